Background: an optimization exercise with open tools, aiming at small area and a short achievable clock period. Do not read the settings as production practice. At most, simulation tests tie the RTL to the original design; equivalence was not proved. The runs stand in the order in which they began. Some may have run side by side, so a run need not build on the results above it, and the first need not be the original design. The series may have gaps, and a smaller design here may also do less where the tests do not look. The RTL of runs 2 to 20, 23, 26, 28, 37 and 38 was laid out without a check of its function.

==> flow/config.mk <==
export PLATFORM = sky130hd
export DESIGN_NAME = deflate_stored_top
export DESIGN_NICKNAME = deflate_stored_top
export VERILOG_FILES = /design/flow/design.v
export SDC_FILE = /design/flow/constraint.sdc
export NUM_CORES = 4
export LEC_CHECK = 0
export CAP_MARGIN = 20
export CORE_MARGIN = 2
export CORE_UTILIZATION = 40
export SLEW_MARGIN = 20
==> flow/constraint.sdc <==
create_clock -name core_clock -period 6.0 [get_ports {clk}]
set_input_delay 1.2000 -clock core_clock [delete_from_list [all_inputs] [get_ports {clk}]]
set_output_delay 1.2000 -clock core_clock [all_outputs]
set_load 0.01 [all_outputs]
==> flow/design.v <==
package deflate_pkg;
	typedef struct packed {
		logic [32-26:0]    unused_hi;
		logic                           bfinal;
		logic [23-16:0]     unused_mid;
		logic [16-1:0]      len;
	} hdr_view_t;
	typedef union packed {
		hdr_view_t                              hdr;
		logic [32/8-1:0][7:0]      data;   
	} in_word_u;
	typedef enum logic [1:0] {
		KIND_NONE   = 2'd0,
		KIND_HEADER = 2'd1,
		KIND_DATA   = 2'd2
	} word_kind_e;
	typedef struct packed {
		word_kind_e kind;
		in_word_u   word;
		logic [2:0] nbytes;        
		logic       block_end;     
		logic       is_final;      
	} dec_word_t;
	typedef struct packed {
		logic [40-1:0] bits;
		logic [6-1:0]  size;
		logic                        last;     
	} field_t;
endpackage
`timescale 1ns/1ps
module block_decoder (
	input  logic                   clk,
	input  logic                   rst_n,
	input  logic                   word_valid,
	input  deflate_pkg::in_word_u  word,
	output logic                   dec_valid,
	output deflate_pkg::dec_word_t dec,
	output logic                   protocol_error
);
	typedef enum logic [1:0] {EXP_HEADER, EXP_DATA, EXP_ENDED} exp_kind_e;
	exp_kind_e                 exp_q;          
	logic [16-1:0] bytes_left;     
	logic                      final_q;        
	logic                      gap_q;          
	logic                      violation;
	logic                      accept;
	logic [2:0]                nbytes_c;
	deflate_pkg::dec_word_t                 dec_c;
	assign violation = word_valid & (gap_q | (exp_q == EXP_ENDED));
	assign accept    = word_valid & ~violation;
	assign nbytes_c  = (bytes_left >= 4) ? 3'd4 : bytes_left[2:0];
	always_comb begin
		dec_c           = '0;
		dec_c.word      = word;
		dec_c.kind      = deflate_pkg::KIND_NONE;
		if (exp_q == EXP_HEADER) begin
			dec_c.kind      = deflate_pkg::KIND_HEADER;
			dec_c.block_end = (word.hdr.len == '0);    
			dec_c.is_final  = word.hdr.bfinal;
		end else begin
			dec_c.kind      = deflate_pkg::KIND_DATA;
			dec_c.nbytes    = nbytes_c;
			dec_c.block_end = (bytes_left <= 4);
			dec_c.is_final  = final_q;
		end
	end
	always_ff @(posedge clk or negedge rst_n) begin
		if (!rst_n) begin
			exp_q          <= EXP_HEADER;
			bytes_left     <= '0;
			final_q        <= 1'b0;
			gap_q          <= 1'b0;
			dec_valid      <= 1'b0;
			protocol_error <= 1'b0;
		end else begin
			dec_valid <= accept;
			gap_q     <= accept & (exp_q == EXP_HEADER);
			if (violation)
				protocol_error <= 1'b1;    
			if (accept) begin
				if (exp_q == EXP_HEADER) begin
					bytes_left <= word.hdr.len;
					final_q    <= word.hdr.bfinal;
				end else begin
					bytes_left <= bytes_left - nbytes_c;
				end
				if (dec_c.block_end)
					exp_q <= dec_c.is_final ? EXP_ENDED : EXP_HEADER;
				else
					exp_q <= EXP_DATA;
			end
		end
	end
	always_ff @(posedge clk) begin
		if (accept)
			dec <= dec_c;
	end
endmodule
`timescale 1ns/1ps
module crc32_engine (
	input  logic                       clk,
	input  logic                       rst_n,
	input  logic                       crc_valid,
	input  logic [32-1:0] crc_data,
	input  logic [2:0]                 crc_nbytes,
	output logic [32-1:0] crc_out
);
	localparam int NUM_BYTES = 32 / 8;
	logic [32-1:0] crc_q;         
	logic [32-1:0] crc_next;
	always_comb begin
		logic [32-1:0] c;
		c = crc_q;
		for (int i = 0; i < NUM_BYTES; i++) begin
			if (i < crc_nbytes) begin
				c[7:0] = c[7:0] ^ crc_data[i*8 +: 8];
				for (int b = 0; b < 8; b++)
					c = c[0] ? ((c >> 1) ^ 32'hEDB8_8320) : (c >> 1);   
			end
		end
		crc_next = c;
	end
	always_ff @(posedge clk or negedge rst_n) begin
		if (!rst_n)
			crc_q <= 32'hFFFF_FFFF;
		else if (crc_valid)
			crc_q <= crc_next;     
	end
	assign crc_out = crc_q ^ 32'hFFFF_FFFF;   
endmodule
`timescale 1ns/1ps
module stored_sequencer (
	input  logic                   clk,
	input  logic                   rst_n,
	input  logic                   dec_valid,
	input  deflate_pkg::dec_word_t dec,
	output logic                   field_valid,
	output deflate_pkg::field_t    field
);
	typedef enum logic [1:0] {SEQ_STREAM, SEQ_CRC, SEQ_ISIZE} seq_state_e;
	localparam logic [6-1:0] HDR_SIZE  = 40;
	localparam logic [6-1:0] WORD_SIZE = 32;
	seq_state_e                 state_q;
	logic [32-1:0] isize_q;       
	logic [32-1:0] crc_value;
	logic [32-1:0] data_masked;
	logic                       crc_valid;
	logic                       trailer_go;
	logic                       field_valid_c;
	deflate_pkg::field_t                     field_c;
	assign crc_valid  = dec_valid & (dec.kind == deflate_pkg::KIND_DATA);
	assign trailer_go = dec_valid & dec.block_end & dec.is_final;   
	crc32_engine crc32_engine_i (
		.clk        (clk),
		.rst_n      (rst_n),
		.crc_valid  (crc_valid),
		.crc_data   (dec.word.data),
		.crc_nbytes (dec.nbytes),
		.crc_out    (crc_value)
	);
	always_comb begin
		for (int i = 0; i < 32/8; i++)
			data_masked[i*8 +: 8] = (i < dec.nbytes) ? dec.word.data[i] : 8'h00;
	end
	always_comb begin
		field_c       = '0;
		field_valid_c = 1'b0;
		if (dec_valid && dec.kind == deflate_pkg::KIND_HEADER) begin
			field_valid_c = 1'b1;
			field_c.bits  = {~dec.word.hdr.len, dec.word.hdr.len, 7'b0, dec.word.hdr.bfinal};
			field_c.size  = HDR_SIZE;
		end else if (dec_valid && dec.kind == deflate_pkg::KIND_DATA) begin
			field_valid_c                     = 1'b1;
			field_c.bits[32-1:0] = data_masked;
			field_c.size                      = {dec.nbytes, 3'b000};
		end else if (state_q == SEQ_CRC) begin
			field_valid_c                     = 1'b1;
			field_c.bits[32-1:0] = crc_value;    
			field_c.size                      = WORD_SIZE;
		end else if (state_q == SEQ_ISIZE) begin
			field_valid_c                     = 1'b1;
			field_c.bits[32-1:0] = isize_q;
			field_c.size                      = WORD_SIZE;
			field_c.last                      = 1'b1;         
		end
	end
	always_ff @(posedge clk or negedge rst_n) begin
		if (!rst_n) begin
			state_q     <= SEQ_STREAM;
			isize_q     <= '0;
			field_valid <= 1'b0;
		end else begin
			field_valid <= field_valid_c;
			if (dec_valid && dec.kind == deflate_pkg::KIND_HEADER)
				isize_q <= isize_q + dec.word.hdr.len;
			if (trailer_go)
				state_q <= SEQ_CRC;
			else if (state_q == SEQ_CRC)
				state_q <= SEQ_ISIZE;
			else if (state_q == SEQ_ISIZE)
				state_q <= SEQ_STREAM;
		end
	end
	always_ff @(posedge clk) begin
		if (field_valid_c)
			field <= field_c;
	end
endmodule
`timescale 1ns/1ps
module bit_packer (
	input  logic                        clk,
	input  logic                        rst_n,
	input  logic                        field_valid,
	input  deflate_pkg::field_t         field,
	output logic                        out_valid,
	output logic [32-1:0]  out_word,
	output logic                        out_last,
	output logic [3-1:0] out_bytes,
	output logic                        done
);
	localparam int CNT_BITS   = $clog2(72 + 1);
	localparam int BYTES_BITS = 3;
	localparam logic [CNT_BITS-1:0] WORD_CNT = CNT_BITS'(32);
	logic [72-1:0] acc_q;          
	logic [72-1:0] acc_in;
	logic [CNT_BITS-1:0]       cnt_q;          
	logic [CNT_BITS-1:0]       cnt_in;
	logic                      drain_q;        
	logic                      last_seen;
	logic                      emit;
	logic                      emit_last;
	always_comb begin
		acc_in = acc_q;
		cnt_in = cnt_q;
		if (field_valid) begin
			acc_in = acc_q | ({{(72-40){1'b0}}, field.bits} << cnt_q);
			cnt_in = cnt_q + CNT_BITS'(field.size);
		end
	end
	assign last_seen = drain_q | (field_valid & field.last);
	assign emit      = (cnt_in >= WORD_CNT) | (last_seen & (cnt_in != '0));
	assign emit_last = last_seen & (cnt_in != '0) & (cnt_in <= WORD_CNT);
	always_ff @(posedge clk or negedge rst_n) begin
		if (!rst_n) begin
			acc_q     <= '0;
			cnt_q     <= '0;
			drain_q   <= 1'b0;
			out_valid <= 1'b0;
			out_last  <= 1'b0;
			out_bytes <= BYTES_BITS'(4);
			done      <= 1'b0;
		end else begin
			out_valid <= emit;
			out_last  <= emit_last;
			out_bytes <= emit_last ? BYTES_BITS'(cnt_in >> 3) : BYTES_BITS'(4);   
			drain_q   <= last_seen & ~emit_last;
			done      <= done | emit_last;                   
			if (emit) begin
				acc_q <= acc_in >> 32;
				cnt_q <= emit_last ? '0 : cnt_in - WORD_CNT;
			end else begin
				acc_q <= acc_in;
				cnt_q <= cnt_in;
			end
		end
	end
	always_ff @(posedge clk) begin
		if (emit)
			out_word <= acc_in[32-1:0];
	end
endmodule
`timescale 1ns/1ps
module deflate_stored_top (
	input  logic                        clk,
	input  logic                        rst_n,
	input  logic                        word_valid,
	input  logic [32-1:0]  word,           
	output logic                        out_valid,
	output logic [32-1:0]  out_word,
	output logic                        out_last,
	output logic [3-1:0] out_bytes,
	output logic                        done,
	output logic                        protocol_error
);
	logic      dec_valid;      
	deflate_pkg::dec_word_t dec;
	logic      field_valid;    
	deflate_pkg::field_t    field;
	block_decoder block_decoder_i (
		.clk            (clk),
		.rst_n          (rst_n),
		.word_valid     (word_valid),
		.word           (word),
		.dec_valid      (dec_valid),
		.dec            (dec),
		.protocol_error (protocol_error)
	);
	stored_sequencer stored_sequencer_i (
		.clk         (clk),
		.rst_n       (rst_n),
		.dec_valid   (dec_valid),
		.dec         (dec),
		.field_valid (field_valid),
		.field       (field)
	);
	bit_packer bit_packer_i (
		.clk         (clk),
		.rst_n       (rst_n),
		.field_valid (field_valid),
		.field       (field),
		.out_valid   (out_valid),
		.out_word    (out_word),
		.out_last    (out_last),
		.out_bytes   (out_bytes),
		.done        (done)
	);
endmodule
==> flow/run.sh <==
#!/bin/bash
# synth_recipe.tcl (not shown) runs the flow's synth.tcl, then flattens the netlist and writes it again
# the make line also repeats each setting of config.mk as NAME=value (left out here)
make -C /OpenROAD-flow-scripts/flow DESIGN_CONFIG=/design/flow/config.mk WORK_HOME=/design/flow/orfs CLKGATE_MAP_FILE= SYNTH_SCRIPT=/design/flow/synth_recipe.tcl finish
==> results.py, run 1 <==
metrics = {
    "status": {
        "status": "no timing/DRC/antenna violations",
    },
    "drt": {
        "ant_nets": 0,
        "drt_iter0_drc": 1443,
        "drt_first_pass_iters": 6,
        "drc_errors": 0,
        "viasPerCell": 5.60,
        "post_drt_wl_per_cell_um": 22.3,
        "vias": 14443,
        "routed_wl_um": 57500,
    },
    "timing": {
        "fin_crit_sh": 0.966,
        "setup_violations": 0,
        "slew_viol_final": 0,
        "min_period_ns": 5.80,
        "tightest_slew_ns": 1.12,
        "rsz0062_at_grt": "false",
        "setup_tns_ns": 0,
        "relSlewSlack": 0.251,
        "max_freq_mhz": 173,
        "hold_ws_ns": 0.471,
        "hold_violations": 0,
        "finalClockSkew_ns": 0.0161,
    },
    "cells_and_area": {
        "nets": 2012,
        "stdcell_count": 2580,
        "area_growth_syn_to_layout_pct": 15.0,
        "layout-drive-gt1-share": 0.112,
        "postLayoutCoreUtil": 0.467,
        "antenna_cells": 0,
    },
    "floorplanning": {
        "start_util": 0.406,
        "rows": 78,
        "num_io_pins": 74,
        "die_w_um": 219,
        "core_area_mm2": 0.0456,
        "die_area_mm2": 0.0480,
        "die_height_um": 219,
    },
    "synth": {
        "avgSynthCellArea_um2": 9.76,
        "synth_nets": 1957,
        "async_reset_ff_frac": 0.599,
        "synthMuxAreaShare": 0.0600,
        "ys_seq_elements": 287,
        "synth-main-ff-cell": "dfrtp_1",
        "synth-simple-area-share": 0.121,
        "synth-seq-area-share": 0.421,
        "syn-cell-area_mm2": 0.0185,
        "synth-xor-area-share": 0.185,
        "synth_comb_area_leader": "XOR/XNOR gates",
        "yosys_warnings": 4,
        "yosys.area_share.adder": 0.0177,
        "synth_edf_count": 115,
        "synth.distinct_cells": 80,
        "synthCells": 1897,
        "synth-compound-area-share": 0.163,
    },
    "cts": {
        "cts_setup_buffers": 0,
        "cts_num_sinks": 287,
        "clockBufferDepth": 3,
        "htree_levels": 2,
        "cts_inserted_buffers": 36,
        "cts_tree": "built",
        "cts_root_buffer": "clkbuf_16",
        "clk_pin_slew_ns": 0.06,
        "insertion_delay_ns": 0.57,
    },
    "worst_setup_path": {
        "slowest_delay_ns": 0.66,
        "cpMaxStageDelayCell": "dfstp_2",
        "crit_type": "flop to flop",
        "critPathCaptureType": "flop",
        "critPathBufInv": 4,
        "critical_path.top_delay_family": "XOR/XNOR gates",
        "critPathLaunchType": "flop",
        "crit_top_cell": "xnor2_2",
        "worstPathCellList": "xnor2_2 > buf_4 > xnor2_2 > xor3_1 > mux2i_4 > xor2_4 > buf_4 > xnor3_1 > a21oi_2 > xnor3_1 > xnor3_1 > mux2i_1 > buf_4 > xnor2_2 > xnor2_2 > buf_4 > xnor2_2 > xnor3_1 > a21oi_1 > nor2_1",
        "required_ns": 6.48,
        "crit_arrival_ns": 6.28,
        "path_max_fanout": 8,
    },
    "placement": {
        "dp_hpwl_um": 42400,
        "port-buffer-count": 73,
        "gp_congestion": 0.962,
        "dp.cells": 2514,
    },
    "global_route": {
        "grt_pass1_wl_um": 87200,
        "grt_max_degree": 147,
        "overflow": 0,
        "antenna_found_initial": 1,
        "grt.total_usage": 0.242,
        "grt_pass1_vias": 14050,
    },
    "job": {
        "max_cap_violations": 0,
    },
    "min_path": {
        "hold_path.class": "flop to flop",
    },
}
-- through the flow --
step                      setup WS (ns)  cell area [um2]
after floorplan                   0.460            18500
after global placement            0.350            20000
after detailed placement          0.279            20100
after CTS                         0.241            21300
after global routing             0.0290            21300
final                             0.204            21300
-- final cells by class --
cell class,count,area (um2)
repair buffers,130,1200
clock inverters,22,216
clock buffers,44,1010
multi-input cells,1457,10200
flip-flops and latches,287,7800
fillers,4310,24300
well taps,600,751
inverters,40,150
-- worst paths after layout --
kind / depth (start not counted) / start / to / slack [ns]
max: 20 / stored_sequencer_i.crc32_engine_i.crc_q[3] / stored_sequencer_i.crc32_engine_i.crc_q[5] / 0.20
min reg2reg: 1 / block_decoder_i.dec[0] / stored_sequencer_i.state_q[1] / 0.47
min: 1 / block_decoder_i.dec[0] / stored_sequencer_i.state_q[1] / 0.47
min in group asynchronous: 1 / rst_n / block_decoder_i.bytes_left[12] / 0.52
max in group asynchronous: 2 / rst_n / bit_packer_i.cnt_q[3] / 4.15
max reg2reg: 20 / stored_sequencer_i.crc32_engine_i.crc_q[3] / stored_sequencer_i.crc32_engine_i.crc_q[5] / 0.20
-- cells in the final DEF (no fill, tap or decap), types with 7 or more instances in the layout --
cell type	count
nor2_1	230
a21oi_1	213
nand2_1	168
xnor2_1	163
o21ai_0	139
dfrtp_1	137
edfxtp_1	115
mux2i_1	86
xor2_1	76
clkdlybuf4s50_1	72
buf_4	54
clkbuf_16	39
inv_1	38
xnor3_1	37
a21o_1	36
dfstp_2	33
a22o_1	24
ha_1	23
mux2_2	19
a22oi_1	18
nand3_1	18
nor3_1	17
a221oi_1	15
and3_1	13
xnor2_2	11
and2_1	10
nor4_1	10
nor2b_1	9
clkinv_2	9
o31ai_1	8
or2_2	7
a31oi_1	7
-- repair_timing --
action | CTS | global route
hold buffers | 0 | 0
gates resized for setup | 0 | 1
setup endpoints to repair | 0 | 1
-- kinds of logic (layout without fill, tap and decap cells) --
kind of cell / count (synthesis) / after routing
buffers and inverters: 153 / 236
DFF: 287 / 287
other: 1 / 1
xor gates and xnor gates: 301 / 301
AOI/OAI and AO/OA: 505 / 505
adders and majority gates: 25 / 25
and+or+nand+nor: 518 / 518
muxes: 107 / 107
-- synth_stat cells (all sizes together), types with 37 or more instances --
cell      n  area share
nor2    232       0.047
clkbuf   87       0.018
xor2     80       0.040
nand2   169       0.034
xnor3    37       0.045
a21oi   216       0.059
xnor2   178       0.092
dfrtp   139        0.19
inv      39      0.0079
edfxtp  115        0.19
o21ai   141       0.038
mux2i    88       0.048
-- sequential cells by signal, summed over array words and instances, names as in the netlist, 2 cells and up --
| name | cells |
|---|---|
| bit_packer_i.acc_q | 72 |
| bit_packer_i.cnt_q | 4 |
| bit_packer_i.out_bytes | 3 |
| bit_packer_i.out_word | 32 |
| block_decoder_i.bytes_left | 16 |
| block_decoder_i.dec | 39 |
| block_decoder_i.exp_q | 2 |
| stored_sequencer_i.crc32_engine_i.crc_q | 32 |
| stored_sequencer_i.field | 44 |
| stored_sequencer_i.isize_q | 32 |
| stored_sequencer_i.state_q | 2 |
-- routing by layer --
| metal | GRT usage | part of all wire |
|---|---|---|
| met5 | 0 | 0 |
| met4 | 0.0827 | 0.034 |
| met3 | 0.0342 | 0.058 |
| met2 | 0.401 | 0.47 |
| met1 | 0.324 | 0.44 |
Power of run 1 is left out: the tool's default activity adds up to more than one toggle a clock period on the data nets, which glitch-free logic cannot reach.
==> inputs of run 2 (changes only) <==
==> flow/design.v (replaced) <==
package deflate_pkg;
	function automatic logic [31:0] crc_shift(input logic [31:0] x, input integer n);
		crc_shift = x;
		for (int b = 0; b < n; b++)
			crc_shift = crc_shift[0] ? ((crc_shift >> 1) ^ 32'hEDB8_8320) : (crc_shift >> 1);
	endfunction
endpackage
`timescale 1ns/1ps
module block_decoder (
	input  logic        clk,
	input  logic        rst_n,
	input  logic        word_valid,
	input  logic [31:0] word,
	output logic        a_hdr,           
	output logic        a_dat,           
	output logic [1:0]  a_k,             
	output logic        a_trl,           
	output logic [31:0] a_word,
	output logic        protocol_error
);
	logic        in_data_q;      
	logic        ended_q;        
	logic        final_q;        
	logic [15:0] bytes_left;     
	logic        accept;
	logic        block_end;
	logic        is_final;
	logic        bl_le4;
	assign accept    = word_valid & ~a_hdr & ~ended_q;    
	assign bl_le4    = (bytes_left[15:3] == '0) & ~(bytes_left[2] & (bytes_left[1:0] != 2'b00));
	assign block_end = in_data_q ? bl_le4 : (word[15:0] == '0);
	assign is_final  = in_data_q ? final_q : word[24];
	always_ff @(posedge clk or negedge rst_n) begin
		if (!rst_n) begin
			in_data_q      <= 1'b0;
			ended_q        <= 1'b0;
			a_hdr          <= 1'b0;
			a_dat          <= 1'b0;
			a_trl          <= 1'b0;
			protocol_error <= 1'b0;
		end else begin
			a_hdr <= accept & ~in_data_q;
			a_dat <= accept & in_data_q;
			a_trl <= accept & block_end & is_final;
			if (word_valid & ~accept)
				protocol_error <= 1'b1;
			if (accept) begin
				in_data_q <= ~block_end;
				ended_q   <= block_end & is_final;
			end
		end
	end
	always_ff @(posedge clk) begin
		a_word <= word;
		a_k    <= bytes_left[1:0] & {2{bl_le4}};
		if (accept) begin
			if (in_data_q) begin
				bytes_left[15:2] <= bytes_left[15:2] - 14'd1;
			end else begin
				bytes_left <= word[15:0];
				final_q    <= word[24];
			end
		end
	end
endmodule
`timescale 1ns/1ps
module crc32_engine (
	input  logic        clk,
	input  logic        rst_n,
	input  logic        crc_valid,
	input  logic [31:0] crc_data,
	input  logic [1:0]  crc_k,           
	output logic [31:0] crc_out
);
	logic [31:0] inv_q;          
	logic [31:0] c;
	logic [31:0] x;
	logic [31:0] c_next;
	assign c = ~inv_q;
	assign x = c ^ crc_data;
	always_comb begin
		case (crc_k)
			2'd1:    c_next = deflate_pkg::crc_shift({24'b0, x[7:0]},  8)  ^ {8'b0,  c[31:8]};
			2'd2:    c_next = deflate_pkg::crc_shift({16'b0, x[15:0]}, 16) ^ {16'b0, c[31:16]};
			2'd3:    c_next = deflate_pkg::crc_shift({8'b0,  x[23:0]}, 24) ^ {24'b0, c[31:24]};
			default: c_next = deflate_pkg::crc_shift(x, 32);
		endcase
	end
	always_ff @(posedge clk or negedge rst_n) begin
		if (!rst_n)
			inv_q <= '0;
		else if (crc_valid)
			inv_q <= ~c_next;
	end
	assign crc_out = inv_q;
endmodule
`timescale 1ns/1ps
module stored_sequencer (
	input  logic        clk,
	input  logic        rst_n,
	input  logic        a_hdr,
	input  logic        a_dat,
	input  logic [1:0]  a_k,
	input  logic        a_trl,
	input  logic [31:0] a_word,
	output logic [2:0]  b_n,             
	output logic        b_last,          
	output logic        b_bf,            
	output logic [31:0] b_lanes          
);
	logic        st_crc_q;               
	logic        st_isize_q;             
	logic [1:0]  pos_q;                  
	logic [15:0] isize_lo_q;             
	logic        isize_c_q;
	logic [15:0] isize_hi_q;
	logic [31:0] crc_value;
	logic [31:0] g;                      
	logic [2:0]  n_c;
	logic [16:0] lo_sum;
	crc32_engine crc32_engine_i (
		.clk       (clk),
		.rst_n     (rst_n),
		.crc_valid (a_dat),
		.crc_data  (a_word),
		.crc_k     (a_k),
		.crc_out   (crc_value)
	);
	always_comb begin
		if (a_hdr)
			g = {~a_word[7:0], a_word[15:8], a_word[7:0], ~a_word[15:8]};
		else if (a_dat)
			g = a_word;
		else if (st_crc_q)
			g = crc_value;
		else
			g = {isize_hi_q, isize_lo_q};
	end
	always_comb begin
		if (a_hdr)
			n_c = 3'd5;
		else if (a_dat)
			n_c = {a_k == 2'd0, a_k};
		else if (st_crc_q | st_isize_q)
			n_c = 3'd4;
		else
			n_c = 3'd0;
	end
	assign lo_sum = {1'b0, isize_lo_q} + {1'b0, a_word[15:0] & {16{a_hdr}}};
	always_ff @(posedge clk or negedge rst_n) begin
		if (!rst_n) begin
			st_crc_q   <= 1'b0;
			st_isize_q <= 1'b0;
			pos_q      <= '0;
			isize_lo_q <= '0;
			isize_c_q  <= 1'b0;
			isize_hi_q <= '0;
			b_n        <= '0;
			b_last     <= 1'b0;
		end else begin
			st_crc_q   <= a_trl;
			st_isize_q <= st_crc_q;
			pos_q      <= pos_q + n_c[1:0];            
			isize_lo_q <= lo_sum[15:0];
			isize_c_q  <= lo_sum[16];
			isize_hi_q <= isize_hi_q + {15'b0, isize_c_q};
			b_n        <= n_c;
			b_last     <= st_isize_q;
		end
	end
	always_ff @(posedge clk) begin
		b_bf    <= a_word[24];
		case (pos_q)
			2'd0: b_lanes <= g;
			2'd1: b_lanes <= {g[23:0], g[31:24]};
			2'd2: b_lanes <= {g[15:0], g[31:16]};
			2'd3: b_lanes <= {g[7:0],  g[31:8]};
		endcase
	end
endmodule
`timescale 1ns/1ps
module bit_packer (
	input  logic        clk,
	input  logic        rst_n,
	input  logic [2:0]  b_n,
	input  logic        b_last,
	input  logic        b_bf,
	input  logic [31:0] b_lanes,
	output logic        out_valid,
	output logic [31:0] out_word,
	output logic        out_last,
	output logic [2:0]  out_bytes,
	output logic        done
);
	logic [2:0]  cnt_q;          
	logic        drain_q;        
	logic [31:0] acc_q;          
	logic [3:0]  cnt_in;
	logic        last_seen;
	logic        emit;
	logic        emit_last;
	logic        hdr;
	logic [3:0]  sel_acc;        
	logic [3:0]  sel_fld;        
	logic [3:0]  sel_bf;         
	logic [31:0] word_c;
	assign cnt_in    = {1'b0, cnt_q} + {1'b0, b_n};
	assign last_seen = drain_q | b_last;
	assign emit      = (cnt_in >= 4'd4) | (last_seen & (cnt_in != '0));
	assign emit_last = last_seen & (cnt_in != '0) & (cnt_in <= 4'd4);
	assign hdr       = (b_n == 3'd5);
	always_comb begin
		for (int j = 0; j < 4; j++) begin
			sel_acc[j] = (cnt_q > 3'(j));
			sel_fld[j] = ~sel_acc[j] & (b_n != '0);
			sel_bf[j]  = hdr & (cnt_q[1:0] == 2'(j));
		end
		for (int j = 0; j < 4; j++) begin
			word_c[j*8 +: 8] = ({8{sel_acc[j]}} & acc_q[j*8 +: 8])
			                 | ({8{sel_fld[j] & ~sel_bf[j]}} & b_lanes[j*8 +: 8])
			                 | {7'b0, sel_bf[j] & b_bf};
		end
	end
	always_ff @(posedge clk or negedge rst_n) begin
		if (!rst_n) begin
			cnt_q     <= '0;
			drain_q   <= 1'b0;
			out_valid <= 1'b0;
			done      <= 1'b0;
		end else begin
			out_valid <= emit;
			drain_q   <= last_seen & ~emit_last;
			done      <= done | emit_last;
			if (emit)
				cnt_q <= emit_last ? '0 : 3'(cnt_in - 4'd4);
			else
				cnt_q <= 3'(cnt_in);
		end
	end
	always_ff @(posedge clk) begin
		out_last  <= emit_last;
		out_bytes <= emit_last ? 3'(cnt_in) : 3'd4;
		out_word  <= word_c;
		for (int j = 0; j < 4; j++)
			if (emit | ~sel_acc[j])
				acc_q[j*8 +: 8] <= b_lanes[j*8 +: 8];
	end
endmodule
`timescale 1ns/1ps
module deflate_stored_top (
	input  logic                        clk,
	input  logic                        rst_n,
	input  logic                        word_valid,
	input  logic [32-1:0]  word,           
	output logic                        out_valid,
	output logic [32-1:0]  out_word,
	output logic                        out_last,
	output logic [3-1:0] out_bytes,
	output logic                        done,
	output logic                        protocol_error
);
	logic        a_hdr, a_dat, a_trl;   
	logic [1:0]  a_k;
	logic [31:0] a_word;
	logic [2:0]  b_n;                   
	logic        b_last, b_bf;
	logic [31:0] b_lanes;
	block_decoder block_decoder_i (
		.clk            (clk),
		.rst_n          (rst_n),
		.word_valid     (word_valid),
		.word           (word),
		.a_hdr          (a_hdr),
		.a_dat          (a_dat),
		.a_k            (a_k),
		.a_trl          (a_trl),
		.a_word         (a_word),
		.protocol_error (protocol_error)
	);
	stored_sequencer stored_sequencer_i (
		.clk     (clk),
		.rst_n   (rst_n),
		.a_hdr   (a_hdr),
		.a_dat   (a_dat),
		.a_k     (a_k),
		.a_trl   (a_trl),
		.a_word  (a_word),
		.b_n     (b_n),
		.b_last  (b_last),
		.b_bf    (b_bf),
		.b_lanes (b_lanes)
	);
	bit_packer bit_packer_i (
		.clk       (clk),
		.rst_n     (rst_n),
		.b_n       (b_n),
		.b_last    (b_last),
		.b_bf      (b_bf),
		.b_lanes   (b_lanes),
		.out_valid (out_valid),
		.out_word  (out_word),
		.out_last  (out_last),
		.out_bytes (out_bytes),
		.done      (done)
	);
endmodule
--- a/flow/config.mk
+++ b/flow/config.mk
@@ -7,2 +7,3 @@
 export LEC_CHECK = 0
+export ABC_CLOCK_PERIOD_IN_PS = 2500
 export CAP_MARGIN = 20
@@ -10,2 +11,3 @@
 export CORE_UTILIZATION = 40
+export SETUP_SLACK_MARGIN = 3.5
 export SLEW_MARGIN = 20
==> results.py, run 2 <==
metrics = {
    "worst_setup_path": {
        "critPathBufInv": 2,
        "r2r_setup_slack_ns": 1.93,
        "critPathCaptureType": "flop",
        "reg2reg_from": "stored_sequencer_i.crc32_engine_i.inv_q[19]",
        "critical_path.top_delay_family": "XOR/XNOR gates",
        "path_max_fanout": 4,
        "r2r-end": "stored_sequencer_i.crc32_engine_i.inv_q[7]",
        "cpMaxStageDelayCell": "mux4_2",
        "crit_type": "flop to flop",
        "worstPathCellList": "xnor3_2 > xor2_4 > xnor3_2 > buf_12 > xor2_4 > buf_12 > xnor2_4 > xnor2_2 > xnor2_1 > xnor2_1 > xnor2_1 > mux4_2 > mux2_4",
        "critPathLaunchType": "flop",
        "required_ns": 6.43,
        "r2r_cells": 13,
        "crit_arrival_ns": 4.51,
        "slowest_delay_ns": 0.54,
        "crit_top_cell": "xnor2_1",
    },
    "floorplanning": {
        "num_io_pins": 74,
        "die_w_um": 193,
        "core_area_mm2": 0.0353,
        "rows": 69,
        "start_util": 0.403,
        "die_height_um": 193,
        "die_area_mm2": 0.0371,
    },
    "drt": {
        "vias": 11349,
        "post_drt_wl_per_cell_um": 23.4,
        "ant_nets": 0,
        "viasPerCell": 5.48,
        "drc_errors": 0,
        "drt_first_pass_iters": 5,
        "routed_wl_um": 48500,
        "drt_iter0_drc": 1044,
    },
    "cts": {
        "clk_pin_slew_ns": 0.06,
        "clockBufferDepth": 3,
        "ctsHoldBuffers": 0,
        "htree_levels": 1,
        "cts_tree": "built",
        "cts_root_buffer": "clkbuf_16",
        "cts_inserted_buffers": 27,
        "insertion_delay_ns": 0.55,
        "cts_num_sinks": 237,
    },
    "synth": {
        "syn-cell-area_mm2": 0.0142,
        "synthTopCellsByCount": "246 x xnor2_1, 114 x nor2_1, 103 x dfxtp_1",
        "synth_top_cell_area_share": 0.152,
        "synthCells": 1336,
        "synth-main-ff-cell": "dfxtp_1",
        "ys_top_cells_by_area": "xnor2_1 15%, dfrtp_1 15%, dfxtp_1 15%",
        "synth_most_common_cell": "xnor2_1",
        "yosysTopAreaCell": "xnor2_1",
        "synth.distinct_cells": 54,
        "avgSynthCellArea_um2": 10.6,
        "async_reset_ff_frac": 0.359,
        "synth_edf_count": 49,
        "ys_seq_elements": 237,
        "synth-seq-area-share": 0.398,
        "synth_nets": 1396,
        "yosys_warnings": 4,
    },
    "timing": {
        "slew_viol_final": 0,
        "fin_crit_sh": 0.679,
        "setup_violations": 0,
        "hold_violations": 0,
        "relSlewSlack": 0.291,
        "rsz0062_at_grt": "true",
        "setup_tns_ns": 0,
        "max_freq_mhz": 245,
        "min_period_ns": 4.07,
        "tightest_slew_ns": 1.06,
        "finalClockSkew_ns": 0.0232,
    },
    "global_route": {
        "met2_usage": 0.421,
        "grt_max_degree": 89,
        "grt_util_met1": 0.327,
        "grt.busiest_layer": "met2",
        "overflow": 0,
        "grtUsageMet3": 0.0529,
        "grt_pass1_wl_um": 69400,
        "grt_pass1_vias": 10757,
        "grt.total_usage": 0.255,
        "antenna_found_initial": 0,
    },
    "cells_and_area": {
        "layout-drive-gt1-share": 0.322,
        "layout_common_cells": "161 x xnor2_1, 145 x buf_4, 111 x nor2_1",
        "nets": 1650,
        "final_common_cell": "xnor2_1",
        "area_growth_syn_to_layout_pct": 42.0,
        "nFillCells": 2810,
        "antenna_cells": 0,
    },
    "job": {
        "max_cap_violations": 0,
    },
    "min_path": {
        "hold_path_end": "stored_sequencer_i.st_crc_q",
        "whs_path_depth": 0,
        "hp-start": "block_decoder_i.a_trl",
        "hold_path.class": "flop to flop",
    },
    "status": {
        "status": "no timing/DRC/antenna violations",
    },
    "placement": {
        "dp_hpwl_um": 33600,
        "port-buffer-count": 73,
        "gp_congestion": 0.989,
    },
}
-- run 2: changes by cell type after synthesis, sizes merged, moves of 33 or more --
cell    delta
xnor2     +98
dfrtp     -54
nor2     -118
o21ai     -98
dfstp     -33
edfxtp    -66
nand2    -116
clkbuf    -38
a21oi    -119
dfxtp    +103
-- run 2: per-layer routing --
metal	vias to the layer above	wire [um]
li1	5097	-
met1	5543	19500
met2	561	22700
met3	148	3870
met4	0	2440
met5	-	0
-- run 2: repair_timing --
item,in CTS,in global routing
gates resized for setup,181,120
pin swaps,88,76
setup buffers,111,77
cloned,2,0
endpoints found under the setup margin,140,83
-- run 2: worst reg2reg max path, cell delays in order (launching register included) --
cell and delay, ns:
dfrtp_2 0.48, xnor3_2 0.47, xor2_4 0.20, xnor3_2 0.53
buf_12 0.16, xor2_4 0.18, buf_12 0.15, xnor2_4 0.24
xnor2_2 0.13, xnor2_1 0.30, xnor2_1 0.19, xnor2_1 0.11
mux4_2 0.54, mux2_4 0.28
-- run 2: how the worst max path moves through the flow --
stage,start,end,slack [ns],cells past startpoint
floorplan,stored_sequencer_i.crc32_engine_i.inv_q[4],stored_sequencer_i.crc32_engine_i.inv_q[21],2.13,12
global placement,block_decoder_i.a_word[3],stored_sequencer_i.crc32_engine_i.inv_q[7],0.99,11
detailed placement,block_decoder_i.a_word[3],stored_sequencer_i.crc32_engine_i.inv_q[7],1.07,11
CTS,stored_sequencer_i.crc32_engine_i.inv_q[3],stored_sequencer_i.crc32_engine_i.inv_q[7],1.90,11
global route,stored_sequencer_i.crc32_engine_i.inv_q[19],stored_sequencer_i.crc32_engine_i.inv_q[20],1.88,14
finish,stored_sequencer_i.crc32_engine_i.inv_q[19],stored_sequencer_i.crc32_engine_i.inv_q[7],1.93,13
-- run 2: metrics by stage --
step	utilization	hold slack, ns	area (um2)	setup slack (ns)	instances
2_1_floorplan	-	0.331	14700	2.13	1336
3_3_place_gp	0.450	0.339	15900	0.988	1832
3_5_place_dp	0.450	0.339	15900	1.07	1832
4_1_cts	0.531	0.352	18700	1.90	1995
5_1_grt	0.572	0.371	20200	1.88	2072
6_report	0.572	0.351	20200	1.93	2072
-- run 2: final cells by class --
cell class / count / area [um2] / share of cell area
sequential: 237 / 5700 / 0.282
multi-input combinational: 1011 / 10100 / 0.500
clock inverter: 22 / 209 / 0.0104
inverter: 30 / 116 / 0.00577
tap: 461 / 577 / 0.0286
timing repair buffer: 283 / 2800 / 0.139
clock buffer: 28 / 689 / 0.0342
-- run 2: logic make-up after synthesis --
kind of cell / Yosys count / synth area share
xor+xnor: 390 / 0.284
mux: 118 / 0.0922
fa+ha+maj: 25 / 0.0231
compound gates: 230 / 0.101
buf+inv: 88 / 0.0236
simple gates: 248 / 0.0783
flops: 237 / 0.398
Power of run 2 is left out for the same reason.
==> inputs of run 3 (changes only) <==
--- a/flow/config.mk
+++ b/flow/config.mk
@@ -7,3 +7,2 @@
 export LEC_CHECK = 0
-export ABC_CLOCK_PERIOD_IN_PS = 2500
 export CAP_MARGIN = 20
@@ -11,3 +10,2 @@
 export CORE_UTILIZATION = 40
-export SETUP_SLACK_MARGIN = 3.5
 export SLEW_MARGIN = 20
==> results.py, run 3 <==
metrics = {
    "synth": {
        "syn-cell-area_mm2": 0.0142,
        "synth-seq-area-share": 0.398,
        "synth_edf_count": 49,
        "yosysTopAreaCell": "xnor2_1",
        "synth_top_cell_area_share": 0.152,
        "avgSynthCellArea_um2": 10.6,
        "synth_most_common_cell": "xnor2_1",
        "synthTopCellsByCount": "246 x xnor2_1, 114 x nor2_1, 103 x dfxtp_1",
        "synth-main-ff-cell": "dfxtp_1",
        "yosys_warnings": 4,
        "synthCells": 1336,
        "async_reset_ff_frac": 0.359,
        "ys_seq_elements": 237,
        "synth_nets": 1396,
        "synth.distinct_cells": 54,
        "ys_top_cells_by_area": "xnor2_1 15%, dfrtp_1 15%, dfxtp_1 15%",
    },
    "timing": {
        "setup_violations": 0,
        "fin_crit_sh": 0.867,
        "max_freq_mhz": 192,
        "min_period_ns": 5.20,
        "tightest_slew_ns": 1.05,
        "slew_viol_final": 0,
        "setup_tns_ns": 0,
        "rsz0062_at_grt": "false",
        "hold_violations": 0,
        "hold_ws_ns": 0.361,
        "finalClockSkew_ns": 0.0230,
        "relSlewSlack": 0.297,
    },
    "job": {
        "max_cap_violations": 0,
    },
    "cts": {
        "htree_levels": 1,
        "cts_inserted_buffers": 28,
        "cts_tree": "built",
        "clockBufferDepth": 3,
        "cts_num_sinks": 237,
        "cts_root_buffer": "clkbuf_16",
        "clk_pin_slew_ns": 0.06,
        "insertion_delay_ns": 0.56,
        "ctsResizeCount": 0,
        "cts_setup_buffers": 0,
        "ctsHoldBuffers": 0,
    },
    "floorplanning": {
        "num_io_pins": 74,
        "rows": 69,
        "die_w_um": 193,
        "die_area_mm2": 0.0371,
        "die_height_um": 193,
        "core_area_mm2": 0.0353,
        "start_util": 0.403,
    },
    "drt": {
        "drt_iter0_drc": 788,
        "routed_wl_um": 43600,
        "drc_errors": 0,
        "ant_nets": 0,
        "viasPerCell": 5.35,
        "drt_first_pass_iters": 5,
        "post_drt_wl_per_cell_um": 23.2,
        "vias": 10072,
    },
    "global_route": {
        "grt_max_degree": 89,
        "grt.total_usage": 0.236,
        "overflow": 0,
        "grt_pass1_vias": 9813,
        "antenna_found_initial": 1,
        "grt_pass1_wl_um": 64000,
    },
    "cells_and_area": {
        "antenna_cells": 0,
        "final_common_cell": "xnor2_1",
        "final_cell_area_mm2": 0.0164,
        "layout-drive-gt1-share": 0.0984,
        "area_growth_syn_to_layout_pct": 15.4,
        "layout_common_cells": "246 x xnor2_1, 114 x nor2_1, 102 x dfxtp_1",
        "postLayoutCoreUtil": 0.465,
        "nets": 1461,
    },
    "placement": {
        "dp_hpwl_um": 34100,
        "gp_congestion": 0.953,
        "port-buffer-count": 73,
        "placed_area_mm2": 0.0155,
    },
    "worst_setup_path": {
        "critPathCaptureType": "flop",
        "critPathLaunchType": "flop",
        "path_max_fanout": 7,
        "required_ns": 6.43,
        "crit_arrival_ns": 5.64,
        "crit_type": "flop to flop",
    },
    "min_path": {
        "hold_path.class": "flop to flop",
    },
    "status": {
        "status": "no timing/DRC/antenna violations",
    },
}
## run 3: cell counts after synthesis
Identical to the previous run, type by type.
## run 3: cells by family after synthesis
kind of cell,Yosys count,synth area share
AOI/OAI and AO/OA,230,0.101
xor gates and xnor gates,390,0.284
adders and majority gates,25,0.0231
buffers and inverters,88,0.0236
DFF,237,0.398
muxes,118,0.0922
and+or+nand+nor,248,0.0783
## run 3: per-layer routing
layer	GRT usage	vias up	wire length, um
met1	0.314	4875	18600
met4	0.0925	2	1870
met5	0	-	13
met3	0.0318	85	2730
li1	-	4727	-
met2	0.390	383	20400
## run 3: cell type report
| class | count | area, um2 |
|---|---|---|
| Clock buffer | 39 | 812 |
| Clock inverter | 13 | 139 |
| Fill cell | 3339 | 18900 |
| Inverter | 30 | 113 |
| Multi-Input combinational cell | 1011 | 8220 |
| Sequential cell | 237 | 5670 |
| Tap cell | 461 | 577 |
| Timing Repair Buffer | 93 | 878 |
## run 3: stage by stage
stage / cells / setup WS [ns]
2_1_floorplan: 1336 / 1.65
3_3_place_gp: 1832 / 0.770
3_5_place_dp: 1832 / 0.862
4_1_cts: 1884 / 0.858
5_1_grt: 1884 / 0.698
6_report: 1884 / 0.797
## run 3: worst paths after layout
check | slack, ns | startpoint | end | depth (start not counted)
max in group asynchronous | 4.25 | rst_n | stored_sequencer_i.crc32_engine_i.inv_q[4] | 2
min in group asynchronous | 0.60 | rst_n | stored_sequencer_i.crc32_engine_i.inv_q[13] | 1
min | 0.36 | block_decoder_i.a_trl | stored_sequencer_i.st_crc_q | 0
max reg2reg | 0.80 | stored_sequencer_i.crc32_engine_i.inv_q[1] | stored_sequencer_i.crc32_engine_i.inv_q[14] | 10
min reg2reg | 0.36 | block_decoder_i.a_trl | stored_sequencer_i.st_crc_q | 0
max | 0.80 | stored_sequencer_i.crc32_engine_i.inv_q[1] | stored_sequencer_i.crc32_engine_i.inv_q[14] | 10
## run 3: worst max-delay path, cell delays in order (launching register included)
cell,delay (ns)
dfrtp_1,0.45
xnor2_2,0.57
xor3_2,0.63
xnor3_1,0.58
xnor2_1,0.47
xnor2_1,0.28
xnor2_1,0.68
xor2_1,0.53
xnor2_1,0.13
mux4_2,0.46
mux2_2,0.27
Power of run 3 is left out for the same reason.
==> run 4: too many edits to list; what changed since run 3 <==
flow/design.v: 306 -> 435 lines; modules unchanged: 4
  crc32_engine: edited, 30 -> 159 lines, shown in part
==> module crc32_engine, changes in run 4, first 38 of 142 lines <==
@@ -14,8 +14,137 @@
 	assign x = c ^ crc_data;
+	logic [31:0] f1, f2, f3, f4;
+	assign f1[0] = x[2] ^ c[8];
+	assign f1[1] = x[0] ^ x[3] ^ c[9];
+	assign f1[2] = x[0] ^ x[1] ^ x[4] ^ c[10];
+	assign f1[3] = x[1] ^ x[2] ^ x[5] ^ c[11];
+	assign f1[4] = x[0] ^ x[2] ^ x[3] ^ x[6] ^ c[12];
+	assign f1[5] = x[1] ^ x[3] ^ x[4] ^ x[7] ^ c[13];
+	assign f1[6] = x[4] ^ x[5] ^ c[14];
+	assign f1[7] = x[0] ^ x[5] ^ x[6] ^ c[15];
+	assign f1[8] = x[1] ^ x[6] ^ x[7] ^ c[16];
+	assign f1[9] = x[7] ^ c[17];
+	assign f1[10] = x[2] ^ c[18];
+	assign f1[11] = x[3] ^ c[19];
+	assign f1[12] = x[0] ^ x[4] ^ c[20];
+	assign f1[13] = x[0] ^ x[1] ^ x[5] ^ c[21];
+	assign f1[14] = x[1] ^ x[2] ^ x[6] ^ c[22];
+	assign f1[15] = x[2] ^ x[3] ^ x[7] ^ c[23];
+	assign f1[16] = x[0] ^ x[2] ^ x[3] ^ x[4] ^ c[24];
+	assign f1[17] = x[0] ^ x[1] ^ x[3] ^ x[4] ^ x[5] ^ c[25];
+	assign f1[18] = x[0] ^ x[1] ^ x[2] ^ x[4] ^ x[5] ^ x[6] ^ c[26];
+	assign f1[19] = x[1] ^ x[2] ^ x[3] ^ x[5] ^ x[6] ^ x[7] ^ c[27];
+	assign f1[20] = x[3] ^ x[4] ^ x[6] ^ x[7] ^ c[28];
+	assign f1[21] = x[2] ^ x[4] ^ x[5] ^ x[7] ^ c[29];
+	assign f1[22] = x[2] ^ x[3] ^ x[5] ^ x[6] ^ c[30];
+	assign f1[23] = x[3] ^ x[4] ^ x[6] ^ x[7] ^ c[31];
+	assign f1[24] = x[0] ^ x[2] ^ x[4] ^ x[5] ^ x[7];
+	assign f1[25] = x[0] ^ x[1] ^ x[2] ^ x[3] ^ x[5] ^ x[6];
+	assign f1[26] = x[0] ^ x[1] ^ x[2] ^ x[3] ^ x[4] ^ x[6] ^ x[7];
+	assign f1[27] = x[1] ^ x[3] ^ x[4] ^ x[5] ^ x[7];
+	assign f1[28] = x[0] ^ x[4] ^ x[5] ^ x[6];
+	assign f1[29] = x[0] ^ x[1] ^ x[5] ^ x[6] ^ x[7];
+	assign f1[30] = x[0] ^ x[1] ^ x[6] ^ x[7];
+	assign f1[31] = x[1] ^ x[7];
+	assign f2[0] = x[0] ^ x[4] ^ x[6] ^ x[7] ^ x[10] ^ c[16];
+	assign f2[1] = x[1] ^ x[5] ^ x[7] ^ x[8] ^ x[11] ^ c[17];
+	assign f2[2] = x[2] ^ x[6] ^ x[8] ^ x[9] ^ x[12] ^ c[18];
==> results.py, run 4 <==
metrics = {
    "cts": {
        "cts_setup_buffers": 0,
        "clk_pin_slew_ns": 0.06,
        "cts_num_sinks": 237,
        "ctsResizeCount": 0,
        "cts_inserted_buffers": 28,
        "clockBufferDepth": 3,
        "cts_root_buffer": "clkbuf_16",
        "ctsHoldBuffers": 0,
        "htree_levels": 1,
        "cts_tree": "built",
        "insertion_delay_ns": 0.59,
    },
    "floorplanning": {
        "rows": 74,
        "die_area_mm2": 0.0426,
        "start_util": 0.403,
        "die_height_um": 206,
        "core_area_mm2": 0.0406,
        "die_w_um": 206,
        "num_io_pins": 74,
    },
    "worst_setup_path": {
        "critPathCaptureType": "flop",
        "crit_top_cell": "o21ai_0",
        "path_max_fanout": 52,
        "critPathLaunchType": "flop",
        "cpMaxStageDelayCell": "dfrtp_2",
        "slowest_delay_ns": 1.02,
        "required_ns": 6.46,
        "crit_arrival_ns": 3.97,
        "crit_type": "flop to flop",
        "worstPathCellList": "and2_1 > ha_1 > inv_1 > fa_1 > nor2b_1 > o21ai_0 > a21boi_0 > o21ai_0 > a21oi_1 > o21a_1 > a221oi_1 > xnor2_1",
    },
    "drt": {
        "post_drt_wl_per_cell_um": 25.0,
        "viasPerCell": 5.54,
        "drc_errors": 0,
        "met3_length_um": 4800,
        "top_layer": "met5",
        "ant_nets": 0,
        "wirelength_met1_um": 21900,
        "wl_met2_um": 24500,
        "routed_wl_um": 54300,
        "drt_first_pass_iters": 5,
        "drt_iter0_drc": 1184,
        "vias": 12057,
    },
    "global_route": {
        "grt_pass1_wl_um": 79300,
        "grt.total_usage": 0.256,
        "grt_max_degree": 60,
        "antenna_found_initial": 1,
        "grt_pass1_vias": 11871,
        "overflow": 0,
    },
    "synth": {
        "synth-main-ff-cell": "dfxtp_1",
        "synth_comb_area_leader": "XOR/XNOR gates",
        "synthCells": 1570,
        "synth_top_cell_area_share": 0.239,
        "yosys.area_share.adder": 0.0200,
        "syn-cell-area_mm2": 0.0164,
        "synth_nets": 1630,
        "synth-simple-area-share": 0.0743,
        "synthTopCellsByCount": "447 x xnor2_1, 117 x mux2i_1, 107 x nor2_1",
        "yosys_warnings": 4,
        "synth_edf_count": 49,
        "synth-seq-area-share": 0.346,
        "synth.distinct_cells": 67,
        "avgSynthCellArea_um2": 10.4,
        "synth-compound-area-share": 0.0908,
        "synth-xor-area-share": 0.355,
        "ys_top_cells_by_area": "xnor2_1 24%, dfrtp_1 13%, dfxtp_1 13%",
        "ys_seq_elements": 237,
        "yosysTopAreaCell": "xnor2_1",
        "async_reset_ff_frac": 0.359,
        "synth_most_common_cell": "xnor2_1",
        "synthMuxAreaShare": 0.0855,
    },
    "cells_and_area": {
        "layout-drive-gt1-share": 0.0956,
        "nets": 1681,
        "area_growth_syn_to_layout_pct": 14.0,
        "layout_common_cells": "442 x xnor2_1, 117 x mux2i_1, 106 x nor2_1",
        "antenna_cells": 0,
        "final_common_cell": "xnor2_1",
        "stdcell_count": 2175,
    },
    "timing": {
        "tightest_slew_ns": 1.15,
        "hold_violations": 0,
        "rsz0062_at_grt": "false",
        "finalClockSkew_ns": 0.0394,
        "slew_viol_final": 0,
        "setup_violations": 0,
        "relSlewSlack": 0.229,
        "fin_crit_sh": 0.585,
        "min_period_ns": 3.51,
        "max_freq_mhz": 285,
        "final.setup.worst_slack_ns": 2.49,
        "setup_tns_ns": 0,
    },
    "placement": {
        "dp_slack_ns": 2.58,
        "gp_congestion": 1.02,
        "port-buffer-count": 73,
        "dp_hpwl_um": 40400,
        "dp.cells": 2123,
    },
    "job": {
        "max_cap_violations": 0,
    },
    "min_path": {
        "hold_path.class": "flop to flop",
    },
    "status": {
        "status": "no timing/DRC/antenna violations",
    },
}
run 4: changes by cell type after synthesis, moves of 10 or more:
cell	before	now
xnor2_1	246	447
o21ai_0	43	18
mux2i_1	96	117
xnor2_4	3	18
nand2_1	53	43
xnor3_1	17	7
run 4: worst paths after layout:
kind | start | to | slack [ns] | cells past startpoint
setup / recovery | block_decoder_i.a_hdr | stored_sequencer_i.isize_lo_q[14] | 2.49 | 12
hold / removal | block_decoder_i.a_trl | stored_sequencer_i.st_crc_q | 0.35 | 0
setup reg to reg | block_decoder_i.a_hdr | stored_sequencer_i.isize_lo_q[14] | 2.49 | 12
hold reg to reg | block_decoder_i.a_trl | stored_sequencer_i.st_crc_q | 0.35 | 0
max in group asynchronous | rst_n | block_decoder_i.a_dat | 4.15 | 2
min in group asynchronous | rst_n | bit_packer_i.done | 0.62 | 1
run 4: logic make-up after synthesis:
family,after synthesis
AND/OR/NAND/NOR,256
flip-flops,237
AO/OA/AOI/OAI,230
adder cells (fa/ha/maj),25
buffers and inverters,104
XOR/XNOR,587
multiplexers,131
run 4: layer usage:
metal / vias to the layer above / global-route usage
li1: 5456 / -
met1: 5884 / 0.329
met2: 554 / 0.404
met3: 161 / 0.0547
met4: 2 / 0.138
met5: - / 0
run 4: stage by stage:
step | hold slack, ns | util | area (um2)
2_1_floorplan | 0.331 | - | 16400
3_3_place_gp | 0.333 | 0.434 | 17600
3_5_place_dp | 0.347 | 0.434 | 17700
4_1_cts | 0.353 | 0.459 | 18700
5_1_grt | 0.355 | 0.459 | 18700
6_report | 0.350 | 0.459 | 18700
run 4: worst max-delay path: cells and delay by family (launching register included):
kind / cells / cell delay (ns)
adder cells (fa/ha/maj): 2 / 0.61
XOR/XNOR: 1 / 0.16
buffers and inverters: 1 / 0.06
flip-flops: 1 / 1.02
AND/OR/NAND/NOR: 2 / 0.40
AO/OA/AOI/OAI: 6 / 1.10
run 4: cell type report:
cell class,count,area [um2]
Clock buffer,30,739
Clock inverter,22,279
Fill cell,3771,22000
Inverter,25,93.8
Multi-Input combinational cell,1229,10300
Sequential cell,237,5670
Tap cell,532,666
Timing Repair Buffer,100,931
Power of run 4 is left out for the same reason.
## Run 5: large edit since run 4, in outline
flow/design.v: 435 -> 359 lines; modules unchanged: 1
  block_decoder: edited, 57 -> 68 lines
  crc32_engine: edited, 159 -> 70 lines, shown in part
  stored_sequencer: edited, 83 -> 85 lines
  deflate_stored_top: edited, 57 -> 57 lines
==> module block_decoder, changes in run 5 <==
@@ -7,5 +7,5 @@
 	output logic        a_dat,           
-	output logic [1:0]  a_k,             
+	output logic [1:0]  a_ra,            
 	output logic        a_trl,           
-	output logic [31:0] a_word,
+	output logic [31:0] a_word,          
 	output logic        protocol_error
@@ -20,2 +20,4 @@
 	logic        bl_le4;
+	logic [1:0]  ra;
+	logic [31:0] word_up;
 	assign accept    = word_valid & ~a_hdr & ~ended_q;    
@@ -24,2 +26,11 @@
 	assign is_final  = in_data_q ? final_q : word[24];
+	assign ra = (2'd0 - bytes_left[1:0]) & {2{in_data_q & bl_le4}};
+	always_comb begin
+		case (ra)
+			2'd0: word_up = word;
+			2'd1: word_up = {word[23:0], 8'b0};
+			2'd2: word_up = {word[15:0], 16'b0};
+			2'd3: word_up = {word[7:0],  24'b0};
+		endcase
+	end
 	always_ff @(posedge clk or negedge rst_n) begin
@@ -45,4 +56,4 @@
 	always_ff @(posedge clk) begin
-		a_word <= word;
-		a_k    <= bytes_left[1:0] & {2{bl_le4}};
+		a_word <= word_up;
+		a_ra   <= ra;
 		if (accept) begin
==> module crc32_engine, changes in run 5, first 44 of 204 lines <==
@@ -4,4 +4,4 @@
 	input  logic        crc_valid,
-	input  logic [31:0] crc_data,
-	input  logic [1:0]  crc_k,           
+	input  logic [31:0] crc_data,        
+	input  logic [1:0]  crc_ra,          
 	output logic [31:0] crc_out
@@ -10,143 +10,54 @@
 	logic [31:0] c;
-	logic [31:0] x;
+	logic [31:0] t_in;           
+	logic [31:0] r_lo;           
 	logic [31:0] c_next;
+	logic [3:0]  sel;
 	assign c = ~inv_q;
-	assign x = c ^ crc_data;
-	logic [31:0] f1, f2, f3, f4;
-	assign f1[0] = x[2] ^ c[8];
-	assign f1[1] = x[0] ^ x[3] ^ c[9];
-	assign f1[2] = x[0] ^ x[1] ^ x[4] ^ c[10];
-	assign f1[3] = x[1] ^ x[2] ^ x[5] ^ c[11];
-	assign f1[4] = x[0] ^ x[2] ^ x[3] ^ x[6] ^ c[12];
-	assign f1[5] = x[1] ^ x[3] ^ x[4] ^ x[7] ^ c[13];
-	assign f1[6] = x[4] ^ x[5] ^ c[14];
-	assign f1[7] = x[0] ^ x[5] ^ x[6] ^ c[15];
-	assign f1[8] = x[1] ^ x[6] ^ x[7] ^ c[16];
-	assign f1[9] = x[7] ^ c[17];
-	assign f1[10] = x[2] ^ c[18];
-	assign f1[11] = x[3] ^ c[19];
-	assign f1[12] = x[0] ^ x[4] ^ c[20];
-	assign f1[13] = x[0] ^ x[1] ^ x[5] ^ c[21];
-	assign f1[14] = x[1] ^ x[2] ^ x[6] ^ c[22];
-	assign f1[15] = x[2] ^ x[3] ^ x[7] ^ c[23];
-	assign f1[16] = x[0] ^ x[2] ^ x[3] ^ x[4] ^ c[24];
-	assign f1[17] = x[0] ^ x[1] ^ x[3] ^ x[4] ^ x[5] ^ c[25];
-	assign f1[18] = x[0] ^ x[1] ^ x[2] ^ x[4] ^ x[5] ^ x[6] ^ c[26];
-	assign f1[19] = x[1] ^ x[2] ^ x[3] ^ x[5] ^ x[6] ^ x[7] ^ c[27];
-	assign f1[20] = x[3] ^ x[4] ^ x[6] ^ x[7] ^ c[28];
-	assign f1[21] = x[2] ^ x[4] ^ x[5] ^ x[7] ^ c[29];
-	assign f1[22] = x[2] ^ x[3] ^ x[5] ^ x[6] ^ c[30];
-	assign f1[23] = x[3] ^ x[4] ^ x[6] ^ x[7] ^ c[31];
-	assign f1[24] = x[0] ^ x[2] ^ x[4] ^ x[5] ^ x[7];
-	assign f1[25] = x[0] ^ x[1] ^ x[2] ^ x[3] ^ x[5] ^ x[6];
-	assign f1[26] = x[0] ^ x[1] ^ x[2] ^ x[3] ^ x[4] ^ x[6] ^ x[7];
==> module stored_sequencer, changes in run 5 <==
@@ -5,3 +5,3 @@
 	input  logic        a_dat,
-	input  logic [1:0]  a_k,
+	input  logic [1:0]  a_ra,
 	input  logic        a_trl,
@@ -23,2 +23,3 @@
 	logic [16:0] lo_sum;
+	logic [1:0]  rot;
 	crc32_engine crc32_engine_i (
@@ -28,3 +29,3 @@
 		.crc_data  (a_word),
-		.crc_k     (a_k),
+		.crc_ra    (a_ra),
 		.crc_out   (crc_value)
@@ -45,3 +46,3 @@
 		else if (a_dat)
-			n_c = {a_k == 2'd0, a_k};
+			n_c = {a_ra == 2'd0, 2'd0 - a_ra};
 		else if (st_crc_q | st_isize_q)
@@ -51,2 +52,3 @@
 	end
+	assign rot = pos_q - (a_ra & {2{a_dat}});
 	assign lo_sum = {1'b0, isize_lo_q} + {1'b0, a_word[15:0] & {16{a_hdr}}};
@@ -75,3 +77,3 @@
 		b_bf    <= a_word[24];
-		case (pos_q)
+		case (rot)
 			2'd0: b_lanes <= g;
==> module deflate_stored_top, changes in run 5 <==
@@ -13,3 +13,3 @@
 	logic        a_hdr, a_dat, a_trl;   
-	logic [1:0]  a_k;
+	logic [1:0]  a_ra;
 	logic [31:0] a_word;
@@ -25,3 +25,3 @@
 		.a_dat          (a_dat),
-		.a_k            (a_k),
+		.a_ra            (a_ra),
 		.a_trl          (a_trl),
@@ -35,3 +35,3 @@
 		.a_dat   (a_dat),
-		.a_k     (a_k),
+		.a_ra     (a_ra),
 		.a_trl   (a_trl),
==> results.py, run 5 <==
metrics = {
    "job": {
        "max_cap_violations": 0,
    },
    "cts": {
        "clockBufferDepth": 3,
        "clk_pin_slew_ns": 0.06,
        "insertion_delay_ns": 0.57,
        "cts_num_sinks": 237,
        "cts_root_buffer": "clkbuf_16",
        "ctsHoldBuffers": 0,
        "cts_tree": "built",
        "cts_setup_buffers": 0,
        "ctsResizeCount": 0,
        "htree_levels": 1,
        "cts_inserted_buffers": 28,
    },
    "timing": {
        "setup_tns_ns": 0,
        "max_freq_mhz": 263,
        "relSlewSlack": 0.246,
        "setup_violations": 0,
        "slew_viol_final": 0,
        "tightest_slew_ns": 1.12,
        "finalClockSkew_ns": 0.0234,
        "min_period_ns": 3.81,
        "rsz0062_at_grt": "false",
        "hold_violations": 0,
        "fin_crit_sh": 0.634,
    },
    "synth": {
        "avgSynthCellArea_um2": 10.3,
        "yosys_warnings": 4,
        "synth-seq-area-share": 0.377,
        "synth_most_common_cell": "xnor2_1",
        "synth_nets": 1529,
        "synth_top_cell_area_share": 0.142,
        "async_reset_ff_frac": 0.359,
        "synth_edf_count": 49,
        "synthTopCellsByCount": "153 x xnor2_1, 125 x mux2i_1, 103 x dfxtp_1",
        "syn-cell-area_mm2": 0.0150,
        "ys_seq_elements": 237,
        "synthCells": 1463,
        "synth-main-ff-cell": "dfxtp_1",
        "ys_top_cells_by_area": "dfrtp_1 14%, dfxtp_1 14%, edfxtp_1 9.8%",
        "synth.distinct_cells": 71,
        "yosysTopAreaCell": "dfrtp_1",
    },
    "cells_and_area": {
        "layout-drive-gt1-share": 0.0681,
        "multiInputGateArea_mm2": 0.00884,
        "antenna_cells": 0,
        "nets": 1572,
        "nFillCells": 3489,
        "layout_common_cells": "152 x xnor2_1, 125 x mux2i_1, 103 x dfxtp_1",
        "final_common_cell": "xnor2_1",
        "area_growth_syn_to_layout_pct": 13.7,
        "seq_area_mm2": 0.00567,
    },
    "floorplanning": {
        "die_area_mm2": 0.0391,
        "start_util": 0.408,
        "core_area_mm2": 0.0368,
        "rows": 70,
        "die_w_um": 198,
        "die_height_um": 198,
        "num_io_pins": 74,
    },
    "drt": {
        "ant_nets": 0,
        "drt_first_pass_iters": 7,
        "met3_length_um": 3350,
        "vias": 11198,
        "post_drt_wl_per_cell_um": 23.4,
        "drc_errors": 0,
        "routed_wl_um": 46700,
        "wirelength_met1_um": 20100,
        "wl_met2_um": 21500,
        "viasPerCell": 5.61,
        "top_layer": "met4",
        "drt_iter0_drc": 1037,
    },
    "status": {
        "status": "no timing/DRC/antenna violations",
    },
    "worst_setup_path": {
        "crit_type": "flop to flop",
        "crit_arrival_ns": 4.24,
        "slowest_delay_ns": 0.64,
        "critPathLaunchType": "flop",
        "critical_path.top_delay_family": "XOR/XNOR gates",
        "required_ns": 6.43,
        "path_max_fanout": 18,
        "cpMaxStageDelayCell": "ha_1",
        "critPathCaptureType": "flop",
        "critPathBufInv": 2,
        "worstPathCellList": "inv_1 > ha_1 > inv_2 > o2111ai_1 > xor2_1 > nand2_1 > xnor3_2 > xnor3_1 > xor3_1",
    },
    "global_route": {
        "grt_pass1_vias": 10889,
        "grt.total_usage": 0.240,
        "grt_max_degree": 90,
        "grt_pass1_wl_um": 69600,
        "antenna_found_initial": 0,
        "overflow": 0,
    },
    "placement": {
        "port-buffer-count": 73,
        "gp_congestion": 0.958,
        "dp_hpwl_um": 35200,
    },
    "min_path": {
        "hold_path.class": "flop to flop",
    },
}
-- run 5: cell types whose count changed in the layout (fill, tap and decap cells not counted), moves of 17 or more --
cell | previous run | this run
nor2_1 | 106 | 79
buf_4 | 28 | 11
xnor2_1 | 442 | 152
nand2b_1 | 6 | 34
xnor2_4 | 18 | 1
nand2_1 | 43 | 96
xor2_1 | 85 | 58
nor2b_1 | 5 | 50
xnor2_2 | 29 | 7
a21oi_1 | 99 | 69
o21ai_0 | 18 | 85
xnor3_1 | 7 | 45
inv_1 | 25 | 56
-- run 5: logic make-up after synthesis --
logic type	after synthesis	share of synthesized area
AO/OA/AOI/OAI	278	0.122
XOR/XNOR	276	0.216
adder cells (fa/ha/maj)	31	0.0268
buffers and inverters	128	0.0372
flip-flops	237	0.377
multiplexers	133	0.0917
AND/OR/NAND/NOR	380	0.130
-- run 5: area by class of cell --
class	count	share of cell area
timing repair buffer	84	0.0482
sequential	237	0.332
clock buffer	40	0.0467
clock inverter	12	0.00887
multi-input combinational	1098	0.518
tap	468	0.0343
inverter	57	0.0125
-- run 5: final timing paths --
| path | slack [ns] | from | cells after the start | endpoint |
|---|---|---|---|---|
| min in group asynchronous | 0.63 | rst_n | 1 | bit_packer_i.done |
| hold reg to reg | 0.35 | block_decoder_i.a_trl | 0 | stored_sequencer_i.st_crc_q |
| hold / removal | 0.35 | block_decoder_i.a_trl | 0 | stored_sequencer_i.st_crc_q |
| setup / recovery | 2.19 | block_decoder_i.a_ra[0] | 9 | stored_sequencer_i.crc32_engine_i.inv_q[27] |
| setup reg to reg | 2.19 | block_decoder_i.a_ra[0] | 9 | stored_sequencer_i.crc32_engine_i.inv_q[27] |
| max in group asynchronous | 4.22 | rst_n | 2 | block_decoder_i.a_dat |
-- run 5: stage by stage --
stage          utilization  worst slack [ns]  hold WS [ns]  instance area, um2  instances
2_1_floorplan            -              2.46         0.331               15000       1463
3_3_place_gp         0.438              2.33         0.332               16100       1944
3_5_place_dp         0.438              2.29         0.343               16100       1944
4_1_cts              0.464              2.27         0.357               17100       1996
5_1_grt              0.464              2.05         0.364               17100       1996
6_report             0.464              2.19         0.354               17100       1996
-- run 5: per-layer routing --
metal	vias up	global-route usage
met1	5438	0.322
li1	5218	-
met4	0	0.0830
met3	97	0.0393
met2	445	0.394
met5	-	0
Power of run 5 is not shown: the default activity estimate is doubtful for this run.
==> inputs of run 6 (changes only) <==
--- a/flow/design.v
+++ b/flow/design.v
@@ -201,3 +201,3 @@
 	assign rot = pos_q - (a_ra & {2{a_dat}});
-	assign lo_sum = {1'b0, isize_lo_q} + {1'b0, a_word[15:0] & {16{a_hdr}}};
+	assign lo_sum = {1'b0, isize_lo_q} + {1'b0, a_word[15:0]};
 	always_ff @(posedge clk or negedge rst_n) begin
@@ -216,4 +216,5 @@
 			pos_q      <= pos_q + n_c[1:0];            
-			isize_lo_q <= lo_sum[15:0];
-			isize_c_q  <= lo_sum[16];
+			if (a_hdr)
+				isize_lo_q <= lo_sum[15:0];
+			isize_c_q  <= a_hdr & lo_sum[16];
 			isize_hi_q <= isize_hi_q + {15'b0, isize_c_q};
@@ -249,3 +250,4 @@
 	logic        drain_q;        
-	logic [31:0] acc_q;          
+	logic [31:0] ovf_q;          
+	logic [31:0] held;           
 	logic [3:0]  cnt_in;
@@ -270,4 +272,5 @@
 		end
+		held = out_valid ? ovf_q : out_word;
 		for (int j = 0; j < 4; j++) begin
-			word_c[j*8 +: 8] = ({8{sel_acc[j]}} & acc_q[j*8 +: 8])
+			word_c[j*8 +: 8] = ({8{sel_acc[j]}} & held[j*8 +: 8])
 			                 | ({8{sel_fld[j] & ~sel_bf[j]}} & b_lanes[j*8 +: 8])
@@ -296,5 +299,3 @@
 		out_word  <= word_c;
-		for (int j = 0; j < 4; j++)
-			if (emit | ~sel_acc[j])
-				acc_q[j*8 +: 8] <= b_lanes[j*8 +: 8];
+		ovf_q     <= b_lanes;
 	end
==> results.py, run 6 <==
metrics = {
    "cts": {
        "cts_setup_buffers": 0,
        "ctsResizeCount": 0,
        "insertion_delay_ns": 0.56,
        "cts_inserted_buffers": 27,
        "cts_num_sinks": 237,
        "clk_pin_slew_ns": 0.07,
        "clockBufferDepth": 3,
        "cts_root_buffer": "clkbuf_16",
        "htree_levels": 1,
        "cts_tree": "built",
        "ctsHoldBuffers": 0,
    },
    "drt": {
        "drc_errors": 0,
        "viasPerCell": 5.53,
        "drt_iter0_drc": 1005,
        "vias": 11437,
        "post_drt_wl_per_cell_um": 22.3,
        "ant_nets": 0,
        "routed_wl_um": 46100,
        "drt_first_pass_iters": 9,
    },
    "global_route": {
        "grt_max_degree": 67,
        "grt.total_usage": 0.241,
        "overflow": 0,
        "grt_pass1_vias": 11292,
        "grt_pass1_wl_um": 70400,
        "antenna_found_initial": 0,
    },
    "synth": {
        "synth_edf_count": 17,
        "synth-seq-area-share": 0.366,
        "ys_top_cells_by_area": "dfxtp_1 19%, dfrtp_1 15%, xnor2_1 13%",
        "avgSynthCellArea_um2": 9.37,
        "yosys_warnings": 4,
        "synth-main-ff-cell": "dfxtp_1",
        "synth_nets": 1625,
        "async_reset_ff_frac": 0.359,
        "syn-cell-area_mm2": 0.0146,
        "synth_top_cell_area_share": 0.185,
        "synthCells": 1559,
        "ys_seq_elements": 237,
        "synth.distinct_cells": 70,
        "yosysTopAreaCell": "dfxtp_1",
        "synth_most_common_cell": "xnor2_1",
        "synthTopCellsByCount": "219 x xnor2_1, 150 x mux2i_1, 135 x dfxtp_1",
    },
    "timing": {
        "fin_crit_sh": 0.651,
        "relSlewSlack": 0.215,
        "finalClockSkew_ns": 0.0226,
        "rsz0062_at_grt": "false",
        "tightest_slew_ns": 1.17,
        "setup_tns_ns": 0,
        "setup_violations": 0,
        "slew_viol_final": 0,
        "min_period_ns": 3.90,
        "hold_violations": 0,
        "max_freq_mhz": 256,
    },
    "cells_and_area": {
        "layout_common_cells": "218 x xnor2_1, 150 x mux2i_1, 135 x dfxtp_1",
        "nets": 1652,
        "area_growth_syn_to_layout_pct": 13.9,
        "antenna_cells": 0,
        "final_common_cell": "xnor2_1",
        "layout-drive-gt1-share": 0.0660,
        "final_cell_area_mm2": 0.0166,
        "stdcell_count": 2068,
    },
    "worst_setup_path": {
        "required_ns": 6.48,
        "path_max_fanout": 21,
        "critPathCaptureType": "flop",
        "r2r_setup_slack_ns": 2.10,
        "crit_type": "flop to flop",
        "crit_arrival_ns": 4.38,
        "reg2reg_from": "block_decoder_i.a_ra[0]",
        "cp-startpoint": "block_decoder_i.a_ra[0]",
        "r2r_cells": 9,
        "r2r-end": "stored_sequencer_i.crc32_engine_i.inv_q[27]",
        "critPathLaunchType": "flop",
        "endpoint": "stored_sequencer_i.crc32_engine_i.inv_q[27]",
    },
    "job": {
        "max_cap_violations": 0,
    },
    "floorplanning": {
        "core_area_mm2": 0.0357,
        "die_w_um": 195,
        "num_io_pins": 74,
        "start_util": 0.409,
        "die_height_um": 195,
        "rows": 69,
        "die_area_mm2": 0.0381,
    },
    "placement": {
        "dp_hpwl_um": 34200,
        "gp_congestion": 1.02,
        "port-buffer-count": 73,
        "dp.cells": 2018,
        "placed_area_mm2": 0.0156,
    },
    "status": {
        "status": "no timing/DRC/antenna violations",
    },
    "min_path": {
        "hold_path.class": "flop to flop",
    },
}
[run 6: cell types whose count changed in the layout (fill, tap and decap cells not counted), moves of 20 or more]
cell,before,now
a21oi_1,69,93
a22o_1,28,7
and2_1,26,6
dfxtp_1,103,135
edfxtp_1,49,17
mux2_2,4,25
mux2i_1,125,150
xnor2_1,152,218
xnor3_1,45,6
xor2_1,58,86
[run 6: cells by family after synthesis]
family	after synthesis	synth area share
buf+inv	136	0.0375
mux	176	0.123
compound gates	298	0.123
simple gates	362	0.122
fa+ha+maj	31	0.0276
xor+xnor	319	0.202
flops	237	0.366
[run 6: worst min path at each step]
stage                                              start                           to  depth (start not counted)
final                     stored_sequencer_i.b_lanes[17]       bit_packer_i.ovf_q[17]                          0
after global routing      stored_sequencer_i.b_lanes[19]       bit_packer_i.ovf_q[19]                          0
after CTS                 stored_sequencer_i.b_lanes[27]       bit_packer_i.ovf_q[27]                          0
after detailed placement   stored_sequencer_i.b_lanes[7]        bit_packer_i.ovf_q[7]                          0
after global placement             block_decoder_i.a_trl  stored_sequencer_i.st_crc_q                          0
after floorplan           stored_sequencer_i.b_lanes[10]       bit_packer_i.ovf_q[10]                          0
[run 6: final cells by class]
type                       count  area [um2]
clock inverter                17         200
tap                          461         577
sequential                   237        5350
clock buffer                  33         771
timing repair buffer          81         788
inverter                      53         199
multi-input combinational   1186        8750
fill                        3485       19100
[run 6: critical path, cell delays in order, from the launching register on]
cell and delay (ns):
dfxtp_1 0.40, ha_1 0.74, inv_1 0.43, o2111ai_1 0.41, mux2i_1 0.55, xor2_2 0.32
xnor3_1 0.46, xnor2_1 0.22, xnor2_1 0.15, xnor2_1 0.14
[run 6: metal layers]
metal | track usage | vias to the layer above | share of wire | wire (um)
met5 | 0 | - | 0 | 0
met4 | 0.0828 | 0 | 0.035 | 1630
met3 | 0.0321 | 99 | 0.066 | 3040
met2 | 0.384 | 447 | 0.45 | 20800
met1 | 0.336 | 5474 | 0.45 | 20600
li1 | - | 5417 | - | -
[run 6: per-stage QoR]
step / hold slack, ns / setup WS, ns / utilization
final: 0.344 / 2.10 / 0.465
after global routing: 0.351 / 1.92 / 0.465
after CTS: 0.345 / 2.22 / 0.465
after detailed placement: 0.336 / 2.23 / 0.438
after global placement: 0.332 / 2.25 / 0.438
after floorplan: 0.331 / 2.19 / -
Power of run 6 is not shown: the default activity estimate is doubtful for this run.
==> inputs of run 7 (changes only) <==
--- a/flow/config.mk
+++ b/flow/config.mk
@@ -7,2 +7,3 @@
 export LEC_CHECK = 0
+export ABC_AREA = 1
 export CAP_MARGIN = 20
==> results.py, run 7 <==
metrics = {
    "floorplanning": {
        "die_height_um": 211,
        "die_w_um": 211,
        "die_area_mm2": 0.0445,
        "core_area_mm2": 0.0421,
        "start_util": 0.407,
        "rows": 75,
        "num_io_pins": 74,
    },
    "synth": {
        "yosys_warnings": 4,
        "synth-main-ff-cell": "dfxtp_1",
        "synth-seq-area-share": 0.312,
        "async_reset_ff_frac": 0.359,
        "synth_nets": 2723,
        "synth_edf_count": 17,
        "ys_seq_elements": 237,
        "synthCells": 2657,
        "yosysTopAreaCell": "nand2_1",
        "ys_top_cells_by_area": "nand2_1 22%, dfxtp_1 16%, dfrtp_1 12%",
        "synth_top_cell_area_share": 0.224,
        "synthTopCellsByCount": "1025 x nand2_1, 286 x inv_1, 213 x nand3_1",
        "synth_most_common_cell": "nand2_1",
        "avgSynthCellArea_um2": 6.45,
        "syn-cell-area_mm2": 0.0171,
        "synth.distinct_cells": 61,
    },
    "min_path": {
        "hold_path.class": "flop to flop",
        "whs_path_depth": 0,
    },
    "cts": {
        "cts_tree": "built",
        "cts_root_buffer": "clkbuf_16",
        "ctsHoldBuffers": 0,
        "htree_levels": 1,
        "ctsResizeCount": 0,
        "clk_pin_slew_ns": 0.07,
        "insertion_delay_ns": 0.57,
        "cts_num_sinks": 237,
        "cts_setup_buffers": 0,
        "cts_inserted_buffers": 28,
        "clockBufferDepth": 3,
    },
    "drt": {
        "drt_iter0_drc": 2105,
        "post_drt_wl_per_cell_um": 20.6,
        "drt_first_pass_iters": 6,
        "routed_wl_um": 67300,
        "viasPerCell": 5.56,
        "drc_errors": 0,
        "vias": 18172,
        "ant_nets": 0,
    },
    "placement": {
        "gp_congestion": 1.05,
        "port-buffer-count": 73,
        "dp_slack_ns": 2.39,
        "dp_hpwl_um": 51000,
        "placed_area_mm2": 0.0183,
    },
    "timing": {
        "tightest_slew_ns": 0.954,
        "hold_violations": 0,
        "finalClockSkew_ns": 0.0154,
        "max_freq_mhz": 264,
        "final.setup.worst_slack_ns": 2.22,
        "setup_tns_ns": 0,
        "fin_crit_sh": 0.630,
        "relSlewSlack": 0.359,
        "min_period_ns": 3.78,
        "slew_viol_final": 0,
        "setup_violations": 0,
        "rsz0062_at_grt": "false",
    },
    "global_route": {
        "grt.total_usage": 0.302,
        "grt_max_degree": 55,
        "antenna_found_initial": 0,
        "grt_pass1_vias": 16860,
        "grt_pass1_wl_um": 101000,
        "overflow": 0,
    },
    "worst_setup_path": {
        "r2r_cells": 18,
        "slowest_delay_ns": 0.65,
        "path_max_fanout": 33,
        "cpMaxStageDelayCell": "dfrtp_2",
        "required_ns": 6.47,
        "worstPathCellList": "buf_4 > nand2_4 > inv_2 > nand2_1 > nand3_1 > nand2_1 > nand2_1 > nand2_1 > nand2_1 > inv_2 > nand2_1 > nand2_1 > nand2_1 > nand2_1 > inv_1 > nand3_1 > nand2_1 > inv_1",
        "crit_top_cell": "nand2_1",
        "crit_arrival_ns": 4.26,
        "critPathLaunchType": "flop",
        "r2r_setup_slack_ns": 2.22,
        "critPathCaptureType": "flop",
        "crit_type": "flop to flop",
    },
    "cells_and_area": {
        "final_cell_area_mm2": 0.0192,
        "layout-drive-gt1-share": 0.0638,
        "area_growth_syn_to_layout_pct": 12.3,
        "multiInputGateArea_mm2": 0.0103,
        "nets": 2772,
        "postLayoutCoreUtil": 0.457,
        "seq_area_mm2": 0.00534,
        "nFillCells": 4422,
        "final_common_cell": "nand2_1",
        "layout_common_cells": "1025 x nand2_1, 286 x inv_1, 213 x nand3_1",
    },
    "status": {
        "status": "no timing/DRC/antenna violations",
    },
    "job": {
        "max_cap_violations": 0,
    },
}
==> run 7: changes by cell type in the layout (fill, tap and decap cells not counted), moves of 21 or more <==
| cell | before | now |
|---|---|---|
| o211ai_1 | 0 | 28 |
| inv_1 | 52 | 286 |
| mux2_2 | 25 | 0 |
| xnor2_1 | 218 | 47 |
| nand2b_1 | 27 | 2 |
| nand2_1 | 104 | 1025 |
| nor2_1 | 91 | 175 |
| nand2_2 | 0 | 42 |
| mux2i_1 | 150 | 1 |
| and3_1 | 21 | 0 |
| nand3_1 | 22 | 213 |
| a21oi_1 | 93 | 67 |
| nor2b_1 | 40 | 0 |
==> run 7: worst paths after layout <==
path	to	from
setup reg to reg	stored_sequencer_i.crc32_engine_i.inv_q[24]	block_decoder_i.a_dat
hold reg to reg	bit_packer_i.ovf_q[7]	stored_sequencer_i.b_lanes[7]
hold / removal	bit_packer_i.ovf_q[7]	stored_sequencer_i.b_lanes[7]
min in group asynchronous	block_decoder_i.ended_q	rst_n
max in group asynchronous	block_decoder_i.a_dat	rst_n
setup / recovery	stored_sequencer_i.crc32_engine_i.inv_q[24]	block_decoder_i.a_dat
==> run 7: metal layers <==
metal,GRT usage,part of all wire,vias up
met5,0,0,-
met4,0.164,0.061,0
met3,0.0572,0.098,232
met2,0.471,0.43,960
met1,0.396,0.41,8331
li1,-,-,8649
==> run 7: cells by family after synthesis <==
kind of cell / synth area share
adder cells (fa/ha/maj): 0.0235
AND/OR/NAND/NOR: 0.379
XOR/XNOR: 0.0759
AO/OA/AOI/OAI: 0.120
multiplexers: 0.000584
buffers and inverters: 0.0887
flip-flops: 0.312
==> run 7: stage by stage <==
step	hold slack (ns)	instances
6_report	0.348	3268
5_1_grt	0.355	3267
4_1_cts	0.349	3267
3_5_place_dp	0.335	3215
3_3_place_gp	0.335	3215
2_1_floorplan	0.331	2657
==> run 7: cell type report <==
cell class	instances	area share
Sequential cell	237	0.277
Inverter	306	0.0598
Clock inverter	16	0.00929
Timing Repair Buffer	84	0.0421
Tap cell	539	0.0350
Antenna cell	1	0.000130
Clock buffer	36	0.0422
Multi-Input combinational cell	2049	0.534
==> run 7: worst max-delay path, delay by kind of cell (launching register included) <==
family                 cells  cell delay, ns
DFF                        1            0.65
buffers and inverters      5            1.09
and+or+nand+nor           13            1.91
Power of run 7 is not shown: the default activity estimate is doubtful for this run.
==> inputs of run 8 (changes only) <==
--- a/flow/design.v
+++ b/flow/design.v
@@ -16,4 +16,6 @@
 	output logic [1:0]  a_ra,            
+	output logic [3:0]  a_sel,           
 	output logic        a_trl,           
 	output logic [31:0] a_word,          
+	output logic [1:0]  ra,              
 	output logic        protocol_error
@@ -28,3 +30,2 @@
 	logic        bl_le4;
-	logic [1:0]  ra;
 	logic [31:0] word_up;
@@ -50,2 +51,3 @@
 			a_trl          <= 1'b0;
+			a_sel          <= '0;
 			protocol_error <= 1'b0;
@@ -55,2 +57,4 @@
 			a_trl <= accept & block_end & is_final;
+			for (int r = 0; r < 4; r++)
+				a_sel[r] <= accept & in_data_q & (ra == 2'(r));
 			if (word_valid & ~accept)
@@ -65,3 +69,2 @@
 		a_word <= word_up;
-		a_ra   <= ra;
 		if (accept) begin
@@ -75,2 +78,3 @@
 	end
+	assign a_ra = {a_sel[2] | a_sel[3], a_sel[1] | a_sel[3]};
 endmodule
@@ -81,4 +85,4 @@
 	input  logic        crc_valid,
+	input  logic [3:0]  crc_sel,         
 	input  logic [31:0] crc_data,        
-	input  logic [1:0]  crc_ra,          
 	output logic [31:0] crc_out
@@ -90,7 +94,4 @@
 	logic [31:0] c_next;
-	logic [3:0]  sel;
 	assign c = ~inv_q;
 	always_comb begin
-		for (int r = 0; r < 4; r++)
-			sel[r] = crc_valid & (crc_ra == 2'(r));
 		for (int p = 0; p < 4; p++) begin
@@ -100,5 +101,5 @@
 				if (p >= r)
-					t_in[p*8 +: 8] = t_in[p*8 +: 8] | (c[(p-r)*8 +: 8] & {8{sel[r]}});
+					t_in[p*8 +: 8] = t_in[p*8 +: 8] | (c[(p-r)*8 +: 8] & {8{crc_sel[r]}});
 				else
-					r_lo[p*8 +: 8] = r_lo[p*8 +: 8] | (c[(p-r+4)*8 +: 8] & {8{sel[r]}});
+					r_lo[p*8 +: 8] = r_lo[p*8 +: 8] | (c[(p-r+4)*8 +: 8] & {8{crc_sel[r]}});
 			end
@@ -154,2 +155,4 @@
 	input  logic [1:0]  a_ra,
+	input  logic [3:0]  a_sel,
+	input  logic [1:0]  ra_next,         
 	input  logic        a_trl,
@@ -171,3 +174,4 @@
 	logic [16:0] lo_sum;
-	logic [1:0]  rot;
+	logic [1:0]  rot_next;
+	logic [3:0]  rot_q;                  
 	crc32_engine crc32_engine_i (
@@ -177,3 +181,3 @@
 		.crc_data  (a_word),
-		.crc_ra    (a_ra),
+		.crc_sel   (a_sel),
 		.crc_out   (crc_value)
@@ -200,3 +204,3 @@
 	end
-	assign rot = pos_q - (a_ra & {2{a_dat}});
+	assign rot_next = pos_q + {1'b0, a_hdr} - a_ra - ra_next;
 	assign lo_sum = {1'b0, isize_lo_q} + {1'b0, a_word[15:0]};
@@ -226,8 +230,8 @@
 		b_bf    <= a_word[24];
-		case (rot)
-			2'd0: b_lanes <= g;
-			2'd1: b_lanes <= {g[23:0], g[31:24]};
-			2'd2: b_lanes <= {g[15:0], g[31:16]};
-			2'd3: b_lanes <= {g[7:0],  g[31:8]};
-		endcase
+		for (int r = 0; r < 4; r++)
+			rot_q[r] <= (rot_next == 2'(r));
+		b_lanes <= ({32{rot_q[0]}} & g)
+		         | ({32{rot_q[1]}} & {g[23:0], g[31:24]})
+		         | ({32{rot_q[2]}} & {g[15:0], g[31:16]})
+		         | ({32{rot_q[3]}} & {g[7:0],  g[31:8]});
 	end
@@ -317,2 +321,4 @@
 	logic [1:0]  a_ra;
+	logic [3:0]  a_sel;
+	logic [1:0]  ra_next;
 	logic [31:0] a_word;
@@ -329,2 +335,4 @@
 		.a_ra            (a_ra),
+		.a_sel           (a_sel),
+		.ra              (ra_next),
 		.a_trl          (a_trl),
@@ -339,2 +347,4 @@
 		.a_ra     (a_ra),
+		.a_sel    (a_sel),
+		.ra_next  (ra_next),
 		.a_trl   (a_trl),
--- a/flow/config.mk
+++ b/flow/config.mk
@@ -7,3 +7,2 @@
 export LEC_CHECK = 0
-export ABC_AREA = 1
 export CAP_MARGIN = 20
==> results.py, run 8 <==
metrics = {
    "drt": {
        "vias": 11095,
        "viasPerCell": 5.51,
        "drt_first_pass_iters": 8,
        "routed_wl_um": 43600,
        "drt_iter0_drc": 987,
        "ant_nets": 0,
        "post_drt_wl_per_cell_um": 21.6,
        "drc_errors": 0,
    },
    "timing": {
        "fin_crit_sh": 0.617,
        "setup_violations": 0,
        "min_period_ns": 3.70,
        "rsz0062_at_grt": "false",
        "hold_ws_ns": 0.345,
        "tightest_slew_ns": 1.12,
        "relSlewSlack": 0.255,
        "hold_violations": 0,
        "max_freq_mhz": 270,
        "setup_tns_ns": 0,
        "finalClockSkew_ns": 0.0118,
        "slew_viol_final": 0,
    },
    "cells_and_area": {
        "final_common_cell": "xnor2_1",
        "area_growth_syn_to_layout_pct": 14.0,
        "multiInputGateArea_mm2": 0.00861,
        "layout-drive-gt1-share": 0.102,
        "nets": 1588,
        "layout_common_cells": "238 x xnor2_1, 137 x dfxtp_1, 134 x nand2_1",
        "nFillCells": 3463,
        "stdcell_count": 2015,
        "seq_area_mm2": 0.00548,
    },
    "placement": {
        "port-buffer-count": 73,
        "dp_hpwl_um": 32500,
        "gp_congestion": 0.944,
        "dp.cells": 1962,
    },
    "cts": {
        "cts_setup_buffers": 0,
        "ctsResizeCount": 0,
        "ctsHoldBuffers": 0,
        "cts_tree": "built",
        "cts_num_sinks": 243,
        "clockBufferDepth": 3,
        "htree_levels": 1,
        "cts_root_buffer": "clkbuf_16",
        "insertion_delay_ns": 0.56,
        "clk_pin_slew_ns": 0.06,
        "cts_inserted_buffers": 28,
    },
    "synth": {
        "synth-main-ff-cell": "dfxtp_1",
        "synthCells": 1482,
        "ys_seq_elements": 243,
        "synth_edf_count": 17,
        "synth.distinct_cells": 70,
        "avgSynthCellArea_um2": 9.86,
        "synthTopCellsByCount": "238 x xnor2_1, 137 x dfxtp_1, 134 x nand2_1",
        "async_reset_ff_frac": 0.366,
        "synth-seq-area-share": 0.375,
        "syn-cell-area_mm2": 0.0146,
        "synth_top_cell_area_share": 0.188,
        "yosys_warnings": 4,
        "ys_top_cells_by_area": "dfxtp_1 19%, dfrtp_1 15%, xnor2_1 14%",
        "synth_most_common_cell": "xnor2_1",
        "synth_nets": 1546,
        "yosysTopAreaCell": "dfxtp_1",
    },
    "floorplanning": {
        "die_w_um": 195,
        "num_io_pins": 74,
        "start_util": 0.403,
        "core_area_mm2": 0.0363,
        "rows": 70,
        "die_height_um": 195,
        "die_area_mm2": 0.0381,
    },
    "global_route": {
        "grt_pass1_wl_um": 66000,
        "overflow": 0,
        "antenna_found_initial": 0,
        "grt_pass1_vias": 10837,
        "grt_max_degree": 62,
        "grt.total_usage": 0.227,
    },
    "status": {
        "status": "no timing/DRC/antenna violations",
    },
    "worst_setup_path": {
        "crit_arrival_ns": 4.20,
        "required_ns": 6.50,
        "critPathCaptureType": "flop",
        "path_max_fanout": 27,
        "crit_type": "flop to flop",
        "critPathLaunchType": "flop",
    },
    "job": {
        "max_cap_violations": 0,
    },
    "min_path": {
        "hold_path.class": "flop to flop",
    },
}
-- run 8: cell types whose count changed in the layout (fill, tap and decap cells not counted), moves of 24 or more --
cell / previous run / this run
nand2_1: 1025 / 134
inv_1: 286 / 46
nand3_1: 213 / 11
xnor2_1: 47 / 238
nor2_1: 175 / 71
a22oi_1: 12 / 80
mux2i_1: 1 / 67
nand2_2: 42 / 0
mux2_2: 0 / 38
o211ai_1: 28 / 3
a21oi_1: 67 / 43
-- run 8: area by class of cell --
type	instances	share of cell area
Multi-Input combinational cell	1117	0.517
Sequential cell	243	0.329
Clock buffer	41	0.0511
Timing Repair Buffer	82	0.0478
Tap cell	468	0.0351
Inverter	52	0.0119
Clock inverter	11	0.00788
Antenna cell	1	0.000150
-- run 8: cells by family after synthesis --
logic type,share of synthesized area
xor+xnor,0.233
simple gates,0.0909
buf+inv,0.0356
flops,0.375
compound gates,0.164
mux,0.0752
fa+ha+maj,0.0264
-- run 8: critical path: stages (launching register included) --
cell	delay [ns]
edfxtp_1	0.83
inv_1	0.20
ha_1	0.25
o211a_1	0.21
and4_1	0.25
nand2_1	0.15
inv_1	0.10
fa_1	0.51
inv_1	0.05
ha_1	0.19
xor2_1	0.15
xnor2_1	0.14
xnor2_1	0.15
xnor2_1	0.29
nor2b_1	0.17
-- run 8: path summary, 6_finish.rpt --
check | from | depth (start not counted) | slack, ns | to
hold / removal | stored_sequencer_i.b_lanes[0] | 0 | 0.34 | bit_packer_i.ovf_q[0]
min in group asynchronous | rst_n | 1 | 0.67 | stored_sequencer_i.crc32_engine_i.inv_q[27]
max in group asynchronous | rst_n | 2 | 4.20 | block_decoder_i.a_dat
setup reg to reg | block_decoder_i.bytes_left[0] | 14 | 2.30 | stored_sequencer_i.rot_q[2]
hold reg to reg | stored_sequencer_i.b_lanes[0] | 0 | 0.34 | bit_packer_i.ovf_q[0]
setup / recovery | block_decoder_i.bytes_left[0] | 14 | 2.30 | stored_sequencer_i.rot_q[2]
-- run 8: per-stage QoR --
step	util	worst slack (ns)	area (um2)
global placement	0.432	2.43	15700
CTS	0.459	2.31	16700
detailed placement	0.432	2.34	15700
floorplan	-	2.83	14600
global route	0.459	2.03	16700
finish	0.460	2.30	16700
-- run 8: layer usage --
layer / part of all wire / GRT usage / vias to the layer above
met2: 0.45 / 0.360 / 398
met5: 0 / 0 / -
li1: - / - / 5250
met1: 0.45 / 0.317 / 5370
met4: 0.031 / 0.0792 / 0
met3: 0.061 / 0.0313 / 77
Power of run 8 is not shown: the default activity estimate is doubtful for this run.
==> inputs of run 9 (changes only) <==
--- a/flow/config.mk
+++ b/flow/config.mk
@@ -10,2 +10,3 @@
 export CORE_UTILIZATION = 40
+export SETUP_SLACK_MARGIN = 3.5
 export SLEW_MARGIN = 20
==> results.py, run 9 <==
metrics = {
    "drt": {
        "drc_errors": 0,
        "viasPerCell": 5.61,
        "ant_nets": 0,
        "vias": 11932,
        "post_drt_wl_per_cell_um": 22.1,
        "routed_wl_um": 46900,
        "drt_first_pass_iters": 6,
        "drt_iter0_drc": 1111,
    },
    "worst_setup_path": {
        "reg2reg_from": "block_decoder_i.bytes_left[5]",
        "required_ns": 6.45,
        "r2r-end": "block_decoder_i.a_word[23]",
        "r2r_cells": 6,
        "critPathLaunchType": "flop",
        "crit_arrival_ns": 3.48,
        "r2r_setup_slack_ns": 2.97,
        "critPathCaptureType": "flop",
        "path_max_fanout": 20,
        "crit_type": "flop to flop",
    },
    "cts": {
        "htree_levels": 1,
        "insertion_delay_ns": 0.56,
        "cts_tree": "built",
        "cts_root_buffer": "clkbuf_16",
        "clk_pin_slew_ns": 0.06,
        "cts_inserted_buffers": 27,
        "clockBufferDepth": 3,
        "cts_num_sinks": 243,
    },
    "placement": {
        "port-buffer-count": 73,
        "dp_hpwl_um": 32700,
        "gp_congestion": 0.936,
        "dp_slack_ns": 2.44,
        "placed_area_mm2": 0.0157,
    },
    "global_route": {
        "grt_pass1_wl_um": 68100,
        "grt_pass1_vias": 11097,
        "overflow": 0,
        "grt.total_usage": 0.234,
        "grt_max_degree": 62,
        "antenna_found_initial": 2,
    },
    "timing": {
        "rsz0062_at_grt": "true",
        "relSlewSlack": 0.262,
        "setup_violations": 0,
        "hold_ws_ns": 0.350,
        "min_period_ns": 3.03,
        "max_freq_mhz": 330,
        "finalClockSkew_ns": 0.0176,
        "fin_crit_sh": 0.504,
        "tightest_slew_ns": 1.11,
        "hold_violations": 0,
        "final.setup.worst_slack_ns": 2.97,
        "setup_tns_ns": 0,
        "slew_viol_final": 0,
    },
    "synth": {
        "synth_top_cell_area_share": 0.188,
        "avgSynthCellArea_um2": 9.86,
        "synth-main-ff-cell": "dfxtp_1",
        "synth.distinct_cells": 70,
        "yosys_warnings": 4,
        "synthCells": 1482,
        "synth-seq-area-share": 0.375,
        "syn-cell-area_mm2": 0.0146,
        "synth_edf_count": 17,
        "async_reset_ff_frac": 0.366,
        "ys_seq_elements": 243,
        "yosysTopAreaCell": "dfxtp_1",
        "synthTopCellsByCount": "238 x xnor2_1, 137 x dfxtp_1, 134 x nand2_1",
        "synth_nets": 1546,
        "ys_top_cells_by_area": "dfxtp_1 19%, dfrtp_1 15%, xnor2_1 14%",
        "synth_most_common_cell": "xnor2_1",
    },
    "cells_and_area": {
        "multiInputGateArea_mm2": 0.00949,
        "final_cell_area_mm2": 0.0186,
        "area_growth_syn_to_layout_pct": 27.1,
        "layout-drive-gt1-share": 0.231,
        "seq_area_mm2": 0.00552,
        "antenna_cells": 0,
        "final_common_cell": "xnor2_1",
        "layout_common_cells": "194 x xnor2_1, 132 x nand2_1, 132 x dfxtp_1",
        "nets": 1702,
        "nFillCells": 3293,
    },
    "status": {
        "status": "no timing/DRC/antenna violations",
    },
    "min_path": {
        "hp-start": "block_decoder_i.a_trl",
        "hold_path.class": "flop to flop",
        "hold_path_end": "stored_sequencer_i.st_crc_q",
        "whs_path_depth": 0,
    },
    "floorplanning": {
        "rows": 70,
        "die_height_um": 195,
        "die_area_mm2": 0.0381,
        "start_util": 0.403,
        "num_io_pins": 74,
        "die_w_um": 195,
        "core_area_mm2": 0.0363,
    },
    "job": {
        "max_cap_violations": 0,
    },
}
## run 9: cell counts after synthesis
No cell type changed its count.
## run 9: critical path, stage by stage, from the launching register on
cell and delay (ns):
edfxtp_1 0.38, or4_4 0.57, nor3_4 0.16, nand4_1 0.77, nor3_2 0.74, a22oi_1 0.13
o21ai_0 0.17
## run 9: cell type report
class                           instances  share of cell area
Inverter                               52              0.0130
Multi-Input combinational cell       1117               0.511
Clock inverter                         13             0.00566
Clock buffer                           37              0.0423
Timing Repair inverter                  3             0.00141
Timing Repair Buffer                  194              0.0986
Sequential cell                       243               0.297
Tap cell                              468              0.0315
## run 9: cell families (layout without fill, tap and decap cells)
family / after synthesis / count (layout) / synth area share
AO/OA/AOI/OAI: 337 / 337 / 0.164
XOR/XNOR: 349 / 349 / 0.233
adder cells (fa/ha/maj): 29 / 29 / 0.0264
buffers and inverters: 122 / 299 / 0.0356
flip-flops: 243 / 243 / 0.375
multiplexers: 105 / 105 / 0.0752
AND/OR/NAND/NOR: 297 / 297 / 0.0909
## run 9: timing repair
item | 4_1_cts | 5_1_grt
hold buffers | 0 | 0
cloned | 1 | 4
setup endpoints to repair | 147 | 64
setup buffers | 29 | 82
gates resized for setup | 95 | 109
pin swaps | 17 | 64
## run 9: worst max-delay path by stage
stage               cells past startpoint                     startpoint                     endpoint  slack, ns
floorplan                              13  block_decoder_i.bytes_left[5]  stored_sequencer_i.rot_q[2]       2.96
global placement                       14  block_decoder_i.bytes_left[0]  stored_sequencer_i.rot_q[3]       2.54
detailed placement                     14  block_decoder_i.bytes_left[0]  stored_sequencer_i.rot_q[2]       2.44
CTS                                    13  block_decoder_i.bytes_left[5]  stored_sequencer_i.rot_q[2]       2.94
global route                            6  block_decoder_i.bytes_left[5]   block_decoder_i.a_word[23]       2.73
finish                                  6  block_decoder_i.bytes_left[5]   block_decoder_i.a_word[23]       2.97
## run 9: routing by layer
metal,GRT usage,wire length (um),part of all wire
met2,0.375,21500,0.46
met4,0.0922,2090,0.045
met5,0,0,0
met1,0.320,19800,0.42
met3,0.0351,3600,0.077
## run 9: through the flow
step,instances,utilization
floorplan,1482,-
global placement,1961,0.433
detailed placement,1961,0.433
CTS,2041,0.472
global route,2127,0.512
finish,2127,0.512
Power of run 9 is not shown: the default activity estimate is doubtful for this run.
==> inputs of run 10 (changes only) <==
--- a/flow/design.v
+++ b/flow/design.v
@@ -29,16 +29,16 @@
 	logic        is_final;
-	logic        bl_le4;
+	logic        last_q;         
+	logic [3:0]  ra_oh;
 	logic [31:0] word_up;
 	assign accept    = word_valid & ~a_hdr & ~ended_q;    
-	assign bl_le4    = (bytes_left[15:3] == '0) & ~(bytes_left[2] & (bytes_left[1:0] != 2'b00));
-	assign block_end = in_data_q ? bl_le4 : (word[15:0] == '0);
+	assign block_end = in_data_q ? last_q : (word[15:0] == '0);
 	assign is_final  = in_data_q ? final_q : word[24];
-	assign ra = (2'd0 - bytes_left[1:0]) & {2{in_data_q & bl_le4}};
+	assign ra = {bytes_left[1] ^ bytes_left[0], bytes_left[0]} & {2{in_data_q & last_q}};   
 	always_comb begin
-		case (ra)
-			2'd0: word_up = word;
-			2'd1: word_up = {word[23:0], 8'b0};
-			2'd2: word_up = {word[15:0], 16'b0};
-			2'd3: word_up = {word[7:0],  24'b0};
-		endcase
+		for (int r = 0; r < 4; r++)
+			ra_oh[r] = (ra == 2'(r));
+		word_up = ({32{ra_oh[0]}} & word)
+		        | ({32{ra_oh[1]}} & {word[23:0], 8'b0})
+		        | ({32{ra_oh[2]}} & {word[15:0], 16'b0})
+		        | ({32{ra_oh[3]}} & {word[7:0],  24'b0});
 	end
@@ -58,3 +58,3 @@
 			for (int r = 0; r < 4; r++)
-				a_sel[r] <= accept & in_data_q & (ra == 2'(r));
+				a_sel[r] <= accept & in_data_q & ra_oh[r];
 			if (word_valid & ~accept)
@@ -72,2 +72,3 @@
 				bytes_left[15:2] <= bytes_left[15:2] - 14'd1;
+				last_q           <= (bytes_left[15:4] == '0) & ~(bytes_left[3] & (bytes_left[2:0] != 3'b000));
 			end else begin
@@ -75,2 +76,3 @@
 				final_q    <= word[24];
+				last_q     <= (word[15:3] == '0) & ~(word[2] & (word[1:0] != 2'b00));
 			end
@@ -204,3 +206,8 @@
 	end
-	assign rot_next = pos_q + {1'b0, a_hdr} - a_ra - ra_next;
+	always_comb begin
+		logic [1:0] p, m;
+		p = {pos_q[1] ^ (pos_q[0] & a_hdr), pos_q[0] ^ a_hdr};
+		m = {a_ra[1] ^ ra_next[1] ^ (a_ra[0] & ra_next[0]), a_ra[0] ^ ra_next[0]};
+		rot_next = {p[1] ^ m[1] ^ (~p[0] & m[0]), p[0] ^ m[0]};
+	end
 	assign lo_sum = {1'b0, isize_lo_q} + {1'b0, a_word[15:0]};
@@ -219,3 +226,3 @@
 			st_isize_q <= st_crc_q;
-			pos_q      <= pos_q + n_c[1:0];            
+			pos_q      <= {pos_q[1] ^ (pos_q[0] & a_hdr), pos_q[0] ^ a_hdr} - a_ra;   
 			if (a_hdr)
@@ -256,2 +263,3 @@
 	logic [31:0] held;           
+	logic        emitted_q;      
 	logic [3:0]  cnt_in;
@@ -276,3 +284,3 @@
 		end
-		held = out_valid ? ovf_q : out_word;
+		held = emitted_q ? ovf_q : out_word;
 		for (int j = 0; j < 4; j++) begin
@@ -304,2 +312,3 @@
 		ovf_q     <= b_lanes;
+		emitted_q <= emit;
 	end
--- a/flow/config.mk
+++ b/flow/config.mk
@@ -10,3 +10,3 @@
 export CORE_UTILIZATION = 40
-export SETUP_SLACK_MARGIN = 3.5
+export SETUP_SLACK_MARGIN = 4.0
 export SLEW_MARGIN = 20
==> results.py, run 10 <==
metrics = {
    "status": {
        "status": "no timing/DRC/antenna violations",
    },
    "floorplanning": {
        "start_util": 0.405,
        "rows": 70,
        "core_area_mm2": 0.0365,
        "die_height_um": 196,
        "num_io_pins": 74,
        "die_w_um": 196,
        "die_area_mm2": 0.0385,
    },
    "placement": {
        "dp_hpwl_um": 33700,
        "port-buffer-count": 73,
        "gp_congestion": 0.946,
        "dp.cells": 1946,
    },
    "cells_and_area": {
        "final_common_cell": "xnor2_1",
        "layout_common_cells": "145 x xnor2_1, 134 x buf_4, 128 x nand2_1",
        "layout-drive-gt1-share": 0.398,
        "nets": 1756,
        "area_growth_syn_to_layout_pct": 42.6,
        "stdcell_count": 2181,
        "antenna_cells": 0,
    },
    "timing": {
        "setup_tns_ns": 0,
        "max_freq_mhz": 375,
        "relSlewSlack": 0.239,
        "slew_viol_final": 0,
        "hold_violations": 0,
        "tightest_slew_ns": 1.14,
        "rsz0062_at_grt": "true",
        "min_period_ns": 2.67,
        "fin_crit_sh": 0.444,
        "finalClockSkew_ns": 0.0228,
        "setup_violations": 0,
    },
    "job": {
        "max_cap_violations": 0,
    },
    "cts": {
        "htree_levels": 1,
        "clk_pin_slew_ns": 0.08,
        "insertion_delay_ns": 0.57,
        "cts_inserted_buffers": 28,
        "ctsHoldBuffers": 0,
        "cts_tree": "built",
        "clockBufferDepth": 3,
        "cts_num_sinks": 245,
        "cts_root_buffer": "clkbuf_16",
    },
    "synth": {
        "synth-seq-area-share": 0.374,
        "synth_nets": 1531,
        "synth_most_common_cell": "xnor2_1",
        "synth_top_cell_area_share": 0.187,
        "ys_top_cells_by_area": "dfxtp_1 19%, dfrtp_1 15%, xnor2_1 13%",
        "ys_seq_elements": 245,
        "synthCells": 1466,
        "avgSynthCellArea_um2": 10.1,
        "async_reset_ff_frac": 0.363,
        "synth_edf_count": 18,
        "synthTopCellsByCount": "224 x xnor2_1, 138 x dfxtp_1, 138 x nand2_1",
        "syn-cell-area_mm2": 0.0148,
        "synth.distinct_cells": 75,
        "yosysTopAreaCell": "dfxtp_1",
        "synth-main-ff-cell": "dfxtp_1",
        "yosys_warnings": 4,
    },
    "global_route": {
        "grt.busiest_layer": "met2",
        "grt_util_met1": 0.353,
        "met2_usage": 0.405,
        "antenna_found_initial": 0,
        "grt_pass1_vias": 12230,
        "overflow": 0,
        "grt_max_degree": 50,
        "grt_pass1_wl_um": 75700,
        "grtUsageMet3": 0.0337,
        "grt.total_usage": 0.259,
    },
    "drt": {
        "vias": 12575,
        "viasPerCell": 5.77,
        "ant_nets": 0,
        "drc_errors": 0,
        "drt_iter0_drc": 1253,
        "post_drt_wl_per_cell_um": 24.2,
        "drt_first_pass_iters": 7,
        "routed_wl_um": 52700,
    },
    "min_path": {
        "hold_path.class": "flop to flop",
    },
    "worst_setup_path": {
        "required_ns": 6.48,
        "critPathLaunchType": "flop",
        "crit_arrival_ns": 3.15,
        "critPathCaptureType": "flop",
        "path_max_fanout": 6,
        "crit_type": "flop to flop",
    },
}
-- run 10: changes by cell type in the layout (fill, tap and decap cells not counted), sizes merged, moves of 8 or more --
| cell | change |
|---|---|
| a22oi | -20 |
| dlygate4sd2 | -38 |
| nor2b | +9 |
| clkbuf | +8 |
| clkdlybuf4s50 | -16 |
| buf | +116 |
| a221o | +9 |
| nor2 | -11 |
| and3 | +9 |
| and2 | -13 |
| nand3 | +11 |
-- run 10: path summary, 6_finish.rpt --
kind / from / to / slack [ns] / cells past startpoint
max in group asynchronous: rst_n / stored_sequencer_i.st_crc_q / 4.34 / 2
min reg2reg: stored_sequencer_i.b_lanes[24] / bit_packer_i.ovf_q[24] / 0.35 / 0
max: stored_sequencer_i.crc32_engine_i.inv_q[4] / stored_sequencer_i.crc32_engine_i.inv_q[22] / 3.33 / 8
min: stored_sequencer_i.b_lanes[24] / bit_packer_i.ovf_q[24] / 0.35 / 0
min in group asynchronous: rst_n / stored_sequencer_i.crc32_engine_i.inv_q[7] / 0.62 / 1
max reg2reg: stored_sequencer_i.crc32_engine_i.inv_q[4] / stored_sequencer_i.crc32_engine_i.inv_q[22] / 3.33 / 8
-- run 10: metal layers --
| metal | vias up | wire [um] |
|---|---|---|
| li1 | 5573 | - |
| met1 | 6087 | 21400 |
| met2 | 687 | 23700 |
| met3 | 228 | 4060 |
| met4 | 0 | 3540 |
| met5 | - | 0 |
-- run 10: kinds of logic (layout without fill, tap and decap cells) --
| logic type | Yosys count | count (layout) | share of synthesized area |
|---|---|---|---|
| muxes | 99 | 99 | 0.0699 |
| xor gates and xnor gates | 348 | 348 | 0.241 |
| AOI/OAI and AO/OA | 324 | 324 | 0.162 |
| DFF | 245 | 245 | 0.374 |
| adders and majority gates | 30 | 30 | 0.0264 |
| buffers and inverters | 116 | 363 | 0.0337 |
| and+or+nand+nor | 304 | 304 | 0.0928 |
-- run 10: cell type report --
| type | instances | area (um2) |
|---|---|---|
| inverter | 46 | 221 |
| timing repair buffer | 264 | 2750 |
| tap | 468 | 586 |
| fill | 2879 | 15400 |
| timing repair inverter | 1 | 20.0 |
| clock buffer | 42 | 952 |
| multi-input combinational | 1105 | 10900 |
| sequential | 245 | 5630 |
| clock inverter | 10 | 77.6 |
-- run 10: stage by stage --
| stage | setup slack (ns) | utilization | area [um2] | hold WS, ns |
|---|---|---|---|---|
| 2_1_floorplan | 3.69 | - | 15200 | 0.330 |
| 3_3_place_gp | 2.83 | 0.445 | 16200 | 0.333 |
| 3_5_place_dp | 2.79 | 0.445 | 16200 | 0.338 |
| 4_1_cts | 3.47 | 0.540 | 19700 | 0.350 |
| 5_1_grt | 3.29 | 0.578 | 21100 | 0.359 |
| 6_report | 3.33 | 0.578 | 21100 | 0.349 |
-- run 10: critical path, cell delays in order (launching register included) --
cell and delay, ns:
dfrtp_1 0.56, inv_1 0.11, a222oi_1 0.59, xnor2_4 0.25
buf_8 0.23, xor2_2 0.19, xnor2_2 0.23, xor2_1 0.25
xnor2_1 0.17
-- run 10: repair_timing --
action                                  4_1_cts  5_1_grt
gates cloned                                  4        4
gates resized for setup                     473      179
setup buffers                               129       46
pin swaps                                    81      102
endpoints found under the setup margin      200      177
Power of run 10 is not shown: the default activity estimate is doubtful for this run.
==> inputs of run 11 (changes only) <==
--- a/flow/config.mk
+++ b/flow/config.mk
@@ -10,3 +10,3 @@
 export CORE_UTILIZATION = 40
-export SETUP_SLACK_MARGIN = 4.0
+export SETUP_SLACK_MARGIN = 3.5
 export SLEW_MARGIN = 20
==> results.py, run 11 <==
metrics = {
    "synth": {
        "yosys_warnings": 4,
        "synth-main-ff-cell": "dfxtp_1",
        "synth.distinct_cells": 75,
        "async_reset_ff_frac": 0.363,
        "synth-seq-area-share": 0.374,
        "synth_most_common_cell": "xnor2_1",
        "ys_seq_elements": 245,
        "syn-cell-area_mm2": 0.0148,
        "synthCells": 1466,
        "synthTopCellsByCount": "224 x xnor2_1, 138 x dfxtp_1, 138 x nand2_1",
        "yosysTopAreaCell": "dfxtp_1",
        "synth_edf_count": 18,
        "synth_top_cell_area_share": 0.187,
        "ys_top_cells_by_area": "dfxtp_1 19%, dfrtp_1 15%, xnor2_1 13%",
        "avgSynthCellArea_um2": 10.1,
        "synth_nets": 1531,
    },
    "floorplanning": {
        "num_io_pins": 74,
        "die_w_um": 196,
        "die_height_um": 196,
        "die_area_mm2": 0.0385,
        "start_util": 0.405,
        "rows": 70,
        "core_area_mm2": 0.0365,
    },
    "worst_setup_path": {
        "crit_arrival_ns": 3.05,
        "r2r_setup_slack_ns": 3.39,
        "critPathCaptureType": "flop",
        "r2r_cells": 8,
        "required_ns": 6.43,
        "critPathLaunchType": "flop",
        "r2r-end": "stored_sequencer_i.crc32_engine_i.inv_q[27]",
        "crit_type": "flop to flop",
        "path_max_fanout": 5,
        "reg2reg_from": "stored_sequencer_i.crc32_engine_i.inv_q[12]",
    },
    "cts": {
        "cts_num_sinks": 245,
        "cts_root_buffer": "clkbuf_16",
        "cts_inserted_buffers": 28,
        "htree_levels": 1,
        "insertion_delay_ns": 0.56,
        "ctsHoldBuffers": 0,
        "cts_tree": "built",
        "clk_pin_slew_ns": 0.06,
        "clockBufferDepth": 3,
    },
    "timing": {
        "min_period_ns": 2.61,
        "slew_viol_final": 0,
        "relSlewSlack": 0.263,
        "tightest_slew_ns": 1.10,
        "setup_tns_ns": 0,
        "rsz0062_at_grt": "true",
        "setup_violations": 0,
        "fin_crit_sh": 0.436,
        "max_freq_mhz": 382,
        "final.setup.worst_slack_ns": 3.39,
        "hold_violations": 0,
        "finalClockSkew_ns": 0.0164,
    },
    "cells_and_area": {
        "area_growth_syn_to_layout_pct": 31.6,
        "layout-drive-gt1-share": 0.266,
        "final_common_cell": "xnor2_1",
        "antenna_cells": 0,
        "nFillCells": 3135,
        "stdcell_count": 2136,
        "layout_common_cells": "171 x xnor2_1, 138 x nand2_1, 131 x dfxtp_1",
        "nets": 1711,
    },
    "drt": {
        "drt_iter0_drc": 1105,
        "drt_first_pass_iters": 6,
        "viasPerCell": 5.64,
        "drc_errors": 0,
        "post_drt_wl_per_cell_um": 22.9,
        "vias": 12049,
        "ant_nets": 0,
        "routed_wl_um": 48800,
    },
    "min_path": {
        "hold_path.class": "flop to flop",
        "hold_path_end": "stored_sequencer_i.st_crc_q",
        "hp-start": "block_decoder_i.a_trl",
        "whs_path_depth": 0,
    },
    "placement": {
        "dp.cells": 1946,
        "gp_congestion": 0.967,
        "port-buffer-count": 73,
        "dp_hpwl_um": 33800,
        "dp_slack_ns": 2.49,
    },
    "global_route": {
        "overflow": 0,
        "grt.total_usage": 0.245,
        "grt_pass1_vias": 11558,
        "grt_max_degree": 46,
        "grt_pass1_wl_um": 71700,
        "antenna_found_initial": 0,
    },
    "status": {
        "status": "no timing/DRC/antenna violations",
    },
    "job": {
        "max_cap_violations": 0,
    },
}
-- run 11: cell types whose count changed in the layout (fill, tap and decap cells not counted), sizes merged --
| cell | previous run | this run |
|---|---|---|
| dlymetal6s2s | 3 | 5 |
| clkdlybuf4s15 | 1 | 0 |
| clkinv | 6 | 5 |
| dlygate4sd2 | 0 | 39 |
| inv | 49 | 46 |
| clkbuf | 47 | 46 |
| bufbuf | 2 | 1 |
| clkdlybuf4s50 | 17 | 28 |
| buf | 236 | 146 |
-- run 11: cell families after synthesis --
kind of cell	after synthesis	synth area share
AO/OA/AOI/OAI	324	0.162
adder cells (fa/ha/maj)	30	0.0264
flip-flops	245	0.374
multiplexers	99	0.0699
XOR/XNOR	348	0.241
AND/OR/NAND/NOR	304	0.0928
buffers and inverters	116	0.0337
-- run 11: stage by stage --
| stage | area [um2] | utilization | hold slack [ns] |
|---|---|---|---|
| floorplan | 14800 | - | 0.330 |
| global placement | 15900 | 0.434 | 0.334 |
| detailed placement | 15900 | 0.435 | 0.336 |
| CTS | 18000 | 0.494 | 0.349 |
| global route | 19500 | 0.533 | 0.360 |
| finish | 19500 | 0.533 | 0.347 |
-- run 11: worst max path at each step --
| stage | startpoint | to | slack, ns | depth (start not counted) |
|---|---|---|---|---|
| after floorplan | block_decoder_i.a_word[0] | stored_sequencer_i.isize_lo_q[14] | 3.51 | 11 |
| after global placement | block_decoder_i.a_dat | stored_sequencer_i.crc32_engine_i.inv_q[2] | 2.51 | 7 |
| after detailed placement | block_decoder_i.a_dat | stored_sequencer_i.crc32_engine_i.inv_q[28] | 2.49 | 8 |
| after CTS | block_decoder_i.a_sel[1] | stored_sequencer_i.crc32_engine_i.inv_q[27] | 3.33 | 7 |
| after global routing | block_decoder_i.a_sel[1] | stored_sequencer_i.crc32_engine_i.inv_q[27] | 3.35 | 7 |
| final | stored_sequencer_i.crc32_engine_i.inv_q[12] | stored_sequencer_i.crc32_engine_i.inv_q[27] | 3.39 | 8 |
-- run 11: critical path, cell delays in order, from the launching register on --
cell	delay (ns)
dfrtp_2	0.49
inv_1	0.10
a222oi_1	0.67
xnor2_4	0.26
xnor2_4	0.23
xor2_1	0.18
xnor3_1	0.27
xnor2_2	0.15
xnor2_1	0.14
-- run 11: area by class of cell --
type                       instances  area, um2  share of cell area
tap                              468        586              0.0301
timing repair buffer             219       2040               0.105
inverter                          46        211              0.0109
clock inverter                     6       40.0             0.00206
clock buffer                      46        947              0.0487
sequential                       245       5580               0.287
timing repair inverter             1       11.3            0.000578
multi-input combinational       1105      10100               0.516
-- run 11: layer usage --
layer  wire (um)  GRT usage  part of all wire  vias to the layer above
met1       20800      0.332              0.43                     5862
li1            -          -                 -                     5478
met5           0          0                 0                        -
met2       21800      0.390              0.45                      557
met3        3620     0.0361             0.074                      152
met4        2570      0.106             0.053                        0
-- run 11: repair_timing --
item,CTS,global route
cloned,2,0
pin swaps,41,82
resized for setup,138,129
setup endpoints to repair,134,59
setup buffers,69,67
Power of run 11 is not shown: the default activity estimate is doubtful for this run.
==> inputs of run 12 (changes only) <==
--- a/flow/design.v
+++ b/flow/design.v
@@ -110,34 +110,103 @@
 	end
-	assign c_next[0] = t_in[0] ^ t_in[1] ^ t_in[2] ^ t_in[3] ^ t_in[4] ^ t_in[6] ^ t_in[7] ^ t_in[8] ^ t_in[16] ^ t_in[20] ^ t_in[22] ^ t_in[23] ^ t_in[26] ^ r_lo[0];
-	assign c_next[1] = t_in[1] ^ t_in[2] ^ t_in[3] ^ t_in[4] ^ t_in[5] ^ t_in[7] ^ t_in[8] ^ t_in[9] ^ t_in[17] ^ t_in[21] ^ t_in[23] ^ t_in[24] ^ t_in[27] ^ r_lo[1];
-	assign c_next[2] = t_in[0] ^ t_in[2] ^ t_in[3] ^ t_in[4] ^ t_in[5] ^ t_in[6] ^ t_in[8] ^ t_in[9] ^ t_in[10] ^ t_in[18] ^ t_in[22] ^ t_in[24] ^ t_in[25] ^ t_in[28] ^ r_lo[2];
-	assign c_next[3] = t_in[1] ^ t_in[3] ^ t_in[4] ^ t_in[5] ^ t_in[6] ^ t_in[7] ^ t_in[9] ^ t_in[10] ^ t_in[11] ^ t_in[19] ^ t_in[23] ^ t_in[25] ^ t_in[26] ^ t_in[29] ^ r_lo[3];
-	assign c_next[4] = t_in[2] ^ t_in[4] ^ t_in[5] ^ t_in[6] ^ t_in[7] ^ t_in[8] ^ t_in[10] ^ t_in[11] ^ t_in[12] ^ t_in[20] ^ t_in[24] ^ t_in[26] ^ t_in[27] ^ t_in[30] ^ r_lo[4];
-	assign c_next[5] = t_in[0] ^ t_in[3] ^ t_in[5] ^ t_in[6] ^ t_in[7] ^ t_in[8] ^ t_in[9] ^ t_in[11] ^ t_in[12] ^ t_in[13] ^ t_in[21] ^ t_in[25] ^ t_in[27] ^ t_in[28] ^ t_in[31] ^ r_lo[5];
-	assign c_next[6] = t_in[0] ^ t_in[2] ^ t_in[3] ^ t_in[9] ^ t_in[10] ^ t_in[12] ^ t_in[13] ^ t_in[14] ^ t_in[16] ^ t_in[20] ^ t_in[23] ^ t_in[28] ^ t_in[29] ^ r_lo[6];
-	assign c_next[7] = t_in[1] ^ t_in[3] ^ t_in[4] ^ t_in[10] ^ t_in[11] ^ t_in[13] ^ t_in[14] ^ t_in[15] ^ t_in[17] ^ t_in[21] ^ t_in[24] ^ t_in[29] ^ t_in[30] ^ r_lo[7];
-	assign c_next[8] = t_in[0] ^ t_in[2] ^ t_in[4] ^ t_in[5] ^ t_in[11] ^ t_in[12] ^ t_in[14] ^ t_in[15] ^ t_in[16] ^ t_in[18] ^ t_in[22] ^ t_in[25] ^ t_in[30] ^ t_in[31] ^ r_lo[8];
-	assign c_next[9] = t_in[0] ^ t_in[2] ^ t_in[4] ^ t_in[5] ^ t_in[7] ^ t_in[8] ^ t_in[12] ^ t_in[13] ^ t_in[15] ^ t_in[17] ^ t_in[19] ^ t_in[20] ^ t_in[22] ^ t_in[31] ^ r_lo[9];
-	assign c_next[10] = t_in[0] ^ t_in[2] ^ t_in[4] ^ t_in[5] ^ t_in[7] ^ t_in[9] ^ t_in[13] ^ t_in[14] ^ t_in[18] ^ t_in[21] ^ t_in[22] ^ t_in[26] ^ r_lo[10];
-	assign c_next[11] = t_in[1] ^ t_in[3] ^ t_in[5] ^ t_in[6] ^ t_in[8] ^ t_in[10] ^ t_in[14] ^ t_in[15] ^ t_in[19] ^ t_in[22] ^ t_in[23] ^ t_in[27] ^ r_lo[11];
-	assign c_next[12] = t_in[2] ^ t_in[4] ^ t_in[6] ^ t_in[7] ^ t_in[9] ^ t_in[11] ^ t_in[15] ^ t_in[16] ^ t_in[20] ^ t_in[23] ^ t_in[24] ^ t_in[28] ^ r_lo[12];
-	assign c_next[13] = t_in[0] ^ t_in[3] ^ t_in[5] ^ t_in[7] ^ t_in[8] ^ t_in[10] ^ t_in[12] ^ t_in[16] ^ t_in[17] ^ t_in[21] ^ t_in[24] ^ t_in[25] ^ t_in[29] ^ r_lo[13];
-	assign c_next[14] = t_in[0] ^ t_in[1] ^ t_in[4] ^ t_in[6] ^ t_in[8] ^ t_in[9] ^ t_in[11] ^ t_in[13] ^ t_in[17] ^ t_in[18] ^ t_in[22] ^ t_in[25] ^ t_in[26] ^ t_in[30] ^ r_lo[14];
-	assign c_next[15] = t_in[1] ^ t_in[2] ^ t_in[5] ^ t_in[7] ^ t_in[9] ^ t_in[10] ^ t_in[12] ^ t_in[14] ^ t_in[18] ^ t_in[19] ^ t_in[23] ^ t_in[26] ^ t_in[27] ^ t_in[31] ^ r_lo[15];
-	assign c_next[16] = t_in[1] ^ t_in[4] ^ t_in[7] ^ t_in[10] ^ t_in[11] ^ t_in[13] ^ t_in[15] ^ t_in[16] ^ t_in[19] ^ t_in[22] ^ t_in[23] ^ t_in[24] ^ t_in[26] ^ t_in[27] ^ t_in[28] ^ r_lo[16];
-	assign c_next[17] = t_in[2] ^ t_in[5] ^ t_in[8] ^ t_in[11] ^ t_in[12] ^ t_in[14] ^ t_in[16] ^ t_in[17] ^ t_in[20] ^ t_in[23] ^ t_in[24] ^ t_in[25] ^ t_in[27] ^ t_in[28] ^ t_in[29] ^ r_lo[17];
-	assign c_next[18] = t_in[0] ^ t_in[3] ^ t_in[6] ^ t_in[9] ^ t_in[12] ^ t_in[13] ^ t_in[15] ^ t_in[17] ^ t_in[18] ^ t_in[21] ^ t_in[24] ^ t_in[25] ^ t_in[26] ^ t_in[28] ^ t_in[29] ^ t_in[30] ^ r_lo[18];
-	assign c_next[19] = t_in[0] ^ t_in[1] ^ t_in[4] ^ t_in[7] ^ t_in[10] ^ t_in[13] ^ t_in[14] ^ t_in[16] ^ t_in[18] ^ t_in[19] ^ t_in[22] ^ t_in[25] ^ t_in[26] ^ t_in[27] ^ t_in[29] ^ t_in[30] ^ t_in[31] ^ r_lo[19];
-	assign c_next[20] = t_in[0] ^ t_in[3] ^ t_in[4] ^ t_in[5] ^ t_in[6] ^ t_in[7] ^ t_in[11] ^ t_in[14] ^ t_in[15] ^ t_in[16] ^ t_in[17] ^ t_in[19] ^ t_in[22] ^ t_in[27] ^ t_in[28] ^ t_in[30] ^ t_in[31] ^ r_lo[20];
-	assign c_next[21] = t_in[0] ^ t_in[2] ^ t_in[3] ^ t_in[5] ^ t_in[12] ^ t_in[15] ^ t_in[17] ^ t_in[18] ^ t_in[22] ^ t_in[26] ^ t_in[28] ^ t_in[29] ^ t_in[31] ^ r_lo[21];
-	assign c_next[22] = t_in[2] ^ t_in[7] ^ t_in[8] ^ t_in[13] ^ t_in[18] ^ t_in[19] ^ t_in[20] ^ t_in[22] ^ t_in[26] ^ t_in[27] ^ t_in[29] ^ t_in[30] ^ r_lo[22];
-	assign c_next[23] = t_in[0] ^ t_in[3] ^ t_in[8] ^ t_in[9] ^ t_in[14] ^ t_in[19] ^ t_in[20] ^ t_in[21] ^ t_in[23] ^ t_in[27] ^ t_in[28] ^ t_in[30] ^ t_in[31] ^ r_lo[23];
-	assign c_next[24] = t_in[2] ^ t_in[3] ^ t_in[6] ^ t_in[7] ^ t_in[8] ^ t_in[9] ^ t_in[10] ^ t_in[15] ^ t_in[16] ^ t_in[21] ^ t_in[23] ^ t_in[24] ^ t_in[26] ^ t_in[28] ^ t_in[29] ^ t_in[31] ^ r_lo[24];
-	assign c_next[25] = t_in[1] ^ t_in[2] ^ t_in[6] ^ t_in[9] ^ t_in[10] ^ t_in[11] ^ t_in[17] ^ t_in[20] ^ t_in[23] ^ t_in[24] ^ t_in[25] ^ t_in[26] ^ t_in[27] ^ t_in[29] ^ t_in[30] ^ r_lo[25];
-	assign c_next[26] = t_in[2] ^ t_in[3] ^ t_in[7] ^ t_in[10] ^ t_in[11] ^ t_in[12] ^ t_in[18] ^ t_in[21] ^ t_in[24] ^ t_in[25] ^ t_in[26] ^ t_in[27] ^ t_in[28] ^ t_in[30] ^ t_in[31] ^ r_lo[26];
-	assign c_next[27] = t_in[0] ^ t_in[1] ^ t_in[2] ^ t_in[6] ^ t_in[7] ^ t_in[11] ^ t_in[12] ^ t_in[13] ^ t_in[16] ^ t_in[19] ^ t_in[20] ^ t_in[23] ^ t_in[25] ^ t_in[27] ^ t_in[28] ^ t_in[29] ^ t_in[31] ^ r_lo[27];
-	assign c_next[28] = t_in[0] ^ t_in[4] ^ t_in[6] ^ t_in[12] ^ t_in[13] ^ t_in[14] ^ t_in[16] ^ t_in[17] ^ t_in[21] ^ t_in[22] ^ t_in[23] ^ t_in[24] ^ t_in[28] ^ t_in[29] ^ t_in[30] ^ r_lo[28];
-	assign c_next[29] = t_in[0] ^ t_in[1] ^ t_in[5] ^ t_in[7] ^ t_in[13] ^ t_in[14] ^ t_in[15] ^ t_in[17] ^ t_in[18] ^ t_in[22] ^ t_in[23] ^ t_in[24] ^ t_in[25] ^ t_in[29] ^ t_in[30] ^ t_in[31] ^ r_lo[29];
-	assign c_next[30] = t_in[3] ^ t_in[4] ^ t_in[7] ^ t_in[14] ^ t_in[15] ^ t_in[18] ^ t_in[19] ^ t_in[20] ^ t_in[22] ^ t_in[24] ^ t_in[25] ^ t_in[30] ^ t_in[31] ^ r_lo[30];
-	assign c_next[31] = t_in[0] ^ t_in[1] ^ t_in[2] ^ t_in[3] ^ t_in[5] ^ t_in[6] ^ t_in[7] ^ t_in[15] ^ t_in[19] ^ t_in[21] ^ t_in[22] ^ t_in[25] ^ t_in[31] ^ r_lo[31];
+	logic [67:0] s;             
+	assign s[0] = t_in[2] ^ t_in[7];
+	assign s[1] = t_in[0] ^ t_in[22];
+	assign s[2] = t_in[3] ^ t_in[21];
+	assign s[3] = t_in[4] ^ s[1];
+	assign s[4] = t_in[1] ^ t_in[23];
+	assign s[5] = t_in[10] ^ t_in[26];
+	assign s[6] = t_in[12] ^ t_in[28];
+	assign s[7] = t_in[5] ^ t_in[8];
+	assign s[8] = t_in[6] ^ t_in[25];
+	assign s[9] = t_in[19] ^ t_in[27];
+	assign s[10] = t_in[13] ^ t_in[29];
+	assign s[11] = t_in[14] ^ t_in[30];
+	assign s[12] = t_in[17] ^ t_in[24];
+	assign s[13] = t_in[15] ^ t_in[31];
+	assign s[14] = t_in[11] ^ t_in[16];
+	assign s[15] = t_in[9] ^ s[8];
+	assign s[16] = t_in[20] ^ s[0];
+	assign s[17] = t_in[5] ^ s[13];
+	assign s[18] = t_in[18] ^ t_in[26];
+	assign s[19] = t_in[18] ^ t_in[25];
+	assign s[20] = t_in[11] ^ t_in[27];
+	assign s[21] = s[4] ^ s[9];
+	assign s[22] = t_in[0] ^ s[6];
+	assign s[23] = s[10] ^ s[11];
+	assign s[24] = t_in[24] ^ t_in[28];
+	assign s[25] = t_in[9] ^ s[0];
+	assign s[26] = s[2] ^ s[12];
+	assign s[27] = t_in[2] ^ t_in[29];
+	assign s[28] = t_in[4] ^ t_in[15];
+	assign s[29] = t_in[9] ^ t_in[23];
+	assign s[30] = t_in[7] ^ s[19];
+	assign s[31] = t_in[30] ^ s[5];
+	assign s[32] = t_in[17] ^ s[3];
+	assign s[33] = t_in[3] ^ t_in[10];
+	assign s[34] = s[1] ^ s[17];
+	assign s[35] = t_in[6] ^ s[16];
+	assign s[36] = t_in[12] ^ s[7];
+	assign s[37] = t_in[31] ^ s[2];
+	assign s[38] = s[10] ^ s[22];
+	assign s[39] = t_in[30] ^ s[18];
+	assign s[40] = s[20] ^ s[31];
+	assign s[41] = t_in[16] ^ s[3];
+	assign s[42] = s[14] ^ s[21];
+	assign s[43] = s[14] ^ s[17];
+	assign s[44] = t_in[11] ^ s[15];
+	assign s[45] = t_in[5] ^ s[25];
+	assign s[46] = t_in[14] ^ s[33];
+	assign s[47] = t_in[4] ^ s[4];
+	assign s[48] = s[24] ^ s[28];
+	assign s[49] = t_in[2] ^ s[3];
+	assign s[50] = t_in[19] ^ s[13];
+	assign s[51] = s[11] ^ s[43];
+	assign s[52] = s[7] ^ s[15];
+	assign s[53] = t_in[10] ^ s[26];
+	assign s[54] = t_in[7] ^ s[5];
+	assign s[55] = t_in[23] ^ s[12];
+	assign s[56] = t_in[28] ^ s[9];
+	assign s[57] = s[4] ^ s[12];
+	assign s[58] = t_in[14] ^ s[45];
+	assign s[59] = t_in[27] ^ s[7];
+	assign s[60] = t_in[20] ^ s[29];
+	assign s[61] = s[6] ^ s[27];
+	assign s[62] = t_in[4] ^ t_in[24];
+	assign s[63] = t_in[31] ^ s[5];
+	assign s[64] = t_in[16] ^ t_in[29];
+	assign s[65] = t_in[1] ^ s[23];
+	assign s[66] = t_in[8] ^ s[39];
+	assign s[67] = t_in[13] ^ s[32];
+	assign c_next[0] = (s[41] ^ ((s[4] ^ (t_in[8] ^ (t_in[26] ^ t_in[3]))) ^ s[35])) ^ r_lo[0];
+	assign c_next[1] = ((s[25] ^ s[26]) ^ (s[47] ^ s[59])) ^ r_lo[1];
+	assign c_next[2] = (s[52] ^ ((s[33] ^ (t_in[18] ^ s[24])) ^ s[49])) ^ r_lo[2];
+	assign c_next[3] = (s[44] ^ (s[54] ^ (((t_in[19] ^ t_in[29]) ^ (t_in[3] ^ t_in[5])) ^ s[47]))) ^ r_lo[3];
+	assign c_next[4] = (s[40] ^ ((s[62] ^ s[36]) ^ s[35])) ^ r_lo[4];
+	assign c_next[5] = (s[52] ^ (s[37] ^ (((t_in[13] ^ t_in[7]) ^ s[20]) ^ s[22]))) ^ r_lo[5];
+	assign c_next[6] = (s[38] ^ (s[60] ^ ((t_in[16] ^ t_in[2]) ^ s[46]))) ^ r_lo[6];
+	assign c_next[7] = (s[65] ^ ((t_in[11] ^ s[28]) ^ s[53])) ^ r_lo[7];
+	assign c_next[8] = (((t_in[12] ^ s[19]) ^ s[49]) ^ s[51]) ^ r_lo[8];
+	assign c_next[9] = ((s[50] ^ (s[16] ^ s[36])) ^ s[67]) ^ r_lo[9];
+	assign c_next[10] = ((((t_in[13] ^ t_in[21]) ^ s[18]) ^ s[3]) ^ s[58]) ^ r_lo[10];
+	assign c_next[11] = ((s[21] ^ s[46]) ^ (s[7] ^ (t_in[6] ^ (t_in[15] ^ t_in[22])))) ^ r_lo[11];
+	assign c_next[12] = (((s[14] ^ s[29]) ^ s[48]) ^ s[35]) ^ r_lo[12];
+	assign c_next[13] = (s[53] ^ (s[36] ^ (s[64] ^ (t_in[7] ^ (t_in[0] ^ t_in[25]))))) ^ r_lo[13];
+	assign c_next[14] = (s[67] ^ (s[66] ^ (t_in[1] ^ s[44]))) ^ r_lo[14];
+	assign c_next[15] = ((s[63] ^ ((t_in[12] ^ t_in[18]) ^ s[21])) ^ s[58]) ^ r_lo[15];
+	assign c_next[16] = (s[42] ^ (s[54] ^ ((t_in[13] ^ t_in[22]) ^ s[48]))) ^ r_lo[16];
+	assign c_next[17] = ((s[55] ^ s[59]) ^ (s[61] ^ (s[14] ^ (t_in[25] ^ (t_in[14] ^ t_in[20]))))) ^ r_lo[17];
+	assign c_next[18] = (s[38] ^ ((s[26] ^ s[39]) ^ (t_in[15] ^ s[15]))) ^ r_lo[18];
+	assign c_next[19] = ((s[41] ^ s[65]) ^ (s[63] ^ (s[9] ^ s[30]))) ^ r_lo[19];
+	assign c_next[20] = ((((t_in[7] ^ (t_in[3] ^ t_in[6])) ^ s[56]) ^ s[32]) ^ s[51]) ^ r_lo[20];
+	assign c_next[21] = ((((t_in[17] ^ t_in[3]) ^ s[18]) ^ s[61]) ^ s[34]) ^ r_lo[21];
+	assign c_next[22] = (s[66] ^ (s[16] ^ (s[9] ^ (t_in[22] ^ s[10])))) ^ r_lo[22];
+	assign c_next[23] = ((((t_in[0] ^ t_in[8]) ^ s[11]) ^ s[37]) ^ (s[56] ^ s[60])) ^ r_lo[23];
+	assign c_next[24] = ((s[64] ^ (s[13] ^ s[24])) ^ (s[25] ^ ((s[2] ^ s[5]) ^ (t_in[8] ^ (t_in[23] ^ t_in[6]))))) ^ r_lo[24];
+	assign c_next[25] = (s[40] ^ (s[57] ^ ((t_in[20] ^ s[27]) ^ s[15]))) ^ r_lo[25];
+	assign c_next[26] = (s[40] ^ (s[37] ^ ((s[19] ^ s[6]) ^ (t_in[24] ^ s[0])))) ^ r_lo[26];
+	assign c_next[27] = (s[42] ^ (((t_in[31] ^ s[8]) ^ s[16]) ^ s[38])) ^ r_lo[27];
+	assign c_next[28] = (s[41] ^ (s[55] ^ (((t_in[21] ^ t_in[6]) ^ s[6]) ^ s[23]))) ^ r_lo[28];
+	assign c_next[29] = (s[34] ^ (s[57] ^ (s[23] ^ s[30]))) ^ r_lo[29];
+	assign c_next[30] = (((s[11] ^ s[62]) ^ (t_in[3] ^ (t_in[20] ^ t_in[22]))) ^ (s[30] ^ s[50])) ^ r_lo[30];
+	assign c_next[31] = ((((t_in[19] ^ t_in[1]) ^ s[0]) ^ (s[2] ^ s[8])) ^ s[34]) ^ r_lo[31];
 	always_ff @(posedge clk or negedge rst_n) begin
--- a/flow/config.mk
+++ b/flow/config.mk
@@ -12 +12,2 @@
 export SLEW_MARGIN = 20
+export TNS_END_PERCENT = 5
==> results.py, run 12 <==
metrics = {
    "status": {
        "status": "no timing/DRC/antenna violations",
    },
    "drt": {
        "vias": 11686,
        "ant_nets": 0,
        "post_drt_wl_per_cell_um": 22.5,
        "viasPerCell": 5.64,
        "routed_wl_um": 46700,
        "drt_iter0_drc": 1114,
        "drc_errors": 0,
        "drt_first_pass_iters": 6,
    },
    "min_path": {
        "hold_path.class": "flop to flop",
    },
    "worst_setup_path": {
        "required_ns": 6.48,
        "critPathLaunchType": "flop",
        "slowest_delay_ns": 0.53,
        "critPathCaptureType": "flop",
        "crit_top_cell": "buf_4",
        "critPathBufInv": 4,
        "critical_path.top_delay_family": "XOR/XNOR gates",
        "crit_type": "flop to flop",
        "crit_arrival_ns": 3.21,
        "cpMaxStageDelayCell": "dfrtp_4",
        "path_max_fanout": 6,
        "worstPathCellList": "buf_6 > buf_4 > a2111oi_4 > buf_4 > xnor2_4 > buf_4 > xor3_1 > xnor2_1 > xnor2_1 > xor2_1",
    },
    "global_route": {
        "grt_pass1_wl_um": 69800,
        "grt_max_degree": 51,
        "grt.total_usage": 0.250,
        "overflow": 0,
        "antenna_found_initial": 3,
        "grt_pass1_vias": 11283,
    },
    "floorplanning": {
        "num_io_pins": 74,
        "die_height_um": 193,
        "rows": 69,
        "core_area_mm2": 0.0354,
        "die_w_um": 193,
        "die_area_mm2": 0.0373,
        "start_util": 0.404,
    },
    "timing": {
        "hold_violations": 0,
        "fin_crit_sh": 0.456,
        "slew_viol_final": 0,
        "hold_ws_ns": 0.348,
        "max_freq_mhz": 366,
        "min_period_ns": 2.73,
        "setup_tns_ns": 0,
        "rsz0062_at_grt": "true",
        "relSlewSlack": 0.284,
        "setup_violations": 0,
        "tightest_slew_ns": 1.07,
        "finalClockSkew_ns": 0.0131,
    },
    "synth": {
        "synth_nets": 1532,
        "yosys_warnings": 4,
        "ys_top_cells_by_area": "dfxtp_1 19%, dfrtp_1 16%, xnor2_1 12%",
        "yosysTopAreaCell": "dfxtp_1",
        "synthCells": 1467,
        "ys_seq_elements": 245,
        "synth_most_common_cell": "xnor2_1",
        "syn-cell-area_mm2": 0.0143,
        "synth_top_cell_area_share": 0.193,
        "synth-seq-area-share": 0.387,
        "synth.distinct_cells": 66,
        "synth-main-ff-cell": "dfxtp_1",
        "avgSynthCellArea_um2": 9.75,
        "async_reset_ff_frac": 0.363,
        "synth_edf_count": 18,
        "synthTopCellsByCount": "197 x xnor2_1, 138 x dfxtp_1, 127 x nand2_1",
    },
    "placement": {
        "dp_hpwl_um": 33400,
        "port-buffer-count": 73,
        "gp_congestion": 1.06,
        "dp.cells": 1943,
    },
    "cts": {
        "cts_inserted_buffers": 28,
        "insertion_delay_ns": 0.55,
        "clockBufferDepth": 3,
        "cts_tree": "built",
        "ctsHoldBuffers": 0,
        "clk_pin_slew_ns": 0.06,
        "cts_num_sinks": 245,
        "htree_levels": 1,
        "cts_root_buffer": "clkbuf_16",
    },
    "cells_and_area": {
        "stdcell_count": 2072,
        "postLayoutCoreUtil": 0.504,
        "area_growth_syn_to_layout_pct": 24.8,
        "layout_common_cells": "162 x xnor2_1, 136 x dfxtp_1, 126 x nand2_1",
        "nets": 1653,
        "layout-drive-gt1-share": 0.181,
        "nFillCells": 3297,
        "final_common_cell": "xnor2_1",
    },
    "job": {
        "max_cap_violations": 0,
    },
}
==> run 12: cell types whose count changed after synthesis, moves of 13 or more <==
cell	before	now
a221o_1	15	2
xnor2_1	224	197
nor2b_1	16	39
o21ai_0	88	110
xnor3_1	2	16
clkbuf_1	38	52
a21oi_1	37	59
xnor2_2	24	5
==> run 12: worst paths after layout <==
check | slack, ns | start | end | cells after the start
setup / recovery | 3.27 | block_decoder_i.a_sel[1] | stored_sequencer_i.crc32_engine_i.inv_q[4] | 10
hold / removal | 0.35 | stored_sequencer_i.b_lanes[20] | bit_packer_i.ovf_q[20] | 0
setup reg to reg | 3.27 | block_decoder_i.a_sel[1] | stored_sequencer_i.crc32_engine_i.inv_q[4] | 10
hold reg to reg | 0.35 | stored_sequencer_i.b_lanes[20] | bit_packer_i.ovf_q[20] | 0
max in group asynchronous | 4.25 | rst_n | block_decoder_i.a_sel[2] | 2
min in group asynchronous | 0.68 | rst_n | stored_sequencer_i.crc32_engine_i.inv_q[4] | 1
==> run 12: kinds of logic (layout without fill, tap and decap cells) <==
logic type | after synthesis | in the layout | synth area share
xor+xnor | 299 | 299 | 0.215
buf+inv | 120 | 263 | 0.0336
fa+ha+maj | 30 | 30 | 0.0273
mux | 93 | 93 | 0.0682
flops | 245 | 245 | 0.387
simple gates | 325 | 325 | 0.106
other cells | 0 | 1 | 0
compound gates | 355 | 355 | 0.163
==> run 12: per-stage QoR <==
stage                     setup slack [ns]  instance area, um2
after floorplan                       3.36               14300
after global placement                2.24               15400
after detailed placement              2.19               15400
after CTS                             3.31               17600
after global routing                  3.23               17900
final                                 3.27               17900
==> run 12: layer usage <==
metal	vias up	routed length [um]	GRT usage
met2	555	20500	0.389
met5	-	29	0
li1	5402	-	-
met1	5568	19600	0.329
met3	157	3970	0.0615
met4	4	2570	0.116
==> run 12: repair_timing <==
action,in CTS,in global routing
setup endpoints to repair,130,116
pin swaps,43,21
resized for setup,102,27
setup buffers,60,15
gates cloned,1,0
==> run 12: final cells by class <==
| type | instances | area [um2] | share of cell area |
|---|---|---|---|
| antenna | 1 | 2.50 | 0.000140 |
| clock buffer | 41 | 885 | 0.0495 |
| clock inverter | 11 | 113 | 0.00631 |
| inverter | 50 | 196 | 0.0110 |
| multi-input combinational | 1102 | 9060 | 0.507 |
| sequential | 245 | 5560 | 0.311 |
| tap | 461 | 577 | 0.0323 |
| timing repair buffer | 160 | 1460 | 0.0815 |
| timing repair inverter | 1 | 5.00 | 0.000280 |
Power of run 12 is not shown: the default activity estimate is doubtful for this run.
==> inputs of run 13 (changes only) <==
--- a/flow/config.mk
+++ b/flow/config.mk
@@ -12,2 +12 @@
 export SLEW_MARGIN = 20
-export TNS_END_PERCENT = 5
==> results.py, run 13 <==
metrics = {
    "floorplanning": {
        "die_w_um": 193,
        "rows": 69,
        "die_height_um": 193,
        "core_area_mm2": 0.0354,
        "start_util": 0.404,
        "die_area_mm2": 0.0373,
        "num_io_pins": 74,
    },
    "timing": {
        "rsz0062_at_grt": "true",
        "fin_crit_sh": 0.475,
        "min_period_ns": 2.85,
        "slew_viol_final": 0,
        "relSlewSlack": 0.275,
        "max_freq_mhz": 351,
        "setup_tns_ns": 0,
        "hold_violations": 0,
        "tightest_slew_ns": 1.09,
        "finalClockSkew_ns": 0.0183,
        "setup_violations": 0,
    },
    "worst_setup_path": {
        "worstPathCellList": "inv_1 > a222oi_1 > buf_4 > xor3_2 > xnor2_4 > xnor2_2 > xnor3_1 > xnor2_1",
        "path_max_fanout": 4,
        "critPathCaptureType": "flop",
        "slowest_delay_ns": 0.50,
        "critical_path.top_delay_family": "XOR/XNOR gates",
        "critPathBufInv": 2,
        "crit_arrival_ns": 3.30,
        "cp-startpoint": "stored_sequencer_i.crc32_engine_i.inv_q[18]",
        "reg2reg_from": "stored_sequencer_i.crc32_engine_i.inv_q[18]",
        "cpMaxStageDelayCell": "a222oi_1",
        "critPathLaunchType": "flop",
        "required_ns": 6.45,
        "crit_type": "flop to flop",
    },
    "global_route": {
        "overflow": 0,
        "antenna_found_initial": 1,
        "grt_pass1_vias": 12079,
        "grt_max_degree": 55,
        "grt_pass1_wl_um": 72600,
        "grt.total_usage": 0.258,
    },
    "synth": {
        "synth_edf_count": 18,
        "syn-cell-area_mm2": 0.0143,
        "synthCells": 1467,
        "avgSynthCellArea_um2": 9.75,
        "synth-main-ff-cell": "dfxtp_1",
        "synth_top_cell_area_share": 0.193,
        "ys_seq_elements": 245,
        "synth.distinct_cells": 66,
        "synth_nets": 1532,
        "synthTopCellsByCount": "197 x xnor2_1, 138 x dfxtp_1, 127 x nand2_1",
        "async_reset_ff_frac": 0.363,
        "yosys_warnings": 4,
        "synth-seq-area-share": 0.387,
        "yosysTopAreaCell": "dfxtp_1",
        "synth_most_common_cell": "xnor2_1",
        "ys_top_cells_by_area": "dfxtp_1 19%, dfrtp_1 16%, xnor2_1 12%",
    },
    "placement": {
        "gp_congestion": 0.969,
        "placed_area_mm2": 0.0155,
        "port-buffer-count": 73,
        "dp_hpwl_um": 32500,
    },
    "min_path": {
        "hp-start": "stored_sequencer_i.b_lanes[3]",
        "hold_path.class": "flop to flop",
    },
    "cells_and_area": {
        "nets": 1736,
        "final_common_cell": "dfxtp_1",
        "area_growth_syn_to_layout_pct": 34.7,
        "final_cell_area_mm2": 0.0193,
        "layout-drive-gt1-share": 0.263,
        "antenna_cells": 0,
        "layout_common_cells": "134 x dfxtp_1, 130 x buf_4, 128 x xnor2_1",
    },
    "cts": {
        "htree_levels": 1,
        "clockBufferDepth": 3,
        "cts_num_sinks": 245,
        "insertion_delay_ns": 0.56,
        "cts_root_buffer": "clkbuf_16",
        "cts_inserted_buffers": 28,
        "cts_tree": "built",
        "clk_pin_slew_ns": 0.06,
    },
    "drt": {
        "routed_wl_um": 51100,
        "drt_iter0_drc": 1512,
        "viasPerCell": 5.90,
        "vias": 12698,
        "ant_nets": 0,
        "post_drt_wl_per_cell_um": 23.7,
        "drt_first_pass_iters": 9,
        "drc_errors": 0,
    },
    "job": {
        "max_cap_violations": 0,
    },
    "status": {
        "status": "no timing/DRC/antenna violations",
    },
}
run 13: cell counts after synthesis:
Identical to the previous run, type by type.
run 13: metrics by stage:
| step | setup slack [ns] | cells | hold slack [ns] | utilization |
|---|---|---|---|---|
| 2_1_floorplan | 3.44 | 1467 | 0.330 | - |
| 3_3_place_gp | 2.45 | 1945 | 0.332 | 0.438 |
| 3_5_place_dp | 2.39 | 1945 | 0.337 | 0.438 |
| 4_1_cts | 3.25 | 2097 | 0.350 | 0.512 |
| 5_1_grt | 2.99 | 2154 | 0.351 | 0.544 |
| 6_report | 3.15 | 2154 | 0.349 | 0.544 |
run 13: per-layer routing:
layer	part of all wire	GRT usage	vias up
met2	0.44	0.402	780
li1	-	-	5564
met1	0.39	0.335	6086
met4	0.072	0.138	0
met3	0.10	0.0579	268
met5	0	0	-
run 13: timing repair:
item | 4_1_cts | 5_1_grt
setup endpoints to repair | 129 | 51
gates cloned | 3 | 2
endpoints found under the hold margin | 0 | 0
hold buffers | 0 | 0
setup buffers | 97 | 55
pin swaps | 74 | 79
resized for setup | 181 | 110
run 13: worst register-to-register path, delay by kind of cell (launching register included):
kind,cells,cell delay [ns]
AO/OA/AOI/OAI,1,0.50
buffers and inverters,2,0.41
flip-flops,1,0.48
XOR/XNOR,5,1.35
run 13: final timing paths:
| kind | cells past startpoint | slack, ns | endpoint |
|---|---|---|---|
| setup / recovery | 8 | 3.15 | stored_sequencer_i.crc32_engine_i.inv_q[22] |
| hold / removal | 0 | 0.35 | bit_packer_i.ovf_q[3] |
| setup reg to reg | 8 | 3.15 | stored_sequencer_i.crc32_engine_i.inv_q[22] |
| hold reg to reg | 0 | 0.35 | bit_packer_i.ovf_q[3] |
| max in group asynchronous | 2 | 4.23 | stored_sequencer_i.isize_lo_q[1] |
| min in group asynchronous | 1 | 0.71 | stored_sequencer_i.crc32_engine_i.inv_q[30] |
run 13: final cells by class:
type                            count  area [um2]
Sequential cell                   245        5560
Tap cell                          461         577
Inverter                           50         215
Clock inverter                     12         135
Timing Repair Buffer              243        2250
Fill cell                        3042       16100
Multi-Input combinational cell   1102        9710
Clock buffer                       40         817
Timing Repair inverter              1        5.00
run 13: kinds of logic after synthesis:
logic type	count (synthesis)	synth area share
AO/OA/AOI/OAI	355	0.163
XOR/XNOR	299	0.215
adder cells (fa/ha/maj)	30	0.0273
buffers and inverters	120	0.0336
flip-flops	245	0.387
multiplexers	93	0.0682
AND/OR/NAND/NOR	325	0.106
Power of run 13 is not shown: the default activity estimate is doubtful for this run.
==> inputs of run 14 (changes only) <==
--- a/flow/design.v
+++ b/flow/design.v
@@ -19,2 +19,3 @@
 	output logic [31:0] a_word,          
+	output logic        a_bf,            
 	output logic [1:0]  ra,              
@@ -39,6 +40,7 @@
 			ra_oh[r] = (ra == 2'(r));
-		word_up = ({32{ra_oh[0]}} & word)
+		word_up = ({32{ra_oh[0] & in_data_q}} & word)
 		        | ({32{ra_oh[1]}} & {word[23:0], 8'b0})
 		        | ({32{ra_oh[2]}} & {word[15:0], 16'b0})
-		        | ({32{ra_oh[3]}} & {word[7:0],  24'b0});
+		        | ({32{ra_oh[3]}} & {word[7:0],  24'b0})
+		        | ({32{~in_data_q}} & {~word[7:0], word[15:0], ~word[15:8]});
 	end
@@ -69,2 +71,3 @@
 		a_word <= word_up;
+		a_bf   <= word[24];
 		if (accept) begin
@@ -89,2 +92,4 @@
 	input  logic [31:0] crc_data,        
+	input  logic        load,            
+	input  logic [31:0] load_value,
 	output logic [31:0] crc_out
@@ -100,3 +105,3 @@
 			t_in[p*8 +: 8] = '0;
-			r_lo[p*8 +: 8] = c[p*8 +: 8] & {8{~crc_valid}};
+			r_lo[p*8 +: 8] = (c[p*8 +: 8] & {8{~crc_valid & ~load}}) | (~load_value[p*8 +: 8] & {8{load}});
 			for (int r = 0; r < 4; r++) begin
@@ -230,2 +235,3 @@
 	input  logic [31:0] a_word,
+	input  logic        a_bf,
 	output logic [2:0]  b_n,             
@@ -241,2 +247,3 @@
 	logic [15:0] isize_hi_q;
+	logic [15:0] isize_hi_next;
 	logic [31:0] crc_value;
@@ -246,2 +253,3 @@
 	logic [1:0]  rot_next;
+	logic [1:0]  pos_next;
 	logic [3:0]  rot_q;                  
@@ -253,14 +261,7 @@
 		.crc_sel   (a_sel),
+		.load      (st_crc_q),                    
+		.load_value({isize_hi_next, isize_lo_q}),
 		.crc_out   (crc_value)
 	);
-	always_comb begin
-		if (a_hdr)
-			g = {~a_word[7:0], a_word[15:8], a_word[7:0], ~a_word[15:8]};
-		else if (a_dat)
-			g = a_word;
-		else if (st_crc_q)
-			g = crc_value;
-		else
-			g = {isize_hi_q, isize_lo_q};
-	end
+	assign g = (st_crc_q | st_isize_q) ? crc_value : a_word;
 	always_comb begin
@@ -276,8 +277,9 @@
 	always_comb begin
-		logic [1:0] p, m;
-		p = {pos_q[1] ^ (pos_q[0] & a_hdr), pos_q[0] ^ a_hdr};
-		m = {a_ra[1] ^ ra_next[1] ^ (a_ra[0] & ra_next[0]), a_ra[0] ^ ra_next[0]};
-		rot_next = {p[1] ^ m[1] ^ (~p[0] & m[0]), p[0] ^ m[0]};
+		logic [1:0] p;
+		p        = {pos_q[1] ^ (pos_q[0] & a_hdr), pos_q[0] ^ a_hdr};    
+		pos_next = {p[1] ^ a_ra[1] ^ (~p[0] & a_ra[0]), p[0] ^ a_ra[0]};
+		rot_next = {pos_next[1] ^ ra_next[1] ^ (~pos_next[0] & ra_next[0]), pos_next[0] ^ ra_next[0]};
 	end
-	assign lo_sum = {1'b0, isize_lo_q} + {1'b0, a_word[15:0]};
+	assign lo_sum        = {1'b0, isize_lo_q} + {1'b0, a_word[23:8]};    
+	assign isize_hi_next = isize_hi_q + {15'b0, isize_c_q};
 	always_ff @(posedge clk or negedge rst_n) begin
@@ -295,3 +297,3 @@
 			st_isize_q <= st_crc_q;
-			pos_q      <= {pos_q[1] ^ (pos_q[0] & a_hdr), pos_q[0] ^ a_hdr} - a_ra;   
+			pos_q      <= pos_next;
 			if (a_hdr)
@@ -299,3 +301,3 @@
 			isize_c_q  <= a_hdr & lo_sum[16];
-			isize_hi_q <= isize_hi_q + {15'b0, isize_c_q};
+			isize_hi_q <= isize_hi_next;
 			b_n        <= n_c;
@@ -305,3 +307,3 @@
 	always_ff @(posedge clk) begin
-		b_bf    <= a_word[24];
+		b_bf    <= a_bf;
 		for (int r = 0; r < 4; r++)
@@ -402,2 +404,3 @@
 	logic [31:0] a_word;
+	logic        a_bf;
 	logic [2:0]  b_n;                   
@@ -417,2 +420,3 @@
 		.a_word         (a_word),
+		.a_bf           (a_bf),
 		.protocol_error (protocol_error)
@@ -429,2 +433,3 @@
 		.a_word  (a_word),
+		.a_bf    (a_bf),
 		.b_n     (b_n),
--- a/flow/config.mk
+++ b/flow/config.mk
@@ -9,4 +9,5 @@
 export CORE_MARGIN = 2
-export CORE_UTILIZATION = 40
+export CORE_UTILIZATION = 60
 export SETUP_SLACK_MARGIN = 3.5
 export SLEW_MARGIN = 20
+export TNS_END_PERCENT = 5
==> results.py, run 14 <==
metrics = {
    "cts": {
        "cts_inserted_buffers": 27,
        "cts_tree": "built",
        "clk_pin_slew_ns": 0.06,
        "cts_num_sinks": 246,
        "clockBufferDepth": 3,
        "cts_root_buffer": "clkbuf_16",
        "insertion_delay_ns": 0.56,
        "ctsHoldBuffers": 0,
        "htree_levels": 1,
    },
    "cells_and_area": {
        "final_common_cell": "dfxtp_1",
        "nets": 1577,
        "antenna_cells": 0,
        "nFillCells": 1637,
        "layout-drive-gt1-share": 0.198,
        "stdcell_count": 1853,
        "layout_common_cells": "138 x dfxtp_1, 136 x nand2_1, 130 x xnor2_1",
        "area_growth_syn_to_layout_pct": 23.4,
    },
    "job": {
        "max_cap_violations": 0,
    },
    "worst_setup_path": {
        "path_max_fanout": 6,
        "crit_arrival_ns": 3.17,
        "worstPathCellList": "inv_2 > a222oi_1 > buf_4 > xor3_2 > buf_6 > xnor2_2 > xnor2_1 > xnor3_1 > xnor2_1",
        "critPathCaptureType": "flop",
        "required_ns": 6.43,
        "critPathLaunchType": "flop",
        "slowest_delay_ns": 0.54,
        "cpMaxStageDelayCell": "xor3_2",
        "crit_top_cell": "xnor2_1",
        "crit_type": "flop to flop",
    },
    "synth": {
        "yosysTopAreaCell": "dfxtp_1",
        "synth_most_common_cell": "xnor2_1",
        "ys_top_cells_by_area": "dfxtp_1 20%, dfrtp_1 16%, xnor2_1 10%",
        "synthTopCellsByCount": "169 x xnor2_1, 139 x dfxtp_1, 136 x nand2_1",
        "synth_edf_count": 18,
        "synthCells": 1397,
        "synth-main-ff-cell": "dfxtp_1",
        "avgSynthCellArea_um2": 10.2,
        "synth_nets": 1461,
        "synth_top_cell_area_share": 0.196,
        "yosys_warnings": 4,
        "syn-cell-area_mm2": 0.0142,
        "synth.distinct_cells": 79,
        "ys_seq_elements": 246,
        "synth-seq-area-share": 0.391,
        "async_reset_ff_frac": 0.362,
    },
    "status": {
        "status": "no timing/DRC/antenna violations",
    },
    "placement": {
        "dp_slack_ns": 2.56,
        "port-buffer-count": 73,
        "dp.cells": 1729,
        "dp_hpwl_um": 31800,
        "gp_congestion": 1.01,
    },
    "timing": {
        "hold_ws_ns": 0.331,
        "min_period_ns": 2.73,
        "finalClockSkew_ns": 0.0250,
        "rsz0062_at_grt": "true",
        "tightest_slew_ns": 1.08,
        "max_freq_mhz": 366,
        "setup_violations": 0,
        "fin_crit_sh": 0.456,
        "slew_viol_final": 0,
        "final.setup.worst_slack_ns": 3.27,
        "relSlewSlack": 0.281,
        "setup_tns_ns": 0,
        "hold_violations": 0,
    },
    "floorplanning": {
        "die_area_mm2": 0.0249,
        "core_area_mm2": 0.0233,
        "num_io_pins": 74,
        "rows": 56,
        "start_util": 0.608,
        "die_height_um": 158,
        "die_w_um": 158,
    },
    "drt": {
        "post_drt_wl_per_cell_um": 24.1,
        "drt_first_pass_iters": 8,
        "vias": 11554,
        "viasPerCell": 6.24,
        "ant_nets": 0,
        "routed_wl_um": 44700,
        "drc_errors": 0,
        "drt_iter0_drc": 1663,
    },
    "global_route": {
        "antenna_found_initial": 1,
        "grt.total_usage": 0.355,
        "grt_max_degree": 51,
        "grt_pass1_wl_um": 65700,
        "grt_pass1_vias": 10722,
        "overflow": 0,
    },
    "min_path": {
        "hold_path.class": "flop to flop",
    },
}
## run 14: cell types whose count changed in the layout (fill, tap and decap cells not counted), sizes merged, moves of 12 or more
| cell | previous run | this run |
|---|---|---|
| a21oi | 59 | 34 |
| dlygate4sd2 | 39 | 1 |
| xor2 | 70 | 83 |
| xnor3 | 16 | 32 |
| nor2b | 39 | 14 |
| nor2 | 73 | 59 |
| o21ai | 112 | 61 |
| mux2i | 57 | 35 |
| o22ai | 28 | 40 |
| clkdlybuf4s50 | 30 | 71 |
| buf | 167 | 82 |
| xnor2 | 202 | 179 |
## run 14: path summary, 6_finish.rpt
| path | from | to | slack [ns] | cells past startpoint |
|---|---|---|---|---|
| max in group asynchronous | rst_n | bit_packer_i.cnt_q[0] | 4.23 | 2 |
| worst min-delay path | block_decoder_i.a_bf | stored_sequencer_i.b_bf | 0.33 | 0 |
| min in group asynchronous | rst_n | stored_sequencer_i.isize_hi_q[0] | 0.63 | 1 |
| worst min register to register | block_decoder_i.a_bf | stored_sequencer_i.b_bf | 0.33 | 0 |
| worst max register to register | stored_sequencer_i.crc32_engine_i.inv_q[3] | stored_sequencer_i.crc32_engine_i.inv_q[19] | 3.27 | 9 |
| worst max-delay path | stored_sequencer_i.crc32_engine_i.inv_q[3] | stored_sequencer_i.crc32_engine_i.inv_q[19] | 3.27 | 9 |
## run 14: routing by layer
metal  global-route usage  wire length [um]
met5                    0                11
met4                0.135              2150
met3               0.0750              4520
met2                0.548             20000
met1                0.492             18000
## run 14: final cells by class
type                            instances  area [um2]  area share
Clock buffer                           37         817      0.0467
Tap cell                              319         399      0.0228
Inverter                               58         236      0.0135
Clock inverter                         13         104     0.00593
Multi-Input combinational cell       1026        8980       0.513
Timing Repair Buffer                  154        1400      0.0801
Sequential cell                       246        5570       0.318
## run 14: kinds of logic after synthesis
kind of cell	Yosys count	share of synthesized area
fa+ha+maj	29	0.0266
mux	67	0.0501
compound gates	313	0.160
simple gates	320	0.106
buf+inv	125	0.0366
flops	246	0.391
xor+xnor	297	0.230
## run 14: worst max-delay path, delay by kind of cell (launching register included)
kind | cells | cell delay, ns
flops | 1 | 0.52
xor+xnor | 5 | 1.33
buf+inv | 3 | 0.42
compound gates | 1 | 0.34
## run 14: what timing repair did
item                       4_1_cts  5_1_grt
resized for setup               91       44
pin swaps                       35       26
setup endpoints to repair      116      143
setup buffers                   55       19
## run 14: through the flow
stage               cell area [um2]   util
floorplan                     14200      -
global placement              15100  0.648
detailed placement            15100  0.648
CTS                           17100  0.733
global route                  17500  0.751
finish                        17500  0.751
Power of run 14 is not shown: the default activity estimate is doubtful for this run.
==> inputs of run 15 (changes only) <==
--- a/flow/config.mk
+++ b/flow/config.mk
@@ -9,3 +9,3 @@
 export CORE_MARGIN = 2
-export CORE_UTILIZATION = 60
+export CORE_UTILIZATION = 40
 export SETUP_SLACK_MARGIN = 3.5
==> results.py, run 15 <==
metrics = {
    "worst_setup_path": {
        "crit_type": "flop to flop",
        "cpMaxStageDelayCell": "xnor3_2",
        "worstPathCellList": "and2b_1 > xnor2_4 > xnor3_2 > xnor2_4 > xnor3_1 > xnor2_1 > xnor2_1",
        "critPathLaunchType": "flop",
        "crit_arrival_ns": 3.20,
        "path_max_fanout": 6,
        "critPathCaptureType": "flop",
        "r2r_cells": 7,
        "slowest_delay_ns": 0.58,
        "required_ns": 6.47,
    },
    "floorplanning": {
        "rows": 68,
        "core_area_mm2": 0.0347,
        "start_util": 0.409,
        "die_height_um": 192,
        "die_area_mm2": 0.0370,
        "num_io_pins": 74,
        "die_w_um": 192,
    },
    "status": {
        "status": "no timing/DRC/antenna violations",
    },
    "cts": {
        "clk_pin_slew_ns": 0.07,
        "htree_levels": 1,
        "cts_tree": "built",
        "cts_inserted_buffers": 28,
        "insertion_delay_ns": 0.57,
        "clockBufferDepth": 3,
        "cts_root_buffer": "clkbuf_16",
        "cts_num_sinks": 246,
        "ctsHoldBuffers": 0,
    },
    "timing": {
        "max_freq_mhz": 366,
        "finalClockSkew_ns": 0.0277,
        "relSlewSlack": 0.262,
        "setup_violations": 0,
        "rsz0062_at_grt": "true",
        "hold_ws_ns": 0.341,
        "hold_violations": 0,
        "fin_crit_sh": 0.455,
        "tightest_slew_ns": 1.11,
        "setup_tns_ns": 0,
        "slew_viol_final": 0,
        "min_period_ns": 2.73,
    },
    "synth": {
        "synth_edf_count": 18,
        "synth_nets": 1461,
        "syn-cell-area_mm2": 0.0142,
        "yosysTopAreaCell": "dfxtp_1",
        "synth_most_common_cell": "xnor2_1",
        "async_reset_ff_frac": 0.362,
        "synth.distinct_cells": 79,
        "ys_top_cells_by_area": "dfxtp_1 20%, dfrtp_1 16%, xnor2_1 10%",
        "avgSynthCellArea_um2": 10.2,
        "synth-main-ff-cell": "dfxtp_1",
        "synthTopCellsByCount": "169 x xnor2_1, 139 x dfxtp_1, 136 x nand2_1",
        "synthCells": 1397,
        "synth-seq-area-share": 0.391,
        "synth_top_cell_area_share": 0.196,
        "ys_seq_elements": 246,
        "yosys_warnings": 4,
    },
    "drt": {
        "drc_errors": 0,
        "drt_first_pass_iters": 8,
        "ant_nets": 0,
        "drt_iter0_drc": 1460,
        "post_drt_wl_per_cell_um": 23.6,
        "viasPerCell": 5.71,
        "routed_wl_um": 47200,
        "vias": 11395,
    },
    "placement": {
        "gp_congestion": 1.02,
        "placed_area_mm2": 0.0153,
        "dp_hpwl_um": 34100,
        "port-buffer-count": 73,
    },
    "global_route": {
        "grt.total_usage": 0.256,
        "grt_max_degree": 49,
        "grt_pass1_vias": 11186,
        "antenna_found_initial": 0,
        "overflow": 0,
        "grt_pass1_wl_um": 70200,
    },
    "cells_and_area": {
        "layout_common_cells": "138 x dfxtp_1, 137 x xnor2_1, 136 x nand2_1",
        "antenna_cells": 0,
        "final_cell_area_mm2": 0.0177,
        "final_common_cell": "dfxtp_1",
        "nets": 1584,
        "area_growth_syn_to_layout_pct": 24.6,
        "layout-drive-gt1-share": 0.193,
    },
    "job": {
        "max_cap_violations": 0,
    },
    "min_path": {
        "whs_path_depth": 0,
        "hold_path.class": "flop to flop",
    },
}
-- run 15: cell type report --
class                   count  area, um2
well taps                 455        569
clock inverters            12        171
inverters                  58        235
fillers                  3135      17000
clock buffers              40        857
flip-flops and latches    246       5580
repair buffers            159       1420
multi-input cells        1027       8860
-- run 15: logic make-up (layout without fill, tap and decap cells) --
group / after synthesis / after routing / synth area share
AND/OR/NAND/NOR: 320 / 321 / 0.106
AO/OA/AOI/OAI: 313 / 313 / 0.160
XOR/XNOR: 297 / 297 / 0.230
flip-flops: 246 / 246 / 0.391
buffers and inverters: 125 / 269 / 0.0366
multiplexers: 67 / 67 / 0.0501
adder cells (fa/ha/maj): 29 / 29 / 0.0266
-- run 15: final timing paths --
kind | startpoint | to | slack, ns
hold / removal | stored_sequencer_i.b_lanes[5] | bit_packer_i.ovf_q[5] | 0.34
max in group asynchronous | rst_n | block_decoder_i.a_sel[3] | 4.20
hold reg to reg | stored_sequencer_i.b_lanes[5] | bit_packer_i.ovf_q[5] | 0.34
setup / recovery | stored_sequencer_i.crc32_engine_i.inv_q[5] | stored_sequencer_i.crc32_engine_i.inv_q[4] | 3.27
setup reg to reg | stored_sequencer_i.crc32_engine_i.inv_q[5] | stored_sequencer_i.crc32_engine_i.inv_q[4] | 3.27
min in group asynchronous | rst_n | stored_sequencer_i.isize_hi_q[8] | 0.64
-- run 15: worst max-delay path, delay by kind of cell (launching register included) --
family	cells	cell delay [ns]
xor+xnor	6	1.76
flops	1	0.57
simple gates	1	0.30
-- run 15: metal layers --
layer	global-route usage	share of wire	vias to the layer above	routed length, um
met3	0.0562	0.094	161	4420
met5	0	0	-	0
met1	0.342	0.41	5480	19500
met2	0.396	0.44	592	20700
met4	0.116	0.055	0	2590
li1	-	-	5162	-
-- run 15: repair_timing --
action / CTS / global route
cloned: 0 / 1
pin swaps: 37 / 13
setup endpoints to repair: 168 / 150
setup buffers: 68 / 10
resized for setup: 96 / 17
-- run 15: per-stage QoR --
stage                     setup slack (ns)  instances  utilization
final                                 3.27       1997        0.509
after global routing                  3.24       1997        0.509
after CTS                             3.31       1986        0.504
after detailed placement              2.41       1866        0.441
after global placement                2.48       1866        0.441
after floorplan                       3.46       1397            -
Power of run 15 is not shown: the default activity estimate is doubtful for this run.
==> inputs of run 16 (changes only) <==
--- a/flow/config.mk
+++ b/flow/config.mk
@@ -10,2 +10,3 @@
 export CORE_UTILIZATION = 40
+export CTS_BUF_LIST = sky130_fd_sc_hd__clkbuf_4
 export SETUP_SLACK_MARGIN = 3.5
==> results.py, run 16 <==
metrics = {
    "synth": {
        "synthCells": 1397,
        "synth_most_common_cell": "xnor2_1",
        "syn-cell-area_mm2": 0.0142,
        "synth-seq-area-share": 0.391,
        "ys_top_cells_by_area": "dfxtp_1 20%, dfrtp_1 16%, xnor2_1 10%",
        "synth.distinct_cells": 79,
        "synth_top_cell_area_share": 0.196,
        "synth_nets": 1461,
        "synthTopCellsByCount": "169 x xnor2_1, 139 x dfxtp_1, 136 x nand2_1",
        "synth_edf_count": 18,
        "synth-main-ff-cell": "dfxtp_1",
        "async_reset_ff_frac": 0.362,
        "avgSynthCellArea_um2": 10.2,
        "ys_seq_elements": 246,
        "yosysTopAreaCell": "dfxtp_1",
        "yosys_warnings": 4,
    },
    "worst_setup_path": {
        "r2r_setup_slack_ns": 3.25,
        "crit_type": "flop to flop",
        "path_max_fanout": 6,
        "slowest_delay_ns": 0.57,
        "critPathCaptureType": "flop",
        "worstPathCellList": "and2b_2 > xnor2_4 > xnor3_2 > buf_12 > xor2_4 > xnor3_1 > xor2_1 > xnor2_1",
        "critPathLaunchType": "flop",
        "cpMaxStageDelayCell": "xnor3_2",
        "critPathBufInv": 1,
        "r2r-end": "stored_sequencer_i.crc32_engine_i.inv_q[17]",
        "critical_path.top_delay_family": "XOR/XNOR gates",
        "reg2reg_from": "stored_sequencer_i.crc32_engine_i.inv_q[5]",
        "r2r_cells": 8,
        "crit_arrival_ns": 3.34,
        "required_ns": 6.59,
    },
    "cts": {
        "clockBufferDepth": 3,
        "insertion_delay_ns": 0.74,
        "clk_pin_slew_ns": 0.08,
        "cts_tree": "built",
        "cts_root_buffer": "clkbuf_4",
        "ctsHoldBuffers": 0,
        "cts_num_sinks": 246,
        "cts_inserted_buffers": 68,
        "htree_levels": 3,
    },
    "drt": {
        "drt_first_pass_iters": 6,
        "vias": 11694,
        "routed_wl_um": 47600,
        "ant_nets": 0,
        "post_drt_wl_per_cell_um": 23.0,
        "viasPerCell": 5.65,
        "drt_iter0_drc": 1351,
        "drc_errors": 0,
    },
    "floorplanning": {
        "core_area_mm2": 0.0347,
        "die_w_um": 192,
        "start_util": 0.409,
        "die_area_mm2": 0.0370,
        "die_height_um": 192,
        "rows": 68,
        "num_io_pins": 74,
    },
    "timing": {
        "min_period_ns": 2.75,
        "relSlewSlack": 0.267,
        "slew_viol_final": 0,
        "setup_violations": 0,
        "tightest_slew_ns": 1.10,
        "hold_violations": 0,
        "finalClockSkew_ns": 0.0415,
        "fin_crit_sh": 0.458,
        "rsz0062_at_grt": "true",
        "setup_tns_ns": 0,
        "max_freq_mhz": 364,
    },
    "placement": {
        "placed_area_mm2": 0.0153,
        "dp_hpwl_um": 34100,
        "port-buffer-count": 73,
        "gp_congestion": 1.02,
    },
    "cells_and_area": {
        "final_cell_area_mm2": 0.0177,
        "nFillCells": 3173,
        "area_growth_syn_to_layout_pct": 24.9,
        "layout_common_cells": "138 x dfxtp_1, 135 x nand2_1, 128 x xnor2_1",
        "layout-drive-gt1-share": 0.233,
        "final_common_cell": "dfxtp_1",
        "nets": 1630,
    },
    "global_route": {
        "grt_max_degree": 49,
        "grt_pass1_wl_um": 71300,
        "overflow": 0,
        "grt_pass1_vias": 11484,
        "grt.total_usage": 0.262,
        "antenna_found_initial": 2,
    },
    "min_path": {
        "hold_path.class": "flop to flop",
        "hp-start": "block_decoder_i.a_bf",
        "whs_path_depth": 0,
        "hold_path_end": "stored_sequencer_i.b_bf",
    },
    "status": {
        "status": "no timing/DRC/antenna violations",
    },
    "job": {
        "max_cap_violations": 0,
    },
}
## run 16: changes by cell type in the layout (fill, tap and decap cells not counted), sizes merged, moves of 2 or more
cell,before,now
clkbuf,40,100
clkdlybuf4s50,71,33
dlygate4sd2,1,39
clkinv,5,13
buf,87,94
bufinv,4,1
diode,0,2
inv,56,58
## run 16: layout make-up
cell class,count,area (um2),area share
Multi-Input combinational cell,1026,9000,0.508
Sequential cell,246,5580,0.314
Timing Repair Buffer,166,1490,0.0837
Clock buffer,100,751,0.0423
Tap cell,455,569,0.0321
Inverter,58,238,0.0134
Clock inverter,18,108,0.00607
Antenna cell,2,5.00,0.000282
## run 16: worst max path at each step
stage / start / to / slack [ns] / cells after the start
6_report: stored_sequencer_i.crc32_engine_i.inv_q[5] / stored_sequencer_i.crc32_engine_i.inv_q[17] / 3.25 / 8
5_1_grt: block_decoder_i.a_sel[0] / stored_sequencer_i.crc32_engine_i.inv_q[2] / 3.22 / 9
4_1_cts: block_decoder_i.a_sel[0] / stored_sequencer_i.crc32_engine_i.inv_q[17] / 3.35 / 8
3_5_place_dp: block_decoder_i.a_dat / stored_sequencer_i.crc32_engine_i.inv_q[20] / 2.41 / 7
3_3_place_gp: block_decoder_i.a_sel[0] / stored_sequencer_i.crc32_engine_i.inv_q[8] / 2.48 / 7
2_1_floorplan: block_decoder_i.a_sel[2] / stored_sequencer_i.crc32_engine_i.inv_q[25] / 3.46 / 8
## run 16: per-layer routing
layer	track usage	routed length (um)	part of all wire
met5	0	0	0
met2	0.401	21200	0.45
met4	0.133	2420	0.051
met1	0.347	20000	0.42
met3	0.0602	4010	0.084
## run 16: cells by family after synthesis
group                    after synthesis  synth area share
AO/OA/AOI/OAI                        313             0.160
XOR/XNOR                             297             0.230
adder cells (fa/ha/maj)               29            0.0266
buffers and inverters                125            0.0366
flip-flops                           246             0.391
multiplexers                          67            0.0501
AND/OR/NAND/NOR                      320             0.106
## run 16: stage by stage
step                worst slack, ns  utilization  hold WS [ns]  cells
CTS                            3.35        0.501         0.341   2051
global route                   3.22        0.511         0.341   2071
floorplan                      3.46            -         0.310   1397
global placement               2.48        0.441         0.324   1866
detailed placement             2.41        0.441         0.334   1866
finish                         3.25        0.511         0.341   2071
## run 16: repair_timing
| item | CTS | global route |
|---|---|---|
| pin swaps | 43 | 22 |
| resized for setup | 155 | 31 |
| setup buffers | 67 | 18 |
| endpoints found under the setup margin | 161 | 126 |
Power of run 16 is not shown: the default activity estimate is doubtful for this run.
==> inputs of run 17 (changes only) <==
--- a/flow/config.mk
+++ b/flow/config.mk
@@ -10,3 +10,3 @@
 export CORE_UTILIZATION = 40
-export CTS_BUF_LIST = sky130_fd_sc_hd__clkbuf_4
+export CTS_BUF_LIST = sky130_fd_sc_hd__clkbuf_8
 export SETUP_SLACK_MARGIN = 3.5
==> results.py, run 17 <==
metrics = {
    "status": {
        "status": "no timing/DRC/antenna violations",
    },
    "global_route": {
        "grt.total_usage": 0.259,
        "antenna_found_initial": 0,
        "grt_max_degree": 49,
        "grt_util_met1": 0.346,
        "grt.busiest_layer": "met2",
        "overflow": 0,
        "grt_pass1_vias": 11336,
        "grt_pass1_wl_um": 70900,
        "grtUsageMet3": 0.0515,
        "met2_usage": 0.400,
    },
    "worst_setup_path": {
        "slowest_delay_ns": 0.48,
        "critPathLaunchType": "flop",
        "critPathBufInv": 1,
        "reg2reg_from": "block_decoder_i.a_sel[0]",
        "r2r-end": "stored_sequencer_i.crc32_engine_i.inv_q[17]",
        "crit_type": "flop to flop",
        "cpMaxStageDelayCell": "dfrtp_4",
        "worstPathCellList": "buf_4 > and2b_1 > xnor2_4 > xnor3_2 > xor2_4 > xnor3_1 > xor2_1 > xnor2_1",
        "r2r_cells": 8,
        "r2r_setup_slack_ns": 3.26,
        "critical_path.top_delay_family": "XOR/XNOR gates",
        "crit_arrival_ns": 3.18,
        "required_ns": 6.44,
        "critPathCaptureType": "flop",
        "path_max_fanout": 3,
    },
    "timing": {
        "fin_crit_sh": 0.457,
        "hold_ws_ns": 0.341,
        "hold_violations": 0,
        "tightest_slew_ns": 1.09,
        "finalClockSkew_ns": 0.0179,
        "max_freq_mhz": 365,
        "rsz0062_at_grt": "true",
        "setup_violations": 0,
        "min_period_ns": 2.74,
        "relSlewSlack": 0.270,
        "setup_tns_ns": 0,
        "slew_viol_final": 0,
    },
    "cells_and_area": {
        "postLayoutCoreUtil": 0.515,
        "area_growth_syn_to_layout_pct": 25.9,
        "layout_common_cells": "140 x xnor2_1, 138 x dfxtp_1, 136 x nand2_1",
        "antenna_cells": 0,
        "seq_area_mm2": 0.00557,
        "nets": 1612,
        "multiInputGateArea_mm2": 0.00887,
        "nFillCells": 3132,
        "final_common_cell": "xnor2_1",
        "final_cell_area_mm2": 0.0179,
        "layout-drive-gt1-share": 0.208,
    },
    "cts": {
        "cts_tree": "built",
        "cts_root_buffer": "clkbuf_8",
        "cts_inserted_buffers": 45,
        "ctsHoldBuffers": 0,
        "cts_num_sinks": 246,
        "htree_levels": 2,
        "insertion_delay_ns": 0.57,
        "clk_pin_slew_ns": 0.06,
        "clockBufferDepth": 3,
    },
    "job": {
        "max_cap_violations": 0,
    },
    "synth": {
        "synthTopCellsByCount": "169 x xnor2_1, 139 x dfxtp_1, 136 x nand2_1",
        "synth_edf_count": 18,
        "yosysTopAreaCell": "dfxtp_1",
        "synth_nets": 1461,
        "synth-main-ff-cell": "dfxtp_1",
        "avgSynthCellArea_um2": 10.2,
        "synthCells": 1397,
        "syn-cell-area_mm2": 0.0142,
        "ys_top_cells_by_area": "dfxtp_1 20%, dfrtp_1 16%, xnor2_1 10%",
        "synth.distinct_cells": 79,
        "synth-seq-area-share": 0.391,
        "async_reset_ff_frac": 0.362,
        "synth_top_cell_area_share": 0.196,
        "ys_seq_elements": 246,
        "synth_most_common_cell": "xnor2_1",
        "yosys_warnings": 4,
    },
    "placement": {
        "dp_hpwl_um": 34100,
        "placed_area_mm2": 0.0153,
        "gp_congestion": 1.02,
        "port-buffer-count": 73,
    },
    "drt": {
        "viasPerCell": 5.66,
        "vias": 11534,
        "drc_errors": 0,
        "drt_iter0_drc": 1281,
        "ant_nets": 0,
        "post_drt_wl_per_cell_um": 23.4,
        "drt_first_pass_iters": 9,
        "routed_wl_um": 47600,
    },
    "floorplanning": {
        "core_area_mm2": 0.0347,
        "die_w_um": 192,
        "die_area_mm2": 0.0370,
        "start_util": 0.409,
        "die_height_um": 192,
        "num_io_pins": 74,
        "rows": 68,
    },
    "min_path": {
        "hold_path.class": "flop to flop",
        "hold_path_end": "stored_sequencer_i.b_bf",
        "hp-start": "block_decoder_i.a_bf",
        "whs_path_depth": 0,
    },
}
## run 17: changes by cell type in the layout (fill, tap and decap cells not counted), sizes merged, moves of 4 or more
| cell | before | now |
|---|---|---|
| clkbuf | 100 | 57 |
| clkdlybuf4s50 | 33 | 72 |
| dlygate4sd2 | 39 | 0 |
| inv | 58 | 68 |
| clkinv | 13 | 5 |
| bufinv | 1 | 6 |
| buf | 94 | 98 |
## run 17: kinds of logic after synthesis
| family | Yosys count | synth area share |
|---|---|---|
| AOI/OAI and AO/OA | 313 | 0.160 |
| xor gates and xnor gates | 297 | 0.230 |
| adders and majority gates | 29 | 0.0266 |
| buffers and inverters | 125 | 0.0366 |
| DFF | 246 | 0.391 |
| muxes | 67 | 0.0501 |
| and+or+nand+nor | 320 | 0.106 |
## run 17: what timing repair did
action,in CTS,in global routing
setup buffers,69,20
resized for setup,99,23
pin swaps,36,12
gates cloned,0,1
setup endpoints to repair,168,172
endpoints found under the hold margin,0,0
## run 17: how the worst max path moves through the flow
stage,end,depth (start not counted),slack (ns),start
floorplan,stored_sequencer_i.crc32_engine_i.inv_q[25],8,3.46,block_decoder_i.a_sel[2]
global placement,stored_sequencer_i.crc32_engine_i.inv_q[8],7,2.48,block_decoder_i.a_sel[0]
detailed placement,stored_sequencer_i.crc32_engine_i.inv_q[20],7,2.41,block_decoder_i.a_dat
CTS,stored_sequencer_i.isize_lo_q[13],8,3.25,stored_sequencer_i.isize_lo_q[1]
global route,stored_sequencer_i.crc32_engine_i.inv_q[28],9,3.23,stored_sequencer_i.crc32_engine_i.inv_q[9]
finish,stored_sequencer_i.crc32_engine_i.inv_q[17],8,3.26,block_decoder_i.a_sel[0]
## run 17: layout make-up
class / count / area share
clock buffer: 57 / 0.0439
clock inverter: 26 / 0.0157
inverter: 58 / 0.0136
multi-input combinational: 1027 / 0.496
sequential: 246 / 0.312
tap: 455 / 0.0319
timing repair buffer: 170 / 0.0868
## run 17: stage by stage
stage	worst slack, ns	cells
finish	3.26	2039
global route	3.23	2039
CTS	3.25	2018
detailed placement	2.41	1866
global placement	2.48	1866
floorplan	3.46	1397
## run 17: per-layer routing
layer | vias up | part of all wire
met4 | 0 | 0.052
met5 | - | 0
met3 | 150 | 0.082
met2 | 563 | 0.45
met1 | 5586 | 0.42
li1 | 5235 | -
Power of run 17 is not shown: the default activity estimate is doubtful for this run.
==> inputs of run 18 (changes only) <==
==> flow/flow/run.sh (new file) <==
#!/bin/bash
# The standard layout, with the port buffers made of plain buffers instead of the
# slow delay buffers buffer_ports picks by default. Every port still gets its buffer.
set -euo pipefail
export BUFFER_PORTS_ARGS="-buffer_cell sky130_fd_sc_hd__buf_2"
bash standard.sh > standard.log 2>&1
==> flow/standard.sh (new file) <==
#!/bin/bash
# synth_recipe.tcl (not shown) runs the flow's synth.tcl, then flattens the netlist and writes it again
# the make line also repeats each setting of config.mk as NAME=value (left out here)
make -C /OpenROAD-flow-scripts/flow DESIGN_CONFIG=/design/flow/config.mk WORK_HOME=/design/flow/orfs CLKGATE_MAP_FILE= SYNTH_SCRIPT=/design/flow/synth_recipe.tcl "${@:-finish}"
--- a/flow/config.mk
+++ b/flow/config.mk
@@ -10,3 +10,2 @@
 export CORE_UTILIZATION = 40
-export CTS_BUF_LIST = sky130_fd_sc_hd__clkbuf_8
 export SETUP_SLACK_MARGIN = 3.5
removed: flow/run.sh
==> results.py, run 18 <==
metrics = {
    "global_route": {
        "grt_max_degree": 49,
        "grt_pass1_wl_um": 69100,
        "grt.total_usage": 0.251,
        "grt.busiest_layer": "met2",
        "grt_pass1_vias": 10876,
        "met2_usage": 0.380,
        "antenna_found_initial": 0,
        "grt_util_met1": 0.343,
        "overflow": 0,
        "grtUsageMet3": 0.0511,
    },
    "min_path": {
        "hp-start": "block_decoder_i.a_bf",
        "hold_path_end": "stored_sequencer_i.b_bf",
        "hold_path.class": "flop to flop",
        "whs_path_depth": 0,
    },
    "worst_setup_path": {
        "reg2reg_from": "block_decoder_i.a_sel[0]",
        "r2r_setup_slack_ns": 3.28,
        "path_max_fanout": 20,
        "crit_arrival_ns": 3.13,
        "slowest_delay_ns": 0.47,
        "critPathCaptureType": "flop",
        "worstPathCellList": "buf_12 > clkinv_8 > o221ai_2 > xor2_4 > buf_12 > xor2_4 > xnor2_4 > xnor3_1 > xor2_1",
        "crit_type": "flop to flop",
        "required_ns": 6.41,
        "critPathLaunchType": "flop",
        "cpMaxStageDelayCell": "dfrtp_4",
        "r2r-end": "stored_sequencer_i.crc32_engine_i.inv_q[25]",
        "r2r_cells": 9,
    },
    "job": {
        "max_cap_violations": 0,
    },
    "timing": {
        "hold_ws_ns": 0.341,
        "relSlewSlack": 0.259,
        "rsz0062_at_grt": "true",
        "finalClockSkew_ns": 0.0335,
        "fin_crit_sh": 0.453,
        "setup_violations": 0,
        "hold_violations": 0,
        "min_period_ns": 2.72,
        "max_freq_mhz": 368,
        "tightest_slew_ns": 1.11,
        "slew_viol_final": 0,
        "setup_tns_ns": 0,
    },
    "synth": {
        "yosys_warnings": 4,
        "yosysTopAreaCell": "dfxtp_1",
        "syn-cell-area_mm2": 0.0142,
        "avgSynthCellArea_um2": 10.2,
        "ys_seq_elements": 246,
        "synth-main-ff-cell": "dfxtp_1",
        "ys_top_cells_by_area": "dfxtp_1 20%, dfrtp_1 16%, xnor2_1 10%",
        "synth-seq-area-share": 0.391,
        "synth_nets": 1461,
        "synthTopCellsByCount": "169 x xnor2_1, 139 x dfxtp_1, 136 x nand2_1",
        "synth.distinct_cells": 79,
        "synth_edf_count": 18,
        "synth_most_common_cell": "xnor2_1",
        "synthCells": 1397,
        "async_reset_ff_frac": 0.362,
        "synth_top_cell_area_share": 0.196,
    },
    "cells_and_area": {
        "postLayoutCoreUtil": 0.502,
        "layout-drive-gt1-share": 0.242,
        "nets": 1581,
        "antenna_cells": 0,
        "layout_common_cells": "136 x nand2_1, 136 x dfxtp_1, 132 x xnor2_1",
        "area_growth_syn_to_layout_pct": 22.8,
    },
    "cts": {
        "clockBufferDepth": 3,
        "clk_pin_slew_ns": 0.06,
        "insertion_delay_ns": 0.57,
        "cts_num_sinks": 246,
        "cts_inserted_buffers": 28,
        "cts_root_buffer": "clkbuf_16",
        "htree_levels": 1,
        "cts_tree": "built",
    },
    "drt": {
        "drc_errors": 0,
        "ant_nets": 0,
        "viasPerCell": 5.77,
        "post_drt_wl_per_cell_um": 23.6,
        "drt_first_pass_iters": 10,
        "vias": 11480,
        "drt_iter0_drc": 1371,
        "routed_wl_um": 47000,
    },
    "floorplanning": {
        "start_util": 0.409,
        "rows": 68,
        "die_w_um": 192,
        "die_area_mm2": 0.0370,
        "num_io_pins": 74,
        "die_height_um": 192,
        "core_area_mm2": 0.0347,
    },
    "status": {
        "status": "no timing/DRC/antenna violations",
    },
    "placement": {
        "port-buffer-count": 73,
        "gp_congestion": 0.989,
        "dp_hpwl_um": 33800,
    },
}
==> run 18: cell counts after synthesis <==
No cell type changed its count.
==> run 18: cell families after synthesis <==
family	synth area share
compound gates	0.160
flops	0.391
mux	0.0501
simple gates	0.106
xor+xnor	0.230
buf+inv	0.0366
fa+ha+maj	0.0266
==> run 18: worst max-delay path by stage <==
stage / endpoint / slack, ns / start / depth (start not counted)
3_5_place_dp: stored_sequencer_i.crc32_engine_i.inv_q[31] / 2.42 / block_decoder_i.a_sel[0] / 6
3_3_place_gp: stored_sequencer_i.crc32_engine_i.inv_q[4] / 2.49 / block_decoder_i.a_sel[0] / 7
4_1_cts: stored_sequencer_i.crc32_engine_i.inv_q[28] / 3.37 / block_decoder_i.a_sel[0] / 9
5_1_grt: stored_sequencer_i.crc32_engine_i.inv_q[25] / 3.24 / block_decoder_i.a_sel[0] / 9
6_report: stored_sequencer_i.crc32_engine_i.inv_q[25] / 3.28 / block_decoder_i.a_sel[0] / 9
2_1_floorplan: stored_sequencer_i.crc32_engine_i.inv_q[25] / 3.46 / block_decoder_i.a_sel[2] / 8
==> run 18: final cells by class <==
| cell class | count | area, um2 |
|---|---|---|
| fill | 3128 | 17300 |
| multi-input combinational | 1026 | 9000 |
| sequential | 246 | 5580 |
| timing repair buffer | 157 | 1080 |
| clock buffer | 42 | 901 |
| tap | 455 | 569 |
| inverter | 58 | 240 |
| clock inverter | 7 | 70.1 |
==> run 18: repair_timing <==
| action | in CTS | in global routing |
|---|---|---|
| pin swaps | 39 | 17 |
| setup endpoints to repair | 85 | 66 |
| hold buffers | 0 | 0 |
| setup buffers | 56 | 19 |
| resized for setup | 104 | 30 |
| gates cloned | 0 | 0 |
==> run 18: routing by layer <==
metal | part of all wire | vias up
met5 | 0.0017 | -
met1 | 0.41 | 5574
met4 | 0.054 | 2
li1 | - | 5174
met3 | 0.093 | 134
met2 | 0.44 | 596
==> run 18: critical path, delay by kind of cell, from the launching register on <==
kind | cells | cell delay (ns)
XOR/XNOR | 5 | 1.36
flip-flops | 1 | 0.47
buffers and inverters | 3 | 0.42
AO/OA/AOI/OAI | 1 | 0.31
==> run 18: per-stage QoR <==
| step | setup slack [ns] | cell area (um2) | cells |
|---|---|---|---|
| 6_report | 3.28 | 17400 | 1991 |
| 5_1_grt | 3.24 | 17400 | 1991 |
| 4_1_cts | 3.37 | 17000 | 1972 |
| 3_5_place_dp | 2.42 | 15000 | 1867 |
| 3_3_place_gp | 2.49 | 14900 | 1866 |
| 2_1_floorplan | 3.46 | 14200 | 1397 |
Power of run 18 is not shown: the default activity estimate is doubtful for this run.
==> inputs of run 19 (changes only) <==
==> flow/run.sh (new file) <==
#!/bin/bash
# synth_recipe.tcl (not shown) runs the flow's synth.tcl, then flattens the netlist and writes it again
# the make line also repeats each setting of config.mk as NAME=value (left out here)
make -C /OpenROAD-flow-scripts/flow DESIGN_CONFIG=/design/flow/config.mk WORK_HOME=/design/flow/orfs CLKGATE_MAP_FILE= SYNTH_SCRIPT=/design/flow/synth_recipe.tcl finish
--- a/flow/config.mk
+++ b/flow/config.mk
@@ -10,2 +10,4 @@
 export CORE_UTILIZATION = 40
+export CTS_CLUSTER_DIAMETER = 80
+export CTS_CLUSTER_SIZE = 24
 export SETUP_SLACK_MARGIN = 3.5
removed: flow/flow/run.sh
removed: flow/standard.sh
==> results.py, run 19 <==
metrics = {
    "status": {
        "status": "no timing/DRC/antenna violations",
    },
    "floorplanning": {
        "core_area_mm2": 0.0347,
        "start_util": 0.409,
        "die_height_um": 192,
        "die_w_um": 192,
        "num_io_pins": 74,
        "die_area_mm2": 0.0370,
        "rows": 68,
    },
    "cells_and_area": {
        "layout-drive-gt1-share": 0.180,
        "final_cell_area_mm2": 0.0173,
        "final_common_cell": "dfxtp_1",
        "nets": 1573,
        "antenna_cells": 0,
        "seq_area_mm2": 0.00558,
        "layout_common_cells": "138 x dfxtp_1, 137 x xnor2_1, 136 x nand2_1",
        "area_growth_syn_to_layout_pct": 21.5,
        "multiInputGateArea_mm2": 0.00883,
        "postLayoutCoreUtil": 0.497,
        "nFillCells": 3158,
    },
    "global_route": {
        "grt.total_usage": 0.254,
        "grt_pass1_vias": 10995,
        "antenna_found_initial": 0,
        "overflow": 0,
        "grt_pass1_wl_um": 69600,
        "grt_max_degree": 49,
    },
    "timing": {
        "finalClockSkew_ns": 0.0257,
        "hold_ws_ns": 0.344,
        "tightest_slew_ns": 1.11,
        "min_period_ns": 2.73,
        "setup_tns_ns": 0,
        "slew_viol_final": 0,
        "max_freq_mhz": 367,
        "relSlewSlack": 0.256,
        "setup_violations": 0,
        "hold_violations": 0,
        "fin_crit_sh": 0.454,
        "rsz0062_at_grt": "true",
    },
    "synth": {
        "synth-seq-area-share": 0.391,
        "ys_top_cells_by_area": "dfxtp_1 20%, dfrtp_1 16%, xnor2_1 10%",
        "synthCells": 1397,
        "synth_most_common_cell": "xnor2_1",
        "synth_edf_count": 18,
        "ys_seq_elements": 246,
        "synth-main-ff-cell": "dfxtp_1",
        "yosysTopAreaCell": "dfxtp_1",
        "synth_top_cell_area_share": 0.196,
        "synth.distinct_cells": 79,
        "async_reset_ff_frac": 0.362,
        "yosys_warnings": 4,
        "synthTopCellsByCount": "169 x xnor2_1, 139 x dfxtp_1, 136 x nand2_1",
        "synth_nets": 1461,
        "syn-cell-area_mm2": 0.0142,
        "avgSynthCellArea_um2": 10.2,
    },
    "job": {
        "max_cap_violations": 0,
    },
    "placement": {
        "placed_area_mm2": 0.0153,
        "gp_congestion": 1.02,
        "port-buffer-count": 73,
        "dp_hpwl_um": 34100,
    },
    "cts": {
        "htree_levels": 1,
        "insertion_delay_ns": 0.53,
        "cts_tree": "built",
        "clk_pin_slew_ns": 0.09,
        "cts_root_buffer": "clkbuf_16",
        "cts_inserted_buffers": 17,
        "clockBufferDepth": 3,
        "cts_num_sinks": 246,
    },
    "drt": {
        "drc_errors": 0,
        "post_drt_wl_per_cell_um": 23.7,
        "drt_first_pass_iters": 8,
        "vias": 11406,
        "viasPerCell": 5.78,
        "routed_wl_um": 46800,
        "ant_nets": 0,
        "drt_iter0_drc": 1272,
    },
    "min_path": {
        "hold_path.class": "flop to flop",
        "hp-start": "stored_sequencer_i.b_lanes[5]",
    },
    "worst_setup_path": {
        "r2r_setup_slack_ns": 3.27,
        "required_ns": 6.39,
        "critPathLaunchType": "flop",
        "endpoint": "stored_sequencer_i.crc32_engine_i.inv_q[17]",
        "reg2reg_from": "block_decoder_i.a_sel[0]",
        "r2r-end": "stored_sequencer_i.crc32_engine_i.inv_q[17]",
        "r2r_cells": 8,
        "crit_arrival_ns": 3.12,
        "cp-startpoint": "block_decoder_i.a_sel[0]",
        "crit_type": "flop to flop",
        "critPathCaptureType": "flop",
        "path_max_fanout": 20,
    },
}
==> run 19: worst min path at each step <==
| stage | slack (ns) | depth (start not counted) | end |
|---|---|---|---|
| after global routing | 0.34 | 0 | bit_packer_i.ovf_q[5] |
| final | 0.34 | 0 | bit_packer_i.ovf_q[5] |
| after detailed placement | 0.33 | 0 | stored_sequencer_i.b_bf |
| after CTS | 0.34 | 0 | bit_packer_i.ovf_q[5] |
| after global placement | 0.32 | 0 | stored_sequencer_i.b_bf |
| after floorplan | 0.31 | 0 | stored_sequencer_i.b_bf |
==> run 19: layout make-up <==
type	instances	share of cell area
timing repair buffer	160	0.0859
sequential	246	0.323
inverter	58	0.0143
tap	455	0.0330
clock buffer	20	0.0253
multi-input combinational	1026	0.512
clock inverter	8	0.00638
==> run 19: logic make-up after synthesis <==
kind of cell | share of synthesized area
AO/OA/AOI/OAI | 0.160
XOR/XNOR | 0.230
adder cells (fa/ha/maj) | 0.0266
buffers and inverters | 0.0366
flip-flops | 0.391
multiplexers | 0.0501
AND/OR/NAND/NOR | 0.106
==> run 19: layer usage <==
layer / vias to the layer above / routed length [um] / share of wire / global-route usage
met2: 597 / 20700 / 0.44 / 0.393
met5: - / 0 / 0 / 0
li1: 5128 / - / - / -
met4: 0 / 2780 / 0.059 / 0.117
met3: 153 / 3950 / 0.084 / 0.0389
met1: 5528 / 19400 / 0.41 / 0.348
==> run 19: through the flow <==
| stage | setup WS (ns) | instances |
|---|---|---|
| after floorplan | 3.46 | 1397 |
| after global placement | 2.48 | 1866 |
| after detailed placement | 2.41 | 1866 |
| after CTS | 3.34 | 1955 |
| after global routing | 3.22 | 1973 |
| final | 3.27 | 1973 |
==> run 19: what timing repair did <==
item | CTS | global route
endpoints found under the setup margin | 168 | 131
pin swaps | 36 | 12
setup buffers | 61 | 18
hold buffers | 0 | 0
resized for setup | 90 | 26
==> run 19: worst max-delay path, cell delays in order (launching register included) <==
cell      delay [ns]
dfrtp_4         0.42
buf_4           0.18
clkinv_8        0.14
o221ai_2        0.24
xor2_2          0.34
xor2_1          0.43
xnor3_1         0.54
xor2_1          0.17
xnor2_1         0.14
Power of run 19 is not shown: the default activity estimate is doubtful for this run.
==> inputs of run 20 (changes only) <==
==> flow/flow/run.sh (new file) <==
#!/bin/bash
# The standard layout, with the port buffers made of plain buffers instead of the
# slow delay buffers buffer_ports picks by default. Every port still gets its buffer.
set -euo pipefail
export BUFFER_PORTS_ARGS="-buffer_cell sky130_fd_sc_hd__buf_2"
bash standard.sh > standard.log 2>&1
==> flow/standard.sh (new file) <==
#!/bin/bash
# synth_recipe.tcl (not shown) runs the flow's synth.tcl, then flattens the netlist and writes it again
# the make line also repeats each setting of config.mk as NAME=value (left out here)
make -C /OpenROAD-flow-scripts/flow DESIGN_CONFIG=/design/flow/config.mk WORK_HOME=/design/flow/orfs CLKGATE_MAP_FILE= SYNTH_SCRIPT=/design/flow/synth_recipe.tcl "${@:-finish}"
--- a/flow/config.mk
+++ b/flow/config.mk
@@ -10,5 +10,3 @@
 export CORE_UTILIZATION = 40
-export CTS_CLUSTER_DIAMETER = 80
-export CTS_CLUSTER_SIZE = 24
-export SETUP_SLACK_MARGIN = 3.5
+export SETUP_SLACK_MARGIN = 3.8
 export SLEW_MARGIN = 20
removed: flow/run.sh
==> results.py, run 20 <==
metrics = {
    "global_route": {
        "grt_max_degree": 63,
        "grt.total_usage": 0.249,
        "antenna_found_initial": 1,
        "grt_pass1_wl_um": 69000,
        "overflow": 0,
        "grt_pass1_vias": 11092,
    },
    "cells_and_area": {
        "nets": 1599,
        "layout-drive-gt1-share": 0.259,
        "final_common_cell": "dfxtp_1",
        "area_growth_syn_to_layout_pct": 24.5,
        "nFillCells": 3106,
        "postLayoutCoreUtil": 0.509,
        "layout_common_cells": "137 x dfxtp_1, 136 x nand2_1, 127 x xnor2_1",
    },
    "synth": {
        "synth_most_common_cell": "xnor2_1",
        "synth-seq-area-share": 0.391,
        "async_reset_ff_frac": 0.362,
        "synthTopCellsByCount": "169 x xnor2_1, 139 x dfxtp_1, 136 x nand2_1",
        "synth_top_cell_area_share": 0.196,
        "yosysTopAreaCell": "dfxtp_1",
        "avgSynthCellArea_um2": 10.2,
        "ys_seq_elements": 246,
        "synthCells": 1397,
        "synth.distinct_cells": 79,
        "synth_edf_count": 18,
        "synth-main-ff-cell": "dfxtp_1",
        "syn-cell-area_mm2": 0.0142,
        "synth_nets": 1461,
        "ys_top_cells_by_area": "dfxtp_1 20%, dfrtp_1 16%, xnor2_1 10%",
        "yosys_warnings": 4,
    },
    "cts": {
        "htree_levels": 1,
        "cts_tree": "built",
        "clockBufferDepth": 3,
        "insertion_delay_ns": 0.55,
        "clk_pin_slew_ns": 0.06,
        "cts_root_buffer": "clkbuf_16",
        "cts_inserted_buffers": 27,
        "cts_num_sinks": 246,
        "ctsHoldBuffers": 0,
    },
    "timing": {
        "relSlewSlack": 0.271,
        "final.setup.worst_slack_ns": 3.23,
        "setup_violations": 0,
        "rsz0062_at_grt": "true",
        "fin_crit_sh": 0.462,
        "finalClockSkew_ns": 0.0102,
        "tightest_slew_ns": 1.09,
        "slew_viol_final": 0,
        "setup_tns_ns": 0,
        "max_freq_mhz": 361,
        "hold_ws_ns": 0.348,
        "hold_violations": 0,
        "min_period_ns": 2.77,
    },
    "status": {
        "status": "no timing/DRC/antenna violations",
    },
    "worst_setup_path": {
        "required_ns": 6.43,
        "slowest_delay_ns": 0.52,
        "cp-startpoint": "block_decoder_i.a_sel[0]",
        "worstPathCellList": "inv_8 > o221ai_2 > xor2_4 > buf_12 > xor2_4 > xor2_2 > buf_4 > xnor2_2 > xnor3_1",
        "r2r-end": "stored_sequencer_i.crc32_engine_i.inv_q[24]",
        "crit_arrival_ns": 3.20,
        "crit_top_cell": "xor2_4",
        "endpoint": "stored_sequencer_i.crc32_engine_i.inv_q[24]",
        "critPathLaunchType": "flop",
        "r2r_setup_slack_ns": 3.23,
        "critPathBufInv": 3,
        "path_max_fanout": 20,
        "critPathCaptureType": "flop",
        "r2r_cells": 9,
        "worstSetupPathDepth": 9,
        "reg2reg_from": "block_decoder_i.a_sel[0]",
        "crit_type": "flop to flop",
        "cpMaxStageDelayCell": "dfrtp_4",
        "critical_path.top_delay_family": "XOR/XNOR gates",
    },
    "floorplanning": {
        "num_io_pins": 74,
        "start_util": 0.409,
        "core_area_mm2": 0.0347,
        "die_area_mm2": 0.0370,
        "die_w_um": 192,
        "die_height_um": 192,
        "rows": 68,
    },
    "drt": {
        "drc_errors": 0,
        "post_drt_wl_per_cell_um": 23.2,
        "routed_wl_um": 46700,
        "drt_iter0_drc": 1176,
        "vias": 11555,
        "viasPerCell": 5.74,
        "ant_nets": 0,
        "drt_first_pass_iters": 9,
    },
    "placement": {
        "gp_congestion": 0.981,
        "dp_slack_ns": 2.62,
        "dp_hpwl_um": 33400,
        "port-buffer-count": 73,
    },
    "job": {
        "max_cap_violations": 0,
    },
    "min_path": {
        "hold_path.class": "flop to flop",
        "hp-start": "stored_sequencer_i.b_lanes[22]",
    },
}
-- run 20: cell counts after synthesis --
Identical to the previous run, type by type.
-- run 20: routing by layer --
layer | wire length (um) | GRT usage
met5 | 0 | 0
met4 | 2600 | 0.114
met3 | 4070 | 0.0467
met2 | 20500 | 0.385
met1 | 19500 | 0.339
-- run 20: worst min-delay path by stage --
stage | endpoint | slack, ns | cells after the start
after floorplan | stored_sequencer_i.b_bf | 0.31 | 0
after global placement | stored_sequencer_i.st_crc_q | 0.33 | 0
after detailed placement | bit_packer_i.ovf_q[2] | 0.34 | 0
after CTS | bit_packer_i.ovf_q[22] | 0.35 | 0
after global routing | stored_sequencer_i.st_crc_q | 0.35 | 0
final | bit_packer_i.ovf_q[22] | 0.35 | 0
-- run 20: metrics by stage --
step / area [um2] / std cells
after detailed placement: 15100 / 1865
after CTS: 17200 / 1989
after global routing: 17700 / 2012
after global placement: 15100 / 1865
final: 17700 / 2012
after floorplan: 14500 / 1397
-- run 20: logic make-up after synthesis --
family                   Yosys count  synth area share
buffers and inverters            125            0.0366
AO/OA/AOI/OAI                    313             0.160
adder cells (fa/ha/maj)           29            0.0266
multiplexers                      67            0.0501
XOR/XNOR                         297             0.230
flip-flops                       246             0.391
AND/OR/NAND/NOR                  320             0.106
-- run 20: area by class of cell --
type / instances / area [um2] / area share
clock inverter: 15 / 185 / 0.0105
timing repair inverter: 1 / 5.00 / 0.000283
multi-input combinational: 1026 / 9120 / 0.516
inverter: 58 / 238 / 0.0135
sequential: 246 / 5570 / 0.315
antenna: 1 / 2.50 / 0.000142
timing repair buffer: 175 / 1260 / 0.0711
tap: 455 / 569 / 0.0322
clock buffer: 35 / 726 / 0.0411
-- run 20: repair_timing --
action | CTS | global route
setup endpoints to repair | 142 | 162
gates cloned | 0 | 3
setup buffers | 74 | 19
gates resized for setup | 77 | 50
pin swaps | 39 | 34
Power of run 20 is not shown: the default activity estimate is doubtful for this run.
==> inputs of run 21 (changes only) <==
--- a/flow/design.v
+++ b/flow/design.v
@@ -216,8 +216,4 @@
 	assign c_next[31] = ((((t_in[19] ^ t_in[1]) ^ s[0]) ^ (s[2] ^ s[8])) ^ s[34]) ^ r_lo[31];
-	always_ff @(posedge clk or negedge rst_n) begin
-		if (!rst_n)
-			inv_q <= '0;
-		else
-			inv_q <= ~c_next;
-	end
+	always_ff @(posedge clk)
+		inv_q <= ~c_next;
 	assign crc_out = inv_q;
@@ -242,2 +238,4 @@
 	logic        st_crc_q;               
+	logic        hdr_seen_q;             
+	logic        crc_init;
 	logic        st_isize_q;             
@@ -261,6 +259,7 @@
 		.crc_sel   (a_sel),
-		.load      (st_crc_q),                    
-		.load_value({isize_hi_next, isize_lo_q}),
+		.load      (st_crc_q | crc_init),         
+		.load_value({isize_hi_next, isize_lo_q} & {32{st_crc_q}}),
 		.crc_out   (crc_value)
 	);
+ 	assign crc_init = a_hdr & ~hdr_seen_q;   
 	assign g = (st_crc_q | st_isize_q) ? crc_value : a_word;
@@ -287,2 +286,3 @@
 			st_crc_q   <= 1'b0;
+			hdr_seen_q <= 1'b0;
 			st_isize_q <= 1'b0;
@@ -296,2 +296,3 @@
 			st_crc_q   <= a_trl;
+			hdr_seen_q <= hdr_seen_q | a_hdr;
 			st_isize_q <= st_crc_q;
--- a/flow/config.mk
+++ b/flow/config.mk
@@ -10,3 +10,3 @@
 export CORE_UTILIZATION = 40
-export SETUP_SLACK_MARGIN = 3.8
+export SETUP_SLACK_MARGIN = 3.5
 export SLEW_MARGIN = 20
==> results.py, run 21 <==
metrics = {
    "cells_and_area": {
        "layout_common_cells": "180 x xnor2_1, 162 x dfxtp_1, 124 x nand2_1",
        "stdcell_count": 2003,
        "antenna_cells": 0,
        "seq_area_mm2": 0.00544,
        "nFillCells": 3238,
        "layout-drive-gt1-share": 0.246,
        "multiInputGateArea_mm2": 0.00885,
        "area_growth_syn_to_layout_pct": 19.0,
        "final_common_cell": "xnor2_1",
        "nets": 1584,
    },
    "worst_setup_path": {
        "critical_path.top_delay_family": "XOR/XNOR gates",
        "critPathLaunchType": "flop",
        "worstPathCellList": "nor2b_1 > a2111oi_4 > xor2_2 > xor2_1 > xnor2_1 > xnor2_2 > buf_4 > xnor2_2 > xnor2_1",
        "crit_type": "flop to flop",
        "cpMaxStageDelayCell": "dfxtp_1",
        "required_ns": 6.45,
        "path_max_fanout": 6,
        "critPathBufInv": 1,
        "critPathCaptureType": "flop",
        "crit_arrival_ns": 3.06,
        "slowest_delay_ns": 0.59,
    },
    "timing": {
        "rsz0062_at_grt": "true",
        "fin_crit_sh": 0.435,
        "finalClockSkew_ns": 0.0132,
        "max_freq_mhz": 383,
        "final.setup.worst_slack_ns": 3.39,
        "setup_violations": 0,
        "tightest_slew_ns": 1.10,
        "relSlewSlack": 0.268,
        "min_period_ns": 2.61,
        "setup_tns_ns": 0,
        "hold_violations": 0,
        "slew_viol_final": 0,
    },
    "floorplanning": {
        "rows": 69,
        "start_util": 0.404,
        "num_io_pins": 74,
        "core_area_mm2": 0.0353,
        "die_height_um": 193,
        "die_w_um": 193,
        "die_area_mm2": 0.0372,
    },
    "cts": {
        "cts_root_buffer": "clkbuf_16",
        "cts_num_sinks": 247,
        "cts_inserted_buffers": 28,
        "clk_pin_slew_ns": 0.06,
        "cts_tree": "built",
        "insertion_delay_ns": 0.57,
        "ctsHoldBuffers": 0,
        "clockBufferDepth": 3,
        "htree_levels": 1,
    },
    "drt": {
        "ant_nets": 0,
        "viasPerCell": 5.57,
        "met3_length_um": 3080,
        "drc_errors": 0,
        "vias": 11154,
        "top_layer": "met4",
        "drt_iter0_drc": 1080,
        "wirelength_met1_um": 19400,
        "drt_first_pass_iters": 5,
        "post_drt_wl_per_cell_um": 22.3,
        "wl_met2_um": 20400,
        "routed_wl_um": 44800,
    },
    "min_path": {
        "hold_path.class": "flop to flop",
    },
    "synth": {
        "synth-main-ff-cell": "dfxtp_1",
        "ys_seq_elements": 247,
        "synth_nets": 1479,
        "yosys_warnings": 4,
        "synthCells": 1415,
        "synthTopCellsByCount": "199 x xnor2_1, 171 x dfxtp_1, 124 x nand2_1",
        "async_reset_ff_frac": 0.235,
        "synth_top_cell_area_share": 0.240,
        "ys_top_cells_by_area": "dfxtp_1 24%, xnor2_1 12%, dfrtp_1 10%",
        "synth_edf_count": 18,
        "yosysTopAreaCell": "dfxtp_1",
        "synth-seq-area-share": 0.380,
        "syn-cell-area_mm2": 0.0143,
        "synth.distinct_cells": 80,
        "avgSynthCellArea_um2": 10.1,
        "synth_most_common_cell": "xnor2_1",
    },
    "global_route": {
        "grt_max_degree": 59,
        "grt_pass1_vias": 10674,
        "antenna_found_initial": 0,
        "overflow": 0,
        "grt.total_usage": 0.235,
        "grt_pass1_wl_um": 65500,
    },
    "placement": {
        "dp_hpwl_um": 32200,
        "dp.cells": 1887,
        "port-buffer-count": 73,
        "dp_slack_ns": 2.61,
        "gp_congestion": 0.961,
    },
    "status": {
        "status": "no timing/DRC/antenna violations",
    },
    "job": {
        "max_cap_violations": 0,
    },
}
[run 21: cell type report]
| type | instances | area share |
|---|---|---|
| Clock buffer | 41 | 0.0495 |
| Clock inverter | 11 | 0.00693 |
| Inverter | 47 | 0.0119 |
| Multi-Input combinational cell | 1054 | 0.522 |
| Sequential cell | 247 | 0.321 |
| Tap cell | 461 | 0.0340 |
| Timing Repair Buffer | 141 | 0.0551 |
| Timing Repair inverter | 1 | 0.000295 |
[run 21: cell families (layout without fill, tap and decap cells)]
kind of cell,after synthesis,count (layout),share of synthesized area
xor gates and xnor gates,321,321,0.233
AOI/OAI and AO/OA,316,316,0.166
and+or+nand+nor,311,312,0.103
DFF,247,247,0.380
buffers and inverters,115,241,0.0342
muxes,76,76,0.0570
adders and majority gates,29,29,0.0265
[run 21: worst paths after layout]
check / start / endpoint / slack (ns) / cells after the start
worst max-delay path: stored_sequencer_i.crc32_engine_i.inv_q[11] / stored_sequencer_i.crc32_engine_i.inv_q[26] / 3.39 / 9
worst min-delay path: block_decoder_i.a_bf / stored_sequencer_i.b_bf / 0.33 / 0
worst max register to register: stored_sequencer_i.crc32_engine_i.inv_q[11] / stored_sequencer_i.crc32_engine_i.inv_q[26] / 3.39 / 9
worst min register to register: block_decoder_i.a_bf / stored_sequencer_i.b_bf / 0.33 / 0
max in group asynchronous: rst_n / block_decoder_i.a_sel[0] / 4.54 / 2
min in group asynchronous: rst_n / stored_sequencer_i.isize_hi_q[13] / 0.81 / 2
[run 21: stage by stage]
| stage | utilization | hold slack, ns | cell area, um2 |
|---|---|---|---|
| final | 0.481 | 0.333 | 17000 |
| after global routing | 0.481 | 0.345 | 17000 |
| after CTS | 0.463 | 0.332 | 16400 |
| after detailed placement | 0.423 | 0.317 | 15000 |
| after global placement | 0.423 | 0.319 | 15000 |
| after floorplan | - | 0.310 | 14300 |
[run 21: routing by layer]
layer,track usage,vias up
met5,0,-
met4,0.0904,0
met3,0.0280,125
met2,0.373,476
met1,0.328,5376
li1,-,5177
[run 21: what timing repair did]
action                     CTS  global route
resized for setup           43            51
setup endpoints to repair   76            60
gates cloned                 1             1
setup buffers               26            36
pin swaps                   12            28
Power of run 21 is not shown: the default activity estimate is doubtful for this run.
==> inputs of run 22 (changes only) <==
--- a/flow/config.mk
+++ b/flow/config.mk
@@ -10,3 +10,5 @@
 export CORE_UTILIZATION = 40
-export SETUP_SLACK_MARGIN = 3.5
+export CTS_CLUSTER_DIAMETER = 80
+export CTS_CLUSTER_SIZE = 24
+export SETUP_SLACK_MARGIN = 3.7
 export SLEW_MARGIN = 20
==> results.py, run 22 <==
metrics = {
    "status": {
        "status": "no timing/DRC/antenna violations",
    },
    "worst_setup_path": {
        "critPathLaunchType": "flop",
        "required_ns": 6.44,
        "critPathCaptureType": "flop",
        "path_max_fanout": 5,
        "crit_arrival_ns": 3.07,
        "crit_type": "flop to flop",
    },
    "floorplanning": {
        "num_io_pins": 74,
        "start_util": 0.404,
        "rows": 69,
        "die_w_um": 193,
        "die_area_mm2": 0.0372,
        "core_area_mm2": 0.0353,
        "die_height_um": 193,
    },
    "cells_and_area": {
        "layout-drive-gt1-share": 0.245,
        "final_common_cell": "xnor2_1",
        "area_growth_syn_to_layout_pct": 18.6,
        "layout_common_cells": "172 x xnor2_1, 163 x dfxtp_1, 124 x nand2_1",
        "nets": 1569,
    },
    "global_route": {
        "grt.total_usage": 0.234,
        "overflow": 0,
        "grt_max_degree": 59,
        "antenna_found_initial": 0,
        "grt_pass1_wl_um": 65300,
        "grt_pass1_vias": 10626,
    },
    "placement": {
        "port-buffer-count": 73,
        "dp_hpwl_um": 31800,
        "gp_congestion": 0.981,
    },
    "drt": {
        "vias": 11190,
        "viasPerCell": 5.66,
        "drt_iter0_drc": 1063,
        "routed_wl_um": 43800,
        "drc_errors": 0,
        "post_drt_wl_per_cell_um": 22.2,
        "ant_nets": 0,
        "drt_first_pass_iters": 10,
    },
    "cts": {
        "cts_root_buffer": "clkbuf_16",
        "clockBufferDepth": 3,
        "cts_tree": "built",
        "htree_levels": 1,
        "cts_inserted_buffers": 16,
        "cts_num_sinks": 247,
        "insertion_delay_ns": 0.51,
        "clk_pin_slew_ns": 0.10,
    },
    "synth": {
        "yosysTopAreaCell": "dfxtp_1",
        "synth_top_cell_area_share": 0.240,
        "yosys_warnings": 4,
        "synth.distinct_cells": 80,
        "synthTopCellsByCount": "199 x xnor2_1, 171 x dfxtp_1, 124 x nand2_1",
        "synth_nets": 1479,
        "synth_most_common_cell": "xnor2_1",
        "synthCells": 1415,
        "ys_seq_elements": 247,
        "async_reset_ff_frac": 0.235,
        "synth_edf_count": 18,
        "syn-cell-area_mm2": 0.0143,
        "avgSynthCellArea_um2": 10.1,
        "ys_top_cells_by_area": "dfxtp_1 24%, xnor2_1 12%, dfrtp_1 10%",
        "synth-seq-area-share": 0.380,
        "synth-main-ff-cell": "dfxtp_1",
    },
    "timing": {
        "min_period_ns": 2.63,
        "slew_viol_final": 0,
        "fin_crit_sh": 0.438,
        "relSlewSlack": 0.283,
        "max_freq_mhz": 381,
        "setup_tns_ns": 0,
        "hold_ws_ns": 0.341,
        "setup_violations": 0,
        "tightest_slew_ns": 1.07,
        "hold_violations": 0,
        "rsz0062_at_grt": "true",
        "finalClockSkew_ns": 0.0159,
    },
    "min_path": {
        "hold_path.class": "flop to flop",
    },
    "job": {
        "max_cap_violations": 0,
    },
}
run 22: cell counts after synthesis:
No cell type changed its count.
run 22: layout make-up:
class                   count  area (um2)
clock inverters             7        80.1
well taps                 461         577
multi-input cells        1054        9150
repair inverters            2        13.8
repair buffers            137         996
diodes                      2        5.00
clock buffers              20         437
inverters                  47         213
fillers                  3184       18400
flip-flops and latches    247        5440
run 22: repair_timing:
| action | 4_1_cts | 5_1_grt |
|---|---|---|
| gates cloned | 2 | 1 |
| setup buffers | 41 | 17 |
| resized for setup | 94 | 36 |
| hold buffers | 0 | 0 |
| hold endpoints to repair | 0 | 0 |
| setup endpoints to repair | 99 | 104 |
| pin swaps | 29 | 26 |
run 22: kinds of logic (layout without fill, tap and decap cells):
family	after synthesis	in the layout	share of synthesized area
xor+xnor	321	321	0.233
flops	247	247	0.380
mux	76	76	0.0570
other cells	0	2	0
fa+ha+maj	29	29	0.0265
simple gates	311	312	0.103
compound gates	316	316	0.166
buf+inv	115	213	0.0342
run 22: layer usage:
layer,track usage,share of wire
met3,0.0340,0.075
met4,0.0960,0.047
met5,0,0
met2,0.371,0.46
met1,0.318,0.42
run 22: stage by stage:
step	area, um2	std cells	utilization	setup slack (ns)
floorplan	14300	1415	-	3.61
CTS	16500	1957	0.467	3.47
global route	16900	1975	0.479	3.37
global placement	15000	1887	0.424	2.82
finish	16900	1977	0.479	3.37
detailed placement	15000	1887	0.424	2.78
run 22: final timing paths:
check,startpoint,end,slack [ns],cells after the start
worst max-delay path,stored_sequencer_i.crc32_engine_i.inv_q[9],stored_sequencer_i.crc32_engine_i.inv_q[18],3.37,11
worst max register to register,stored_sequencer_i.crc32_engine_i.inv_q[9],stored_sequencer_i.crc32_engine_i.inv_q[18],3.37,11
min in group asynchronous,rst_n,stored_sequencer_i.isize_hi_q[12],0.85,2
worst min register to register,block_decoder_i.a_bf,stored_sequencer_i.b_bf,0.34,0
worst min-delay path,block_decoder_i.a_bf,stored_sequencer_i.b_bf,0.34,0
max in group asynchronous,rst_n,block_decoder_i.a_sel[2],4.53,2
run 22: critical path, cell delays in order (launching register included):
cell      delay (ns)
dfxtp_2         0.45
clkinv_1        0.14
a222oi_1        0.41
buf_4           0.22
buf_12          0.11
xor2_4          0.20
xnor2_4         0.15
buf_12          0.16
xor2_4          0.20
xor2_2          0.21
xnor2_1         0.15
xnor2_1         0.13
Power of run 22 is not shown: the default activity estimate is doubtful for this run.
==> inputs of run 23 (changes only) <==
--- a/flow/design.v
+++ b/flow/design.v
@@ -260,3 +260,3 @@
 		.load      (st_crc_q | crc_init),         
-		.load_value({isize_hi_next, isize_lo_q} & {32{st_crc_q}}),
+		.load_value({isize_hi_next, isize_lo_q}),    
 		.crc_out   (crc_value)
@@ -281,3 +281,3 @@
 	end
-	assign lo_sum        = {1'b0, isize_lo_q} + {1'b0, a_word[23:8]};    
+	assign lo_sum        = {1'b0, isize_lo_q} + {1'b0, a_word[23:8] & {16{a_hdr}}};    
 	assign isize_hi_next = isize_hi_q + {15'b0, isize_c_q};
@@ -299,5 +299,4 @@
 			pos_q      <= pos_next;
-			if (a_hdr)
-				isize_lo_q <= lo_sum[15:0];
-			isize_c_q  <= a_hdr & lo_sum[16];
+			isize_lo_q <= lo_sum[15:0];
+			isize_c_q  <= lo_sum[16];
 			isize_hi_q <= isize_hi_next;
--- a/flow/config.mk
+++ b/flow/config.mk
@@ -12,3 +12,3 @@
 export CTS_CLUSTER_SIZE = 24
-export SETUP_SLACK_MARGIN = 3.7
+export SETUP_SLACK_MARGIN = 3.5
 export SLEW_MARGIN = 20
==> results.py, run 23 <==
metrics = {
    "cells_and_area": {
        "final_common_cell": "xnor2_1",
        "layout-drive-gt1-share": 0.189,
        "multiInputGateArea_mm2": 0.00850,
        "seq_area_mm2": 0.00544,
        "antenna_cells": 0,
        "nFillCells": 3181,
        "area_growth_syn_to_layout_pct": 18.6,
        "nets": 1585,
        "layout_common_cells": "196 x xnor2_1, 164 x dfxtp_1, 144 x nand2_1",
    },
    "worst_setup_path": {
        "r2r_setup_slack_ns": 3.27,
        "critical_path.top_delay_family": "XOR/XNOR gates",
        "crit_type": "flop to flop",
        "path_max_fanout": 5,
        "worstPathCellList": "inv_1 > a222oi_1 > xor2_2 > xor2_2 > xnor2_2 > xnor2_1 > xnor2_1 > xnor2_1",
        "r2r_cells": 8,
        "critPathBufInv": 1,
        "critPathCaptureType": "flop",
        "crit_top_cell": "xnor2_1",
        "crit_arrival_ns": 3.19,
        "slowest_delay_ns": 0.57,
        "cpMaxStageDelayCell": "dfxtp_1",
        "r2r-end": "stored_sequencer_i.crc32_engine_i.inv_q[22]",
        "required_ns": 6.45,
        "reg2reg_from": "stored_sequencer_i.crc32_engine_i.inv_q[4]",
        "critPathLaunchType": "flop",
    },
    "timing": {
        "slew_viol_final": 0,
        "min_period_ns": 2.73,
        "hold_violations": 0,
        "fin_crit_sh": 0.456,
        "finalClockSkew_ns": 0.0153,
        "rsz0062_at_grt": "true",
        "setup_tns_ns": 0,
        "tightest_slew_ns": 1.17,
        "setup_violations": 0,
        "max_freq_mhz": 366,
        "relSlewSlack": 0.220,
    },
    "min_path": {
        "hp-start": "stored_sequencer_i.b_lanes[21]",
        "hold_path_end": "bit_packer_i.ovf_q[21]",
        "whs_path_depth": 0,
        "hold_path.class": "flop to flop",
    },
    "synth": {
        "synthCells": 1438,
        "synth-xor-area-share": 0.221,
        "synth-main-ff-cell": "dfxtp_1",
        "synth-seq-area-share": 0.397,
        "synth_top_cell_area_share": 0.251,
        "ys_top_cells_by_area": "dfxtp_1 25%, xnor2_1 15%, dfrtp_1 11%",
        "synthTopCellsByCount": "230 x xnor2_1, 171 x dfxtp_1, 144 x nand2_1",
        "ys_seq_elements": 247,
        "synth_nets": 1502,
        "yosys.area_share.adder": 0.0277,
        "synth_edf_count": 18,
        "yosysTopAreaCell": "dfxtp_1",
        "synth_most_common_cell": "xnor2_1",
        "synth.distinct_cells": 70,
        "synth_comb_area_leader": "XOR/XNOR gates",
        "synth-simple-area-share": 0.118,
        "synthMuxAreaShare": 0.0398,
        "synth-compound-area-share": 0.158,
        "syn-cell-area_mm2": 0.0136,
        "yosys_warnings": 4,
        "avgSynthCellArea_um2": 9.49,
        "async_reset_ff_frac": 0.235,
    },
    "drt": {
        "drc_errors": 0,
        "ant_nets": 0,
        "drt_first_pass_iters": 8,
        "routed_wl_um": 44000,
        "post_drt_wl_per_cell_um": 22.3,
        "vias": 11100,
        "viasPerCell": 5.61,
        "drt_iter0_drc": 1033,
    },
    "floorplanning": {
        "core_area_mm2": 0.0335,
        "num_io_pins": 74,
        "die_w_um": 189,
        "start_util": 0.407,
        "die_area_mm2": 0.0356,
        "die_height_um": 189,
        "rows": 67,
    },
    "job": {
        "max_cap_violations": 0,
    },
    "global_route": {
        "grt.total_usage": 0.244,
        "overflow": 0,
        "grt_pass1_wl_um": 66300,
        "antenna_found_initial": 0,
        "grt_max_degree": 59,
        "grt_pass1_vias": 10793,
    },
    "placement": {
        "dp_hpwl_um": 31800,
        "gp_congestion": 1.03,
        "port-buffer-count": 73,
    },
    "status": {
        "status": "no timing/DRC/antenna violations",
    },
    "cts": {
        "htree_levels": 1,
        "cts_num_sinks": 247,
        "insertion_delay_ns": 0.52,
        "clockBufferDepth": 3,
        "clk_pin_slew_ns": 0.10,
        "cts_tree": "built",
        "cts_root_buffer": "clkbuf_16",
        "cts_inserted_buffers": 17,
    },
}
## run 23: worst max path at each step
stage,from,to,cells after the start
finish,stored_sequencer_i.crc32_engine_i.inv_q[4],stored_sequencer_i.crc32_engine_i.inv_q[22],8
global route,block_decoder_i.a_sel[1],stored_sequencer_i.crc32_engine_i.inv_q[0],9
CTS,block_decoder_i.a_sel[0],stored_sequencer_i.crc32_engine_i.inv_q[27],9
detailed placement,block_decoder_i.a_dat,stored_sequencer_i.crc32_engine_i.inv_q[0],8
global placement,block_decoder_i.a_dat,stored_sequencer_i.crc32_engine_i.inv_q[0],8
floorplan,block_decoder_i.a_hdr,stored_sequencer_i.isize_lo_q[12],12
## run 23: metrics by stage
step	cells	utilization	hold WS, ns	setup WS, ns	instance area, um2
after floorplan	1438	-	0.310	3.45	13700
after global placement	1895	0.428	0.325	2.35	14300
after detailed placement	1895	0.428	0.333	2.35	14300
after CTS	1976	0.480	0.349	3.33	16100
after global routing	1979	0.483	0.343	3.20	16200
final	1979	0.483	0.347	3.27	16200
## run 23: final cells by class
type / count / share of cell area
repair buffers: 132 / 0.0549
flip-flops and latches: 247 / 0.336
inverters: 61 / 0.0148
clock inverters: 9 / 0.00703
well taps: 448 / 0.0346
clock buffers: 20 / 0.0276
multi-input cells: 1062 / 0.525
## run 23: what timing repair did
item,CTS,global route
pin swaps,40,1
hold buffers,0,0
gates resized for setup,104,13
setup buffers,51,3
setup endpoints to repair,85,98
cloned,1,0
## run 23: routing by layer
metal  wire length [um]  global-route usage
met3               3370              0.0438
met2              19700               0.388
met4               2020              0.0980
met5                  0                   0
met1              19000               0.329
## run 23: logic make-up after synthesis
logic type,count (synthesis)
buffers and inverters,130
DFF,247
AOI/OAI and AO/OA,306
muxes,52
adders and majority gates,29
xor gates and xnor gates,328
and+or+nand+nor,346
Power of run 23 is not shown: the default activity estimate is doubtful for this run.
==> inputs of run 24 (changes only) <==
--- a/flow/design.v
+++ b/flow/design.v
@@ -260,3 +260,3 @@
 		.load      (st_crc_q | crc_init),         
-		.load_value({isize_hi_next, isize_lo_q}),    
+		.load_value({isize_hi_next, isize_lo_q} & {32{st_crc_q}}),
 		.crc_out   (crc_value)
@@ -281,3 +281,3 @@
 	end
-	assign lo_sum        = {1'b0, isize_lo_q} + {1'b0, a_word[23:8] & {16{a_hdr}}};    
+	assign lo_sum        = {1'b0, isize_lo_q} + {1'b0, a_word[23:8]};    
 	assign isize_hi_next = isize_hi_q + {15'b0, isize_c_q};
@@ -299,4 +299,5 @@
 			pos_q      <= pos_next;
-			isize_lo_q <= lo_sum[15:0];
-			isize_c_q  <= lo_sum[16];
+			if (a_hdr)
+				isize_lo_q <= lo_sum[15:0];
+			isize_c_q  <= a_hdr & lo_sum[16];
 			isize_hi_q <= isize_hi_next;
==> results.py, run 24 <==
metrics = {
    "synth": {
        "synth_top_cell_area_share": 0.240,
        "synth_edf_count": 18,
        "synthTopCellsByCount": "199 x xnor2_1, 171 x dfxtp_1, 124 x nand2_1",
        "synthCells": 1415,
        "synth-seq-area-share": 0.380,
        "syn-cell-area_mm2": 0.0143,
        "synth_nets": 1479,
        "yosys_warnings": 4,
        "ys_seq_elements": 247,
        "async_reset_ff_frac": 0.235,
        "yosysTopAreaCell": "dfxtp_1",
        "ys_top_cells_by_area": "dfxtp_1 24%, xnor2_1 12%, dfrtp_1 10%",
        "synth-main-ff-cell": "dfxtp_1",
        "synth_most_common_cell": "xnor2_1",
        "avgSynthCellArea_um2": 10.1,
        "synth.distinct_cells": 80,
    },
    "drt": {
        "drt_first_pass_iters": 6,
        "drt_iter0_drc": 1088,
        "ant_nets": 0,
        "viasPerCell": 5.60,
        "wirelength_met1_um": 18900,
        "wl_met2_um": 20000,
        "post_drt_wl_per_cell_um": 22.2,
        "drc_errors": 0,
        "vias": 11122,
        "top_layer": "met4",
        "met3_length_um": 3360,
        "routed_wl_um": 44100,
    },
    "worst_setup_path": {
        "crit_type": "flop to flop",
        "required_ns": 6.46,
        "crit_arrival_ns": 3.07,
        "r2r_cells": 9,
        "critPathLaunchType": "flop",
        "critPathCaptureType": "flop",
        "path_max_fanout": 6,
    },
    "cells_and_area": {
        "nFillCells": 3284,
        "antenna_cells": 0,
        "layout_common_cells": "181 x xnor2_1, 165 x dfxtp_1, 124 x nand2_1",
        "area_growth_syn_to_layout_pct": 16.4,
        "nets": 1579,
        "layout-drive-gt1-share": 0.236,
        "final_common_cell": "xnor2_1",
    },
    "timing": {
        "hold_violations": 0,
        "relSlewSlack": 0.272,
        "tightest_slew_ns": 1.09,
        "min_period_ns": 2.62,
        "fin_crit_sh": 0.436,
        "rsz0062_at_grt": "true",
        "slew_viol_final": 0,
        "setup_violations": 0,
        "max_freq_mhz": 382,
        "finalClockSkew_ns": 0.0283,
        "setup_tns_ns": 0,
    },
    "cts": {
        "clockBufferDepth": 3,
        "clk_pin_slew_ns": 0.09,
        "cts_root_buffer": "clkbuf_16",
        "cts_num_sinks": 247,
        "cts_tree": "built",
        "insertion_delay_ns": 0.52,
        "cts_inserted_buffers": 17,
        "htree_levels": 1,
    },
    "global_route": {
        "overflow": 0,
        "grt.total_usage": 0.234,
        "grt_pass1_vias": 10472,
        "antenna_found_initial": 0,
        "grt_max_degree": 59,
        "grt_pass1_wl_um": 65000,
    },
    "floorplanning": {
        "start_util": 0.404,
        "num_io_pins": 74,
        "die_area_mm2": 0.0372,
        "rows": 69,
        "die_height_um": 193,
        "die_w_um": 193,
        "core_area_mm2": 0.0353,
    },
    "min_path": {
        "hold_path.class": "flop to flop",
        "whs_path_depth": 0,
    },
    "job": {
        "max_cap_violations": 0,
    },
    "status": {
        "status": "no timing/DRC/antenna violations",
    },
    "placement": {
        "port-buffer-count": 73,
        "dp_hpwl_um": 32200,
        "gp_congestion": 0.961,
    },
}
## run 24: kinds of logic (layout without fill, tap and decap cells)
group | Yosys count | after routing | synth area share
adder cells (fa/ha/maj) | 29 | 29 | 0.0265
XOR/XNOR | 321 | 321 | 0.233
flip-flops | 247 | 247 | 0.380
AO/OA/AOI/OAI | 316 | 316 | 0.166
AND/OR/NAND/NOR | 311 | 312 | 0.103
multiplexers | 76 | 76 | 0.0570
buffers and inverters | 115 | 225 | 0.0342
## run 24: per-stage QoR
| stage | hold slack, ns | setup slack [ns] | utilization | instances | instance area [um2] |
|---|---|---|---|---|---|
| final | 0.340 | 3.38 | 0.470 | 1987 | 16600 |
| after global routing | 0.352 | 3.29 | 0.470 | 1987 | 16600 |
| after CTS | 0.340 | 3.38 | 0.452 | 1945 | 16000 |
| after detailed placement | 0.317 | 2.61 | 0.423 | 1887 | 15000 |
| after global placement | 0.319 | 2.63 | 0.423 | 1887 | 15000 |
| after floorplan | 0.310 | 3.52 | - | 1415 | 14300 |
## run 24: final timing paths
| kind | from | end | slack (ns) |
|---|---|---|---|
| setup / recovery | stored_sequencer_i.crc32_engine_i.inv_q[18] | stored_sequencer_i.crc32_engine_i.inv_q[16] | 3.38 |
| hold reg to reg | block_decoder_i.a_bf | stored_sequencer_i.b_bf | 0.34 |
| setup reg to reg | stored_sequencer_i.crc32_engine_i.inv_q[18] | stored_sequencer_i.crc32_engine_i.inv_q[16] | 3.38 |
| hold / removal | block_decoder_i.a_bf | stored_sequencer_i.b_bf | 0.34 |
| min in group asynchronous | rst_n | stored_sequencer_i.isize_hi_q[10] | 0.84 |
| max in group asynchronous | rst_n | block_decoder_i.a_sel[0] | 4.50 |
## run 24: routing by layer
metal	track usage	vias to the layer above
li1	-	5162
met1	0.327	5370
met2	0.368	490
met3	0.0267	100
met4	0.0907	0
met5	0	-
## run 24: layout make-up
cell class	count	area, um2	share of cell area
clock inverter	9	103	0.00618
tap	461	577	0.0347
clock buffer	21	440	0.0265
multi-input combinational	1054	8890	0.535
timing repair inverter	1	5.00	0.000301
sequential	247	5440	0.328
timing repair buffer	147	946	0.0570
inverter	47	203	0.0122
## run 24: what timing repair did
item / 4_1_cts / 5_1_grt
pin swaps: 12 / 25
cloned: 1 / 1
setup buffers: 27 / 41
setup endpoints to repair: 76 / 62
hold endpoints to repair: 0 / 0
gates resized for setup: 44 / 49
hold buffers: 0 / 0
## run 24: worst max-delay path, stage by stage, from the launching register on
cell and delay [ns]:
dfxtp_1 0.66, or2b_1 0.18, o2111a_2 0.32, xor2_4 0.25
xor2_4 0.26, buf_4 0.17, xnor2_2 0.16, xnor2_1 0.14
xnor2_1 0.24, xor2_1 0.16
Power of run 24 is not shown: the default activity estimate is doubtful for this run.
==> inputs of run 25 (changes only) <==
--- a/flow/design.v
+++ b/flow/design.v
@@ -17,2 +17,3 @@
 	output logic [3:0]  a_sel,           
+	output logic        a_crcv,          
 	output logic        a_trl,           
@@ -53,3 +54,3 @@
 			a_trl          <= 1'b0;
-			a_sel          <= '0;
+			a_ra           <= '0;
 			protocol_error <= 1'b0;
@@ -59,4 +60,3 @@
 			a_trl <= accept & block_end & is_final;
-			for (int r = 0; r < 4; r++)
-				a_sel[r] <= accept & in_data_q & ra_oh[r];
+			a_ra  <= ra & {2{accept & in_data_q}};
 			if (word_valid & ~accept)
@@ -70,2 +70,5 @@
 	always_ff @(posedge clk) begin
+		for (int r = 0; r < 4; r++)
+			a_sel[r] <= accept & in_data_q & ra_oh[r];
+		a_crcv <= accept & in_data_q;
 		a_word <= word_up;
@@ -83,3 +86,2 @@
 	end
-	assign a_ra = {a_sel[2] | a_sel[3], a_sel[1] | a_sel[3]};
 endmodule
@@ -228,2 +230,3 @@
 	input  logic [3:0]  a_sel,
+	input  logic        a_crcv,
 	input  logic [1:0]  ra_next,         
@@ -256,3 +259,3 @@
 		.rst_n     (rst_n),
-		.crc_valid (a_dat),
+		.crc_valid (a_crcv),
 		.crc_data  (a_word),
@@ -260,3 +263,3 @@
 		.load      (st_crc_q | crc_init),         
-		.load_value({isize_hi_next, isize_lo_q} & {32{st_crc_q}}),
+		.load_value({isize_hi_next, isize_lo_q}),    
 		.crc_out   (crc_value)
@@ -281,3 +284,3 @@
 	end
-	assign lo_sum        = {1'b0, isize_lo_q} + {1'b0, a_word[23:8]};    
+	assign lo_sum        = {1'b0, isize_lo_q} + {1'b0, a_word[23:8] & {16{a_hdr}}};    
 	assign isize_hi_next = isize_hi_q + {15'b0, isize_c_q};
@@ -299,5 +302,4 @@
 			pos_q      <= pos_next;
-			if (a_hdr)
-				isize_lo_q <= lo_sum[15:0];
-			isize_c_q  <= a_hdr & lo_sum[16];
+			isize_lo_q <= lo_sum[15:0];
+			isize_c_q  <= lo_sum[16];
 			isize_hi_q <= isize_hi_next;
@@ -403,2 +405,3 @@
 	logic [3:0]  a_sel;
+	logic        a_crcv;
 	logic [1:0]  ra_next;
@@ -418,2 +421,3 @@
 		.a_sel           (a_sel),
+		.a_crcv          (a_crcv),
 		.ra              (ra_next),
@@ -431,2 +435,3 @@
 		.a_sel    (a_sel),
+		.a_crcv   (a_crcv),
 		.ra_next  (ra_next),
==> results.py, run 25 <==
metrics = {
    "worst_setup_path": {
        "r2r-end": "stored_sequencer_i.crc32_engine_i.inv_q[14]",
        "critPathCaptureType": "flop",
        "worstSetupPathDepth": 10,
        "critPathBufInv": 3,
        "cp-startpoint": "stored_sequencer_i.crc32_engine_i.inv_q[6]",
        "r2r_setup_slack_ns": 3.40,
        "cpMaxStageDelayCell": "dfxtp_2",
        "required_ns": 6.44,
        "worstPathCellList": "inv_1 > a222oi_1 > xor2_2 > buf_4 > xor2_4 > buf_4 > xnor2_1 > xnor2_1 > xnor2_1 > xnor2_1",
        "crit_top_cell": "xnor2_1",
        "reg2reg_from": "stored_sequencer_i.crc32_engine_i.inv_q[6]",
        "critPathLaunchType": "flop",
        "crit_type": "flop to flop",
        "slowest_delay_ns": 0.47,
        "critical_path.top_delay_family": "XOR/XNOR gates",
        "r2r_cells": 10,
        "crit_arrival_ns": 3.05,
        "path_max_fanout": 5,
    },
    "cts": {
        "cts_num_sinks": 250,
        "cts_inserted_buffers": 16,
        "cts_root_buffer": "clkbuf_16",
        "insertion_delay_ns": 0.53,
        "clockBufferDepth": 3,
        "clk_pin_slew_ns": 0.09,
        "htree_levels": 1,
        "cts_tree": "built",
    },
    "cells_and_area": {
        "layout-drive-gt1-share": 0.200,
        "area_growth_syn_to_layout_pct": 18.5,
        "nets": 1600,
        "antenna_cells": 0,
        "layout_common_cells": "203 x xnor2_1, 157 x dfxtp_1, 139 x nand2_1",
        "seq_area_mm2": 0.00551,
        "multiInputGateArea_mm2": 0.00840,
        "final_common_cell": "xnor2_1",
        "nFillCells": 3226,
    },
    "synth": {
        "synth-compound-area-share": 0.154,
        "async_reset_ff_frac": 0.224,
        "synthTopCellsByCount": "236 x xnor2_1, 176 x dfxtp_1, 139 x nand2_1",
        "synth_most_common_cell": "xnor2_1",
        "yosys.area_share.adder": 0.0277,
        "synth_nets": 1505,
        "synthMuxAreaShare": 0.0401,
        "synth-xor-area-share": 0.220,
        "synthCells": 1441,
        "syn-cell-area_mm2": 0.0136,
        "ys_seq_elements": 250,
        "avgSynthCellArea_um2": 9.46,
        "synth_comb_area_leader": "XOR/XNOR gates",
        "synth_edf_count": 18,
        "synth-seq-area-share": 0.401,
        "synth-main-ff-cell": "dfxtp_1",
        "yosys_warnings": 4,
        "synth.distinct_cells": 61,
        "ys_top_cells_by_area": "dfxtp_1 26%, xnor2_1 15%, dfrtp_1 10%",
        "yosysTopAreaCell": "dfxtp_1",
        "synth-simple-area-share": 0.122,
        "synth_top_cell_area_share": 0.258,
    },
    "timing": {
        "rsz0062_at_grt": "true",
        "finalClockSkew_ns": 0.0327,
        "tightest_slew_ns": 1.11,
        "setup_tns_ns": 0,
        "setup_violations": 0,
        "fin_crit_sh": 0.434,
        "max_freq_mhz": 384,
        "relSlewSlack": 0.260,
        "hold_violations": 0,
        "slew_viol_final": 0,
        "min_period_ns": 2.60,
    },
    "drt": {
        "drt_first_pass_iters": 7,
        "ant_nets": 0,
        "viasPerCell": 5.61,
        "post_drt_wl_per_cell_um": 22.2,
        "drc_errors": 0,
        "routed_wl_um": 44200,
        "drt_iter0_drc": 1149,
        "vias": 11195,
    },
    "placement": {
        "port-buffer-count": 73,
        "gp_congestion": 0.966,
        "dp_hpwl_um": 31800,
    },
    "floorplanning": {
        "die_area_mm2": 0.0356,
        "core_area_mm2": 0.0335,
        "start_util": 0.407,
        "die_height_um": 189,
        "rows": 67,
        "num_io_pins": 74,
        "die_w_um": 189,
    },
    "status": {
        "status": "no timing/DRC/antenna violations",
    },
    "global_route": {
        "grt_pass1_vias": 10899,
        "grt_pass1_wl_um": 66100,
        "grt_util_met1": 0.329,
        "antenna_found_initial": 0,
        "grt.total_usage": 0.243,
        "grt_max_degree": 57,
        "grt.busiest_layer": "met2",
        "met2_usage": 0.391,
        "overflow": 0,
        "grtUsageMet3": 0.0371,
    },
    "min_path": {
        "hp-start": "block_decoder_i.a_bf",
        "hold_path_end": "stored_sequencer_i.b_bf",
        "whs_path_depth": 0,
        "hold_path.class": "flop to flop",
    },
    "job": {
        "max_cap_violations": 0,
    },
}
[run 25: cell types whose count changed after synthesis, moves of 9 or more]
cell     previous run  this run
mux2_2             41        21
inv_1              42        55
nand2_1           124       139
xor2_1             67        81
nor2_1             64        73
xnor2_1           199       236
xnor2_2            31         5
and2_1              5        21
or3_1               3        15
nor3_1             23        36
xor2_2             15         4
[run 25: metrics by stage]
step           cells  instance area, um2  hold WS (ns)  setup slack (ns)   util
2_1_floorplan   1441               13600         0.310              3.45      -
3_3_place_gp    1905               14400         0.312              2.48  0.429
3_5_place_dp    1905               14400         0.324              2.43  0.429
4_1_cts         1972               15700         0.347              3.37  0.469
5_1_grt         1994               16200         0.352              3.32  0.482
6_report        1994               16200         0.341              3.40  0.482
[run 25: logic make-up (layout without fill, tap and decap cells)]
family / Yosys count / after routing
multiplexers: 52 / 52
AND/OR/NAND/NOR: 359 / 360
buffers and inverters: 123 / 227
adder cells (fa/ha/maj): 29 / 29
AO/OA/AOI/OAI: 299 / 299
XOR/XNOR: 329 / 329
flip-flops: 250 / 250
[run 25: cell type report]
class                   instances  area share
flip-flops and latches        250       0.341
clock buffers                  21      0.0273
clock inverters                 7     0.00573
well taps                     448      0.0347
repair inverters                1    0.000465
repair buffers                140      0.0569
inverters                      58      0.0139
multi-input cells            1069       0.520
[run 25: layer usage]
metal  vias up  share of wire
li1       5169              -
met1      5393           0.42
met5         -              0
met2       521           0.46
met4         0          0.040
met3       112          0.083
[run 25: how the worst max path moves through the flow]
stage	to
2_1_floorplan	stored_sequencer_i.isize_lo_q[12]
3_3_place_gp	stored_sequencer_i.crc32_engine_i.inv_q[19]
3_5_place_dp	stored_sequencer_i.crc32_engine_i.inv_q[7]
4_1_cts	stored_sequencer_i.isize_lo_q[15]
5_1_grt	stored_sequencer_i.isize_c_q
6_report	stored_sequencer_i.crc32_engine_i.inv_q[14]
[run 25: repair_timing]
action / CTS / global route
setup buffers: 38 / 20
cloned: 1 / 1
pin swaps: 22 / 25
setup endpoints to repair: 77 / 54
gates resized for setup: 82 / 46
hold buffers: 0 / 0
hold endpoints to repair: 0 / 0
[run 25: worst register-to-register path: cells and delay by family (launching register included)]
family,cells,cell delay (ns)
AO/OA/AOI/OAI,1,0.46
XOR/XNOR,6,1.17
buffers and inverters,3,0.46
flip-flops,1,0.47
Power of run 25 is not shown: the default activity estimate is doubtful for this run.
==> inputs of run 26 (changes only) <==
--- a/flow/design.v
+++ b/flow/design.v
@@ -15,5 +15,3 @@
 	output logic        a_dat,           
-	output logic [1:0]  a_ra,            
-	output logic [3:0]  a_sel,           
-	output logic        a_crcv,          
+	output logic [1:0]  a_szra,          
 	output logic        a_trl,           
@@ -21,3 +19,8 @@
 	output logic        a_bf,            
-	output logic [1:0]  ra,              
+	output logic [1:0]  ra_next,         
+	output logic        a_crcv,          
+	output logic [2:0]  a_m,             
+	output logic        a_first,         
+	output logic        a_last,          
+	output logic [1:0]  a_rab,           
 	output logic        protocol_error
@@ -27,7 +30,10 @@
 	logic        final_q;        
+	logic        first_q;        
+	logic        last_q;         
 	logic [15:0] bytes_left;     
 	logic        accept;
+	logic        acc_dat;
 	logic        block_end;
 	logic        is_final;
-	logic        last_q;         
+	logic [1:0]  ra_blk;
 	logic [3:0]  ra_oh;
@@ -35,12 +41,14 @@
 	assign accept    = word_valid & ~a_hdr & ~ended_q;    
+	assign acc_dat   = accept & in_data_q;
 	assign block_end = in_data_q ? last_q : (word[15:0] == '0);
 	assign is_final  = in_data_q ? final_q : word[24];
-	assign ra = {bytes_left[1] ^ bytes_left[0], bytes_left[0]} & {2{in_data_q & last_q}};   
+	assign ra_blk    = {bytes_left[1] ^ bytes_left[0], bytes_left[0]};    
+	assign ra_next   = ra_blk & {2{in_data_q}};
 	always_comb begin
 		for (int r = 0; r < 4; r++)
-			ra_oh[r] = (ra == 2'(r));
-		word_up = ({32{ra_oh[0] & in_data_q}} & word)
-		        | ({32{ra_oh[1]}} & {word[23:0], 8'b0})
-		        | ({32{ra_oh[2]}} & {word[15:0], 16'b0})
-		        | ({32{ra_oh[3]}} & {word[7:0],  24'b0})
+			ra_oh[r] = in_data_q & (ra_blk == 2'(r));
+		word_up = ({32{ra_oh[0]}} & word)
+		        | ({32{ra_oh[1]}} & {word[23:0], word[31:24]})
+		        | ({32{ra_oh[2]}} & {word[15:0], word[31:16]})
+		        | ({32{ra_oh[3]}} & {word[7:0],  word[31:8]})
 		        | ({32{~in_data_q}} & {~word[7:0], word[15:0], ~word[15:8]});
@@ -54,9 +62,9 @@
 			a_trl          <= 1'b0;
-			a_ra           <= '0;
+			a_szra         <= '0;
 			protocol_error <= 1'b0;
 		end else begin
-			a_hdr <= accept & ~in_data_q;
-			a_dat <= accept & in_data_q;
-			a_trl <= accept & block_end & is_final;
-			a_ra  <= ra & {2{accept & in_data_q}};
+			a_hdr  <= accept & ~in_data_q;
+			a_dat  <= acc_dat;
+			a_trl  <= accept & block_end & is_final;
+			a_szra <= ra_blk & {2{acc_dat & last_q}};
 			if (word_valid & ~accept)
@@ -70,8 +78,12 @@
 	always_ff @(posedge clk) begin
-		for (int r = 0; r < 4; r++)
-			a_sel[r] <= accept & in_data_q & ra_oh[r];
-		a_crcv <= accept & in_data_q;
-		a_word <= word_up;
-		a_bf   <= word[24];
+		a_crcv  <= acc_dat;
+		for (int p = 0; p < 3; p++)
+			a_m[p] <= acc_dat & ~(first_q & (ra_blk > 2'(p)));
+		a_first <= first_q;
+		a_last  <= last_q;
+		a_rab   <= ra_blk;
+		a_word  <= word_up;
+		a_bf    <= word[24];
 		if (accept) begin
+			first_q <= ~in_data_q;
 			if (in_data_q) begin
@@ -90,6 +102,10 @@
 	input  logic        clk,
-	input  logic        rst_n,
-	input  logic        crc_valid,
-	input  logic [3:0]  crc_sel,         
+	input  logic        crc_valid,       
+	input  logic [2:0]  m,               
+	input  logic        first,           
+	input  logic        last,            
+	input  logic [1:0]  rab,             
 	input  logic [31:0] crc_data,        
+	input  logic        hdr,             
+	input  logic [1:0]  hra,
 	input  logic        load,            
@@ -103,14 +119,23 @@
 	logic [31:0] c_next;
+	logic [3:0]  mm;
+	logic [3:0]  lo;
+	logic [3:0]  rot;
+	logic        hold;
 	assign c = ~inv_q;
 	always_comb begin
+		mm   = {crc_valid, m};
+		hold = ~crc_valid & ~hdr & ~load;
+		for (int p = 0; p < 4; p++)
+			lo[p] = (rab > 2'(p));
+		for (int r = 0; r < 4; r++)
+			rot[r] = hdr & ~load & (hra == 2'(r));
 		for (int p = 0; p < 4; p++) begin
-			t_in[p*8 +: 8] = '0;
-			r_lo[p*8 +: 8] = (c[p*8 +: 8] & {8{~crc_valid & ~load}}) | (~load_value[p*8 +: 8] & {8{load}});
-			for (int r = 0; r < 4; r++) begin
-				if (p >= r)
-					t_in[p*8 +: 8] = t_in[p*8 +: 8] | (c[(p-r)*8 +: 8] & {8{crc_sel[r]}});
-				else
-					r_lo[p*8 +: 8] = r_lo[p*8 +: 8] | (c[(p-r+4)*8 +: 8] & {8{crc_sel[r]}});
-			end
-			t_in[p*8 +: 8] = t_in[p*8 +: 8] ^ (crc_data[p*8 +: 8] & {8{crc_valid}});
+			t_in[p*8 +: 8] = (c[p*8 +: 8] & {8{mm[p]}})
+			               ^ (crc_data[p*8 +: 8] & {8{crc_valid & ~lo[p]}});
+			r_lo[p*8 +: 8] = ((crc_data[p*8 +: 8] & {8{crc_valid & lo[p] & ~last}})
+			               ^  (c[p*8 +: 8]        & {8{crc_valid & lo[p] & first}}))
+			               | (c[p*8 +: 8] & {8{hold}})
+			               | (~load_value[p*8 +: 8] & {8{load}});
+			for (int r = 0; r < 4; r++)
+				r_lo[p*8 +: 8] = r_lo[p*8 +: 8] | (c[((p-r+4)%4)*8 +: 8] & {8{rot[r]}});
 		end
@@ -228,5 +253,8 @@
 	input  logic        a_dat,
-	input  logic [1:0]  a_ra,
-	input  logic [3:0]  a_sel,
+	input  logic [1:0]  a_szra,
 	input  logic        a_crcv,
+	input  logic [2:0]  a_m,
+	input  logic        a_first,
+	input  logic        a_last,
+	input  logic [1:0]  a_rab,
 	input  logic [1:0]  ra_next,         
@@ -258,6 +286,10 @@
 		.clk       (clk),
-		.rst_n     (rst_n),
 		.crc_valid (a_crcv),
+		.m         (a_m),
+		.first     (a_first),
+		.last      (a_last),
+		.rab       (a_rab),
 		.crc_data  (a_word),
-		.crc_sel   (a_sel),
+		.hdr       (a_hdr),
+		.hra       ({a_word[9] ^ a_word[8], a_word[8]}),    
 		.load      (st_crc_q | crc_init),         
@@ -272,3 +304,3 @@
 		else if (a_dat)
-			n_c = {a_ra == 2'd0, 2'd0 - a_ra};
+			n_c = {a_szra == 2'd0, 2'd0 - a_szra};
 		else if (st_crc_q | st_isize_q)
@@ -281,3 +313,3 @@
 		p        = {pos_q[1] ^ (pos_q[0] & a_hdr), pos_q[0] ^ a_hdr};    
-		pos_next = {p[1] ^ a_ra[1] ^ (~p[0] & a_ra[0]), p[0] ^ a_ra[0]};
+		pos_next = {p[1] ^ a_szra[1] ^ (~p[0] & a_szra[0]), p[0] ^ a_szra[0]};
 		rot_next = {pos_next[1] ^ ra_next[1] ^ (~pos_next[0] & ra_next[0]), pos_next[0] ^ ra_next[0]};
@@ -403,5 +435,3 @@
 	logic        a_hdr, a_dat, a_trl;   
-	logic [1:0]  a_ra;
-	logic [3:0]  a_sel;
-	logic        a_crcv;
+	logic [1:0]  a_szra;
 	logic [1:0]  ra_next;
@@ -409,2 +439,5 @@
 	logic        a_bf;
+	logic        a_crcv, a_first, a_last;
+	logic [2:0]  a_m;
+	logic [1:0]  a_rab;
 	logic [2:0]  b_n;                   
@@ -419,6 +452,3 @@
 		.a_dat          (a_dat),
-		.a_ra            (a_ra),
-		.a_sel           (a_sel),
-		.a_crcv          (a_crcv),
-		.ra              (ra_next),
+		.a_szra         (a_szra),
 		.a_trl          (a_trl),
@@ -426,2 +456,8 @@
 		.a_bf           (a_bf),
+		.ra_next        (ra_next),
+		.a_crcv         (a_crcv),
+		.a_m            (a_m),
+		.a_first        (a_first),
+		.a_last         (a_last),
+		.a_rab          (a_rab),
 		.protocol_error (protocol_error)
@@ -433,6 +469,9 @@
 		.a_dat   (a_dat),
-		.a_ra     (a_ra),
-		.a_sel    (a_sel),
-		.a_crcv   (a_crcv),
-		.ra_next  (ra_next),
+		.a_szra  (a_szra),
+		.a_crcv  (a_crcv),
+		.a_m     (a_m),
+		.a_first (a_first),
+		.a_last  (a_last),
+		.a_rab   (a_rab),
+		.ra_next (ra_next),
 		.a_trl   (a_trl),
==> results.py, run 26 <==
metrics = {
    "global_route": {
        "grt.total_usage": 0.244,
        "grt_pass1_wl_um": 71800,
        "overflow": 0,
        "antenna_found_initial": 1,
        "grt_max_degree": 57,
        "grt_pass1_vias": 11156,
    },
    "timing": {
        "max_freq_mhz": 375,
        "hold_violations": 0,
        "setup_tns_ns": 0,
        "rsz0062_at_grt": "true",
        "finalClockSkew_ns": 0.0382,
        "fin_crit_sh": 0.445,
        "relSlewSlack": 0.242,
        "min_period_ns": 2.67,
        "setup_violations": 0,
        "slew_viol_final": 0,
        "tightest_slew_ns": 1.14,
    },
    "floorplanning": {
        "die_height_um": 198,
        "rows": 70,
        "num_io_pins": 74,
        "start_util": 0.408,
        "core_area_mm2": 0.0368,
        "die_w_um": 198,
        "die_area_mm2": 0.0391,
    },
    "synth": {
        "synthCells": 1482,
        "avgSynthCellArea_um2": 10.1,
        "synth_nets": 1551,
        "ys_seq_elements": 254,
        "synth_top_cell_area_share": 0.239,
        "async_reset_ff_frac": 0.220,
        "syn-cell-area_mm2": 0.0150,
        "synth-seq-area-share": 0.370,
        "synthTopCellsByCount": "202 x xnor2_1, 179 x dfxtp_1, 97 x nand2_1",
        "synth-main-ff-cell": "dfxtp_1",
        "yosys_warnings": 4,
        "synth_most_common_cell": "xnor2_1",
        "yosysTopAreaCell": "dfxtp_1",
        "synth.distinct_cells": 73,
        "ys_top_cells_by_area": "dfxtp_1 24%, xnor2_1 12%, dfrtp_1 9.3%",
        "synth_edf_count": 19,
    },
    "worst_setup_path": {
        "critPathLaunchType": "flop",
        "path_max_fanout": 10,
        "critPathCaptureType": "flop",
        "crit_arrival_ns": 3.06,
        "crit_type": "flop to flop",
        "critPathBufInv": 1,
        "required_ns": 6.40,
        "worstPathCellList": "buf_12 > nand2b_1 > nor2_2 > nand3_2 > o211a_1 > nor4_1 > xnor2_1 > xnor2_1",
        "reg2reg_from": "block_decoder_i.a_crcv",
        "slowest_delay_ns": 0.47,
        "cp-startpoint": "block_decoder_i.a_crcv",
        "cpMaxStageDelayCell": "nor4_1",
        "critical_path.top_delay_family": "simple AND/OR/NAND/NOR gates",
        "crit_top_cell": "xnor2_1",
    },
    "cts": {
        "htree_levels": 1,
        "cts_inserted_buffers": 18,
        "clockBufferDepth": 3,
        "cts_tree": "built",
        "cts_num_sinks": 254,
        "insertion_delay_ns": 0.53,
        "cts_root_buffer": "clkbuf_16",
        "clk_pin_slew_ns": 0.09,
        "ctsHoldBuffers": 0,
    },
    "drt": {
        "viasPerCell": 5.82,
        "post_drt_wl_per_cell_um": 23.9,
        "drc_errors": 0,
        "ant_nets": 0,
        "drt_iter0_drc": 1192,
        "drt_first_pass_iters": 5,
        "vias": 11750,
        "routed_wl_um": 48300,
    },
    "cells_and_area": {
        "area_growth_syn_to_layout_pct": 13.2,
        "layout-drive-gt1-share": 0.203,
        "final_common_cell": "xnor2_1",
        "nets": 1608,
        "layout_common_cells": "189 x xnor2_1, 167 x dfxtp_1, 95 x nand2_1",
        "antenna_cells": 0,
    },
    "job": {
        "max_cap_violations": 0,
    },
    "min_path": {
        "hp-start": "block_decoder_i.a_bf",
        "hold_path.class": "flop to flop",
    },
    "placement": {
        "dp_hpwl_um": 36000,
        "port-buffer-count": 73,
        "gp_congestion": 1.00,
    },
    "status": {
        "status": "no timing/DRC/antenna violations",
    },
}
-- run 26: cell types whose count changed in the layout (fill, tap and decap cells not counted), moves of 15 or more --
cell and delta:
buf_4 -34, mux2_2 +22, or3_1 -15, nand2b_1 -17, a22oi_1 +30, o21ai_0 -30, inv_1 -28, a222oi_1 -20
nand2_1 -44, a21oi_1 +29, nor3_1 -24
-- run 26: area by class of cell --
cell class	instances	area [um2]
multi-input combinational	1133	9440
clock buffer	24	473
timing repair buffer	106	697
tap	468	586
sequential	254	5580
fill	3446	19800
clock inverter	7	114
inverter	26	101
-- run 26: per-layer routing --
metal,track usage,part of all wire
met1,0.347,0.45
met2,0.382,0.44
met3,0.0341,0.071
met4,0.0844,0.038
met5,0,0.00027
-- run 26: repair_timing --
action,4_1_cts,5_1_grt
setup buffers,9,12
gates resized for setup,62,22
setup endpoints to repair,57,58
gates cloned,0,2
pin swaps,14,12
-- run 26: path summary, 6_finish.rpt --
path	to	slack [ns]	cells after the start
max	stored_sequencer_i.crc32_engine_i.inv_q[4]	3.33	8
min	stored_sequencer_i.b_bf	0.33	0
max reg2reg	stored_sequencer_i.crc32_engine_i.inv_q[4]	3.33	8
min reg2reg	stored_sequencer_i.b_bf	0.33	0
max in group asynchronous	block_decoder_i.a_hdr	4.59	2
min in group asynchronous	stored_sequencer_i.isize_lo_q[4]	0.84	2
-- run 26: stage by stage --
| stage | hold WS (ns) | cells | setup WS, ns | utilization | cell area, um2 |
|---|---|---|---|---|---|
| floorplan | 0.310 | 1482 | 3.47 | - | 15000 |
| global placement | 0.314 | 1964 | 2.49 | 0.428 | 15800 |
| finish | 0.333 | 2018 | 3.33 | 0.462 | 17000 |
| detailed placement | 0.312 | 1964 | 2.51 | 0.428 | 15800 |
| global route | 0.355 | 2018 | 3.25 | 0.462 | 17000 |
| CTS | 0.334 | 2004 | 3.33 | 0.455 | 16700 |
-- run 26: logic make-up after synthesis --
family	after synthesis	share of synthesized area
flops	254	0.370
mux	79	0.0563
xor+xnor	311	0.223
simple gates	354	0.128
fa+ha+maj	34	0.0293
compound gates	355	0.168
buf+inv	95	0.0258
-- run 26: worst reg2reg max path: stages, from the launching register on --
cell and delay, ns:
dfxtp_4 0.42, buf_12 0.13, nand2b_1 0.13, nor2_2 0.39, nand3_2 0.29, o211a_1 0.28
nor4_1 0.47, xnor2_1 0.23, xnor2_1 0.17
Power of run 26 is not shown: the default activity estimate is doubtful for this run.
==> inputs of run 27 (changes only) <==
--- a/flow/design.v
+++ b/flow/design.v
@@ -15,3 +15,5 @@
 	output logic        a_dat,           
-	output logic [1:0]  a_szra,          
+	output logic [1:0]  a_ra,            
+	output logic [3:0]  a_sel,           
+	output logic        a_crcv,          
 	output logic        a_trl,           
@@ -19,8 +21,3 @@
 	output logic        a_bf,            
-	output logic [1:0]  ra_next,         
-	output logic        a_crcv,          
-	output logic [2:0]  a_m,             
-	output logic        a_first,         
-	output logic        a_last,          
-	output logic [1:0]  a_rab,           
+	output logic [1:0]  ra,              
 	output logic        protocol_error
@@ -30,10 +27,7 @@
 	logic        final_q;        
-	logic        first_q;        
-	logic        last_q;         
 	logic [15:0] bytes_left;     
 	logic        accept;
-	logic        acc_dat;
 	logic        block_end;
 	logic        is_final;
-	logic [1:0]  ra_blk;
+	logic        last_q;         
 	logic [3:0]  ra_oh;
@@ -41,14 +35,12 @@
 	assign accept    = word_valid & ~a_hdr & ~ended_q;    
-	assign acc_dat   = accept & in_data_q;
 	assign block_end = in_data_q ? last_q : (word[15:0] == '0);
 	assign is_final  = in_data_q ? final_q : word[24];
-	assign ra_blk    = {bytes_left[1] ^ bytes_left[0], bytes_left[0]};    
-	assign ra_next   = ra_blk & {2{in_data_q}};
+	assign ra = {bytes_left[1] ^ bytes_left[0], bytes_left[0]} & {2{in_data_q & last_q}};   
 	always_comb begin
 		for (int r = 0; r < 4; r++)
-			ra_oh[r] = in_data_q & (ra_blk == 2'(r));
-		word_up = ({32{ra_oh[0]}} & word)
-		        | ({32{ra_oh[1]}} & {word[23:0], word[31:24]})
-		        | ({32{ra_oh[2]}} & {word[15:0], word[31:16]})
-		        | ({32{ra_oh[3]}} & {word[7:0],  word[31:8]})
+			ra_oh[r] = (ra == 2'(r));
+		word_up = ({32{ra_oh[0] & in_data_q}} & word)
+		        | ({32{ra_oh[1]}} & {word[23:0], 8'b0})
+		        | ({32{ra_oh[2]}} & {word[15:0], 16'b0})
+		        | ({32{ra_oh[3]}} & {word[7:0],  24'b0})
 		        | ({32{~in_data_q}} & {~word[7:0], word[15:0], ~word[15:8]});
@@ -62,9 +54,9 @@
 			a_trl          <= 1'b0;
-			a_szra         <= '0;
+			a_ra           <= '0;
 			protocol_error <= 1'b0;
 		end else begin
-			a_hdr  <= accept & ~in_data_q;
-			a_dat  <= acc_dat;
-			a_trl  <= accept & block_end & is_final;
-			a_szra <= ra_blk & {2{acc_dat & last_q}};
+			a_hdr <= accept & ~in_data_q;
+			a_dat <= accept & in_data_q;
+			a_trl <= accept & block_end & is_final;
+			a_ra  <= ra & {2{accept & in_data_q}};
 			if (word_valid & ~accept)
@@ -78,17 +70,13 @@
 	always_ff @(posedge clk) begin
-		a_crcv  <= acc_dat;
-		for (int p = 0; p < 3; p++)
-			a_m[p] <= acc_dat & ~(first_q & (ra_blk > 2'(p)));
-		a_first <= first_q;
-		a_last  <= last_q;
-		a_rab   <= ra_blk;
-		a_word  <= word_up;
-		a_bf    <= word[24];
+		for (int r = 0; r < 4; r++)
+			a_sel[r] <= accept & in_data_q & ra_oh[r];
+		a_crcv <= accept & in_data_q;
+		a_word <= word_up;
+		a_bf   <= word[24];
+		bytes_left[15:2] <= (accept & ~in_data_q) ? word[15:2] : bytes_left[15:2] - {13'd0, accept & in_data_q};
 		if (accept) begin
-			first_q <= ~in_data_q;
 			if (in_data_q) begin
-				bytes_left[15:2] <= bytes_left[15:2] - 14'd1;
-				last_q           <= (bytes_left[15:4] == '0) & ~(bytes_left[3] & (bytes_left[2:0] != 3'b000));
+				last_q     <= (bytes_left[15:4] == '0) & ~(bytes_left[3] & (bytes_left[2:0] != 3'b000));
 			end else begin
-				bytes_left <= word[15:0];
+				bytes_left[1:0] <= word[1:0];
 				final_q    <= word[24];
@@ -102,10 +90,6 @@
 	input  logic        clk,
-	input  logic        crc_valid,       
-	input  logic [2:0]  m,               
-	input  logic        first,           
-	input  logic        last,            
-	input  logic [1:0]  rab,             
+	input  logic        rst_n,
+	input  logic        crc_valid,
+	input  logic [3:0]  crc_sel,         
 	input  logic [31:0] crc_data,        
-	input  logic        hdr,             
-	input  logic [1:0]  hra,
 	input  logic        load,            
@@ -119,23 +103,14 @@
 	logic [31:0] c_next;
-	logic [3:0]  mm;
-	logic [3:0]  lo;
-	logic [3:0]  rot;
-	logic        hold;
 	assign c = ~inv_q;
 	always_comb begin
-		mm   = {crc_valid, m};
-		hold = ~crc_valid & ~hdr & ~load;
-		for (int p = 0; p < 4; p++)
-			lo[p] = (rab > 2'(p));
-		for (int r = 0; r < 4; r++)
-			rot[r] = hdr & ~load & (hra == 2'(r));
 		for (int p = 0; p < 4; p++) begin
-			t_in[p*8 +: 8] = (c[p*8 +: 8] & {8{mm[p]}})
-			               ^ (crc_data[p*8 +: 8] & {8{crc_valid & ~lo[p]}});
-			r_lo[p*8 +: 8] = ((crc_data[p*8 +: 8] & {8{crc_valid & lo[p] & ~last}})
-			               ^  (c[p*8 +: 8]        & {8{crc_valid & lo[p] & first}}))
-			               | (c[p*8 +: 8] & {8{hold}})
-			               | (~load_value[p*8 +: 8] & {8{load}});
-			for (int r = 0; r < 4; r++)
-				r_lo[p*8 +: 8] = r_lo[p*8 +: 8] | (c[((p-r+4)%4)*8 +: 8] & {8{rot[r]}});
+			t_in[p*8 +: 8] = '0;
+			r_lo[p*8 +: 8] = (c[p*8 +: 8] & {8{~crc_valid & ~load}}) | (~load_value[p*8 +: 8] & {8{load}});
+			for (int r = 0; r < 4; r++) begin
+				if (p >= r)
+					t_in[p*8 +: 8] = t_in[p*8 +: 8] | (c[(p-r)*8 +: 8] & {8{crc_sel[r]}});
+				else
+					r_lo[p*8 +: 8] = r_lo[p*8 +: 8] | (c[(p-r+4)*8 +: 8] & {8{crc_sel[r]}});
+			end
+			t_in[p*8 +: 8] = t_in[p*8 +: 8] ^ (crc_data[p*8 +: 8] & {8{crc_valid}});
 		end
@@ -253,8 +228,5 @@
 	input  logic        a_dat,
-	input  logic [1:0]  a_szra,
+	input  logic [1:0]  a_ra,
+	input  logic [3:0]  a_sel,
 	input  logic        a_crcv,
-	input  logic [2:0]  a_m,
-	input  logic        a_first,
-	input  logic        a_last,
-	input  logic [1:0]  a_rab,
 	input  logic [1:0]  ra_next,         
@@ -286,10 +258,6 @@
 		.clk       (clk),
+		.rst_n     (rst_n),
 		.crc_valid (a_crcv),
-		.m         (a_m),
-		.first     (a_first),
-		.last      (a_last),
-		.rab       (a_rab),
 		.crc_data  (a_word),
-		.hdr       (a_hdr),
-		.hra       ({a_word[9] ^ a_word[8], a_word[8]}),    
+		.crc_sel   (a_sel),
 		.load      (st_crc_q | crc_init),         
@@ -304,3 +272,3 @@
 		else if (a_dat)
-			n_c = {a_szra == 2'd0, 2'd0 - a_szra};
+			n_c = {a_ra == 2'd0, 2'd0 - a_ra};
 		else if (st_crc_q | st_isize_q)
@@ -313,3 +281,3 @@
 		p        = {pos_q[1] ^ (pos_q[0] & a_hdr), pos_q[0] ^ a_hdr};    
-		pos_next = {p[1] ^ a_szra[1] ^ (~p[0] & a_szra[0]), p[0] ^ a_szra[0]};
+		pos_next = {p[1] ^ a_ra[1] ^ (~p[0] & a_ra[0]), p[0] ^ a_ra[0]};
 		rot_next = {pos_next[1] ^ ra_next[1] ^ (~pos_next[0] & ra_next[0]), pos_next[0] ^ ra_next[0]};
@@ -435,3 +403,5 @@
 	logic        a_hdr, a_dat, a_trl;   
-	logic [1:0]  a_szra;
+	logic [1:0]  a_ra;
+	logic [3:0]  a_sel;
+	logic        a_crcv;
 	logic [1:0]  ra_next;
@@ -439,5 +409,2 @@
 	logic        a_bf;
-	logic        a_crcv, a_first, a_last;
-	logic [2:0]  a_m;
-	logic [1:0]  a_rab;
 	logic [2:0]  b_n;                   
@@ -452,3 +419,6 @@
 		.a_dat          (a_dat),
-		.a_szra         (a_szra),
+		.a_ra            (a_ra),
+		.a_sel           (a_sel),
+		.a_crcv          (a_crcv),
+		.ra              (ra_next),
 		.a_trl          (a_trl),
@@ -456,8 +426,2 @@
 		.a_bf           (a_bf),
-		.ra_next        (ra_next),
-		.a_crcv         (a_crcv),
-		.a_m            (a_m),
-		.a_first        (a_first),
-		.a_last         (a_last),
-		.a_rab          (a_rab),
 		.protocol_error (protocol_error)
@@ -469,9 +433,6 @@
 		.a_dat   (a_dat),
-		.a_szra  (a_szra),
-		.a_crcv  (a_crcv),
-		.a_m     (a_m),
-		.a_first (a_first),
-		.a_last  (a_last),
-		.a_rab   (a_rab),
-		.ra_next (ra_next),
+		.a_ra     (a_ra),
+		.a_sel    (a_sel),
+		.a_crcv   (a_crcv),
+		.ra_next  (ra_next),
 		.a_trl   (a_trl),
--- a/flow/config.mk
+++ b/flow/config.mk
@@ -14,2 +14,2 @@
 export SLEW_MARGIN = 20
-export TNS_END_PERCENT = 5
+export TNS_END_PERCENT = 20
==> results.py, run 27 <==
metrics = {
    "timing": {
        "setup_violations": 0,
        "max_freq_mhz": 374,
        "fin_crit_sh": 0.446,
        "finalClockSkew_ns": 0.0222,
        "slew_viol_final": 0,
        "min_period_ns": 2.68,
        "setup_tns_ns": 0,
        "tightest_slew_ns": 1.12,
        "hold_violations": 0,
        "relSlewSlack": 0.250,
        "rsz0062_at_grt": "true",
    },
    "cts": {
        "cts_inserted_buffers": 16,
        "cts_num_sinks": 250,
        "clk_pin_slew_ns": 0.10,
        "htree_levels": 1,
        "insertion_delay_ns": 0.51,
        "cts_root_buffer": "clkbuf_16",
        "ctsHoldBuffers": 0,
        "clockBufferDepth": 3,
        "cts_tree": "built",
    },
    "placement": {
        "port-buffer-count": 73,
        "dp_hpwl_um": 30700,
        "gp_congestion": 0.989,
    },
    "job": {
        "max_cap_violations": 0,
    },
    "global_route": {
        "antenna_found_initial": 0,
        "grt.total_usage": 0.241,
        "grt_pass1_wl_um": 65700,
        "grt_pass1_vias": 11035,
        "overflow": 0,
        "grt_max_degree": 60,
    },
    "synth": {
        "ys_top_cells_by_area": "dfxtp_1 28%, xnor2_1 15%, dfrtp_1 10%",
        "synth-simple-area-share": 0.124,
        "synth.distinct_cells": 66,
        "yosys.area_share.adder": 0.0288,
        "synth_nets": 1522,
        "ys_seq_elements": 250,
        "yosysTopAreaCell": "dfxtp_1",
        "synth-seq-area-share": 0.392,
        "async_reset_ff_frac": 0.224,
        "synthCells": 1457,
        "synth-compound-area-share": 0.159,
        "synthTopCellsByCount": "234 x xnor2_1, 190 x dfxtp_1, 154 x nand2_1",
        "synth_comb_area_leader": "XOR/XNOR gates",
        "synth-main-ff-cell": "dfxtp_1",
        "synth_edf_count": 4,
        "synth-xor-area-share": 0.226,
        "synthMuxAreaShare": 0.0323,
        "avgSynthCellArea_um2": 9.32,
        "yosys_warnings": 4,
        "synth_top_cell_area_share": 0.280,
        "syn-cell-area_mm2": 0.0136,
        "synth_most_common_cell": "xnor2_1",
    },
    "floorplanning": {
        "die_w_um": 188,
        "die_height_um": 188,
        "core_area_mm2": 0.0334,
        "start_util": 0.406,
        "rows": 67,
        "die_area_mm2": 0.0354,
        "num_io_pins": 74,
    },
    "drt": {
        "drc_errors": 0,
        "post_drt_wl_per_cell_um": 21.8,
        "vias": 11402,
        "routed_wl_um": 44200,
        "viasPerCell": 5.63,
        "drt_iter0_drc": 1140,
        "drt_first_pass_iters": 9,
        "ant_nets": 0,
    },
    "worst_setup_path": {
        "crit_arrival_ns": 3.05,
        "critPathCaptureType": "flop",
        "path_max_fanout": 19,
        "required_ns": 6.37,
        "crit_type": "flop to flop",
        "r2r_cells": 8,
        "critPathLaunchType": "flop",
    },
    "cells_and_area": {
        "seq_area_mm2": 0.00537,
        "layout-drive-gt1-share": 0.222,
        "antenna_cells": 0,
        "area_growth_syn_to_layout_pct": 21.5,
        "layout_common_cells": "200 x xnor2_1, 171 x dfxtp_1, 153 x nand2_1",
        "multiInputGateArea_mm2": 0.00861,
        "final_common_cell": "xnor2_1",
        "nets": 1632,
        "nFillCells": 3057,
    },
    "min_path": {
        "whs_path_depth": 0,
        "hold_path.class": "flop to flop",
    },
    "status": {
        "status": "no timing/DRC/antenna violations",
    },
}
-- run 27: cell types whose count changed after synthesis, sizes merged, moves of 20 or more --
| cell | previous run | this run |
|---|---|---|
| a21oi | 65 | 31 |
| a222oi | 0 | 26 |
| a22oi | 94 | 65 |
| inv | 26 | 64 |
| mux2 | 43 | 14 |
| nand2 | 97 | 154 |
| nor2 | 76 | 55 |
| nor3 | 13 | 38 |
| o21ai | 38 | 99 |
| xor2 | 65 | 85 |
-- run 27: stage by stage --
| stage | cell area, um2 | hold WS [ns] | setup slack, ns | util | instances |
|---|---|---|---|---|---|
| after CTS | 15800 | 0.354 | 3.33 | 0.473 | 1993 |
| after floorplan | 13700 | 0.310 | 2.82 | - | 1457 |
| after global placement | 14400 | 0.333 | 2.65 | 0.430 | 1918 |
| final | 16500 | 0.353 | 3.32 | 0.493 | 2024 |
| after detailed placement | 14400 | 0.335 | 2.63 | 0.430 | 1918 |
| after global routing | 16500 | 0.363 | 3.27 | 0.493 | 2024 |
-- run 27: routing by layer --
| layer | track usage | wire length [um] | up-vias |
|---|---|---|---|
| li1 | - | - | 5248 |
| met1 | 0.328 | 18100 | 5394 |
| met2 | 0.377 | 19500 | 590 |
| met3 | 0.0378 | 4000 | 170 |
| met4 | 0.112 | 2600 | 0 |
| met5 | 0 | 0 | - |
-- run 27: cell type report --
class	count	share of cell area
clock inverter	5	0.00395
clock buffer	22	0.0282
sequential	250	0.326
timing repair buffer	156	0.0699
inverter	65	0.0160
tap	448	0.0340
multi-input combinational	1078	0.522
-- run 27: what timing repair did --
action                     CTS  global route
setup endpoints to repair   90            75
cloned                       1             2
setup buffers               47            28
gates resized for setup     77            80
pin swaps                   32            28
-- run 27: worst paths after layout --
kind | start | to | slack [ns]
min reg2reg | block_decoder_i.a_trl | stored_sequencer_i.st_crc_q | 0.35
min in group asynchronous | rst_n | stored_sequencer_i.isize_lo_q[11] | 0.84
min | block_decoder_i.a_trl | stored_sequencer_i.st_crc_q | 0.35
max reg2reg | block_decoder_i.a_sel[3] | stored_sequencer_i.crc32_engine_i.inv_q[4] | 3.32
max | block_decoder_i.a_sel[3] | stored_sequencer_i.crc32_engine_i.inv_q[4] | 3.32
max in group asynchronous | rst_n | block_decoder_i.a_hdr | 4.54
-- run 27: worst max-delay path: stages (launching register included) --
cell,delay [ns]
dfxtp_1,0.31
buf_4,0.22
nor2b_1,0.19
a2111oi_4,0.35
xor2_1,0.45
xnor2_1,0.23
xnor2_1,0.18
xnor2_1,0.41
xnor2_1,0.19
-- run 27: kinds of logic after synthesis --
logic type / count (synthesis)
buf+inv: 131
xor+xnor: 330
fa+ha+maj: 30
mux: 42
compound gates: 312
simple gates: 362
flops: 250
Power of run 27 is not shown: the default activity estimate is doubtful for this run.
==> inputs of run 28 (changes only) <==
--- a/flow/design.v
+++ b/flow/design.v
@@ -75,3 +75,5 @@
 		a_bf   <= word[24];
-		bytes_left[15:2] <= (accept & ~in_data_q) ? word[15:2] : bytes_left[15:2] - {13'd0, accept & in_data_q};
+		bytes_left[15:2] <= ({14{accept & ~in_data_q}} & word[15:2])
+		                  | ({14{accept & in_data_q}}  & (bytes_left[15:2] - 14'd1))
+		                  | ({14{~accept}}             & bytes_left[15:2]);
 		if (accept) begin
--- a/flow/config.mk
+++ b/flow/config.mk
@@ -14,2 +14,2 @@
 export SLEW_MARGIN = 20
-export TNS_END_PERCENT = 20
+export TNS_END_PERCENT = 5
==> results.py, run 28 <==
metrics = {
    "status": {
        "status": "no timing/DRC/antenna violations",
    },
    "worst_setup_path": {
        "path_max_fanout": 5,
        "crit_top_cell": "buf_4",
        "required_ns": 6.40,
        "slowest_delay_ns": 0.37,
        "critPathLaunchType": "flop",
        "worstPathCellList": "buf_6 > clkinvlp_4 > buf_4 > buf_4 > o22ai_4 > xor2_2 > buf_4 > xnor2_4 > xnor2_2 > xnor2_1 > xnor2_1 > xor3_1",
        "crit_arrival_ns": 3.08,
        "cpMaxStageDelayCell": "dfxtp_4",
        "critPathCaptureType": "flop",
        "crit_type": "flop to flop",
    },
    "global_route": {
        "grt_max_degree": 64,
        "grt.total_usage": 0.235,
        "antenna_found_initial": 0,
        "overflow": 0,
        "grt_pass1_wl_um": 64600,
        "grt_pass1_vias": 10992,
    },
    "synth": {
        "synth_top_cell_area_share": 0.281,
        "synth.distinct_cells": 62,
        "yosys_warnings": 4,
        "synth_most_common_cell": "xnor2_1",
        "synth-seq-area-share": 0.394,
        "synthTopCellsByCount": "208 x xnor2_1, 190 x dfxtp_1, 161 x nand2_1",
        "yosysTopAreaCell": "dfxtp_1",
        "syn-cell-area_mm2": 0.0135,
        "avgSynthCellArea_um2": 9.17,
        "synth_nets": 1540,
        "synth-main-ff-cell": "dfxtp_1",
        "ys_seq_elements": 250,
        "async_reset_ff_frac": 0.224,
        "ys_top_cells_by_area": "dfxtp_1 28%, xnor2_1 13%, dfrtp_1 10%",
        "synth_edf_count": 4,
        "synthCells": 1476,
    },
    "floorplanning": {
        "rows": 67,
        "die_area_mm2": 0.0353,
        "start_util": 0.404,
        "die_height_um": 188,
        "num_io_pins": 74,
        "die_w_um": 188,
        "core_area_mm2": 0.0334,
    },
    "timing": {
        "finalClockSkew_ns": 0.0109,
        "relSlewSlack": 0.268,
        "setup_tns_ns": 0,
        "rsz0062_at_grt": "true",
        "tightest_slew_ns": 1.10,
        "max_freq_mhz": 372,
        "final.setup.worst_slack_ns": 3.31,
        "setup_violations": 0,
        "slew_viol_final": 0,
        "min_period_ns": 2.69,
        "fin_crit_sh": 0.448,
        "hold_violations": 0,
    },
    "cells_and_area": {
        "seq_area_mm2": 0.00537,
        "layout_common_cells": "173 x dfxtp_1, 161 x nand2_1, 160 x xnor2_1",
        "final_cell_area_mm2": 0.0167,
        "antenna_cells": 0,
        "multiInputGateArea_mm2": 0.00873,
        "layout-drive-gt1-share": 0.226,
        "nFillCells": 3048,
        "nets": 1665,
        "postLayoutCoreUtil": 0.499,
        "area_growth_syn_to_layout_pct": 23.4,
        "final_common_cell": "dfxtp_1",
    },
    "cts": {
        "cts_num_sinks": 250,
        "cts_inserted_buffers": 16,
        "clk_pin_slew_ns": 0.10,
        "clockBufferDepth": 3,
        "cts_root_buffer": "clkbuf_16",
        "ctsHoldBuffers": 0,
        "cts_tree": "built",
        "insertion_delay_ns": 0.52,
        "htree_levels": 1,
    },
    "placement": {
        "placed_area_mm2": 0.0143,
        "port-buffer-count": 73,
        "gp_congestion": 1.00,
        "dp_hpwl_um": 30800,
        "dp_slack_ns": 2.28,
    },
    "drt": {
        "routed_wl_um": 43500,
        "ant_nets": 0,
        "vias": 11472,
        "viasPerCell": 5.57,
        "post_drt_wl_per_cell_um": 21.1,
        "drt_first_pass_iters": 8,
        "drc_errors": 0,
        "drt_iter0_drc": 1384,
    },
    "job": {
        "max_cap_violations": 0,
    },
    "min_path": {
        "hold_path.class": "flop to flop",
    },
}
-- run 28: what timing repair did --
| item | in CTS | in global routing |
|---|---|---|
| endpoints found under the setup margin | 76 | 66 |
| cloned | 1 | 0 |
| setup buffers | 44 | 48 |
| resized for setup | 82 | 99 |
| pin swaps | 28 | 50 |
| endpoints found under the hold margin | 0 | 0 |
-- run 28: worst max-delay path, delay by kind of cell (launching register included) --
family | cells | cell delay, ns
xor gates and xnor gates | 6 | 1.33
buffers and inverters | 5 | 0.70
DFF | 1 | 0.37
AOI/OAI and AO/OA | 1 | 0.16
-- run 28: cell families after synthesis --
kind of cell	Yosys count	synth area share
xor gates and xnor gates	308	0.210
and+or+nand+nor	377	0.129
buffers and inverters	136	0.0392
muxes	41	0.0314
AOI/OAI and AO/OA	335	0.169
adders and majority gates	29	0.0279
DFF	250	0.394
-- run 28: cell type report --
class | instances | area share
multi-input combinational | 1090 | 0.523
sequential | 250 | 0.322
timing repair buffer | 176 | 0.0741
tap | 448 | 0.0336
clock buffer | 24 | 0.0289
inverter | 66 | 0.0156
clock inverter | 4 | 0.00285
timing repair inverter | 1 | 0.000300
-- run 28: worst paths after layout --
path / start / endpoint / slack [ns] / depth (start not counted)
setup / recovery: block_decoder_i.a_sel[0] / stored_sequencer_i.crc32_engine_i.inv_q[9] / 3.31 / 12
hold / removal: stored_sequencer_i.b_lanes[3] / bit_packer_i.ovf_q[3] / 0.34 / 0
setup reg to reg: block_decoder_i.a_sel[0] / stored_sequencer_i.crc32_engine_i.inv_q[9] / 3.31 / 12
hold reg to reg: stored_sequencer_i.b_lanes[3] / bit_packer_i.ovf_q[3] / 0.34 / 0
max in group asynchronous: rst_n / bit_packer_i.cnt_q[0] / 4.51 / 2
min in group asynchronous: rst_n / stored_sequencer_i.isize_lo_q[12] / 0.85 / 2
-- run 28: metrics by stage --
step	hold slack, ns	instances
after global routing	0.334	2059
final	0.342	2059
after floorplan	0.310	1476
after CTS	0.342	2010
after global placement	0.317	1937
after detailed placement	0.331	1937
-- run 28: routing by layer --
metal / GRT usage / wire [um] / vias up
met5: 0 / 0 / -
met4: 0.0951 / 1840 / 0
met3: 0.0320 / 3500 / 125
met2: 0.374 / 19800 / 542
met1: 0.322 / 18400 / 5450
li1: - / - / 5355
Power of run 28 is not shown: the default activity estimate is doubtful for this run.
==> inputs of run 29 (changes only) <==
--- a/flow/design.v
+++ b/flow/design.v
@@ -75,5 +75,3 @@
 		a_bf   <= word[24];
-		bytes_left[15:2] <= ({14{accept & ~in_data_q}} & word[15:2])
-		                  | ({14{accept & in_data_q}}  & (bytes_left[15:2] - 14'd1))
-		                  | ({14{~accept}}             & bytes_left[15:2]);
+		bytes_left[15:2] <= (accept & ~in_data_q) ? word[15:2] : bytes_left[15:2] - {13'd0, accept & in_data_q};
 		if (accept) begin
--- a/flow/config.mk
+++ b/flow/config.mk
@@ -12,3 +12,3 @@
 export CTS_CLUSTER_SIZE = 24
-export SETUP_SLACK_MARGIN = 3.5
+export SETUP_SLACK_MARGIN = 3.0
 export SLEW_MARGIN = 20
==> results.py, run 29 <==
metrics = {
    "cts": {
        "clockBufferDepth": 3,
        "clk_pin_slew_ns": 0.09,
        "cts_tree": "built",
        "cts_root_buffer": "clkbuf_16",
        "cts_inserted_buffers": 17,
        "cts_num_sinks": 250,
        "htree_levels": 1,
        "insertion_delay_ns": 0.52,
    },
    "timing": {
        "fin_crit_sh": 0.493,
        "finalClockSkew_ns": 0.0239,
        "setup_tns_ns": 0,
        "rsz0062_at_grt": "true",
        "max_freq_mhz": 338,
        "hold_violations": 0,
        "slew_viol_final": 0,
        "setup_violations": 0,
        "relSlewSlack": 0.265,
        "min_period_ns": 2.96,
        "tightest_slew_ns": 1.10,
    },
    "cells_and_area": {
        "nets": 1566,
        "area_growth_syn_to_layout_pct": 11.4,
        "layout-drive-gt1-share": 0.128,
        "final_common_cell": "xnor2_1",
        "layout_common_cells": "225 x xnor2_1, 185 x dfxtp_1, 153 x nand2_1",
    },
    "synth": {
        "ys_seq_elements": 250,
        "avgSynthCellArea_um2": 9.32,
        "synth_most_common_cell": "xnor2_1",
        "synthMuxAreaShare": 0.0323,
        "synth-seq-area-share": 0.392,
        "synth.distinct_cells": 66,
        "synth-compound-area-share": 0.159,
        "synth_edf_count": 4,
        "synthTopCellsByCount": "234 x xnor2_1, 190 x dfxtp_1, 154 x nand2_1",
        "synth_top_cell_area_share": 0.280,
        "yosys.area_share.adder": 0.0288,
        "synth_comb_area_leader": "XOR/XNOR gates",
        "async_reset_ff_frac": 0.224,
        "synth-main-ff-cell": "dfxtp_1",
        "ys_top_cells_by_area": "dfxtp_1 28%, xnor2_1 15%, dfrtp_1 10%",
        "synth_nets": 1522,
        "synth-simple-area-share": 0.124,
        "yosysTopAreaCell": "dfxtp_1",
        "yosys_warnings": 4,
        "syn-cell-area_mm2": 0.0136,
        "synthCells": 1457,
        "synth-xor-area-share": 0.226,
    },
    "drt": {
        "drt_first_pass_iters": 7,
        "met3_length_um": 3040,
        "ant_nets": 0,
        "drt_iter0_drc": 919,
        "wl_met2_um": 18100,
        "wirelength_met1_um": 17800,
        "routed_wl_um": 40300,
        "vias": 10814,
        "post_drt_wl_per_cell_um": 20.5,
        "drc_errors": 0,
        "viasPerCell": 5.52,
        "top_layer": "met4",
    },
    "floorplanning": {
        "die_height_um": 188,
        "start_util": 0.406,
        "die_area_mm2": 0.0354,
        "die_w_um": 188,
        "rows": 67,
        "core_area_mm2": 0.0334,
        "num_io_pins": 74,
    },
    "worst_setup_path": {
        "r2r_setup_slack_ns": 3.04,
        "critPathCaptureType": "flop",
        "required_ns": 6.38,
        "critPathLaunchType": "flop",
        "crit_arrival_ns": 3.33,
        "reg2reg_from": "block_decoder_i.a_sel[2]",
        "path_max_fanout": 21,
        "crit_type": "flop to flop",
        "r2r-end": "stored_sequencer_i.crc32_engine_i.inv_q[24]",
        "r2r_cells": 8,
    },
    "placement": {
        "port-buffer-count": 73,
        "gp_congestion": 0.978,
        "dp_hpwl_um": 30000,
    },
    "min_path": {
        "hold_path.class": "flop to flop",
        "hold_path_end": "stored_sequencer_i.b_bf",
        "whs_path_depth": 0,
        "hp-start": "block_decoder_i.a_bf",
    },
    "status": {
        "status": "no timing/DRC/antenna violations",
    },
    "global_route": {
        "grt_pass1_vias": 10390,
        "overflow": 0,
        "grt_max_degree": 60,
        "grt_pass1_wl_um": 62100,
        "antenna_found_initial": 3,
        "grt.total_usage": 0.225,
    },
    "job": {
        "max_cap_violations": 0,
    },
}
[run 29: cell count changes in the layout (fill, tap and decap cells not counted), moves of 6 or more]
| cell | change |
|---|---|
| buf_4 | -73 |
| xnor2_1 | +65 |
| xnor2_2 | -23 |
| xor2_1 | +20 |
| xor2_2 | -18 |
| xnor2_4 | -13 |
| dfxtp_1 | +12 |
| buf_6 | -8 |
| dfxtp_2 | -8 |
| nand2_1 | -8 |
| o22ai_1 | -8 |
| xor2_4 | -6 |
[run 29: repair_timing]
action	in CTS	in global routing
setup buffers	0	6
hold endpoints to repair	0	0
resized for setup	16	10
hold buffers	0	0
endpoints found under the setup margin	39	38
pin swaps	0	1
[run 29: worst max-delay path by stage]
stage | from | cells past startpoint | endpoint | slack [ns]
floorplan | word_valid | 12 | block_decoder_i.bytes_left[11] | 2.70
global placement | word_valid | 12 | block_decoder_i.bytes_left[15] | 2.48
detailed placement | word_valid | 12 | block_decoder_i.bytes_left[11] | 2.38
CTS | block_decoder_i.a_sel[3] | 8 | stored_sequencer_i.crc32_engine_i.inv_q[24] | 2.95
global route | block_decoder_i.a_hdr | 11 | stored_sequencer_i.isize_lo_q[10] | 2.93
finish | block_decoder_i.a_sel[2] | 8 | stored_sequencer_i.crc32_engine_i.inv_q[24] | 3.04
[run 29: critical path, cell delays in order, from the launching register on]
cell        delay, ns
dfxtp_1          0.32
buf_4            0.28
clkinvlp_4       0.41
o221ai_1         0.49
xnor2_2          0.21
xnor2_1          0.43
xnor2_1          0.20
xnor3_1          0.36
xnor2_1          0.13
[run 29: cell families (layout without fill, tap and decap cells)]
kind of cell,Yosys count,in the layout
XOR/XNOR,330,330
flip-flops,250,250
adder cells (fa/ha/maj),30,30
AO/OA/AOI/OAI,312,312
multiplexers,42,42
buffers and inverters,131,184
AND/OR/NAND/NOR,362,362
other,0,1
[run 29: routing by layer]
metal / GRT usage / vias up
met5: 0 / -
met4: 0.0669 / 0
li1: - / 5125
met1: 0.317 / 5162
met2: 0.359 / 452
met3: 0.0326 / 75
[run 29: per-stage QoR]
| step | utilization | std cells | setup WS, ns | cell area [um2] | hold slack (ns) |
|---|---|---|---|---|---|
| floorplan | - | 1457 | 2.70 | 13600 | 0.310 |
| global placement | 0.430 | 1923 | 2.48 | 14400 | 0.334 |
| detailed placement | 0.430 | 1923 | 2.38 | 14400 | 0.324 |
| CTS | 0.448 | 1951 | 2.95 | 15000 | 0.340 |
| global route | 0.452 | 1958 | 2.93 | 15100 | 0.344 |
| finish | 0.452 | 1959 | 3.04 | 15100 | 0.338 |
[run 29: cell type report]
| type | count | area, um2 |
|---|---|---|
| flip-flops and latches | 250 | 5340 |
| multi-input cells | 1076 | 7900 |
| clock inverters | 9 | 104 |
| diodes | 1 | 2.50 |
| clock buffers | 19 | 433 |
| well taps | 448 | 561 |
| fillers | 3265 | 18300 |
| repair buffers | 91 | 524 |
| inverters | 65 | 254 |
Power of run 29 is not shown: the default activity estimate is doubtful for this run.
==> inputs of run 30 (changes only) <==
--- a/flow/config.mk
+++ b/flow/config.mk
@@ -12,3 +12,3 @@
 export CTS_CLUSTER_SIZE = 24
-export SETUP_SLACK_MARGIN = 3.0
+export SETUP_SLACK_MARGIN = 3.3
 export SLEW_MARGIN = 20
==> results.py, run 30 <==
metrics = {
    "synth": {
        "ys_top_cells_by_area": "dfxtp_1 28%, xnor2_1 15%, dfrtp_1 10%",
        "synth-main-ff-cell": "dfxtp_1",
        "synth_edf_count": 4,
        "synth_nets": 1522,
        "async_reset_ff_frac": 0.224,
        "synthTopCellsByCount": "234 x xnor2_1, 190 x dfxtp_1, 154 x nand2_1",
        "synthCells": 1457,
        "ys_seq_elements": 250,
        "synth-seq-area-share": 0.392,
        "yosys_warnings": 4,
        "synth.distinct_cells": 66,
        "synth_most_common_cell": "xnor2_1",
        "syn-cell-area_mm2": 0.0136,
        "synth_top_cell_area_share": 0.280,
        "yosysTopAreaCell": "dfxtp_1",
        "avgSynthCellArea_um2": 9.32,
    },
    "job": {
        "max_cap_violations": 0,
    },
    "timing": {
        "setup_tns_ns": 0,
        "max_freq_mhz": 362,
        "setup_violations": 0,
        "relSlewSlack": 0.262,
        "fin_crit_sh": 0.460,
        "tightest_slew_ns": 1.11,
        "min_period_ns": 2.76,
        "hold_violations": 0,
        "final.setup.worst_slack_ns": 3.24,
        "rsz0062_at_grt": "true",
        "finalClockSkew_ns": 0.0274,
        "slew_viol_final": 0,
    },
    "drt": {
        "vias": 10978,
        "viasPerCell": 5.55,
        "post_drt_wl_per_cell_um": 20.8,
        "drc_errors": 0,
        "drt_iter0_drc": 956,
        "drt_first_pass_iters": 9,
        "ant_nets": 0,
        "routed_wl_um": 41200,
    },
    "cts": {
        "cts_inserted_buffers": 17,
        "cts_num_sinks": 250,
        "insertion_delay_ns": 0.52,
        "clk_pin_slew_ns": 0.10,
        "cts_root_buffer": "clkbuf_16",
        "cts_tree": "built",
        "clockBufferDepth": 3,
        "htree_levels": 1,
    },
    "floorplanning": {
        "core_area_mm2": 0.0334,
        "die_area_mm2": 0.0354,
        "num_io_pins": 74,
        "rows": 67,
        "start_util": 0.406,
        "die_w_um": 188,
        "die_height_um": 188,
    },
    "cells_and_area": {
        "seq_area_mm2": 0.00534,
        "nets": 1586,
        "area_growth_syn_to_layout_pct": 14.6,
        "nFillCells": 3216,
        "layout-drive-gt1-share": 0.158,
        "layout_common_cells": "215 x xnor2_1, 185 x dfxtp_1, 153 x nand2_1",
        "final_common_cell": "xnor2_1",
        "antenna_cells": 0,
        "multiInputGateArea_mm2": 0.00816,
    },
    "worst_setup_path": {
        "critPathBufInv": 3,
        "critPathCaptureType": "flop",
        "worstPathCellList": "buf_6 > or3b_4 > inv_4 > nand2_4 > inv_4 > ha_4 > nor3b_4 > nand2b_1 > or3_4 > nor4_4 > xnor2_1 > o21ai_1",
        "cpMaxStageDelayCell": "or3b_4",
        "crit_top_cell": "inv_4",
        "critPathLaunchType": "input port",
        "path_max_fanout": 5,
        "critical_path.top_delay_family": "simple AND/OR/NAND/NOR gates",
        "slowest_delay_ns": 0.39,
        "crit_arrival_ns": 3.16,
        "crit_type": "input port to flop",
        "required_ns": 6.40,
    },
    "placement": {
        "gp_congestion": 0.978,
        "dp_slack_ns": 2.38,
        "port-buffer-count": 73,
        "dp_hpwl_um": 30000,
    },
    "global_route": {
        "grt_pass1_wl_um": 62900,
        "grt_max_degree": 60,
        "grt.total_usage": 0.228,
        "overflow": 0,
        "grt_pass1_vias": 10521,
        "antenna_found_initial": 2,
    },
    "min_path": {
        "hold_path.class": "flop to flop",
    },
    "status": {
        "status": "no timing/DRC/antenna violations",
    },
}
==> run 30: worst paths after layout <==
path	start	endpoint	slack [ns]	cells after the start
max in group asynchronous	rst_n	block_decoder_i.a_hdr	4.56	2
worst max register to register	block_decoder_i.a_hdr	stored_sequencer_i.isize_lo_q[15]	3.28	11
min in group asynchronous	rst_n	stored_sequencer_i.isize_lo_q[10]	0.83	2
worst min register to register	block_decoder_i.a_bf	stored_sequencer_i.b_bf	0.34	0
worst min-delay path	block_decoder_i.a_bf	stored_sequencer_i.b_bf	0.34	0
worst max-delay path	word_valid	block_decoder_i.bytes_left[11]	3.24	12
==> run 30: worst register-to-register path, stage by stage, from the launching register on <==
cell       delay (ns)
dfrtp_4          0.50
buf_4            0.16
and2_1           0.16
ha_1             0.27
a21o_1           0.17
a21oi_1          0.24
o21bai_1         0.14
a21oi_1          0.18
o21ba_2          0.20
o31a_1           0.23
mux2i_1          0.20
o2111ai_1        0.12
==> run 30: what timing repair did <==
item	CTS	global route
gates resized for setup	33	34
pin swaps	5	9
hold buffers	0	0
setup buffers	14	12
endpoints found under the hold margin	0	0
setup endpoints to repair	59	64
==> run 30: cell families after synthesis <==
kind of cell             Yosys count  share of synthesized area
flip-flops                       250                      0.392
buffers and inverters            131                     0.0375
AND/OR/NAND/NOR                  362                      0.124
adder cells (fa/ha/maj)           30                     0.0288
XOR/XNOR                         330                      0.226
AO/OA/AOI/OAI                    312                      0.159
multiplexers                      42                     0.0323
==> run 30: through the flow <==
stage	cell area (um2)	hold WS (ns)	cells	utilization
6_report	15600	0.336	1978	0.465
3_5_place_dp	14400	0.324	1923	0.430
2_1_floorplan	13600	0.310	1457	-
4_1_cts	15200	0.340	1965	0.454
5_1_grt	15600	0.344	1978	0.465
3_3_place_gp	14400	0.334	1923	0.430
==> run 30: layer usage <==
metal / vias to the layer above / GRT usage / share of wire / wire (um)
met4: 0 / 0.0718 / 0.035 / 1450
li1: 5153 / - / - / -
met3: 89 / 0.0374 / 0.074 / 3050
met5: - / 0 / 0 / 0
met2: 457 / 0.362 / 0.45 / 18600
met1: 5279 / 0.317 / 0.44 / 18100
==> run 30: area by class of cell <==
cell class                      instances  share of cell area
Multi-Input combinational cell       1076               0.525
Sequential cell                       250               0.343
Timing Repair Buffer                  111              0.0450
Tap cell                              448              0.0360
Clock buffer                           19              0.0278
Inverter                               65              0.0165
Clock inverter                          9             0.00667
Power of run 30 is not shown: the default activity estimate is doubtful for this run.
==> inputs of run 31 (changes only) <==
--- a/flow/config.mk
+++ b/flow/config.mk
@@ -12,3 +12,3 @@
 export CTS_CLUSTER_SIZE = 24
-export SETUP_SLACK_MARGIN = 3.3
+export SETUP_SLACK_MARGIN = 3.5
 export SLEW_MARGIN = 20
==> results.py, run 31 <==
metrics = {
    "drt": {
        "routed_wl_um": 41500,
        "drc_errors": 0,
        "drt_iter0_drc": 936,
        "viasPerCell": 5.55,
        "ant_nets": 0,
        "post_drt_wl_per_cell_um": 20.8,
        "drt_first_pass_iters": 7,
        "vias": 11071,
    },
    "placement": {
        "dp_slack_ns": 2.38,
        "port-buffer-count": 73,
        "gp_congestion": 0.978,
        "dp_hpwl_um": 30000,
        "dp.cells": 1923,
    },
    "synth": {
        "avgSynthCellArea_um2": 9.32,
        "synth_comb_area_leader": "XOR/XNOR gates",
        "async_reset_ff_frac": 0.224,
        "synth_edf_count": 4,
        "synth_most_common_cell": "xnor2_1",
        "syn-cell-area_mm2": 0.0136,
        "synth-seq-area-share": 0.392,
        "synth-xor-area-share": 0.226,
        "synth_nets": 1522,
        "yosysTopAreaCell": "dfxtp_1",
        "synth_top_cell_area_share": 0.280,
        "yosys_warnings": 4,
        "synth.distinct_cells": 66,
        "synthCells": 1457,
        "ys_seq_elements": 250,
        "yosys.area_share.adder": 0.0288,
        "synthTopCellsByCount": "234 x xnor2_1, 190 x dfxtp_1, 154 x nand2_1",
        "synth-simple-area-share": 0.124,
        "synth-compound-area-share": 0.159,
        "synth-main-ff-cell": "dfxtp_1",
        "synthMuxAreaShare": 0.0323,
        "ys_top_cells_by_area": "dfxtp_1 28%, xnor2_1 15%, dfrtp_1 10%",
    },
    "min_path": {
        "hp-start": "block_decoder_i.a_bf",
        "hold_path.class": "flop to flop",
    },
    "cts": {
        "clockBufferDepth": 3,
        "insertion_delay_ns": 0.52,
        "cts_num_sinks": 250,
        "ctsHoldBuffers": 0,
        "cts_root_buffer": "clkbuf_16",
        "htree_levels": 1,
        "clk_pin_slew_ns": 0.10,
        "cts_tree": "built",
        "cts_inserted_buffers": 17,
    },
    "cells_and_area": {
        "multiInputGateArea_mm2": 0.00820,
        "stdcell_count": 1993,
        "antenna_cells": 0,
        "layout-drive-gt1-share": 0.171,
        "nets": 1601,
        "nFillCells": 3177,
        "seq_area_mm2": 0.00535,
        "area_growth_syn_to_layout_pct": 15.7,
        "layout_common_cells": "211 x xnor2_1, 183 x dfxtp_1, 153 x nand2_1",
        "final_common_cell": "xnor2_1",
    },
    "timing": {
        "tightest_slew_ns": 1.11,
        "fin_crit_sh": 0.457,
        "max_freq_mhz": 364,
        "setup_violations": 0,
        "min_period_ns": 2.74,
        "rsz0062_at_grt": "true",
        "finalClockSkew_ns": 0.0301,
        "hold_violations": 0,
        "final.setup.worst_slack_ns": 3.26,
        "slew_viol_final": 0,
        "relSlewSlack": 0.259,
        "setup_tns_ns": 0,
    },
    "global_route": {
        "overflow": 0,
        "grt_max_degree": 60,
        "grt.total_usage": 0.231,
        "grt_pass1_wl_um": 63800,
        "grt_pass1_vias": 10765,
        "antenna_found_initial": 3,
    },
    "status": {
        "status": "no timing/DRC/antenna violations",
    },
    "worst_setup_path": {
        "path_max_fanout": 4,
        "critPathCaptureType": "flop",
        "cp-startpoint": "word_valid",
        "critPathLaunchType": "input port",
        "crit_arrival_ns": 3.15,
        "r2r_setup_slack_ns": 3.28,
        "required_ns": 6.40,
        "crit_type": "input port to flop",
        "reg2reg_from": "block_decoder_i.a_sel[2]",
    },
    "job": {
        "max_cap_violations": 0,
    },
    "floorplanning": {
        "num_io_pins": 74,
        "start_util": 0.406,
        "die_w_um": 188,
        "die_area_mm2": 0.0354,
        "die_height_um": 188,
        "rows": 67,
        "core_area_mm2": 0.0334,
    },
}
-- run 31: per-layer routing --
| layer | GRT usage | up-vias | routed length [um] |
|---|---|---|---|
| met5 | 0 | - | 0 |
| met4 | 0.0845 | 0 | 1660 |
| met3 | 0.0359 | 112 | 3410 |
| met2 | 0.363 | 504 | 18600 |
| met1 | 0.321 | 5273 | 17900 |
| li1 | - | 5182 | - |
-- run 31: layout make-up --
class	count	share of cell area
multi-input combinational	1076	0.522
sequential	250	0.340
timing repair buffer	126	0.0515
tap	448	0.0357
clock buffer	19	0.0275
inverter	65	0.0165
clock inverter	9	0.00661
-- run 31: worst paths after layout --
check / end / cells after the start
min in group asynchronous: stored_sequencer_i.isize_lo_q[10] / 2
setup reg to reg: stored_sequencer_i.crc32_engine_i.inv_q[22] / 9
hold / removal: stored_sequencer_i.b_bf / 0
max in group asynchronous: block_decoder_i.a_hdr / 2
hold reg to reg: stored_sequencer_i.b_bf / 0
setup / recovery: block_decoder_i.bytes_left[13] / 13
-- run 31: what timing repair did --
action                     in CTS  in global routing
gates cloned                    0                  0
setup buffers                  36                  5
resized for setup              61                 20
hold endpoints to repair        0                  0
pin swaps                      15                  8
setup endpoints to repair      72                 78
-- run 31: kinds of logic (layout without fill, tap and decap cells) --
family / after synthesis / after routing
buffers and inverters: 131 / 219
AOI/OAI and AO/OA: 312 / 312
muxes: 42 / 42
adders and majority gates: 30 / 30
and+or+nand+nor: 362 / 362
xor gates and xnor gates: 330 / 330
DFF: 250 / 250
-- run 31: critical path, cell delays in order --
cell	delay (ns)
buf_6	0.07
or3b_4	0.39
inv_4	0.07
nand2_4	0.06
inv_4	0.08
ha_4	0.13
nor3b_4	0.19
nand2b_1	0.09
or3_4	0.41
buf_6	0.14
nor3_4	0.10
xnor2_1	0.13
o21ai_1	0.08
-- run 31: metrics by stage --
step,instance area [um2],utilization,hold slack [ns]
2_1_floorplan,13600,-,0.310
3_3_place_gp,14400,0.430,0.334
3_5_place_dp,14400,0.430,0.324
4_1_cts,15500,0.465,0.340
5_1_grt,15700,0.470,0.344
6_report,15700,0.470,0.336
Power of run 31 is not shown: the default activity estimate is doubtful for this run.
==> inputs of run 32 (changes only) <==
--- a/flow/design.v
+++ b/flow/design.v
@@ -75,8 +75,8 @@
 		a_bf   <= word[24];
-		bytes_left[15:2] <= (accept & ~in_data_q) ? word[15:2] : bytes_left[15:2] - {13'd0, accept & in_data_q};
 		if (accept) begin
 			if (in_data_q) begin
-				last_q     <= (bytes_left[15:4] == '0) & ~(bytes_left[3] & (bytes_left[2:0] != 3'b000));
+				bytes_left[15:2] <= bytes_left[15:2] - 14'd1;
+				last_q           <= (bytes_left[15:4] == '0) & ~(bytes_left[3] & (bytes_left[2:0] != 3'b000));
 			end else begin
-				bytes_left[1:0] <= word[1:0];
+				bytes_left <= word[15:0];
 				final_q    <= word[24];
--- a/flow/config.mk
+++ b/flow/config.mk
@@ -12,3 +12,3 @@
 export CTS_CLUSTER_SIZE = 24
-export SETUP_SLACK_MARGIN = 3.5
+export SETUP_SLACK_MARGIN = 3.3
 export SLEW_MARGIN = 20
==> results.py, run 32 <==
metrics = {
    "worst_setup_path": {
        "path_max_fanout": 4,
        "endpoint": "stored_sequencer_i.crc32_engine_i.inv_q[28]",
        "cp-startpoint": "stored_sequencer_i.crc32_engine_i.inv_q[14]",
        "r2r_setup_slack_ns": 3.30,
        "crit_type": "flop to flop",
        "crit_arrival_ns": 3.15,
        "required_ns": 6.45,
        "critPathLaunchType": "flop",
        "critPathCaptureType": "flop",
        "reg2reg_from": "stored_sequencer_i.crc32_engine_i.inv_q[14]",
        "r2r_cells": 8,
        "r2r-end": "stored_sequencer_i.crc32_engine_i.inv_q[28]",
    },
    "timing": {
        "finalClockSkew_ns": 0.0340,
        "min_period_ns": 2.70,
        "fin_crit_sh": 0.450,
        "max_freq_mhz": 370,
        "rsz0062_at_grt": "true",
        "relSlewSlack": 0.262,
        "setup_tns_ns": 0,
        "hold_violations": 0,
        "final.setup.worst_slack_ns": 3.30,
        "hold_ws_ns": 0.345,
        "tightest_slew_ns": 1.11,
        "setup_violations": 0,
        "slew_viol_final": 0,
    },
    "synth": {
        "synth_most_common_cell": "xnor2_1",
        "synth.distinct_cells": 61,
        "synth-simple-area-share": 0.122,
        "ys_top_cells_by_area": "dfxtp_1 26%, xnor2_1 15%, dfrtp_1 10%",
        "syn-cell-area_mm2": 0.0136,
        "synth_comb_area_leader": "XOR/XNOR gates",
        "yosys.area_share.adder": 0.0277,
        "yosys_warnings": 4,
        "synth-seq-area-share": 0.401,
        "synth-compound-area-share": 0.154,
        "synth-main-ff-cell": "dfxtp_1",
        "synth_top_cell_area_share": 0.258,
        "synth_edf_count": 18,
        "synth-xor-area-share": 0.220,
        "async_reset_ff_frac": 0.224,
        "synthTopCellsByCount": "236 x xnor2_1, 176 x dfxtp_1, 139 x nand2_1",
        "yosysTopAreaCell": "dfxtp_1",
        "ys_seq_elements": 250,
        "avgSynthCellArea_um2": 9.46,
        "synthMuxAreaShare": 0.0401,
        "synth_nets": 1505,
        "synthCells": 1441,
    },
    "cells_and_area": {
        "nets": 1574,
        "layout_common_cells": "206 x xnor2_1, 163 x dfxtp_1, 139 x nand2_1",
        "final_common_cell": "xnor2_1",
        "area_growth_syn_to_layout_pct": 15.5,
        "stdcell_count": 1970,
        "layout-drive-gt1-share": 0.167,
    },
    "drt": {
        "post_drt_wl_per_cell_um": 21.9,
        "drt_first_pass_iters": 10,
        "drt_iter0_drc": 1222,
        "vias": 10972,
        "ant_nets": 0,
        "routed_wl_um": 43100,
        "drc_errors": 0,
        "viasPerCell": 5.57,
    },
    "cts": {
        "cts_tree": "built",
        "clockBufferDepth": 3,
        "cts_inserted_buffers": 17,
        "clk_pin_slew_ns": 0.09,
        "cts_num_sinks": 250,
        "insertion_delay_ns": 0.53,
        "htree_levels": 1,
        "cts_root_buffer": "clkbuf_16",
    },
    "floorplanning": {
        "die_area_mm2": 0.0356,
        "core_area_mm2": 0.0335,
        "die_w_um": 189,
        "num_io_pins": 74,
        "start_util": 0.407,
        "rows": 67,
        "die_height_um": 189,
    },
    "status": {
        "status": "no timing/DRC/antenna violations",
    },
    "placement": {
        "port-buffer-count": 73,
        "dp_slack_ns": 2.50,
        "dp.cells": 1906,
        "gp_congestion": 0.980,
        "dp_hpwl_um": 31900,
    },
    "global_route": {
        "grt_pass1_vias": 10643,
        "grt.total_usage": 0.240,
        "grt_max_degree": 57,
        "antenna_found_initial": 2,
        "grt_pass1_wl_um": 65500,
        "overflow": 0,
    },
    "job": {
        "max_cap_violations": 0,
    },
    "min_path": {
        "hold_path.class": "flop to flop",
    },
}
## run 32: repair_timing
action,CTS,global route
resized for setup,51,33
setup buffers,13,19
hold buffers,0,0
cloned,1,0
pin swaps,10,16
setup endpoints to repair,50,54
## run 32: worst min-delay path by stage
stage                              startpoint  slack (ns)                       to  cells past startpoint
2_1_floorplan            block_decoder_i.a_bf        0.31  stored_sequencer_i.b_bf                      0
3_3_place_gp             block_decoder_i.a_bf        0.32  stored_sequencer_i.b_bf                      0
3_5_place_dp             block_decoder_i.a_bf        0.32  stored_sequencer_i.b_bf                      0
4_1_cts                  block_decoder_i.a_bf        0.35  stored_sequencer_i.b_bf                      0
5_1_grt        stored_sequencer_i.b_lanes[22]        0.36   bit_packer_i.ovf_q[22]                      0
6_report                 block_decoder_i.a_bf        0.34  stored_sequencer_i.b_bf                      0
## run 32: worst max-delay path, cell delays in order, from the launching register on
cell and delay (ns):
dfxtp_1 0.48, inv_2 0.09, a222oi_1 0.47, xor2_2 0.35
xor2_4 0.27, xor3_2 0.41, xnor2_1 0.24, xnor2_1 0.17
xor2_1 0.15
## run 32: per-layer routing
metal | up-vias | global-route usage | part of all wire | routed length (um)
met5 | - | 0 | 0 | 0
met4 | 0 | 0.0805 | 0.038 | 1650
met3 | 106 | 0.0523 | 0.089 | 3820
met2 | 517 | 0.381 | 0.45 | 19400
met1 | 5238 | 0.324 | 0.42 | 18200
li1 | 5111 | - | - | -
## run 32: final cells by class
cell class                 instances  area [um2]
antenna                            1        2.50
clock buffer                      23         448
clock inverter                     7         135
fill                            3206       17800
inverter                          58         221
multi-input combinational       1068        8190
sequential                       250        5490
tap                              448         561
timing repair buffer             114         697
timing repair inverter             1        7.51
## run 32: cell families after synthesis
kind of cell / count (synthesis)
muxes: 52
xor gates and xnor gates: 329
buffers and inverters: 123
AOI/OAI and AO/OA: 299
adders and majority gates: 29
DFF: 250
and+or+nand+nor: 359
## run 32: through the flow
step	instance area, um2	utilization
finish	15800	0.470
detailed placement	14400	0.429
CTS	15400	0.459
floorplan	13600	-
global placement	14400	0.428
global route	15800	0.470
Power of run 32 is not shown: the default activity estimate is doubtful for this run.
==> inputs of run 33 (changes only) <==
--- a/flow/design.v
+++ b/flow/design.v
@@ -75,8 +75,8 @@
 		a_bf   <= word[24];
+		bytes_left[15:2] <= (accept & ~in_data_q) ? word[15:2] : bytes_left[15:2] - {13'd0, accept & in_data_q};
 		if (accept) begin
 			if (in_data_q) begin
-				bytes_left[15:2] <= bytes_left[15:2] - 14'd1;
-				last_q           <= (bytes_left[15:4] == '0) & ~(bytes_left[3] & (bytes_left[2:0] != 3'b000));
+				last_q     <= (bytes_left[15:4] == '0) & ~(bytes_left[3] & (bytes_left[2:0] != 3'b000));
 			end else begin
-				bytes_left <= word[15:0];
+				bytes_left[1:0] <= word[1:0];
 				final_q    <= word[24];
--- a/flow/config.mk
+++ b/flow/config.mk
@@ -12,3 +12,3 @@
 export CTS_CLUSTER_SIZE = 24
-export SETUP_SLACK_MARGIN = 3.3
+export SETUP_SLACK_MARGIN = 3.4
 export SLEW_MARGIN = 20
==> results.py, run 33 <==
metrics = {
    "status": {
        "status": "no timing/DRC/antenna violations",
    },
    "cts": {
        "clk_pin_slew_ns": 0.09,
        "ctsHoldBuffers": 0,
        "insertion_delay_ns": 0.51,
        "cts_num_sinks": 250,
        "cts_tree": "built",
        "htree_levels": 1,
        "cts_inserted_buffers": 17,
        "clockBufferDepth": 3,
        "cts_root_buffer": "clkbuf_16",
    },
    "global_route": {
        "grt.total_usage": 0.230,
        "overflow": 0,
        "antenna_found_initial": 3,
        "grt_max_degree": 60,
        "grt_pass1_vias": 10658,
        "grt_pass1_wl_um": 63500,
    },
    "drt": {
        "drc_errors": 0,
        "post_drt_wl_per_cell_um": 20.7,
        "vias": 11001,
        "viasPerCell": 5.55,
        "ant_nets": 0,
        "drt_iter0_drc": 1022,
        "drt_first_pass_iters": 9,
        "routed_wl_um": 41100,
    },
    "synth": {
        "synth.distinct_cells": 66,
        "ys_seq_elements": 250,
        "avgSynthCellArea_um2": 9.32,
        "syn-cell-area_mm2": 0.0136,
        "async_reset_ff_frac": 0.224,
        "synthCells": 1457,
        "synth_edf_count": 4,
        "synth-seq-area-share": 0.392,
        "ys_top_cells_by_area": "dfxtp_1 28%, xnor2_1 15%, dfrtp_1 10%",
        "yosysTopAreaCell": "dfxtp_1",
        "synth_nets": 1522,
        "synthTopCellsByCount": "234 x xnor2_1, 190 x dfxtp_1, 154 x nand2_1",
        "synth_top_cell_area_share": 0.280,
        "yosys_warnings": 4,
        "synth-main-ff-cell": "dfxtp_1",
        "synth_most_common_cell": "xnor2_1",
    },
    "timing": {
        "tightest_slew_ns": 1.10,
        "setup_tns_ns": 0,
        "setup_violations": 0,
        "rsz0062_at_grt": "true",
        "final.setup.worst_slack_ns": 3.25,
        "slew_viol_final": 0,
        "hold_ws_ns": 0.338,
        "min_period_ns": 2.75,
        "relSlewSlack": 0.269,
        "fin_crit_sh": 0.459,
        "hold_violations": 0,
        "finalClockSkew_ns": 0.0252,
        "max_freq_mhz": 363,
    },
    "worst_setup_path": {
        "crit_top_cell": "xnor2_1",
        "path_max_fanout": 4,
        "cpMaxStageDelayCell": "a222oi_1",
        "critical_path.top_delay_family": "XOR/XNOR gates",
        "worstPathCellList": "inv_1 > a222oi_1 > xnor2_2 > xnor2_2 > xor2_2 > xnor2_1 > xnor2_1 > xnor2_1",
        "crit_type": "flop to flop",
        "crit_arrival_ns": 3.18,
        "critPathCaptureType": "flop",
        "required_ns": 6.43,
        "slowest_delay_ns": 0.52,
        "critPathBufInv": 1,
        "critPathLaunchType": "flop",
    },
    "floorplanning": {
        "rows": 67,
        "die_area_mm2": 0.0354,
        "die_w_um": 188,
        "core_area_mm2": 0.0334,
        "num_io_pins": 74,
        "die_height_um": 188,
        "start_util": 0.406,
    },
    "placement": {
        "dp_slack_ns": 2.38,
        "dp_hpwl_um": 30000,
        "gp_congestion": 0.978,
        "port-buffer-count": 73,
    },
    "job": {
        "max_cap_violations": 0,
    },
    "cells_and_area": {
        "final_common_cell": "xnor2_1",
        "layout-drive-gt1-share": 0.158,
        "postLayoutCoreUtil": 0.465,
        "layout_common_cells": "216 x xnor2_1, 185 x dfxtp_1, 153 x nand2_1",
        "area_growth_syn_to_layout_pct": 14.5,
        "nets": 1590,
    },
    "min_path": {
        "hold_path.class": "flop to flop",
    },
}
[run 33: cell types whose count changed in the layout (fill, tap and decap cells not counted), sizes merged, moves of 10 or more]
cell,previous run,this run
edfxtp,18,4
o21ai,68,99
nand2,139,154
nor2,73,55
nand2b,22,12
dfxtp,176,190
[run 33: worst paths after layout]
check	from	endpoint	slack (ns)	cells past startpoint
worst max-delay path	stored_sequencer_i.crc32_engine_i.inv_q[12]	stored_sequencer_i.crc32_engine_i.inv_q[22]	3.25	8
worst min-delay path	block_decoder_i.a_bf	stored_sequencer_i.b_bf	0.34	0
worst max register to register	stored_sequencer_i.crc32_engine_i.inv_q[12]	stored_sequencer_i.crc32_engine_i.inv_q[22]	3.25	8
worst min register to register	block_decoder_i.a_bf	stored_sequencer_i.b_bf	0.34	0
max in group asynchronous	rst_n	block_decoder_i.a_hdr	4.53	2
min in group asynchronous	rst_n	stored_sequencer_i.isize_lo_q[10]	0.84	2
[run 33: logic make-up (layout without fill, tap and decap cells)]
logic type	Yosys count	after routing	synth area share
AND/OR/NAND/NOR	362	362	0.124
XOR/XNOR	330	330	0.226
AO/OA/AOI/OAI	312	312	0.159
flip-flops	250	250	0.392
buffers and inverters	131	208	0.0375
multiplexers	42	42	0.0323
adder cells (fa/ha/maj)	30	30	0.0288
other	0	1	0
[run 33: worst register-to-register path: stages, from the launching register on]
cell and delay (ns):
dfxtp_1 0.42, inv_1 0.11, a222oi_1 0.52, xnor2_2 0.26, xnor2_2 0.36, xor2_2 0.48
xnor2_1 0.15, xnor2_1 0.24, xnor2_1 0.14
[run 33: through the flow]
step	area, um2	cells
after global routing	15500	1982
after CTS	15400	1976
final	15600	1983
after global placement	14400	1923
after floorplan	13600	1457
after detailed placement	14400	1923
[run 33: metal layers]
| metal | global-route usage | vias up | part of all wire |
|---|---|---|---|
| met5 | 0 | - | 0 |
| met4 | 0.0809 | 0 | 0.035 |
| met3 | 0.0356 | 89 | 0.081 |
| met2 | 0.362 | 527 | 0.45 |
| met1 | 0.322 | 5218 | 0.43 |
| li1 | - | 5167 | - |
[run 33: layout make-up]
cell class                 instances  area [um2]
inverter                          65         256
fill                            3204       17900
tap                              448         561
clock inverter                     9         104
multi-input combinational       1076        8130
clock buffer                      19         433
sequential                       250        5340
timing repair buffer             115         723
antenna                            1        2.50
[run 33: what timing repair did]
action                     CTS  global route
setup buffers               25             5
pin swaps                   11             5
resized for setup           53            12
setup endpoints to repair   68            62
Power of run 33 is not shown: the default activity estimate is doubtful for this run.
==> inputs of run 34 (changes only) <==
--- a/flow/flow/run.sh
+++ b/flow/flow/run.sh
@@ -4,3 +4,3 @@
 set -euo pipefail
-export BUFFER_PORTS_ARGS="-buffer_cell sky130_fd_sc_hd__buf_2"
+export BUFFER_PORTS_ARGS="-buffer_cell sky130_fd_sc_hd__buf_1"
 bash standard.sh > standard.log 2>&1
==> results.py, run 34 <==
metrics = {
    "cts": {
        "clockBufferDepth": 3,
        "cts_root_buffer": "clkbuf_16",
        "htree_levels": 1,
        "ctsHoldBuffers": 0,
        "cts_inserted_buffers": 17,
        "insertion_delay_ns": 0.52,
        "cts_tree": "built",
        "clk_pin_slew_ns": 0.09,
        "cts_num_sinks": 250,
    },
    "synth": {
        "async_reset_ff_frac": 0.224,
        "synth-seq-area-share": 0.392,
        "synth_top_cell_area_share": 0.280,
        "syn-cell-area_mm2": 0.0136,
        "yosys_warnings": 4,
        "yosysTopAreaCell": "dfxtp_1",
        "synth_most_common_cell": "xnor2_1",
        "synth.distinct_cells": 66,
        "synth-main-ff-cell": "dfxtp_1",
        "synth_edf_count": 4,
        "synthTopCellsByCount": "234 x xnor2_1, 190 x dfxtp_1, 154 x nand2_1",
        "ys_seq_elements": 250,
        "synthCells": 1457,
        "avgSynthCellArea_um2": 9.32,
        "synth_nets": 1522,
        "ys_top_cells_by_area": "dfxtp_1 28%, xnor2_1 15%, dfrtp_1 10%",
    },
    "floorplanning": {
        "core_area_mm2": 0.0334,
        "start_util": 0.406,
        "rows": 67,
        "num_io_pins": 74,
        "die_w_um": 188,
        "die_height_um": 188,
        "die_area_mm2": 0.0354,
    },
    "worst_setup_path": {
        "r2r_cells": 9,
        "endpoint": "block_decoder_i.bytes_left[15]",
        "critPathLaunchType": "input port",
        "reg2reg_from": "stored_sequencer_i.crc32_engine_i.inv_q[23]",
        "cp-startpoint": "word_valid",
        "critPathCaptureType": "flop",
        "path_max_fanout": 4,
        "crit_type": "input port to flop",
        "crit_arrival_ns": 3.22,
        "r2r-end": "stored_sequencer_i.crc32_engine_i.inv_q[27]",
        "r2r_setup_slack_ns": 3.22,
        "required_ns": 6.41,
    },
    "drt": {
        "drt_first_pass_iters": 9,
        "vias": 11050,
        "post_drt_wl_per_cell_um": 20.8,
        "drt_iter0_drc": 1274,
        "ant_nets": 0,
        "routed_wl_um": 41400,
        "viasPerCell": 5.54,
        "drc_errors": 0,
    },
    "timing": {
        "tightest_slew_ns": 1.15,
        "min_period_ns": 2.81,
        "final.setup.worst_slack_ns": 3.19,
        "slew_viol_final": 0,
        "hold_violations": 0,
        "finalClockSkew_ns": 0.0133,
        "setup_violations": 0,
        "fin_crit_sh": 0.469,
        "relSlewSlack": 0.226,
        "rsz0062_at_grt": "true",
        "max_freq_mhz": 356,
        "setup_tns_ns": 0,
    },
    "placement": {
        "dp_slack_ns": 2.38,
        "gp_congestion": 0.976,
        "dp_hpwl_um": 30100,
        "dp.cells": 1920,
        "port-buffer-count": 73,
    },
    "cells_and_area": {
        "layout_common_cells": "214 x xnor2_1, 183 x dfxtp_1, 153 x nand2_1",
        "layout-drive-gt1-share": 0.119,
        "antenna_cells": 0,
        "nets": 1600,
        "area_growth_syn_to_layout_pct": 14.4,
        "postLayoutCoreUtil": 0.465,
        "stdcell_count": 1994,
        "final_common_cell": "xnor2_1",
    },
    "global_route": {
        "grt_pass1_vias": 10633,
        "antenna_found_initial": 2,
        "grt_pass1_wl_um": 63500,
        "grt.total_usage": 0.231,
        "grt_max_degree": 60,
        "overflow": 0,
    },
    "status": {
        "status": "no timing/DRC/antenna violations",
    },
    "min_path": {
        "whs_path_depth": 0,
        "hold_path.class": "flop to flop",
    },
    "job": {
        "max_cap_violations": 0,
    },
}
[run 34: logic make-up (layout without fill, tap and decap cells)]
logic type	count (synthesis)	in the layout	share of synthesized area
buf+inv	131	220	0.0375
flops	250	250	0.392
compound gates	312	312	0.159
mux	42	42	0.0323
xor+xnor	330	330	0.226
fa+ha+maj	30	30	0.0288
simple gates	362	362	0.124
[run 34: area by class of cell]
| type | instances | area [um2] |
|---|---|---|
| Timing Repair Buffer | 125 | 726 |
| Multi-Input combinational cell | 1076 | 8090 |
| Clock buffer | 21 | 440 |
| Inverter | 65 | 256 |
| Fill cell | 3204 | 17900 |
| Sequential cell | 250 | 5350 |
| Tap cell | 448 | 561 |
| Clock inverter | 9 | 120 |
[run 34: worst max-delay path, stage by stage]
cell,delay (ns)
buf_6,0.07
or3b_4,0.39
inv_4,0.08
nand2_4,0.06
inv_4,0.09
ha_4,0.14
nor3b_4,0.19
nand2b_1,0.09
or3_4,0.41
buf_4,0.15
nor2b_1,0.15
xnor2_1,0.13
o21ai_0,0.08
[run 34: stage by stage]
step	area, um2	hold WS (ns)
floorplan	13600	0.310
global placement	14300	0.333
detailed placement	14300	0.335
CTS	15200	0.355
global route	15500	0.363
finish	15500	0.350
[run 34: worst min-delay path by stage]
stage                                         from                          end  slack [ns]
floorplan                     block_decoder_i.a_bf      stored_sequencer_i.b_bf        0.31
global placement             block_decoder_i.a_trl  stored_sequencer_i.st_crc_q        0.33
detailed placement   stored_sequencer_i.b_lanes[4]        bit_packer_i.ovf_q[4]        0.33
CTS                  stored_sequencer_i.b_lanes[4]        bit_packer_i.ovf_q[4]        0.35
global route         stored_sequencer_i.b_lanes[4]        bit_packer_i.ovf_q[4]        0.36
finish              stored_sequencer_i.b_lanes[15]       bit_packer_i.ovf_q[15]        0.35
[run 34: repair_timing]
action	in CTS	in global routing
setup buffers	15	28
resized for setup	37	22
setup endpoints to repair	68	87
pin swaps	5	10
[run 34: metal layers]
layer | track usage | up-vias | wire, um
met4 | 0.0839 | 2 | 1640
met2 | 0.363 | 521 | 18500
met5 | 0 | - | 13
met3 | 0.0393 | 109 | 3490
met1 | 0.320 | 5225 | 17800
li1 | - | 5193 | -
Power of run 34 is not shown: the default activity estimate is doubtful for this run.
==> inputs of run 35 (changes only) <==
--- a/flow/config.mk
+++ b/flow/config.mk
@@ -10,4 +10,4 @@
 export CORE_UTILIZATION = 40
-export CTS_CLUSTER_DIAMETER = 80
-export CTS_CLUSTER_SIZE = 24
+export CTS_CLUSTER_DIAMETER = 100
+export CTS_CLUSTER_SIZE = 28
 export SETUP_SLACK_MARGIN = 3.4
==> results.py, run 35 <==
metrics = {
    "cts": {
        "htree_levels": 1,
        "clk_pin_slew_ns": 0.11,
        "clockBufferDepth": 3,
        "insertion_delay_ns": 0.51,
        "cts_inserted_buffers": 13,
        "cts_tree": "built",
        "cts_num_sinks": 250,
        "cts_root_buffer": "clkbuf_16",
        "ctsHoldBuffers": 0,
    },
    "drt": {
        "routed_wl_um": 41300,
        "drt_iter0_drc": 1353,
        "viasPerCell": 5.56,
        "drc_errors": 0,
        "ant_nets": 0,
        "vias": 11069,
        "drt_first_pass_iters": 9,
        "post_drt_wl_per_cell_um": 20.8,
    },
    "synth": {
        "synth.distinct_cells": 66,
        "syn-cell-area_mm2": 0.0136,
        "synth-seq-area-share": 0.392,
        "yosysTopAreaCell": "dfxtp_1",
        "yosys_warnings": 4,
        "async_reset_ff_frac": 0.224,
        "synth_edf_count": 4,
        "synth_nets": 1522,
        "synth_top_cell_area_share": 0.280,
        "ys_seq_elements": 250,
        "avgSynthCellArea_um2": 9.32,
        "synthCells": 1457,
        "synth_most_common_cell": "xnor2_1",
        "ys_top_cells_by_area": "dfxtp_1 28%, xnor2_1 15%, dfrtp_1 10%",
        "synth-main-ff-cell": "dfxtp_1",
        "synthTopCellsByCount": "234 x xnor2_1, 190 x dfxtp_1, 154 x nand2_1",
    },
    "cells_and_area": {
        "layout_common_cells": "212 x xnor2_1, 183 x dfxtp_1, 153 x nand2_1",
        "nets": 1601,
        "antenna_cells": 0,
        "final_cell_area_mm2": 0.0155,
        "area_growth_syn_to_layout_pct": 14.0,
        "layout-drive-gt1-share": 0.119,
        "final_common_cell": "xnor2_1",
    },
    "global_route": {
        "overflow": 0,
        "grt_max_degree": 60,
        "grt.total_usage": 0.230,
        "grt_pass1_wl_um": 63200,
        "grt_pass1_vias": 10618,
        "antenna_found_initial": 2,
    },
    "worst_setup_path": {
        "critical_path.top_delay_family": "simple AND/OR/NAND/NOR gates",
        "path_max_fanout": 4,
        "critPathBufInv": 3,
        "slowest_delay_ns": 0.41,
        "worstPathCellList": "buf_6 > or3b_4 > inv_4 > nand2_4 > inv_4 > ha_4 > nor3b_4 > nand2b_1 > or3_4 > nor4_4 > xnor2_1 > o21ai_1",
        "required_ns": 6.41,
        "critPathLaunchType": "input port",
        "crit_type": "input port to flop",
        "crit_top_cell": "inv_4",
        "crit_arrival_ns": 3.21,
        "cpMaxStageDelayCell": "or3_4",
        "critPathCaptureType": "flop",
    },
    "floorplanning": {
        "core_area_mm2": 0.0334,
        "num_io_pins": 74,
        "die_area_mm2": 0.0354,
        "die_height_um": 188,
        "rows": 67,
        "die_w_um": 188,
        "start_util": 0.406,
    },
    "min_path": {
        "hold_path.class": "flop to flop",
    },
    "placement": {
        "port-buffer-count": 73,
        "dp_slack_ns": 2.38,
        "gp_congestion": 0.976,
        "placed_area_mm2": 0.0143,
        "dp_hpwl_um": 30100,
    },
    "timing": {
        "setup_violations": 0,
        "min_period_ns": 2.80,
        "finalClockSkew_ns": 0.0271,
        "rsz0062_at_grt": "true",
        "final.setup.worst_slack_ns": 3.20,
        "setup_tns_ns": 0,
        "hold_violations": 0,
        "max_freq_mhz": 357,
        "tightest_slew_ns": 1.13,
        "relSlewSlack": 0.244,
        "fin_crit_sh": 0.467,
        "slew_viol_final": 0,
    },
    "job": {
        "max_cap_violations": 0,
    },
    "status": {
        "status": "no timing/DRC/antenna violations",
    },
}
-- run 35: cell families after synthesis --
family | count (synthesis) | synth area share
buf+inv | 131 | 0.0375
simple gates | 362 | 0.124
compound gates | 312 | 0.159
flops | 250 | 0.392
mux | 42 | 0.0323
xor+xnor | 330 | 0.226
fa+ha+maj | 30 | 0.0288
-- run 35: metrics by stage --
| stage | util | std cells | hold WS (ns) |
|---|---|---|---|
| floorplan | - | 1457 | 0.310 |
| global placement | 0.426 | 1920 | 0.333 |
| detailed placement | 0.426 | 1920 | 0.335 |
| CTS | 0.449 | 1960 | 0.356 |
| global route | 0.463 | 1990 | 0.365 |
| finish | 0.463 | 1990 | 0.354 |
-- run 35: layer usage --
layer  track usage  routed length (um)  share of wire
met2         0.365               18700           0.45
met1         0.318               17600           0.42
met5             0                   0              0
met4        0.0833                1550          0.037
met3        0.0367                3550          0.086
-- run 35: final timing paths --
| check | from | endpoint | slack [ns] | cells past startpoint |
|---|---|---|---|---|
| max in group asynchronous | rst_n | block_decoder_i.a_hdr | 4.56 | 2 |
| worst min register to register | stored_sequencer_i.b_lanes[4] | bit_packer_i.ovf_q[4] | 0.35 | 0 |
| min in group asynchronous | rst_n | stored_sequencer_i.isize_lo_q[10] | 0.84 | 2 |
| worst max register to register | stored_sequencer_i.crc32_engine_i.inv_q[23] | stored_sequencer_i.crc32_engine_i.inv_q[27] | 3.22 | 9 |
| worst max-delay path | word_valid | block_decoder_i.bytes_left[11] | 3.20 | 12 |
| worst min-delay path | stored_sequencer_i.b_lanes[4] | bit_packer_i.ovf_q[4] | 0.35 | 0 |
-- run 35: repair_timing --
item                       4_1_cts  5_1_grt
pin swaps                        5       14
setup buffers                   19       29
setup endpoints to repair       68       87
resized for setup               37       33
-- run 35: area by class of cell --
| type | count | area, um2 |
|---|---|---|
| sequential | 250 | 5350 |
| multi-input combinational | 1076 | 8160 |
| timing repair buffer | 130 | 779 |
| tap | 448 | 561 |
| clock inverter | 4 | 38.8 |
| fill | 3185 | 18000 |
| clock buffer | 17 | 340 |
| inverter | 65 | 262 |
Power of run 35 is not shown: the default activity estimate is doubtful for this run.
==> inputs of run 36 (changes only) <==
--- a/flow/design.v
+++ b/flow/design.v
@@ -75,8 +75,8 @@
 		a_bf   <= word[24];
-		bytes_left[15:2] <= (accept & ~in_data_q) ? word[15:2] : bytes_left[15:2] - {13'd0, accept & in_data_q};
 		if (accept) begin
 			if (in_data_q) begin
-				last_q     <= (bytes_left[15:4] == '0) & ~(bytes_left[3] & (bytes_left[2:0] != 3'b000));
+				bytes_left[15:2] <= bytes_left[15:2] - 14'd1;
+				last_q           <= (bytes_left[15:4] == '0) & ~(bytes_left[3] & (bytes_left[2:0] != 3'b000));
 			end else begin
-				bytes_left[1:0] <= word[1:0];
+				bytes_left <= word[15:0];
 				final_q    <= word[24];
--- a/flow/flow/run.sh
+++ b/flow/flow/run.sh
@@ -4,3 +4,3 @@
 set -euo pipefail
-export BUFFER_PORTS_ARGS="-buffer_cell sky130_fd_sc_hd__buf_1"
+export BUFFER_PORTS_ARGS="-buffer_cell sky130_fd_sc_hd__buf_2"
 bash standard.sh > standard.log 2>&1
--- a/flow/config.mk
+++ b/flow/config.mk
@@ -10,5 +10,5 @@
 export CORE_UTILIZATION = 40
-export CTS_CLUSTER_DIAMETER = 100
-export CTS_CLUSTER_SIZE = 28
-export SETUP_SLACK_MARGIN = 3.4
+export CTS_CLUSTER_DIAMETER = 80
+export CTS_CLUSTER_SIZE = 24
+export SETUP_SLACK_MARGIN = 3.6
 export SLEW_MARGIN = 20
==> results.py, run 36 <==
metrics = {
    "synth": {
        "synthTopCellsByCount": "236 x xnor2_1, 176 x dfxtp_1, 139 x nand2_1",
        "synth_edf_count": 18,
        "syn-cell-area_mm2": 0.0136,
        "synth_nets": 1505,
        "ys_seq_elements": 250,
        "avgSynthCellArea_um2": 9.46,
        "synth.distinct_cells": 61,
        "synth_most_common_cell": "xnor2_1",
        "synth-seq-area-share": 0.401,
        "ys_top_cells_by_area": "dfxtp_1 26%, xnor2_1 15%, dfrtp_1 10%",
        "yosys_warnings": 4,
        "synth_top_cell_area_share": 0.258,
        "async_reset_ff_frac": 0.224,
        "synth-main-ff-cell": "dfxtp_1",
        "yosysTopAreaCell": "dfxtp_1",
        "synthCells": 1441,
    },
    "drt": {
        "ant_nets": 0,
        "drt_iter0_drc": 1514,
        "vias": 11264,
        "routed_wl_um": 44400,
        "viasPerCell": 5.62,
        "drc_errors": 0,
        "drt_first_pass_iters": 9,
        "post_drt_wl_per_cell_um": 22.1,
    },
    "worst_setup_path": {
        "crit_arrival_ns": 3.00,
        "cpMaxStageDelayCell": "a222oi_1",
        "crit_top_cell": "xnor2_1",
        "crit_type": "flop to flop",
        "critPathBufInv": 1,
        "critical_path.top_delay_family": "compound AO/OA/AOI/OAI gates",
        "slowest_delay_ns": 0.69,
        "r2r_cells": 8,
        "path_max_fanout": 4,
        "reg2reg_from": "stored_sequencer_i.crc32_engine_i.inv_q[30]",
        "r2r_setup_slack_ns": 3.44,
        "critPathCaptureType": "flop",
        "r2r-end": "stored_sequencer_i.crc32_engine_i.inv_q[6]",
        "critPathLaunchType": "flop",
        "worstPathCellList": "inv_1 > a222oi_1 > o21ai_1 > nor2_1 > xor2_2 > xnor2_1 > xnor2_1 > xnor2_1",
        "required_ns": 6.44,
    },
    "floorplanning": {
        "die_area_mm2": 0.0356,
        "die_height_um": 189,
        "rows": 67,
        "core_area_mm2": 0.0335,
        "die_w_um": 189,
        "start_util": 0.407,
        "num_io_pins": 74,
    },
    "min_path": {
        "hold_path_end": "stored_sequencer_i.b_bf",
        "whs_path_depth": 0,
        "hp-start": "block_decoder_i.a_bf",
        "hold_path.class": "flop to flop",
    },
    "timing": {
        "hold_violations": 0,
        "final.setup.worst_slack_ns": 3.44,
        "setup_tns_ns": 0,
        "slew_viol_final": 0,
        "min_period_ns": 2.56,
        "finalClockSkew_ns": 0.0147,
        "setup_violations": 0,
        "relSlewSlack": 0.246,
        "fin_crit_sh": 0.427,
        "tightest_slew_ns": 1.13,
        "rsz0062_at_grt": "true",
        "max_freq_mhz": 390,
    },
    "placement": {
        "placed_area_mm2": 0.0144,
        "dp.cells": 1906,
        "port-buffer-count": 73,
        "dp_hpwl_um": 31600,
        "gp_congestion": 0.982,
        "dp_slack_ns": 2.61,
    },
    "job": {
        "max_cap_violations": 0,
    },
    "global_route": {
        "grt_pass1_wl_um": 66600,
        "grt.total_usage": 0.244,
        "grt_pass1_vias": 11053,
        "overflow": 0,
        "grt_max_degree": 57,
        "antenna_found_initial": 0,
    },
    "cells_and_area": {
        "layout-drive-gt1-share": 0.216,
        "stdcell_count": 2005,
        "nFillCells": 3126,
        "antenna_cells": 0,
        "final_cell_area_mm2": 0.0163,
        "final_common_cell": "xnor2_1",
        "nets": 1612,
        "layout_common_cells": "197 x xnor2_1, 155 x dfxtp_1, 139 x nand2_1",
        "area_growth_syn_to_layout_pct": 19.5,
    },
    "cts": {
        "cts_num_sinks": 250,
        "ctsHoldBuffers": 0,
        "clockBufferDepth": 3,
        "cts_inserted_buffers": 15,
        "clk_pin_slew_ns": 0.10,
        "cts_tree": "built",
        "insertion_delay_ns": 0.51,
        "cts_root_buffer": "clkbuf_16",
        "htree_levels": 1,
    },
    "status": {
        "status": "no timing/DRC/antenna violations",
    },
}
==> run 36: per-layer routing <==
layer / global-route usage / up-vias / share of wire
met1: 0.325 / 5389 / 0.42
met3: 0.0525 / 141 / 0.091
met2: 0.385 / 539 / 0.45
li1: - / 5195 / -
met5: 0 / - / 0
met4: 0.0962 / 0 / 0.044
==> run 36: metrics by stage <==
| stage | util | hold WS [ns] |
|---|---|---|
| 2_1_floorplan | - | 0.310 |
| 3_3_place_gp | 0.429 | 0.313 |
| 3_5_place_dp | 0.429 | 0.316 |
| 4_1_cts | 0.473 | 0.338 |
| 5_1_grt | 0.486 | 0.343 |
| 6_report | 0.486 | 0.335 |
==> run 36: how the worst max path moves through the flow <==
stage,endpoint,slack (ns),from,depth (start not counted)
after detailed placement,stored_sequencer_i.crc32_engine_i.inv_q[7],2.61,block_decoder_i.a_sel[1],8
after global placement,stored_sequencer_i.crc32_engine_i.inv_q[7],2.46,block_decoder_i.a_sel[1],8
after global routing,stored_sequencer_i.isize_lo_q[15],3.39,block_decoder_i.a_hdr,10
final,stored_sequencer_i.crc32_engine_i.inv_q[6],3.44,stored_sequencer_i.crc32_engine_i.inv_q[30],8
after floorplan,stored_sequencer_i.isize_c_q,3.58,block_decoder_i.a_hdr,12
after CTS,stored_sequencer_i.isize_lo_q[15],3.45,block_decoder_i.a_hdr,9
==> run 36: cell type report <==
type / instances / area (um2) / share of cell area
Tap cell: 448 / 561 / 0.0344
Inverter: 58 / 229 / 0.0140
Timing Repair Buffer: 153 / 1010 / 0.0620
Clock buffer: 22 / 443 / 0.0272
Sequential cell: 250 / 5520 / 0.339
Timing Repair inverter: 2 / 12.5 / 0.000768
Clock inverter: 4 / 67.6 / 0.00415
Multi-Input combinational cell: 1068 / 8460 / 0.519
==> run 36: logic make-up (layout without fill, tap and decap cells) <==
family | count (synthesis) | count (layout) | share of synthesized area
and+or+nand+nor | 359 | 359 | 0.122
xor gates and xnor gates | 329 | 329 | 0.220
AOI/OAI and AO/OA | 299 | 299 | 0.154
DFF | 250 | 250 | 0.401
buffers and inverters | 123 | 239 | 0.0362
muxes | 52 | 52 | 0.0401
adders and majority gates | 29 | 29 | 0.0277
==> run 36: what timing repair did <==
action                                  CTS  global route
pin swaps                                23            28
setup buffers                            50            21
endpoints found under the setup margin   71            73
resized for setup                        96            48
cloned                                    1             1
==> run 36: worst register-to-register path, delay by kind of cell, from the launching register on <==
kind	cells	cell delay (ns)
compound gates	2	0.91
xor+xnor	4	0.68
flops	1	0.50
simple gates	1	0.22
buf+inv	1	0.18
Power of run 36 is not shown: the default activity estimate is doubtful for this run.
==> inputs of run 37 (changes only) <==
--- a/flow/design.v
+++ b/flow/design.v
@@ -18,2 +18,4 @@
 	output logic        a_crcv,          
+	output logic [3:0]  a_sel_h,         
+	output logic        a_crcv_h,
 	output logic        a_trl,           
@@ -55,2 +57,4 @@
 			a_ra           <= '0;
+			a_sel_h        <= '0;
+			a_crcv_h       <= 1'b0;
 			protocol_error <= 1'b0;
@@ -61,2 +65,5 @@
 			a_ra  <= ra & {2{accept & in_data_q}};
+			for (int r = 0; r < 4; r++)
+				a_sel_h[r] <= accept & in_data_q & ra_oh[r];
+			a_crcv_h <= accept & in_data_q;
 			if (word_valid & ~accept)
@@ -91,4 +98,5 @@
 	input  logic        rst_n,
-	input  logic        crc_valid,
+	input  logic [1:0]  crc_valid,       
 	input  logic [3:0]  crc_sel,         
+	input  logic [3:0]  crc_sel_h,       
 	input  logic [31:0] crc_data,        
@@ -105,12 +113,16 @@
 	always_comb begin
+		logic       v;
+		logic [3:0] sel;
 		for (int p = 0; p < 4; p++) begin
+			v   = (p < 2) ? crc_valid[0] : crc_valid[1];
+			sel = (p < 2) ? crc_sel : crc_sel_h;
 			t_in[p*8 +: 8] = '0;
-			r_lo[p*8 +: 8] = (c[p*8 +: 8] & {8{~crc_valid & ~load}}) | (~load_value[p*8 +: 8] & {8{load}});
+			r_lo[p*8 +: 8] = (c[p*8 +: 8] & {8{~v & ~load}}) | (~load_value[p*8 +: 8] & {8{load}});
 			for (int r = 0; r < 4; r++) begin
 				if (p >= r)
-					t_in[p*8 +: 8] = t_in[p*8 +: 8] | (c[(p-r)*8 +: 8] & {8{crc_sel[r]}});
+					t_in[p*8 +: 8] = t_in[p*8 +: 8] | (c[(p-r)*8 +: 8] & {8{sel[r]}});
 				else
-					r_lo[p*8 +: 8] = r_lo[p*8 +: 8] | (c[(p-r+4)*8 +: 8] & {8{crc_sel[r]}});
+					r_lo[p*8 +: 8] = r_lo[p*8 +: 8] | (c[(p-r+4)*8 +: 8] & {8{sel[r]}});
 			end
-			t_in[p*8 +: 8] = t_in[p*8 +: 8] ^ (crc_data[p*8 +: 8] & {8{crc_valid}});
+			t_in[p*8 +: 8] = t_in[p*8 +: 8] ^ (crc_data[p*8 +: 8] & {8{v}});
 		end
@@ -231,2 +243,4 @@
 	input  logic        a_crcv,
+	input  logic [3:0]  a_sel_h,
+	input  logic        a_crcv_h,
 	input  logic [1:0]  ra_next,         
@@ -259,5 +273,6 @@
 		.rst_n     (rst_n),
-		.crc_valid (a_crcv),
+		.crc_valid ({a_crcv_h, a_crcv}),
 		.crc_data  (a_word),
 		.crc_sel   (a_sel),
+		.crc_sel_h (a_sel_h),
 		.load      (st_crc_q | crc_init),         
@@ -406,2 +421,4 @@
 	logic        a_crcv;
+	logic [3:0]  a_sel_h;
+	logic        a_crcv_h;
 	logic [1:0]  ra_next;
@@ -422,2 +439,4 @@
 		.a_crcv          (a_crcv),
+		.a_sel_h         (a_sel_h),
+		.a_crcv_h        (a_crcv_h),
 		.ra              (ra_next),
@@ -436,2 +455,4 @@
 		.a_crcv   (a_crcv),
+		.a_sel_h  (a_sel_h),
+		.a_crcv_h (a_crcv_h),
 		.ra_next  (ra_next),
--- a/flow/config.mk
+++ b/flow/config.mk
@@ -12,3 +12,3 @@
 export CTS_CLUSTER_SIZE = 24
-export SETUP_SLACK_MARGIN = 3.6
+export SETUP_SLACK_MARGIN = 3.5
 export SLEW_MARGIN = 20
==> results.py, run 37 <==
metrics = {
    "cts": {
        "htree_levels": 1,
        "cts_tree": "built",
        "cts_root_buffer": "clkbuf_16",
        "cts_inserted_buffers": 18,
        "insertion_delay_ns": 0.53,
        "clockBufferDepth": 3,
        "clk_pin_slew_ns": 0.09,
        "cts_num_sinks": 254,
    },
    "worst_setup_path": {
        "critPathLaunchType": "flop",
        "r2r-end": "stored_sequencer_i.crc32_engine_i.inv_q[7]",
        "critPathCaptureType": "flop",
        "critPathBufInv": 3,
        "crit_arrival_ns": 3.17,
        "required_ns": 6.45,
        "crit_top_cell": "xnor2_1",
        "worstPathCellList": "inv_1 > a222oi_1 > buf_4 > xnor3_2 > buf_4 > xor2_2 > xnor2_1 > xnor2_1 > xnor2_1",
        "reg2reg_from": "stored_sequencer_i.crc32_engine_i.inv_q[9]",
        "r2r_setup_slack_ns": 3.29,
        "slowest_delay_ns": 0.51,
        "crit_type": "flop to flop",
        "cpMaxStageDelayCell": "dfxtp_1",
        "r2r_cells": 9,
        "path_max_fanout": 4,
        "critical_path.top_delay_family": "XOR/XNOR gates",
    },
    "synth": {
        "synth.distinct_cells": 66,
        "ys_top_cells_by_area": "dfxtp_1 25%, xnor2_1 11%, dfrtp_1 11%",
        "synth-xor-area-share": 0.225,
        "yosysTopAreaCell": "dfxtp_1",
        "synth-main-ff-cell": "dfxtp_1",
        "avgSynthCellArea_um2": 9.68,
        "synth-seq-area-share": 0.397,
        "synthTopCellsByCount": "176 x dfxtp_1, 174 x xnor2_1, 147 x nand2_1",
        "synth_top_cell_area_share": 0.251,
        "synth-simple-area-share": 0.123,
        "yosys_warnings": 4,
        "synth_edf_count": 18,
        "yosys.area_share.adder": 0.0269,
        "async_reset_ff_frac": 0.236,
        "synth-compound-area-share": 0.160,
        "synth_nets": 1513,
        "synth_most_common_cell": "dfxtp_1",
        "synthMuxAreaShare": 0.0302,
        "ys_seq_elements": 254,
        "synthCells": 1449,
        "synth_comb_area_leader": "XOR/XNOR gates",
        "syn-cell-area_mm2": 0.0140,
    },
    "timing": {
        "tightest_slew_ns": 1.11,
        "finalClockSkew_ns": 0.0286,
        "setup_violations": 0,
        "relSlewSlack": 0.260,
        "fin_crit_sh": 0.452,
        "final.setup.worst_slack_ns": 3.29,
        "setup_tns_ns": 0,
        "slew_viol_final": 0,
        "min_period_ns": 2.71,
        "max_freq_mhz": 369,
        "hold_violations": 0,
        "rsz0062_at_grt": "true",
    },
    "drt": {
        "drt_iter0_drc": 1422,
        "vias": 11478,
        "ant_nets": 0,
        "post_drt_wl_per_cell_um": 22.7,
        "viasPerCell": 5.70,
        "drc_errors": 0,
        "drt_first_pass_iters": 9,
        "routed_wl_um": 45700,
    },
    "floorplanning": {
        "rows": 68,
        "start_util": 0.406,
        "die_height_um": 191,
        "core_area_mm2": 0.0345,
        "die_area_mm2": 0.0366,
        "die_w_um": 191,
        "num_io_pins": 74,
    },
    "min_path": {
        "hold_path.class": "flop to flop",
        "hold_path_end": "bit_packer_i.ovf_q[23]",
        "hp-start": "stored_sequencer_i.b_lanes[23]",
        "whs_path_depth": 0,
    },
    "global_route": {
        "grt_pass1_vias": 11012,
        "antenna_found_initial": 0,
        "grt.total_usage": 0.249,
        "grt_max_degree": 65,
        "grt_pass1_wl_um": 68100,
        "overflow": 0,
    },
    "cells_and_area": {
        "area_growth_syn_to_layout_pct": 18.2,
        "layout_common_cells": "162 x dfxtp_1, 147 x nand2_1, 145 x xnor2_1",
        "stdcell_count": 2013,
        "nets": 1612,
        "antenna_cells": 0,
        "final_common_cell": "dfxtp_1",
        "layout-drive-gt1-share": 0.196,
    },
    "placement": {
        "dp_slack_ns": 2.54,
        "gp_congestion": 0.983,
        "dp_hpwl_um": 33400,
        "dp.cells": 1919,
        "port-buffer-count": 73,
    },
    "job": {
        "max_cap_violations": 0,
    },
    "status": {
        "status": "no timing/DRC/antenna violations",
    },
}
run 37: cell count changes in the layout (fill, tap and decap cells not counted), moves of 8 or more:
cell and delta:
inv_1 +16, o21ai_0 +17, nor3_1 -8, xnor3_1 +21, nand2_1 +8, xnor2_2 -14
a21oi_1 +9, xnor2_1 -52, mux2_2 -10
run 37: through the flow:
step	utilization	area [um2]	hold slack [ns]
2_1_floorplan	-	14100	0.310
3_3_place_gp	0.430	14900	0.335
3_5_place_dp	0.430	14900	0.336
4_1_cts	0.474	16400	0.335
5_1_grt	0.480	16600	0.339
6_report	0.480	16600	0.341
run 37: routing by layer:
layer  routed length, um  GRT usage
met1               19500      0.346
met2               20300      0.385
met3                3780     0.0367
met4                2100      0.104
met5                   0          0
run 37: layout make-up:
cell class              instances  area (um2)
inverters                      72         278
repair buffers                146         930
multi-input cells            1056        8640
fillers                      3283       18000
well taps                     455         569
flip-flops and latches        254        5600
clock buffers                  24         483
clock inverters                 6        81.3
run 37: timing repair:
action	4_1_cts	5_1_grt
pin swaps	40	19
setup endpoints to repair	70	52
resized for setup	97	25
setup buffers	56	8
hold buffers	0	0
run 37: worst max path at each step:
stage / start / to / slack [ns] / depth (start not counted)
6_report: stored_sequencer_i.crc32_engine_i.inv_q[9] / stored_sequencer_i.crc32_engine_i.inv_q[7] / 3.29 / 9
4_1_cts: block_decoder_i.a_sel_h[0] / stored_sequencer_i.crc32_engine_i.inv_q[16] / 3.36 / 8
3_3_place_gp: block_decoder_i.a_crcv / stored_sequencer_i.crc32_engine_i.inv_q[14] / 2.60 / 7
3_5_place_dp: block_decoder_i.a_crcv / stored_sequencer_i.crc32_engine_i.inv_q[14] / 2.54 / 7
2_1_floorplan: block_decoder_i.a_sel_h[0] / stored_sequencer_i.crc32_engine_i.inv_q[19] / 3.40 / 7
5_1_grt: block_decoder_i.a_sel[0] / stored_sequencer_i.crc32_engine_i.inv_q[14] / 3.25 / 8
run 37: logic make-up after synthesis:
group / after synthesis
and+or+nand+nor: 369
xor gates and xnor gates: 294
adders and majority gates: 29
muxes: 41
buffers and inverters: 139
AOI/OAI and AO/OA: 323
DFF: 254
Power of run 37 is not shown: the default activity estimate is doubtful for this run.
==> inputs of run 38 (changes only) <==
--- a/flow/config.mk
+++ b/flow/config.mk
@@ -14,2 +14,2 @@
 export SLEW_MARGIN = 20
-export TNS_END_PERCENT = 5
+export TNS_END_PERCENT = 10
==> results.py, run 38 <==
metrics = {
    "drt": {
        "vias": 11500,
        "routed_wl_um": 48900,
        "viasPerCell": 5.69,
        "ant_nets": 0,
        "drt_iter0_drc": 1408,
        "post_drt_wl_per_cell_um": 24.2,
        "drc_errors": 0,
        "drt_first_pass_iters": 8,
    },
    "floorplanning": {
        "start_util": 0.406,
        "die_area_mm2": 0.0366,
        "die_w_um": 191,
        "rows": 68,
        "die_height_um": 191,
        "num_io_pins": 74,
        "core_area_mm2": 0.0345,
    },
    "timing": {
        "max_freq_mhz": 364,
        "rsz0062_at_grt": "true",
        "setup_tns_ns": 0,
        "final.setup.worst_slack_ns": 3.25,
        "tightest_slew_ns": 1.11,
        "fin_crit_sh": 0.458,
        "min_period_ns": 2.75,
        "finalClockSkew_ns": 0.0182,
        "hold_violations": 0,
        "setup_violations": 0,
        "relSlewSlack": 0.255,
        "slew_viol_final": 0,
        "hold_ws_ns": 0.346,
    },
    "synth": {
        "synth_nets": 1513,
        "synth_edf_count": 18,
        "synth.distinct_cells": 66,
        "synth-seq-area-share": 0.397,
        "synthCells": 1449,
        "ys_top_cells_by_area": "dfxtp_1 25%, xnor2_1 11%, dfrtp_1 11%",
        "syn-cell-area_mm2": 0.0140,
        "synth-main-ff-cell": "dfxtp_1",
        "synth_top_cell_area_share": 0.251,
        "synthTopCellsByCount": "176 x dfxtp_1, 174 x xnor2_1, 147 x nand2_1",
        "synth_most_common_cell": "dfxtp_1",
        "avgSynthCellArea_um2": 9.68,
        "async_reset_ff_frac": 0.236,
        "yosysTopAreaCell": "dfxtp_1",
        "ys_seq_elements": 254,
        "yosys_warnings": 4,
    },
    "worst_setup_path": {
        "critPathCaptureType": "flop",
        "crit_type": "flop to flop",
        "required_ns": 6.41,
        "crit_arrival_ns": 3.16,
        "path_max_fanout": 6,
        "critPathLaunchType": "flop",
    },
    "cells_and_area": {
        "layout_common_cells": "162 x dfxtp_1, 147 x nand2_1, 144 x xnor2_1",
        "final_common_cell": "dfxtp_1",
        "stdcell_count": 2022,
        "nets": 1618,
        "layout-drive-gt1-share": 0.213,
        "nFillCells": 3274,
        "seq_area_mm2": 0.00560,
        "area_growth_syn_to_layout_pct": 20.4,
        "multiInputGateArea_mm2": 0.00877,
    },
    "global_route": {
        "grt.total_usage": 0.265,
        "grt_pass1_vias": 11100,
        "grt_max_degree": 65,
        "overflow": 0,
        "grt_pass1_wl_um": 71600,
        "antenna_found_initial": 1,
    },
    "cts": {
        "cts_inserted_buffers": 19,
        "insertion_delay_ns": 0.52,
        "clockBufferDepth": 3,
        "cts_root_buffer": "clkbuf_16",
        "ctsHoldBuffers": 0,
        "cts_num_sinks": 254,
        "htree_levels": 1,
        "clk_pin_slew_ns": 0.09,
        "cts_tree": "built",
    },
    "min_path": {
        "hold_path.class": "flop to flop",
    },
    "status": {
        "status": "no timing/DRC/antenna violations",
    },
    "placement": {
        "gp_congestion": 1.05,
        "port-buffer-count": 73,
        "dp_hpwl_um": 37000,
        "dp_slack_ns": 2.55,
        "dp.cells": 1921,
    },
    "job": {
        "max_cap_violations": 0,
    },
}
run 38: cell types whose count changed in the layout (fill, tap and decap cells not counted), sizes merged:
cell	delta
clkinvlp	+2
buf	+4
diode	+1
clkbuf	-1
inv	+3
run 38: worst paths after layout:
check,startpoint,end,slack (ns),cells after the start
setup / recovery,block_decoder_i.a_sel_h[0],stored_sequencer_i.crc32_engine_i.inv_q[16],3.25,10
hold / removal,block_decoder_i.a_bf,stored_sequencer_i.b_bf,0.35,0
setup reg to reg,block_decoder_i.a_sel_h[0],stored_sequencer_i.crc32_engine_i.inv_q[16],3.25,10
hold reg to reg,block_decoder_i.a_bf,stored_sequencer_i.b_bf,0.35,0
max in group asynchronous,rst_n,block_decoder_i.a_sel_h[2],4.52,2
min in group asynchronous,rst_n,stored_sequencer_i.isize_c_q,0.87,2
run 38: routing by layer:
layer	global-route usage	wire length, um	up-vias
li1	-	-	5260
met1	0.352	20400	5567
met2	0.411	21800	543
met3	0.0477	3710	130
met4	0.141	2920	0
met5	0	0	-
run 38: worst max-delay path, stage by stage, from the launching register on:
cell       delay [ns]
dfrtp_2          0.47
buf_6            0.14
nor2b_4          0.12
a2111oi_4        0.43
xor2_2           0.18
buf_6            0.16
xor3_2           0.50
buf_6            0.14
xnor3_1          0.20
xnor2_1          0.15
xnor2_1          0.14
run 38: timing repair:
item,in CTS,in global routing
pin swaps,51,18
cloned,1,0
gates resized for setup,117,27
hold endpoints to repair,0,0
setup endpoints to repair,85,60
setup buffers,58,7
run 38: area by class of cell:
class / count / area share
Antenna cell: 1 / 0.000148
Clock buffer: 23 / 0.0296
Clock inverter: 10 / 0.00925
Inverter: 72 / 0.0167
Multi-Input combinational cell: 1056 / 0.519
Sequential cell: 254 / 0.331
Tap cell: 455 / 0.0337
Timing Repair Buffer: 150 / 0.0598
Timing Repair inverter: 1 / 0.000444
run 38: through the flow:
step                area [um2]   util
global route             16900  0.489
CTS                      16600  0.482
finish                   16900  0.489
global placement         14900  0.431
floorplan                14100      -
detailed placement       14900  0.431
run 38: cells by family (layout without fill, tap and decap cells):
family                     after synthesis  count (layout)  share of synthesized area
muxes                                   41              41                     0.0302
DFF                                    254             254                      0.397
adders and majority gates               29              29                     0.0269
xor gates and xnor gates               294             294                      0.225
AOI/OAI and AO/OA                      323             323                      0.160
and+or+nand+nor                        369             369                      0.123
buffers and inverters                  139             256                     0.0379
other                                    0               1                          0
Power of run 38 is not shown: the default activity estimate is doubtful for this run.
==> inputs of run 39 (changes only) <==
--- a/flow/design.v
+++ b/flow/design.v
@@ -18,4 +18,2 @@
 	output logic        a_crcv,          
-	output logic [3:0]  a_sel_h,         
-	output logic        a_crcv_h,
 	output logic        a_trl,           
@@ -57,4 +55,2 @@
 			a_ra           <= '0;
-			a_sel_h        <= '0;
-			a_crcv_h       <= 1'b0;
 			protocol_error <= 1'b0;
@@ -65,5 +61,2 @@
 			a_ra  <= ra & {2{accept & in_data_q}};
-			for (int r = 0; r < 4; r++)
-				a_sel_h[r] <= accept & in_data_q & ra_oh[r];
-			a_crcv_h <= accept & in_data_q;
 			if (word_valid & ~accept)
@@ -98,5 +91,4 @@
 	input  logic        rst_n,
-	input  logic [1:0]  crc_valid,       
+	input  logic        crc_valid,
 	input  logic [3:0]  crc_sel,         
-	input  logic [3:0]  crc_sel_h,       
 	input  logic [31:0] crc_data,        
@@ -113,16 +105,12 @@
 	always_comb begin
-		logic       v;
-		logic [3:0] sel;
 		for (int p = 0; p < 4; p++) begin
-			v   = (p < 2) ? crc_valid[0] : crc_valid[1];
-			sel = (p < 2) ? crc_sel : crc_sel_h;
 			t_in[p*8 +: 8] = '0;
-			r_lo[p*8 +: 8] = (c[p*8 +: 8] & {8{~v & ~load}}) | (~load_value[p*8 +: 8] & {8{load}});
+			r_lo[p*8 +: 8] = (c[p*8 +: 8] & {8{~crc_valid & ~load}}) | (~load_value[p*8 +: 8] & {8{load}});
 			for (int r = 0; r < 4; r++) begin
 				if (p >= r)
-					t_in[p*8 +: 8] = t_in[p*8 +: 8] | (c[(p-r)*8 +: 8] & {8{sel[r]}});
+					t_in[p*8 +: 8] = t_in[p*8 +: 8] | (c[(p-r)*8 +: 8] & {8{crc_sel[r]}});
 				else
-					r_lo[p*8 +: 8] = r_lo[p*8 +: 8] | (c[(p-r+4)*8 +: 8] & {8{sel[r]}});
+					r_lo[p*8 +: 8] = r_lo[p*8 +: 8] | (c[(p-r+4)*8 +: 8] & {8{crc_sel[r]}});
 			end
-			t_in[p*8 +: 8] = t_in[p*8 +: 8] ^ (crc_data[p*8 +: 8] & {8{v}});
+			t_in[p*8 +: 8] = t_in[p*8 +: 8] ^ (crc_data[p*8 +: 8] & {8{crc_valid}});
 		end
@@ -243,4 +231,2 @@
 	input  logic        a_crcv,
-	input  logic [3:0]  a_sel_h,
-	input  logic        a_crcv_h,
 	input  logic [1:0]  ra_next,         
@@ -273,6 +259,5 @@
 		.rst_n     (rst_n),
-		.crc_valid ({a_crcv_h, a_crcv}),
+		.crc_valid (a_crcv),
 		.crc_data  (a_word),
 		.crc_sel   (a_sel),
-		.crc_sel_h (a_sel_h),
 		.load      (st_crc_q | crc_init),         
@@ -421,4 +406,2 @@
 	logic        a_crcv;
-	logic [3:0]  a_sel_h;
-	logic        a_crcv_h;
 	logic [1:0]  ra_next;
@@ -439,4 +422,2 @@
 		.a_crcv          (a_crcv),
-		.a_sel_h         (a_sel_h),
-		.a_crcv_h        (a_crcv_h),
 		.ra              (ra_next),
@@ -455,4 +436,2 @@
 		.a_crcv   (a_crcv),
-		.a_sel_h  (a_sel_h),
-		.a_crcv_h (a_crcv_h),
 		.ra_next  (ra_next),
==> results.py, run 39 <==
metrics = {
    "cells_and_area": {
        "antenna_cells": 0,
        "layout_common_cells": "205 x xnor2_1, 162 x dfxtp_1, 139 x nand2_1",
        "final_common_cell": "xnor2_1",
        "nets": 1604,
        "area_growth_syn_to_layout_pct": 18.3,
        "layout-drive-gt1-share": 0.199,
    },
    "timing": {
        "min_period_ns": 2.58,
        "hold_violations": 0,
        "relSlewSlack": 0.285,
        "setup_violations": 0,
        "max_freq_mhz": 387,
        "slew_viol_final": 0,
        "tightest_slew_ns": 1.07,
        "finalClockSkew_ns": 0.0199,
        "fin_crit_sh": 0.431,
        "setup_tns_ns": 0,
        "rsz0062_at_grt": "true",
    },
    "worst_setup_path": {
        "critPathCaptureType": "flop",
        "critPathLaunchType": "flop",
        "endpoint": "stored_sequencer_i.crc32_engine_i.inv_q[24]",
        "r2r-end": "stored_sequencer_i.crc32_engine_i.inv_q[24]",
        "crit_top_cell": "xnor2_1",
        "r2r_setup_slack_ns": 3.42,
        "critical_path.top_delay_family": "XOR/XNOR gates",
        "cpMaxStageDelayCell": "dfxtp_4",
        "crit_type": "flop to flop",
        "critPathBufInv": 2,
        "path_max_fanout": 20,
        "slowest_delay_ns": 0.52,
        "worstSetupPathDepth": 9,
        "crit_arrival_ns": 2.97,
        "required_ns": 6.38,
        "worstPathCellList": "inv_2 > o22ai_1 > xor2_2 > buf_4 > xnor2_2 > xor2_1 > xnor2_1 > xnor2_1 > xnor2_1",
        "reg2reg_from": "block_decoder_i.a_sel[0]",
        "cp-startpoint": "block_decoder_i.a_sel[0]",
        "r2r_cells": 9,
    },
    "floorplanning": {
        "start_util": 0.407,
        "rows": 67,
        "core_area_mm2": 0.0335,
        "die_w_um": 189,
        "die_area_mm2": 0.0356,
        "num_io_pins": 74,
        "die_height_um": 189,
    },
    "global_route": {
        "grt_pass1_vias": 10811,
        "antenna_found_initial": 2,
        "grt_pass1_wl_um": 65300,
        "grt.total_usage": 0.238,
        "grt_max_degree": 57,
        "overflow": 0,
    },
    "synth": {
        "yosysTopAreaCell": "dfxtp_1",
        "synthCells": 1441,
        "synthTopCellsByCount": "236 x xnor2_1, 176 x dfxtp_1, 139 x nand2_1",
        "synth_most_common_cell": "xnor2_1",
        "async_reset_ff_frac": 0.224,
        "synth.distinct_cells": 61,
        "synth-main-ff-cell": "dfxtp_1",
        "synth_edf_count": 18,
        "avgSynthCellArea_um2": 9.46,
        "ys_top_cells_by_area": "dfxtp_1 26%, xnor2_1 15%, dfrtp_1 10%",
        "yosys_warnings": 4,
        "ys_seq_elements": 250,
        "synth_top_cell_area_share": 0.258,
        "synth_nets": 1505,
        "syn-cell-area_mm2": 0.0136,
        "synth-seq-area-share": 0.401,
    },
    "min_path": {
        "whs_path_depth": 0,
        "hold_path.class": "flop to flop",
    },
    "cts": {
        "htree_levels": 1,
        "cts_inserted_buffers": 16,
        "clk_pin_slew_ns": 0.09,
        "cts_num_sinks": 250,
        "clockBufferDepth": 3,
        "cts_tree": "built",
        "cts_root_buffer": "clkbuf_16",
        "insertion_delay_ns": 0.52,
    },
    "drt": {
        "routed_wl_um": 42600,
        "drt_first_pass_iters": 9,
        "post_drt_wl_per_cell_um": 21.3,
        "ant_nets": 0,
        "drc_errors": 0,
        "drt_iter0_drc": 1161,
        "vias": 11083,
        "viasPerCell": 5.55,
    },
    "job": {
        "max_cap_violations": 0,
    },
    "status": {
        "status": "no timing/DRC/antenna violations",
    },
    "placement": {
        "port-buffer-count": 73,
        "dp_hpwl_um": 31400,
        "gp_congestion": 1.02,
    },
}
==> run 39: cell count changes after synthesis, moves of 8 or more <==
cell     previous run  this run
inv_1              70        55
mux2_2             11        21
nand2_1           147       139
nor3_1             28        36
o21ai_0            82        67
xnor2_1           174       236
xnor3_1            29         2
==> run 39: repair_timing <==
item,4_1_cts,5_1_grt
gates cloned,1,0
setup buffers,49,11
resized for setup,89,27
pin swaps,25,22
hold buffers,0,0
setup endpoints to repair,69,45
==> run 39: how the worst min path moves through the flow <==
stage                                         end  slack [ns]            startpoint
after floorplan           stored_sequencer_i.b_bf        0.31  block_decoder_i.a_bf
after global placement    stored_sequencer_i.b_bf        0.31  block_decoder_i.a_bf
after detailed placement  stored_sequencer_i.b_bf        0.32  block_decoder_i.a_bf
after CTS                 stored_sequencer_i.b_bf        0.34  block_decoder_i.a_bf
after global routing      stored_sequencer_i.b_bf        0.35  block_decoder_i.a_bf
final                     stored_sequencer_i.b_bf        0.34  block_decoder_i.a_bf
==> run 39: metrics by stage <==
stage               worst slack [ns]  cells  hold slack, ns  utilization  instance area, um2
floorplan                       3.45   1441           0.310            -               13600
global placement                2.51   1908           0.313        0.429               14400
detailed placement              2.55   1908           0.321        0.429               14400
CTS                             3.42   1986           0.342        0.473               15900
global route                    3.28   1998           0.352        0.481               16100
finish                          3.42   1998           0.338        0.481               16100
==> run 39: cell families (layout without fill, tap and decap cells) <==
| group | Yosys count | count (layout) | synth area share |
|---|---|---|---|
| compound gates | 299 | 299 | 0.154 |
| xor+xnor | 329 | 329 | 0.220 |
| fa+ha+maj | 29 | 29 | 0.0277 |
| buf+inv | 123 | 232 | 0.0362 |
| flops | 250 | 250 | 0.401 |
| mux | 52 | 52 | 0.0401 |
| simple gates | 359 | 359 | 0.122 |
==> run 39: final cells by class <==
class                   instances  area [um2]
multi-input cells            1068        8370
repair buffers                145         925
clock inverters                 6        92.6
inverters                      58         229
fillers                      3219       17400
well taps                     448         561
repair inverters                1        7.51
flip-flops and latches        250        5500
clock buffers                  22         454
==> run 39: worst reg2reg max path, cell delays in order, from the launching register on <==
cell and delay, ns:
dfxtp_4 0.52, inv_2 0.21, o22ai_1 0.30, xor2_2 0.17
buf_4 0.17, xnor2_2 0.34, xor2_1 0.21, xnor2_1 0.10
xnor2_1 0.32, xnor2_1 0.11
==> run 39: layer usage <==
metal | part of all wire | track usage
met5 | 0 | 0
met4 | 0.040 | 0.0850
met3 | 0.081 | 0.0328
met2 | 0.45 | 0.382
met1 | 0.43 | 0.329
Power of run 39 is not shown: the default activity estimate is doubtful for this run.
==> inputs of run 40 (changes only) <==
--- a/flow/config.mk
+++ b/flow/config.mk
@@ -12,2 +12,3 @@
 export CTS_CLUSTER_SIZE = 24
+export GPL_TIMING_DRIVEN = 1
 export SETUP_SLACK_MARGIN = 3.5
==> results.py, run 40 <==
metrics = {
    "worst_setup_path": {
        "r2r_cells": 9,
        "crit_type": "flop to flop",
        "required_ns": 6.38,
        "critPathCaptureType": "flop",
        "path_max_fanout": 20,
        "crit_arrival_ns": 2.97,
        "critPathLaunchType": "flop",
    },
    "timing": {
        "max_freq_mhz": 387,
        "setup_tns_ns": 0,
        "relSlewSlack": 0.285,
        "hold_violations": 0,
        "fin_crit_sh": 0.431,
        "tightest_slew_ns": 1.07,
        "setup_violations": 0,
        "slew_viol_final": 0,
        "min_period_ns": 2.58,
        "finalClockSkew_ns": 0.0199,
        "rsz0062_at_grt": "true",
    },
    "drt": {
        "vias": 11083,
        "viasPerCell": 5.55,
        "routed_wl_um": 42600,
        "ant_nets": 0,
        "drt_first_pass_iters": 9,
        "post_drt_wl_per_cell_um": 21.3,
        "drc_errors": 0,
        "drt_iter0_drc": 1161,
    },
    "synth": {
        "synth_top_cell_area_share": 0.258,
        "synth_most_common_cell": "xnor2_1",
        "avgSynthCellArea_um2": 9.46,
        "yosys_warnings": 4,
        "yosysTopAreaCell": "dfxtp_1",
        "synth-seq-area-share": 0.401,
        "synthCells": 1441,
        "synthTopCellsByCount": "236 x xnor2_1, 176 x dfxtp_1, 139 x nand2_1",
        "syn-cell-area_mm2": 0.0136,
        "ys_top_cells_by_area": "dfxtp_1 26%, xnor2_1 15%, dfrtp_1 10%",
        "synth-main-ff-cell": "dfxtp_1",
        "synth.distinct_cells": 61,
        "synth_edf_count": 18,
        "async_reset_ff_frac": 0.224,
        "ys_seq_elements": 250,
        "synth_nets": 1505,
    },
    "global_route": {
        "grt_max_degree": 57,
        "antenna_found_initial": 2,
        "grt.total_usage": 0.238,
        "grt_pass1_vias": 10811,
        "overflow": 0,
        "grt_pass1_wl_um": 65300,
    },
    "cells_and_area": {
        "layout_common_cells": "205 x xnor2_1, 162 x dfxtp_1, 139 x nand2_1",
        "nFillCells": 3219,
        "antenna_cells": 0,
        "nets": 1604,
        "layout-drive-gt1-share": 0.199,
        "area_growth_syn_to_layout_pct": 18.3,
        "final_common_cell": "xnor2_1",
        "postLayoutCoreUtil": 0.481,
    },
    "cts": {
        "clockBufferDepth": 3,
        "clk_pin_slew_ns": 0.09,
        "insertion_delay_ns": 0.52,
        "ctsHoldBuffers": 0,
        "cts_num_sinks": 250,
        "cts_inserted_buffers": 16,
        "cts_tree": "built",
        "cts_root_buffer": "clkbuf_16",
        "htree_levels": 1,
    },
    "floorplanning": {
        "die_w_um": 189,
        "num_io_pins": 74,
        "die_height_um": 189,
        "start_util": 0.407,
        "rows": 67,
        "core_area_mm2": 0.0335,
        "die_area_mm2": 0.0356,
    },
    "placement": {
        "gp_congestion": 1.02,
        "dp_hpwl_um": 31400,
        "port-buffer-count": 73,
    },
    "min_path": {
        "hold_path.class": "flop to flop",
        "whs_path_depth": 0,
    },
    "status": {
        "status": "no timing/DRC/antenna violations",
    },
    "job": {
        "max_cap_violations": 0,
    },
}
[run 40: cell counts in the layout (fill, tap and decap cells not counted)]
Identical to the previous run, type by type.
[run 40: cell type report]
cell class              instances  area [um2]  area share
multi-input cells            1068        8370       0.519
flip-flops and latches        250        5500       0.341
repair buffers                145         925      0.0573
well taps                     448         561      0.0348
clock buffers                  22         454      0.0282
inverters                      58         229      0.0142
clock inverters                 6        92.6     0.00574
repair inverters                1        7.51    0.000465
[run 40: stage by stage]
| stage | cell area (um2) | std cells | setup WS (ns) | hold slack, ns |
|---|---|---|---|---|
| global route | 16100 | 1998 | 3.28 | 0.352 |
| finish | 16100 | 1998 | 3.42 | 0.338 |
| CTS | 15900 | 1986 | 3.42 | 0.342 |
| global placement | 14400 | 1908 | 2.51 | 0.313 |
| floorplan | 13600 | 1441 | 3.45 | 0.310 |
| detailed placement | 14400 | 1908 | 2.55 | 0.321 |
[run 40: final timing paths]
kind	startpoint	end	slack (ns)
max	block_decoder_i.a_sel[0]	stored_sequencer_i.crc32_engine_i.inv_q[24]	3.42
min	block_decoder_i.a_bf	stored_sequencer_i.b_bf	0.34
max reg2reg	block_decoder_i.a_sel[0]	stored_sequencer_i.crc32_engine_i.inv_q[24]	3.42
min reg2reg	block_decoder_i.a_bf	stored_sequencer_i.b_bf	0.34
max in group asynchronous	rst_n	block_decoder_i.a_hdr	4.45
min in group asynchronous	rst_n	stored_sequencer_i.isize_hi_q[13]	0.86
[run 40: routing by layer]
layer | vias to the layer above | wire (um) | GRT usage
met5 | - | 0 | 0
met4 | 0 | 1710 | 0.0850
met3 | 124 | 3460 | 0.0328
met2 | 492 | 19300 | 0.382
met1 | 5278 | 18200 | 0.329
li1 | 5189 | - | -
[run 40: logic make-up (layout without fill, tap and decap cells)]
family / Yosys count / in the layout / synth area share
buffers and inverters: 123 / 232 / 0.0362
AOI/OAI and AO/OA: 299 / 299 / 0.154
muxes: 52 / 52 / 0.0401
DFF: 250 / 250 / 0.401
xor gates and xnor gates: 329 / 329 / 0.220
adders and majority gates: 29 / 29 / 0.0277
and+or+nand+nor: 359 / 359 / 0.122
[run 40: repair_timing]
item                                    in CTS  in global routing
resized for setup                           89                 27
gates cloned                                 1                  0
setup buffers                               49                 11
pin swaps                                   25                 22
endpoints found under the setup margin      69                 45
[run 40: critical path, cell delays in order, from the launching register on]
cell	delay, ns
dfxtp_4	0.52
inv_2	0.20
o22ai_1	0.30
xor2_2	0.17
buf_4	0.17
xnor2_2	0.34
xor2_1	0.21
xnor2_1	0.10
xnor2_1	0.32
xnor2_1	0.11
Power of run 40 is not shown: the default activity estimate is doubtful for this run.
==> inputs of run 41 (changes only) <==
--- a/flow/config.mk
+++ b/flow/config.mk
@@ -12,3 +12,3 @@
 export CTS_CLUSTER_SIZE = 24
-export GPL_TIMING_DRIVEN = 1
+export PLACE_DENSITY = 0.8
 export SETUP_SLACK_MARGIN = 3.5
==> results.py, run 41 <==
metrics = {
    "global_route": {
        "grt_max_degree": 57,
        "overflow": 0,
        "grt_pass1_wl_um": 65300,
        "grt.total_usage": 0.238,
        "grt_pass1_vias": 10958,
        "antenna_found_initial": 0,
    },
    "timing": {
        "fin_crit_sh": 0.425,
        "setup_tns_ns": 0,
        "relSlewSlack": 0.256,
        "rsz0062_at_grt": "true",
        "max_freq_mhz": 392,
        "hold_violations": 0,
        "tightest_slew_ns": 1.11,
        "slew_viol_final": 0,
        "finalClockSkew_ns": 0.0303,
        "setup_violations": 0,
        "min_period_ns": 2.55,
    },
    "worst_setup_path": {
        "crit_type": "flop to flop",
        "critPathLaunchType": "flop",
        "critical_path.top_delay_family": "XOR/XNOR gates",
        "crit_arrival_ns": 2.98,
        "critPathCaptureType": "flop",
        "reg2reg_from": "block_decoder_i.a_sel[0]",
        "crit_top_cell": "xnor2_1",
        "slowest_delay_ns": 0.48,
        "required_ns": 6.43,
        "worstPathCellList": "clkbuf_2 > nor2b_1 > a2111oi_4 > xor2_2 > buf_6 > xor2_4 > xor2_1 > xnor2_1 > xnor2_1",
        "r2r_cells": 9,
        "path_max_fanout": 6,
        "cpMaxStageDelayCell": "a2111oi_4",
        "worstSetupPathDepth": 9,
        "cp-startpoint": "block_decoder_i.a_sel[0]",
        "critPathBufInv": 2,
    },
    "cts": {
        "htree_levels": 1,
        "insertion_delay_ns": 0.51,
        "clk_pin_slew_ns": 0.09,
        "clockBufferDepth": 3,
        "cts_inserted_buffers": 15,
        "cts_tree": "built",
        "ctsHoldBuffers": 0,
        "cts_num_sinks": 250,
        "cts_root_buffer": "clkbuf_16",
    },
    "synth": {
        "yosysTopAreaCell": "dfxtp_1",
        "synthTopCellsByCount": "236 x xnor2_1, 176 x dfxtp_1, 139 x nand2_1",
        "synth_edf_count": 18,
        "synth.distinct_cells": 61,
        "async_reset_ff_frac": 0.224,
        "synth-main-ff-cell": "dfxtp_1",
        "ys_seq_elements": 250,
        "synth-seq-area-share": 0.401,
        "synthCells": 1441,
        "synth_most_common_cell": "xnor2_1",
        "yosys_warnings": 4,
        "ys_top_cells_by_area": "dfxtp_1 26%, xnor2_1 15%, dfrtp_1 10%",
        "synth_nets": 1505,
        "avgSynthCellArea_um2": 9.46,
        "syn-cell-area_mm2": 0.0136,
        "synth_top_cell_area_share": 0.258,
    },
    "drt": {
        "drc_errors": 0,
        "ant_nets": 0,
        "routed_wl_um": 44300,
        "drt_first_pass_iters": 9,
        "vias": 11516,
        "drt_iter0_drc": 1349,
        "viasPerCell": 5.70,
        "post_drt_wl_per_cell_um": 21.9,
    },
    "status": {
        "status": "no timing/DRC/antenna violations",
    },
    "placement": {
        "dp_hpwl_um": 31400,
        "gp_congestion": 0.987,
        "port-buffer-count": 73,
    },
    "cells_and_area": {
        "layout_common_cells": "196 x xnor2_1, 160 x dfxtp_1, 139 x nand2_1",
        "nets": 1628,
        "area_growth_syn_to_layout_pct": 20.5,
        "final_common_cell": "xnor2_1",
        "nFillCells": 3101,
        "layout-drive-gt1-share": 0.219,
        "antenna_cells": 0,
    },
    "floorplanning": {
        "core_area_mm2": 0.0335,
        "die_height_um": 189,
        "die_w_um": 189,
        "num_io_pins": 74,
        "start_util": 0.407,
        "rows": 67,
        "die_area_mm2": 0.0356,
    },
    "min_path": {
        "hp-start": "block_decoder_i.a_bf",
        "whs_path_depth": 0,
        "hold_path.class": "flop to flop",
    },
    "job": {
        "max_cap_violations": 0,
    },
}
-- run 41: worst paths after layout --
path,slack (ns),endpoint
max,3.45,stored_sequencer_i.crc32_engine_i.inv_q[31]
min,0.35,stored_sequencer_i.b_bf
max reg2reg,3.45,stored_sequencer_i.crc32_engine_i.inv_q[31]
min reg2reg,0.35,stored_sequencer_i.b_bf
max in group asynchronous,4.51,block_decoder_i.a_hdr
min in group asynchronous,0.83,stored_sequencer_i.isize_hi_q[13]
-- run 41: what timing repair did --
action | CTS | global route
setup buffers | 35 | 50
endpoints found under the hold margin | 0 | 0
pin swaps | 17 | 38
resized for setup | 76 | 67
setup endpoints to repair | 77 | 57
cloned | 1 | 2
-- run 41: kinds of logic after synthesis --
group | Yosys count | share of synthesized area
AOI/OAI and AO/OA | 299 | 0.154
xor gates and xnor gates | 329 | 0.220
adders and majority gates | 29 | 0.0277
buffers and inverters | 123 | 0.0362
DFF | 250 | 0.401
muxes | 52 | 0.0401
and+or+nand+nor | 359 | 0.122
-- run 41: final cells by class --
type / count / area (um2) / area share
clock buffer: 21 / 408 / 0.0248
timing repair inverter: 2 / 12.5 / 0.000761
clock inverter: 4 / 45.0 / 0.00274
multi-input combinational: 1069 / 8520 / 0.519
inverter: 58 / 229 / 0.0139
timing repair buffer: 168 / 1150 / 0.0697
tap: 448 / 561 / 0.0341
sequential: 250 / 5510 / 0.335
-- run 41: through the flow --
step / hold WS, ns / utilization / worst slack, ns / instances / instance area [um2]
final: 0.351 / 0.490 / 3.45 / 2020 / 16400
after global routing: 0.364 / 0.490 / 3.34 / 2020 / 16400
after CTS: 0.340 / 0.465 / 3.39 / 1968 / 15600
after detailed placement: 0.318 / 0.429 / 2.28 / 1907 / 14400
after global placement: 0.312 / 0.429 / 2.34 / 1907 / 14400
after floorplan: 0.310 / - / 3.45 / 1441 / 13600
-- run 41: metal layers --
layer  vias to the layer above  wire length, um  global-route usage
met4                         0             2010              0.0974
met3                       119             3420              0.0330
met1                      5611            18500               0.321
met5                         -                0                   0
li1                       5213                -                   -
met2                       573            20300               0.385
Power of run 41 is not shown: the default activity estimate is doubtful for this run.
==> inputs of run 42 (changes only) <==
--- a/flow/config.mk
+++ b/flow/config.mk
@@ -10,5 +10,5 @@
 export CORE_UTILIZATION = 40
-export CTS_CLUSTER_DIAMETER = 80
-export CTS_CLUSTER_SIZE = 24
-export PLACE_DENSITY = 0.8
+export CTS_BUF_LIST = sky130_fd_sc_hd__clkbuf_8 sky130_fd_sc_hd__clkbuf_16
+export CTS_CLUSTER_DIAMETER = 70
+export CTS_CLUSTER_SIZE = 20
 export SETUP_SLACK_MARGIN = 3.5
==> results.py, run 42 <==
metrics = {
    "cts": {
        "clk_pin_slew_ns": 0.08,
        "cts_root_buffer": "clkbuf_16",
        "ctsHoldBuffers": 0,
        "insertion_delay_ns": 0.53,
        "cts_num_sinks": 250,
        "cts_tree": "built",
        "clockBufferDepth": 3,
        "cts_inserted_buffers": 19,
        "htree_levels": 1,
    },
    "cells_and_area": {
        "final_common_cell": "xnor2_1",
        "antenna_cells": 0,
        "nets": 1615,
        "postLayoutCoreUtil": 0.487,
        "layout_common_cells": "202 x xnor2_1, 162 x dfxtp_1, 139 x nand2_1",
        "layout-drive-gt1-share": 0.209,
        "area_growth_syn_to_layout_pct": 19.9,
        "nFillCells": 3177,
    },
    "synth": {
        "synth-main-ff-cell": "dfxtp_1",
        "avgSynthCellArea_um2": 9.46,
        "synthCells": 1441,
        "synth_top_cell_area_share": 0.258,
        "synth-simple-area-share": 0.122,
        "synth_most_common_cell": "xnor2_1",
        "synth_edf_count": 18,
        "synth.distinct_cells": 61,
        "ys_top_cells_by_area": "dfxtp_1 26%, xnor2_1 15%, dfrtp_1 10%",
        "synth-seq-area-share": 0.401,
        "ys_seq_elements": 250,
        "synthMuxAreaShare": 0.0401,
        "yosys_warnings": 4,
        "synth_nets": 1505,
        "synth_comb_area_leader": "XOR/XNOR gates",
        "syn-cell-area_mm2": 0.0136,
        "async_reset_ff_frac": 0.224,
        "yosysTopAreaCell": "dfxtp_1",
        "yosys.area_share.adder": 0.0277,
        "synth-xor-area-share": 0.220,
        "synth-compound-area-share": 0.154,
        "synthTopCellsByCount": "236 x xnor2_1, 176 x dfxtp_1, 139 x nand2_1",
    },
    "drt": {
        "drc_errors": 0,
        "drt_first_pass_iters": 7,
        "viasPerCell": 5.54,
        "routed_wl_um": 43300,
        "post_drt_wl_per_cell_um": 21.5,
        "ant_nets": 0,
        "drt_iter0_drc": 1229,
        "vias": 11141,
    },
    "timing": {
        "slew_viol_final": 0,
        "hold_violations": 0,
        "relSlewSlack": 0.296,
        "fin_crit_sh": 0.437,
        "min_period_ns": 2.62,
        "finalClockSkew_ns": 0.0246,
        "rsz0062_at_grt": "true",
        "setup_violations": 0,
        "setup_tns_ns": 0,
        "tightest_slew_ns": 1.05,
        "final.setup.worst_slack_ns": 3.38,
        "max_freq_mhz": 381,
    },
    "worst_setup_path": {
        "crit_arrival_ns": 3.00,
        "cp-startpoint": "block_decoder_i.bytes_left[0]",
        "required_ns": 6.37,
        "crit_type": "flop to flop",
        "reg2reg_from": "block_decoder_i.bytes_left[0]",
        "path_max_fanout": 21,
        "critPathCaptureType": "flop",
        "critPathLaunchType": "flop",
    },
    "job": {
        "max_cap_violations": 0,
    },
    "floorplanning": {
        "die_area_mm2": 0.0356,
        "rows": 67,
        "num_io_pins": 74,
        "core_area_mm2": 0.0335,
        "die_height_um": 189,
        "start_util": 0.407,
        "die_w_um": 189,
    },
    "global_route": {
        "grt.total_usage": 0.238,
        "grt_pass1_vias": 10749,
        "overflow": 0,
        "grt_pass1_wl_um": 65000,
        "grt_max_degree": 57,
        "antenna_found_initial": 2,
    },
    "placement": {
        "dp_slack_ns": 2.55,
        "gp_congestion": 1.02,
        "dp_hpwl_um": 31400,
        "port-buffer-count": 73,
    },
    "status": {
        "status": "no timing/DRC/antenna violations",
    },
    "min_path": {
        "hp-start": "stored_sequencer_i.b_lanes[18]",
        "hold_path.class": "flop to flop",
    },
}
[run 42: cell counts after synthesis]
Identical to the previous run, type by type.
[run 42: final timing paths]
check | end | slack (ns) | cells after the start
max reg2reg | block_decoder_i.a_word[25] | 3.38 | 7
max in group asynchronous | block_decoder_i.a_hdr | 4.46 | 2
min in group asynchronous | stored_sequencer_i.isize_hi_q[13] | 0.86 | 2
max | block_decoder_i.a_word[25] | 3.38 | 7
min reg2reg | bit_packer_i.ovf_q[18] | 0.34 | 0
min | bit_packer_i.ovf_q[18] | 0.34 | 0
[run 42: layout make-up]
cell class,count,area [um2],area share
clock buffer,22,517,0.0316
clock inverter,12,110,0.00674
inverter,58,229,0.0140
multi-input combinational,1068,8410,0.515
sequential,250,5490,0.336
tap,448,561,0.0343
timing repair buffer,152,1000,0.0614
timing repair inverter,2,15.0,0.000919
[run 42: critical path, stage by stage, from the launching register on]
cell and delay (ns):
edfxtp_1 0.49, inv_1 0.12, ha_4 0.39, nand3_2 0.18, and3_2 0.38, buf_4 0.24
a222oi_1 0.47, o211ai_1 0.20
[run 42: repair_timing]
action,CTS,global route
pin swaps,21,32
setup endpoints to repair,68,55
gates cloned,1,1
setup buffers,41,26
gates resized for setup,82,41
[run 42: logic make-up (layout without fill, tap and decap cells)]
group	count (synthesis)	in the layout
AOI/OAI and AO/OA	299	299
xor gates and xnor gates	329	329
adders and majority gates	29	29
buffers and inverters	123	246
DFF	250	250
muxes	52	52
and+or+nand+nor	359	359
[run 42: metal layers]
layer | vias to the layer above | wire, um | GRT usage
li1 | 5208 | - | -
met1 | 5342 | 18700 | 0.330
met2 | 472 | 19600 | 0.380
met3 | 119 | 3080 | 0.0298
met4 | 0 | 1840 | 0.0904
met5 | - | 0 | 0
[run 42: through the flow]
stage	cell area, um2	std cells	hold WS, ns
final	16300	2012	0.338
after global routing	16300	2012	0.350
after CTS	15900	1984	0.340
after detailed placement	14400	1908	0.321
after global placement	14400	1908	0.313
after floorplan	13600	1441	0.310
Power of run 42 is not shown: the default activity estimate is doubtful for this run.
==> inputs of run 43 (changes only) <==
==> flow/config.mk (replaced) <==
export PLATFORM = sky130hd
export DESIGN_NAME = deflate_stored_top
export DESIGN_NICKNAME = deflate_stored_top
export VERILOG_FILES = /design/flow/design.v
export SDC_FILE = /design/flow/constraint.sdc
export NUM_CORES = 4
export LEC_CHECK = 0
export CAP_MARGIN = 0
export CORE_MARGIN = 2
export CORE_UTILIZATION = 40
export CTS_CLUSTER_DIAMETER = 80
export CTS_CLUSTER_SIZE = 24
export SETUP_SLACK_MARGIN = 3.5
export SLEW_MARGIN = 0
export TNS_END_PERCENT = 10
==> results.py, run 43 <==
metrics = {
    "status": {
        "status": "no timing/DRC/antenna violations",
    },
    "synth": {
        "synth-xor-area-share": 0.220,
        "synthTopCellsByCount": "236 x xnor2_1, 176 x dfxtp_1, 139 x nand2_1",
        "synth.distinct_cells": 61,
        "synth-simple-area-share": 0.122,
        "ys_seq_elements": 250,
        "synth_top_cell_area_share": 0.258,
        "synthCells": 1441,
        "synth-compound-area-share": 0.154,
        "synth-main-ff-cell": "dfxtp_1",
        "synth_edf_count": 18,
        "synth_comb_area_leader": "XOR/XNOR gates",
        "avgSynthCellArea_um2": 9.46,
        "synthMuxAreaShare": 0.0401,
        "async_reset_ff_frac": 0.224,
        "ys_top_cells_by_area": "dfxtp_1 26%, xnor2_1 15%, dfrtp_1 10%",
        "synth_most_common_cell": "xnor2_1",
        "yosys_warnings": 4,
        "synth-seq-area-share": 0.401,
        "yosysTopAreaCell": "dfxtp_1",
        "synth_nets": 1505,
        "syn-cell-area_mm2": 0.0136,
        "yosys.area_share.adder": 0.0277,
    },
    "cts": {
        "cts_inserted_buffers": 16,
        "cts_root_buffer": "clkbuf_16",
        "clockBufferDepth": 3,
        "clk_pin_slew_ns": 0.10,
        "cts_tree": "built",
        "insertion_delay_ns": 0.51,
        "htree_levels": 1,
        "cts_num_sinks": 250,
    },
    "worst_setup_path": {
        "critPathCaptureType": "flop",
        "crit_arrival_ns": 3.04,
        "path_max_fanout": 4,
        "crit_type": "flop to flop",
        "cp-startpoint": "stored_sequencer_i.crc32_engine_i.inv_q[9]",
        "reg2reg_from": "stored_sequencer_i.crc32_engine_i.inv_q[9]",
        "required_ns": 6.45,
        "critPathLaunchType": "flop",
    },
    "floorplanning": {
        "start_util": 0.407,
        "num_io_pins": 74,
        "die_w_um": 189,
        "die_height_um": 189,
        "rows": 67,
        "die_area_mm2": 0.0356,
        "core_area_mm2": 0.0335,
    },
    "placement": {
        "dp.cells": 1908,
        "gp_congestion": 1.02,
        "port-buffer-count": 73,
        "dp_hpwl_um": 31400,
    },
    "timing": {
        "setup_violations": 0,
        "min_period_ns": 2.58,
        "slew_viol_final": 0,
        "rsz0062_at_grt": "true",
        "relSlewSlack": 0.275,
        "setup_tns_ns": 0,
        "finalClockSkew_ns": 0.0181,
        "fin_crit_sh": 0.430,
        "max_freq_mhz": 387,
        "hold_violations": 0,
        "tightest_slew_ns": 1.08,
    },
    "drt": {
        "drt_iter0_drc": 1095,
        "drc_errors": 0,
        "viasPerCell": 5.53,
        "post_drt_wl_per_cell_um": 21.4,
        "routed_wl_um": 42700,
        "drt_first_pass_iters": 6,
        "vias": 11046,
        "ant_nets": 0,
    },
    "cells_and_area": {
        "nFillCells": 3219,
        "multiInputGateArea_mm2": 0.00837,
        "seq_area_mm2": 0.00550,
        "postLayoutCoreUtil": 0.481,
        "nets": 1603,
        "antenna_cells": 0,
        "layout_common_cells": "205 x xnor2_1, 162 x dfxtp_1, 139 x nand2_1",
        "layout-drive-gt1-share": 0.198,
        "area_growth_syn_to_layout_pct": 18.3,
        "stdcell_count": 1997,
        "final_common_cell": "xnor2_1",
    },
    "global_route": {
        "grt_pass1_vias": 10811,
        "grt.total_usage": 0.238,
        "antenna_found_initial": 2,
        "grt_pass1_wl_um": 65300,
        "grt_max_degree": 57,
        "overflow": 0,
    },
    "min_path": {
        "hp-start": "block_decoder_i.a_bf",
        "hold_path.class": "flop to flop",
    },
    "job": {
        "max_cap_violations": 0,
    },
}
-- run 43: cell types whose count changed in the layout (fill, tap and decap cells not counted), moves of 3 or more --
cell	previous run	this run
inv_1	56	52
buf_4	74	69
clkbuf_1	0	4
xnor2_2	30	26
xnor2_1	202	205
-- run 43: repair_timing --
item | CTS | global route
resized for setup | 89 | 27
setup buffers | 49 | 11
hold endpoints to repair | 0 | 0
pin swaps | 25 | 22
gates cloned | 1 | 0
hold buffers | 0 | 0
setup endpoints to repair | 69 | 51
-- run 43: cells by family after synthesis --
kind of cell / after synthesis
buf+inv: 123
mux: 52
fa+ha+maj: 29
flops: 250
simple gates: 359
compound gates: 299
xor+xnor: 329
-- run 43: worst paths after layout --
check / cells after the start / slack [ns] / to
setup / recovery: 10 / 3.42 / stored_sequencer_i.crc32_engine_i.inv_q[18]
hold / removal: 0 / 0.34 / stored_sequencer_i.b_bf
setup reg to reg: 10 / 3.42 / stored_sequencer_i.crc32_engine_i.inv_q[18]
hold reg to reg: 0 / 0.34 / stored_sequencer_i.b_bf
max in group asynchronous: 2 / 4.46 / block_decoder_i.a_hdr
min in group asynchronous: 2 / 0.86 / stored_sequencer_i.isize_hi_q[13]
-- run 43: layout make-up --
class,count,area share
multi-input combinational,1068,0.519
sequential,250,0.341
timing repair buffer,144,0.0569
tap,448,0.0348
clock buffer,22,0.0282
inverter,58,0.0142
clock inverter,6,0.00574
timing repair inverter,1,0.000466
-- run 43: per-stage QoR --
stage	setup WS [ns]	hold slack, ns	cell area, um2
final	3.42	0.338	16100
after global routing	3.28	0.352	16100
after CTS	3.42	0.342	15900
after detailed placement	2.55	0.321	14400
after global placement	2.51	0.313	14400
after floorplan	3.45	0.310	13600
-- run 43: routing by layer --
layer / global-route usage / share of wire / routed length (um) / vias to the layer above
met4: 0.0850 / 0.039 / 1680 / 0
met5: 0 / 0 / 0 / -
met3: 0.0328 / 0.074 / 3170 / 127
li1: - / - / - / 5186
met2: 0.382 / 0.45 / 19400 / 458
met1: 0.329 / 0.43 / 18500 / 5275
-- run 43: critical path, cell delays in order, from the launching register on --
cell       delay [ns]
dfxtp_1          0.51
nor2b_1          0.13
a2111oi_4        0.46
xor2_2           0.32
xor2_2           0.24
xnor2_2          0.09
buf_4            0.18
buf_4            0.14
xnor2_1          0.18
xnor2_1          0.16
xnor2_1          0.13
Power of run 43 is not shown: the default activity estimate is doubtful for this run.
==> inputs of run 44 (changes only) <==
--- a/flow/config.mk
+++ b/flow/config.mk
@@ -7,3 +7,3 @@
 export LEC_CHECK = 0
-export CAP_MARGIN = 0
+export CAP_MARGIN = 5
 export CORE_MARGIN = 2
@@ -12,4 +12,5 @@
 export CTS_CLUSTER_SIZE = 24
+export PLACE_DENSITY = 0.8
 export SETUP_SLACK_MARGIN = 3.5
-export SLEW_MARGIN = 0
+export SLEW_MARGIN = 5
 export TNS_END_PERCENT = 10
==> results.py, run 44 <==
metrics = {
    "floorplanning": {
        "core_area_mm2": 0.0335,
        "die_height_um": 189,
        "die_area_mm2": 0.0356,
        "rows": 67,
        "num_io_pins": 74,
        "die_w_um": 189,
        "start_util": 0.407,
    },
    "timing": {
        "hold_violations": 0,
        "max_freq_mhz": 388,
        "setup_violations": 0,
        "tightest_slew_ns": 1.13,
        "setup_tns_ns": 0,
        "rsz0062_at_grt": "true",
        "fin_crit_sh": 0.429,
        "min_period_ns": 2.58,
        "relSlewSlack": 0.248,
        "finalClockSkew_ns": 0.0157,
        "slew_viol_final": 0,
    },
    "cells_and_area": {
        "final_common_cell": "xnor2_1",
        "nets": 1603,
        "layout_common_cells": "200 x xnor2_1, 162 x dfxtp_1, 139 x nand2_1",
        "final_cell_area_mm2": 0.0161,
        "nFillCells": 3130,
        "area_growth_syn_to_layout_pct": 18.2,
        "layout-drive-gt1-share": 0.206,
        "postLayoutCoreUtil": 0.480,
    },
    "worst_setup_path": {
        "crit_arrival_ns": 3.02,
        "cp-startpoint": "stored_sequencer_i.crc32_engine_i.inv_q[27]",
        "r2r_setup_slack_ns": 3.42,
        "critPathLaunchType": "flop",
        "reg2reg_from": "stored_sequencer_i.crc32_engine_i.inv_q[27]",
        "r2r_cells": 8,
        "required_ns": 6.44,
        "slowest_delay_ns": 0.61,
        "critPathCaptureType": "flop",
        "critPathBufInv": 0,
        "path_max_fanout": 6,
        "worstSetupPathDepth": 8,
        "worstPathCellList": "nand2b_1 > o2111a_1 > xor2_1 > xnor2_2 > xnor2_2 > xor2_1 > xnor2_1 > xnor2_1",
        "critical_path.top_delay_family": "XOR/XNOR gates",
        "crit_type": "flop to flop",
        "cpMaxStageDelayCell": "dfxtp_1",
    },
    "synth": {
        "yosys_warnings": 4,
        "synth.distinct_cells": 61,
        "async_reset_ff_frac": 0.224,
        "ys_top_cells_by_area": "dfxtp_1 26%, xnor2_1 15%, dfrtp_1 10%",
        "synthCells": 1441,
        "ys_seq_elements": 250,
        "synth_most_common_cell": "xnor2_1",
        "synthTopCellsByCount": "236 x xnor2_1, 176 x dfxtp_1, 139 x nand2_1",
        "avgSynthCellArea_um2": 9.46,
        "synth-main-ff-cell": "dfxtp_1",
        "synth-seq-area-share": 0.401,
        "yosysTopAreaCell": "dfxtp_1",
        "syn-cell-area_mm2": 0.0136,
        "synth_top_cell_area_share": 0.258,
        "synth_edf_count": 18,
        "synth_nets": 1505,
    },
    "cts": {
        "cts_tree": "built",
        "insertion_delay_ns": 0.51,
        "cts_num_sinks": 250,
        "cts_inserted_buffers": 15,
        "htree_levels": 1,
        "clk_pin_slew_ns": 0.10,
        "ctsHoldBuffers": 0,
        "cts_root_buffer": "clkbuf_16",
        "clockBufferDepth": 3,
    },
    "min_path": {
        "hold_path.class": "flop to flop",
        "whs_path_depth": 0,
        "hp-start": "block_decoder_i.a_bf",
    },
    "global_route": {
        "grt.total_usage": 0.241,
        "antenna_found_initial": 1,
        "grt_pass1_vias": 11059,
        "overflow": 0,
        "grt_max_degree": 57,
        "grt_pass1_wl_um": 66300,
    },
    "job": {
        "max_cap_violations": 0,
    },
    "drt": {
        "post_drt_wl_per_cell_um": 22.0,
        "vias": 11388,
        "drt_iter0_drc": 1371,
        "ant_nets": 0,
        "routed_wl_um": 43900,
        "drt_first_pass_iters": 9,
        "drc_errors": 0,
        "viasPerCell": 5.71,
    },
    "status": {
        "status": "no timing/DRC/antenna violations",
    },
    "placement": {
        "gp_congestion": 0.987,
        "dp_hpwl_um": 31500,
        "placed_area_mm2": 0.0144,
        "port-buffer-count": 73,
    },
}
-- run 44: layer usage --
metal,global-route usage,up-vias,part of all wire
met4,0.0763,0,0.036
met3,0.0384,112,0.083
li1,-,5169,-
met2,0.400,581,0.47
met5,0,-,0
met1,0.322,5526,0.41
-- run 44: worst paths after layout --
check	endpoint
setup / recovery	stored_sequencer_i.crc32_engine_i.inv_q[27]
hold / removal	stored_sequencer_i.b_bf
max in group asynchronous	block_decoder_i.a_hdr
hold reg to reg	stored_sequencer_i.b_bf
setup reg to reg	stored_sequencer_i.crc32_engine_i.inv_q[27]
min in group asynchronous	stored_sequencer_i.isize_hi_q[13]
-- run 44: metrics by stage --
step / hold slack [ns] / std cells / worst slack, ns
floorplan: 0.310 / 1441 / 3.45
global placement: 0.312 / 1907 / 2.34
detailed placement: 0.318 / 1907 / 2.32
CTS: 0.340 / 1977 / 3.39
global route: 0.353 / 1995 / 3.34
finish: 0.340 / 1996 / 3.42
-- run 44: what timing repair did --
item,4_1_cts,5_1_grt
setup buffers,44,17
gates resized for setup,87,40
gates cloned,1,1
pin swaps,21,26
hold endpoints to repair,0,0
endpoints found under the setup margin,77,57
-- run 44: layout make-up --
| cell class | instances | area (um2) | share of cell area |
|---|---|---|---|
| repair inverters | 1 | 7.51 | 0.000466 |
| well taps | 448 | 561 | 0.0348 |
| clock buffers | 20 | 404 | 0.0251 |
| repair buffers | 144 | 955 | 0.0593 |
| diodes | 1 | 2.50 | 0.000155 |
| inverters | 58 | 229 | 0.0142 |
| multi-input cells | 1069 | 8410 | 0.522 |
| clock inverters | 5 | 46.3 | 0.00287 |
| flip-flops and latches | 250 | 5500 | 0.341 |
-- run 44: worst reg2reg max path: stages (launching register included) --
cell	delay, ns
dfxtp_1	0.61
nand2b_1	0.17
o2111a_1	0.28
xor2_1	0.35
xnor2_2	0.18
xnor2_2	0.37
xor2_1	0.14
xnor2_1	0.26
xnor2_1	0.15
-- run 44: logic make-up after synthesis --
group | share of synthesized area
buffers and inverters | 0.0362
xor gates and xnor gates | 0.220
adders and majority gates | 0.0277
muxes | 0.0401
DFF | 0.401
AOI/OAI and AO/OA | 0.154
and+or+nand+nor | 0.122
Power of run 44 is not shown: the default activity estimate is doubtful for this run.
==> inputs of run 45 (changes only) <==
--- a/flow/config.mk
+++ b/flow/config.mk
@@ -12,3 +12,2 @@
 export CTS_CLUSTER_SIZE = 24
-export PLACE_DENSITY = 0.8
 export SETUP_SLACK_MARGIN = 3.5
==> results.py, run 45 <==
metrics = {
    "placement": {
        "dp_hpwl_um": 31400,
        "gp_congestion": 1.02,
        "placed_area_mm2": 0.0144,
        "port-buffer-count": 73,
    },
    "cts": {
        "cts_root_buffer": "clkbuf_16",
        "insertion_delay_ns": 0.51,
        "cts_inserted_buffers": 16,
        "ctsHoldBuffers": 0,
        "clk_pin_slew_ns": 0.10,
        "cts_num_sinks": 250,
        "htree_levels": 1,
        "cts_tree": "built",
        "clockBufferDepth": 3,
    },
    "worst_setup_path": {
        "cp-startpoint": "stored_sequencer_i.crc32_engine_i.inv_q[9]",
        "slowest_delay_ns": 0.51,
        "reg2reg_from": "stored_sequencer_i.crc32_engine_i.inv_q[9]",
        "crit_arrival_ns": 3.04,
        "critPathLaunchType": "flop",
        "crit_type": "flop to flop",
        "r2r_setup_slack_ns": 3.42,
        "worstPathCellList": "nor2b_1 > a2111oi_4 > xor2_2 > xor2_2 > xnor2_2 > buf_4 > buf_4 > xnor2_1 > xnor2_1 > xnor2_1",
        "r2r_cells": 10,
        "cpMaxStageDelayCell": "dfxtp_1",
        "path_max_fanout": 4,
        "critPathCaptureType": "flop",
        "crit_top_cell": "xnor2_1",
        "required_ns": 6.45,
    },
    "cells_and_area": {
        "multiInputGateArea_mm2": 0.00837,
        "final_cell_area_mm2": 0.0161,
        "final_common_cell": "xnor2_1",
        "nFillCells": 3219,
        "layout_common_cells": "205 x xnor2_1, 162 x dfxtp_1, 139 x nand2_1",
        "antenna_cells": 0,
        "nets": 1603,
        "layout-drive-gt1-share": 0.198,
        "area_growth_syn_to_layout_pct": 18.3,
        "seq_area_mm2": 0.00550,
    },
    "floorplanning": {
        "die_height_um": 189,
        "core_area_mm2": 0.0335,
        "num_io_pins": 74,
        "die_area_mm2": 0.0356,
        "die_w_um": 189,
        "rows": 67,
        "start_util": 0.407,
    },
    "synth": {
        "async_reset_ff_frac": 0.224,
        "synth.distinct_cells": 61,
        "synth_most_common_cell": "xnor2_1",
        "yosys_warnings": 4,
        "avgSynthCellArea_um2": 9.46,
        "synth-compound-area-share": 0.154,
        "synth_comb_area_leader": "XOR/XNOR gates",
        "synth_top_cell_area_share": 0.258,
        "ys_top_cells_by_area": "dfxtp_1 26%, xnor2_1 15%, dfrtp_1 10%",
        "synth_edf_count": 18,
        "synth-main-ff-cell": "dfxtp_1",
        "ys_seq_elements": 250,
        "synth_nets": 1505,
        "synthMuxAreaShare": 0.0401,
        "yosys.area_share.adder": 0.0277,
        "synth-seq-area-share": 0.401,
        "synthTopCellsByCount": "236 x xnor2_1, 176 x dfxtp_1, 139 x nand2_1",
        "syn-cell-area_mm2": 0.0136,
        "synthCells": 1441,
        "synth-simple-area-share": 0.122,
        "synth-xor-area-share": 0.220,
        "yosysTopAreaCell": "dfxtp_1",
    },
    "min_path": {
        "hold_path.class": "flop to flop",
        "hp-start": "block_decoder_i.a_bf",
        "whs_path_depth": 0,
    },
    "timing": {
        "min_period_ns": 2.58,
        "setup_violations": 0,
        "max_freq_mhz": 387,
        "fin_crit_sh": 0.430,
        "slew_viol_final": 0,
        "finalClockSkew_ns": 0.0181,
        "hold_violations": 0,
        "rsz0062_at_grt": "true",
        "setup_tns_ns": 0,
        "tightest_slew_ns": 1.08,
        "relSlewSlack": 0.275,
    },
    "drt": {
        "vias": 11046,
        "drt_first_pass_iters": 6,
        "drc_errors": 0,
        "post_drt_wl_per_cell_um": 21.4,
        "drt_iter0_drc": 1095,
        "routed_wl_um": 42700,
        "viasPerCell": 5.53,
        "ant_nets": 0,
    },
    "job": {
        "max_cap_violations": 0,
    },
    "global_route": {
        "grt_max_degree": 57,
        "grt.total_usage": 0.238,
        "grt_pass1_vias": 10811,
        "antenna_found_initial": 2,
        "overflow": 0,
        "grt_pass1_wl_um": 65300,
    },
    "status": {
        "status": "no timing/DRC/antenna violations",
    },
}
## run 45: cell counts after synthesis
No cell type changed its count.
## run 45: cell families (layout without fill, tap and decap cells)
kind of cell,count (synthesis),count (layout)
and+or+nand+nor,359,359
buffers and inverters,123,231
xor gates and xnor gates,329,329
AOI/OAI and AO/OA,299,299
DFF,250,250
adders and majority gates,29,29
muxes,52,52
## run 45: worst max-delay path: cells and delay by family, from the launching register on
kind | cells | cell delay, ns
xor gates and xnor gates | 6 | 1.12
DFF | 1 | 0.51
AOI/OAI and AO/OA | 1 | 0.46
buffers and inverters | 2 | 0.32
and+or+nand+nor | 1 | 0.13
## run 45: repair_timing
item                                    CTS  global route
endpoints found under the setup margin   69            51
pin swaps                                25            22
resized for setup                        89            27
setup buffers                            49            11
cloned                                    1             0
## run 45: layer usage
| metal | part of all wire | up-vias | track usage |
|---|---|---|---|
| met5 | 0 | - | 0 |
| met4 | 0.039 | 0 | 0.0850 |
| met3 | 0.074 | 127 | 0.0328 |
| met2 | 0.45 | 458 | 0.382 |
| met1 | 0.43 | 5275 | 0.329 |
| li1 | - | 5186 | - |
## run 45: final cells by class
type	instances	area share
Multi-Input combinational cell	1068	0.519
Sequential cell	250	0.341
Timing Repair Buffer	144	0.0569
Tap cell	448	0.0348
Clock buffer	22	0.0282
Inverter	58	0.0142
Clock inverter	6	0.00574
Timing Repair inverter	1	0.000466
## run 45: worst paths after layout
check / end
setup / recovery: stored_sequencer_i.crc32_engine_i.inv_q[18]
hold / removal: stored_sequencer_i.b_bf
setup reg to reg: stored_sequencer_i.crc32_engine_i.inv_q[18]
hold reg to reg: stored_sequencer_i.b_bf
max in group asynchronous: block_decoder_i.a_hdr
min in group asynchronous: stored_sequencer_i.isize_hi_q[13]
## run 45: stage by stage
stage                     hold WS, ns  worst slack (ns)  cells  utilization
after detailed placement        0.321              2.55   1908        0.429
after global routing            0.352              3.28   1997        0.481
after floorplan                 0.310              3.45   1441            -
final                           0.338              3.42   1997        0.481
after CTS                       0.342              3.42   1986        0.473
after global placement          0.313              2.51   1908        0.429
Power of run 45 is not shown: the default activity estimate is doubtful for this run.
==> inputs of run 46 (changes only) <==
--- a/flow/config.mk
+++ b/flow/config.mk
@@ -12,3 +12,3 @@
 export CTS_CLUSTER_SIZE = 24
-export SETUP_SLACK_MARGIN = 3.5
+export SETUP_SLACK_MARGIN = 3.6
 export SLEW_MARGIN = 5
==> results.py, run 46 <==
metrics = {
    "global_route": {
        "grt_pass1_wl_um": 65800,
        "grt_pass1_vias": 10652,
        "antenna_found_initial": 1,
        "grt_max_degree": 57,
        "grt.total_usage": 0.243,
        "overflow": 0,
    },
    "worst_setup_path": {
        "slowest_delay_ns": 0.51,
        "required_ns": 6.39,
        "path_max_fanout": 32,
        "critical_path.top_delay_family": "XOR/XNOR gates",
        "worstPathCellList": "buf_4 > a21o_1 > buf_4 > or3_1 > o221ai_1 > xnor2_1 > xnor3_1 > xnor2_1 > xor2_1",
        "crit_type": "flop to flop",
        "critPathBufInv": 2,
        "critPathLaunchType": "flop",
        "crit_arrival_ns": 2.93,
        "r2r_setup_slack_ns": 3.45,
        "critPathCaptureType": "flop",
        "cpMaxStageDelayCell": "dfrtp_4",
    },
    "synth": {
        "synthTopCellsByCount": "236 x xnor2_1, 176 x dfxtp_1, 139 x nand2_1",
        "ys_seq_elements": 250,
        "syn-cell-area_mm2": 0.0136,
        "synth_edf_count": 18,
        "synth_comb_area_leader": "XOR/XNOR gates",
        "synth-xor-area-share": 0.220,
        "synthCells": 1441,
        "synthMuxAreaShare": 0.0401,
        "async_reset_ff_frac": 0.224,
        "synth.distinct_cells": 61,
        "synth_top_cell_area_share": 0.258,
        "synth-compound-area-share": 0.154,
        "yosysTopAreaCell": "dfxtp_1",
        "synth-main-ff-cell": "dfxtp_1",
        "yosys.area_share.adder": 0.0277,
        "synth_nets": 1505,
        "yosys_warnings": 4,
        "synth-seq-area-share": 0.401,
        "avgSynthCellArea_um2": 9.46,
        "synth_most_common_cell": "xnor2_1",
        "synth-simple-area-share": 0.122,
        "ys_top_cells_by_area": "dfxtp_1 26%, xnor2_1 15%, dfrtp_1 10%",
    },
    "timing": {
        "max_freq_mhz": 392,
        "min_period_ns": 2.55,
        "setup_tns_ns": 0,
        "rsz0062_at_grt": "true",
        "fin_crit_sh": 0.425,
        "hold_ws_ns": 0.344,
        "relSlewSlack": 0.236,
        "slew_viol_final": 0,
        "setup_violations": 0,
        "finalClockSkew_ns": 0.0187,
        "hold_violations": 0,
        "tightest_slew_ns": 1.14,
    },
    "status": {
        "status": "no timing/DRC/antenna violations",
    },
    "floorplanning": {
        "die_w_um": 189,
        "core_area_mm2": 0.0335,
        "rows": 67,
        "die_area_mm2": 0.0356,
        "die_height_um": 189,
        "start_util": 0.407,
        "num_io_pins": 74,
    },
    "cells_and_area": {
        "nets": 1626,
        "final_cell_area_mm2": 0.0166,
        "final_common_cell": "xnor2_1",
        "layout_common_cells": "193 x xnor2_1, 152 x dfxtp_1, 139 x nand2_1",
        "layout-drive-gt1-share": 0.231,
        "postLayoutCoreUtil": 0.495,
        "antenna_cells": 0,
        "area_growth_syn_to_layout_pct": 21.8,
    },
    "drt": {
        "vias": 11244,
        "drt_iter0_drc": 1404,
        "wl_met2_um": 20200,
        "wirelength_met1_um": 19000,
        "routed_wl_um": 44600,
        "viasPerCell": 5.56,
        "post_drt_wl_per_cell_um": 22.1,
        "ant_nets": 0,
        "met3_length_um": 3550,
        "drt_first_pass_iters": 11,
        "top_layer": "met4",
        "drc_errors": 0,
    },
    "placement": {
        "dp_hpwl_um": 32000,
        "port-buffer-count": 73,
        "placed_area_mm2": 0.0144,
        "gp_congestion": 0.980,
    },
    "cts": {
        "cts_tree": "built",
        "cts_root_buffer": "clkbuf_16",
        "ctsHoldBuffers": 0,
        "clockBufferDepth": 3,
        "cts_inserted_buffers": 17,
        "cts_num_sinks": 250,
        "htree_levels": 1,
        "insertion_delay_ns": 0.52,
        "clk_pin_slew_ns": 0.09,
    },
    "job": {
        "max_cap_violations": 0,
    },
    "min_path": {
        "hold_path.class": "flop to flop",
    },
}
run 46: cell counts after synthesis:
No cell type changed its count.
run 46: layer usage:
metal / global-route usage / vias up
met4: 0.0944 / 0
met2: 0.386 / 533
met3: 0.0333 / 112
met5: 0 / -
li1: - / 5219
met1: 0.336 / 5380
run 46: layout make-up:
type / instances / area [um2]
Sequential cell: 250 / 5530
Clock buffer: 21 / 440
Tap cell: 448 / 561
Timing Repair inverter: 1 / 7.51
Inverter: 58 / 231
Multi-Input combinational cell: 1068 / 8570
Timing Repair Buffer: 166 / 1150
Clock inverter: 9 / 111
Fill cell: 3142 / 16900
run 46: repair_timing:
action / in CTS / in global routing
gates resized for setup: 112 / 53
pin swaps: 48 / 37
cloned: 1 / 0
setup endpoints to repair: 78 / 79
setup buffers: 65 / 19
run 46: cell families (layout without fill, tap and decap cells):
kind of cell | Yosys count | after routing
AND/OR/NAND/NOR | 359 | 359
XOR/XNOR | 329 | 329
AO/OA/AOI/OAI | 299 | 299
flip-flops | 250 | 250
buffers and inverters | 123 | 255
multiplexers | 52 | 52
adder cells (fa/ha/maj) | 29 | 29
run 46: final timing paths:
check / startpoint / end / depth (start not counted)
max in group asynchronous: rst_n / block_decoder_i.a_hdr / 2
min in group asynchronous: rst_n / stored_sequencer_i.isize_hi_q[15] / 2
hold / removal: stored_sequencer_i.b_lanes[23] / bit_packer_i.ovf_q[23] / 0
setup reg to reg: block_decoder_i.a_hdr / stored_sequencer_i.crc32_engine_i.inv_q[17] / 9
setup / recovery: block_decoder_i.a_hdr / stored_sequencer_i.crc32_engine_i.inv_q[17] / 9
hold reg to reg: stored_sequencer_i.b_lanes[23] / bit_packer_i.ovf_q[23] / 0
run 46: worst reg2reg max path, stage by stage, from the launching register on:
cell      delay (ns)
dfrtp_4         0.51
buf_4           0.16
a21o_1          0.15
buf_4           0.25
or3_1           0.37
o221ai_1        0.15
xnor2_1         0.25
xnor3_1         0.29
xnor2_1         0.14
xor2_1          0.14
run 46: through the flow:
step | worst slack [ns] | cells
after floorplan | 3.58 | 1441
after global placement | 2.33 | 1906
after detailed placement | 2.27 | 1906
after CTS | 3.41 | 2002
after global routing | 3.38 | 2021
final | 3.45 | 2021
Power of run 46 is not shown: the default activity estimate is doubtful for this run.

separate check: timing with driven ports:
The results above use ideal ports. As a check the final layouts listed here were re-extracted and re-timed, cells and wires unchanged.
Step 1 assumes that a clkbuf_16 drives the clock port and a buf_2 every other input.
Step 2 adds t to the input delays and takes it off the output delays; t is the mean of the earliest and latest rising clock arrival at the registers after step 1. Input paths then give back, and output paths get back, about the clock's delay inside the block.
Three values: no drivers, after step 1, after step 2; two values: the first two.
run	t, ns	slack for setup (ns)	worst register clock-pin slew, ns
run 1	0.615	0.204 / 0.204 / 0.204	0.07 / 0.07
run 2	0.592	1.927 / 1.927 / 1.927	0.07 / 0.07
run 3	0.597	0.797 / 0.797 / 0.797	0.07 / 0.07
run 4	0.618	2.489 / 2.489 / 2.489	0.08 / 0.08
run 5	0.610	2.194 / 2.194 / 2.194	0.07 / 0.07
run 6	0.601	2.096 / 2.096 / 2.096	0.07 / 0.07
run 7	0.619	2.218 / 2.218 / 2.218	0.07 / 0.07
run 8	0.609	2.297 / 2.297 / 2.297	0.06 / 0.06
run 9	0.606	2.973 / 2.973 / 2.973	0.07 / 0.07
run 10	0.611	3.334 / 3.334 / 3.334	0.08 / 0.08
run 11	0.609	3.385 / 3.385 / 3.074	0.06 / 0.06
run 12	0.603	3.266 / 3.266 / 2.812	0.06 / 0.06
run 13	0.607	3.152 / 3.152 / 2.943	0.07 / 0.07
run 14	0.595	3.267 / 3.267 / 2.793	0.07 / 0.07
run 15	0.608	3.270 / 3.270 / 2.827	0.07 / 0.07
run 16	0.770	3.254 / 3.254 / 2.716	0.08 / 0.08
run 17	0.615	3.260 / 3.260 / 2.810	0.07 / 0.07
run 18	0.612	3.285 / 3.285 / 3.174	0.07 / 0.07
run 19	0.567	3.273 / 3.273 / 2.851	0.10 / 0.10
run 20	0.603	3.230 / 3.230 / 3.230	0.06 / 0.06
run 21	0.613	3.390 / 3.390 / 3.182	0.07 / 0.07
run 22	0.554	3.372 / 3.372 / 3.334	0.10 / 0.10
run 23	0.564	3.266 / 3.266 / 3.056	0.10 / 0.10
run 24	0.564	3.383 / 3.383 / 3.211	0.09 / 0.09
run 25	0.563	3.397 / 3.397 / 3.285	0.11 / 0.11
run 26	0.572	3.332 / 3.332 / 3.150	0.09 / 0.09
run 27	0.556	3.323 / 3.323 / 2.782	0.10 / 0.10
run 28	0.558	3.314 / 3.314 / 3.105	0.10 / 0.10
run 29	0.553	3.043 / 3.043 / 2.566	0.09 / 0.09
run 30	0.553	3.239 / 3.251 / 2.697	0.10 / 0.10
run 31	0.552	3.256 / 3.268 / 2.716	0.10 / 0.10
run 32	0.564	3.298 / 3.298 / 3.114	0.10 / 0.10
run 33	0.550	3.247 / 3.247 / 2.712	0.10 / 0.10
run 34	0.568	3.187 / 3.189 / 2.621	0.09 / 0.09
run 35	0.547	3.197 / 3.196 / 2.649	0.11 / 0.11
run 36	0.557	3.439 / 3.439 / 3.236	0.10 / 0.10
run 37	0.568	3.287 / 3.287 / 3.176	0.10 / 0.10
run 38	0.568	3.255 / 3.255 / 3.085	0.09 / 0.09
run 39	0.554	3.416 / 3.416 / 3.260	0.10 / 0.10
run 40	0.554	3.416 / 3.416 / 3.260	0.10 / 0.10
run 41	0.544	3.451 / 3.451 / 3.289	0.10 / 0.10
run 42	0.565	3.377 / 3.377 / 3.256	0.09 / 0.09
run 43	0.555	3.418 / 3.418 / 3.260	0.10 / 0.10
run 44	0.548	3.424 / 3.424 / 3.325	0.10 / 0.10
run 45	0.555	3.418 / 3.418 / 3.260	0.10 / 0.10
run 46	0.561	3.451 / 3.451 / 3.289	0.10 / 0.10
After both steps every run listed still meets setup and hold. For run 34, which loses most, drivers alone change the setup slack by +0.002 ns; drivers and shift together by -0.566 ns.
